Context: an optimization exercise on an open-source flow, tuned for small area, a short achievable clock period and few clock cycles. The choices shown serve that exercise and are no tape-out recipe.
At most, simulation tests tie the RTL to the original design; equivalence was not proved.
Order is by start time. A run may have started before the one above it ended, and the first run may already hold edits.
Not every run is shown, and edits may drop behaviour that the tests do not exercise.
Function not checked in runs 1 to 8, 14 and 22: the RTL went through the layout flow alone.
Power is estimated from default activity; no workload was simulated.

[flow/design.v]
package streamer_pkg;
  typedef logic [32-1:0] data_t;
  typedef logic [32-1:0] addr_t;
  typedef logic [16-1:0]  len_t;
  typedef logic [$clog2(4)-1:0] ch_idx_t;
  localparam ch_idx_t CH_X = 2'd0;
  localparam ch_idx_t CH_W = 2'd1;
  localparam ch_idx_t CH_Y = 2'd2;
  localparam ch_idx_t CH_Z = 2'd3;
  typedef struct packed {
    addr_t base;
    addr_t stride;
    len_t  len;
  } ch_cfg_t;
  typedef struct packed {
    addr_t addr;
    logic  we;
    data_t wdata;
  } mem_req_t;
  typedef struct packed {
    logic  rvalid;
    data_t rdata;
  } mem_rsp_t;
  typedef struct packed {
    addr_t addr;
    data_t wdata;
  } store_item_t;
endpackage
`timescale 1ns/1ps
module stream_fifo #(
  parameter int unsigned WIDTH  = 1,
  parameter int unsigned DEPTH  = 4,
  localparam int unsigned CNT_W = $clog2(DEPTH + 1),
  localparam int unsigned PTR_W = (DEPTH > 1) ? $clog2(DEPTH) : 1
) (
  input  logic             clk_i,
  input  logic             rst_n_i,
  input  logic             push_i,
  input  logic [WIDTH-1:0] item_i,
  output logic             full_o,
  input  logic             pop_i,
  output logic [WIDTH-1:0] item_o,
  output logic             empty_o,
  output logic [CNT_W-1:0] free_o
);
  logic [WIDTH-1:0] mem_q [DEPTH];
  logic [PTR_W-1:0] wr_ptr_q;
  logic [PTR_W-1:0] rd_ptr_q;
  logic [CNT_W-1:0] count_q;
  logic             push_en;
  logic             pop_en;
  assign empty_o = (count_q == '0);
  assign full_o  = (count_q == CNT_W'(DEPTH));
  assign free_o  = CNT_W'(DEPTH) - count_q;
  assign item_o  = mem_q[rd_ptr_q];
  assign pop_en  = pop_i && !empty_o;
  assign push_en = push_i && (!full_o || pop_i);
  always_ff @(posedge clk_i) begin
    if (!rst_n_i) begin
      wr_ptr_q <= '0;
      rd_ptr_q <= '0;
      count_q  <= '0;
    end else begin
      if (push_en) begin
        wr_ptr_q <= (wr_ptr_q == PTR_W'(DEPTH - 1)) ? '0 : wr_ptr_q + 1'b1;
      end
      if (pop_en) begin
        rd_ptr_q <= (rd_ptr_q == PTR_W'(DEPTH - 1)) ? '0 : rd_ptr_q + 1'b1;
      end
      if (push_en && !pop_en) begin
        count_q <= count_q + 1'b1;
      end else if (pop_en && !push_en) begin
        count_q <= count_q - 1'b1;
      end
    end
  end
  always_ff @(posedge clk_i) begin
    if (push_en) begin
      mem_q[wr_ptr_q] <= item_i;
    end
  end
endmodule
`timescale 1ns/1ps
module load_source (
  input  logic                  clk_i,
  input  logic                  rst_n_i,
  input  logic                  start_i,
  input  streamer_pkg::ch_cfg_t cfg_i,
  output logic                  req_o,
  output streamer_pkg::mem_req_t req_o_data,
  input  logic                  gnt_i,
  input  streamer_pkg::mem_rsp_t rsp_i,
  output logic                  valid_o,
  input  logic                  ready_i,
  output streamer_pkg::data_t   data_o,
  output logic                  done_o
);
  localparam int unsigned CNT_W = $clog2(4 + 1);
  logic             busy_q;
  logic             done_q;
  streamer_pkg::len_t             req_left_q;
  streamer_pkg::len_t             out_left_q;
  streamer_pkg::addr_t            addr_q;
  streamer_pkg::addr_t            stride_q;
  logic [CNT_W-1:0] inflight_q;
  logic [CNT_W-1:0] fifo_free;
  logic             fifo_empty;
  logic             start_ok;
  logic             req_fire;
  logic             pop;
  assign start_ok = start_i && !busy_q;
  assign req_fire = req_o && gnt_i;
  assign pop      = valid_o && ready_i;
  assign req_o = busy_q && (req_left_q != '0) && (fifo_free > inflight_q);
  assign req_o_data.addr  = addr_q;
  assign req_o_data.we    = 1'b0;
  assign req_o_data.wdata = '0;
  assign valid_o = !fifo_empty;
  assign done_o  = done_q;
  always_ff @(posedge clk_i) begin
    if (!rst_n_i) begin
      busy_q     <= 1'b0;
      done_q     <= 1'b0;
      req_left_q <= '0;
      out_left_q <= '0;
      inflight_q <= '0;
    end else begin
      done_q <= 1'b0;
      if (start_ok) begin
        busy_q     <= (cfg_i.len != '0);
        done_q     <= (cfg_i.len == '0);
        req_left_q <= cfg_i.len;
        out_left_q <= cfg_i.len;
      end else begin
        if (req_fire) begin
          req_left_q <= req_left_q - 1'b1;
        end
        if (pop) begin
          out_left_q <= out_left_q - 1'b1;
          if (out_left_q == streamer_pkg::len_t'(1)) begin
            busy_q <= 1'b0;
            done_q <= 1'b1;
          end
        end
      end
      if (req_fire && !rsp_i.rvalid) begin
        inflight_q <= inflight_q + 1'b1;
      end else if (!req_fire && rsp_i.rvalid) begin
        inflight_q <= inflight_q - 1'b1;
      end
    end
  end
  always_ff @(posedge clk_i) begin
    if (start_ok) begin
      addr_q   <= cfg_i.base;
      stride_q <= cfg_i.stride;
    end else if (req_fire) begin
      addr_q <= addr_q + stride_q;
    end
  end
  stream_fifo #(
    .WIDTH  (32),
    .DEPTH  (4)
  ) i_load_fifo (
    .clk_i   (clk_i),
    .rst_n_i (rst_n_i),
    .push_i  (rsp_i.rvalid),
    .item_i  (rsp_i.rdata),
    .full_o  (),
    .pop_i   (pop),
    .item_o  (data_o),
    .empty_o (fifo_empty),
    .free_o  (fifo_free)
  );
endmodule
`timescale 1ns/1ps
module store_sink (
  input  logic                   clk_i,
  input  logic                   rst_n_i,
  input  logic                   start_i,
  input  streamer_pkg::ch_cfg_t  cfg_i,
  input  logic                   valid_i,
  output logic                   ready_o,
  input  streamer_pkg::data_t    data_i,
  output logic                   req_o,
  output streamer_pkg::mem_req_t req_o_data,
  input  logic                   gnt_i,
  output logic                   done_o
);
  logic        busy_q;
  logic        done_q;
  streamer_pkg::len_t        acc_left_q;
  streamer_pkg::len_t        wr_left_q;
  streamer_pkg::addr_t       addr_q;
  streamer_pkg::addr_t       stride_q;
  streamer_pkg::store_item_t push_item;
  streamer_pkg::store_item_t head;
  logic        fifo_full;
  logic        fifo_empty;
  logic        start_ok;
  logic        push;
  logic        wr_fire;
  assign start_ok = start_i && !busy_q;
  assign ready_o  = busy_q && (acc_left_q != '0) && !fifo_full;
  assign push     = valid_i && ready_o;
  assign wr_fire  = req_o && gnt_i;
  assign push_item.addr  = addr_q;
  assign push_item.wdata = data_i;
  assign req_o            = !fifo_empty;
  assign req_o_data.addr  = head.addr;
  assign req_o_data.we    = 1'b1;
  assign req_o_data.wdata = head.wdata;
  assign done_o           = done_q;
  always_ff @(posedge clk_i) begin
    if (!rst_n_i) begin
      busy_q     <= 1'b0;
      done_q     <= 1'b0;
      acc_left_q <= '0;
      wr_left_q  <= '0;
    end else begin
      done_q <= 1'b0;
      if (start_ok) begin
        busy_q     <= (cfg_i.len != '0);
        done_q     <= (cfg_i.len == '0);
        acc_left_q <= cfg_i.len;
        wr_left_q  <= cfg_i.len;
      end else begin
        if (push) begin
          acc_left_q <= acc_left_q - 1'b1;
        end
        if (wr_fire) begin
          wr_left_q <= wr_left_q - 1'b1;
          if (wr_left_q == streamer_pkg::len_t'(1)) begin
            busy_q <= 1'b0;
            done_q <= 1'b1;
          end
        end
      end
    end
  end
  always_ff @(posedge clk_i) begin
    if (start_ok) begin
      addr_q   <= cfg_i.base;
      stride_q <= cfg_i.stride;
    end else if (push) begin
      addr_q <= addr_q + stride_q;
    end
  end
  stream_fifo #(
    .WIDTH  (32 + 32),
    .DEPTH  (2)
  ) i_store_fifo (
    .clk_i   (clk_i),
    .rst_n_i (rst_n_i),
    .push_i  (push),
    .item_i  (push_item),
    .full_o  (fifo_full),
    .pop_i   (wr_fire),
    .item_o  (head),
    .empty_o (fifo_empty),
    .free_o  ()
  );
endmodule
`timescale 1ns/1ps
module tcdm_arbiter #(
  localparam int unsigned REQ_W = 32 + 1 + 32,
  localparam int unsigned RSP_W = 1 + 32
) (
  input  logic                                        clk_i,
  input  logic                                        rst_n_i,
  input  logic [4-1:0]                   req_i,
  input  logic [4*REQ_W-1:0]             req_data_i,
  output logic [4-1:0]                   gnt_o,
  output logic [4*RSP_W-1:0]             rsp_o,
  output logic                                        mem_req_o,
  output streamer_pkg::mem_req_t                      mem_req_data_o,
  input  logic                                        mem_gnt_i,
  input  streamer_pkg::mem_rsp_t                      mem_rsp_i
);
  localparam int unsigned N_CH = 4;
  streamer_pkg::ch_idx_t last_q;
  streamer_pkg::ch_idx_t rr_sel;
  streamer_pkg::ch_idx_t idx;
  streamer_pkg::ch_idx_t sel;
  logic    found;
  logic    hold_q;
  streamer_pkg::ch_idx_t hold_idx_q;
  logic    rd_pend_q;
  streamer_pkg::ch_idx_t rd_idx_q;
  logic    mem_fire;
  always_comb begin
    found  = 1'b0;
    rr_sel = last_q;
    idx    = last_q;
    for (int unsigned off = 1; off <= N_CH; off++) begin
      idx = streamer_pkg::ch_idx_t'((int'(last_q) + off) % N_CH);
      if (!found && req_i[idx]) begin
        found  = 1'b1;
        rr_sel = idx;
      end
    end
  end
  assign sel            = hold_q ? hold_idx_q : rr_sel;
  assign mem_req_o      = found;
  assign mem_req_data_o = req_data_i[sel*REQ_W +: REQ_W];
  assign mem_fire       = mem_req_o && mem_gnt_i;
  always_comb begin
    gnt_o = '0;
    if (mem_fire) begin
      gnt_o[sel] = 1'b1;
    end
  end
  always_comb begin
    for (int unsigned i = 0; i < N_CH; i++) begin
      rsp_o[i*RSP_W +: RSP_W] = {mem_rsp_i.rvalid && rd_pend_q && (rd_idx_q == streamer_pkg::ch_idx_t'(i)),
                                 mem_rsp_i.rdata};
    end
  end
  always_ff @(posedge clk_i) begin
    if (!rst_n_i) begin
      last_q    <= '0;
      hold_q    <= 1'b0;
      rd_pend_q <= 1'b0;
    end else begin
      hold_q    <= mem_req_o && !mem_gnt_i;
      rd_pend_q <= mem_fire && !mem_req_data_o.we;
      if (mem_fire) begin
        last_q <= sel;
      end
    end
  end
  always_ff @(posedge clk_i) begin
    hold_idx_q <= sel;
    rd_idx_q   <= sel;
  end
endmodule
`timescale 1ns/1ps
module redmule_streamer (
  input  logic                   clk_i,
  input  logic                   rst_n_i,
  input  logic                   x_start_i,
  input  streamer_pkg::ch_cfg_t  x_cfg_i,
  output logic                   x_valid_o,
  input  logic                   x_ready_i,
  output streamer_pkg::data_t    x_data_o,
  output logic                   x_done_o,
  input  logic                   w_start_i,
  input  streamer_pkg::ch_cfg_t  w_cfg_i,
  output logic                   w_valid_o,
  input  logic                   w_ready_i,
  output streamer_pkg::data_t    w_data_o,
  output logic                   w_done_o,
  input  logic                   y_start_i,
  input  streamer_pkg::ch_cfg_t  y_cfg_i,
  output logic                   y_valid_o,
  input  logic                   y_ready_i,
  output streamer_pkg::data_t    y_data_o,
  output logic                   y_done_o,
  input  logic                   z_start_i,
  input  streamer_pkg::ch_cfg_t  z_cfg_i,
  input  logic                   z_valid_i,
  output logic                   z_ready_o,
  input  streamer_pkg::data_t    z_data_i,
  output logic                   z_done_o,
  output logic                   mem_req_o,
  output streamer_pkg::mem_req_t mem_req_data_o,
  input  logic                   mem_gnt_i,
  input  streamer_pkg::mem_rsp_t mem_rsp_i
);
  logic     [4-1:0] ch_req;
  logic     [4-1:0] ch_gnt;
  streamer_pkg::mem_req_t        x_req_data;
  streamer_pkg::mem_req_t        w_req_data;
  streamer_pkg::mem_req_t        y_req_data;
  streamer_pkg::mem_req_t        z_req_data;
  streamer_pkg::mem_rsp_t        x_rsp;
  streamer_pkg::mem_rsp_t        w_rsp;
  streamer_pkg::mem_rsp_t        y_rsp;
  streamer_pkg::mem_rsp_t        z_rsp;
  logic [4*(32 + 1 + 32)-1:0] ch_req_data;
  logic [4*(1 + 32)-1:0] ch_rsp;
  assign ch_req_data = {z_req_data, y_req_data, w_req_data, x_req_data};
  assign {z_rsp, y_rsp, w_rsp, x_rsp} = ch_rsp;
  load_source i_x_source (
    .clk_i   (clk_i),     .rst_n_i    (rst_n_i),
    .start_i (x_start_i), .cfg_i      (x_cfg_i),
    .req_o   (ch_req[0]), .req_o_data (x_req_data),
    .gnt_i   (ch_gnt[0]), .rsp_i      (x_rsp),
    .valid_o (x_valid_o), .ready_i    (x_ready_i),
    .data_o  (x_data_o),  .done_o     (x_done_o)
  );
  load_source i_w_source (
    .clk_i   (clk_i),     .rst_n_i    (rst_n_i),
    .start_i (w_start_i), .cfg_i      (w_cfg_i),
    .req_o   (ch_req[1]), .req_o_data (w_req_data),
    .gnt_i   (ch_gnt[1]), .rsp_i      (w_rsp),
    .valid_o (w_valid_o), .ready_i    (w_ready_i),
    .data_o  (w_data_o),  .done_o     (w_done_o)
  );
  load_source i_y_source (
    .clk_i   (clk_i),     .rst_n_i    (rst_n_i),
    .start_i (y_start_i), .cfg_i      (y_cfg_i),
    .req_o   (ch_req[2]), .req_o_data (y_req_data),
    .gnt_i   (ch_gnt[2]), .rsp_i      (y_rsp),
    .valid_o (y_valid_o), .ready_i    (y_ready_i),
    .data_o  (y_data_o),  .done_o     (y_done_o)
  );
  store_sink i_z_sink (
    .clk_i   (clk_i),     .rst_n_i    (rst_n_i),
    .start_i (z_start_i), .cfg_i      (z_cfg_i),
    .valid_i (z_valid_i), .ready_o    (z_ready_o),
    .data_i  (z_data_i),
    .req_o   (ch_req[3]), .req_o_data (z_req_data),
    .gnt_i   (ch_gnt[3]), .done_o     (z_done_o)
  );
  tcdm_arbiter i_arbiter (
    .clk_i          (clk_i),
    .rst_n_i        (rst_n_i),
    .req_i          (ch_req),
    .req_data_i     (ch_req_data),
    .gnt_o          (ch_gnt),
    .rsp_o          (ch_rsp),
    .mem_req_o      (mem_req_o),
    .mem_req_data_o (mem_req_data_o),
    .mem_gnt_i      (mem_gnt_i),
    .mem_rsp_i      (mem_rsp_i)
  );
endmodule
[flow/run.sh]
#!/bin/bash
# synth_recipe.tcl (not shown) runs the flow's synth.tcl, then flattens the netlist and writes it again
# the make line also repeats each setting of config.mk as NAME=value (left out here)
make -C /OpenROAD-flow-scripts/flow DESIGN_CONFIG=/design/flow/config.mk WORK_HOME=/design/flow/orfs CLKGATE_MAP_FILE= SYNTH_SCRIPT=/design/flow/synth_recipe.tcl finish
[flow/config.mk]
export PLATFORM = sky130hd
export DESIGN_NAME = redmule_streamer
export DESIGN_NICKNAME = redmule_streamer
export VERILOG_FILES = /design/flow/design.v
export SDC_FILE = /design/flow/constraint.sdc
export NUM_CORES = 4
export LEC_CHECK = 0
export CAP_MARGIN = 20
export CORE_MARGIN = 2
export CORE_UTILIZATION = 40
export SLEW_MARGIN = 20
[flow/constraint.sdc]
create_clock -name core_clock -period 5.5 [get_ports {clk_i}]
set_input_delay 1.1000 -clock core_clock [delete_from_list [all_inputs] [get_ports {clk_i}]]
set_output_delay 1.1000 -clock core_clock [all_outputs]
set_load 0.01 [all_outputs]
==> results of run 1 <==
per-stage QoR:
stage          hold slack (ps)  instance area, um^2  utilization (%)  setup WS, ps
6_report                 467.0                55890            50.51         194.1
5_1_grt                  492.8                55890            50.50        -4.575
4_1_cts                  466.7                55650            50.29        0.7532
3_5_place_dp             456.8                52100            47.08         478.6
3_3_place_gp             456.0                52090            47.07         515.0
2_1_floorplan            438.4                44580                -         780.4
routing by layer:
metal	up-vias	routed length (um)
li1	14552	-
met1	15363	58770
met2	1091	60600
met3	206	10140
met4	14	4693
met5	-	96
sequential cells by signal, summed over array words and instances, names as in the netlist, 32 cells and up, named ones only:
register / flops
i_x_source.addr_q: 32
i_w_source.addr_q: 32
i_w_source.i_load_fifo.mem_q: 128
i_z_sink.i_store_fifo.mem_q: 128
i_y_source.i_load_fifo.mem_q: 128
i_y_source.addr_q: 32
i_x_source.stride_q: 32
i_z_sink.stride_q: 32
i_y_source.stride_q: 32
i_w_source.stride_q: 32
i_z_sink.addr_q: 32
i_x_source.i_load_fifo.mem_q: 128
logic make-up (layout without fill, tap and decap cells):
logic type / after synthesis / count (layout) / synth area share [%]
compound gates: 764 / 764 / 10.90
xor+xnor: 141 / 141 / 2.770
fa+ha+maj: 186 / 186 / 5.389
buf+inv: 267 / 958 / 2.296
flops: 951 / 951 / 59.95
mux: 274 / 274 / 8.945
other cells: 0 / 21 / 0
simple gates: 889 / 889 / 9.756
what timing repair did:
action,CTS,global route
resized for setup,8,40
setup buffers,2,6
pin swaps,1,2
setup endpoints to repair,65,61
gates cloned,0,0
cells in the mapped netlist (all sizes together), types with 20 or more instances:
library cell | count | area [um^2]
mux2i | 143 | 1431
mux4 | 96 | 2162
edfxtp | 768 | 23060
or4 | 21 | 161.4
nand4 | 20 | 131.4
nor3 | 79 | 395.4
nor2 | 246 | 923.4
a31oi | 52 | 325.3
inv | 128 | 480.5
nand2b | 30 | 187.7
o21ai | 170 | 850.8
xnor2 | 71 | 621.9
and2 | 24 | 152.6
buf | 37 | 160.2
nand3 | 56 | 280.3
xor2 | 70 | 613.1
mux2 | 35 | 394.1
dfxtp | 183 | 3664
o21a | 28 | 210.2
o31ai | 43 | 322.8
nor4 | 39 | 265.3
nand2 | 229 | 859.6
clkbuf | 98 | 367.9
a21o | 55 | 412.9
ha | 176 | 2202
a21oi | 231 | 1156
and3 | 27 | 168.9
or3 | 45 | 281.5
a211oi | 27 | 202.7
worst max path at each step:
| stage | start | to | slack, ps |
|---|---|---|---|
| 2_1_floorplan | i_z_sink.acc_left_q[0] | i_z_sink.i_store_fifo.mem_q[0][0] | 780 |
| 3_3_place_gp | i_y_source.i_load_fifo.count_q[0] | mem_req_data_o[53] | 510 |
| 3_5_place_dp | i_y_source.i_load_fifo.count_q[0] | mem_req_data_o[54] | 480 |
| 4_1_cts | i_y_source.i_load_fifo.count_q[0] | mem_req_data_o[37] | 0.8 |
| 5_1_grt | i_y_source.i_load_fifo.count_q[0] | mem_req_data_o[34] | -5 |
| 6_report | i_y_source.i_load_fifo.count_q[0] | mem_req_data_o[34] | 190 |
critical path: cells and delay by family (launching register included):
kind / cells / cell delay, ps
multiplexers: 2 / 250
adder cells (fa/ha/maj): 3 / 760
AO/OA/AOI/OAI: 4 / 830
flip-flops: 1 / 360
buffers and inverters: 5 / 1010
AND/OR/NAND/NOR: 3 / 270
layout by cell type, fill, tap and decap left out, types with 23 or more instances in the layout:
cell type and instances:
a211oi_1 27, a21o_1 55, a21oi_1 229, a31oi_1 51, and2_1 23, and3_1 26, buf_4 52, clkbuf_16 105
clkdlybuf4s50_1 535, clkinv_1 27, dfxtp_1 176, dlymetal6s2s_1 23, edfxtp_1 768, ha_1 176, inv_1 125, mux2_2 35
mux2i_1 137, mux4_2 96, nand2_1 227, nand2b_1 26, nand3_1 56, nor2_1 245, nor3_1 78, nor4_1 36
o21a_1 27, o21ai_0 168, o31ai_1 43, or3_1 45, xnor2_1 71, xor2_1 70
where the power goes:
part / total [uW] / switching, uW / internal (uW) / leakage, uW
Clock: 7130 / 3000 / 4140 / 0.00168
Combinational: 9340 / 4800 / 4540 / 0.00967
Sequential: 9410 / 816 / 8590 / 0.00858
Total: 25900 / 8610 / 17300 / 0.0199
cell type report:
cell class              instances  area [um^2]  share of cell area (%)
diodes                         21        52.55                 0.09402
well taps                    1488         1862                   3.331
flip-flops and latches        951        26740                   47.84
multi-input cells            2254        16940                   30.30
repair buffers                626         6279                   11.23
clock inverters                77        799.5                   1.430
inverters                     132        500.5                  0.8954
clock buffers                 123         2725                   4.875
==> notes.md, run 1 <==
TNS Setup = 0 ps
CTS Buf Count = 105
sequential area share after synthesis = 59.95%
Core Area = 110700 um^2
Skew-Pair Late Insertion Delay = 710 ps
num rows = 122
Critical Path Sink Type = primary output
M1 GR Usage = 32.10%
initial antenna violation count = 41
routability congestion estimate = 0.9521
Max Clock Skew = 75.17 ps
syn avg cell area = 12.84 um^2
cells along the critical path = inv_1, ha_1, ha_1, inv_1, ha_1, nand3_1, nand2_1, a21oi_2, nand2_1, o22a_1, o21a_2, o21ai_4, buf_12, buf_12, mux2i_1, mux2i_1, clkdlybuf4s50_1
non-filler cells, final = 5672
CTS root buffer = clkbuf_16
Final Hold Vio Count = 0
vias per cell = 5.505
Initial Util = 40.28%
overall routing resource usage = 23.03%
Slew headroom = 32.33%
vias = 31226
CTS tree = done
Max-Cap Viols = 0
setup violators final = 0
largest net degree at the start of global routing = 85
HPWL after detailed placement = 97780 um
min Tclk post-route = 5306 ps
ratio of cells with drive above 1 in the final layout = 10.02%
Pre-antenna DRT Iters = 5
Die X = 337.8 um
Die H = 337.8 um
Num Clock Sinks = 951
FF-to-FF path depth = 16
Max IR drop VDD = 357.9 uV
Ys Warns = 5
hold worst-path end = i_z_sink.acc_left_q[7]
Tightest Pin Transition = 1011 ps
CTS max path bufs = 3
GR Util met3 = 4.496%
share of flip-flops with an asynchronous set or reset = 0%
nets = 4652
drt drc = 0
H-tree Lvls = 3
dpl cells = 5442
Worst-path clk slew = 60 ps
Layout fillers = 9639
CP Max Fanout = 13
total leakage power = 0.01993 uW
Final Cycle Share = 96.47%
Max Slew Vio Count = 0
Reg-to-Reg Start = i_y_source.req_left_q[0]
Die ar. = 114100 um^2
required time worst endpoint = 4400 ps
most used cell, CP = ha_1
Worst setup SP type = flop
Worst Hold Class = reg2reg
Syn Nets = 4054
CP Class = reg2out
register bit count reported by yosys = 951
drt wl/cell = 23.68 um
first-pass GRT wire length = 193800 um
global routing usage on met2 = 35.78%
Layout area overhead = 25.38%
Arr. time, crit path = 4210 ps
Primary FF master, synth = edfxtp_1
initial DRC count = 2434
fmax = 188.5 MHz
grt total ovfl = 0
Post-synth EDFFs = 768
synthesized area = 44580 um^2
I/O pins = 566
pwr dens = 463.1 nW/um^2
cell count after synthesis = 3472
outcome = finished clean
Overall Power = 25890 uW
layer carrying the most global-route usage = met2
Hold Crit Start = i_z_sink.acc_left_q[7]
reg2reg end = i_x_source.inflight_q[2]
r2r setup slk = 1060 ps
Hold Crit Depth = 2
Slowest Stage Delay on Critical Path = 560 ps
port bufs = 565
Synth cell types = 85
Post-Route WL = 134300 um
slowest CP cell = clkdlybuf4s50_1
cts hold-fix bufs = 0
vias in the first global route = 29966
antenna-violating nets left = 0
==> inputs of run 2 (changes only) <==
==> flow/design.v (replaced) <==
package streamer_pkg;
  typedef logic [32-1:0] data_t;
  typedef logic [32-1:0] addr_t;
  typedef logic [16-1:0]  len_t;
  typedef logic [$clog2(4)-1:0] ch_idx_t;
  localparam ch_idx_t CH_X = 2'd0;
  localparam ch_idx_t CH_W = 2'd1;
  localparam ch_idx_t CH_Y = 2'd2;
  localparam ch_idx_t CH_Z = 2'd3;
  typedef struct packed {
    addr_t base;
    addr_t stride;
    len_t  len;
  } ch_cfg_t;
  typedef struct packed {
    addr_t addr;
    logic  we;
    data_t wdata;
  } mem_req_t;
  typedef struct packed {
    logic  rvalid;
    data_t rdata;
  } mem_rsp_t;
  typedef struct packed {
    addr_t addr;
    data_t wdata;
  } store_item_t;
endpackage
`timescale 1ns/1ps
module stream_fifo #(
  parameter int unsigned WIDTH  = 1,
  parameter int unsigned DEPTH  = 4,
  localparam int unsigned CNT_W = $clog2(DEPTH + 1),
  localparam int unsigned PTR_W = (DEPTH > 1) ? $clog2(DEPTH) : 1
) (
  input  logic             clk_i,
  input  logic             rst_n_i,
  input  logic             push_i,
  input  logic [WIDTH-1:0] item_i,
  output logic             full_o,
  input  logic             pop_i,
  output logic [WIDTH-1:0] item_o,
  output logic             empty_o,
  output logic [CNT_W-1:0] free_o
);
  logic [WIDTH-1:0] mem_q [DEPTH];
  logic [PTR_W-1:0] wr_ptr_q;
  logic [PTR_W-1:0] rd_ptr_q;
  logic [CNT_W-1:0] count_q;
  logic             push_en;
  logic             pop_en;
  assign empty_o = (count_q == '0);
  assign full_o  = (count_q == CNT_W'(DEPTH));
  assign free_o  = CNT_W'(DEPTH) - count_q;
  assign item_o  = mem_q[rd_ptr_q];
  assign pop_en  = pop_i && !empty_o;
  assign push_en = push_i && (!full_o || pop_i);
  always_ff @(posedge clk_i) begin
    if (!rst_n_i) begin
      wr_ptr_q <= '0;
      rd_ptr_q <= '0;
      count_q  <= '0;
    end else begin
      if (push_en) begin
        wr_ptr_q <= (wr_ptr_q == PTR_W'(DEPTH - 1)) ? '0 : wr_ptr_q + 1'b1;
      end
      if (pop_en) begin
        rd_ptr_q <= (rd_ptr_q == PTR_W'(DEPTH - 1)) ? '0 : rd_ptr_q + 1'b1;
      end
      if (push_en && !pop_en) begin
        count_q <= count_q + 1'b1;
      end else if (pop_en && !push_en) begin
        count_q <= count_q - 1'b1;
      end
    end
  end
  always_ff @(posedge clk_i) begin
    if (push_en) begin
      mem_q[wr_ptr_q] <= item_i;
    end
  end
endmodule
`timescale 1ns/1ps
module load_source #(
  parameter int unsigned DEPTH = 1
) (
  input  logic                  clk_i,
  input  logic                  rst_n_i,
  input  logic                  start_i,
  input  streamer_pkg::ch_cfg_t cfg_i,
  output logic                  elig_o,
  output streamer_pkg::addr_t   addr_o,
  input  logic                  fire_i,
  input  streamer_pkg::data_t   rdata_i,
  output logic                  valid_o,
  input  logic                  ready_i,
  output streamer_pkg::data_t   data_o,
  output logic                  done_o
);
  logic                busy_q;
  logic                done_q;
  logic                arr_q;      
  streamer_pkg::len_t  rleft_q;    
  streamer_pkg::addr_t addr_q;
  streamer_pkg::addr_t stride_q;
  logic [DEPTH-1:0]    occ_q;      
  streamer_pkg::data_t buf_q [DEPTH];
  logic                start_ok;
  logic                pop;
  logic [DEPTH-1:0]    occ_p;
  logic [DEPTH-1:0]    occ_d;
  logic                more;
  logic                room;
  assign start_ok = start_i && !busy_q;
  assign pop      = occ_q[0] && ready_i;
  assign occ_p    = pop ? (occ_q >> 1) : occ_q;
  assign occ_d    = arr_q ? ((occ_p << 1) | DEPTH'(1)) : occ_p;
  assign more = (rleft_q[15:1] != '0) || (rleft_q[0] && !fire_i);
  if (DEPTH == 1) begin : g_room1
    assign room = !occ_d[0] && !fire_i;
  end else begin : g_roomn
    assign room = !occ_d[DEPTH-1] && !(occ_d[DEPTH-2] && fire_i);
  end
  assign elig_o = busy_q ? (more && room) : (start_ok && (cfg_i.len != '0));
  assign addr_o  = addr_q;
  assign valid_o = occ_q[0];
  assign data_o  = buf_q[0];
  assign done_o  = done_q;
  always_ff @(posedge clk_i) begin
    if (!rst_n_i) begin
      busy_q <= 1'b0;
      done_q <= 1'b0;
      arr_q  <= 1'b0;
      occ_q  <= '0;
    end else begin
      arr_q <= fire_i;
      occ_q <= occ_d;
      done_q <= 1'b0;
      if (start_ok) begin
        busy_q <= (cfg_i.len != '0);
        done_q <= (cfg_i.len == '0);
      end else if (busy_q && (rleft_q == '0) && !arr_q && !occ_p[0]) begin
        busy_q <= 1'b0;
        done_q <= 1'b1;
      end
    end
  end
  always_ff @(posedge clk_i) begin
    if (start_ok) begin
      rleft_q  <= cfg_i.len;
      addr_q   <= cfg_i.base;
      stride_q <= cfg_i.stride;
    end else if (fire_i) begin
      rleft_q <= rleft_q - 1'b1;
      addr_q  <= addr_q + stride_q;
    end
  end
  for (genvar i = 0; i < DEPTH; i++) begin : g_buf
    logic wr_here;
    if (i == 0) begin : g_w0
      assign wr_here = arr_q && !occ_p[0];
    end else begin : g_wn
      assign wr_here = arr_q && !occ_p[i] && occ_p[i-1];
    end
    always_ff @(posedge clk_i) begin
      if (wr_here) begin
        buf_q[i] <= rdata_i;
      end else if (pop) begin
        if (i + 1 < DEPTH) begin
          buf_q[i] <= buf_q[(i + 1) % DEPTH];
        end
      end
    end
  end
endmodule
`timescale 1ns/1ps
module store_sink #(
  parameter int unsigned DEPTH = 1
) (
  input  logic                  clk_i,
  input  logic                  rst_n_i,
  input  logic                  start_i,
  input  streamer_pkg::ch_cfg_t cfg_i,
  input  logic                  valid_i,
  output logic                  ready_o,
  input  streamer_pkg::data_t   data_i,
  output logic                  elig_o,
  output streamer_pkg::addr_t   addr_o,
  output streamer_pkg::data_t   wdata_o,
  input  logic                  fire_i,
  output logic                  done_o
);
  logic                busy_q;
  logic                done_q;
  logic                rdy_q;
  streamer_pkg::len_t  wleft_q;    
  streamer_pkg::addr_t addr_q;
  streamer_pkg::addr_t stride_q;
  logic [DEPTH-1:0]    occ_q;      
  streamer_pkg::data_t buf_q [DEPTH];
  logic                start_ok;
  logic                push;
  logic                last;
  logic                busy_d;
  logic [DEPTH-1:0]    occ_p;
  logic [DEPTH-1:0]    occ_d;
  assign start_ok = start_i && !busy_q;
  assign push     = valid_i && rdy_q;
  assign last     = fire_i && (wleft_q == streamer_pkg::len_t'(1));
  assign occ_p    = fire_i ? (occ_q >> 1) : occ_q;
  assign occ_d    = push ? ((occ_p << 1) | DEPTH'(1)) : occ_p;
  assign busy_d   = busy_q ? !last : (start_ok && (cfg_i.len != '0));
  assign elig_o  = busy_q && occ_d[0];
  assign ready_o = rdy_q;
  assign addr_o  = addr_q;
  assign wdata_o = buf_q[0];
  assign done_o  = done_q;
  always_ff @(posedge clk_i) begin
    if (!rst_n_i) begin
      busy_q <= 1'b0;
      done_q <= 1'b0;
      rdy_q  <= 1'b0;
      occ_q  <= '0;
    end else begin
      busy_q <= busy_d;
      rdy_q  <= busy_d && !occ_d[DEPTH-1];
      occ_q  <= occ_d;
      done_q <= busy_q ? last : (start_ok && (cfg_i.len == '0));
    end
  end
  always_ff @(posedge clk_i) begin
    if (start_ok) begin
      wleft_q  <= cfg_i.len;
      addr_q   <= cfg_i.base;
      stride_q <= cfg_i.stride;
    end else if (fire_i) begin
      wleft_q <= wleft_q - 1'b1;
      addr_q  <= addr_q + stride_q;
    end
  end
  for (genvar i = 0; i < DEPTH; i++) begin : g_buf
    logic wr_here;
    if (i == 0) begin : g_w0
      assign wr_here = push && !occ_p[0];
    end else begin : g_wn
      assign wr_here = push && !occ_p[i] && occ_p[i-1];
    end
    always_ff @(posedge clk_i) begin
      if (wr_here) begin
        buf_q[i] <= data_i;
      end else if (fire_i) begin
        if (i + 1 < DEPTH) begin
          buf_q[i] <= buf_q[(i + 1) % DEPTH];
        end
      end
    end
  end
endmodule
`timescale 1ns/1ps
module tcdm_arbiter (
  input  logic                      clk_i,
  input  logic                      rst_n_i,
  input  logic [4-1:0] elig_i,
  input  logic                      mem_gnt_i,
  output logic                      req_o,
  output logic [4-1:0] sel_o,
  output logic [4-1:0] fire_o
);
  localparam int unsigned N_CH = 4;
  logic            req_q;
  logic [N_CH-1:0] sel_q;
  logic [N_CH-1:0] pick;
  logic            hold;
  always_comb begin
    logic [2*N_CH-1:0] dbl;
    logic [2*N_CH-1:0] ptr;
    logic              found;
    pick  = '0;
    found = 1'b0;
    dbl   = {elig_i, elig_i};
    for (int unsigned p = 0; p < N_CH; p++) begin
      if (sel_q[p]) begin
        for (int unsigned off = 1; off <= N_CH; off++) begin
          if (!found && dbl[p + off]) begin
            found = 1'b1;
            pick[(p + off) % N_CH] = 1'b1;
          end
        end
      end
    end
  end
  assign hold   = req_q && !mem_gnt_i;
  assign req_o  = req_q;
  assign sel_o  = sel_q;
  assign fire_o = (req_q && mem_gnt_i) ? sel_q : '0;
  always_ff @(posedge clk_i) begin
    if (!rst_n_i) begin
      req_q <= 1'b0;
      sel_q <= N_CH'(1);
    end else if (!hold) begin
      req_q <= (elig_i != '0);
      if (elig_i != '0) begin
        sel_q <= pick;
      end
    end
  end
endmodule
`timescale 1ns/1ps
module redmule_streamer (
  input  logic                   clk_i,
  input  logic                   rst_n_i,
  input  logic                   x_start_i,
  input  streamer_pkg::ch_cfg_t  x_cfg_i,
  output logic                   x_valid_o,
  input  logic                   x_ready_i,
  output streamer_pkg::data_t    x_data_o,
  output logic                   x_done_o,
  input  logic                   w_start_i,
  input  streamer_pkg::ch_cfg_t  w_cfg_i,
  output logic                   w_valid_o,
  input  logic                   w_ready_i,
  output streamer_pkg::data_t    w_data_o,
  output logic                   w_done_o,
  input  logic                   y_start_i,
  input  streamer_pkg::ch_cfg_t  y_cfg_i,
  output logic                   y_valid_o,
  input  logic                   y_ready_i,
  output streamer_pkg::data_t    y_data_o,
  output logic                   y_done_o,
  input  logic                   z_start_i,
  input  streamer_pkg::ch_cfg_t  z_cfg_i,
  input  logic                   z_valid_i,
  output logic                   z_ready_o,
  input  streamer_pkg::data_t    z_data_i,
  output logic                   z_done_o,
  output logic                   mem_req_o,
  output streamer_pkg::mem_req_t mem_req_data_o,
  input  logic                   mem_gnt_i,
  input  streamer_pkg::mem_rsp_t mem_rsp_i
);
  logic [4-1:0] elig;
  logic [4-1:0] sel;
  logic [4-1:0] fire;
  streamer_pkg::addr_t       x_addr;
  streamer_pkg::addr_t       w_addr;
  streamer_pkg::addr_t       y_addr;
  streamer_pkg::addr_t       z_addr;
  streamer_pkg::data_t       z_wdata;
  load_source i_x_source (
    .clk_i   (clk_i),     .rst_n_i (rst_n_i),
    .start_i (x_start_i), .cfg_i   (x_cfg_i),
    .elig_o  (elig[0]),   .addr_o  (x_addr),
    .fire_i  (fire[0]),   .rdata_i (mem_rsp_i.rdata),
    .valid_o (x_valid_o), .ready_i (x_ready_i),
    .data_o  (x_data_o),  .done_o  (x_done_o)
  );
  load_source i_w_source (
    .clk_i   (clk_i),     .rst_n_i (rst_n_i),
    .start_i (w_start_i), .cfg_i   (w_cfg_i),
    .elig_o  (elig[1]),   .addr_o  (w_addr),
    .fire_i  (fire[1]),   .rdata_i (mem_rsp_i.rdata),
    .valid_o (w_valid_o), .ready_i (w_ready_i),
    .data_o  (w_data_o),  .done_o  (w_done_o)
  );
  load_source i_y_source (
    .clk_i   (clk_i),     .rst_n_i (rst_n_i),
    .start_i (y_start_i), .cfg_i   (y_cfg_i),
    .elig_o  (elig[2]),   .addr_o  (y_addr),
    .fire_i  (fire[2]),   .rdata_i (mem_rsp_i.rdata),
    .valid_o (y_valid_o), .ready_i (y_ready_i),
    .data_o  (y_data_o),  .done_o  (y_done_o)
  );
  store_sink i_z_sink (
    .clk_i   (clk_i),     .rst_n_i (rst_n_i),
    .start_i (z_start_i), .cfg_i   (z_cfg_i),
    .valid_i (z_valid_i), .ready_o (z_ready_o),
    .data_i  (z_data_i),
    .elig_o  (elig[3]),   .addr_o  (z_addr),
    .wdata_o (z_wdata),   .fire_i  (fire[3]),
    .done_o  (z_done_o)
  );
  tcdm_arbiter i_arbiter (
    .clk_i     (clk_i),
    .rst_n_i   (rst_n_i),
    .elig_i    (elig),
    .mem_gnt_i (mem_gnt_i),
    .req_o     (mem_req_o),
    .sel_o     (sel),
    .fire_o    (fire)
  );
  assign mem_req_data_o.addr  = ({32{sel[0]}} & x_addr) | ({32{sel[1]}} & w_addr) |
                                ({32{sel[2]}} & y_addr) | ({32{sel[3]}} & z_addr);
  assign mem_req_data_o.we    = sel[3];
  assign mem_req_data_o.wdata = z_wdata;
endmodule
==> run 2 against run 1 <==
Against the previous run: utilization increased by 3.7 points; register-to-register slack improved by 820 ps; via count decreased by 38%; non-clock buffer count is 45 lower; largest power group unchanged.
==> notes.md, run 2 <==
Worst Hold Class = reg2reg
Tightest Pin Transition = 1059 ps (+47.15 ps)
post-place setup slack = 1697 ps (+1218 ps)
first-pass GRT wire length = 114100 um (-41%)
Primary FF master, synth = edfxtp_1
slowest CP cell = dfxtp_2
Final Cycle Share = 70.28% (-26 points)
PnR worst setup slack = 1635 ps (+1441 ps)
non-filler cells, final = 3538 (-38%)
H-tree Lvls = 2 (-1)
register bit count reported by yosys = 469 (-51%)
leading cell types in the layout, fill and taps excluded = clkdlybuf4s50_1, edfxtp_1, nand2_1, a21oi_1, nor2_1
Post-CTS Setup Bufs = 0 (-2)
pwr dens = 341.6 nW/um^2 (-26%)
HPWL after detailed placement = 58260 um (-40%)
sequential area share after synthesis = 57.14% (-2.8 points)
Util after Layout = 54.17% (+3.7 points)
nets = 3228 (-31%)
FF-to-FF path depth = 12 (-4)
TNS Setup = 0 ps (unchanged)
CTS tree = done
Final Hold Vio Count = 0 (unchanged)
dpl cells = 3425 (-37%)
CTS max path bufs = 3 (unchanged)
Hold Crit Depth = 2 (unchanged)
Slowest Stage Delay on Critical Path = 940 ps (+380 ps)
CTS resizes = 0 (-8)
vias = 19292 (-38%)
Critical Path Sink Type = primary output
Slew headroom = 29.27% (-3.1 points)
Arr. time, crit path = 2770 ps (-1440 ps)
CTS Buf Count = 54 (-49%)
Layout area overhead = 34.17%
initial DRC count = 1477 (-39%)
outcome = finished clean
Die H = 250.4 um (-26%)
routability congestion estimate = 0.9150 (-3.9%)
overall routing resource usage = 23.94% (+0.91 points)
drt drc = 0 (unchanged)
CTS root buffer = clkbuf_16
Post-Route WL = 76920 um (-43%)
Worst-path clk slew = 60 ps (about the same)
dominant cells by area after synthesis = edfxtp_1, ha_1, nand2_1
most common library cells after synthesis = edfxtp_1, nand2_1, a21oi_1, nor2_1, o21ai_1
CP Max Fanout = 41 (+28)
Post-synth EDFFs = 448 (-42%)
cell count after synthesis = 2132 (-39%)
largest net degree at the start of global routing = 58 (-32%)
initial antenna violation count = 31 (-24%)
share of the synthesized area in the top cell type = 55.41% (+3.7 points)
Ys Warns = 5 (unchanged)
Pre-antenna DRT Iters = 5 (unchanged)
Die ar. = 62680 um^2 (-45%)
Skew-Pair Late Insertion Delay = 610 ps (-100 ps)
most frequent cell after synthesis = edfxtp_1
vias per cell = 5.453 (-0.95%)
Num Clock Sinks = 469 (-51%)
Die X = 250.4 um (-26%)
Max-Cap Viols = 0 (unchanged)
CP Class = reg2out
I/O pins = 566 (unchanged)
Core Area = 60130 um^2 (-46%)
Max Slew Vio Count = 0 (unchanged)
Syn Nets = 2661 (-34%)
antenna-violating nets left = 0 (unchanged)
total leakage power = 0.01186 uW (-40%)
num rows = 90 (-26%)
commonest non-fill, non-tap cell in the layout = clkdlybuf4s50_1
fmax = 258.7 MHz (+37%)
min Tclk post-route = 3865 ps (-1441 ps)
cells along the critical path = a22oi_1, nand2_1, clkdlybuf4s50_1
Worst setup SP type = flop
Max IR drop VDD = 229.7 uV (-36%)
port bufs = 564 (-0.18%)
RSZ-0062 raised after global routing = false
final hold slack = 507.6 ps (+40.58 ps)
syn avg cell area = 11.39 um^2 (-11%)
Synth cell types = 79 (-7.1%)
share of flip-flops with an asynchronous set or reset = 0% (unchanged)
ratio of cells with drive above 1 in the final layout = 4.453% (-5.6 points)
drt wl/cell = 21.74 um (-8.2%)
grt total ovfl = 0 (unchanged)
required time worst endpoint = 4400 ps (about the same)
synthesized area = 24280 um^2 (-46%)
cts hold-fix bufs = 0 (unchanged)
vias in the first global route = 19078 (-36%)
Initial Util = 40.37% (+0.092 points)
Layout fillers = 5294 (-45%)
Yosys top cell by area = edfxtp_1
setup violators final = 0 (unchanged)
Max Clock Skew = 19.30 ps (-55.87 ps)
==> run 2: final cells by class <==
type	count	area (um^2)	share of cell area, %
Clock buffer	63	1385	4.252
Timing Repair Buffer	581	5786	17.76
Inverter	58	217.7	0.6684
Clock inverter	34	325.3	0.9987
Sequential cell	469	13880	42.60
Tap cell	782	978.4	3.004
Multi-Input combinational cell	1535	9966	30.59
Antenna cell	16	40.04	0.1229
==> run 2: critical path, delay by kind of cell, from the launching register on <==
kind	cells	cell delay, ps
DFF	1	940
buffers and inverters	1	570
AOI/OAI and AO/OA	1	370
and+or+nand+nor	1	250
==> run 2: cell families (layout without fill, tap and decap cells) <==
logic type / after synthesis / in the layout / share of synthesized area (%)
compound gates: 612 / 612 / 15.80
xor+xnor: 150 / 150 / 5.411
fa+ha+maj: 133 / 133 / 6.978
buf+inv: 128 / 736 / 2.056
flops: 469 / 469 / 57.14
mux: 5 / 5 / 0.2164
other cells: 0 / 16 / 0
simple gates: 635 / 635 / 12.39
==> run 2: final timing paths <==
| check | slack (ps) | start | endpoint |
|---|---|---|---|
| setup / recovery | 1630 | i_arbiter.sel_q[0] | mem_req_data_o[55] |
| hold / removal | 510 | i_x_source.arr_q | i_x_source.occ_q |
| setup reg to reg | 1880 | i_w_source.addr_q[0] | i_w_source.addr_q[28] |
| hold reg to reg | 510 | i_x_source.arr_q | i_x_source.occ_q |
==> run 2: routing by layer <==
layer	global-route usage (%)	vias up	wire (um)
li1	-	9200	-
met1	32.42	9282	33130
met2	37.73	642	35550
met3	5.882	136	6023
met4	7.870	32	2031
met5	0	-	186
==> run 2: power by group <==
group / total (uW) / switching, uW / internal [uW]
clock: 3550 / 1480 / 2070
combinational: 2940 / 1570 / 1370
sequential: 4640 / 259 / 4380
==> run 2: stage by stage <==
step	cell area, um^2	total power [uW]
floorplan	24280	6497
global placement	30820	7549
detailed placement	30820	7605
CTS	32530	11190
global route	32570	11670
finish	32570	11130
==> inputs of run 3 (changes only) <==
--- a/flow/design.v
+++ b/flow/design.v
@@ -89,7 +89,7 @@
   input  logic                  start_i,
   input  streamer_pkg::ch_cfg_t cfg_i,
   output logic                  elig_o,
-  output streamer_pkg::addr_t   addr_o,
+  output streamer_pkg::addr_t   addr_nx_o,
   input  logic                  fire_i,
   input  streamer_pkg::data_t   rdata_i,
   output logic                  valid_o,
@@ -122,7 +122,11 @@
     assign room = !occ_d[DEPTH-1] && !(occ_d[DEPTH-2] && fire_i);
   end
   assign elig_o = busy_q ? (more && room) : (start_ok && (cfg_i.len != '0));
-  assign addr_o  = addr_q;
+  if (DEPTH == 1) begin : g_nx1
+    assign addr_nx_o = start_ok ? cfg_i.base : addr_q;
+  end else begin : g_nxn
+    assign addr_nx_o = start_ok ? cfg_i.base : (fire_i ? addr_q + stride_q : addr_q);
+  end
   assign valid_o = occ_q[0];
   assign data_o  = buf_q[0];
   assign done_o  = done_q;
@@ -185,7 +189,7 @@
   output logic                  ready_o,
   input  streamer_pkg::data_t   data_i,
   output logic                  elig_o,
-  output streamer_pkg::addr_t   addr_o,
+  output streamer_pkg::addr_t   addr_nx_o,
   output streamer_pkg::data_t   wdata_o,
   input  logic                  fire_i,
   output logic                  done_o
@@ -212,7 +216,11 @@
   assign busy_d   = busy_q ? !last : (start_ok && (cfg_i.len != '0));
   assign elig_o  = busy_q && occ_d[0];
   assign ready_o = rdy_q;
-  assign addr_o  = addr_q;
+  if (DEPTH == 1) begin : g_nx1
+    assign addr_nx_o = start_ok ? cfg_i.base : addr_q;
+  end else begin : g_nxn
+    assign addr_nx_o = start_ok ? cfg_i.base : (fire_i ? addr_q + stride_q : addr_q);
+  end
   assign wdata_o = buf_q[0];
   assign done_o  = done_q;
   always_ff @(posedge clk_i) begin
@@ -264,6 +272,7 @@
   input  logic                      mem_gnt_i,
   output logic                      req_o,
   output logic [4-1:0] sel_o,
+  output logic [4-1:0] sel_nx_o,
   output logic [4-1:0] fire_o
 );
   localparam int unsigned N_CH = 4;
@@ -293,6 +302,7 @@
   assign req_o  = req_q;
   assign sel_o  = sel_q;
   assign fire_o = (req_q && mem_gnt_i) ? sel_q : '0;
+  assign sel_nx_o = hold ? sel_q : pick;
   always_ff @(posedge clk_i) begin
     if (!rst_n_i) begin
       req_q <= 1'b0;
@@ -346,10 +356,12 @@
   streamer_pkg::addr_t       y_addr;
   streamer_pkg::addr_t       z_addr;
   streamer_pkg::data_t       z_wdata;
+  logic [4-1:0] sel_nx;
+  streamer_pkg::addr_t       addr_q;
   load_source i_x_source (
     .clk_i   (clk_i),     .rst_n_i (rst_n_i),
     .start_i (x_start_i), .cfg_i   (x_cfg_i),
-    .elig_o  (elig[0]),   .addr_o  (x_addr),
+    .elig_o  (elig[0]),   .addr_nx_o (x_addr),
     .fire_i  (fire[0]),   .rdata_i (mem_rsp_i.rdata),
     .valid_o (x_valid_o), .ready_i (x_ready_i),
     .data_o  (x_data_o),  .done_o  (x_done_o)
@@ -357,7 +369,7 @@
   load_source i_w_source (
     .clk_i   (clk_i),     .rst_n_i (rst_n_i),
     .start_i (w_start_i), .cfg_i   (w_cfg_i),
-    .elig_o  (elig[1]),   .addr_o  (w_addr),
+    .elig_o  (elig[1]),   .addr_nx_o (w_addr),
     .fire_i  (fire[1]),   .rdata_i (mem_rsp_i.rdata),
     .valid_o (w_valid_o), .ready_i (w_ready_i),
     .data_o  (w_data_o),  .done_o  (w_done_o)
@@ -365,7 +377,7 @@
   load_source i_y_source (
     .clk_i   (clk_i),     .rst_n_i (rst_n_i),
     .start_i (y_start_i), .cfg_i   (y_cfg_i),
-    .elig_o  (elig[2]),   .addr_o  (y_addr),
+    .elig_o  (elig[2]),   .addr_nx_o (y_addr),
     .fire_i  (fire[2]),   .rdata_i (mem_rsp_i.rdata),
     .valid_o (y_valid_o), .ready_i (y_ready_i),
     .data_o  (y_data_o),  .done_o  (y_done_o)
@@ -375,7 +387,7 @@
     .start_i (z_start_i), .cfg_i   (z_cfg_i),
     .valid_i (z_valid_i), .ready_o (z_ready_o),
     .data_i  (z_data_i),
-    .elig_o  (elig[3]),   .addr_o  (z_addr),
+    .elig_o  (elig[3]),   .addr_nx_o (z_addr),
     .wdata_o (z_wdata),   .fire_i  (fire[3]),
     .done_o  (z_done_o)
   );
@@ -386,10 +398,14 @@
     .mem_gnt_i (mem_gnt_i),
     .req_o     (mem_req_o),
     .sel_o     (sel),
+    .sel_nx_o  (sel_nx),
     .fire_o    (fire)
   );
-  assign mem_req_data_o.addr  = ({32{sel[0]}} & x_addr) | ({32{sel[1]}} & w_addr) |
-                                ({32{sel[2]}} & y_addr) | ({32{sel[3]}} & z_addr);
+  always_ff @(posedge clk_i) begin
+    addr_q <= ({32{sel_nx[0]}} & x_addr) | ({32{sel_nx[1]}} & w_addr) |
+              ({32{sel_nx[2]}} & y_addr) | ({32{sel_nx[3]}} & z_addr);
+  end
+  assign mem_req_data_o.addr  = addr_q;
   assign mem_req_data_o.we    = sel[3];
   assign mem_req_data_o.wdata = z_wdata;
 endmodule
--- a/flow/config.mk
+++ b/flow/config.mk
@@ -5,7 +5,9 @@
 export SDC_FILE = /design/flow/constraint.sdc
 export NUM_CORES = 4
 export LEC_CHECK = 0
+export ABC_CLOCK_PERIOD_IN_PS = 3000
 export CAP_MARGIN = 20
 export CORE_MARGIN = 2
 export CORE_UTILIZATION = 40
+export SETUP_SLACK_MARGIN = 2.5
 export SLEW_MARGIN = 20
==> run 3 against run 2 <==
Against the previous run: global-route usage up 2.0 points; design area up 13%; die area up 8.7%; hold slack worse by 16 ps; clock-buffer cell count up 13; synthesized cell count up 14%; sequential power up 6.3%; critical path depth up 7; sequential cell count up 32; register-to-register slack better by 630 ps; synthesized area up 8.8%; critical endpoint is now addr_q[6]; highest routed layer unchanged.
==> notes.md, run 3 <==
outcome = finished clean
most common library cells after synthesis = edfxtp_1, nand2_1, o21ai_0, a21oi_1, ha_1
Die H = 261.0 um (+4.3%)
nets = 3592 (+11%)
Final Cycle Share = 54.34% (-16 points)
Yosys top cell by area = edfxtp_1
initial antenna violation count = 9 (-71%)
share of the synthesized area in the top cell type = 50.91% (-4.5 points)
Max Slew Vio Count = 0 (unchanged)
Post-synth EDFFs = 448 (unchanged)
Slew headroom = 29.49% (+0.22 points)
Hold Crit Start = i_x_source.busy_q
Max Clock Skew = 24.85 ps (+5.548 ps)
total leakage power = 0.01361 uW (+15%)
placed cell areas = 32900 um^2 (+6.7%)
Critical Path Sink Type = flop
Ys Warns = 6 (+1)
Final Cell Area = 36650 um^2 (+13%)
CTS tree = done
Num Clock Sinks = 501 (+6.8%)
cell count after synthesis = 2427 (+14%)
overall routing resource usage = 25.94% (+2.0 points)
vias = 22210 (+15%)
num rows = 94 (+4.4%)
Syn Nets = 2956 (+11%)
Primary FF master, synth = edfxtp_1
Post-Route WL = 93390 um (+21%)
Final Hold Vio Count = 0 (unchanged)
share of flip-flops with an asynchronous set or reset = 0% (unchanged)
hold worst-path end = i_x_source.busy_q
largest net degree at the start of global routing = 116 (+100%)
synthesized area = 26420 um^2 (+8.8%)
Layout area overhead = 38.71%
H-tree Lvls = 2 (unchanged)
first-pass GRT wire length = 132600 um (+16%)
cells along the critical path = or4_4, or4_4, o211ai_4, a41oi_2, or3_4, a21boi_4, buf_12, buf_16, a21oi_4, a2111o_1
pwr dens = 329.7 nW/um^2 (-3.5%)
Hold Crit Depth = 2 (unchanged)
Synth cell types = 88 (+11%)
final hold slack = 491.3 ps (-16.31 ps)
setup violators final = 0 (unchanged)
RSZ-0062 raised after global routing = true
port bufs = 564 (unchanged)
Worst-path clk slew = 60 ps (about the same)
routability congestion estimate = 0.9398 (+2.7%)
Buf+Inv Stages, Crit Path = 2 (+1)
Overall Power = 12090 uW (+8.6%)
most frequent cell after synthesis = edfxtp_1
r2r setup slk = 2510 ps (+630 ps)
Max IR drop VDD = 272.3 uV (+19%)
dominant cells by area after synthesis = edfxtp_1, nand2_1, ha_1
slowest CP cell = or4_4
min Tclk post-route = 2989 ps (-876.8 ps)
CP Class = reg2reg
syn avg cell area = 10.89 um^2 (-4.4%)
dpl cells = 3791 (+11%)
commonest non-fill, non-tap cell in the layout = clkdlybuf4s50_1
required time worst endpoint = 6080 ps (+1680 ps)
CTS max path bufs = 3 (unchanged)
FF-to-FF path depth = 10 (-2)
CTS Buf Count = 57 (+5.6%)
ratio of cells with drive above 1 in the final layout = 12.32% (+7.9 points)
sequential area share after synthesis = 54.93% (-2.2 points)
Arr. time, crit path = 3570 ps (+800 ps)
reg2reg end = addr_q[6]
drt drc = 0 (unchanged)
Core Area = 65630 um^2 (+9.1%)
Die X = 261.0 um (+4.3%)
Tightest Pin Transition = 1057 ps (-2.095 ps)
Pre-antenna DRT Iters = 6 (+1)
non-filler cells, final = 3979 (+12%)
Reg-to-Reg Start = i_x_source.rleft_q[3]
Worst setup SP type = flop
HPWL after detailed placement = 68790 um (+18%)
TNS Setup = 0 ps (unchanged)
antenna-violating nets left = 0 (unchanged)
CP Max Fanout = 8 (-80%)
Max-Cap Viols = 0 (unchanged)
leading cell types in the layout, fill and taps excluded = clkdlybuf4s50_1, edfxtp_1, nand2_1, o21ai_0, ha_1
Skew-Pair Late Insertion Delay = 630 ps (+20 ps)
CTS root buffer = clkbuf_16
initial DRC count = 1908 (+29%)
vias in the first global route = 21338 (+12%)
Slowest Stage Delay on Critical Path = 560 ps (-380 ps)
I/O pins = 566 (unchanged)
Worst path top cell family by delay = simple AND/OR/NAND/NOR gates
Die ar. = 68130 um^2 (+8.7%)
most used cell, CP = or4_4
fmax = 334.6 MHz (+29%)
Worst Hold Class = reg2reg
register bit count reported by yosys = 501 (+6.8%)
grt total ovfl = 0 (unchanged)
drt wl/cell = 23.47 um (+7.9%)
Initial Util = 40.26% (-0.11 points)
vias per cell = 5.582 (+2.4%)
## run 3: changes by cell type in the layout (fill, tap and decap cells not counted), sizes merged, moves of 24 or more
cell           change
nand2            +194
buf               +73
a22oi             -61
o21ai             +55
nor2              -41
clkdlybuf4s50     -34
a2111o            +32
dfxtp             +32
a21oi             +24
## run 3: how the worst max path moves through the flow
stage                                 startpoint                     to  slack [ps]  cells after the start
final                      i_x_source.rleft_q[3]              addr_q[6]        2510                     10
after global routing      i_x_source.rleft_q[11]             addr_q[30]        2420                     10
after CTS                 i_w_source.stride_q[0]  i_w_source.addr_q[24]        2440                     12
after detailed placement               w_start_i              addr_q[4]        1140                     10
after global placement                w_cfg_i[1]              addr_q[2]        1210                     10
after floorplan                        x_ready_i             addr_q[21]        2500                      9
## run 3: layout make-up
cell class              count  area (um^2)
clock inverters            29        261.5
clock buffers              76         1652
repair buffers            658         6625
repair inverters            3        26.28
diodes                      6        15.01
fillers                  5637        28980
well taps                 864         1081
inverters                  75        310.3
multi-input cells        1767        12170
flip-flops and latches    501        14510
## run 3: routing by layer
layer  track usage (%)  vias up  share of wire (%)
met5                 0        -              0.018
met4             8.523        2                3.3
met3             3.920      162                7.0
met2             42.41      915                 47
met1             35.42    10741                 43
li1                  -    10390                  -
## run 3: kinds of logic (layout without fill, tap and decap cells)
| logic type | Yosys count | in the layout | share of synthesized area (%) |
|---|---|---|---|
| buf+inv | 161 | 841 | 2.988 |
| xor+xnor | 128 | 128 | 4.243 |
| fa+ha+maj | 133 | 133 | 6.411 |
| flops | 501 | 501 | 54.93 |
| mux | 3 | 3 | 0.1136 |
| other cells | 0 | 6 | 0 |
| simple gates | 812 | 812 | 14.11 |
| compound gates | 689 | 691 | 17.21 |
## run 3: worst min-delay path, stage by stage (launching register included)
cell	delay [ps]
dfxtp_1	330
nand2_1	60
a21oi_1	50
## run 3: stage by stage
step,utilization (%),setup slack [ps]
6_report,55.85,2511
5_1_grt,55.84,2423
2_1_floorplan,-,2503
3_3_place_gp,50.12,1209
4_1_cts,54.65,2439
3_5_place_dp,50.12,1136
## run 3: timing repair
action | 4_1_cts | 5_1_grt
hold buffers | 0 | 0
setup endpoints to repair | 74 | 92
cloned | 7 | 4
setup buffers | 32 | 33
pin swaps | 25 | 50
resized for setup | 146 | 93
## run 3: power by group
part | internal (uW) | switching [uW]
Clock | 2290 | 1620
Combinational | 1490 | 1770
Sequential | 4650 | 276
Total | 8430 | 3660
==> inputs of run 4 (changes only) <==
--- a/flow/config.mk
+++ b/flow/config.mk
@@ -5,9 +5,9 @@
 export SDC_FILE = /design/flow/constraint.sdc
 export NUM_CORES = 4
 export LEC_CHECK = 0
-export ABC_CLOCK_PERIOD_IN_PS = 3000
+export ABC_CLOCK_PERIOD_IN_PS = 2200
 export CAP_MARGIN = 20
 export CORE_MARGIN = 2
 export CORE_UTILIZATION = 40
-export SETUP_SLACK_MARGIN = 2.5
+export SETUP_SLACK_MARGIN = 3.3
 export SLEW_MARGIN = 20
==> run 4 against run 3 <==
Against the previous run: clock skew fell by 8.3 ps; first-iteration DRC count fell by 9.3%; maximum frequency fell by 4.6%; via count rose by 3.6%; die area did not move; clock power rose by 4%; total power rose by 8.7%; largest power group unchanged; register-to-register slack got worse by 140 ps; hold slack got worse by 4.2 ps; clock-buffer cell count fell by 6; design area rose by 7.4%; setup slack got worse by 140 ps.
==> notes.md, run 4 <==
dpl cells = 3784 (-0.18%)
min Tclk post-route = 3133 ps (+144.9 ps)
most common library cells after synthesis = edfxtp_1, nand2_1, o21ai_0, a21oi_1, ha_1
CP Class = reg2reg
CTS Buf Count = 57 (unchanged)
register bit count reported by yosys = 501 (unchanged)
Syn Nets = 2956 (unchanged)
Num Clock Sinks = 501 (unchanged)
Slew headroom = 30.05% (+0.56 points)
Ys Warns = 6 (unchanged)
Util after Layout = 59.99% (+4.1 points)
required time worst endpoint = 6070 ps (about the same)
CTS root buffer = clkbuf_16
syn avg cell area = 10.89 um^2 (unchanged)
H-tree Lvls = 2 (unchanged)
antenna-violating nets left = 0 (unchanged)
Max Slew Vio Count = 0 (unchanged)
overall routing resource usage = 27.31% (+1.4 points)
Layout area overhead = 49.00%
HPWL after detailed placement = 69030 um (+0.35%)
Hold Crit Depth = 2 (unchanged)
ratio of cells with drive above 1 in the final layout = 28.43% (+16 points)
largest net degree at the start of global routing = 93 (-20%)
dominant cells by area after synthesis = edfxtp_1, nand2_1, ha_1
Final Cycle Share = 56.97% (+2.6 points)
synthesized area = 26420 um^2 (unchanged)
Worst path top cell family by delay = simple AND/OR/NAND/NOR gates
Pre-antenna DRT Iters = 6 (unchanged)
TNS Setup = 0 ps (unchanged)
Post-synth EDFFs = 448 (unchanged)
Max-Cap Viols = 0 (unchanged)
share of the synthesized area in the top cell type = 50.91% (unchanged)
Primary FF master, synth = edfxtp_1
Skew-Pair Late Insertion Delay = 630 ps (about the same)
pwr dens = 333.8 nW/um^2 (+1.2%)
initial antenna violation count = 19 (+10)
cts hold-fix bufs = 0 (unchanged)
port bufs = 564 (unchanged)
total leakage power = 0.01469 uW (+7.9%)
outcome = finished clean
Overall Power = 13140 uW (+8.7%)
Max IR drop VDD = 261.4 uV (-4.0%)
drt wl/cell = 24.11 um (+2.7%)
Slowest Stage Delay on Critical Path = 550 ps (about the same)
Max Used Layer = met5
share of flip-flops with an asynchronous set or reset = 0% (unchanged)
Worst setup SP type = flop
Max Clock Skew = 16.54 ps (-8.309 ps)
Die X = 261.0 um (unchanged)
Final Hold Vio Count = 0 (unchanged)
vias per cell = 5.622 (+0.72%)
cell count after synthesis = 2427 (unchanged)
commonest non-fill, non-tap cell in the layout = edfxtp_1
initial DRC count = 1731 (-9.3%)
cells along the critical path = or4_4, or4_4, o211ai_4, a41oi_2, or3_4, a21boi_4, buf_12, bufbuf_16, a21oi_4, a2111o_1
Buf+Inv Stages, Crit Path = 2 (unchanged)
Worst-path clk slew = 60 ps (about the same)
RSZ-0062 raised after global routing = true
CTS tree = done
most frequent cell after synthesis = edfxtp_1
grt total ovfl = 0 (unchanged)
non-filler cells, final = 4092 (+2.8%)
Yosys top cell by area = edfxtp_1
leading cell types in the layout, fill and taps excluded = edfxtp_1, nand2_1, clkdlybuf4s50_1, buf_2, o21ai_0
Arr. time, crit path = 3700 ps (+130 ps)
Core Area = 65630 um^2 (unchanged)
vias = 23005 (+3.6%)
FF-to-FF path depth = 10 (unchanged)
drt drc = 0 (unchanged)
setup violators final = 0 (unchanged)
num rows = 94 (unchanged)
sequential area share after synthesis = 54.93% (unchanged)
Die ar. = 68130 um^2 (unchanged)
Met3 Routed Length = 7486 um (+15%)
Synth cell types = 88 (unchanged)
most used cell, CP = or4_4
Worst path depth = 10 (unchanged)
Initial Util = 40.26% (unchanged)
vias in the first global route = 22494 (+5.4%)
Post-Route WL = 98650 um (+5.6%)
slowest CP cell = or4_4
Critical Path Sink Type = flop
I/O pins = 566 (unchanged)
nets = 3695 (+2.9%)
CTS max path bufs = 3 (unchanged)
CP Max Fanout = 8 (unchanged)
fmax = 319.1 MHz (-4.6%)
Worst Hold Class = reg2reg
Tightest Pin Transition = 1048 ps (-8.436 ps)
M1 WL = 40190 um (+0.35%)
DR WL met2 = 47140 um (+7.8%)
routability congestion estimate = 0.9501 (+1.1%)
Die H = 261.0 um (unchanged)
first-pass GRT wire length = 139500 um (+5.2%)
-- run 4: changes by cell type in the layout (fill, tap and decap cells not counted), sizes merged, moves of 3 or more --
cell and change:
dlygate4sd2 +7, clkdlybuf4s50 -169, clkinv +7, clkbuf -4, inv -5, buf +267
diode +7, bufinv +4, nand2 +3, dlymetal6s2s -7
-- run 4: power by group --
part / internal [uW] / total (uW) / switching [uW]
clock network: 2400 / 4050 / 1640
registers: 4670 / 4980 / 306
logic: 2010 / 4120 / 2110
total: 9090 / 13100 / 4060
-- run 4: routing by layer --
layer	up-vias	track usage, %
li1	10634	-
met1	11226	35.72
met2	942	45.06
met3	193	5.197
met4	10	10.37
met5	-	0
-- run 4: cell families after synthesis --
kind of cell,count (synthesis),synth area share [%]
and+or+nand+nor,812,14.11
buffers and inverters,161,2.988
adders and majority gates,133,6.411
DFF,501,54.93
AOI/OAI and AO/OA,689,17.21
muxes,3,0.1136
xor gates and xnor gates,128,4.243
-- run 4: worst register-to-register path, delay by kind of cell, from the launching register on --
| family | cells | cell delay [ps] |
|---|---|---|
| AOI/OAI and AO/OA | 5 | 830 |
| buffers and inverters | 2 | 460 |
| DFF | 1 | 410 |
| and+or+nand+nor | 3 | 1380 |
-- run 4: path summary, 6_finish.rpt --
path | slack [ps] | from | endpoint
hold / removal | 490 | i_x_source.busy_q | i_x_source.busy_q
setup / recovery | 2370 | i_x_source.rleft_q[3] | addr_q[4]
setup reg to reg | 2370 | i_x_source.rleft_q[3] | addr_q[4]
hold reg to reg | 490 | i_x_source.busy_q | i_x_source.busy_q
-- run 4: area by class of cell --
class / count / area (um^2)
diodes: 13 / 32.53
clock buffers: 70 / 1567
clock inverters: 38 / 432.9
fillers: 5375 / 26260
inverters: 75 / 329.1
multi-input cells: 1771 / 14160
flip-flops and latches: 501 / 14600
well taps: 864 / 1081
repair buffers: 759 / 7167
repair inverters: 1 / 8.758
-- run 4: through the flow --
| stage | setup slack [ps] | cell area (um^2) | hold slack (ps) |
|---|---|---|---|
| after floorplan | 2530 | 27470 | 444.4 |
| after global placement | 1073 | 33700 | 465.2 |
| after detailed placement | 1045 | 33700 | 468.0 |
| after CTS | 2419 | 37880 | 481.0 |
| after global routing | 2339 | 39370 | 511.1 |
| final | 2367 | 39370 | 487.1 |
-- run 4: timing repair --
item                                     CTS  global route
pin swaps                                146           163
cloned                                    12             5
endpoints found under the setup margin   713           584
resized for setup                       1141           197
setup buffers                            109            61
==> inputs of run 5 (changes only) <==
==> flow/design.v (replaced) <==
package streamer_pkg;
  typedef logic [32-1:0] data_t;
  typedef logic [32-1:0] addr_t;
  typedef logic [16-1:0]  len_t;
  typedef logic [$clog2(4)-1:0] ch_idx_t;
  localparam ch_idx_t CH_X = 2'd0;
  localparam ch_idx_t CH_W = 2'd1;
  localparam ch_idx_t CH_Y = 2'd2;
  localparam ch_idx_t CH_Z = 2'd3;
  typedef struct packed {
    addr_t base;
    addr_t stride;
    len_t  len;
  } ch_cfg_t;
  typedef struct packed {
    addr_t addr;
    logic  we;
    data_t wdata;
  } mem_req_t;
  typedef struct packed {
    logic  rvalid;
    data_t rdata;
  } mem_rsp_t;
  typedef struct packed {
    addr_t addr;
    data_t wdata;
  } store_item_t;
endpackage
`timescale 1ns/1ps
module stream_fifo #(
  parameter int unsigned WIDTH  = 1,
  parameter int unsigned DEPTH  = 4,
  localparam int unsigned CNT_W = $clog2(DEPTH + 1),
  localparam int unsigned PTR_W = (DEPTH > 1) ? $clog2(DEPTH) : 1
) (
  input  logic             clk_i,
  input  logic             rst_n_i,
  input  logic             push_i,
  input  logic [WIDTH-1:0] item_i,
  output logic             full_o,
  input  logic             pop_i,
  output logic [WIDTH-1:0] item_o,
  output logic             empty_o,
  output logic [CNT_W-1:0] free_o
);
  logic [WIDTH-1:0] mem_q [DEPTH];
  logic [PTR_W-1:0] wr_ptr_q;
  logic [PTR_W-1:0] rd_ptr_q;
  logic [CNT_W-1:0] count_q;
  logic             push_en;
  logic             pop_en;
  assign empty_o = (count_q == '0);
  assign full_o  = (count_q == CNT_W'(DEPTH));
  assign free_o  = CNT_W'(DEPTH) - count_q;
  assign item_o  = mem_q[rd_ptr_q];
  assign pop_en  = pop_i && !empty_o;
  assign push_en = push_i && (!full_o || pop_i);
  always_ff @(posedge clk_i) begin
    if (!rst_n_i) begin
      wr_ptr_q <= '0;
      rd_ptr_q <= '0;
      count_q  <= '0;
    end else begin
      if (push_en) begin
        wr_ptr_q <= (wr_ptr_q == PTR_W'(DEPTH - 1)) ? '0 : wr_ptr_q + 1'b1;
      end
      if (pop_en) begin
        rd_ptr_q <= (rd_ptr_q == PTR_W'(DEPTH - 1)) ? '0 : rd_ptr_q + 1'b1;
      end
      if (push_en && !pop_en) begin
        count_q <= count_q + 1'b1;
      end else if (pop_en && !push_en) begin
        count_q <= count_q - 1'b1;
      end
    end
  end
  always_ff @(posedge clk_i) begin
    if (push_en) begin
      mem_q[wr_ptr_q] <= item_i;
    end
  end
endmodule
`timescale 1ns/1ps
module load_source (
  input  logic                  clk_i,
  input  logic                  rst_n_i,
  input  logic                  start_i,
  input  streamer_pkg::ch_cfg_t cfg_i,
  output logic                  elig_o,
  output streamer_pkg::addr_t   addr_nx_o,
  output streamer_pkg::addr_t   stride_nx_o,
  input  logic                  fire_i,
  input  streamer_pkg::addr_t   addr_inc_i,
  input  streamer_pkg::data_t   rdata_i,
  output logic                  valid_o,
  input  logic                  ready_i,
  output streamer_pkg::data_t   data_o,
  output logic                  done_o
);
  logic                busy_q;
  logic                done_q;
  logic                arr_q;      
  logic                full_q;     
  logic                nz_q;       
  streamer_pkg::len_t  rleft_q;
  streamer_pkg::addr_t addr_q;
  streamer_pkg::addr_t stride_q;
  streamer_pkg::data_t data_q;
  logic                start_ok;
  logic                full_d;
  assign start_ok = start_i && !busy_q;
  assign full_d   = arr_q || (full_q && !ready_i);
  assign elig_o = busy_q ? (nz_q && !fire_i && !full_d)
                         : (start_ok && (cfg_i.len != '0));
  assign addr_nx_o   = start_ok ? cfg_i.base : addr_q;
  assign stride_nx_o = start_ok ? cfg_i.stride : stride_q;
  assign valid_o = full_q;
  assign data_o  = data_q;
  assign done_o  = done_q;
  always_ff @(posedge clk_i) begin
    if (!rst_n_i) begin
      busy_q <= 1'b0;
      done_q <= 1'b0;
      arr_q  <= 1'b0;
      full_q <= 1'b0;
    end else begin
      arr_q  <= fire_i;
      full_q <= full_d;
      done_q <= 1'b0;
      if (start_ok) begin
        busy_q <= (cfg_i.len != '0);
        done_q <= (cfg_i.len == '0);
      end else if (busy_q && !nz_q && !full_d) begin
        busy_q <= 1'b0;
        done_q <= 1'b1;
      end
    end
  end
  always_ff @(posedge clk_i) begin
    if (start_ok) begin
      rleft_q  <= cfg_i.len;
      nz_q     <= (cfg_i.len != '0);
      addr_q   <= cfg_i.base;
      stride_q <= cfg_i.stride;
    end else if (fire_i) begin
      rleft_q <= rleft_q - 1'b1;
      nz_q    <= (rleft_q != streamer_pkg::len_t'(1));
      addr_q  <= addr_inc_i;
    end
  end
  always_ff @(posedge clk_i) begin
    if (arr_q) begin
      data_q <= rdata_i;
    end
  end
endmodule
`timescale 1ns/1ps
module store_sink (
  input  logic                  clk_i,
  input  logic                  rst_n_i,
  input  logic                  start_i,
  input  streamer_pkg::ch_cfg_t cfg_i,
  input  logic                  valid_i,
  output logic                  ready_o,
  input  streamer_pkg::data_t   data_i,
  output logic                  elig_o,
  output streamer_pkg::addr_t   addr_nx_o,
  output streamer_pkg::addr_t   stride_nx_o,
  output streamer_pkg::data_t   wdata_o,
  input  logic                  fire_i,
  input  streamer_pkg::addr_t   addr_inc_i,
  output logic                  done_o
);
  logic                busy_q;
  logic                done_q;
  logic                rdy_q;
  logic                full_q;     
  logic                one_q;      
  streamer_pkg::len_t  wleft_q;
  streamer_pkg::addr_t addr_q;
  streamer_pkg::addr_t stride_q;
  streamer_pkg::data_t data_q;
  logic                start_ok;
  logic                push;
  logic                last;
  logic                busy_d;
  logic                full_d;
  assign start_ok = start_i && !busy_q;
  assign push     = valid_i && rdy_q;
  assign last     = fire_i && one_q;
  assign full_d   = push || (full_q && !fire_i);
  assign busy_d   = busy_q ? !last : (start_ok && (cfg_i.len != '0));
  assign elig_o      = busy_q && full_d;
  assign addr_nx_o   = start_ok ? cfg_i.base : addr_q;
  assign stride_nx_o = start_ok ? cfg_i.stride : stride_q;
  assign ready_o = rdy_q;
  assign wdata_o = data_q;
  assign done_o  = done_q;
  always_ff @(posedge clk_i) begin
    if (!rst_n_i) begin
      busy_q <= 1'b0;
      done_q <= 1'b0;
      rdy_q  <= 1'b0;
      full_q <= 1'b0;
    end else begin
      busy_q <= busy_d;
      rdy_q  <= busy_d && !full_d;
      full_q <= full_d;
      done_q <= busy_q ? last : (start_ok && (cfg_i.len == '0));
    end
  end
  always_ff @(posedge clk_i) begin
    if (start_ok) begin
      wleft_q  <= cfg_i.len;
      one_q    <= (cfg_i.len == streamer_pkg::len_t'(1));
      addr_q   <= cfg_i.base;
      stride_q <= cfg_i.stride;
    end else if (fire_i) begin
      wleft_q <= wleft_q - 1'b1;
      one_q   <= (wleft_q == streamer_pkg::len_t'(2));
      addr_q  <= addr_inc_i;
    end
  end
  always_ff @(posedge clk_i) begin
    if (push) begin
      data_q <= data_i;
    end
  end
endmodule
`timescale 1ns/1ps
module tcdm_arbiter (
  input  logic                                         clk_i,
  input  logic                                         rst_n_i,
  input  logic [4-1:0]                    elig_i,
  input  logic [4*32-1:0]   addr_nx_i,
  input  logic [4*32-1:0]   stride_nx_i,
  input  logic                                         mem_gnt_i,
  output logic                                         req_o,
  output streamer_pkg::addr_t                          addr_o,
  output logic [4-1:0]                    sel_o,
  output logic [4-1:0]                    fire_o,
  output streamer_pkg::addr_t                          addr_inc_o
);
  localparam int unsigned N_CH = 4;
  localparam int unsigned AW   = 32;
  logic                req_q;
  logic [N_CH-1:0]     sel_q;
  streamer_pkg::addr_t addr_q;
  streamer_pkg::addr_t stride_q;
  logic [N_CH-1:0]     pick;
  logic [N_CH-1:0]     sel_nx;
  logic                hold;
  streamer_pkg::addr_t addr_d;
  streamer_pkg::addr_t stride_d;
  always_comb begin
    logic [2*N_CH-1:0] dbl;
    logic              found;
    pick  = '0;
    found = 1'b0;
    dbl   = {elig_i, elig_i};
    for (int unsigned p = 0; p < N_CH; p++) begin
      if (sel_q[p]) begin
        for (int unsigned off = 1; off <= N_CH; off++) begin
          if (!found && dbl[p + off]) begin
            found = 1'b1;
            pick[(p + off) % N_CH] = 1'b1;
          end
        end
      end
    end
  end
  assign hold   = req_q && !mem_gnt_i;
  assign sel_nx = hold ? sel_q : pick;
  assign req_o  = req_q;
  assign addr_o = addr_q;
  assign sel_o  = sel_q;
  assign fire_o = (req_q && mem_gnt_i) ? sel_q : '0;
  always_comb begin
    addr_d   = '0;
    stride_d = '0;
    for (int unsigned c = 0; c < N_CH; c++) begin
      addr_d   = addr_d   | ({AW{sel_nx[c]}} & addr_nx_i[c*AW +: AW]);
      stride_d = stride_d | ({AW{sel_nx[c]}} & stride_nx_i[c*AW +: AW]);
    end
  end
  always_ff @(posedge clk_i) begin
    if (!rst_n_i) begin
      req_q <= 1'b0;
      sel_q <= N_CH'(1);
    end else if (!hold) begin
      req_q <= (elig_i != '0);
      if (elig_i != '0) begin
        sel_q <= pick;
      end
    end
  end
  always_ff @(posedge clk_i) begin
    addr_q   <= addr_d;
    stride_q <= stride_d;
  end
  always_comb begin
    logic [AW-1:0] g;
    logic [AW-1:0] p;
    logic [AW-1:0] gn;
    logic [AW-1:0] pn;
    g = addr_q & stride_q;
    p = addr_q ^ stride_q;
    for (int unsigned lvl = 0; lvl < $clog2(AW); lvl++) begin
      gn = g;
      pn = p;
      for (int unsigned i = 0; i < AW; i++) begin
        if (i[lvl]) begin
          gn[i] = g[i] | (p[i] & g[((i >> lvl) << lvl) - 1]);
          pn[i] = p[i] & p[((i >> lvl) << lvl) - 1];
        end
      end
      g = gn;
      p = pn;
    end
    addr_inc_o = (addr_q ^ stride_q) ^ {g[AW-2:0], 1'b0};
  end
endmodule
`timescale 1ns/1ps
module redmule_streamer (
  input  logic                   clk_i,
  input  logic                   rst_n_i,
  input  logic                   x_start_i,
  input  streamer_pkg::ch_cfg_t  x_cfg_i,
  output logic                   x_valid_o,
  input  logic                   x_ready_i,
  output streamer_pkg::data_t    x_data_o,
  output logic                   x_done_o,
  input  logic                   w_start_i,
  input  streamer_pkg::ch_cfg_t  w_cfg_i,
  output logic                   w_valid_o,
  input  logic                   w_ready_i,
  output streamer_pkg::data_t    w_data_o,
  output logic                   w_done_o,
  input  logic                   y_start_i,
  input  streamer_pkg::ch_cfg_t  y_cfg_i,
  output logic                   y_valid_o,
  input  logic                   y_ready_i,
  output streamer_pkg::data_t    y_data_o,
  output logic                   y_done_o,
  input  logic                   z_start_i,
  input  streamer_pkg::ch_cfg_t  z_cfg_i,
  input  logic                   z_valid_i,
  output logic                   z_ready_o,
  input  streamer_pkg::data_t    z_data_i,
  output logic                   z_done_o,
  output logic                   mem_req_o,
  output streamer_pkg::mem_req_t mem_req_data_o,
  input  logic                   mem_gnt_i,
  input  streamer_pkg::mem_rsp_t mem_rsp_i
);
  logic [4-1:0] elig;
  logic [4-1:0] sel;
  logic [4-1:0] fire;
  streamer_pkg::addr_t       x_addr, x_stride;
  streamer_pkg::addr_t       w_addr, w_stride;
  streamer_pkg::addr_t       y_addr, y_stride;
  streamer_pkg::addr_t       z_addr, z_stride;
  streamer_pkg::addr_t       addr_inc;
  streamer_pkg::data_t       z_wdata;
  load_source i_x_source (
    .clk_i       (clk_i),     .rst_n_i    (rst_n_i),
    .start_i     (x_start_i), .cfg_i      (x_cfg_i),
    .elig_o      (elig[0]),
    .addr_nx_o   (x_addr),    .stride_nx_o (x_stride),
    .fire_i      (fire[0]),   .addr_inc_i (addr_inc),
    .rdata_i     (mem_rsp_i.rdata),
    .valid_o     (x_valid_o), .ready_i    (x_ready_i),
    .data_o      (x_data_o),  .done_o     (x_done_o)
  );
  load_source i_w_source (
    .clk_i       (clk_i),     .rst_n_i    (rst_n_i),
    .start_i     (w_start_i), .cfg_i      (w_cfg_i),
    .elig_o      (elig[1]),
    .addr_nx_o   (w_addr),    .stride_nx_o (w_stride),
    .fire_i      (fire[1]),   .addr_inc_i (addr_inc),
    .rdata_i     (mem_rsp_i.rdata),
    .valid_o     (w_valid_o), .ready_i    (w_ready_i),
    .data_o      (w_data_o),  .done_o     (w_done_o)
  );
  load_source i_y_source (
    .clk_i       (clk_i),     .rst_n_i    (rst_n_i),
    .start_i     (y_start_i), .cfg_i      (y_cfg_i),
    .elig_o      (elig[2]),
    .addr_nx_o   (y_addr),    .stride_nx_o (y_stride),
    .fire_i      (fire[2]),   .addr_inc_i (addr_inc),
    .rdata_i     (mem_rsp_i.rdata),
    .valid_o     (y_valid_o), .ready_i    (y_ready_i),
    .data_o      (y_data_o),  .done_o     (y_done_o)
  );
  store_sink i_z_sink (
    .clk_i       (clk_i),     .rst_n_i    (rst_n_i),
    .start_i     (z_start_i), .cfg_i      (z_cfg_i),
    .valid_i     (z_valid_i), .ready_o    (z_ready_o),
    .data_i      (z_data_i),
    .elig_o      (elig[3]),
    .addr_nx_o   (z_addr),    .stride_nx_o (z_stride),
    .wdata_o     (z_wdata),
    .fire_i      (fire[3]),   .addr_inc_i (addr_inc),
    .done_o      (z_done_o)
  );
  tcdm_arbiter i_arbiter (
    .clk_i       (clk_i),
    .rst_n_i     (rst_n_i),
    .elig_i      (elig),
    .addr_nx_i   ({z_addr, y_addr, w_addr, x_addr}),
    .stride_nx_i ({z_stride, y_stride, w_stride, x_stride}),
    .mem_gnt_i   (mem_gnt_i),
    .req_o       (mem_req_o),
    .addr_o      (mem_req_data_o.addr),
    .sel_o       (sel),
    .fire_o      (fire),
    .addr_inc_o  (addr_inc)
  );
  assign mem_req_data_o.we    = sel[3];
  assign mem_req_data_o.wdata = z_wdata;
endmodule
--- a/flow/config.mk
+++ b/flow/config.mk
@@ -5,9 +5,7 @@
 export SDC_FILE = /design/flow/constraint.sdc
 export NUM_CORES = 4
 export LEC_CHECK = 0
-export ABC_CLOCK_PERIOD_IN_PS = 2200
 export CAP_MARGIN = 20
 export CORE_MARGIN = 2
 export CORE_UTILIZATION = 40
-export SETUP_SLACK_MARGIN = 3.3
 export SLEW_MARGIN = 20
==> run 5 against run 4 <==
Against the previous run: cell count fell by 1.1%; clock-buffer cell count up 8; hold slack worse by 42 ps; setup slack got worse by 890 ps; clock skew about the same; total power down 7.7%; sequential share of layout area increased by 4.5 points; first-iteration DRC count increased by 7.0%; via count down 1.1%; critical path type is now in2reg; largest power group unchanged.
==> notes.md, run 5 <==
outcome = finished clean
sequential area share after synthesis = 55.68% (+0.76 points)
synthesized area = 25130 um^2 (-4.9%)
total leakage power = 0.01288 uW (-12%)
Max IR drop VDD = 259.7 uV (-0.64%)
Reg-to-Reg Start = i_x_source.arr_q
first-pass GRT wire length = 139000 um (-0.37%)
min Tclk post-route = 4024 ps (+890.1 ps)
placed cell areas = 31690 um^2 (-6.0%)
vias = 22745 (-1.1%)
setup violators final = 0 (unchanged)
HPWL after detailed placement = 65840 um (-4.6%)
initial DRC count = 1853 (+7.0%)
drt drc = 0 (unchanged)
r2r setup slk = 1970 ps (-400 ps)
most frequent cell after synthesis = nand2_1
Critical Path Sink Type = flop
Max Slew Vio Count = 0 (unchanged)
Final Cycle Share = 73.16% (+16 points)
Layout area overhead = 34.09%
Layout fillers = 5597 (+4.1%)
Die ar. = 64850 um^2 (-4.8%)
Die X = 254.7 um (-2.4%)
Max Clock Skew = 16.70 ps (+0.1539 ps)
vias per cell = 5.619 (about the same)
CTS Buf Count = 58 (+1.8%)
Hold Crit Start = i_y_source.stride_q[2]
Post-synth EDFFs = 324 (-28%)
Post-CTS Setup Bufs = 0 (-100%)
GR Util met3 = 5.634% (+0.44 points)
required time worst endpoint = 6050 ps (-20 ps)
Final Hold Vio Count = 0 (unchanged)
CP Max Fanout = 50 (+42)
Util after Layout = 54.40% (-5.6 points)
Crit. Startpoint = x_cfg_i[1]
Worst Hold Class = reg2reg
Primary FF master, synth = edfxtp_1
Yosys top cell by area = edfxtp_1
largest net degree at the start of global routing = 66 (-29%)
Worst-path clk slew = 60 ps (about the same)
Syn Nets = 3097 (+4.8%)
Die H = 254.7 um (-2.4%)
port bufs = 564 (unchanged)
Skew-Pair Late Insertion Delay = 630 ps (about the same)
dpl cells = 3931 (+3.9%)
Ys Warns = 3 (-3)
share of the synthesized area in the top cell type = 38.72% (-12 points)
cts hold-fix bufs = 0 (unchanged)
commonest non-fill, non-tap cell in the layout = nand2_1
CTS tree = done
Final Cell Area = 33700 um^2 (-14%)
FF-to-FF path depth = 8 (-2)
leading cell types in the layout, fill and taps excluded = nand2_1, clkdlybuf4s50_1, edfxtp_1, o21ai_0, dfxtp_1
CTS root buffer = clkbuf_16
CTS max path bufs = 3 (unchanged)
Synth cell types = 72 (-18%)
antenna-violating nets left = 0 (unchanged)
drt wl/cell = 23.68 um (-1.8%)
register bit count reported by yosys = 537 (+7.2%)
share of flip-flops with an asynchronous set or reset = 0% (unchanged)
Worst setup endpoint = i_arbiter.addr_q[21]
Worst setup SP type = input port
overall routing resource usage = 28.54% (+1.2 points)
H-tree Lvls = 2 (unchanged)
Initial Util = 40.57% (+0.31 points)
Slew headroom = 30.67% (+0.62 points)
CTS resizes = 0 (-100%)
nets = 3594 (-2.7%)
non-filler cells, final = 4048 (-1.1%)
fmax = 248.5 MHz (-22%)
global routing usage on met2 = 45.99% (+0.94 points)
syn avg cell area = 9.455 um^2 (-13%)
I/O pins = 566 (unchanged)
dominant cells by area after synthesis = edfxtp_1, dfxtp_1, nand2_1
routability congestion estimate = 0.9017 (-5.1%)
vias in the first global route = 22122 (-1.7%)
layer carrying the most global-route usage = met2
most common library cells after synthesis = nand2_1, edfxtp_1, o21ai_0, dfxtp_1, nor2_1
initial antenna violation count = 13 (-6)
TNS Setup = 0 ps (unchanged)
CP Class = in2reg
Max-Cap Viols = 0 (unchanged)
Num Clock Sinks = 537 (+7.2%)
RSZ-0062 raised after global routing = false
ratio of cells with drive above 1 in the final layout = 5.462% (-23 points)
num rows = 91 (-3.2%)
M1 GR Usage = 38.01% (+2.3 points)
Core Area = 61940 um^2 (-5.6%)
pwr dens = 360.0 nW/um^2 (+7.8%)
Pre-antenna DRT Iters = 6 (unchanged)
reg2reg end = i_arbiter.addr_q[21]
Tightest Pin Transition = 1038 ps (-10.38 ps)
grt total ovfl = 0 (unchanged)
cell count after synthesis = 2658 (+9.5%)
Post-Route WL = 95860 um (-2.8%)
Arr. time, crit path = 4570 ps (+870 ps)
## run 5: worst min-delay path by stage
stage / slack [ps] / cells after the start / to
4_1_cts: 440 / 2 / i_y_source.stride_q[19]
5_1_grt: 460 / 2 / i_y_source.stride_q[17]
6_report: 440 / 2 / i_y_source.stride_q[2]
3_5_place_dp: 430 / 2 / i_y_source.stride_q[19]
2_1_floorplan: 410 / 2 / i_w_source.stride_q[0]
3_3_place_gp: 420 / 2 / i_w_source.stride_q[27]
## run 5: stage by stage
step | total power [uW] | setup slack (ps) | hold slack (ps)
after floorplan | 6872 | 2010 | 412.7
after global placement | 8016 | 1031 | 424.2
after detailed placement | 8097 | 936.3 | 428.4
after CTS | 12150 | 1582 | 444.2
after global routing | 12650 | 1412 | 460.7
final | 12130 | 1476 | 444.8
## run 5: logic make-up after synthesis
| logic type | after synthesis | share of synthesized area (%) |
|---|---|---|
| AND/OR/NAND/NOR | 1128 | 19.51 |
| multiplexers | 43 | 1.713 |
| flip-flops | 537 | 55.68 |
| adder cells (fa/ha/maj) | 43 | 2.290 |
| AO/OA/AOI/OAI | 614 | 15.10 |
| buffers and inverters | 230 | 3.505 |
| XOR/XNOR | 63 | 2.196 |
## run 5: routing by layer
metal  vias to the layer above  share of wire [%]
li1                      10500                  -
met1                     10931                 41
met3                       188                9.3
met4                        16                3.4
met5                         -               0.11
met2                      1110                 46
## run 5: cell type report
| type | count | area (um^2) | share of cell area (%) |
|---|---|---|---|
| antenna | 7 | 17.52 | 0.05198 |
| clock buffer | 78 | 1658 | 4.920 |
| clock inverter | 31 | 307.8 | 0.9134 |
| inverter | 63 | 236.5 | 0.7018 |
| multi-input combinational | 1891 | 10420 | 30.91 |
| sequential | 537 | 14000 | 41.54 |
| tap | 837 | 1047 | 3.108 |
| timing repair buffer | 604 | 6016 | 17.85 |
## run 5: power by group
part	switching (uW)	total, uW	leakage [uW]	internal, uW
clock	1720	4070	0.000983	2360
sequential	299	5270	0.00484	4970
combinational	1630	2790	0.00705	1150
total	3650	12100	0.0129	8480
## run 5: critical path: stages
cell and delay, ps:
clkdlybuf4s50_1 430, nor4_1 470, a41oi_1 320, a41oi_4 240, buf_4 340, o21ai_2 140, a2111oi_4 400, buf_4 670
o21ai_0 270, o2111ai_1 160
==> inputs of run 6 (changes only) <==
--- a/flow/config.mk
+++ b/flow/config.mk
@@ -8,4 +8,5 @@
 export CAP_MARGIN = 20
 export CORE_MARGIN = 2
 export CORE_UTILIZATION = 40
+export SETUP_SLACK_MARGIN = 2.5
 export SLEW_MARGIN = 20
==> run 6 against run 5 <==
Against the previous run: critical path depth shrank 2; design area increased by 4.0%; cell count up 1.6%; still clean on timing, DRC and antenna; hold slack worse by 3.6 ps; global-route usage up 1.3 points; utilization is 2.2 points higher; synthesized cell count stayed put; register-to-register slack better by 520 ps; wire length up 7.7%; clock-buffer cell count is 2 lower; sequential cell count did not move; critical path type is now reg2reg; first-iteration DRC count is 4.6% higher.
==> notes.md, run 6 <==
grt total ovfl = 0 (unchanged)
overall routing resource usage = 29.86% (+1.3 points)
sequential area share after synthesis = 55.68% (unchanged)
most frequent cell after synthesis = nand2_1
Yosys top cell by area = edfxtp_1
vias = 23478 (+3.2%)
Syn Nets = 3097 (unchanged)
setup violators final = 0 (unchanged)
post-synthesis simple-gate area fraction = 19.51% (unchanged)
Layout fillers = 5469 (-2.3%)
fraction of synthesized cell area in xor and xnor cells = 2.196% (unchanged)
dominant cells by area after synthesis = edfxtp_1, dfxtp_1, nand2_1
drt drc = 0 (unchanged)
HPWL after detailed placement = 65580 um (-0.39%)
Max Slew Vio Count = 0 (unchanged)
Final Cycle Share = 54.70% (-18 points)
adder-cell share of the synthesized area = 2.290% (unchanged)
Pre-antenna DRT Iters = 5 (-1)
Layout area overhead = 39.40%
CTS Buf Count = 59 (+1.7%)
CTS root buffer = clkbuf_16
most common library cells after synthesis = nand2_1, edfxtp_1, o21ai_0, dfxtp_1, nor2_1
Arr. time, crit path = 3470 ps (-1100 ps)
largest net degree at the start of global routing = 119 (+80%)
routability congestion estimate = 0.8775 (-2.7%)
share of the synthesized area in the top cell type = 38.72% (unchanged)
non-filler cells, final = 4112 (+1.6%)
pwr dens = 350.5 nW/um^2 (-2.6%)
nets = 3652 (+1.6%)
synthesized area = 25130 um^2 (unchanged)
post-synthesis mux area share = 1.713% (unchanged)
Tightest Pin Transition = 1160 ps (+122.1 ps)
cells along the critical path = ha_2, a211o_1, a21oi_4, o211ai_1, o2111a_2, o2111a_2, or4_4, a31oi_1
Critical Path Sink Type = flop
Die H = 254.7 um (unchanged)
TNS Setup = 0 ps (unchanged)
Final Hold Vio Count = 0 (unchanged)
cell count after synthesis = 2658 (unchanged)
CP Max Fanout = 5 (-90%)
Worst path top cell family by delay = compound AO/OA/AOI/OAI gates
initial antenna violation count = 20 (+7)
fmax = 332.4 MHz (+34%)
Initial Util = 40.57% (unchanged)
Primary FF master, synth = edfxtp_1
largest family of logic cells by synthesized area = simple AND/OR/NAND/NOR gates
ratio of cells with drive above 1 in the final layout = 8.648% (+3.2 points)
Core Area = 61940 um^2 (unchanged)
Worst-path clk slew = 60 ps (about the same)
Worst Hold Class = reg2reg
total leakage power = 0.01362 uW (+5.8%)
syn avg cell area = 9.455 um^2 (unchanged)
Worst setup SP type = flop
Buf+Inv Stages, Crit Path = 0 (-3)
CTS tree = done
Die ar. = 64850 um^2 (unchanged)
Max Clock Skew = 32.27 ps (+15.57 ps)
first-pass GRT wire length = 145200 um (+4.5%)
vias in the first global route = 22740 (+2.8%)
leading cell types in the layout, fill and taps excluded = nand2_1, clkdlybuf4s50_1, edfxtp_1, o21ai_0, dfxtp_1
outcome = finished clean
vias per cell = 5.710 (+1.6%)
commonest non-fill, non-tap cell in the layout = nand2_1
Post-Route WL = 103300 um (+7.7%)
register bit count reported by yosys = 537 (unchanged)
CP Class = reg2reg
Num Clock Sinks = 537 (unchanged)
CTS max path bufs = 3 (unchanged)
most used cell, CP = o2111a_2
required time worst endpoint = 5960 ps (-90 ps)
Die X = 254.7 um (unchanged)
H-tree Lvls = 2 (unchanged)
Slowest Stage Delay on Critical Path = 540 ps (-130 ps)
min Tclk post-route = 3009 ps (-1015 ps)
dpl cells = 3930 (-0.025%)
Max-Cap Viols = 0 (unchanged)
initial DRC count = 1939 (+4.6%)
cts hold-fix bufs = 0 (unchanged)
slowest CP cell = or4_4
antenna-violating nets left = 0 (unchanged)
GR Util met3 = 5.930% (+0.30 points)
I/O pins = 566 (unchanged)
global routing usage on met2 = 48.46% (+2.5 points)
drt wl/cell = 25.12 um (+6.1%)
Max IR drop VDD = 340.3 uV (+31%)
port bufs = 564 (unchanged)
Skew-Pair Late Insertion Delay = 640 ps (about the same)
Slew headroom = 22.68% (-8.0 points)
M1 GR Usage = 39.66% (+1.6 points)
Synth cell types = 72 (unchanged)
Ys Warns = 3 (unchanged)
num rows = 91 (unchanged)
Post-synth EDFFs = 324 (unchanged)
share of flip-flops with an asynchronous set or reset = 0% (unchanged)
layer carrying the most global-route usage = met2
post-synthesis compound-gate area fraction = 15.10% (unchanged)
RSZ-0062 raised after global routing = true
## run 6: cell count changes in the layout (fill, tap and decap cells not counted), moves of 6 or more
cell             previous run  this run
clkdlybuf4s50_1           564       526
dlymetal6s2s_1              0        31
buf_4                      35        53
nor4_1                     32        20
buf_12                      4        14
nor4_4                      0        10
buf_6                       0         8
clkbuf_16                  61        68
dfxtp_1                   210       203
diode_2                     7        14
clkinv_1                    5        11
ha_1                       38        32
## run 6: layout make-up
class	instances	area, um^2	area share [%]
well taps	837	1047	2.989
multi-input cells	1895	10890	31.07
inverters	63	236.5	0.6750
clock inverters	33	246.5	0.7036
clock buffers	76	1622	4.629
flip-flops and latches	537	14010	40.00
repair buffers	657	6947	19.83
diodes	14	35.03	0.1000
## run 6: power breakdown
part           internal [uW]  switching [uW]
clock network           2210            1690
logic                   1320            1780
registers               4970             306
## run 6: through the flow
stage	cell area (um^2)	util, %	worst slack [ps]	total power, uW	hold WS (ps)
after floorplan	25140	-	2514	6870	412.7
after global placement	31690	51.17	1141	8007	423.5
after detailed placement	31690	51.17	1069	8099	426.9
after CTS	34390	55.52	2466	12150	441.8
after global routing	35020	56.53	2446	12790	460.0
final	35030	56.56	2491	12280	441.2
## run 6: metal layers
layer	part of all wire, %	vias to the layer above
met4	3.3	10
li1	-	10657
met3	9.5	205
met5	0.068	-
met1	40	11469
met2	47	1137
## run 6: path summary, 6_finish.rpt
check	from	end	slack [ps]	cells past startpoint
max	i_arbiter.addr_q[7]	i_w_source.addr_q[31]	2490	8
min	i_z_sink.stride_q[3]	i_z_sink.stride_q[3]	440	2
max reg2reg	i_arbiter.addr_q[7]	i_w_source.addr_q[31]	2490	8
min reg2reg	i_z_sink.stride_q[3]	i_z_sink.stride_q[3]	440	2
## run 6: repair_timing
| action | 4_1_cts | 5_1_grt |
|---|---|---|
| endpoints found under the setup margin | 142 | 124 |
| pin swaps | 27 | 29 |
| setup buffers | 30 | 10 |
| cloned | 9 | 10 |
| resized for setup | 79 | 81 |
## run 6: logic make-up (layout without fill, tap and decap cells)
logic type	count (synthesis)	count (layout)
AOI/OAI and AO/OA	614	616
xor gates and xnor gates	63	63
adders and majority gates	43	43
buffers and inverters	230	829
DFF	537	537
muxes	43	43
other	0	14
and+or+nand+nor	1128	1130
## run 6: worst min-delay path, delay by kind of cell, from the launching register on
family / cells / cell delay (ps)
flip-flops: 1 / 300
AND/OR/NAND/NOR: 2 / 100
==> inputs of run 7 (changes only) <==
==> flow/flow/run.sh (new file) <==
#!/bin/bash
# The standard layout, with the smallest buffer on every input and output port.
set -euo pipefail
cd "$(dirname "$0")/.."
export BUFFER_PORTS_ARGS="-buffer_cell sky130_fd_sc_hd__buf_1"
bash standard.sh > standard.log 2>&1
==> flow/standard.sh (new file) <==
#!/bin/bash
# synth_recipe.tcl (not shown) runs the flow's synth.tcl, then flattens the netlist and writes it again
# the make line also repeats each setting of config.mk as NAME=value (left out here)
make -C /OpenROAD-flow-scripts/flow DESIGN_CONFIG=/design/flow/config.mk WORK_HOME=/design/flow/orfs CLKGATE_MAP_FILE= SYNTH_SCRIPT=/design/flow/synth_recipe.tcl "${@:-finish}"
--- a/flow/config.mk
+++ b/flow/config.mk
@@ -8,5 +8,5 @@
 export CAP_MARGIN = 20
 export CORE_MARGIN = 2
 export CORE_UTILIZATION = 40
-export SETUP_SLACK_MARGIN = 2.5
+export SETUP_SLACK_MARGIN = 3.1
 export SLEW_MARGIN = 20
removed: flow/run.sh
==> run 7 against run 6 <==
Against the previous run: clock-buffer cell count grew 8; global-route usage grew 1.2 points; total power grew 6.0%; die area is the same; hold slack gained 4.6 ps; cell count grew 1.5%; first-iteration DRC count grew 5.0%; sequential cell count is the same.
==> notes.md, run 7 <==
initial DRC count = 2035 (+5.0%)
initial antenna violation count = 11 (-45%)
share of the synthesized area in the top cell type = 38.72% (unchanged)
antenna-violating nets left = 0 (unchanged)
pwr dens = 383.4 nW/um^2 (+9.4%)
total leakage power = 0.01273 uW (-6.5%)
TNS Setup = 0 ps (unchanged)
Die ar. = 64850 um^2 (unchanged)
Pre-antenna DRT Iters = 6 (+1)
Layout fillers = 5501 (+0.59%)
leading cell types in the layout, fill and taps excluded = nand2_1, buf_1, edfxtp_1, dfxtp_1, nor2_1
syn avg cell area = 9.455 um^2 (unchanged)
num rows = 91 (unchanged)
nets = 3715 (+1.7%)
Max-Cap Viols = 0 (unchanged)
dominant cells by area after synthesis = edfxtp_1, dfxtp_1, nand2_1
outcome = finished clean
Primary FF master, synth = edfxtp_1
Worst Hold Class = reg2reg
overall routing resource usage = 31.10% (+1.2 points)
CTS root buffer = clkbuf_16
final hold slack = 445.9 ps (+4.613 ps)
most used cell, CP = buf_12
non-filler cells, final = 4174 (+1.5%)
register bit count reported by yosys = 537 (unchanged)
Die H = 254.7 um (unchanged)
grt total ovfl = 0 (unchanged)
RSZ-0062 raised after global routing = true
most frequent cell after synthesis = nand2_1
Initial Util = 40.57% (unchanged)
min Tclk post-route = 2942 ps (-66.70 ps)
CTS tree = done
drt drc = 0 (unchanged)
Slew headroom = 22.85% (+0.17 points)
cell count after synthesis = 2658 (unchanged)
I/O pins = 566 (unchanged)
H-tree Lvls = 2 (unchanged)
post-place setup slack = 1302 ps (+233.0 ps)
Die X = 254.7 um (unchanged)
Yosys top cell by area = edfxtp_1
sequential area share after synthesis = 55.68% (unchanged)
CTS max path bufs = 3 (unchanged)
Post-Route WL = 105100 um (+1.7%)
Core Area = 61940 um^2 (unchanged)
drt wl/cell = 25.17 um (+0.20%)
synthesized area = 25130 um^2 (unchanged)
CP Max Fanout = 6 (+1)
Layout area overhead = 35.13%
Num Clock Sinks = 537 (unchanged)
Syn Nets = 3097 (unchanged)
Slowest Stage Delay on Critical Path = 370 ps (-170 ps)
Max Clock Skew = 20.88 ps (-11.39 ps)
Arr. time, crit path = 3500 ps (+30 ps)
Final Hold Vio Count = 0 (unchanged)
most common library cells after synthesis = nand2_1, edfxtp_1, o21ai_0, dfxtp_1, nor2_1
Max IR drop VDD = 247.3 uV (-27%)
Final Cycle Share = 53.49% (-1.2 points)
vias in the first global route = 23320 (+2.6%)
largest net degree at the start of global routing = 115 (-3.4%)
commonest non-fill, non-tap cell in the layout = nand2_1
Synth cell types = 72 (unchanged)
PnR worst setup slack = 2558 ps (+66.70 ps)
share of flip-flops with an asynchronous set or reset = 0% (unchanged)
vias per cell = 5.762 (+0.92%)
Worst path top cell family by delay = buffers and inverters
Ys Warns = 3 (unchanged)
CP Class = in2reg
vias = 24052 (+2.4%)
Post-synth EDFFs = 324 (unchanged)
slowest CP cell = nor4_4
required time worst endpoint = 6060 ps (+100 ps)
Critical Path Sink Type = flop
fmax = 339.9 MHz (+2.3%)
first-pass GRT wire length = 149100 um (+2.6%)
cells along the critical path = buf_8, nor4_4, a41oi_2, a41oi_4, buf_6, buf_12, buf_6, nand4b_1, a21oi_4, buf_12, buf_12, buf_8, buf_16, o21ai_2, nand4_1
Worst-path clk slew = 60 ps (about the same)
Worst setup SP type = input port
CTS Buf Count = 59 (unchanged)
ratio of cells with drive above 1 in the final layout = 16.99% (+8.3 points)
Buf+Inv Stages, Crit Path = 8 (+8)
HPWL after detailed placement = 60760 um (-7.4%)
Max Slew Vio Count = 0 (unchanged)
port bufs = 564 (unchanged)
Skew-Pair Late Insertion Delay = 630 ps (about the same)
Tightest Pin Transition = 1157 ps (-2.569 ps)
routability congestion estimate = 0.8593 (-2.1%)
setup violators final = 0 (unchanged)
dpl cells = 3921 (-0.23%)
## run 7: cell counts after synthesis
No cell type changed its count.
## run 7: layer usage
metal / wire length [um] / vias up / share of wire [%] / global-route usage (%)
li1: - / 10827 / - / -
met1: 40930 / 11572 / 39 / 39.72
met2: 48530 / 1362 / 46 / 50.50
met3: 10640 / 279 / 10 / 7.257
met4: 4883 / 12 / 4.6 / 13.45
met5: 72 / - / 0.069 / 0
## run 7: kinds of logic after synthesis
family	share of synthesized area [%]
flip-flops	55.68
buffers and inverters	3.505
AND/OR/NAND/NOR	19.51
XOR/XNOR	2.196
AO/OA/AOI/OAI	15.10
adder cells (fa/ha/maj)	2.290
multiplexers	1.713
## run 7: layout make-up
class | instances | area [um^2] | share of cell area [%]
Clock inverter | 27 | 314.1 | 0.9248
Inverter | 63 | 239.0 | 0.7038
Multi-Input combinational cell | 1899 | 12060 | 35.52
Timing Repair Buffer | 716 | 4468 | 13.16
Tap cell | 837 | 1047 | 3.084
Clock buffer | 84 | 1764 | 5.195
Antenna cell | 11 | 27.53 | 0.08106
Sequential cell | 537 | 14030 | 41.33
## run 7: stage by stage
stage	cell area [um^2]	total power [uW]	utilization (%)
final	33960	13020	54.82
after global routing	33940	13490	54.79
after CTS	33080	12760	53.41
after detailed placement	28300	7878	45.69
after global placement	28300	7779	45.69
after floorplan	25540	6939	-
## run 7: power by group
| part | leakage, uW | internal (uW) | switching (uW) |
|---|---|---|---|
| Clock | 0.00102 | 2510 | 1730 |
| Sequential | 0.00485 | 4980 | 313 |
| Combinational | 0.00687 | 1390 | 2100 |
## run 7: final timing paths
| path | startpoint | to | slack [ps] | depth (start not counted) |
|---|---|---|---|---|
| min | i_y_source.stride_q[24] | i_y_source.stride_q[24] | 450 | 2 |
| max | x_cfg_i[14] | i_arbiter.stride_q[4] | 2560 | 15 |
| min reg2reg | i_y_source.stride_q[24] | i_y_source.stride_q[24] | 450 | 2 |
| max reg2reg | i_arbiter.stride_q[19] | i_x_source.addr_q[31] | 2590 | 8 |
## run 7: repair_timing
action                                  CTS  global route
pin swaps                               135            91
setup buffers                            71            23
hold buffers                              0             0
endpoints found under the setup margin  222           267
gates cloned                             36             1
resized for setup                       378           195
## run 7: worst reg2reg max path, cell delays in order (launching register included)
cell and delay, ps:
dfxtp_1 420, ha_1 320, a21oi_1 160, o21ai_0 190, a221oi_2 390, o21ai_2 200
o2111a_2 340, or4_4 530, a31oi_2 180
==> inputs of run 8 (changes only) <==
--- a/flow/config.mk
+++ b/flow/config.mk
@@ -8,5 +8,5 @@
 export CAP_MARGIN = 20
 export CORE_MARGIN = 2
 export CORE_UTILIZATION = 40
-export SETUP_SLACK_MARGIN = 3.1
+export SETUP_SLACK_MARGIN = 2.5
 export SLEW_MARGIN = 20
==> run 8 against run 7 <==
Against the previous run: highest routed layer unchanged; hold slack got worse by 4.8 ps; wire length down 8.4%; sequential cell count unchanged; largest power group unchanged; cell count fell by 2.5%; synthesized cell count unchanged; total power down 7.2%; maximum frequency shrank 1.9%.
==> notes.md, run 8 <==
share of flip-flops with an asynchronous set or reset = 0% (unchanged)
Pre-antenna DRT Iters = 5 (-1)
synthesized area = 25130 um^2 (unchanged)
Sequential Area = 14010 um^2 (-0.17%)
Skew-Pair Late Insertion Delay = 640 ps (about the same)
fmax = 333.4 MHz (-1.9%)
Num Clock Sinks = 537 (unchanged)
Primary FF master, synth = edfxtp_1
fraction of synthesized cell area in xor and xnor cells = 2.196% (unchanged)
Max Clock Skew = 23.17 ps (+2.295 ps)
leading cell types in the layout, fill and taps excluded = nand2_1, buf_1, edfxtp_1, o21ai_0, dfxtp_1
Slew headroom = 24.02% (+1.2 points)
min Tclk post-route = 2999 ps (+57.31 ps)
routability congestion estimate = 0.8804 (+2.5%)
ratio of cells with drive above 1 in the final layout = 7.683% (-9.3 points)
share of the synthesized area in the top cell type = 38.72% (unchanged)
post-synthesis compound-gate area fraction = 15.10% (unchanged)
CTS root buffer = clkbuf_16
largest net degree at the start of global routing = 119 (+3.5%)
Max-Cap Viols = 0 (unchanged)
grt total ovfl = 0 (unchanged)
drt drc = 0 (unchanged)
CP Max Fanout = 4 (-2)
Layout area overhead = 22.96%
Die ar. = 64850 um^2 (unchanged)
antenna-violating nets left = 0 (unchanged)
Arr. time, crit path = 3470 ps (-30 ps)
initial DRC count = 1733 (-15%)
CTS tree = done
total leakage power = 0.01157 uW (-9.2%)
vias in the first global route = 22233 (-4.7%)
Synth cell types = 72 (unchanged)
vias = 22952 (-4.6%)
Util after Layout = 49.89% (-4.9 points)
register bit count reported by yosys = 537 (unchanged)
Die X = 254.7 um (unchanged)
Worst-path clk slew = 60 ps (about the same)
cts hold-fix bufs = 0 (unchanged)
RSZ-0062 raised after global routing = true
slowest CP cell = or4_4
TNS Setup = 0 ps (unchanged)
Yosys top cell by area = edfxtp_1
Worst path top cell family by delay = compound AO/OA/AOI/OAI gates
HPWL after detailed placement = 61890 um (+1.9%)
CTS max path bufs = 3 (unchanged)
Buf+Inv Stages, Crit Path = 1 (-7)
adder-cell share of the synthesized area = 2.290% (unchanged)
Layout fillers = 5799 (+5.4%)
overall routing resource usage = 28.38% (-2.7 points)
commonest non-fill, non-tap cell in the layout = nand2_1
pwr dens = 391.2 nW/um^2 (+2.0%)
initial antenna violation count = 15 (+4)
Max IR drop VDD = 253.6 uV (+2.5%)
cells along the critical path = ha_4, a211o_1, a21oi_4, o211ai_1, buf_4, o2111a_2, o2111a_1, or4_4, a31oi_1
most common library cells after synthesis = nand2_1, edfxtp_1, o21ai_0, dfxtp_1, nor2_1
H-tree Lvls = 2 (unchanged)
dominant cells by area after synthesis = edfxtp_1, dfxtp_1, nand2_1
Ys Warns = 3 (unchanged)
Die H = 254.7 um (unchanged)
Final Hold Vio Count = 0 (unchanged)
Core Area = 61940 um^2 (unchanged)
Initial Util = 40.57% (unchanged)
Final Cycle Share = 54.53% (+1.0 points)
Slowest Stage Delay on Critical Path = 530 ps (+160 ps)
first-pass GRT wire length = 138000 um (-7.4%)
required time worst endpoint = 5970 ps (-90 ps)
Post-synth EDFFs = 324 (unchanged)
Worst Hold Class = reg2reg
post-synthesis mux area share = 1.713% (unchanged)
Worst setup SP type = flop
I/O pins = 566 (unchanged)
vias per cell = 5.639 (-2.1%)
CP Class = reg2reg
nets = 3616 (-2.7%)
Post-Route WL = 96230 um (-8.4%)
drt wl/cell = 23.64 um (-6.1%)
cell count after synthesis = 2658 (unchanged)
post-synthesis simple-gate area fraction = 19.51% (unchanged)
CTS Buf Count = 59 (unchanged)
most frequent cell after synthesis = nand2_1
num rows = 91 (unchanged)
sequential area share after synthesis = 55.68% (unchanged)
largest family of logic cells by synthesized area = simple AND/OR/NAND/NOR gates
Tightest Pin Transition = 1140 ps (-17.54 ps)
setup violators final = 0 (unchanged)
syn avg cell area = 9.455 um^2 (unchanged)
Max Slew Vio Count = 0 (unchanged)
multi-input logic area = 10800 um^2 (-10%)
port bufs = 564 (unchanged)
outcome = finished clean
Syn Nets = 3097 (unchanged)
Critical Path Sink Type = flop
run 8: cells by family after synthesis:
family,after synthesis
AOI/OAI and AO/OA,614
xor gates and xnor gates,63
adders and majority gates,43
buffers and inverters,230
DFF,537
muxes,43
and+or+nand+nor,1128
run 8: layer usage:
layer,global-route usage [%],routed length [um],vias up
met5,0,100,-
met4,10.21,3374,16
met3,6.930,9751,213
met2,45.69,43870,1186
met1,37.17,39130,10968
li1,-,-,10569
run 8: worst reg2reg max path, cell delays in order (launching register included):
cell      delay (ps)
dfxtp_2          390
ha_4             220
a211o_1          310
a21oi_4          210
o211ai_1         200
buf_4            200
o2111a_2         310
o2111a_1         280
or4_4            530
a31oi_1          190
run 8: timing repair:
item | CTS | global route
setup endpoints to repair | 129 | 125
pin swaps | 12 | 15
resized for setup | 33 | 58
endpoints found under the hold margin | 0 | 0
gates cloned | 5 | 1
setup buffers | 16 | 8
run 8: worst paths after layout:
path | startpoint | end | slack, ps | cells past startpoint
worst max-delay path | i_arbiter.stride_q[8] | i_w_source.addr_q[31] | 2500 | 9
worst min register to register | i_z_sink.stride_q[18] | i_z_sink.stride_q[18] | 440 | 2
worst min-delay path | i_z_sink.stride_q[18] | i_z_sink.stride_q[18] | 440 | 2
worst max register to register | i_arbiter.stride_q[8] | i_w_source.addr_q[31] | 2500 | 9
run 8: layout make-up:
| cell class | count | area share, % |
|---|---|---|
| Multi-Input combinational cell | 1895 | 34.95 |
| Inverter | 63 | 0.7653 |
| Timing Repair Buffer | 621 | 9.021 |
| Tap cell | 837 | 3.389 |
| Clock inverter | 32 | 0.9880 |
| Clock buffer | 80 | 5.503 |
| Sequential cell | 537 | 45.34 |
| Antenna cell | 5 | 0.04049 |
run 8: through the flow:
stage	setup slack, ps	cell area, um^2	hold slack [ps]	total power [uW]	std cells
2_1_floorplan	2514	25140	412.7	6870	2658
3_3_place_gp	1153	28120	423.2	7731	3922
3_5_place_dp	1052	28120	428.2	7827	3922
4_1_cts	2500	30520	443.9	12000	4055
5_1_grt	2454	30900	459.4	12610	4070
6_report	2501	30900	441.0	12090	4070
run 8: where the power goes:
group          internal, uW  total, uW  switching, uW  leakage [uW]
Sequential             4970       5280            304       0.00485
Clock                  2360       4100           1740      0.000987
Combinational           985       2710           1730       0.00573
==> inputs of run 9 (changes only) <==
--- a/flow/design.v
+++ b/flow/design.v
@@ -87,8 +87,8 @@
   input  logic                  start_i,
   input  streamer_pkg::ch_cfg_t cfg_i,
   output logic                  elig_o,
-  output streamer_pkg::addr_t   addr_nx_o,
-  output streamer_pkg::addr_t   stride_nx_o,
+  output streamer_pkg::addr_t   addr_o,
+  output streamer_pkg::addr_t   stride_o,
   input  logic                  fire_i,
   input  streamer_pkg::addr_t   addr_inc_i,
   input  streamer_pkg::data_t   rdata_i,
@@ -110,10 +110,9 @@
   logic                full_d;
   assign start_ok = start_i && !busy_q;
   assign full_d   = arr_q || (full_q && !ready_i);
-  assign elig_o = busy_q ? (nz_q && !fire_i && !full_d)
-                         : (start_ok && (cfg_i.len != '0));
-  assign addr_nx_o   = start_ok ? cfg_i.base : addr_q;
-  assign stride_nx_o = start_ok ? cfg_i.stride : stride_q;
+  assign elig_o   = busy_q && nz_q && !full_d;
+  assign addr_o   = addr_q;
+  assign stride_o = stride_q;
   assign valid_o = full_q;
   assign data_o  = data_q;
   assign done_o  = done_q;
@@ -138,14 +137,19 @@
   end
   always_ff @(posedge clk_i) begin
     if (start_ok) begin
-      rleft_q  <= cfg_i.len;
-      nz_q     <= (cfg_i.len != '0);
-      addr_q   <= cfg_i.base;
-      stride_q <= cfg_i.stride;
+      rleft_q <= cfg_i.len;
+      nz_q    <= (cfg_i.len != '0);
     end else if (fire_i) begin
       rleft_q <= rleft_q - 1'b1;
       nz_q    <= (rleft_q != streamer_pkg::len_t'(1));
-      addr_q  <= addr_inc_i;
+    end
+  end
+  always_ff @(posedge clk_i) begin
+    if (start_ok) begin
+      addr_q   <= cfg_i.base;
+      stride_q <= cfg_i.stride;
+    end else if (arr_q) begin
+      addr_q <= addr_inc_i;
     end
   end
   always_ff @(posedge clk_i) begin
@@ -164,8 +168,8 @@
   output logic                  ready_o,
   input  streamer_pkg::data_t   data_i,
   output logic                  elig_o,
-  output streamer_pkg::addr_t   addr_nx_o,
-  output streamer_pkg::addr_t   stride_nx_o,
+  output streamer_pkg::addr_t   addr_o,
+  output streamer_pkg::addr_t   stride_o,
   output streamer_pkg::data_t   wdata_o,
   input  logic                  fire_i,
   input  streamer_pkg::addr_t   addr_inc_i,
@@ -175,6 +179,7 @@
   logic                done_q;
   logic                rdy_q;
   logic                full_q;     
+  logic                fired_q;    
   logic                one_q;      
   streamer_pkg::len_t  wleft_q;
   streamer_pkg::addr_t addr_q;
@@ -190,35 +195,42 @@
   assign last     = fire_i && one_q;
   assign full_d   = push || (full_q && !fire_i);
   assign busy_d   = busy_q ? !last : (start_ok && (cfg_i.len != '0));
-  assign elig_o      = busy_q && full_d;
-  assign addr_nx_o   = start_ok ? cfg_i.base : addr_q;
-  assign stride_nx_o = start_ok ? cfg_i.stride : stride_q;
+  assign elig_o   = busy_q && (push || full_q);
+  assign addr_o   = fired_q ? addr_inc_i : addr_q;
+  assign stride_o = stride_q;
   assign ready_o = rdy_q;
   assign wdata_o = data_q;
   assign done_o  = done_q;
   always_ff @(posedge clk_i) begin
     if (!rst_n_i) begin
-      busy_q <= 1'b0;
-      done_q <= 1'b0;
-      rdy_q  <= 1'b0;
-      full_q <= 1'b0;
+      busy_q  <= 1'b0;
+      done_q  <= 1'b0;
+      rdy_q   <= 1'b0;
+      full_q  <= 1'b0;
+      fired_q <= 1'b0;
     end else begin
-      busy_q <= busy_d;
-      rdy_q  <= busy_d && !full_d;
-      full_q <= full_d;
-      done_q <= busy_q ? last : (start_ok && (cfg_i.len == '0));
+      busy_q  <= busy_d;
+      rdy_q   <= busy_d && !full_d;
+      full_q  <= full_d;
+      fired_q <= fire_i;
+      done_q  <= busy_q ? last : (start_ok && (cfg_i.len == '0));
     end
   end
   always_ff @(posedge clk_i) begin
     if (start_ok) begin
-      wleft_q  <= cfg_i.len;
-      one_q    <= (cfg_i.len == streamer_pkg::len_t'(1));
-      addr_q   <= cfg_i.base;
-      stride_q <= cfg_i.stride;
+      wleft_q <= cfg_i.len;
+      one_q   <= (cfg_i.len == streamer_pkg::len_t'(1));
     end else if (fire_i) begin
       wleft_q <= wleft_q - 1'b1;
       one_q   <= (wleft_q == streamer_pkg::len_t'(2));
-      addr_q  <= addr_inc_i;
+    end
+  end
+  always_ff @(posedge clk_i) begin
+    if (start_ok) begin
+      addr_q   <= cfg_i.base;
+      stride_q <= cfg_i.stride;
+    end else if (fired_q) begin
+      addr_q <= addr_inc_i;
     end
   end
   always_ff @(posedge clk_i) begin
@@ -232,8 +244,8 @@
   input  logic                                         clk_i,
   input  logic                                         rst_n_i,
   input  logic [4-1:0]                    elig_i,
-  input  logic [4*32-1:0]   addr_nx_i,
-  input  logic [4*32-1:0]   stride_nx_i,
+  input  logic [4*32-1:0]   addr_i,
+  input  logic [4*32-1:0]   stride_i,
   input  logic                                         mem_gnt_i,
   output logic                                         req_o,
   output streamer_pkg::addr_t                          addr_o,
@@ -246,18 +258,21 @@
   logic                req_q;
   logic [N_CH-1:0]     sel_q;
   streamer_pkg::addr_t addr_q;
-  streamer_pkg::addr_t stride_q;
+  streamer_pkg::addr_t inc_q;
+  logic [N_CH-1:0]     cand;
   logic [N_CH-1:0]     pick;
   logic [N_CH-1:0]     sel_nx;
   logic                hold;
   streamer_pkg::addr_t addr_d;
-  streamer_pkg::addr_t stride_d;
+  streamer_pkg::addr_t stride;
+  streamer_pkg::addr_t inc_d;
+  assign cand = elig_i & ~(req_q ? sel_q : '0);
   always_comb begin
     logic [2*N_CH-1:0] dbl;
     logic              found;
     pick  = '0;
     found = 1'b0;
-    dbl   = {elig_i, elig_i};
+    dbl   = {cand, cand};
     for (int unsigned p = 0; p < N_CH; p++) begin
       if (sel_q[p]) begin
         for (int unsigned off = 1; off <= N_CH; off++) begin
@@ -276,11 +291,11 @@
   assign sel_o  = sel_q;
   assign fire_o = (req_q && mem_gnt_i) ? sel_q : '0;
   always_comb begin
-    addr_d   = '0;
-    stride_d = '0;
+    addr_d = '0;
+    stride = '0;
     for (int unsigned c = 0; c < N_CH; c++) begin
-      addr_d   = addr_d   | ({AW{sel_nx[c]}} & addr_nx_i[c*AW +: AW]);
-      stride_d = stride_d | ({AW{sel_nx[c]}} & stride_nx_i[c*AW +: AW]);
+      addr_d = addr_d | ({AW{sel_nx[c]}} & addr_i[c*AW +: AW]);
+      stride = stride | ({AW{sel_q[c]}} & stride_i[c*AW +: AW]);
     end
   end
   always_ff @(posedge clk_i) begin
@@ -288,23 +303,19 @@
       req_q <= 1'b0;
       sel_q <= N_CH'(1);
     end else if (!hold) begin
-      req_q <= (elig_i != '0);
-      if (elig_i != '0) begin
+      req_q <= (cand != '0);
+      if (cand != '0) begin
         sel_q <= pick;
       end
     end
   end
-  always_ff @(posedge clk_i) begin
-    addr_q   <= addr_d;
-    stride_q <= stride_d;
-  end
   always_comb begin
     logic [AW-1:0] g;
     logic [AW-1:0] p;
     logic [AW-1:0] gn;
     logic [AW-1:0] pn;
-    g = addr_q & stride_q;
-    p = addr_q ^ stride_q;
+    g = addr_q & stride;
+    p = addr_q ^ stride;
     for (int unsigned lvl = 0; lvl < $clog2(AW); lvl++) begin
       gn = g;
       pn = p;
@@ -317,8 +328,13 @@
       g = gn;
       p = pn;
     end
-    addr_inc_o = (addr_q ^ stride_q) ^ {g[AW-2:0], 1'b0};
+    inc_d = (addr_q ^ stride) ^ {g[AW-2:0], 1'b0};
+  end
+  always_ff @(posedge clk_i) begin
+    addr_q <= addr_d;
+    inc_q  <= inc_d;
   end
+  assign addr_inc_o = inc_q;
 endmodule
 `timescale 1ns/1ps
 module redmule_streamer (
@@ -366,7 +382,7 @@
     .clk_i       (clk_i),     .rst_n_i    (rst_n_i),
     .start_i     (x_start_i), .cfg_i      (x_cfg_i),
     .elig_o      (elig[0]),
-    .addr_nx_o   (x_addr),    .stride_nx_o (x_stride),
+    .addr_o      (x_addr),    .stride_o   (x_stride),
     .fire_i      (fire[0]),   .addr_inc_i (addr_inc),
     .rdata_i     (mem_rsp_i.rdata),
     .valid_o     (x_valid_o), .ready_i    (x_ready_i),
@@ -376,7 +392,7 @@
     .clk_i       (clk_i),     .rst_n_i    (rst_n_i),
     .start_i     (w_start_i), .cfg_i      (w_cfg_i),
     .elig_o      (elig[1]),
-    .addr_nx_o   (w_addr),    .stride_nx_o (w_stride),
+    .addr_o      (w_addr),    .stride_o   (w_stride),
     .fire_i      (fire[1]),   .addr_inc_i (addr_inc),
     .rdata_i     (mem_rsp_i.rdata),
     .valid_o     (w_valid_o), .ready_i    (w_ready_i),
@@ -386,7 +402,7 @@
     .clk_i       (clk_i),     .rst_n_i    (rst_n_i),
     .start_i     (y_start_i), .cfg_i      (y_cfg_i),
     .elig_o      (elig[2]),
-    .addr_nx_o   (y_addr),    .stride_nx_o (y_stride),
+    .addr_o      (y_addr),    .stride_o   (y_stride),
     .fire_i      (fire[2]),   .addr_inc_i (addr_inc),
     .rdata_i     (mem_rsp_i.rdata),
     .valid_o     (y_valid_o), .ready_i    (y_ready_i),
@@ -398,7 +414,7 @@
     .valid_i     (z_valid_i), .ready_o    (z_ready_o),
     .data_i      (z_data_i),
     .elig_o      (elig[3]),
-    .addr_nx_o   (z_addr),    .stride_nx_o (z_stride),
+    .addr_o      (z_addr),    .stride_o   (z_stride),
     .wdata_o     (z_wdata),
     .fire_i      (fire[3]),   .addr_inc_i (addr_inc),
     .done_o      (z_done_o)
@@ -407,8 +423,8 @@
     .clk_i       (clk_i),
     .rst_n_i     (rst_n_i),
     .elig_i      (elig),
-    .addr_nx_i   ({z_addr, y_addr, w_addr, x_addr}),
-    .stride_nx_i ({z_stride, y_stride, w_stride, x_stride}),
+    .addr_i      ({z_addr, y_addr, w_addr, x_addr}),
+    .stride_i    ({z_stride, y_stride, w_stride, x_stride}),
     .mem_gnt_i   (mem_gnt_i),
     .req_o       (mem_req_o),
     .addr_o      (mem_req_data_o.addr),
--- a/flow/config.mk
+++ b/flow/config.mk
@@ -8,5 +8,5 @@
 export CAP_MARGIN = 20
 export CORE_MARGIN = 2
 export CORE_UTILIZATION = 40
-export SETUP_SLACK_MARGIN = 2.5
+export SETUP_SLACK_MARGIN = 2.9
 export SLEW_MARGIN = 20
==> run 9 against run 8 <==
Against the previous run: still clean on timing, DRC and antenna; sequential share of layout area is 6.6 points higher; clock power is 8.8% lower; first-iteration DRC count is 35% lower; die area is 9.9% lower; largest power group unchanged.
==> notes.md, run 9 <==
syn avg cell area = 13.15 um^2 (+39%)
vias per cell = 5.371 (-4.8%)
num rows = 87 (-4.4%)
routability congestion estimate = 0.8722 (-0.93%)
clock share of power = 33.1% (-0.8 points)
Final Cell Area = 28890 um^2 (-6.5%)
CP Class = reg2reg
Die ar. = 58440 um^2 (-9.9%)
Critical Path Sink Type = flop
most frequent cell after synthesis = edfxtp_1
pwr dens = 390.9 nW/um^2 (about the same)
Arr. time, crit path = 3380 ps (-90 ps)
grt total ovfl = 0 (unchanged)
Tightest Pin Transition = 1107 ps (-32.98 ps)
switching share of power = 28.04% (-3.1 points)
Yosys top cell by area = edfxtp_1
Slew headroom = 25.96% (+1.9 points)
nets = 2780 (-23%)
dominant cells by area after synthesis = edfxtp_1, dfxtp_1, mux2_2
min Tclk post-route = 2841 ps (-157.7 ps)
final hold slack = 474.9 ps (+33.83 ps)
commonest non-fill, non-tap cell in the layout = buf_1
Num Clock Sinks = 538 (+0.19%)
Post-synth EDFFs = 420 (+30%)
Max-Cap Viols = 0 (unchanged)
NetSw = 3167 uW (-16%)
Die H = 241.7 um (-5.1%)
H-tree Lvls = 2 (unchanged)
Skew-Pair Late Insertion Delay = 610 ps (-30 ps)
port bufs = 564 (unchanged)
total leakage power = 0.009754 uW (-16%)
vias in the first global route = 16896 (-24%)
post-place setup slack = 1650 ps (+598.7 ps)
Reg power frac = 47.9% (+4.2 points)
drt wl/cell = 23.79 um (+0.62%)
Primary FF master, synth = edfxtp_1
leading cell types in the layout, fill and taps excluded = buf_1, edfxtp_1, nor2_1, mux2_2, o21ai_0
CTS root buffer = clkbuf_16
Core Area = 56170 um^2 (-9.3%)
initial antenna violation count = 23 (+8)
first-pass GRT wire length = 107300 um (-22%)
Pre-antenna DRT Iters = 5 (unchanged)
most common library cells after synthesis = edfxtp_1, nor2_1, nand2_1, mux2_2, o21ai_0
CTS Buf Count = 56 (-5.1%)
synthesized area = 22610 um^2 (-10%)
setup violators final = 0 (unchanged)
PnR worst setup slack = 2659 ps (+157.7 ps)
outcome = finished clean
fmax = 351.9 MHz (+5.6%)
Layout area overhead = 27.79%
initial DRC count = 1133 (-35%)
overall routing resource usage = 24.66% (-3.7 points)
CP Max Fanout = 4 (unchanged)
Overall Power = 11290 uW (-6.6%)
required time worst endpoint = 6040 ps (+70 ps)
largest net degree at the start of global routing = 75 (-37%)
Final Hold Vio Count = 0 (unchanged)
Die X = 241.7 um (-5.1%)
register bit count reported by yosys = 538 (+0.19%)
Max Clock Skew = 20.15 ps (-3.022 ps)
combinational power share = 19.0% (-3.4 points)
cell count after synthesis = 1719 (-35%)
r2r setup slk = 2660 ps (+160 ps)
ratio of cells with drive above 1 in the final layout = 18.27% (+11 points)
CTS tree = done
TNS Setup = 0 ps (unchanged)
Syn Nets = 2158 (-30%)
Max IR drop VDD = 292.1 uV (+15%)
Worst setup SP type = flop
RSZ-0062 raised after global routing = true
drt drc = 0 (unchanged)
Worst-path clk slew = 60 ps (about the same)
placed cell areas = 25620 um^2 (-8.9%)
Post-Route WL = 75200 um (-22%)
Ys Warns = 3 (unchanged)
CTS max path bufs = 3 (unchanged)
antenna-violating nets left = 0 (unchanged)
Final Cycle Share = 51.66% (-2.9 points)
Internal = 8125 uW (-2.3%)
HPWL after detailed placement = 50850 um (-18%)
Worst Hold Class = reg2reg
sequential area share after synthesis = 66.23% (+11 points)
share of the synthesized area in the top cell type = 55.79% (+17 points)
Synth cell types = 68 (-5.6%)
Initial Util = 40.25% (-0.32 points)
share of flip-flops with an asynchronous set or reset = 0% (unchanged)
Max Slew Vio Count = 0 (unchanged)
I/O pins = 566 (unchanged)
vias = 16978 (-26%)
run 9: what timing repair did:
action	CTS	global route
setup buffers	43	14
pin swaps	37	43
gates cloned	1	2
setup endpoints to repair	109	61
resized for setup	92	72
hold buffers	0	0
run 9: through the flow:
stage / instances / utilization, %
global placement: 2978 / 45.58
CTS: 3127 / 50.38
global route: 3160 / 51.43
floorplan: 1719 / -
detailed placement: 2979 / 45.61
finish: 3161 / 51.43
run 9: area by class of cell:
cell class / instances / area (um^2)
antenna: 18 / 45.04
sequential: 538 / 15010
timing repair buffer: 644 / 2972
multi-input combinational: 1038 / 7856
inverter: 63 / 252.7
clock buffer: 64 / 1494
tap: 756 / 945.9
clock inverter: 40 / 319.1
fill: 4934 / 27280
run 9: final timing paths:
check                                       endpoint  cells after the start                   from
worst min register to register  i_arbiter.addr_q[22]                      2  i_y_source.addr_q[22]
worst min-delay path            i_arbiter.addr_q[22]                      2  i_y_source.addr_q[22]
worst max-delay path              i_arbiter.inc_q[8]                     11     i_arbiter.sel_q[2]
worst max register to register    i_arbiter.inc_q[8]                     11     i_arbiter.sel_q[2]
run 9: cells by family (layout without fill, tap and decap cells):
family | Yosys count | count (layout) | share of synthesized area [%]
simple gates | 428 | 429 | 8.811
other cells | 0 | 18 | 0
compound gates | 367 | 367 | 10.74
xor+xnor | 71 | 71 | 2.751
flops | 538 | 538 | 66.24
mux | 128 | 128 | 6.376
buf+inv | 144 | 811 | 2.540
fa+ha+maj | 43 | 43 | 2.546
run 9: worst max-delay path: stages (launching register included):
cell,delay [ps]
dfxtp_4,390
a22oi_2,250
nand2_4,130
ha_4,180
fa_2,360
a21oi_4,200
nor2_4,80
or3_4,340
a21o_1,200
a21oi_2,170
fa_1,440
inv_1,60
run 9: layer usage:
layer / wire (um) / track usage (%) / vias up
li1: - / - / 7726
met2: 37330 / 41.29 / 749
met4: 2764 / 10.46 / 8
met1: 29650 / 30.93 / 8347
met3: 5392 / 5.294 / 148
met5: 57 / 0 / -
run 9: power by group through the flow:
stage,logic (uW),registers [uW],clock network [uW]
CTS,2000,5390,3800
global route,2340,5470,3960
finish,2140,5410,3740
detailed placement,1750,5480,0
floorplan,1150,5340,0
global placement,1700,5470,0
Testbench counts for the RTL of run 9, summed over its fixed seeds: cycles 11,327.
==> inputs of run 10 (changes only) <==
--- a/flow/config.mk
+++ b/flow/config.mk
@@ -8,5 +8,7 @@
 export CAP_MARGIN = 20
 export CORE_MARGIN = 2
 export CORE_UTILIZATION = 40
+export CTS_CLUSTER_DIAMETER = 100
+export CTS_CLUSTER_SIZE = 30
 export SETUP_SLACK_MARGIN = 2.9
 export SLEW_MARGIN = 20
==> run 10 against run 9 <==
Against the previous run: still clean; first-iteration DRC count is 0.18% higher; clock skew grew 3.3 ps; hold slack gained 16 ps; utilization shrank 2.2 points; design area decreased by 4.4%; maximum frequency fell by 0.53%; critical path type unchanged; highest routed layer unchanged.
==> notes.md, run 10 <==
Crit. Startpoint = i_arbiter.sel_q[2]
Final Hold Vio Count = 0 (unchanged)
nets = 2735 (-1.6%)
first-pass GRT wire length = 105800 um (-1.4%)
Util after Layout = 49.20% (-2.2 points)
min Tclk post-route = 2857 ps (+15.12 ps)
initial antenna violation count = 23 (unchanged)
cell count after synthesis = 1719 (unchanged)
Worst-path clk slew = 120 ps (+60 ps)
ratio of cells with drive above 1 in the final layout = 15.56% (-2.7 points)
Syn Nets = 2158 (unchanged)
most frequent cell after synthesis = edfxtp_1
Max-Cap Viols = 0 (unchanged)
Worst setup SP type = flop
most common library cells after synthesis = edfxtp_1, nor2_1, nand2_1, mux2_2, o21ai_0
HPWL after detailed placement = 50850 um (unchanged)
outcome = finished clean
Post-synth EDFFs = 420 (unchanged)
commonest non-fill, non-tap cell in the layout = buf_1
Skew-Pair Late Insertion Delay = 600 ps (about the same)
r2r setup slk = 2640 ps (-20 ps)
Max Clock Skew = 23.42 ps (+3.269 ps)
Die H = 241.7 um (unchanged)
sequential area share after synthesis = 66.23% (unchanged)
Post-Route WL = 73700 um (-2.0%)
syn avg cell area = 13.15 um^2 (unchanged)
dominant cells by area after synthesis = edfxtp_1, dfxtp_1, mux2_2
Pre-antenna DRT Iters = 5 (unchanged)
Core Area = 56170 um^2 (unchanged)
grt total ovfl = 0 (unchanged)
CTS max path bufs = 3 (unchanged)
Die ar. = 58440 um^2 (unchanged)
final hold slack = 490.5 ps (+15.67 ps)
Arr. time, crit path = 3410 ps (+30 ps)
total leakage power = 0.009185 uW (-5.8%)
Ys Warns = 3 (unchanged)
Synth cell types = 68 (unchanged)
drt drc = 0 (unchanged)
Final Cycle Share = 51.94% (+0.27 points)
antenna-violating nets left = 0 (unchanged)
Slew headroom = 25.64% (-0.31 points)
Max Slew Vio Count = 0 (unchanged)
Primary FF master, synth = edfxtp_1
drt wl/cell = 23.87 um (+0.33%)
Hold Crit Start = i_y_source.addr_q[31]
Worst Hold Class = reg2reg
synthesized area = 22610 um^2 (unchanged)
setup violators final = 0 (unchanged)
Worst setup endpoint = i_arbiter.inc_q[8]
Max IR drop VDD = 289.2 uV (-0.98%)
Die X = 241.7 um (unchanged)
reg2reg end = i_arbiter.inc_q[8]
share of flip-flops with an asynchronous set or reset = 0% (unchanged)
CTS root buffer = clkbuf_16
vias = 16586 (-2.3%)
H-tree Lvls = 1 (-1)
CTS tree = done
CP Class = reg2reg
RSZ-0062 raised after global routing = true
vias per cell = 5.371 (about the same)
CP Max Fanout = 5 (+1)
Sequential Area = 15010 um^2 (unchanged)
Num Clock Sinks = 538 (unchanged)
vias in the first global route = 16537 (-2.1%)
multi-input logic area = 7765 um^2 (-1.2%)
Critical Path Sink Type = flop
initial DRC count = 1135 (+0.18%)
port bufs = 564 (unchanged)
routability congestion estimate = 0.8722 (unchanged)
required time worst endpoint = 6050 ps (about the same)
share of the synthesized area in the top cell type = 55.79% (unchanged)
TNS Setup = 0 ps (unchanged)
Layout area overhead = 22.23%
Overall Power = 9811 uW (-13%)
Reg-to-Reg Start = i_arbiter.sel_q[2]
leading cell types in the layout, fill and taps excluded = buf_1, edfxtp_1, nor2_1, mux2_2, o21ai_0
non-filler cells, final = 3088 (-2.3%)
FF-to-FF path depth = 11 (unchanged)
pwr dens = 355.0 nW/um^2 (-9.2%)
largest net degree at the start of global routing = 75 (unchanged)
CTS Buf Count = 25 (-55%)
num rows = 87 (unchanged)
Tightest Pin Transition = 1111 ps (+4.707 ps)
fmax = 350.1 MHz (-0.53%)
Yosys top cell by area = edfxtp_1
register bit count reported by yosys = 538 (unchanged)
Layout fillers = 5044 (+2.2%)
overall routing resource usage = 24.18% (-0.48 points)
dpl cells = 2979 (unchanged)
I/O pins = 566 (unchanged)
Initial Util = 40.25% (unchanged)
cts hold-fix bufs = 0 (unchanged)
## run 10: cell counts after synthesis
Identical to the previous run, type by type.
## run 10: final cells by class
cell class / instances / area share, %
antenna: 18 / 0.1630
inverter: 63 / 0.9011
timing repair buffer: 630 / 10.09
clock inverter: 11 / 0.5932
tap: 756 / 3.423
sequential: 538 / 54.30
multi-input combinational: 1038 / 28.10
clock buffer: 34 / 2.427
## run 10: how the worst min path moves through the flow
stage                      endpoint  cells after the start  slack, ps
6_report       i_arbiter.addr_q[31]                      2        490
5_1_grt        i_arbiter.addr_q[31]                      2        520
4_1_cts        i_arbiter.addr_q[31]                      2        490
3_5_place_dp    i_arbiter.addr_q[3]                      2        470
3_3_place_gp   i_arbiter.addr_q[17]                      2        460
2_1_floorplan  i_arbiter.addr_q[31]                      2        450
## run 10: what timing repair did
item,in CTS,in global routing
setup endpoints to repair,113,58
resized for setup,65,76
cloned,1,0
pin swaps,25,40
setup buffers,34,11
## run 10: per-layer routing
layer,vias to the layer above,track usage (%),part of all wire [%]
li1,7616,-,-
met1,8179,30.66,40
met2,671,41.53,50
met3,112,4.728,6.9
met4,8,7.970,3.0
met5,-,0,0.076
## run 10: cell families after synthesis
group / Yosys count / synth area share [%]
flip-flops: 538 / 66.24
AND/OR/NAND/NOR: 428 / 8.811
AO/OA/AOI/OAI: 367 / 10.74
buffers and inverters: 144 / 2.540
multiplexers: 128 / 6.376
XOR/XNOR: 71 / 2.751
adder cells (fa/ha/maj): 43 / 2.546
## run 10: worst max-delay path, cell delays in order (launching register included)
cell and delay [ps]:
dfxtp_4 410, buf_4 190, a22oi_2 230, nand2_4 130
fa_2 390, a21oi_4 180, nor2_4 70, or3_4 340
a21o_1 210, a21oi_2 140, fa_2 450, inv_1 60
## run 10: metrics by stage
stage	area, um^2	setup WS, ps
floorplan	22720	2797
global placement	25600	1710
detailed placement	25620	1650
CTS	27080	2644
global route	27630	2573
finish	27630	2643
## run 10: report_power, final
part	switching [uW]	total [uW]	leakage [uW]	internal [uW]
Combinational	1150	2080	0.00382	929
Sequential	387	5400	0.00495	5010
Clock	1370	2340	0.000408	970
==> inputs of run 11 (changes only) <==
--- a/flow/design.v
+++ b/flow/design.v
@@ -258,13 +258,14 @@
   logic                req_q;
   logic [N_CH-1:0]     sel_q;
   streamer_pkg::addr_t addr_q;
+  streamer_pkg::addr_t stride_q;
   streamer_pkg::addr_t inc_q;
   logic [N_CH-1:0]     cand;
   logic [N_CH-1:0]     pick;
   logic [N_CH-1:0]     sel_nx;
   logic                hold;
   streamer_pkg::addr_t addr_d;
-  streamer_pkg::addr_t stride;
+  streamer_pkg::addr_t stride_d;
   streamer_pkg::addr_t inc_d;
   assign cand = elig_i & ~(req_q ? sel_q : '0);
   always_comb begin
@@ -291,11 +292,11 @@
   assign sel_o  = sel_q;
   assign fire_o = (req_q && mem_gnt_i) ? sel_q : '0;
   always_comb begin
-    addr_d = '0;
-    stride = '0;
+    addr_d   = '0;
+    stride_d = '0;
     for (int unsigned c = 0; c < N_CH; c++) begin
-      addr_d = addr_d | ({AW{sel_nx[c]}} & addr_i[c*AW +: AW]);
-      stride = stride | ({AW{sel_q[c]}} & stride_i[c*AW +: AW]);
+      addr_d   = addr_d   | ({AW{sel_nx[c]}} & addr_i[c*AW +: AW]);
+      stride_d = stride_d | ({AW{sel_nx[c]}} & stride_i[c*AW +: AW]);
     end
   end
   always_ff @(posedge clk_i) begin
@@ -314,8 +315,8 @@
     logic [AW-1:0] p;
     logic [AW-1:0] gn;
     logic [AW-1:0] pn;
-    g = addr_q & stride;
-    p = addr_q ^ stride;
+    g = addr_q & stride_q;
+    p = addr_q ^ stride_q;
     for (int unsigned lvl = 0; lvl < $clog2(AW); lvl++) begin
       gn = g;
       pn = p;
@@ -328,11 +329,12 @@
       g = gn;
       p = pn;
     end
-    inc_d = (addr_q ^ stride) ^ {g[AW-2:0], 1'b0};
+    inc_d = (addr_q ^ stride_q) ^ {g[AW-2:0], 1'b0};
   end
   always_ff @(posedge clk_i) begin
-    addr_q <= addr_d;
-    inc_q  <= inc_d;
+    addr_q   <= addr_d;
+    stride_q <= stride_d;
+    inc_q    <= inc_d;
   end
   assign addr_inc_o = inc_q;
 endmodule
--- a/flow/config.mk
+++ b/flow/config.mk
@@ -9,6 +9,6 @@
 export CORE_MARGIN = 2
 export CORE_UTILIZATION = 40
 export CTS_CLUSTER_DIAMETER = 100
-export CTS_CLUSTER_SIZE = 30
-export SETUP_SLACK_MARGIN = 2.9
+export CTS_CLUSTER_SIZE = 20
+export SETUP_SLACK_MARGIN = 3.0
 export SLEW_MARGIN = 20
==> run 11 against run 10 <==
Against the previous run: synthesized cell count shrank 8.3%; utilization is 0.34 points higher; first-iteration DRC count grew 1.7%; critical path type is now in2reg; design area decreased by 0.65%; highest routed layer unchanged; register-to-register slack improved by 270 ps; wire length fell by 5.5%; clock skew up 2.0 ps; sequential share of layout area increased by 2.7 points; synthesized area fell by 0.33%; still clean.
==> notes.md, run 11 <==
share of flip-flops with an asynchronous set or reset = 0% (unchanged)
total leakage power = 0.009422 uW (+2.6%)
layer carrying the most global-route usage = met2
Sequential Area = 15650 um^2 (+4.3%)
Tightest Pin Transition = 933.9 ps (-177.5 ps)
RSZ-0062 raised after global routing = true
overall routing resource usage = 23.04% (-1.1 points)
Primary FF master, synth = edfxtp_1
Pre-antenna DRT Iters = 8 (+3)
CTS Buf Count = 35 (+40%)
min Tclk post-route = 2623 ps (-233.6 ps)
synthesized area = 22530 um^2 (-0.33%)
clock share of power = 25.9% (+2.1 points)
Ys Warns = 3 (unchanged)
first-pass GRT wire length = 97920 um (-7.5%)
Synth cell types = 61 (-10%)
Die X = 241.3 um (-0.16%)
ratio of cells with drive above 1 in the final layout = 12.01% (-3.5 points)
global routing usage on met2 = 40.03% (-1.5 points)
Arr. time, crit path = 3050 ps (-360 ps)
CTS max path bufs = 3 (unchanged)
Max Clock Skew = 25.39 ps (+1.974 ps)
Layout area overhead = 21.83%
vias = 15436 (-6.9%)
Worst Hold Class = reg2reg
CP Class = in2reg
HPWL after detailed placement = 47380 um (-6.8%)
Initial Util = 40.66% (+0.41 points)
CP Max Fanout = 7 (+2)
largest net degree at the start of global routing = 64 (-15%)
Critical Path Sink Type = flop
drt drc = 0 (unchanged)
Reg power frac = 54.8% (-0.2 points)
syn avg cell area = 14.29 um^2 (+8.6%)
routability congestion estimate = 0.8512 (-2.4%)
TNS Setup = 0 ps (unchanged)
Slew headroom = 37.74% (+12 points)
Final Hold Vio Count = 0 (unchanged)
I/O pins = 566 (unchanged)
share of the synthesized area in the top cell type = 55.97% (+0.19 points)
grt total ovfl = 0 (unchanged)
Worst setup SP type = input port
cells along the critical path = buf_6, nand2b_4, nand4_1, a31oi_2, o21a_1, nor3_4, a21o_4, buf_12, a222oi_1, nand2_1
Num Clock Sinks = 570 (+5.9%)
initial antenna violation count = 11 (-52%)
multi-input logic area = 6819 um^2 (-12%)
vias per cell = 5.243 (-2.4%)
Max-Cap Viols = 0 (unchanged)
Internal = 7576 uW (+9.7%)
Skew-Pair Late Insertion Delay = 560 ps (-40 ps)
placed cell areas = 25410 um^2 (-0.80%)
combinational power share = 19.3% (-1.9 points)
GR Util met3 = 4.797% (+0.069 points)
CTS tree = done
Die H = 241.3 um (-0.16%)
Worst-path clk slew = 80 ps (-40 ps)
Buf+Inv Stages, Crit Path = 2 (unchanged)
Worst path top cell family by delay = compound AO/OA/AOI/OAI gates
outcome = finished clean
most common library cells after synthesis = edfxtp_1, nand2_1, dfxtp_1, mux2_2, o21ai_0
cell count after synthesis = 1577 (-8.3%)
Util after Layout = 49.54% (+0.34 points)
register bit count reported by yosys = 570 (+5.9%)
M1 GR Usage = 28.85% (-1.8 points)
required time worst endpoint = 5930 ps (-120 ps)
Max IR drop VDD = 324.3 uV (+12%)
port bufs = 564 (unchanged)
num rows = 86 (-1.1%)
slowest CP cell = a222oi_1
antenna-violating nets left = 0 (unchanged)
CTS root buffer = clkbuf_16
sequential area share after synthesis = 69.30% (+3.1 points)
Yosys top cell by area = edfxtp_1
vias in the first global route = 15310 (-7.4%)
pwr dens = 382.0 nW/um^2 (+7.6%)
leading cell types in the layout, fill and taps excluded = buf_1, edfxtp_1, nand2_1, dfxtp_1, mux2_2
Syn Nets = 2016 (-6.6%)
commonest non-fill, non-tap cell in the layout = buf_1
NetSw = 2911 uW (+0.30%)
Final Cycle Share = 47.69% (-4.2 points)
setup violators final = 0 (unchanged)
fmax = 381.2 MHz (+8.9%)
Die ar. = 58250 um^2 (-0.33%)
Post-synth EDFFs = 420 (unchanged)
Core Area = 55420 um^2 (-1.3%)
cts hold-fix bufs = 0 (unchanged)
drt wl/cell = 23.66 um (-0.86%)
Final Cell Area = 27450 um^2 (-0.65%)
most frequent cell after synthesis = edfxtp_1
Post-Route WL = 69660 um (-5.5%)
Layout fillers = 4920 (-2.5%)
initial DRC count = 1154 (+1.7%)
nets = 2602 (-4.9%)
Slowest Stage Delay on Critical Path = 440 ps (about the same)
switching share of power = 27.76% (-1.8 points)
dominant cells by area after synthesis = edfxtp_1, dfxtp_1, mux2_2
H-tree Lvls = 2 (+1)
Max Slew Vio Count = 0 (unchanged)
## run 11: repair_timing
item,CTS,global route
gates cloned,9,3
setup endpoints to repair,177,129
resized for setup,76,36
setup buffers,16,10
pin swaps,24,48
## run 11: metal layers
layer | vias up | share of wire [%]
met3 | 90 | 7.1
met4 | 6 | 2.3
li1 | 7156 | -
met2 | 563 | 50
met1 | 7621 | 40
met5 | - | 0.062
## run 11: worst min-delay path, cell delays in order, from the launching register on
cell	delay, ps
edfxtp_1	320
nand2_1	40
nand2_1	40
## run 11: stage by stage
stage               total power [uW]  hold slack (ps)  worst slack (ps)  std cells
floorplan                       6907            408.1              2600       1577
detailed placement              7626            425.0              1535       2836
global route                   10980            457.5              2769       2942
global placement                7568            422.8              1588       2836
CTS                            10510            434.4              2905       2924
finish                         10490            430.7              2877       2944
## run 11: area by class of cell
| class | instances | area share, % |
|---|---|---|
| sequential | 570 | 56.99 |
| multi-input combinational | 913 | 24.84 |
| timing repair buffer | 615 | 10.37 |
| clock buffer | 58 | 3.660 |
| tap | 748 | 3.409 |
| inverter | 28 | 0.4284 |
| clock inverter | 5 | 0.2370 |
| antenna | 7 | 0.06381 |
## run 11: cells by family after synthesis
logic type	count (synthesis)	share of synthesized area, %
adder cells (fa/ha/maj)	43	2.554
flip-flops	570	69.30
multiplexers	130	6.308
XOR/XNOR	74	2.876
buffers and inverters	100	2.121
AND/OR/NAND/NOR	371	7.602
AO/OA/AOI/OAI	289	9.240
## run 11: power by group through the flow
stage | logic (uW) | registers, uW | clock network (uW)
after floorplan | 1210 | 5700 | 0
after global placement | 1750 | 5810 | 0
after detailed placement | 1800 | 5820 | 0
after CTS | 1960 | 5740 | 2800
after global routing | 2230 | 5820 | 2930
final | 2020 | 5750 | 2720
## run 11: worst paths after layout
path | slack [ps] | to | cells past startpoint | from
max | 2880 | i_arbiter.stride_q[13] | 10 | x_ready_i
min | 430 | i_arbiter.stride_q[26] | 2 | i_y_source.stride_q[26]
max reg2reg | 2910 | i_arbiter.inc_q[17] | 13 | i_arbiter.stride_q[0]
min reg2reg | 430 | i_arbiter.stride_q[26] | 2 | i_y_source.stride_q[26]
Testbench counts for the RTL of run 11, summed over its fixed seeds: cycles 11,327.
==> inputs of run 12 (changes only) <==
--- a/flow/design.v
+++ b/flow/design.v
@@ -262,6 +262,7 @@
   streamer_pkg::addr_t inc_q;
   logic [N_CH-1:0]     cand;
   logic [N_CH-1:0]     pick;
+  logic [N_CH-1:0]     pri_q [N_CH];
   logic [N_CH-1:0]     sel_nx;
   logic                hold;
   streamer_pkg::addr_t addr_d;
@@ -269,18 +270,14 @@
   streamer_pkg::addr_t inc_d;
   assign cand = elig_i & ~(req_q ? sel_q : '0);
   always_comb begin
-    logic [2*N_CH-1:0] dbl;
-    logic              found;
-    pick  = '0;
-    found = 1'b0;
-    dbl   = {cand, cand};
-    for (int unsigned p = 0; p < N_CH; p++) begin
-      if (sel_q[p]) begin
-        for (int unsigned off = 1; off <= N_CH; off++) begin
-          if (!found && dbl[p + off]) begin
-            found = 1'b1;
-            pick[(p + off) % N_CH] = 1'b1;
-          end
+    for (int unsigned c = 0; c < N_CH; c++) begin
+      pick[c] = cand[c];
+      for (int unsigned j = 0; j < N_CH; j++) begin
+        if (j < c && cand[j] && pri_q[j][c]) begin
+          pick[c] = 1'b0;
+        end
+        if (j > c && cand[j] && !pri_q[c][j]) begin
+          pick[c] = 1'b0;
         end
       end
     end
@@ -303,11 +300,26 @@
     if (!rst_n_i) begin
       req_q <= 1'b0;
       sel_q <= N_CH'(1);
+      for (int unsigned i = 0; i < N_CH; i++) begin
+        for (int unsigned j = i + 1; j < N_CH; j++) begin
+          pri_q[i][j] <= 1'b1;
+        end
+      end
     end else if (!hold) begin
       req_q <= (cand != '0);
       if (cand != '0) begin
         sel_q <= pick;
       end
+      for (int unsigned i = 0; i < N_CH; i++) begin
+        for (int unsigned j = i + 1; j < N_CH; j++) begin
+          if (pick[j]) begin
+            pri_q[i][j] <= 1'b1;
+          end
+          if (pick[i]) begin
+            pri_q[i][j] <= 1'b0;
+          end
+        end
+      end
     end
   end
   always_comb begin
==> run 12 against run 11 <==
Against the previous run: maximum frequency shrank 4.6%; clock-buffer cell count shrank 1; via count grew 6.7%; wire length grew 2.2%; clock power is essentially flat; setup slack lost 130 ps; non-clock buffer count is the same; sequential cell count grew 6; design area is essentially flat; largest power group unchanged; highest routed layer unchanged; register-to-register slack lost 160 ps; critical endpoint is now i_arbiter.inc_q[17]; hold slack gained 8.0 ps.
==> notes.md, run 12 <==
Max-Cap Viols = 0 (unchanged)
setup violators final = 0 (unchanged)
leading cell types in the layout, fill and taps excluded = buf_1, edfxtp_1, nand2_1, dfxtp_1, nor2_1
min Tclk post-route = 2750 ps (+127.2 ps)
share of flip-flops with an asynchronous set or reset = 0% (unchanged)
most common library cells after synthesis = nand2_1, edfxtp_1, dfxtp_1, nor2_1, o21ai_0
CTS max path bufs = 3 (unchanged)
nets = 2809 (+8.0%)
grt total ovfl = 0 (unchanged)
num rows = 87 (+1.2%)
Reg-to-Reg Start = i_arbiter.stride_q[0]
share of the synthesized area in the top cell type = 55.34% (-0.64 points)
dominant cells by area after synthesis = edfxtp_1, dfxtp_1, nand2_1
Final Hold Vio Count = 0 (unchanged)
first-pass GRT wire length = 102700 um (+4.9%)
I/O pins = 566 (unchanged)
ratio of cells with drive above 1 in the final layout = 9.353% (-2.7 points)
sequential area share after synthesis = 69.04% (-0.26 points)
initial DRC count = 1302 (+13%)
layer carrying the most global-route usage = met2
Layout area overhead = 20.51%
Max IR drop VDD = 301.1 uV (-7.2%)
Post-Route WL = 71210 um (+2.2%)
Synth cell types = 63 (+3.3%)
pwr dens = 375.1 nW/um^2 (-1.8%)
Post-synth EDFFs = 420 (unchanged)
Yosys top cell by area = edfxtp_1
drt drc = 0 (unchanged)
total leakage power = 0.009825 uW (+4.3%)
r2r setup slk = 2750 ps (-160 ps)
most frequent cell after synthesis = nand2_1
Slew headroom = 32.80% (-4.9 points)
Ys Warns = 4 (+1)
Critical Path Sink Type = flop
Skew-Pair Late Insertion Delay = 570 ps (about the same)
required time worst endpoint = 5960 ps (+30 ps)
overall routing resource usage = 23.30% (+0.26 points)
FF-to-FF path depth = 9 (-4)
synthesized area = 22790 um^2 (+1.1%)
commonest non-fill, non-tap cell in the layout = buf_1
Worst setup SP type = flop
NetSw = 2941 uW (+1.0%)
vias = 16465 (+6.7%)
Worst-path clk slew = 90 ps (about the same)
routability congestion estimate = 0.8647 (+1.6%)
Worst Hold Class = reg2reg
Arr. time, crit path = 3210 ps (+160 ps)
final hold slack = 438.7 ps (+8.025 ps)
CTS tree = done
CP Class = reg2reg
Max Clock Skew = 21.13 ps (-4.266 ps)
clock share of power = 26.1% (+0.2 points)
Tightest Pin Transition = 1008 ps (+74.07 ps)
Internal = 7361 uW (-2.8%)
Num Clock Sinks = 576 (+1.1%)
TNS Setup = 0 ps (unchanged)
hold worst-path end = i_arbiter.stride_q[26]
Final Cycle Share = 50.00% (+2.3 points)
Hold Crit Depth = 2 (unchanged)
CTS root buffer = clkbuf_16
port bufs = 564 (unchanged)
Die H = 242.7 um (+0.56%)
Pre-antenna DRT Iters = 8 (unchanged)
Die X = 242.7 um (+0.56%)
Syn Nets = 2228 (+11%)
HPWL after detailed placement = 48440 um (+2.2%)
Max Slew Vio Count = 0 (unchanged)
outcome = finished clean
vias in the first global route = 16325 (+6.6%)
fmax = 363.6 MHz (-4.6%)
CP Max Fanout = 4 (-3)
H-tree Lvls = 2 (unchanged)
antenna-violating nets left = 0 (unchanged)
switching share of power = 28.55% (+0.79 points)
global routing usage on met2 = 39.63% (-0.40 points)
drt wl/cell = 22.55 um (-4.7%)
vias per cell = 5.214 (-0.56%)
Die ar. = 58910 um^2 (+1.1%)
Initial Util = 40.42% (-0.24 points)
M1 GR Usage = 30.38% (+1.5 points)
Reg power frac = 55.8% (+1.0 points)
RSZ-0062 raised after global routing = true
syn avg cell area = 12.74 um^2 (-11%)
largest net degree at the start of global routing = 66 (+3.1%)
initial antenna violation count = 12 (+1)
cell count after synthesis = 1789 (+13%)
CTS Buf Count = 35 (unchanged)
reg2reg end = i_arbiter.inc_q[17]
combinational power share = 18.1% (-1.2 points)
Primary FF master, synth = edfxtp_1
GR Util met3 = 4.213% (-0.58 points)
Core Area = 56390 um^2 (+1.8%)
register bit count reported by yosys = 576 (+1.1%)
Hold Crit Start = i_z_sink.stride_q[26]
[run 12: cell types whose count changed after synthesis, moves of 10 or more]
cell       delta
a221o_1      -31
a21o_1       -10
nor2_1       +73
a21oi_1      -28
a222oi_1     +32
mux2i_1      -34
o2bb2ai_1    -31
mux2_2       -32
nand2_1     +251
[run 12: cells by family after synthesis]
family | share of synthesized area, %
AND/OR/NAND/NOR | 13.07
flip-flops | 69.04
AO/OA/AOI/OAI | 7.488
buffers and inverters | 2.031
XOR/XNOR | 2.690
multiplexers | 3.162
adder cells (fa/ha/maj) | 2.525
[run 12: per-stage QoR]
| stage | util (%) | instances | power [uW] | instance area (um^2) | setup slack [ps] |
|---|---|---|---|---|---|
| 6_report | 48.71 | 3158 | 10300 | 27470 | 2750 |
| 5_1_grt | 48.71 | 3157 | 10780 | 27460 | 2674 |
| 4_1_cts | 48.31 | 3143 | 10290 | 27240 | 2768 |
| 3_5_place_dp | 45.65 | 3049 | 7514 | 25740 | 1622 |
| 3_3_place_gp | 45.62 | 3048 | 7458 | 25720 | 1711 |
| 2_1_floorplan | - | 1789 | 6801 | 22870 | 2668 |
[run 12: how the worst max path moves through the flow]
stage / startpoint / end / slack, ps / depth (start not counted)
floorplan: z_valid_i / i_arbiter.stride_q[23] / 2670 / 9
global placement: mem_gnt_i / i_arbiter.stride_q[9] / 1710 / 7
detailed placement: z_valid_i / i_arbiter.stride_q[25] / 1620 / 9
CTS: i_arbiter.stride_q[0] / i_arbiter.inc_q[17] / 2770 / 9
global route: i_arbiter.stride_q[0] / i_arbiter.inc_q[17] / 2670 / 9
finish: i_arbiter.stride_q[0] / i_arbiter.inc_q[17] / 2750 / 9
[run 12: critical path: stages, from the launching register on]
cell      delay [ps]
dfxtp_4          380
ha_4             170
fa_2             390
a211oi_2         240
o211ai_1         160
a22o_4           310
o31a_1           260
or2_4            250
fa_2             340
xor2_1           140
[run 12: area by class of cell]
| cell class | instances | area (um^2) |
|---|---|---|
| diodes | 7 | 17.52 |
| clock buffers | 57 | 979.7 |
| clock inverters | 5 | 55.05 |
| fillers | 5189 | 28920 |
| inverters | 22 | 93.84 |
| multi-input cells | 1120 | 6972 |
| flip-flops and latches | 576 | 15760 |
| well taps | 756 | 945.9 |
| repair buffers | 615 | 2644 |
[run 12: layer usage]
layer | routed length, um | part of all wire [%]
met5 | 63 | 0.088
met4 | 1792 | 2.5
met3 | 4888 | 6.9
met2 | 34880 | 49
met1 | 29580 | 42
[run 12: power by group through the flow]
stage               registers (uW)  logic, uW  clock network [uW]
CTS                           5740       1810                2740
global route                  5810       2070                2910
global placement              5820       1640                   0
floorplan                     5690       1110                   0
detailed placement            5830       1690                   0
finish                        5750       1870                2690
[run 12: what timing repair did]
action                                  4_1_cts  5_1_grt
endpoints found under the setup margin      174       91
cloned                                        6        2
setup buffers                                26        6
gates resized for setup                      42       36
pin swaps                                    19       20
hold buffers                                  0        0
Testbench counts for the RTL of run 12, summed over its fixed seeds: cycles 11,314.
==> inputs of run 13 (changes only) <==
--- a/flow/design.v
+++ b/flow/design.v
@@ -262,7 +262,6 @@
   streamer_pkg::addr_t inc_q;
   logic [N_CH-1:0]     cand;
   logic [N_CH-1:0]     pick;
-  logic [N_CH-1:0]     pri_q [N_CH];
   logic [N_CH-1:0]     sel_nx;
   logic                hold;
   streamer_pkg::addr_t addr_d;
@@ -270,14 +269,18 @@
   streamer_pkg::addr_t inc_d;
   assign cand = elig_i & ~(req_q ? sel_q : '0);
   always_comb begin
-    for (int unsigned c = 0; c < N_CH; c++) begin
-      pick[c] = cand[c];
-      for (int unsigned j = 0; j < N_CH; j++) begin
-        if (j < c && cand[j] && pri_q[j][c]) begin
-          pick[c] = 1'b0;
-        end
-        if (j > c && cand[j] && !pri_q[c][j]) begin
-          pick[c] = 1'b0;
+    logic [2*N_CH-1:0] dbl;
+    logic              found;
+    pick  = '0;
+    found = 1'b0;
+    dbl   = {cand, cand};
+    for (int unsigned p = 0; p < N_CH; p++) begin
+      if (sel_q[p]) begin
+        for (int unsigned off = 1; off <= N_CH; off++) begin
+          if (!found && dbl[p + off]) begin
+            found = 1'b1;
+            pick[(p + off) % N_CH] = 1'b1;
+          end
         end
       end
     end
@@ -300,26 +303,11 @@
     if (!rst_n_i) begin
       req_q <= 1'b0;
       sel_q <= N_CH'(1);
-      for (int unsigned i = 0; i < N_CH; i++) begin
-        for (int unsigned j = i + 1; j < N_CH; j++) begin
-          pri_q[i][j] <= 1'b1;
-        end
-      end
     end else if (!hold) begin
       req_q <= (cand != '0);
       if (cand != '0) begin
         sel_q <= pick;
       end
-      for (int unsigned i = 0; i < N_CH; i++) begin
-        for (int unsigned j = i + 1; j < N_CH; j++) begin
-          if (pick[j]) begin
-            pri_q[i][j] <= 1'b1;
-          end
-          if (pick[i]) begin
-            pri_q[i][j] <= 1'b0;
-          end
-        end
-      end
     end
   end
   always_comb begin
--- a/flow/config.mk
+++ b/flow/config.mk
@@ -7,8 +7,9 @@
 export LEC_CHECK = 0
 export CAP_MARGIN = 20
 export CORE_MARGIN = 2
-export CORE_UTILIZATION = 40
+export CORE_UTILIZATION = 60
 export CTS_CLUSTER_DIAMETER = 100
 export CTS_CLUSTER_SIZE = 20
+export PLACE_DENSITY = 0.72
 export SETUP_SLACK_MARGIN = 3.0
 export SLEW_MARGIN = 20
==> run 13 against run 12 <==
Against the previous run: still clean on timing, DRC and antenna; maximum frequency rose by 7.3%; synthesized cell count fell by 12%; setup slack improved by 190 ps; total power rose by 0.16%; clock power fell by 3%; clock skew fell by 7.7 ps; hold slack got worse by 4.9 ps; cell count fell by 16%; critical path depth rose by 2; first-iteration DRC count fell by 13%; sequential share of layout area rose by 1.0 points; register-to-register slack improved by 240 ps; critical path type is now in2reg; largest cell class unchanged; highest routed layer unchanged.
==> notes.md, run 13 <==
Ys Warns = 3 (-1)
Worst-path clk slew = 80 ps (about the same)
drt drc = 0 (unchanged)
min Tclk post-route = 2563 ps (-187.6 ps)
Core Area = 36790 um^2 (-35%)
I/O pins = 566 (unchanged)
outcome = finished clean
ratio of cells with drive above 1 in the final layout = 10.57% (+1.2 points)
Max Used Layer = met5
grt total ovfl = 0 (unchanged)
Final Hold Vio Count = 0 (unchanged)
placed cell areas = 25030 um^2 (-2.8%)
nets = 2589 (-7.8%)
fmax = 390.2 MHz (+7.3%)
Layout fillers = 2541 (-51%)
Pre-antenna DRT Iters = 9 (+1)
post-place setup slack = 1704 ps (+82.55 ps)
dpl cells = 2552 (-16%)
Max-Cap Viols = 0 (unchanged)
RSZ-0062 raised after global routing = true
CP Class = in2reg
share of flip-flops with an asynchronous set or reset = 0% (unchanged)
synthesized area = 22530 um^2 (-1.1%)
Final Cycle Share = 46.59% (-3.4 points)
vias per cell = 5.905 (+13%)
DR WL met2 = 32220 um (-7.7%)
drt wl/cell = 24.28 um (+7.7%)
pwr dens = 385.4 nW/um^2 (+2.8%)
PnR worst setup slack = 2937 ps (+187.6 ps)
Post-synth EDFFs = 420 (unchanged)
combinational power share = 18.9% (+0.8 points)
routability congestion estimate = 0.8649 (about the same)
Primary FF master, synth = edfxtp_1
leading cell types in the layout, fill and taps excluded = buf_1, edfxtp_1, nand2_1, dfxtp_1, mux2_2
Skew-Pair Late Insertion Delay = 550 ps (-20 ps)
initial antenna violation count = 20 (+8)
Worst setup SP type = input port
Post-Route WL = 64580 um (-9.3%)
Sequential Area = 15630 um^2 (-0.84%)
Crit. Startpoint = x_ready_i
H-tree Lvls = 2 (unchanged)
CTS tree = done
Tightest Pin Transition = 1134 ps (+125.9 ps)
r2r setup slk = 2990 ps (+240 ps)
overall routing resource usage = 31.72% (+8.4 points)
setup violators final = 0 (unchanged)
Num Clock Sinks = 570 (-1.0%)
Internal = 7487 uW (+1.7%)
Arr. time, crit path = 2980 ps (-230 ps)
sequential area share after synthesis = 69.30% (+0.26 points)
NetSw = 2831 uW (-3.7%)
port bufs = 564 (unchanged)
Max Clock Skew = 13.41 ps (-7.717 ps)
Die X = 197.8 um (-19%)
reg2reg end = i_arbiter.inc_q[16]
switching share of power = 27.43% (-1.1 points)
multi-input logic area = 6704 um^2 (-3.8%)
share of the synthesized area in the top cell type = 55.97% (+0.64 points)
Hold Crit Start = i_y_source.stride_q[22]
Worst Hold Class = reg2reg
FF-to-FF path depth = 13 (+4)
num rows = 70 (-20%)
Die H = 197.8 um (-19%)
initial DRC count = 1131 (-13%)
HPWL after detailed placement = 44030 um (-9.1%)
Final Cell Area = 26770 um^2 (-2.5%)
syn avg cell area = 14.29 um^2 (+12%)
Slew headroom = 24.41% (-8.4 points)
CTS Buf Count = 34 (-2.9%)
Syn Nets = 2016 (-9.5%)
Yosys top cell by area = edfxtp_1
Worst setup endpoint = i_arbiter.stride_q[21]
Critical Path Sink Type = flop
commonest non-fill, non-tap cell in the layout = buf_1
total leakage power = 0.009278 uW (-5.6%)
register bit count reported by yosys = 570 (-1.0%)
vias = 15708 (-4.6%)
Max Slew Vio Count = 0 (unchanged)
CP Max Fanout = 6 (+2)
first-pass GRT wire length = 91000 um (-11%)
most frequent cell after synthesis = edfxtp_1
TNS Setup = 0 ps (unchanged)
required time worst endpoint = 5920 ps (-40 ps)
dominant cells by area after synthesis = edfxtp_1, dfxtp_1, mux2_2
Initial Util = 61.26% (+21 points)
Reg-to-Reg Start = i_arbiter.addr_q[0]
CTS max path bufs = 3 (unchanged)
clock share of power = 25.4% (-0.7 points)
Layout area overhead = 18.81%
final hold slack = 433.8 ps (-4.924 ps)
Synth cell types = 61 (-3.2%)
non-filler cells, final = 2660 (-16%)
M1 WL = 23580 um (-20%)
CTS root buffer = clkbuf_16
Met3 Routed Length = 5468 um (+12%)
Max IR drop VDD = 359.3 uV (+19%)
cell count after synthesis = 1577 (-12%)
antenna-violating nets left = 0 (unchanged)
Die ar. = 39120 um^2 (-34%)
most common library cells after synthesis = edfxtp_1, nand2_1, dfxtp_1, mux2_2, o21ai_0
cts hold-fix bufs = 0 (unchanged)
Reg power frac = 55.8% (about the same)
vias in the first global route = 15301 (-6.3%)
largest net degree at the start of global routing = 78 (+18%)
run 13: changes by cell type in the layout (fill, tap and decap cells not counted), sizes merged, moves of 7 or more:
| cell | change |
|---|---|
| mux2i | +34 |
| o2bb2ai | +31 |
| nand2 | -251 |
| a21o | +7 |
| diode | +10 |
| a21oi | +29 |
| a222oi | -32 |
| nor2 | -73 |
| mux2 | +32 |
| clkbuf | +8 |
| buf | -15 |
| a221o | +31 |
run 13: stage by stage:
step / total power, uW / utilization, %
floorplan: 6907 / -
global placement: 7491 / 68.04
detailed placement: 7572 / 68.04
CTS: 10210 / 71.56
global route: 10720 / 72.76
finish: 10320 / 72.78
run 13: cell families after synthesis:
| kind of cell | share of synthesized area (%) |
|---|---|
| adder cells (fa/ha/maj) | 2.554 |
| AO/OA/AOI/OAI | 9.240 |
| XOR/XNOR | 2.876 |
| buffers and inverters | 2.121 |
| AND/OR/NAND/NOR | 7.602 |
| multiplexers | 6.308 |
| flip-flops | 69.30 |
run 13: how the worst min path moves through the flow:
stage,endpoint,depth (start not counted)
finish,i_arbiter.stride_q[22],2
detailed placement,i_arbiter.stride_q[10],2
global placement,i_arbiter.stride_q[19],2
floorplan,i_arbiter.stride_q[10],2
global route,i_arbiter.stride_q[12],2
CTS,i_arbiter.stride_q[6],2
run 13: power groups by stage:
stage | Combinational (uW) | Sequential (uW) | Clock (uW)
5_1_grt | 2110 | 5810 | 2800
6_report | 1950 | 5750 | 2620
3_3_place_gp | 1690 | 5800 | 0
3_5_place_dp | 1750 | 5820 | 0
4_1_cts | 1830 | 5740 | 2640
2_1_floorplan | 1210 | 5700 | 0
run 13: timing repair:
action,in CTS,in global routing
setup buffers,8,10
gates resized for setup,42,34
setup endpoints to repair,154,99
gates cloned,4,8
pin swaps,15,45
run 13: layout make-up:
type / instances / area share (%)
antenna: 17 / 0.1589
clock buffer: 60 / 3.781
sequential: 570 / 58.37
multi-input combinational: 911 / 25.04
timing repair buffer: 605 / 9.969
tap: 468 / 2.187
clock inverter: 1 / 0.04206
inverter: 28 / 0.4487
run 13: critical path: stages:
cell	delay [ps]
buf_6	70
nand2b_4	110
nand4_1	170
a31oi_2	270
o21a_1	200
nor3_4	60
a21o_4	240
buf_12	150
buf_12	130
a222oi_1	360
nand2_1	100
run 13: per-layer routing:
metal / vias to the layer above / global-route usage, %
li1: 7133 / -
met1: 7625 / 39.11
met2: 801 / 53.50
met3: 145 / 6.166
met4: 4 / 16.40
met5: - / 0
Testbench counts for the RTL of run 13, summed over its fixed seeds: cycles 11,327.
==> inputs of run 14 (changes only) <==
--- a/flow/design.v
+++ b/flow/design.v
@@ -259,28 +259,23 @@
   logic [N_CH-1:0]     sel_q;
   streamer_pkg::addr_t addr_q;
   streamer_pkg::addr_t stride_q;
-  streamer_pkg::addr_t inc_q;
   logic [N_CH-1:0]     cand;
   logic [N_CH-1:0]     pick;
+  logic [N_CH-1:0]     pri_q [N_CH];
   logic [N_CH-1:0]     sel_nx;
   logic                hold;
   streamer_pkg::addr_t addr_d;
   streamer_pkg::addr_t stride_d;
-  streamer_pkg::addr_t inc_d;
   assign cand = elig_i & ~(req_q ? sel_q : '0);
   always_comb begin
-    logic [2*N_CH-1:0] dbl;
-    logic              found;
-    pick  = '0;
-    found = 1'b0;
-    dbl   = {cand, cand};
-    for (int unsigned p = 0; p < N_CH; p++) begin
-      if (sel_q[p]) begin
-        for (int unsigned off = 1; off <= N_CH; off++) begin
-          if (!found && dbl[p + off]) begin
-            found = 1'b1;
-            pick[(p + off) % N_CH] = 1'b1;
-          end
+    for (int unsigned c = 0; c < N_CH; c++) begin
+      pick[c] = cand[c];
+      for (int unsigned j = 0; j < N_CH; j++) begin
+        if (j < c && cand[j] && pri_q[j][c]) begin
+          pick[c] = 1'b0;
+        end
+        if (j > c && cand[j] && !pri_q[c][j]) begin
+          pick[c] = 1'b0;
         end
       end
     end
@@ -303,40 +298,40 @@
     if (!rst_n_i) begin
       req_q <= 1'b0;
       sel_q <= N_CH'(1);
+      for (int unsigned i = 0; i < N_CH; i++) begin
+        for (int unsigned j = i + 1; j < N_CH; j++) begin
+          pri_q[i][j] <= 1'b1;
+        end
+      end
     end else if (!hold) begin
       req_q <= (cand != '0);
       if (cand != '0) begin
         sel_q <= pick;
       end
-    end
-  end
-  always_comb begin
-    logic [AW-1:0] g;
-    logic [AW-1:0] p;
-    logic [AW-1:0] gn;
-    logic [AW-1:0] pn;
-    g = addr_q & stride_q;
-    p = addr_q ^ stride_q;
-    for (int unsigned lvl = 0; lvl < $clog2(AW); lvl++) begin
-      gn = g;
-      pn = p;
-      for (int unsigned i = 0; i < AW; i++) begin
-        if (i[lvl]) begin
-          gn[i] = g[i] | (p[i] & g[((i >> lvl) << lvl) - 1]);
-          pn[i] = p[i] & p[((i >> lvl) << lvl) - 1];
+      for (int unsigned i = 0; i < N_CH; i++) begin
+        for (int unsigned j = i + 1; j < N_CH; j++) begin
+          if (pick[j]) begin
+            pri_q[i][j] <= 1'b1;
+          end
+          if (pick[i]) begin
+            pri_q[i][j] <= 1'b0;
+          end
         end
       end
-      g = gn;
-      p = pn;
     end
-    inc_d = (addr_q ^ stride_q) ^ {g[AW-2:0], 1'b0};
   end
+  logic [15:0] lo_q;
+  logic        cy_q;
+  logic [15:0] hi0_q;
+  logic [15:0] hi1_q;
   always_ff @(posedge clk_i) begin
     addr_q   <= addr_d;
     stride_q <= stride_d;
-    inc_q    <= inc_d;
+    {cy_q, lo_q} <= {1'b0, addr_q[15:0]} + {1'b0, stride_q[15:0]};
+    hi0_q    <= addr_q[31:16] + stride_q[31:16];
+    hi1_q    <= addr_q[31:16] + stride_q[31:16] + 16'd1;
   end
-  assign addr_inc_o = inc_q;
+  assign addr_inc_o = {cy_q ? hi1_q : hi0_q, lo_q};
 endmodule
 `timescale 1ns/1ps
 module redmule_streamer (
==> run 14 against run 13 <==
Against the previous run: setup slack got worse by 87 ps; critical path depth shrank 1; utilization shrank 0.53 points; total power is 5.1% higher; clock-buffer cell count did not move; clock power is 2% higher; hold slack gained 2.4 ps; register-to-register slack got worse by 140 ps; sequential power increased by 2%; design area grew 4.0%; cell count is 13% higher.
==> notes.md, run 14 <==
Max Slew Vio Count = 0 (unchanged)
I/O pins = 566 (unchanged)
syn avg cell area = 12.58 um^2 (-12%)
Syn Nets = 2299 (+14%)
Slew headroom = 22.20% (-2.2 points)
Final Hold Vio Count = 0 (unchanged)
Skew-Pair Late Insertion Delay = 580 ps (+30 ps)
fmax = 377.4 MHz (-3.3%)
min Tclk post-route = 2650 ps (+87.17 ps)
synthesized area = 23420 um^2 (+3.9%)
pwr dens = 389.4 nW/um^2 (+1.0%)
slowest CP cell = dfxtp_4
initial DRC count = 1794 (+59%)
CTS root buffer = clkbuf_16
cell count after synthesis = 1861 (+18%)
routability congestion estimate = 0.9058 (+4.7%)
port bufs = 564 (unchanged)
antenna-violating nets left = 0 (unchanged)
dominant cells by area after synthesis = edfxtp_1, dfxtp_1, nand2_1
num rows = 72 (+2.9%)
vias in the first global route = 17060 (+11%)
Max IR drop VDD = 273.4 uV (-24%)
Layout area overhead = 18.95%
Tightest Pin Transition = 1167 ps (+33.04 ps)
CP Max Fanout = 3 (-3)
Ys Warns = 4 (+1)
Layout fillers = 2803 (+10%)
H-tree Lvls = 2 (unchanged)
CP Class = reg2reg
clock share of power = 24.7% (-0.7 points)
cts hold-fix bufs = 0 (unchanged)
Core Area = 38560 um^2 (+4.8%)
Hold Crit Depth = 2 (unchanged)
TNS Setup = 0 ps (unchanged)
Final Cycle Share = 48.18% (+1.6 points)
Reg power frac = 54.2% (-1.6 points)
Pre-antenna DRT Iters = 9 (unchanged)
sequential area share after synthesis = 68.65% (-0.65 points)
reg2reg end = i_arbiter.hi1_q[14]
first-pass GRT wire length = 98870 um (+8.7%)
total leakage power = 0.009803 uW (+5.7%)
initial antenna violation count = 14 (-30%)
Primary FF master, synth = edfxtp_1
setup violators final = 0 (unchanged)
Critical Path Sink Type = flop
Worst setup SP type = flop
commonest non-fill, non-tap cell in the layout = buf_1
CTS Buf Count = 35 (+2.9%)
switching share of power = 28.98% (+1.5 points)
Post-synth EDFFs = 420 (unchanged)
nets = 2883 (+11%)
most common library cells after synthesis = edfxtp_1, nand2_1, dfxtp_1, nor2_1, o21ai_0
Overall Power = 10850 uW (+5.1%)
HPWL after detailed placement = 45570 um (+3.5%)
cells along the critical path = ha_4, fa_2, a21o_1, a22oi_2, a31oi_4, a221oi_4, xor2_2, nor4_4, nand4_1, xnor2_1
most frequent cell after synthesis = edfxtp_1
Worst setup endpoint = i_arbiter.hi1_q[14]
ratio of cells with drive above 1 in the final layout = 7.857% (-2.7 points)
vias per cell = 5.867 (-0.65%)
overall routing resource usage = 32.56% (+0.84 points)
Die ar. = 40620 um^2 (+3.8%)
combinational power share = 21.1% (+2.2 points)
Max Clock Skew = 31.45 ps (+18.04 ps)
CTS max path bufs = 3 (unchanged)
multi-input logic area = 7273 um^2 (+8.5%)
vias = 17618 (+12%)
Synth cell types = 77 (+26%)
r2r setup slk = 2850 ps (-140 ps)
Reg-to-Reg Start = i_arbiter.addr_q[16]
NetSw = 3143 uW (+11%)
Slowest Stage Delay on Critical Path = 370 ps (about the same)
Max-Cap Viols = 0 (unchanged)
leading cell types in the layout, fill and taps excluded = buf_1, edfxtp_1, nand2_1, dfxtp_1, nor2_1
grt total ovfl = 0 (unchanged)
share of the synthesized area in the top cell type = 53.86% (-2.1 points)
Crit. Startpoint = i_arbiter.addr_q[16]
Die H = 201.6 um (+1.9%)
Yosys top cell by area = edfxtp_1
FF-to-FF path depth = 10 (-3)
drt drc = 0 (unchanged)
Initial Util = 60.73% (-0.52 points)
largest net degree at the start of global routing = 64 (-18%)
Post-Route WL = 68150 um (+5.5%)
outcome = finished clean
Die X = 201.6 um (+1.9%)
Num Clock Sinks = 593 (+4.0%)
RSZ-0062 raised after global routing = true
Worst-path clk slew = 80 ps (about the same)
Internal = 7704 uW (+2.9%)
share of flip-flops with an asynchronous set or reset = 0% (unchanged)
drt wl/cell = 22.69 um (-6.5%)
required time worst endpoint = 5960 ps (+40 ps)
register bit count reported by yosys = 593 (+4.0%)
Sequential Area = 16090 um^2 (+2.9%)
Arr. time, crit path = 3110 ps (+130 ps)
Worst Hold Class = reg2reg
CTS tree = done
## run 14: cell types whose count changed after synthesis, moves of 30 or more
cell,delta
nand2_1,+171
nor2_1,+66
o21ai_0,+57
a21oi_1,+36
mux2_2,-95
o2bb2ai_1,-30
a222oi_1,+32
a221o_1,-32
## run 14: critical path, delay by kind of cell, from the launching register on
family / cells / cell delay, ps
AOI/OAI and AO/OA: 4 / 910
xor gates and xnor gates: 2 / 290
adders and majority gates: 2 / 510
DFF: 1 / 370
and+or+nand+nor: 2 / 460
## run 14: through the flow
stage | area [um^2] | worst slack (ps) | cells | hold slack, ps | utilization, %
after floorplan | 23500 | 2656 | 1861 | 415.6 | -
after global placement | 26020 | 1510 | 2879 | 422.9 | 67.49
after detailed placement | 26020 | 1434 | 2879 | 422.2 | 67.49
after CTS | 27510 | 2776 | 2975 | 435.0 | 71.34
after global routing | 27840 | 2686 | 2997 | 452.0 | 72.20
final | 27850 | 2850 | 3003 | 436.2 | 72.24
## run 14: worst min path at each step
stage,from,end,slack (ps)
6_report,i_z_sink.stride_q[13],i_arbiter.stride_q[13],440
3_3_place_gp,i_z_sink.stride_q[29],i_arbiter.stride_q[29],420
3_5_place_dp,i_z_sink.stride_q[13],i_arbiter.stride_q[13],420
5_1_grt,i_z_sink.stride_q[13],i_arbiter.stride_q[13],450
4_1_cts,i_z_sink.stride_q[13],i_arbiter.stride_q[13],430
2_1_floorplan,i_z_sink.stride_q[0],i_arbiter.stride_q[0],420
## run 14: metal layers
layer  track usage (%)  up-vias  part of all wire, %
met1             39.87     8549                   37
met5                 0        -                0.041
met2             55.34      891                   50
met3             5.718      147                  8.8
met4             17.44        4                  4.4
li1                  -     8027                    -
## run 14: final cells by class
class	count	area share, %
diodes	16	0.1437
clock buffers	60	3.634
clock inverters	1	0.03144
inverters	33	0.4986
multi-input cells	1158	26.11
flip-flops and latches	593	57.75
well taps	518	2.327
repair buffers	624	9.505
## run 14: cell families after synthesis
kind of cell,synth area share (%)
flops,68.65
xor+xnor,3.393
buf+inv,2.169
simple gates,12.01
mux,1.416
fa+ha+maj,2.308
compound gates,10.06
## run 14: repair_timing
action | CTS | global route
setup endpoints to repair | 181 | 110
gates resized for setup | 36 | 48
setup buffers | 31 | 10
gates cloned | 4 | 2
pin swaps | 20 | 33
## run 14: power by group through the flow
stage          Clock, uW  Combinational (uW)  Sequential [uW]
2_1_floorplan          0                1410             5870
3_3_place_gp           0                1980             5950
3_5_place_dp           0                2050             5960
4_1_cts             2700                2180             5870
5_1_grt             2870                2500             5930
6_report            2670                2290             5880
==> inputs of run 15 (changes only) <==
--- a/flow/design.v
+++ b/flow/design.v
@@ -259,6 +259,7 @@
   logic [N_CH-1:0]     sel_q;
   streamer_pkg::addr_t addr_q;
   streamer_pkg::addr_t stride_q;
+  streamer_pkg::addr_t inc_q;
   logic [N_CH-1:0]     cand;
   logic [N_CH-1:0]     pick;
   logic [N_CH-1:0]     pri_q [N_CH];
@@ -266,6 +267,7 @@
   logic                hold;
   streamer_pkg::addr_t addr_d;
   streamer_pkg::addr_t stride_d;
+  streamer_pkg::addr_t inc_d;
   assign cand = elig_i & ~(req_q ? sel_q : '0);
   always_comb begin
     for (int unsigned c = 0; c < N_CH; c++) begin
@@ -320,18 +322,33 @@
       end
     end
   end
-  logic [15:0] lo_q;
-  logic        cy_q;
-  logic [15:0] hi0_q;
-  logic [15:0] hi1_q;
+  always_comb begin
+    logic [AW-1:0] g;
+    logic [AW-1:0] p;
+    logic [AW-1:0] gn;
+    logic [AW-1:0] pn;
+    g = addr_q & stride_q;
+    p = addr_q ^ stride_q;
+    for (int unsigned lvl = 0; lvl < $clog2(AW); lvl++) begin
+      gn = g;
+      pn = p;
+      for (int unsigned i = 0; i < AW; i++) begin
+        if (i[lvl]) begin
+          gn[i] = g[i] | (p[i] & g[((i >> lvl) << lvl) - 1]);
+          pn[i] = p[i] & p[((i >> lvl) << lvl) - 1];
+        end
+      end
+      g = gn;
+      p = pn;
+    end
+    inc_d = (addr_q ^ stride_q) ^ {g[AW-2:0], 1'b0};
+  end
   always_ff @(posedge clk_i) begin
     addr_q   <= addr_d;
     stride_q <= stride_d;
-    {cy_q, lo_q} <= {1'b0, addr_q[15:0]} + {1'b0, stride_q[15:0]};
-    hi0_q    <= addr_q[31:16] + stride_q[31:16];
-    hi1_q    <= addr_q[31:16] + stride_q[31:16] + 16'd1;
+    inc_q    <= inc_d;
   end
-  assign addr_inc_o = {cy_q ? hi1_q : hi0_q, lo_q};
+  assign addr_inc_o = inc_q;
 endmodule
 `timescale 1ns/1ps
 module redmule_streamer (
==> run 15 against run 14 <==
Against the previous run: still clean on timing, DRC and antenna; wire length shrank 0.21%; design area decreased by 1.5%; first-iteration DRC count down 17%; sequential power decreased by 2%; cell count down 2.3%; global-route usage grew 0.49 points; clock power about the same; synthesized cell count down 3.9%; maximum frequency fell by 3.3%; die area shrank 2.6%.
==> notes.md, run 15 <==
drt wl/cell = 23.19 um (+2.2%)
Final Cell Area = 27440 um^2 (-1.5%)
TNS Setup = 0 ps (unchanged)
reg2reg end = i_arbiter.inc_q[17]
commonest non-fill, non-tap cell in the layout = buf_1
Synth cell types = 63 (-18%)
Die H = 198.9 um (-1.3%)
initial DRC count = 1486 (-17%)
Primary FF master, synth = edfxtp_1
CTS tree = done
Num Clock Sinks = 576 (-2.9%)
Worst path top cell family by delay = compound AO/OA/AOI/OAI gates
Slowest Stage Delay on Critical Path = 370 ps (about the same)
Pre-antenna DRT Iters = 8 (-1)
CTS root buffer = clkbuf_16
RSZ-0062 raised after global routing = true
largest net degree at the start of global routing = 86 (+34%)
Yosys top cell by area = edfxtp_1
Final Hold Vio Count = 0 (unchanged)
CP Class = reg2reg
Slew headroom = 24.41% (+2.2 points)
fraction of synthesized cell area in xor and xnor cells = 2.690% (-0.70 points)
total leakage power = 0.009926 uW (+1.3%)
Syn Nets = 2228 (-3.1%)
placed cell areas = 25370 um^2 (-2.5%)
Hold Crit Depth = 2 (unchanged)
nets = 2819 (-2.2%)
Buf+Inv Stages, Crit Path = 0 (unchanged)
hold worst-path end = i_arbiter.addr_q[2]
Post-Route WL = 68010 um (-0.21%)
Die ar. = 39560 um^2 (-2.6%)
Reg-to-Reg Start = i_arbiter.stride_q[0]
Max Slew Vio Count = 0 (unchanged)
drt drc = 0 (unchanged)
Max-Cap Viols = 0 (unchanged)
cell count after synthesis = 1789 (-3.9%)
slowest CP cell = dfxtp_4
ratio of cells with drive above 1 in the final layout = 9.439% (+1.6 points)
CTS max path bufs = 3 (unchanged)
Worst-path clk slew = 90 ps (about the same)
vias per cell = 5.818 (-0.83%)
num rows = 71 (-1.4%)
Worst setup SP type = flop
PnR worst setup slack = 2761 ps (-89.62 ps)
Layout area overhead = 20.37%
vias in the first global route = 16412 (-3.8%)
Hold Crit Start = i_x_source.addr_q[2]
register bit count reported by yosys = 576 (-2.9%)
Worst Hold Class = reg2reg
HPWL after detailed placement = 44950 um (-1.4%)
CTS Buf Count = 34 (-2.9%)
pwr dens = 376.8 nW/um^2 (-3.2%)
post-synthesis mux area share = 3.162% (+1.7 points)
r2r setup slk = 2760 ps (-90 ps)
cells along the critical path = ha_4, fa_2, a211oi_2, o211ai_1, a22o_2, o31a_1, or2_4, fa_2, xor2_1
Max Clock Skew = 24.14 ps (-7.316 ps)
dominant cells by area after synthesis = edfxtp_1, dfxtp_1, nand2_1
FF-to-FF path depth = 9 (-1)
setup violators final = 0 (unchanged)
routability congestion estimate = 0.8701 (-3.9%)
share of flip-flops with an asynchronous set or reset = 0% (unchanged)
fmax = 365.0 MHz (-3.3%)
leading cell types in the layout, fill and taps excluded = buf_1, edfxtp_1, nand2_1, dfxtp_1, nor2_1
Ys Warns = 4 (unchanged)
min Tclk post-route = 2739 ps (+89.62 ps)
adder-cell share of the synthesized area = 2.525% (+0.22 points)
Skew-Pair Late Insertion Delay = 560 ps (-20 ps)
I/O pins = 566 (unchanged)
sequential area share after synthesis = 69.04% (+0.39 points)
CP Max Fanout = 4 (+1)
H-tree Lvls = 2 (unchanged)
share of the synthesized area in the top cell type = 55.34% (+1.5 points)
Arr. time, crit path = 3180 ps (+70 ps)
antenna-violating nets left = 0 (unchanged)
post-synthesis compound-gate area fraction = 7.488% (-2.6 points)
Final Cycle Share = 49.81% (+1.6 points)
Layout fillers = 2635 (-6.0%)
syn avg cell area = 12.74 um^2 (+1.2%)
post-synthesis simple-gate area fraction = 13.07% (+1.1 points)
Critical Path Sink Type = flop
most used cell, CP = fa_2
post-place setup slack = 1490 ps (+55.94 ps)
Post-synth EDFFs = 420 (unchanged)
first-pass GRT wire length = 95570 um (-3.3%)
synthesized area = 22790 um^2 (-2.7%)
Overall Power = 10340 uW (-4.7%)
most frequent cell after synthesis = nand2_1
most common library cells after synthesis = nand2_1, edfxtp_1, dfxtp_1, nor2_1, o21ai_0
Tightest Pin Transition = 1134 ps (-33.16 ps)
Initial Util = 60.65% (-0.081 points)
grt total ovfl = 0 (unchanged)
largest family of logic cells by synthesized area = simple AND/OR/NAND/NOR gates
Die X = 198.9 um (-1.3%)
Max IR drop VDD = 349.9 uV (+28%)
Core Area = 37580 um^2 (-2.5%)
port bufs = 564 (unchanged)
initial antenna violation count = 23 (+9)
required time worst endpoint = 5940 ps (-20 ps)
overall routing resource usage = 33.05% (+0.49 points)
vias = 17064 (-3.1%)
outcome = finished clean
run 15: worst register-to-register path, stage by stage, from the launching register on:
cell and delay, ps:
dfxtp_4 370, ha_4 160, fa_2 340, a211oi_2 260
o211ai_1 150, a22o_2 290, o31a_1 320, or2_4 260
fa_2 340, xor2_1 150
run 15: power breakdown:
group	internal, uW	switching, uW	total, uW
Sequential	5330	407	5740
Clock	1290	1370	2660
Combinational	823	1120	1940
run 15: worst max path at each step:
stage,endpoint,start,slack (ps),cells past startpoint
floorplan,i_arbiter.stride_q[23],z_valid_i,2670,9
global placement,i_arbiter.addr_q[8],z_valid_i,1470,9
detailed placement,i_x_source.addr_q[17],x_start_i,1490,5
CTS,i_arbiter.inc_q[17],i_arbiter.stride_q[0],2770,9
global route,i_arbiter.inc_q[17],i_arbiter.stride_q[0],2660,9
finish,i_arbiter.inc_q[17],i_arbiter.stride_q[0],2760,9
run 15: stage by stage:
step | hold WS [ps] | utilization, % | instances
floorplan | 408.1 | - | 1789
global placement | 419.8 | 67.50 | 2800
detailed placement | 422.4 | 67.52 | 2800
CTS | 441.0 | 71.84 | 2898
global route | 461.5 | 73.00 | 2931
finish | 435.6 | 73.01 | 2933
run 15: logic make-up after synthesis:
kind of cell | Yosys count
multiplexers | 64
AND/OR/NAND/NOR | 700
XOR/XNOR | 70
buffers and inverters | 100
flip-flops | 576
adder cells (fa/ha/maj) | 43
AO/OA/AOI/OAI | 236
run 15: layout make-up:
type	count	area, um^2	area share (%)
clock buffer	61	1037	3.781
antenna	17	42.54	0.1551
sequential	576	15750	57.42
inverter	22	118.9	0.4333
multi-input combinational	1123	7022	25.59
tap	511	639.4	2.330
timing repair buffer	623	2821	10.28
run 15: timing repair:
action	CTS	global route
pin swaps	23	63
endpoints found under the setup margin	316	114
gates resized for setup	52	45
gates cloned	7	9
setup buffers	30	9
hold buffers	0	0
run 15: routing by layer:
| metal | vias up | global-route usage (%) | wire [um] |
|---|---|---|---|
| li1 | 7721 | - | - |
| met1 | 8194 | 39.62 | 24320 |
| met2 | 957 | 57.16 | 34200 |
| met3 | 180 | 6.104 | 5905 |
| met4 | 12 | 17.05 | 3494 |
| met5 | - | 0 | 81 |
Testbench counts for the RTL of run 15, summed over its fixed seeds: cycles 11,314.
==> inputs of run 16 (changes only) <==
--- a/flow/config.mk
+++ b/flow/config.mk
@@ -11,5 +11,5 @@
 export CTS_CLUSTER_DIAMETER = 100
 export CTS_CLUSTER_SIZE = 20
 export PLACE_DENSITY = 0.72
-export SETUP_SLACK_MARGIN = 3.0
+export SETUP_SLACK_MARGIN = 2.8
 export SLEW_MARGIN = 20
==> run 16 against run 15 <==
Against the previous run: maximum frequency decreased by 1.5%; critical path type unchanged; critical path depth unchanged; setup slack got worse by 43 ps; largest cell class unchanged; still clean; combinational power decreased by 8%; hold slack got worse by 7.0 ps.
==> notes.md, run 16 <==
outcome = finished clean
largest net degree at the start of global routing = 71 (-17%)
initial antenna violation count = 16 (-30%)
Die H = 198.9 um (unchanged)
drt wl/cell = 22.61 um (-2.5%)
vias per cell = 5.720 (-1.7%)
leading cell types in the layout, fill and taps excluded = buf_1, nand2_1, edfxtp_1, dfxtp_1, nor2_1
TNS Setup = 0 ps (unchanged)
switching share of power = 27.51% (-0.50 points)
total leakage power = 0.009716 uW (-2.1%)
Syn Nets = 2228 (unchanged)
I/O pins = 566 (unchanged)
share of flip-flops with an asynchronous set or reset = 0% (unchanged)
Critical Path Sink Type = flop
Num Clock Sinks = 576 (unchanged)
most common library cells after synthesis = nand2_1, edfxtp_1, dfxtp_1, nor2_1, o21ai_0
HPWL after detailed placement = 44980 um (about the same)
sequential area share after synthesis = 69.04% (unchanged)
Post-synth EDFFs = 420 (unchanged)
Primary FF master, synth = edfxtp_1
register bit count reported by yosys = 576 (unchanged)
ratio of cells with drive above 1 in the final layout = 8.025% (-1.4 points)
grt total ovfl = 0 (unchanged)
port bufs = 564 (unchanged)
Initial Util = 60.65% (unchanged)
Die X = 198.9 um (unchanged)
Skew-Pair Late Insertion Delay = 560 ps (about the same)
Max IR drop VDD = 374.3 uV (+7.0%)
setup violators final = 0 (unchanged)
pwr dens = 377.7 nW/um^2 (+0.22%)
H-tree Lvls = 2 (unchanged)
initial DRC count = 1407 (-5.3%)
Die ar. = 39560 um^2 (unchanged)
num rows = 71 (unchanged)
clock share of power = 26.1% (+0.3 points)
most frequent cell after synthesis = nand2_1
CP Max Fanout = 5 (+1)
Util after Layout = 71.53% (-1.5 points)
Arr. time, crit path = 3230 ps (+50 ps)
Pre-antenna DRT Iters = 7 (-1)
vias = 16616 (-2.6%)
nets = 2795 (-0.85%)
CTS max path bufs = 3 (unchanged)
Worst Hold Class = reg2reg
required time worst endpoint = 5950 ps (about the same)
post-place setup slack = 1623 ps (+132.2 ps)
Final Hold Vio Count = 0 (unchanged)
Reg power frac = 56.4% (+0.9 points)
Tightest Pin Transition = 1100 ps (-33.51 ps)
antenna-violating nets left = 0 (unchanged)
commonest non-fill, non-tap cell in the layout = buf_1
Ys Warns = 4 (unchanged)
routability congestion estimate = 0.9006 (+3.5%)
fmax = 359.5 MHz (-1.5%)
cell count after synthesis = 1789 (unchanged)
syn avg cell area = 12.74 um^2 (unchanged)
Slew headroom = 26.65% (+2.2 points)
min Tclk post-route = 2782 ps (+42.51 ps)
share of the synthesized area in the top cell type = 55.34% (unchanged)
first-pass GRT wire length = 93480 um (-2.2%)
Layout fillers = 2733 (+3.7%)
Worst setup SP type = flop
Max Clock Skew = 18.98 ps (-5.151 ps)
CP Class = reg2reg
vias in the first global route = 15996 (-2.5%)
synthesized area = 22790 um^2 (unchanged)
NetSw = 2793 uW (-3.6%)
Layout area overhead = 17.93%
RSZ-0062 raised after global routing = true
Worst-path clk slew = 90 ps (about the same)
Max Slew Vio Count = 0 (unchanged)
overall routing resource usage = 32.22% (-0.83 points)
CTS root buffer = clkbuf_16
Max-Cap Viols = 0 (unchanged)
CTS tree = done
Internal = 7358 uW (-1.1%)
CTS Buf Count = 34 (unchanged)
Synth cell types = 63 (unchanged)
Yosys top cell by area = edfxtp_1
dominant cells by area after synthesis = edfxtp_1, dfxtp_1, nand2_1
combinational power share = 17.5% (-1.3 points)
PnR worst setup slack = 2718 ps (-42.51 ps)
Post-Route WL = 65680 um (-3.4%)
Core Area = 37580 um^2 (unchanged)
Final Cycle Share = 50.58% (+0.77 points)
drt drc = 0 (unchanged)
cts hold-fix bufs = 0 (unchanged)
-- run 16: per-stage QoR --
stage                     power (uW)  cell area, um^2  hold WS, ps  std cells
final                          10150            26880        428.6       2905
after global routing           10580            26870        449.5       2902
after CTS                      10090            26580        434.2       2872
after detailed placement        7457            25360        422.3       2801
after global placement          7379            25340        416.8       2800
after floorplan                 6795            22840        408.0       1789
-- run 16: logic make-up (layout without fill, tap and decap cells) --
logic type / Yosys count / in the layout / share of synthesized area, %
AND/OR/NAND/NOR: 700 / 701 / 13.07
flip-flops: 576 / 576 / 69.04
AO/OA/AOI/OAI: 236 / 238 / 7.488
buffers and inverters: 100 / 688 / 2.031
XOR/XNOR: 70 / 70 / 2.690
multiplexers: 64 / 64 / 3.162
adder cells (fa/ha/maj): 43 / 43 / 2.525
other: 0 / 14 / 0
-- run 16: repair_timing --
action | 4_1_cts | 5_1_grt
setup buffers | 9 | 15
cloned | 2 | 4
setup endpoints to repair | 60 | 61
gates resized for setup | 24 | 16
pin swaps | 11 | 10
-- run 16: area by class of cell --
cell class	count	area, um^2	share of cell area (%)
Timing Repair Buffer	606	2552	9.496
Tap cell	511	639.4	2.379
Clock buffer	60	1033	3.845
Antenna cell	14	35.03	0.1303
Multi-Input combinational cell	1116	6780	25.23
Sequential cell	576	15750	58.59
Inverter	22	88.84	0.3305
-- run 16: worst paths after layout --
check / startpoint / to / slack (ps) / cells past startpoint
worst min-delay path: i_z_sink.stride_q[31] / i_arbiter.stride_q[31] / 430 / 2
worst max register to register: i_arbiter.stride_q[0] / i_arbiter.inc_q[17] / 2720 / 9
worst min register to register: i_z_sink.stride_q[31] / i_arbiter.stride_q[31] / 430 / 2
worst max-delay path: i_arbiter.stride_q[0] / i_arbiter.inc_q[17] / 2720 / 9
-- run 16: per-layer routing --
layer  global-route usage [%]  routed length (um)
met3                    7.155                5941
met2                    53.63               32240
met5                        0                  42
met4                    17.14                3350
met1                    39.45               24110
-- run 16: power groups by stage --
stage	clock network, uW	logic [uW]	registers, uW
finish	2650	1780	5730
global route	2840	1970	5780
CTS	2670	1700	5720
detailed placement	0	1650	5810
global placement	0	1590	5790
floorplan	0	1100	5690
-- run 16: worst max-delay path: stages (launching register included) --
cell	delay, ps
dfxtp_2	360
ha_4	160
fa_2	370
a211oi_2	260
o211ai_1	150
a22o_2	340
o31a_1	270
or2_4	280
fa_2	340
xor2_1	140
==> inputs of run 17 (changes only) <==
--- a/flow/design.v
+++ b/flow/design.v
@@ -262,7 +262,6 @@
   streamer_pkg::addr_t inc_q;
   logic [N_CH-1:0]     cand;
   logic [N_CH-1:0]     pick;
-  logic [N_CH-1:0]     pri_q [N_CH];
   logic [N_CH-1:0]     sel_nx;
   logic                hold;
   streamer_pkg::addr_t addr_d;
@@ -270,14 +269,18 @@
   streamer_pkg::addr_t inc_d;
   assign cand = elig_i & ~(req_q ? sel_q : '0);
   always_comb begin
-    for (int unsigned c = 0; c < N_CH; c++) begin
-      pick[c] = cand[c];
-      for (int unsigned j = 0; j < N_CH; j++) begin
-        if (j < c && cand[j] && pri_q[j][c]) begin
-          pick[c] = 1'b0;
-        end
-        if (j > c && cand[j] && !pri_q[c][j]) begin
-          pick[c] = 1'b0;
+    logic [2*N_CH-1:0] dbl;
+    logic              found;
+    pick  = '0;
+    found = 1'b0;
+    dbl   = {cand, cand};
+    for (int unsigned p = 0; p < N_CH; p++) begin
+      if (sel_q[p]) begin
+        for (int unsigned off = 1; off <= N_CH; off++) begin
+          if (!found && dbl[p + off]) begin
+            found = 1'b1;
+            pick[(p + off) % N_CH] = 1'b1;
+          end
         end
       end
     end
@@ -300,26 +303,11 @@
     if (!rst_n_i) begin
       req_q <= 1'b0;
       sel_q <= N_CH'(1);
-      for (int unsigned i = 0; i < N_CH; i++) begin
-        for (int unsigned j = i + 1; j < N_CH; j++) begin
-          pri_q[i][j] <= 1'b1;
-        end
-      end
     end else if (!hold) begin
       req_q <= (cand != '0);
       if (cand != '0) begin
         sel_q <= pick;
       end
-      for (int unsigned i = 0; i < N_CH; i++) begin
-        for (int unsigned j = i + 1; j < N_CH; j++) begin
-          if (pick[j]) begin
-            pri_q[i][j] <= 1'b1;
-          end
-          if (pick[i]) begin
-            pri_q[i][j] <= 1'b0;
-          end
-        end
-      end
     end
   end
   always_comb begin
--- a/flow/config.mk
+++ b/flow/config.mk
@@ -5,11 +5,12 @@
 export SDC_FILE = /design/flow/constraint.sdc
 export NUM_CORES = 4
 export LEC_CHECK = 0
+export ABC_AREA = 1
 export CAP_MARGIN = 20
 export CORE_MARGIN = 2
 export CORE_UTILIZATION = 60
 export CTS_CLUSTER_DIAMETER = 100
 export CTS_CLUSTER_SIZE = 20
 export PLACE_DENSITY = 0.72
-export SETUP_SLACK_MARGIN = 2.8
+export SETUP_SLACK_MARGIN = 3.0
 export SLEW_MARGIN = 20
==> run 17 against run 16 <==
Against the previous run: maximum frequency rose by 9.9%; sequential cell count is 6 lower; non-clock buffer count up 29; critical path type unchanged; largest power group unchanged.
==> notes.md, run 17 <==
adder-cell share of the synthesized area = 2.354% (-0.17 points)
TNS Setup = 0 ps (unchanged)
syn avg cell area = 9.919 um^2 (-22%)
DR WL met2 = 38860 um (+21%)
outcome = finished clean
switching share of power = 32.39% (+4.9 points)
vias in the first global route = 19318 (+21%)
Syn Nets = 2904 (+30%)
Internal = 7674 uW (+4.3%)
CP Class = reg2reg
PnR worst setup slack = 2968 ps (+250.2 ps)
antenna-violating nets left = 0 (unchanged)
M1 WL = 27790 um (+15%)
ratio of cells with drive above 1 in the final layout = 8.869% (+0.84 points)
Post-Route WL = 77930 um (+19%)
CTS max path bufs = 3 (unchanged)
num rows = 73 (+2.8%)
Ys Warns = 3 (-1)
sequential area share after synthesis = 63.87% (-5.2 points)
first-pass GRT wire length = 111500 um (+19%)
Post-synth EDFFs = 420 (unchanged)
I/O pins = 566 (unchanged)
cts hold-fix bufs = 0 (unchanged)
vias = 20093 (+21%)
Worst-path clk slew = 80 ps (about the same)
post-synthesis simple-gate area fraction = 22.15% (+9.1 points)
non-filler cells, final = 3628 (+25%)
clock share of power = 23.1% (-3.0 points)
NetSw = 3677 uW (+32%)
post-synthesis mux area share = 1.474% (-1.7 points)
most frequent cell after synthesis = nand2_1
most common library cells after synthesis = nand2_1, edfxtp_1, nand3_1, inv_1, dfxtp_1
dpl cells = 3484 (+24%)
Max Slew Vio Count = 0 (unchanged)
Reg-to-Reg Start = i_arbiter.stride_q[0]
synthesized area = 24450 um^2 (+7.3%)
Max Used Layer = met5
Num Clock Sinks = 570 (-1.0%)
r2r setup slk = 2970 ps (+250 ps)
Die ar. = 42380 um^2 (+7.1%)
combinational power share = 25.8% (+8.3 points)
Max-Cap Viols = 0 (unchanged)
Slew headroom = 24.57% (-2.1 points)
largest family of logic cells by synthesized area = simple AND/OR/NAND/NOR gates
Die X = 205.9 um (+3.5%)
Met3 Routed Length = 7473 um (+26%)
Final Cycle Share = 46.03% (-4.5 points)
Worst Hold Class = reg2reg
total leakage power = 0.01209 uW (+24%)
Worst setup endpoint = i_arbiter.inc_q[6]
drt drc = 0 (unchanged)
Initial Util = 61.12% (+0.46 points)
FF-to-FF path depth = 19 (+10)
CTS tree = done
H-tree Lvls = 2 (unchanged)
Core Area = 40010 um^2 (+6.5%)
overall routing resource usage = 35.65% (+3.4 points)
Max Clock Skew = 29.28 ps (+10.30 ps)
Critical Path Sink Type = flop
Max IR drop VDD = 303.5 uV (-19%)
CTS Buf Count = 34 (unchanged)
commonest non-fill, non-tap cell in the layout = nand2_1
Crit. Startpoint = i_arbiter.stride_q[0]
grt total ovfl = 0 (unchanged)
min Tclk post-route = 2532 ps (-250.2 ps)
Skew-Pair Late Insertion Delay = 580 ps (+20 ps)
vias per cell = 5.538 (-3.2%)
Final Hold Vio Count = 0 (unchanged)
post-place setup slack = 1473 ps (-149.8 ps)
leading cell types in the layout, fill and taps excluded = nand2_1, buf_1, edfxtp_1, nand3_1, inv_1
fmax = 395.0 MHz (+9.9%)
initial antenna violation count = 24 (+8)
Yosys top cell by area = edfxtp_1
initial DRC count = 1737 (+23%)
setup violators final = 0 (unchanged)
CP Max Fanout = 2 (-3)
routability congestion estimate = 0.9065 (+0.66%)
fraction of synthesized cell area in xor and xnor cells = 1.505% (-1.2 points)
HPWL after detailed placement = 49960 um (+11%)
Worst setup SP type = flop
dominant cells by area after synthesis = edfxtp_1, nand2_1, dfxtp_1
Reg power frac = 51.0% (-5.4 points)
Arr. time, crit path = 2990 ps (-240 ps)
Die H = 205.9 um (+3.5%)
register bit count reported by yosys = 570 (-1.0%)
Layout area overhead = 19.44%
RSZ-0062 raised after global routing = true
port bufs = 564 (unchanged)
Primary FF master, synth = edfxtp_1
Synth cell types = 43 (-32%)
Tightest Pin Transition = 1132 ps (+31.23 ps)
share of flip-flops with an asynchronous set or reset = 0% (unchanged)
post-synthesis compound-gate area fraction = 2.963% (-4.5 points)
largest net degree at the start of global routing = 84 (+18%)
CTS root buffer = clkbuf_16
Pre-antenna DRT Iters = 5 (-2)
drt wl/cell = 21.48 um (-5.0%)
nets = 3492 (+25%)
reg2reg end = i_arbiter.inc_q[6]
required time worst endpoint = 5960 ps (about the same)
cell count after synthesis = 2465 (+38%)
pwr dens = 388.7 nW/um^2 (+2.9%)
share of the synthesized area in the top cell type = 51.58% (-3.8 points)
==> run 17: cell count changes after synthesis, sizes merged, moves of 24 or more <==
cell    previous run  this run
nand2            422       866
nand3             12       240
nor4              38        14
xnor2             49        12
a222oi            64         0
inv               21       254
mux2              64        32
==> run 17: power groups by stage <==
stage	Sequential [uW]	Combinational, uW	Clock [uW]
CTS	5770	2740	2640
detailed placement	5870	2440	0
global placement	5850	2350	0
finish	5790	2930	2630
global route	5850	3240	2790
floorplan	5760	1660	0
==> run 17: how the worst min path moves through the flow <==
| stage | startpoint | endpoint | depth (start not counted) | slack [ps] |
|---|---|---|---|---|
| 2_1_floorplan | i_arbiter.stride_q[0] | i_arbiter.inc_q[0] | 1 | 420 |
| 5_1_grt | i_arbiter.stride_q[0] | i_arbiter.inc_q[0] | 1 | 530 |
| 3_3_place_gp | i_arbiter.addr_q[0] | i_arbiter.inc_q[0] | 1 | 480 |
| 4_1_cts | i_arbiter.stride_q[0] | i_arbiter.inc_q[0] | 1 | 500 |
| 3_5_place_dp | i_arbiter.addr_q[0] | i_arbiter.inc_q[0] | 1 | 480 |
| 6_report | i_arbiter.stride_q[0] | i_arbiter.inc_q[0] | 1 | 510 |
==> run 17: what timing repair did <==
item | 4_1_cts | 5_1_grt
gates cloned | 8 | 3
pin swaps | 13 | 12
gates resized for setup | 43 | 56
setup buffers | 37 | 10
setup endpoints to repair | 115 | 141
==> run 17: routing by layer <==
| metal | vias to the layer above | GRT usage (%) |
|---|---|---|
| met5 | - | 0 |
| met4 | 4 | 18.57 |
| met3 | 202 | 7.364 |
| met2 | 1081 | 60.46 |
| met1 | 9488 | 43.18 |
| li1 | 9318 | - |
==> run 17: layout make-up <==
| cell class | instances | area (um^2) |
|---|---|---|
| Sequential cell | 570 | 15640 |
| Inverter | 256 | 962.2 |
| Multi-Input combinational cell | 1556 | 7949 |
| Tap cell | 525 | 656.9 |
| Timing Repair Buffer | 635 | 2944 |
| Fill cell | 3056 | 10800 |
| Antenna cell | 25 | 62.56 |
| Clock buffer | 59 | 965.9 |
| Clock inverter | 2 | 20.02 |
==> run 17: logic make-up (layout without fill, tap and decap cells) <==
| kind of cell | after synthesis | after routing |
|---|---|---|
| adders and majority gates | 43 | 43 |
| DFF | 570 | 570 |
| buffers and inverters | 346 | 952 |
| muxes | 32 | 32 |
| AOI/OAI and AO/OA | 128 | 128 |
| other | 0 | 25 |
| xor gates and xnor gates | 42 | 42 |
| and+or+nand+nor | 1304 | 1311 |
==> run 17: stage by stage <==
| stage | hold WS (ps) | instance area (um^2) | util, % | total power [uW] |
|---|---|---|---|---|
| final | 514.3 | 29200 | 73.00 | 11350 |
| after global routing | 525.0 | 29190 | 72.97 | 11890 |
| after CTS | 503.9 | 28770 | 71.91 | 11150 |
| after detailed placement | 482.4 | 27070 | 67.66 | 8310 |
| after global placement | 475.1 | 27070 | 67.66 | 8201 |
| after floorplan | 420.0 | 24550 | - | 7415 |
==> run 17: worst max-delay path, stage by stage (launching register included) <==
cell and delay (ps):
dfxtp_4 370, ha_4 150, inv_2 50, fa_2 190
inv_2 50, nand3_2 50, nand2_2 60, nand3_2 70
nand2_2 60, buf_4 150, buf_4 120, buf_4 120
buf_4 120, buf_4 120, buf_4 120, buf_4 120
buf_4 120, buf_4 120, buf_4 120, xor2_1 140
Testbench counts for the RTL of run 17, summed over its fixed seeds: cycles 11,327.
==> inputs of run 18 (changes only) <==
--- a/flow/design.v
+++ b/flow/design.v
@@ -262,6 +262,7 @@
   streamer_pkg::addr_t inc_q;
   logic [N_CH-1:0]     cand;
   logic [N_CH-1:0]     pick;
+  logic [N_CH-1:0]     pri_q [N_CH];
   logic [N_CH-1:0]     sel_nx;
   logic                hold;
   streamer_pkg::addr_t addr_d;
@@ -269,18 +270,14 @@
   streamer_pkg::addr_t inc_d;
   assign cand = elig_i & ~(req_q ? sel_q : '0);
   always_comb begin
-    logic [2*N_CH-1:0] dbl;
-    logic              found;
-    pick  = '0;
-    found = 1'b0;
-    dbl   = {cand, cand};
-    for (int unsigned p = 0; p < N_CH; p++) begin
-      if (sel_q[p]) begin
-        for (int unsigned off = 1; off <= N_CH; off++) begin
-          if (!found && dbl[p + off]) begin
-            found = 1'b1;
-            pick[(p + off) % N_CH] = 1'b1;
-          end
+    for (int unsigned c = 0; c < N_CH; c++) begin
+      pick[c] = cand[c];
+      for (int unsigned j = 0; j < N_CH; j++) begin
+        if (j < c && cand[j] && pri_q[j][c]) begin
+          pick[c] = 1'b0;
+        end
+        if (j > c && cand[j] && !pri_q[c][j]) begin
+          pick[c] = 1'b0;
         end
       end
     end
@@ -303,11 +300,26 @@
     if (!rst_n_i) begin
       req_q <= 1'b0;
       sel_q <= N_CH'(1);
+      for (int unsigned i = 0; i < N_CH; i++) begin
+        for (int unsigned j = i + 1; j < N_CH; j++) begin
+          pri_q[i][j] <= 1'b1;
+        end
+      end
     end else if (!hold) begin
       req_q <= (cand != '0);
       if (cand != '0) begin
         sel_q <= pick;
       end
+      for (int unsigned i = 0; i < N_CH; i++) begin
+        for (int unsigned j = i + 1; j < N_CH; j++) begin
+          if (pick[j]) begin
+            pri_q[i][j] <= 1'b1;
+          end
+          if (pick[i]) begin
+            pri_q[i][j] <= 1'b0;
+          end
+        end
+      end
     end
   end
   always_comb begin
==> run 18 against run 17 <==
Against the previous run: sequential power hardly changed; hold slack worse by 52 ps; design area is 5.1% lower; critical path depth is 15 lower; maximum frequency is 2.0% higher; global-route usage is 1.5 points lower; first-iteration DRC count is 0.52% lower; clock-buffer cell count is 1 higher; via count is 4.1% lower; non-clock buffer count is 50 lower; largest power group unchanged; clock skew is 5.0 ps lower.
==> notes.md, run 18 <==
share of the synthesized area in the top cell type = 52.61% (+1.0 points)
Synth cell types = 44 (+2.3%)
Primary FF master, synth = edfxtp_1
Worst setup SP type = input port
Die ar. = 41570 um^2 (-1.9%)
Max Slew Vio Count = 0 (unchanged)
Overall Power = 10420 uW (-8.2%)
Buf+Inv Stages, Crit Path = 2 (-10)
r2r setup slk = 3120 ps (+150 ps)
FF-to-FF path depth = 10 (-9)
vias in the first global route = 18048 (-6.6%)
TNS Setup = 0 ps (unchanged)
ratio of cells with drive above 1 in the final layout = 4.545% (-4.3 points)
CTS root buffer = clkbuf_16
Die X = 203.9 um (-0.96%)
NetSw = 3139 uW (-15%)
hold worst-path end = i_arbiter.inc_q[0]
nets = 3252 (-6.9%)
Hold Crit Start = i_arbiter.stride_q[0]
routability congestion estimate = 0.9041 (-0.26%)
Worst-path clk slew = 90 ps (about the same)
HPWL after detailed placement = 49730 um (-0.46%)
Slew headroom = 22.41% (-2.2 points)
outcome = finished clean
Num Clock Sinks = 576 (+1.1%)
Tightest Pin Transition = 1164 ps (+32.40 ps)
commonest non-fill, non-tap cell in the layout = nand2_1
combinational power share = 19.4% (-6.4 points)
Post-Route WL = 73660 um (-5.5%)
Syn Nets = 2720 (-6.3%)
dpl cells = 3295 (-5.4%)
Max-Cap Viols = 0 (unchanged)
Core Area = 39550 um^2 (-1.1%)
required time worst endpoint = 5610 ps (-350 ps)
multi-input logic area = 7392 um^2 (-7.0%)
most frequent cell after synthesis = nand2_1
largest net degree at the start of global routing = 81 (-3.6%)
Reg power frac = 55.4% (+4.4 points)
cts hold-fix bufs = 0 (unchanged)
Final Cycle Share = 45.12% (-0.91 points)
non-filler cells, final = 3378 (-6.9%)
share of flip-flops with an asynchronous set or reset = 0% (unchanged)
most common library cells after synthesis = nand2_1, edfxtp_1, nand3_1, dfxtp_1, inv_1
initial DRC count = 1728 (-0.52%)
setup violators final = 0 (unchanged)
register bit count reported by yosys = 576 (+1.1%)
CTS tree = done
drt drc = 0 (unchanged)
synthesized area = 23970 um^2 (-1.9%)
H-tree Lvls = 2 (unchanged)
CP Class = in2reg
Die H = 203.9 um (-0.96%)
CTS max path bufs = 3 (unchanged)
total leakage power = 0.01077 uW (-11%)
first-pass GRT wire length = 105600 um (-5.3%)
num rows = 73 (unchanged)
min Tclk post-route = 2481 ps (-50.31 ps)
Max IR drop VDD = 319.2 uV (+5.2%)
antenna-violating nets left = 0 (unchanged)
Critical Path Sink Type = flop
vias = 19270 (-4.1%)
reg2reg end = i_arbiter.inc_q[17]
Yosys top cell by area = edfxtp_1
Ys Warns = 4 (+1)
Post-synth EDFFs = 420 (unchanged)
syn avg cell area = 10.51 um^2 (+6.0%)
clock share of power = 25.2% (+2.1 points)
Worst Hold Class = reg2reg
vias per cell = 5.705 (+3.0%)
I/O pins = 566 (unchanged)
Slowest Stage Delay on Critical Path = 670 ps (+300 ps)
RSZ-0062 raised after global routing = true
Initial Util = 60.62% (-0.50 points)
grt total ovfl = 0 (unchanged)
placed cell areas = 26500 um^2 (-2.1%)
sequential area share after synthesis = 65.63% (+1.8 points)
Final Hold Vio Count = 0 (unchanged)
initial antenna violation count = 16 (-33%)
Pre-antenna DRT Iters = 5 (unchanged)
Sequential Area = 15740 um^2 (+0.62%)
Max Clock Skew = 24.28 ps (-5.005 ps)
overall routing resource usage = 34.13% (-1.5 points)
pwr dens = 376.0 nW/um^2 (-3.3%)
leading cell types in the layout, fill and taps excluded = nand2_1, buf_1, edfxtp_1, nand3_1, dfxtp_1
fmax = 403.0 MHz (+2.0%)
Hold Crit Depth = 1 (unchanged)
switching share of power = 30.13% (-2.3 points)
slowest CP cell = nand2_1
Internal = 7281 uW (-5.1%)
CTS Buf Count = 34 (unchanged)
cells along the critical path = buf_1, nand2_2, buf_4, nand2_1
Layout fillers = 3102 (+1.5%)
CP Max Fanout = 50 (+48)
drt wl/cell = 21.81 um (+1.5%)
Worst path top cell family by delay = simple AND/OR/NAND/NOR gates
cell count after synthesis = 2281 (-7.5%)
Skew-Pair Late Insertion Delay = 570 ps (about the same)
Reg-to-Reg Start = i_arbiter.addr_q[0]
port bufs = 564 (unchanged)
final hold slack = 462.7 ps (-51.70 ps)
dominant cells by area after synthesis = edfxtp_1, dfxtp_1, nand2_1
Layout area overhead = 15.59%
Arr. time, crit path = 2590 ps (-400 ps)
Final Cell Area = 27710 um^2 (-5.1%)
run 18: per-stage QoR:
step | worst slack [ps] | utilization (%)
6_report | 3019 | 70.07
5_1_grt | 2974 | 70.05
4_1_cts | 2980 | 69.70
3_5_place_dp | 2014 | 67.00
3_3_place_gp | 2014 | 67.00
2_1_floorplan | 2617 | -
run 18: how the worst max path moves through the flow:
| stage | from | to | depth (start not counted) |
|---|---|---|---|
| after detailed placement | x_ready_i | i_arbiter.addr_q[12] | 10 |
| after global placement | x_ready_i | i_arbiter.addr_q[29] | 10 |
| final | z_start_i | i_z_sink.wleft_q[7] | 4 |
| after global routing | i_arbiter.addr_q[0] | i_arbiter.inc_q[17] | 10 |
| after floorplan | mem_gnt_i | i_x_source.nz_q | 2 |
| after CTS | i_w_source.arr_q | i_arbiter.stride_q[24] | 10 |
run 18: final cells by class:
| type | instances | share of cell area (%) |
|---|---|---|
| multi-input cells | 1466 | 26.68 |
| well taps | 525 | 2.370 |
| diodes | 15 | 0.1355 |
| repair buffers | 585 | 8.362 |
| clock buffers | 60 | 3.576 |
| clock inverters | 1 | 0.03161 |
| flip-flops and latches | 576 | 56.80 |
| inverters | 150 | 2.050 |
run 18: power groups by stage:
stage          Sequential, uW  Clock, uW  Combinational (uW)
5_1_grt                  5820       2810                2270
4_1_cts                  5760       2650                1970
6_report                 5780       2620                2020
3_5_place_dp             5850          0                1950
2_1_floorplan            5710          0                1290
3_3_place_gp             5840          0                1880
run 18: metal layers:
layer | wire (um) | global-route usage (%)
met5 | 17 | 0
met1 | 27260 | 43.62
met3 | 7395 | 6.266
met2 | 35850 | 56.22
met4 | 3143 | 17.15
run 18: logic make-up after synthesis:
| family | share of synthesized area, % |
|---|---|
| flops | 65.63 |
| xor+xnor | 1.315 |
| compound gates | 3.617 |
| fa+ha+maj | 2.401 |
| simple gates | 21.30 |
| buf+inv | 4.227 |
| mux | 1.503 |
run 18: worst register-to-register path: stages (launching register included):
cell and delay (ps):
dfxtp_1 350, ha_1 220, fa_1 400, nand2_1 80, nand2_1 40, o21ai_0 180, o21ai_2 180, nand2_1 140
nand2_4 140, fa_1 410, xor2_1 140
run 18: timing repair:
item | in CTS | in global routing
pin swaps | 1 | 6
setup endpoints to repair | 72 | 70
gates cloned | 0 | 5
setup buffers | 0 | 2
resized for setup | 15 | 14
endpoints found under the hold margin | 0 | 0
Testbench counts for the RTL of run 18, summed over its fixed seeds: cycles 11,314.
==> inputs of run 19 (changes only) <==
--- a/flow/design.v
+++ b/flow/design.v
@@ -262,7 +262,6 @@
   streamer_pkg::addr_t inc_q;
   logic [N_CH-1:0]     cand;
   logic [N_CH-1:0]     pick;
-  logic [N_CH-1:0]     pri_q [N_CH];
   logic [N_CH-1:0]     sel_nx;
   logic                hold;
   streamer_pkg::addr_t addr_d;
@@ -270,14 +269,18 @@
   streamer_pkg::addr_t inc_d;
   assign cand = elig_i & ~(req_q ? sel_q : '0);
   always_comb begin
-    for (int unsigned c = 0; c < N_CH; c++) begin
-      pick[c] = cand[c];
-      for (int unsigned j = 0; j < N_CH; j++) begin
-        if (j < c && cand[j] && pri_q[j][c]) begin
-          pick[c] = 1'b0;
-        end
-        if (j > c && cand[j] && !pri_q[c][j]) begin
-          pick[c] = 1'b0;
+    logic [2*N_CH-1:0] dbl;
+    logic              found;
+    pick  = '0;
+    found = 1'b0;
+    dbl   = {cand, cand};
+    for (int unsigned p = 0; p < N_CH; p++) begin
+      if (sel_q[p]) begin
+        for (int unsigned off = 1; off <= N_CH; off++) begin
+          if (!found && dbl[p + off]) begin
+            found = 1'b1;
+            pick[(p + off) % N_CH] = 1'b1;
+          end
         end
       end
     end
@@ -300,26 +303,11 @@
     if (!rst_n_i) begin
       req_q <= 1'b0;
       sel_q <= N_CH'(1);
-      for (int unsigned i = 0; i < N_CH; i++) begin
-        for (int unsigned j = i + 1; j < N_CH; j++) begin
-          pri_q[i][j] <= 1'b1;
-        end
-      end
     end else if (!hold) begin
       req_q <= (cand != '0);
       if (cand != '0) begin
         sel_q <= pick;
       end
-      for (int unsigned i = 0; i < N_CH; i++) begin
-        for (int unsigned j = i + 1; j < N_CH; j++) begin
-          if (pick[j]) begin
-            pri_q[i][j] <= 1'b1;
-          end
-          if (pick[i]) begin
-            pri_q[i][j] <= 1'b0;
-          end
-        end
-      end
     end
   end
   always_comb begin
--- a/flow/config.mk
+++ b/flow/config.mk
@@ -5,10 +5,10 @@
 export SDC_FILE = /design/flow/constraint.sdc
 export NUM_CORES = 4
 export LEC_CHECK = 0
-export ABC_AREA = 1
 export CAP_MARGIN = 20
 export CORE_MARGIN = 2
 export CORE_UTILIZATION = 60
+export CTS_BUF_LIST = sky130_fd_sc_hd__clkbuf_8 sky130_fd_sc_hd__clkbuf_16
 export CTS_CLUSTER_DIAMETER = 100
 export CTS_CLUSTER_SIZE = 20
 export PLACE_DENSITY = 0.72
==> run 19 against run 18 <==
Against the previous run: still clean; cell count down 21%; hold slack worse by 27 ps; via count down 19%; setup slack worse by 74 ps; clock-buffer cell count down 23; critical path depth up 7; sequential share of layout area up 1.7 points; maximum frequency down 2.9%.
==> notes.md, run 19 <==
Reg power frac = 56.0% (+0.6 points)
Skew-Pair Late Insertion Delay = 550 ps (-20 ps)
CTS tree = done
Overall Power = 10260 uW (-1.5%)
switching share of power = 27.55% (-2.6 points)
routability congestion estimate = 0.8649 (-4.3%)
vias = 15595 (-19%)
largest net degree at the start of global routing = 78 (-3.7%)
initial antenna violation count = 20 (+4)
Layout area overhead = 18.49%
Tightest Pin Transition = 1100 ps (-63.48 ps)
required time worst endpoint = 5920 ps (+310 ps)
share of flip-flops with an asynchronous set or reset = 0% (unchanged)
most frequent cell after synthesis = edfxtp_1
initial DRC count = 1207 (-30%)
Post-Route WL = 64140 um (-13%)
Initial Util = 61.26% (+0.64 points)
outcome = finished clean
drt drc = 0 (unchanged)
RSZ-0062 raised after global routing = true
syn avg cell area = 14.29 um^2 (+36%)
CTS root buffer = clkbuf_16
Die ar. = 39120 um^2 (-5.9%)
Critical Path Sink Type = flop
H-tree Lvls = 2 (unchanged)
synthesized area = 22530 um^2 (-6.0%)
Internal = 7437 uW (+2.1%)
Max Clock Skew = 13.07 ps (-11.21 ps)
vias per cell = 5.872 (+2.9%)
dominant cells by area after synthesis = edfxtp_1, dfxtp_1, mux2_2
fmax = 391.4 MHz (-2.9%)
register bit count reported by yosys = 570 (-1.0%)
CTS max path bufs = 3 (unchanged)
Post-synth EDFFs = 420 (unchanged)
ratio of cells with drive above 1 in the final layout = 10.51% (+6.0 points)
Final Cycle Share = 46.45% (+1.3 points)
Worst setup SP type = input port
Max-Cap Viols = 0 (unchanged)
Slew headroom = 26.38% (+4.0 points)
setup violators final = 0 (unchanged)
vias in the first global route = 15283 (-15%)
overall routing resource usage = 31.72% (-2.4 points)
Die H = 197.8 um (-3.0%)
most common library cells after synthesis = edfxtp_1, nand2_1, dfxtp_1, mux2_2, o21ai_0
port bufs = 564 (unchanged)
cts hold-fix bufs = 0 (unchanged)
NetSw = 2828 uW (-9.9%)
Arr. time, crit path = 2980 ps (+390 ps)
Num Clock Sinks = 570 (-1.0%)
cell count after synthesis = 1577 (-31%)
nets = 2584 (-21%)
final hold slack = 435.3 ps (-27.35 ps)
Syn Nets = 2016 (-26%)
CP Class = in2reg
CTS Buf Count = 34 (unchanged)
Final Cell Area = 26700 um^2 (-3.7%)
I/O pins = 566 (unchanged)
Worst-path clk slew = 90 ps (about the same)
CP Max Fanout = 6 (-88%)
commonest non-fill, non-tap cell in the layout = buf_1
Util after Layout = 72.58% (+2.5 points)
drt wl/cell = 24.15 um (+11%)
Yosys top cell by area = edfxtp_1
Worst Hold Class = reg2reg
share of the synthesized area in the top cell type = 55.97% (+3.4 points)
total leakage power = 0.009333 uW (-13%)
Synth cell types = 61 (+39%)
TNS Setup = 0 ps (unchanged)
placed cell areas = 25030 um^2 (-5.5%)
pwr dens = 384.5 nW/um^2 (+2.2%)
Ys Warns = 3 (-1)
Core Area = 36790 um^2 (-7.0%)
Max IR drop VDD = 361.1 uV (+13%)
combinational power share = 18.8% (-0.6 points)
leading cell types in the layout, fill and taps excluded = buf_1, edfxtp_1, nand2_1, dfxtp_1, mux2_2
clock share of power = 25.1% (about the same)
min Tclk post-route = 2555 ps (+73.58 ps)
Pre-antenna DRT Iters = 10 (+5)
Final Hold Vio Count = 0 (unchanged)
Max Slew Vio Count = 0 (unchanged)
first-pass GRT wire length = 90960 um (-14%)
grt total ovfl = 0 (unchanged)
HPWL after detailed placement = 44030 um (-11%)
Die X = 197.8 um (-3.0%)
sequential area share after synthesis = 69.30% (+3.7 points)
antenna-violating nets left = 0 (unchanged)
num rows = 70 (-4.1%)
Primary FF master, synth = edfxtp_1
-- run 19: cell type report --
type / count / area, um^2
sequential: 570 / 15630
timing repair buffer: 600 / 2589
antenna: 18 / 45.04
clock inverter: 24 / 97.59
fill: 2557 / 10090
inverter: 28 / 120.1
multi-input combinational: 911 / 6709
tap: 468 / 585.6
clock buffer: 37 / 925.9
-- run 19: worst paths after layout --
| kind | start | to | slack, ps | cells after the start |
|---|---|---|---|---|
| worst min-delay path | i_y_source.stride_q[17] | i_arbiter.stride_q[17] | 440 | 2 |
| worst min register to register | i_y_source.stride_q[17] | i_arbiter.stride_q[17] | 440 | 2 |
| worst max-delay path | x_ready_i | i_arbiter.stride_q[21] | 2950 | 11 |
| worst max register to register | i_arbiter.addr_q[0] | i_arbiter.inc_q[17] | 2990 | 13 |
-- run 19: per-layer routing --
layer,vias up,track usage [%],wire (um)
met5,-,0,26
li1,7128,-,-
met1,7566,39.02,24020
met3,152,6.268,5060
met4,4,16.46,3260
met2,745,53.48,31770
-- run 19: power groups by stage --
stage | clock [uW] | combinational, uW | sequential [uW]
finish | 2580 | 1930 | 5750
global route | 2760 | 2100 | 5810
CTS | 2600 | 1830 | 5740
detailed placement | 0 | 1750 | 5820
global placement | 0 | 1690 | 5800
floorplan | 0 | 1210 | 5700
-- run 19: cell families after synthesis --
logic type	Yosys count	share of synthesized area, %
compound gates	289	9.240
simple gates	371	7.602
buf+inv	100	2.121
mux	130	6.308
flops	570	69.30
fa+ha+maj	43	2.554
xor+xnor	74	2.876
-- run 19: critical path, stage by stage --
cell,delay (ps)
buf_6,70
nand2b_4,110
nand4_1,140
a31oi_2,250
o21a_1,190
nor3_4,70
a21o_4,240
buf_12,150
buf_12,130
a222oi_1,390
nand2_1,100
-- run 19: what timing repair did --
item                       in CTS  in global routing
cloned                          4                  5
setup endpoints to repair     154                 99
setup buffers                   8                  8
pin swaps                      15                 43
resized for setup              42                 35
-- run 19: metrics by stage --
| step | std cells | setup slack, ps |
|---|---|---|
| floorplan | 1577 | 2600 |
| global placement | 2552 | 1760 |
| detailed placement | 2552 | 1704 |
| CTS | 2625 | 2984 |
| global route | 2652 | 2883 |
| finish | 2656 | 2945 |
Testbench counts for the RTL of run 19, summed over its fixed seeds: cycles 11,327.
==> inputs of run 20 (changes only) <==
--- a/flow/design.v
+++ b/flow/design.v
@@ -262,6 +262,7 @@
   streamer_pkg::addr_t inc_q;
   logic [N_CH-1:0]     cand;
   logic [N_CH-1:0]     pick;
+  logic [N_CH-1:0]     pri_q [N_CH];
   logic [N_CH-1:0]     sel_nx;
   logic                hold;
   streamer_pkg::addr_t addr_d;
@@ -269,18 +270,14 @@
   streamer_pkg::addr_t inc_d;
   assign cand = elig_i & ~(req_q ? sel_q : '0);
   always_comb begin
-    logic [2*N_CH-1:0] dbl;
-    logic              found;
-    pick  = '0;
-    found = 1'b0;
-    dbl   = {cand, cand};
-    for (int unsigned p = 0; p < N_CH; p++) begin
-      if (sel_q[p]) begin
-        for (int unsigned off = 1; off <= N_CH; off++) begin
-          if (!found && dbl[p + off]) begin
-            found = 1'b1;
-            pick[(p + off) % N_CH] = 1'b1;
-          end
+    for (int unsigned c = 0; c < N_CH; c++) begin
+      pick[c] = cand[c];
+      for (int unsigned j = 0; j < N_CH; j++) begin
+        if (j < c && cand[j] && pri_q[j][c]) begin
+          pick[c] = 1'b0;
+        end
+        if (j > c && cand[j] && !pri_q[c][j]) begin
+          pick[c] = 1'b0;
         end
       end
     end
@@ -303,11 +300,26 @@
     if (!rst_n_i) begin
       req_q <= 1'b0;
       sel_q <= N_CH'(1);
+      for (int unsigned i = 0; i < N_CH; i++) begin
+        for (int unsigned j = i + 1; j < N_CH; j++) begin
+          pri_q[i][j] <= 1'b1;
+        end
+      end
     end else if (!hold) begin
       req_q <= (cand != '0);
       if (cand != '0) begin
         sel_q <= pick;
       end
+      for (int unsigned i = 0; i < N_CH; i++) begin
+        for (int unsigned j = i + 1; j < N_CH; j++) begin
+          if (pick[j]) begin
+            pri_q[i][j] <= 1'b1;
+          end
+          if (pick[i]) begin
+            pri_q[i][j] <= 1'b0;
+          end
+        end
+      end
     end
   end
   always_comb begin
==> flow/config.mk (replaced) <==
export PLATFORM = sky130hd
export DESIGN_NAME = redmule_streamer
export DESIGN_NICKNAME = redmule_streamer
export VERILOG_FILES = /design/flow/design.v
export SDC_FILE = /design/flow/constraint.sdc
export NUM_CORES = 4
export LEC_CHECK = 0
export ABC_AREA = 1
export CAP_MARGIN = 20
export CORE_MARGIN = 2
export CORE_UTILIZATION = 60
export CTS_BUF_LIST = sky130_fd_sc_hd__clkbuf_8
export CTS_CLUSTER_DIAMETER = 60
export CTS_CLUSTER_SIZE = 14
export PLACE_DENSITY = 0.72
export SETUP_SLACK_MARGIN = 3.0
export SLEW_MARGIN = 20
==> run 20 against run 19 <==
Against the previous run: clock skew rose by 24 ps; setup slack improved by 110 ps; total power fell by 0.80%; wire length rose by 14%; synthesized cell count rose by 45%; design area rose by 3.4%; global-route usage rose by 2.4 points; critical path depth fell by 10; hold slack improved by 28 ps; sequential share of layout area fell by 1.5 points; clock power fell by 7%; utilization fell by 2.8 points; largest cell class unchanged; highest routed layer unchanged.
==> notes.md, run 20 <==
min Tclk post-route = 2440 ps (-114.9 ps)
commonest non-fill, non-tap cell in the layout = nand2_1
Critical Path Sink Type = primary output
drt drc = 0 (unchanged)
CTS Buf Count = 49 (+44%)
most common library cells after synthesis = nand2_1, edfxtp_1, nand3_1, dfxtp_1, inv_1
synthesized area = 23970 um^2 (+6.4%)
dominant cells by area after synthesis = edfxtp_1, dfxtp_1, nand2_1
Num Clock Sinks = 576 (+1.1%)
total leakage power = 0.01088 uW (+17%)
Max Slew Vio Count = 0 (unchanged)
Max Clock Skew = 36.93 ps (+23.86 ps)
Syn Nets = 2720 (+35%)
overall routing resource usage = 34.12% (+2.4 points)
Die X = 203.9 um (+3.1%)
r2r setup slk = 3140 ps (+150 ps)
Max-Cap Viols = 0 (unchanged)
required time worst endpoint = 4400 ps (-1520 ps)
Layout area overhead = 15.13%
drt wl/cell = 21.46 um (-11%)
antenna-violating nets left = 0 (unchanged)
Buf+Inv Stages, Crit Path = 1 (-2)
H-tree Lvls = 2 (unchanged)
CTS max path bufs = 3 (unchanged)
Skew-Pair Late Insertion Delay = 680 ps (+130 ps)
Yosys top cell by area = edfxtp_1
Final Cycle Share = 44.37% (-2.1 points)
outcome = finished clean
Worst Hold Class = reg2reg
register bit count reported by yosys = 576 (+1.1%)
initial DRC count = 1614 (+34%)
placed cell areas = 26500 um^2 (+5.9%)
switching share of power = 31.17% (+3.6 points)
Worst-path clk slew = 100 ps (about the same)
CTS tree = done
port bufs = 564 (unchanged)
Initial Util = 60.62% (-0.64 points)
Tightest Pin Transition = 1179 ps (+78.14 ps)
setup violators final = 0 (unchanged)
leading cell types in the layout, fill and taps excluded = nand2_1, buf_1, edfxtp_1, nand3_1, inv_1
Arr. time, crit path = 1340 ps (-1640 ps)
Final Cell Area = 27600 um^2 (+3.4%)
share of the synthesized area in the top cell type = 52.61% (-3.4 points)
initial antenna violation count = 14 (-30%)
slowest CP cell = dfxtp_2
Final Hold Vio Count = 0 (unchanged)
CP Max Fanout = 2 (-4)
HPWL after detailed placement = 49730 um (+13%)
num rows = 73 (+4.3%)
routability congestion estimate = 0.9041 (+4.5%)
Post-synth EDFFs = 420 (unchanged)
syn avg cell area = 10.51 um^2 (-26%)
TNS Setup = 0 ps (unchanged)
clock share of power = 23.5% (-1.6 points)
grt total ovfl = 0 (unchanged)
pwr dens = 368.9 nW/um^2 (-4.1%)
Slowest Stage Delay on Critical Path = 470 ps (+80 ps)
Internal = 7008 uW (-5.8%)
RSZ-0062 raised after global routing = false
vias = 19315 (+24%)
Primary FF master, synth = edfxtp_1
sequential area share after synthesis = 65.63% (-3.7 points)
combinational power share = 19.7% (+0.9 points)
Synth cell types = 44 (-28%)
cells along the critical path = buf_1
Worst path top cell family by delay = flip-flops
most frequent cell after synthesis = nand2_1
largest net degree at the start of global routing = 81 (+3.8%)
NetSw = 3174 uW (+12%)
CTS root buffer = clkbuf_8
first-pass GRT wire length = 105800 um (+16%)
Die ar. = 41570 um^2 (+6.3%)
share of flip-flops with an asynchronous set or reset = 0% (unchanged)
fmax = 409.8 MHz (+4.7%)
Pre-antenna DRT Iters = 6 (-4)
Max IR drop VDD = 242.8 uV (-33%)
cell count after synthesis = 2281 (+45%)
vias in the first global route = 18118 (+19%)
nets = 3265 (+26%)
Reg power frac = 56.7% (+0.7 points)
Worst setup SP type = flop
Core Area = 39550 um^2 (+7.5%)
Post-Route WL = 73070 um (+14%)
Ys Warns = 4 (+1)
I/O pins = 566 (unchanged)
Die H = 203.9 um (+3.1%)
CP Class = reg2out
vias per cell = 5.673 (-3.4%)
Slew headroom = 21.43% (-4.9 points)
ratio of cells with drive above 1 in the final layout = 5.720% (-4.8 points)
==> run 20: cell types whose count changed after synthesis, moves of 32 or more <==
cell / delta
a221o_1: -32
a222oi_1: -32
inv_1: +115
mux2_2: -67
mux2i_1: -34
nand2_1: +519
nand3_1: +234
nand4_1: +64
nor2_1: +57
o2bb2ai_1: -32
xnor2_1: -39
==> run 20: final timing paths <==
kind / startpoint / to / cells past startpoint
worst max-delay path: i_arbiter.addr_q[11] / mem_req_data_o[44] / 1
worst min-delay path: i_z_sink.stride_q[0] / i_arbiter.stride_q[0] / 2
worst max register to register: i_w_source.arr_q / i_arbiter.addr_q[16] / 10
worst min register to register: i_z_sink.stride_q[0] / i_arbiter.stride_q[0] / 2
==> run 20: stage by stage <==
stage	total power [uW]	util, %	instances	hold WS [ps]	setup WS, ps
after floorplan	7007	-	2281	420.0	2617
after global placement	7719	67.00	3295	445.3	2014
after detailed placement	7802	67.00	3295	443.6	2014
after CTS	10140	69.53	3387	468.7	2989
after global routing	10670	69.77	3402	491.6	3003
final	10180	69.79	3405	463.7	3060
==> run 20: worst register-to-register path: cells and delay by family (launching register included) <==
kind                   cells  cell delay, ps
DFF                        1             330
buffers and inverters      3             890
AOI/OAI and AO/OA          1             160
and+or+nand+nor            6             930
==> run 20: logic make-up after synthesis <==
| group | share of synthesized area (%) |
|---|---|
| multiplexers | 1.503 |
| flip-flops | 65.63 |
| adder cells (fa/ha/maj) | 2.401 |
| buffers and inverters | 4.227 |
| AO/OA/AOI/OAI | 3.617 |
| AND/OR/NAND/NOR | 21.30 |
| XOR/XNOR | 1.315 |
==> run 20: cell type report <==
class	count	area, um^2
inverters	150	564.3
diodes	13	32.53
fillers	3140	11950
flip-flops and latches	576	15750
repair buffers	585	2306
multi-input cells	1464	7366
clock inverters	38	186.4
well taps	525	656.9
clock buffers	54	743.2
==> run 20: repair_timing <==
action,4_1_cts,5_1_grt
resized for setup,23,11
hold buffers,0,0
setup buffers,0,2
pin swaps,1,4
setup endpoints to repair,74,66
gates cloned,0,3
==> run 20: per-layer routing <==
metal	wire [um]	vias up	global-route usage [%]
li1	-	8905	-
met1	27480	9193	43.63
met2	35750	1027	56.97
met3	6988	186	6.920
met4	2820	4	14.34
met5	31	-	0
==> run 20: power by group through the flow <==
stage,Clock [uW],Combinational (uW),Sequential [uW]
6_report,2400,2010,5780
3_3_place_gp,0,1880,5840
3_5_place_dp,0,1950,5850
2_1_floorplan,0,1290,5710
5_1_grt,2580,2260,5830
4_1_cts,2410,1970,5760
Testbench counts for the RTL of run 20, summed over its fixed seeds: cycles 11,314.
==> inputs of run 21 (changes only) <==
--- a/flow/design.v
+++ b/flow/design.v
@@ -262,7 +262,6 @@
   streamer_pkg::addr_t inc_q;
   logic [N_CH-1:0]     cand;
   logic [N_CH-1:0]     pick;
-  logic [N_CH-1:0]     pri_q [N_CH];
   logic [N_CH-1:0]     sel_nx;
   logic                hold;
   streamer_pkg::addr_t addr_d;
@@ -270,14 +269,18 @@
   streamer_pkg::addr_t inc_d;
   assign cand = elig_i & ~(req_q ? sel_q : '0);
   always_comb begin
-    for (int unsigned c = 0; c < N_CH; c++) begin
-      pick[c] = cand[c];
-      for (int unsigned j = 0; j < N_CH; j++) begin
-        if (j < c && cand[j] && pri_q[j][c]) begin
-          pick[c] = 1'b0;
-        end
-        if (j > c && cand[j] && !pri_q[c][j]) begin
-          pick[c] = 1'b0;
+    logic [2*N_CH-1:0] dbl;
+    logic              found;
+    pick  = '0;
+    found = 1'b0;
+    dbl   = {cand, cand};
+    for (int unsigned p = 0; p < N_CH; p++) begin
+      if (sel_q[p]) begin
+        for (int unsigned off = 1; off <= N_CH; off++) begin
+          if (!found && dbl[p + off]) begin
+            found = 1'b1;
+            pick[(p + off) % N_CH] = 1'b1;
+          end
         end
       end
     end
@@ -300,26 +303,11 @@
     if (!rst_n_i) begin
       req_q <= 1'b0;
       sel_q <= N_CH'(1);
-      for (int unsigned i = 0; i < N_CH; i++) begin
-        for (int unsigned j = i + 1; j < N_CH; j++) begin
-          pri_q[i][j] <= 1'b1;
-        end
-      end
     end else if (!hold) begin
       req_q <= (cand != '0);
       if (cand != '0) begin
         sel_q <= pick;
       end
-      for (int unsigned i = 0; i < N_CH; i++) begin
-        for (int unsigned j = i + 1; j < N_CH; j++) begin
-          if (pick[j]) begin
-            pri_q[i][j] <= 1'b1;
-          end
-          if (pick[i]) begin
-            pri_q[i][j] <= 1'b0;
-          end
-        end
-      end
     end
   end
   always_comb begin
--- a/flow/config.mk
+++ b/flow/config.mk
@@ -5,7 +5,6 @@
 export SDC_FILE = /design/flow/constraint.sdc
 export NUM_CORES = 4
 export LEC_CHECK = 0
-export ABC_AREA = 1
 export CAP_MARGIN = 20
 export CORE_MARGIN = 2
 export CORE_UTILIZATION = 60
==> run 21 against run 20 <==
Against the previous run: hold slack got worse by 25 ps; maximum frequency decreased by 5.6%; still clean; total power decreased by 3.6%; via count decreased by 19%; non-clock buffer count increased by 5; die area decreased by 5.9%; sequential cell count decreased by 6.
==> notes.md, run 21 <==
post-synthesis compound-gate area fraction = 9.240% (+5.6 points)
Hold Crit Start = i_y_source.stride_q[6]
TNS Setup = 0 ps (unchanged)
post-synthesis mux area share = 6.308% (+4.8 points)
syn avg cell area = 14.29 um^2 (+36%)
overall routing resource usage = 31.72% (-2.4 points)
vias per cell = 5.847 (+3.1%)
most frequent cell after synthesis = edfxtp_1
Synth cell types = 61 (+39%)
Final Cycle Share = 46.99% (+2.6 points)
Worst-path clk slew = 90 ps (about the same)
Yosys top cell by area = edfxtp_1
ratio of cells with drive above 1 in the final layout = 10.67% (+4.9 points)
share of the synthesized area in the top cell type = 55.97% (+3.4 points)
antenna-violating nets left = 0 (unchanged)
leading cell types in the layout, fill and taps excluded = buf_1, edfxtp_1, nand2_1, dfxtp_1, mux2_2
register bit count reported by yosys = 570 (-1.0%)
Die ar. = 39120 um^2 (-5.9%)
vias = 15629 (-19%)
Worst setup SP type = flop
RSZ-0062 raised after global routing = true
required time worst endpoint = 6060 ps (+1660 ps)
most used cell, CP = fa_2
Hold Crit Depth = 2 (unchanged)
cells along the critical path = ha_4, inv_2, fa_2, nand2b_4, a21oi_4, o41ai_2, a21o_1, nor2_2, o21ai_2, nand2b_1, a21oi_2, fa_2, inv_1
Max IR drop VDD = 242.9 uV (about the same)
pwr dens = 373.8 nW/um^2 (+1.3%)
setup violators final = 0 (unchanged)
Ys Warns = 3 (-1)
Max Clock Skew = 34.97 ps (-1.959 ps)
largest net degree at the start of global routing = 78 (-3.7%)
share of flip-flops with an asynchronous set or reset = 0% (unchanged)
Layout fillers = 2612 (-17%)
Pre-antenna DRT Iters = 5 (-1)
HPWL after detailed placement = 44030 um (-11%)
fmax = 386.9 MHz (-5.6%)
synthesized area = 22530 um^2 (-6.0%)
Final Cell Area = 26260 um^2 (-4.9%)
Num Clock Sinks = 570 (-1.0%)
slowest CP cell = fa_2
Slew headroom = 28.48% (+7.0 points)
commonest non-fill, non-tap cell in the layout = buf_1
Initial Util = 61.26% (+0.64 points)
Slowest Stage Delay on Critical Path = 520 ps (+50 ps)
drt wl/cell = 23.73 um (+11%)
Worst Hold Class = reg2reg
fraction of synthesized cell area in xor and xnor cells = 2.876% (+1.6 points)
Core Area = 36790 um^2 (-7.0%)
Die H = 197.8 um (-3.0%)
grt total ovfl = 0 (unchanged)
total leakage power = 0.009196 uW (-15%)
most common library cells after synthesis = edfxtp_1, nand2_1, dfxtp_1, mux2_2, o21ai_0
post-place setup slack = 1704 ps (-309.8 ps)
Layout area overhead = 16.56%
PnR worst setup slack = 2915 ps (-144.4 ps)
drt drc = 0 (unchanged)
hold worst-path end = i_arbiter.stride_q[6]
Critical Path Sink Type = flop
cell count after synthesis = 1577 (-31%)
Reg-to-Reg Start = i_arbiter.addr_q[0]
num rows = 70 (-4.1%)
adder-cell share of the synthesized area = 2.554% (+0.15 points)
Post-synth EDFFs = 420 (unchanged)
CP Max Fanout = 3 (+1)
reg2reg end = i_arbiter.inc_q[16]
CTS root buffer = clkbuf_8
vias in the first global route = 15382 (-15%)
initial DRC count = 1086 (-33%)
CTS Buf Count = 47 (-4.1%)
Max Slew Vio Count = 0 (unchanged)
placed cell areas = 25030 um^2 (-5.5%)
dominant cells by area after synthesis = edfxtp_1, dfxtp_1, mux2_2
I/O pins = 566 (unchanged)
Tightest Pin Transition = 1069 ps (-109.5 ps)
Post-Route WL = 63430 um (-13%)
port bufs = 564 (unchanged)
CTS max path bufs = 3 (unchanged)
min Tclk post-route = 2585 ps (+144.4 ps)
Arr. time, crit path = 3140 ps (+1800 ps)
FF-to-FF path depth = 13 (+3)
initial antenna violation count = 23 (+9)
Final Hold Vio Count = 0 (unchanged)
final hold slack = 439.1 ps (-24.55 ps)
Primary FF master, synth = edfxtp_1
post-synthesis simple-gate area fraction = 7.602% (-14 points)
sequential area share after synthesis = 69.30% (+3.7 points)
first-pass GRT wire length = 90580 um (-14%)
cts hold-fix bufs = 0 (unchanged)
outcome = finished clean
largest family of logic cells by synthesized area = compound AO/OA/AOI/OAI gates
Max-Cap Viols = 0 (unchanged)
Skew-Pair Late Insertion Delay = 650 ps (-30 ps)
routability congestion estimate = 0.8649 (-4.3%)
nets = 2586 (-21%)
CP Class = reg2reg
CTS tree = done
r2r setup slk = 2920 ps (-220 ps)
H-tree Lvls = 2 (unchanged)
Die X = 197.8 um (-3.0%)
Syn Nets = 2016 (-26%)
==> run 21: changes by cell type after synthesis, sizes merged, moves of 32 or more <==
| cell | change |
|---|---|
| nand4 | -64 |
| a222oi | +32 |
| xnor2 | +39 |
| nor2 | -61 |
| nand2 | -523 |
| inv | -119 |
| o2bb2ai | +32 |
| nand3 | -234 |
| mux2i | +34 |
| a221o | +32 |
| mux2 | +64 |
==> run 21: layout make-up <==
| cell class | instances | area, um^2 | area share [%] |
|---|---|---|---|
| Timing Repair Buffer | 590 | 2372 | 9.032 |
| Inverter | 28 | 115.1 | 0.4383 |
| Sequential cell | 570 | 15640 | 59.53 |
| Tap cell | 468 | 585.6 | 2.230 |
| Antenna cell | 21 | 52.55 | 0.2001 |
| Multi-Input combinational cell | 910 | 6666 | 25.38 |
| Clock buffer | 50 | 688.2 | 2.620 |
| Clock inverter | 36 | 148.9 | 0.5669 |
==> run 21: report_power, final <==
| group | switching [uW] | internal, uW |
|---|---|---|
| clock network | 1350 | 848 |
| registers | 421 | 5330 |
| logic | 1030 | 841 |
| total | 2800 | 7020 |
==> run 21: how the worst max path moves through the flow <==
stage / cells past startpoint / from / slack, ps / endpoint
after detailed placement: 10 / z_valid_i / 1700 / i_arbiter.stride_q[8]
after CTS: 13 / i_arbiter.addr_q[0] / 2950 / i_arbiter.inc_q[16]
after floorplan: 9 / z_valid_i / 2600 / i_arbiter.addr_q[10]
after global routing: 13 / i_arbiter.addr_q[0] / 2800 / i_arbiter.inc_q[16]
final: 13 / i_arbiter.addr_q[0] / 2920 / i_arbiter.inc_q[16]
after global placement: 10 / z_valid_i / 1760 / i_arbiter.stride_q[29]
==> run 21: layer usage <==
layer / track usage (%) / vias to the layer above / wire, um
li1: - / 7125 / -
met1: 38.26 / 7585 / 23440
met2: 52.40 / 736 / 31150
met3: 7.290 / 179 / 5123
met4: 18.94 / 4 / 3691
met5: 0 / - / 33
==> run 21: timing repair <==
item	4_1_cts	5_1_grt
endpoints found under the setup margin	121	139
setup buffers	8	2
pin swaps	11	9
cloned	2	1
gates resized for setup	34	31
==> run 21: worst max-delay path: cells and delay by family (launching register included) <==
kind | cells | cell delay [ps]
fa+ha+maj | 3 | 1000
compound gates | 5 | 630
simple gates | 3 | 420
flops | 1 | 370
buf+inv | 2 | 70
==> run 21: logic make-up after synthesis <==
logic type,count (synthesis)
AND/OR/NAND/NOR,371
buffers and inverters,100
AO/OA/AOI/OAI,289
multiplexers,130
adder cells (fa/ha/maj),43
flip-flops,570
XOR/XNOR,74
==> run 21: stage by stage <==
step           total power [uW]  util, %  instances
5_1_grt                   10260    71.37       2669
3_3_place_gp               7491    68.04       2552
3_5_place_dp               7572    68.04       2552
6_report                   9816    71.40       2673
4_1_cts                    9808    70.85       2648
2_1_floorplan              6907        -       1577
Testbench counts for the RTL of run 21, summed over its fixed seeds: cycles 11,327.
==> inputs of run 22 (changes only) <==
--- a/flow/design.v
+++ b/flow/design.v
@@ -310,27 +310,7 @@
       end
     end
   end
-  always_comb begin
-    logic [AW-1:0] g;
-    logic [AW-1:0] p;
-    logic [AW-1:0] gn;
-    logic [AW-1:0] pn;
-    g = addr_q & stride_q;
-    p = addr_q ^ stride_q;
-    for (int unsigned lvl = 0; lvl < $clog2(AW); lvl++) begin
-      gn = g;
-      pn = p;
-      for (int unsigned i = 0; i < AW; i++) begin
-        if (i[lvl]) begin
-          gn[i] = g[i] | (p[i] & g[((i >> lvl) << lvl) - 1]);
-          pn[i] = p[i] & p[((i >> lvl) << lvl) - 1];
-        end
-      end
-      g = gn;
-      p = pn;
-    end
-    inc_d = (addr_q ^ stride_q) ^ {g[AW-2:0], 1'b0};
-  end
+  assign inc_d = addr_q + stride_q;
   always_ff @(posedge clk_i) begin
     addr_q   <= addr_d;
     stride_q <= stride_d;
==> run 22 against run 21 <==
Against the previous run: first-iteration DRC count increased by 14%; largest cell class unchanged; synthesized area up 1.6%; clock-buffer cell count did not move.
==> notes.md, run 22 <==
Syn Nets = 2046 (+1.5%)
Worst path top cell family by delay = compound AO/OA/AOI/OAI gates
CTS tree = done
Primary FF master, synth = edfxtp_1
leading cell types in the layout, fill and taps excluded = buf_1, edfxtp_1, dfxtp_1, nand2_1, mux2_2
Buf+Inv Stages, Crit Path = 4 (+2)
Die X = 199.3 um (+0.76%)
H-tree Lvls = 2 (unchanged)
I/O pins = 566 (unchanged)
cell count after synthesis = 1610 (+2.1%)
port bufs = 564 (unchanged)
required time worst endpoint = 6030 ps (-30 ps)
Max Clock Skew = 38.36 ps (+3.387 ps)
placed cell areas = 25520 um^2 (+1.9%)
setup violators final = 0 (unchanged)
Post-Route WL = 69240 um (+9.1%)
Arr. time, crit path = 3160 ps (+20 ps)
RSZ-0062 raised after global routing = true
ratio of cells with drive above 1 in the final layout = 13.81% (+3.1 points)
switching share of power = 28.82% (+0.31 points)
vias per cell = 5.933 (+1.5%)
Final Hold Vio Count = 0 (unchanged)
vias = 16518 (+5.7%)
TNS Setup = 0 ps (unchanged)
slowest CP cell = a221o_1
Final Cycle Share = 47.78% (+0.79 points)
pwr dens = 361.1 nW/um^2 (-3.4%)
Tightest Pin Transition = 1088 ps (+18.63 ps)
synthesized area = 22880 um^2 (+1.6%)
Post-synth EDFFs = 420 (unchanged)
Worst path depth = 12 (-1)
sequential area share after synthesis = 68.23% (-1.1 points)
grt total ovfl = 0 (unchanged)
cells along the critical path = buf_1, nand2b_1, nand4b_1, buf_4, a21oi_4, a2bb2oi_2, o21ai_2, a21oi_2, o21ai_4, buf_12, buf_12, a221o_1
CP Max Fanout = 16 (+13)
Worst setup SP type = input port
drt drc = 0 (unchanged)
Worst-path clk slew = 90 ps (about the same)
Hold Crit Depth = 1 (-1)
share of the synthesized area in the top cell type = 55.11% (-0.86 points)
Layout area overhead = 20.02%
combinational power share = 19.2% (+0.2 points)
register bit count reported by yosys = 570 (unchanged)
Max-Cap Viols = 0 (unchanged)
Ys Warns = 3 (unchanged)
Pre-antenna DRT Iters = 6 (+1)
CTS root buffer = clkbuf_8
antenna-violating nets left = 0 (unchanged)
syn avg cell area = 14.21 um^2 (-0.52%)
Worst Hold Class = reg2reg
Max IR drop VDD = 240.1 uV (-1.2%)
routability congestion estimate = 0.8893 (+2.8%)
Reg power frac = 57.5% (-1.1 points)
commonest non-fill, non-tap cell in the layout = buf_1
FF-to-FF path depth = 8 (-5)
outcome = finished clean
largest net degree at the start of global routing = 69 (-12%)
min Tclk post-route = 2628 ps (+43.40 ps)
drt wl/cell = 24.87 um (+4.8%)
Skew-Pair Late Insertion Delay = 660 ps (about the same)
overall routing resource usage = 32.70% (+0.98 points)
num rows = 71 (+1.4%)
Die ar. = 39720 um^2 (+1.5%)
share of flip-flops with an asynchronous set or reset = 0% (unchanged)
Num Clock Sinks = 570 (unchanged)
vias in the first global route = 15471 (+0.58%)
fmax = 380.5 MHz (-1.7%)
Yosys top cell by area = edfxtp_1
most used cell, CP = buf_12
dominant cells by area after synthesis = edfxtp_1, dfxtp_1, mux2_2
initial antenna violation count = 22 (-4.3%)
Synth cell types = 66 (+8.2%)
initial DRC count = 1243 (+14%)
CP Class = in2reg
most frequent cell after synthesis = edfxtp_1
HPWL after detailed placement = 46010 um (+4.5%)
Critical Path Sink Type = flop
NetSw = 2858 uW (+2.1%)
most common library cells after synthesis = edfxtp_1, dfxtp_1, nand2_1, mux2_2, nor2_1
Final Cell Area = 27470 um^2 (+4.6%)
Core Area = 37580 um^2 (+2.2%)
clock share of power = 23.3% (+0.9 points)
nets = 2649 (+2.4%)
Max Slew Vio Count = 0 (unchanged)
CTS Buf Count = 48 (+2.1%)
CTS max path bufs = 3 (unchanged)
Slowest Stage Delay on Critical Path = 310 ps (-210 ps)
Slew headroom = 27.49% (-0.99 points)
Internal = 7060 uW (+0.61%)
total leakage power = 0.009504 uW (+3.4%)
first-pass GRT wire length = 94190 um (+4.0%)
Initial Util = 60.90% (-0.36 points)
Die H = 199.3 um (+0.76%)
==> run 22: per-stage QoR <==
step	total power (uW)	util [%]	hold WS, ps	cells	worst slack (ps)
2_1_floorplan	6772	-	420.0	1610	2598
3_3_place_gp	7364	67.91	451.0	2629	1607
3_5_place_dp	7428	67.91	456.3	2629	1503
4_1_cts	9761	71.29	451.4	2738	2956
5_1_grt	10300	73.04	481.3	2777	2781
6_report	9918	73.09	455.5	2784	2872
==> run 22: kinds of logic after synthesis <==
kind of cell,count (synthesis),synth area share (%)
compound gates,359,11.43
xor+xnor,77,2.947
flops,570,68.23
fa+ha+maj,40,2.220
mux,129,6.167
buf+inv,101,1.935
simple gates,334,7.064
==> run 22: repair_timing <==
item | CTS | global route
hold buffers | 0 | 0
cloned | 4 | 11
pin swaps | 11 | 25
endpoints found under the hold margin | 0 | 0
resized for setup | 56 | 69
setup endpoints to repair | 138 | 143
setup buffers | 16 | 14
==> run 22: worst register-to-register path, stage by stage, from the launching register on <==
cell and delay, ps:
dfxtp_1 450, ha_1 350, a21o_1 210, a21o_1 200, a21oi_4 250, o21ai_0 180
o211ai_1 300, nand3b_1 210, o311a_1 330
==> run 22: cell type report <==
class / count / area, um^2
well taps: 511 / 639.4
inverters: 30 / 115.1
flip-flops and latches: 570 / 15660
fillers: 2568 / 10110
repair buffers: 616 / 2750
clock buffers: 50 / 688.2
multi-input cells: 947 / 7363
diodes: 21 / 52.55
clock inverters: 39 / 198.9
==> run 22: power groups by stage <==
stage / Combinational [uW] / Clock [uW] / Sequential (uW)
2_1_floorplan: 1150 / 0 / 5620
3_3_place_gp: 1610 / 0 / 5760
3_5_place_dp: 1660 / 0 / 5770
4_1_cts: 1750 / 2330 / 5680
5_1_grt: 2060 / 2480 / 5750
6_report: 1910 / 2310 / 5700
==> run 22: layer usage <==
metal,vias up,global-route usage [%],wire [um]
li1,7433,-,-
met1,8006,43.77,27300
met2,922,52.63,32890
met3,149,6.700,6656
met4,8,13.21,2336
met5,-,0,52
==> run 22: worst paths after layout <==
check	from	end	slack, ps
min	i_w_source.addr_q[2]	i_arbiter.addr_q[2]	460
max	x_ready_i	i_arbiter.stride_q[2]	2870
min reg2reg	i_w_source.addr_q[2]	i_arbiter.addr_q[2]	460
max reg2reg	i_arbiter.stride_q[15]	i_arbiter.inc_q[28]	2910
==> inputs of run 23 (changes only) <==
==> flow/design.v: back to that of run 12 <==
--- a/flow/config.mk
+++ b/flow/config.mk
@@ -5,12 +5,13 @@
 export SDC_FILE = /design/flow/constraint.sdc
 export NUM_CORES = 4
 export LEC_CHECK = 0
+export ABC_AREA = 1
 export CAP_MARGIN = 20
 export CORE_MARGIN = 2
-export CORE_UTILIZATION = 60
+export CORE_UTILIZATION = 70
 export CTS_BUF_LIST = sky130_fd_sc_hd__clkbuf_8
 export CTS_CLUSTER_DIAMETER = 60
 export CTS_CLUSTER_SIZE = 14
-export PLACE_DENSITY = 0.72
+export PLACE_DENSITY = 0.8
 export SETUP_SLACK_MARGIN = 3.0
 export SLEW_MARGIN = 20
==> run 23 against run 22 <==
Against the previous run: still clean; utilization grew 8.4 points; total power grew 0.82%; global-route usage is 6.0 points higher; via count increased by 20%; first-iteration DRC count is 76% higher; synthesized cell count grew 42%; maximum frequency is 7.1% higher; highest routed layer unchanged.
==> notes.md, run 23 <==
outcome = finished clean
nets = 3263 (+23%)
largest net degree at the start of global routing = 83 (+20%)
r2r setup slk = 3120 ps (+210 ps)
Max Slew Vio Count = 0 (unchanged)
drt wl/cell = 21.51 um (-14%)
Reg-to-Reg Start = i_arbiter.addr_q[0]
CTS Buf Count = 47 (-2.1%)
share of the synthesized area in the top cell type = 52.61% (-2.5 points)
most common library cells after synthesis = nand2_1, edfxtp_1, nand3_1, dfxtp_1, inv_1
Internal = 6887 uW (-2.5%)
Post-synth EDFFs = 420 (unchanged)
Util after Layout = 81.54% (+8.4 points)
synthesized area = 23970 um^2 (+4.8%)
Yosys top cell by area = edfxtp_1
Syn Nets = 2720 (+33%)
required time worst endpoint = 5730 ps (-300 ps)
hold worst-path end = i_arbiter.stride_q[27]
Worst Hold Class = reg2reg
syn avg cell area = 10.51 um^2 (-26%)
Core Area = 33620 um^2 (-11%)
setup violators final = 0 (unchanged)
Reg power frac = 57.5% (about the same)
pwr dens = 364.8 nW/um^2 (+1.0%)
vias per cell = 5.954 (+0.35%)
Final Hold Vio Count = 0 (unchanged)
combinational power share = 20.5% (+1.3 points)
CTS max path bufs = 3 (unchanged)
H-tree Lvls = 2 (unchanged)
num rows = 67 (-5.6%)
Die ar. = 35750 um^2 (-10%)
RSZ-0062 raised after global routing = false
register bit count reported by yosys = 576 (+1.1%)
sequential area share after synthesis = 65.63% (-2.6 points)
Max-Cap Viols = 0 (unchanged)
Critical Path Sink Type = flop
drt drc = 0 (unchanged)
Die X = 189.1 um (-5.1%)
min Tclk post-route = 2454 ps (-173.6 ps)
vias = 19767 (+20%)
CP Max Fanout = 82 (+66)
initial DRC count = 2191 (+76%)
initial antenna violation count = 14 (-36%)
Layout area overhead = 14.33%
port bufs = 564 (unchanged)
vias in the first global route = 18801 (+22%)
NetSw = 3113 uW (+8.9%)
most frequent cell after synthesis = nand2_1
Worst setup SP type = input port
leading cell types in the layout, fill and taps excluded = nand2_1, buf_1, edfxtp_1, nand3_1, inv_1
grt total ovfl = 0 (unchanged)
Hold Crit Start = i_z_sink.stride_q[27]
cell count after synthesis = 2281 (+42%)
CTS tree = done
Tightest Pin Transition = 1151 ps (+63.54 ps)
Max IR drop VDD = 271.4 uV (+13%)
overall routing resource usage = 38.69% (+6.0 points)
reg2reg end = i_arbiter.inc_q[17]
Ys Warns = 4 (+1)
routability congestion estimate = 0.9364 (+5.3%)
ratio of cells with drive above 1 in the final layout = 4.998% (-8.8 points)
Die H = 189.1 um (-5.1%)
Hold Crit Depth = 2 (+1)
Initial Util = 71.32% (+10 points)
switching share of power = 31.13% (+2.3 points)
Final Cycle Share = 44.62% (-3.2 points)
Num Clock Sinks = 576 (+1.1%)
I/O pins = 566 (unchanged)
clock share of power = 22.0% (-1.3 points)
HPWL after detailed placement = 48470 um (+5.3%)
TNS Setup = 0 ps (unchanged)
Arr. time, crit path = 2680 ps (-480 ps)
Synth cell types = 44 (-33%)
Max Clock Skew = 23.92 ps (-14.43 ps)
Skew-Pair Late Insertion Delay = 600 ps (-60 ps)
Slew headroom = 23.25% (-4.2 points)
total leakage power = 0.01083 uW (+14%)
CTS root buffer = clkbuf_8
first-pass GRT wire length = 104300 um (+11%)
commonest non-fill, non-tap cell in the layout = nand2_1
Worst-path clk slew = 100 ps (about the same)
CP Class = in2reg
Primary FF master, synth = edfxtp_1
share of flip-flops with an asynchronous set or reset = 0% (unchanged)
Pre-antenna DRT Iters = 8 (+2)
dominant cells by area after synthesis = edfxtp_1, dfxtp_1, nand2_1
fmax = 407.4 MHz (+7.1%)
cts hold-fix bufs = 0 (unchanged)
Post-Route WL = 71420 um (+3.1%)
antenna-violating nets left = 0 (unchanged)
Layout fillers = 2111 (-18%)
FF-to-FF path depth = 10 (+2)
## run 23: final cells by class
class	count	area [um^2]	share of cell area, %
clock buffer	50	688.2	2.511
antenna	11	27.53	0.1004
timing repair buffer	584	2286	8.340
inverter	150	566.8	2.068
sequential	576	15740	57.43
clock inverter	36	138.9	0.5067
multi-input combinational	1465	7400	27.00
tap	448	560.5	2.045
## run 23: worst max-delay path by stage
stage	from	end	slack, ps	cells after the start
global placement	x_ready_i	i_arbiter.stride_q[30]	2160	10
detailed placement	x_ready_i	i_arbiter.addr_q[21]	2120	10
global route	i_w_source.arr_q	i_arbiter.stride_q[17]	2970	11
floorplan	mem_gnt_i	i_x_source.nz_q	2620	2
CTS	i_y_source.arr_q	i_arbiter.addr_q[15]	2990	10
finish	x_start_i	i_x_source.addr_q[12]	3050	5
## run 23: metal layers
layer | global-route usage (%) | vias to the layer above | routed length [um]
met5 | 0 | - | 27
met3 | 6.951 | 281 | 8485
met2 | 65.27 | 1480 | 34370
met4 | 20.61 | 4 | 4719
met1 | 47.94 | 9107 | 23810
li1 | - | 8895 | -
## run 23: cells by family (layout without fill, tap and decap cells)
family	count (synthesis)	count (layout)	synth area share [%]
adder cells (fa/ha/maj)	43	43	2.401
AND/OR/NAND/NOR	1193	1197	21.30
other	0	11	0
flip-flops	576	576	65.63
XOR/XNOR	36	36	1.315
buffers and inverters	244	820	4.227
multiplexers	32	32	1.503
AO/OA/AOI/OAI	157	157	3.617
## run 23: through the flow
stage	power [uW]	cell area [um^2]	instances	setup WS (ps)	hold slack, ps
2_1_floorplan	7007	24010	2281	2617	420.0
3_3_place_gp	7653	26390	3217	2159	432.7
3_5_place_dp	7771	26390	3217	2119	446.9
4_1_cts	9882	27260	3303	2995	467.4
5_1_grt	10420	27400	3318	2971	490.7
6_report	10000	27410	3320	3046	465.0
## run 23: power by group through the flow
stage | logic [uW] | clock network [uW] | registers [uW]
5_1_grt | 2280 | 2340 | 5790
4_1_cts | 1970 | 2190 | 5730
3_3_place_gp | 1850 | 0 | 5800
2_1_floorplan | 1290 | 0 | 5710
3_5_place_dp | 1950 | 0 | 5820
6_report | 2050 | 2200 | 5750
## run 23: repair_timing
item | 4_1_cts | 5_1_grt
pin swaps | 0 | 4
setup endpoints to repair | 130 | 66
gates cloned | 0 | 4
endpoints found under the hold margin | 0 | 0
resized for setup | 11 | 14
setup buffers | 0 | 2
## run 23: critical path, cell delays in order
cell and delay (ps):
buf_1 60, inv_1 80, nor2_4 110, buf_6 620, or2_4 640
Testbench counts for the RTL of run 23, summed over its fixed seeds: cycles 11,314.
==> inputs of run 24 (changes only) <==
--- a/flow/config.mk
+++ b/flow/config.mk
@@ -8,10 +8,10 @@
 export ABC_AREA = 1
 export CAP_MARGIN = 20
 export CORE_MARGIN = 2
-export CORE_UTILIZATION = 70
+export CORE_UTILIZATION = 60
 export CTS_BUF_LIST = sky130_fd_sc_hd__clkbuf_8
 export CTS_CLUSTER_DIAMETER = 60
 export CTS_CLUSTER_SIZE = 14
-export PLACE_DENSITY = 0.8
-export SETUP_SLACK_MARGIN = 3.0
+export PLACE_DENSITY = 0.72
+export SETUP_SLACK_MARGIN = 3.3
 export SLEW_MARGIN = 20
==> run 24 against run 23 <==
Against the previous run: register-to-register slack improved by 230 ps; setup slack better by 78 ps; via count hardly changed; die area is 16% higher; combinational power is 16% higher; clock skew increased by 8.0 ps; synthesized area is the same; design area rose by 5.3%; critical path depth down 4; still clean on timing, DRC and antenna; synthesized cell count unchanged; highest routed layer unchanged; sequential power hardly changed; sequential cell count unchanged.
==> notes.md, run 24 <==
overall routing resource usage = 36.72% (-2.0 points)
Worst Hold Class = reg2reg
slowest CP cell = edfxtp_1
Worst path top cell family by delay = flip-flops
Die ar. = 41570 um^2 (+16%)
Num Clock Sinks = 576 (unchanged)
combinational power share = 22.6% (+2.1 points)
Internal = 7179 uW (+4.2%)
Max-Cap Viols = 0 (unchanged)
Synth cell types = 44 (unchanged)
vias in the first global route = 19179 (+2.0%)
nets = 3314 (+1.6%)
cells along the critical path = clkbuf_2
HPWL after detailed placement = 51280 um (+5.8%)
required time worst endpoint = 4400 ps (-1330 ps)
Layout fillers = 2937 (+39%)
CP Max Fanout = 1 (-99%)
Skew-Pair Late Insertion Delay = 690 ps (+90 ps)
share of the synthesized area in the top cell type = 52.61% (unchanged)
Crit. Startpoint = i_y_source.data_q[24]
multi-input logic area = 7731 um^2 (+4.5%)
Slew headroom = 25.31% (+2.1 points)
drt wl/cell = 22.85 um (+6.2%)
I/O pins = 566 (unchanged)
Final Hold Vio Count = 0 (unchanged)
clock share of power = 22.3% (+0.3 points)
ratio of cells with drive above 1 in the final layout = 13.89% (+8.9 points)
Die H = 203.9 um (+7.8%)
total leakage power = 0.01172 uW (+8.2%)
Critical Path Sink Type = primary output
Post-Route WL = 78800 um (+10%)
port bufs = 564 (unchanged)
Core Area = 39550 um^2 (+18%)
RSZ-0062 raised after global routing = true
antenna-violating nets left = 0 (unchanged)
CTS Buf Count = 49 (+4.3%)
Initial Util = 60.62% (-11 points)
vias per cell = 5.735 (-3.7%)
register bit count reported by yosys = 576 (unchanged)
Final Cycle Share = 43.21% (-1.4 points)
largest net degree at the start of global routing = 84 (+1.2%)
initial DRC count = 1745 (-20%)
drt drc = 0 (unchanged)
synthesized area = 23970 um^2 (unchanged)
syn avg cell area = 10.51 um^2 (unchanged)
cts hold-fix bufs = 0 (unchanged)
r2r setup slk = 3350 ps (+230 ps)
Primary FF master, synth = edfxtp_1
Tightest Pin Transition = 1120 ps (-30.88 ps)
dominant cells by area after synthesis = edfxtp_1, dfxtp_1, nand2_1
Reg power frac = 55.1% (-2.4 points)
Worst-path clk slew = 90 ps (about the same)
most frequent cell after synthesis = nand2_1
CTS tree = done
Layout area overhead = 20.36%
routability congestion estimate = 0.9108 (-2.7%)
Max Slew Vio Count = 0 (unchanged)
sequential area share after synthesis = 65.63% (unchanged)
min Tclk post-route = 2377 ps (-77.53 ps)
leading cell types in the layout, fill and taps excluded = nand2_1, edfxtp_1, buf_1, nand3_1, inv_1
CTS root buffer = clkbuf_8
setup violators final = 0 (unchanged)
TNS Setup = 0 ps (unchanged)
Max IR drop VDD = 268.6 uV (-1.0%)
Hold Crit Start = i_z_sink.stride_q[9]
Arr. time, crit path = 1280 ps (-1400 ps)
Max Clock Skew = 31.92 ps (+7.998 ps)
first-pass GRT wire length = 112300 um (+7.7%)
Worst setup SP type = flop
CTS max path bufs = 3 (unchanged)
grt total ovfl = 0 (unchanged)
Die X = 203.9 um (+7.8%)
num rows = 73 (+9.0%)
switching share of power = 31.50% (+0.37 points)
outcome = finished clean
Reg-to-Reg Start = i_arbiter.addr_q[0]
pwr dens = 363.2 nW/um^2 (-0.45%)
H-tree Lvls = 2 (unchanged)
Ys Warns = 4 (unchanged)
vias = 19774 (+0.035%)
Syn Nets = 2720 (unchanged)
commonest non-fill, non-tap cell in the layout = nand2_1
fmax = 420.7 MHz (+3.3%)
Post-synth EDFFs = 420 (unchanged)
Slowest Stage Delay on Critical Path = 440 ps (-200 ps)
Pre-antenna DRT Iters = 6 (-2)
initial antenna violation count = 9 (-5)
NetSw = 3301 uW (+6.0%)
most common library cells after synthesis = nand2_1, edfxtp_1, nand3_1, dfxtp_1, inv_1
cell count after synthesis = 2281 (unchanged)
Util after Layout = 72.96% (-8.6 points)
Buf+Inv Stages, Crit Path = 1 (-2)
CP Class = reg2out
share of flip-flops with an asynchronous set or reset = 0% (unchanged)
Sequential Area = 15840 um^2 (+0.63%)
Yosys top cell by area = edfxtp_1
-- run 24: cell types whose count changed in the layout (fill, tap and decap cells not counted), moves of 5 or more --
cell      delta
nand2_1      -8
buf_12       +5
nand2_8      +9
buf_1      -147
buf_6       +50
dfxtp_1     -41
buf_2       +29
nand2_2      +7
buf_4       +28
dfxtp_2     +22
dfxtp_4     +19
clkbuf_2    +67
-- run 24: timing repair --
action | CTS | global route
pin swaps | 9 | 10
setup buffers | 29 | 11
cloned | 10 | 7
gates resized for setup | 234 | 117
setup endpoints to repair | 440 | 352
-- run 24: final timing paths --
check                           to  depth (start not counted)
max                   y_data_o[24]                          1
min          i_arbiter.stride_q[9]                          2
max reg2reg    i_arbiter.inc_q[17]                         11
min reg2reg  i_arbiter.stride_q[9]                          2
-- run 24: layer usage --
metal  GRT usage, %  wire [um]  vias to the layer above
li1               -          -                     9017
met1          44.08      27820                     9287
met2          62.97      38330                     1195
met3          7.749       8149                      269
met4          18.25       4450                        6
met5              0         46                        -
-- run 24: kinds of logic after synthesis --
| kind of cell | Yosys count | share of synthesized area [%] |
|---|---|---|
| AOI/OAI and AO/OA | 157 | 3.617 |
| buffers and inverters | 244 | 4.227 |
| xor gates and xnor gates | 36 | 1.315 |
| muxes | 32 | 1.503 |
| DFF | 576 | 65.63 |
| and+or+nand+nor | 1193 | 21.30 |
| adders and majority gates | 43 | 2.401 |
-- run 24: final cells by class --
class                      count  share of cell area (%)
inverter                     150                   1.986
clock buffer                  49                   2.337
multi-input combinational   1478                   26.79
timing repair buffer         620                   10.91
antenna                        8                 0.06938
tap                          525                   2.276
sequential                   576                   54.90
clock inverter                42                  0.7371
-- run 24: power groups by stage --
stage | logic, uW | clock network (uW) | registers (uW)
after detailed placement | 1970 | 0 | 5830
after global routing | 2610 | 2520 | 5820
after global placement | 1900 | 0 | 5820
final | 2370 | 2340 | 5770
after floorplan | 1310 | 0 | 5710
after CTS | 2240 | 2360 | 5760
-- run 24: through the flow --
step / hold slack (ps) / setup slack, ps / area, um^2 / instances / total power, uW
after floorplan: 420.0 / 3269 / 24120 / 2281 / 7022
after global placement: 430.6 / 1996 / 26530 / 3292 / 7720
after detailed placement: 438.9 / 1997 / 26530 / 3292 / 7802
after CTS: 461.2 / 3092 / 28370 / 3422 / 10350
after global routing: 478.6 / 3098 / 28850 / 3444 / 10950
final: 453.8 / 3123 / 28860 / 3448 / 10480
==> inputs of run 25 (changes only) <==
--- a/flow/config.mk
+++ b/flow/config.mk
@@ -13,5 +13,5 @@
 export CTS_CLUSTER_DIAMETER = 60
 export CTS_CLUSTER_SIZE = 14
 export PLACE_DENSITY = 0.72
-export SETUP_SLACK_MARGIN = 3.3
+export SETUP_SLACK_MARGIN = 3.15
 export SLEW_MARGIN = 20
==> run 25 against run 24 <==
Against the previous run: still clean on timing, DRC and antenna; clock-buffer cell count up 4; critical path depth did not move; global-route usage is 1.6 points lower; synthesized cell count stayed put; clock skew grew 11 ps; maximum frequency rose by 0.48%; setup slack gained 11 ps; sequential power barely moved; clock power grew 4%; cell count fell by 1.2%; critical endpoint is now w_data_o[13]; largest cell class unchanged; largest power group unchanged; highest routed layer unchanged.
==> notes.md, run 25 <==
Final Hold Vio Count = 0 (unchanged)
port bufs = 564 (unchanged)
vias = 19388 (-2.0%)
share of the synthesized area in the top cell type = 52.61% (unchanged)
Layout fillers = 3086 (+5.1%)
Internal = 7096 uW (-1.2%)
Core Area = 39550 um^2 (unchanged)
Worst path top cell family by delay = flip-flops
Critical Path Sink Type = primary output
Max IR drop VDD = 235.6 uV (-12%)
initial DRC count = 1688 (-3.3%)
routability congestion estimate = 0.9159 (+0.56%)
Worst setup SP type = flop
outcome = finished clean
Ys Warns = 4 (unchanged)
CTS tree = done
CTS max path bufs = 3 (unchanged)
Post-Route WL = 74760 um (-5.1%)
dominant cells by area after synthesis = edfxtp_1, dfxtp_1, nand2_1
HPWL after detailed placement = 50390 um (-1.7%)
grt total ovfl = 0 (unchanged)
Pre-antenna DRT Iters = 6 (unchanged)
pwr dens = 368.3 nW/um^2 (+1.4%)
drt wl/cell = 21.95 um (-3.9%)
NetSw = 3188 uW (-3.4%)
sequential area share after synthesis = 65.63% (unchanged)
vias in the first global route = 18473 (-3.7%)
CTS Buf Count = 49 (unchanged)
drt drc = 0 (unchanged)
clock share of power = 23.6% (+1.3 points)
cells along the critical path = clkbuf_2
min Tclk post-route = 2365 ps (-11.32 ps)
Slew headroom = 21.15% (-4.2 points)
Primary FF master, synth = edfxtp_1
TNS Setup = 0 ps (unchanged)
num rows = 73 (unchanged)
H-tree Lvls = 2 (unchanged)
synthesized area = 23970 um^2 (unchanged)
total leakage power = 0.01111 uW (-5.2%)
Buf+Inv Stages, Crit Path = 1 (unchanged)
Num Clock Sinks = 576 (unchanged)
Max Slew Vio Count = 0 (unchanged)
DR WL met2 = 35490 um (-7.4%)
ratio of cells with drive above 1 in the final layout = 8.377% (-5.5 points)
Met3 Routed Length = 7384 um (-9.4%)
Max Used Layer = met5
fmax = 422.7 MHz (+0.48%)
slowest CP cell = edfxtp_1
Initial Util = 60.62% (unchanged)
Layout area overhead = 16.46%
PnR worst setup slack = 3135 ps (+11.32 ps)
Tightest Pin Transition = 1181 ps (+61.14 ps)
Worst-path clk slew = 100 ps (about the same)
M1 WL = 27660 um (-0.56%)
most frequent cell after synthesis = nand2_1
largest net degree at the start of global routing = 79 (-6.0%)
CP Max Fanout = 1 (unchanged)
Die ar. = 41570 um^2 (unchanged)
overall routing resource usage = 35.08% (-1.6 points)
post-place setup slack = 2086 ps (+89.77 ps)
Final Cycle Share = 43.01% (-0.21 points)
cell count after synthesis = 2281 (unchanged)
I/O pins = 566 (unchanged)
nets = 3276 (-1.1%)
Max-Cap Viols = 0 (unchanged)
register bit count reported by yosys = 576 (unchanged)
Worst Hold Class = reg2reg
most common library cells after synthesis = nand2_1, edfxtp_1, nand3_1, dfxtp_1, inv_1
Yosys top cell by area = edfxtp_1
Syn Nets = 2720 (unchanged)
Reg power frac = 56.0% (+0.9 points)
Skew-Pair Late Insertion Delay = 670 ps (-20 ps)
antenna-violating nets left = 0 (unchanged)
commonest non-fill, non-tap cell in the layout = nand2_1
switching share of power = 31.00% (-0.50 points)
CP Class = reg2out
Die H = 203.9 um (unchanged)
vias per cell = 5.692 (-0.74%)
syn avg cell area = 10.51 um^2 (unchanged)
Arr. time, crit path = 1270 ps (about the same)
non-filler cells, final = 3406 (-1.2%)
Die X = 203.9 um (unchanged)
Post-synth EDFFs = 420 (unchanged)
first-pass GRT wire length = 108100 um (-3.7%)
dpl cells = 3297 (+0.15%)
required time worst endpoint = 4400 ps (about the same)
Max Clock Skew = 42.85 ps (+10.93 ps)
Slowest Stage Delay on Critical Path = 450 ps (about the same)
RSZ-0062 raised after global routing = true
leading cell types in the layout, fill and taps excluded = nand2_1, buf_1, edfxtp_1, nand3_1, inv_1
CTS root buffer = clkbuf_8
share of flip-flops with an asynchronous set or reset = 0% (unchanged)
Synth cell types = 44 (unchanged)
initial antenna violation count = 10 (+1)
combinational power share = 20.4% (-2.2 points)
setup violators final = 0 (unchanged)
cts hold-fix bufs = 0 (unchanged)
run 25: cell counts after synthesis:
No cell type changed its count.
run 25: worst paths after layout:
path,to,start,slack [ps],depth (start not counted)
max reg2reg,i_arbiter.inc_q[17],i_arbiter.addr_q[0],3210,10
min,i_arbiter.stride_q[20],i_z_sink.stride_q[20],460,2
max,w_data_o[13],i_w_source.data_q[13],3130,1
min reg2reg,i_arbiter.stride_q[20],i_z_sink.stride_q[20],460,2
run 25: stage by stage:
stage / util, % / area [um^2] / power [uW] / hold WS, ps
CTS: 70.17 / 27750 / 10230 / 468.3
global placement: 67.10 / 26540 / 7705 / 448.1
detailed placement: 67.10 / 26540 / 7784 / 448.2
floorplan: - / 24050 / 7011 / 420.0
global route: 70.58 / 27910 / 10780 / 487.1
finish: 70.59 / 27920 / 10280 / 465.0
run 25: what timing repair did:
item                       in CTS  in global routing
cloned                          3                  4
resized for setup             100                 31
pin swaps                       4                  3
setup buffers                   4                  3
setup endpoints to repair     220                 93
run 25: layout make-up:
cell class / instances / area [um^2] / share of cell area, %
clock inverter: 38 / 216.5 / 0.7753
timing repair buffer: 592 / 2475 / 8.864
sequential: 576 / 15780 / 56.53
clock buffer: 53 / 729.5 / 2.613
tap: 525 / 656.9 / 2.353
inverter: 150 / 566.8 / 2.030
antenna: 4 / 10.01 / 0.03585
multi-input combinational: 1468 / 7481 / 26.79
run 25: logic make-up after synthesis:
kind of cell / after synthesis / synth area share, %
muxes: 32 / 1.503
buffers and inverters: 244 / 4.227
DFF: 576 / 65.63
and+or+nand+nor: 1193 / 21.30
AOI/OAI and AO/OA: 157 / 3.617
xor gates and xnor gates: 36 / 1.315
adders and majority gates: 43 / 2.401
run 25: power by group through the flow:
stage	registers, uW	logic, uW	clock network [uW]
2_1_floorplan	5710	1300	0
3_3_place_gp	5810	1900	0
3_5_place_dp	5820	1960	0
4_1_cts	5740	2030	2460
5_1_grt	5810	2350	2620
6_report	5750	2100	2430
run 25: layer usage:
metal  global-route usage (%)  vias to the layer above
met2                    57.58                     1126
met4                    18.95                       10
li1                         -                     8928
met5                        0                        -
met3                    6.457                      235
met1                    44.45                     9089
==> inputs of run 26 (changes only) <==
--- a/flow/design.v
+++ b/flow/design.v
@@ -262,7 +262,6 @@
   streamer_pkg::addr_t inc_q;
   logic [N_CH-1:0]     cand;
   logic [N_CH-1:0]     pick;
-  logic [N_CH-1:0]     pri_q [N_CH];
   logic [N_CH-1:0]     sel_nx;
   logic                hold;
   streamer_pkg::addr_t addr_d;
@@ -270,14 +269,18 @@
   streamer_pkg::addr_t inc_d;
   assign cand = elig_i & ~(req_q ? sel_q : '0);
   always_comb begin
-    for (int unsigned c = 0; c < N_CH; c++) begin
-      pick[c] = cand[c];
-      for (int unsigned j = 0; j < N_CH; j++) begin
-        if (j < c && cand[j] && pri_q[j][c]) begin
-          pick[c] = 1'b0;
-        end
-        if (j > c && cand[j] && !pri_q[c][j]) begin
-          pick[c] = 1'b0;
+    logic [2*N_CH-1:0] dbl;
+    logic              found;
+    pick  = '0;
+    found = 1'b0;
+    dbl   = {cand, cand};
+    for (int unsigned p = 0; p < N_CH; p++) begin
+      if (sel_q[p]) begin
+        for (int unsigned off = 1; off <= N_CH; off++) begin
+          if (!found && dbl[p + off]) begin
+            found = 1'b1;
+            pick[(p + off) % N_CH] = 1'b1;
+          end
         end
       end
     end
@@ -300,26 +303,11 @@
     if (!rst_n_i) begin
       req_q <= 1'b0;
       sel_q <= N_CH'(1);
-      for (int unsigned i = 0; i < N_CH; i++) begin
-        for (int unsigned j = i + 1; j < N_CH; j++) begin
-          pri_q[i][j] <= 1'b1;
-        end
-      end
     end else if (!hold) begin
       req_q <= (cand != '0);
       if (cand != '0) begin
         sel_q <= pick;
       end
-      for (int unsigned i = 0; i < N_CH; i++) begin
-        for (int unsigned j = i + 1; j < N_CH; j++) begin
-          if (pick[j]) begin
-            pri_q[i][j] <= 1'b1;
-          end
-          if (pick[i]) begin
-            pri_q[i][j] <= 1'b0;
-          end
-        end
-      end
     end
   end
   always_comb begin
==> run 26 against run 25 <==
Against the previous run: hold slack better by 37 ps; global-route usage up 2.6 points; non-clock buffer count up 48; critical path depth up 16.
==> notes.md, run 26 <==
Max Slew Vio Count = 0 (unchanged)
vias = 21000 (+8.3%)
Syn Nets = 2904 (+6.8%)
Reg-to-Reg Start = i_arbiter.addr_q[0]
Tightest Pin Transition = 1112 ps (-69.73 ps)
H-tree Lvls = 2 (unchanged)
reg2reg end = i_arbiter.inc_q[16]
clock share of power = 20.6% (-3.0 points)
Max IR drop VDD = 336.5 uV (+43%)
Hold Crit Start = i_arbiter.stride_q[0]
Final Hold Vio Count = 0 (unchanged)
Slowest Stage Delay on Critical Path = 510 ps (+60 ps)
Reg power frac = 50.0% (-6.0 points)
Die ar. = 42380 um^2 (+1.9%)
nets = 3515 (+7.3%)
Initial Util = 61.12% (+0.50 points)
TNS Setup = 0 ps (unchanged)
grt total ovfl = 0 (unchanged)
most frequent cell after synthesis = nand2_1
Die X = 205.9 um (+0.97%)
Worst-path clk slew = 100 ps (about the same)
non-filler cells, final = 3661 (+7.5%)
CP Max Fanout = 3 (+2)
leading cell types in the layout, fill and taps excluded = nand2_1, buf_1, edfxtp_1, inv_1, nand3_1
outcome = finished clean
Worst path top cell family by delay = adder cells
syn avg cell area = 9.919 um^2 (-5.6%)
Internal = 7582 uW (+6.8%)
Worst Hold Class = reg2reg
cell count after synthesis = 2465 (+8.1%)
largest net degree at the start of global routing = 83 (+5.1%)
Post-Route WL = 84940 um (+14%)
I/O pins = 566 (unchanged)
port bufs = 564 (unchanged)
CTS Buf Count = 48 (-2.0%)
most common library cells after synthesis = nand2_1, edfxtp_1, nand3_1, inv_1, dfxtp_1
initial DRC count = 2694 (+60%)
hold worst-path end = i_arbiter.inc_q[0]
Post-synth EDFFs = 420 (unchanged)
drt wl/cell = 23.20 um (+5.7%)
drt drc = 0 (unchanged)
num rows = 73 (unchanged)
required time worst endpoint = 6100 ps (+1700 ps)
Worst setup SP type = flop
Primary FF master, synth = edfxtp_1
CTS root buffer = clkbuf_8
fmax = 398.1 MHz (-5.8%)
Layout area overhead = 24.73%
post-place setup slack = 1785 ps (-301.0 ps)
min Tclk post-route = 2512 ps (+146.5 ps)
register bit count reported by yosys = 570 (-1.0%)
share of the synthesized area in the top cell type = 51.58% (-1.0 points)
r2r setup slk = 2990 ps (-220 ps)
dominant cells by area after synthesis = edfxtp_1, nand2_1, dfxtp_1
combinational power share = 29.4% (+9.0 points)
Critical Path Sink Type = flop
PnR worst setup slack = 2988 ps (-146.5 ps)
pwr dens = 380.8 nW/um^2 (+3.4%)
Final Cycle Share = 45.67% (+2.7 points)
final hold slack = 501.7 ps (+36.69 ps)
Pre-antenna DRT Iters = 8 (+2)
setup violators final = 0 (unchanged)
Skew-Pair Late Insertion Delay = 700 ps (+30 ps)
placed cell areas = 27220 um^2 (+2.6%)
Yosys top cell by area = edfxtp_1
dpl cells = 3481 (+5.6%)
share of flip-flops with an asynchronous set or reset = 0% (unchanged)
Hold Crit Depth = 1 (-1)
CP Class = reg2reg
NetSw = 4032 uW (+26%)
overall routing resource usage = 37.71% (+2.6 points)
Arr. time, crit path = 3110 ps (+1840 ps)
CTS max path bufs = 3 (unchanged)
ratio of cells with drive above 1 in the final layout = 18.26% (+9.9 points)
Slew headroom = 25.88% (+4.7 points)
switching share of power = 34.72% (+3.7 points)
commonest non-fill, non-tap cell in the layout = nand2_1
Synth cell types = 43 (-2.3%)
Max Clock Skew = 24.66 ps (-18.19 ps)
first-pass GRT wire length = 116900 um (+8.1%)
antenna-violating nets left = 0 (unchanged)
Max-Cap Viols = 0 (unchanged)
Buf+Inv Stages, Crit Path = 5 (+4)
RSZ-0062 raised after global routing = true
Final Cell Area = 30500 um^2 (+9.2%)
vias per cell = 5.736 (+0.77%)
initial antenna violation count = 13 (+3)
synthesized area = 24450 um^2 (+2.0%)
FF-to-FF path depth = 17 (+7)
Ys Warns = 3 (-1)
Num Clock Sinks = 570 (-1.0%)
total leakage power = 0.01291 uW (+16%)
HPWL after detailed placement = 51210 um (+1.6%)
CTS tree = done
Core Area = 40010 um^2 (+1.2%)
vias in the first global route = 19808 (+7.2%)
slowest CP cell = fa_2
routability congestion estimate = 0.9133 (-0.28%)
cells along the critical path = ha_4, inv_2, fa_2, inv_2, nand3_2, nand2_2, nand3_2, nand2_2, nand2_2, nand2_2, a21oi_4, inv_2, nand3b_1, nand2_4, inv_2, fa_2, inv_1
sequential area share after synthesis = 63.87% (-1.8 points)
Die H = 205.9 um (+0.97%)
[run 26: cell types whose count changed in the layout (fill, tap and decap cells not counted), sizes merged, moves of 9 or more]
| cell | previous run | this run |
|---|---|---|
| diode | 4 | 20 |
| inv | 180 | 289 |
| clkbuf | 60 | 99 |
| nand4 | 72 | 9 |
| nand2 | 699 | 867 |
| o21ai | 76 | 55 |
| a21oi | 44 | 35 |
[run 26: area by class of cell]
type / instances / area, um^2
fillers: 2798 / 9509
well taps: 525 / 656.9
clock buffers: 48 / 660.6
diodes: 20 / 50.05
inverters: 256 / 982.2
clock inverters: 42 / 242.7
repair buffers: 640 / 3453
flip-flops and latches: 570 / 15690
multi-input cells: 1560 / 8766
[run 26: cell families after synthesis]
group	Yosys count	synth area share, %
compound gates	128	2.963
xor+xnor	42	1.505
fa+ha+maj	43	2.354
buf+inv	346	5.685
flops	570	63.87
mux	32	1.474
simple gates	1304	22.15
[run 26: metal layers]
| layer | GRT usage, % | vias to the layer above | wire length [um] |
|---|---|---|---|
| met5 | 0 | - | 8 |
| met2 | 60.39 | 1437 | 39890 |
| met4 | 20.79 | 2 | 5069 |
| li1 | - | 9365 | - |
| met3 | 8.688 | 285 | 10490 |
| met1 | 47.76 | 9911 | 29490 |
[run 26: worst max path at each step]
| stage | start | to | slack, ps | cells past startpoint |
|---|---|---|---|---|
| after floorplan | x_ready_i | i_arbiter.stride_q[23] | 3010 | 16 |
| after global placement | x_ready_i | i_arbiter.stride_q[23] | 1770 | 16 |
| after detailed placement | x_ready_i | i_arbiter.stride_q[23] | 1790 | 16 |
| after CTS | i_w_source.data_q[12] | w_data_o[12] | 3030 | 1 |
| after global routing | i_arbiter.addr_q[0] | i_arbiter.inc_q[16] | 2890 | 17 |
| final | i_arbiter.addr_q[0] | i_arbiter.inc_q[16] | 2990 | 17 |
[run 26: power groups by stage]
stage / Clock, uW / Combinational, uW / Sequential, uW
2_1_floorplan: 0 / 1700 / 5760
3_3_place_gp: 0 / 2420 / 5840
3_5_place_dp: 0 / 2500 / 5860
4_1_cts: 2380 / 2870 / 5760
5_1_grt: 2550 / 3680 / 5860
6_report: 2390 / 3410 / 5810
[run 26: what timing repair did]
| action | CTS | global route |
|---|---|---|
| gates resized for setup | 139 | 272 |
| pin swaps | 22 | 128 |
| setup buffers | 41 | 12 |
| gates cloned | 11 | 6 |
| endpoints found under the setup margin | 198 | 190 |
| endpoints found under the hold margin | 0 | 0 |
| hold buffers | 0 | 0 |
[run 26: stage by stage]
stage	utilization, %	total power, uW
global placement	68.04	8256
CTS	73.06	11010
global route	76.18	12090
floorplan	-	7461
detailed placement	68.04	8360
finish	76.23	11610
Testbench counts for the RTL of run 26, summed over its fixed seeds: cycles 11,327.
==> inputs of run 27 (changes only) <==
--- a/flow/design.v
+++ b/flow/design.v
@@ -262,6 +262,7 @@
   streamer_pkg::addr_t inc_q;
   logic [N_CH-1:0]     cand;
   logic [N_CH-1:0]     pick;
+  logic [N_CH-1:0]     pri_q [N_CH];
   logic [N_CH-1:0]     sel_nx;
   logic                hold;
   streamer_pkg::addr_t addr_d;
@@ -269,18 +270,14 @@
   streamer_pkg::addr_t inc_d;
   assign cand = elig_i & ~(req_q ? sel_q : '0);
   always_comb begin
-    logic [2*N_CH-1:0] dbl;
-    logic              found;
-    pick  = '0;
-    found = 1'b0;
-    dbl   = {cand, cand};
-    for (int unsigned p = 0; p < N_CH; p++) begin
-      if (sel_q[p]) begin
-        for (int unsigned off = 1; off <= N_CH; off++) begin
-          if (!found && dbl[p + off]) begin
-            found = 1'b1;
-            pick[(p + off) % N_CH] = 1'b1;
-          end
+    for (int unsigned c = 0; c < N_CH; c++) begin
+      pick[c] = cand[c];
+      for (int unsigned j = 0; j < N_CH; j++) begin
+        if (j < c && cand[j] && pri_q[j][c]) begin
+          pick[c] = 1'b0;
+        end
+        if (j > c && cand[j] && !pri_q[c][j]) begin
+          pick[c] = 1'b0;
         end
       end
     end
@@ -303,11 +300,26 @@
     if (!rst_n_i) begin
       req_q <= 1'b0;
       sel_q <= N_CH'(1);
+      for (int unsigned i = 0; i < N_CH; i++) begin
+        for (int unsigned j = i + 1; j < N_CH; j++) begin
+          pri_q[i][j] <= 1'b1;
+        end
+      end
     end else if (!hold) begin
       req_q <= (cand != '0);
       if (cand != '0) begin
         sel_q <= pick;
       end
+      for (int unsigned i = 0; i < N_CH; i++) begin
+        for (int unsigned j = i + 1; j < N_CH; j++) begin
+          if (pick[j]) begin
+            pri_q[i][j] <= 1'b1;
+          end
+          if (pick[i]) begin
+            pri_q[i][j] <= 1'b0;
+          end
+        end
+      end
     end
   end
   always_comb begin
--- a/flow/config.mk
+++ b/flow/config.mk
@@ -8,10 +8,10 @@
 export ABC_AREA = 1
 export CAP_MARGIN = 20
 export CORE_MARGIN = 2
-export CORE_UTILIZATION = 60
+export CORE_UTILIZATION = 55
 export CTS_BUF_LIST = sky130_fd_sc_hd__clkbuf_8
-export CTS_CLUSTER_DIAMETER = 60
-export CTS_CLUSTER_SIZE = 14
-export PLACE_DENSITY = 0.72
+export CTS_CLUSTER_DIAMETER = 50
+export CTS_CLUSTER_SIZE = 12
+export PLACE_DENSITY = 0.68
 export SETUP_SLACK_MARGIN = 3.15
 export SLEW_MARGIN = 20
==> run 27 against run 26 <==
Against the previous run: wire length down 9.4%; register-to-register slack better by 240 ps; critical endpoint is now w_data_o[4]; sequential share of layout area up 4.2 points; clock-buffer cell count up 11; synthesized cell count down 7.5%; critical path depth down 16; non-clock buffer count down 40; design area down 6.9%; total power down 10%.
==> notes.md, run 27 <==
Layout fillers = 3594 (+28%)
Final Hold Vio Count = 0 (unchanged)
outcome = finished clean
Initial Util = 55.66% (-5.5 points)
drt drc = 0 (unchanged)
initial DRC count = 1880 (-30%)
Syn Nets = 2720 (-6.3%)
Buf+Inv Stages, Crit Path = 1 (-4)
Arr. time, crit path = 1240 ps (-1870 ps)
Post-Route WL = 76950 um (-9.4%)
Critical Path Sink Type = primary output
port bufs = 564 (unchanged)
Ys Warns = 4 (+1)
most common library cells after synthesis = nand2_1, edfxtp_1, nand3_1, dfxtp_1, inv_1
CP Class = reg2out
Max Slew Vio Count = 0 (unchanged)
Worst-path clk slew = 80 ps (-20 ps)
Crit. Startpoint = i_w_source.data_q[4]
CTS tree = done
H-tree Lvls = 2 (unchanged)
fraction of synthesized cell area in xor and xnor cells = 1.315% (-0.19 points)
adder-cell share of the synthesized area = 2.401% (+0.047 points)
reg2reg end = i_arbiter.inc_q[17]
Slowest Stage Delay on Critical Path = 410 ps (-100 ps)
TNS Setup = 0 ps (unchanged)
post-synthesis mux area share = 1.503% (+0.029 points)
Synth cell types = 44 (+2.3%)
CTS max path bufs = 3 (unchanged)
Hold Crit Start = i_z_sink.stride_q[26]
Reg-to-Reg Start = i_arbiter.addr_q[13]
CP Max Fanout = 1 (-2)
Max IR drop VDD = 237.4 uV (-29%)
register bit count reported by yosys = 576 (+1.1%)
cell count after synthesis = 2281 (-7.5%)
drt wl/cell = 21.97 um (-5.3%)
fmax = 427.1 MHz (+7.3%)
nets = 3293 (-6.3%)
setup violators final = 0 (unchanged)
CTS root buffer = clkbuf_8
Die X = 212.8 um (+3.4%)
pwr dens = 368.2 nW/um^2 (-3.3%)
initial antenna violation count = 19 (+6)
overall routing resource usage = 33.51% (-4.2 points)
Die ar. = 45280 um^2 (+6.8%)
Pre-antenna DRT Iters = 6 (-2)
total leakage power = 0.01134 uW (-12%)
post-synthesis compound-gate area fraction = 3.617% (+0.65 points)
first-pass GRT wire length = 111300 um (-4.8%)
post-place setup slack = 2019 ps (+234.1 ps)
ratio of cells with drive above 1 in the final layout = 9.580% (-8.7 points)
grt total ovfl = 0 (unchanged)
share of the synthesized area in the top cell type = 52.61% (+1.0 points)
vias in the first global route = 18611 (-6.0%)
placed cell areas = 26590 um^2 (-2.3%)
min Tclk post-route = 2341 ps (-170.7 ps)
required time worst endpoint = 4400 ps (-1700 ps)
hold worst-path end = i_arbiter.stride_q[26]
cells along the critical path = buf_6
Core Area = 43080 um^2 (+7.7%)
Final Cell Area = 28390 um^2 (-6.9%)
largest family of logic cells by synthesized area = simple AND/OR/NAND/NOR gates
Primary FF master, synth = edfxtp_1
Yosys top cell by area = edfxtp_1
HPWL after detailed placement = 51060 um (-0.29%)
Hold Crit Depth = 2 (+1)
vias = 19434 (-7.5%)
Max Clock Skew = 30.31 ps (+5.653 ps)
sequential area share after synthesis = 65.63% (+1.8 points)
Worst path top cell family by delay = flip-flops
antenna-violating nets left = 0 (unchanged)
syn avg cell area = 10.51 um^2 (+6.0%)
I/O pins = 566 (unchanged)
CTS Buf Count = 56 (+17%)
RSZ-0062 raised after global routing = true
vias per cell = 5.548 (-3.3%)
largest net degree at the start of global routing = 65 (-22%)
Worst Hold Class = reg2reg
Num Clock Sinks = 576 (+1.1%)
routability congestion estimate = 0.9227 (+1.0%)
num rows = 76 (+4.1%)
post-synthesis simple-gate area fraction = 21.30% (-0.85 points)
most frequent cell after synthesis = nand2_1
Tightest Pin Transition = 1114 ps (+1.921 ps)
slowest CP cell = edfxtp_1
commonest non-fill, non-tap cell in the layout = nand2_1
Layout area overhead = 18.41%
cts hold-fix bufs = 0 (unchanged)
synthesized area = 23970 um^2 (-1.9%)
Slew headroom = 25.68% (-0.21 points)
Util after Layout = 65.90% (-10 points)
FF-to-FF path depth = 8 (-9)
Worst path depth = 1 (-16)
dominant cells by area after synthesis = edfxtp_1, dfxtp_1, nand2_1
r2r setup slk = 3230 ps (+240 ps)
Die H = 212.8 um (+3.4%)
Worst setup SP type = flop
Max-Cap Viols = 0 (unchanged)
Final Cycle Share = 42.57% (-3.1 points)
Skew-Pair Late Insertion Delay = 690 ps (about the same)
leading cell types in the layout, fill and taps excluded = nand2_1, buf_1, edfxtp_1, nand3_1, inv_1
PnR worst setup slack = 3159 ps (+170.7 ps)
Post-synth EDFFs = 420 (unchanged)
share of flip-flops with an asynchronous set or reset = 0% (unchanged)
## run 27: cell count changes in the layout (fill, tap and decap cells not counted), moves of 21 or more
cell	delta
nand2_2	-55
o21ai_0	+21
buf_1	+33
nand3_4	-26
buf_12	-24
nand3_1	+95
nand2_1	-99
nand4_1	+63
nand3_2	-68
inv_1	-63
clkbuf_2	-26
inv_2	-37
## run 27: final cells by class
cell class	instances	area (um^2)	area share [%]
clock inverter	47	221.5	0.7801
clock buffer	59	812.0	2.861
tap	585	732.0	2.578
multi-input combinational	1470	7553	26.61
antenna	16	40.04	0.1410
inverter	150	575.6	2.028
timing repair buffer	600	2654	9.349
sequential	576	15800	55.66
## run 27: where the power goes
group | total (uW) | internal (uW) | leakage (uW) | switching, uW
Sequential | 5750 | 5360 | 0.00528 | 397
Combinational | 2160 | 773 | 0.00539 | 1380
Clock | 2540 | 1050 | 0.000665 | 1500
Total | 10500 | 7180 | 0.0113 | 3280
## run 27: cell families (layout without fill, tap and decap cells)
group	after synthesis	count (layout)
AO/OA/AOI/OAI	157	157
flip-flops	576	576
multiplexers	32	32
other	0	16
AND/OR/NAND/NOR	1193	1202
adder cells (fa/ha/maj)	43	43
buffers and inverters	244	856
XOR/XNOR	36	36
## run 27: worst min-delay path, cell delays in order, from the launching register on
cell and delay (ps):
edfxtp_1 320, nand2_1 50, nand4_1 70
## run 27: repair_timing
action / CTS / global route
endpoints found under the setup margin: 299 / 221
setup buffers: 14 / 4
resized for setup: 129 / 56
pin swaps: 6 / 3
cloned: 8 / 1
## run 27: per-layer routing
| metal | vias up | global-route usage [%] | wire [um] |
|---|---|---|---|
| met4 | 8 | 18.16 | 3760 |
| met5 | - | 0 | 56 |
| met2 | 1027 | 55.07 | 36900 |
| li1 | 8982 | - | - |
| met1 | 9215 | 41.86 | 29370 |
| met3 | 202 | 6.795 | 6859 |
## run 27: worst max-delay path by stage
stage / endpoint / slack, ps
detailed placement: i_arbiter.stride_q[17] / 2020
finish: w_data_o[4] / 3160
CTS: y_data_o[28] / 3130
floorplan: i_y_source.nz_q / 3160
global placement: i_arbiter.stride_q[15] / 2050
global route: w_data_o[4] / 3120
## run 27: through the flow
stage | hold WS, ps | cells | total power [uW]
final | 470.1 | 3503 | 10450
after global routing | 491.0 | 3500 | 10940
after CTS | 466.5 | 3482 | 10410
after detailed placement | 442.6 | 3354 | 7801
after global placement | 450.2 | 3354 | 7727
after floorplan | 420.0 | 2281 | 7011
Testbench counts for the RTL of run 27, summed over its fixed seeds: cycles 11,314.
==> inputs of run 28 (changes only) <==
==> flow/config.mk (replaced) <==
export PLATFORM = sky130hd
export DESIGN_NAME = redmule_streamer
export DESIGN_NICKNAME = redmule_streamer
export VERILOG_FILES = /design/flow/design.v
export SDC_FILE = /design/flow/constraint.sdc
export NUM_CORES = 4
export LEC_CHECK = 0
export ABC_AREA = 1
export CAP_MARGIN = 5
export CORE_MARGIN = 2
export CORE_UTILIZATION = 60
export CTS_BUF_LIST = sky130_fd_sc_hd__clkbuf_8
export CTS_CLUSTER_DIAMETER = 60
export CTS_CLUSTER_SIZE = 14
export PLACE_DENSITY = 0.72
export SETUP_SLACK_MARGIN = 3.15
export SLEW_MARGIN = 5
==> run 28 against run 27 <==
Against the previous run: sequential share of layout area increased by 0.88 points; register-to-register slack got worse by 20 ps; clock skew increased by 13 ps; still clean on timing, DRC and antenna.
==> notes.md, run 28 <==
Synth cell types = 44 (unchanged)
antenna-violating nets left = 0 (unchanged)
H-tree Lvls = 2 (unchanged)
Final Hold Vio Count = 0 (unchanged)
drt drc = 0 (unchanged)
required time worst endpoint = 4400 ps (about the same)
leading cell types in the layout, fill and taps excluded = nand2_1, buf_1, edfxtp_1, nand3_1, inv_1
register bit count reported by yosys = 576 (unchanged)
Tightest Pin Transition = 1181 ps (+67.81 ps)
Die X = 203.9 um (-4.2%)
sequential area share after synthesis = 65.63% (unchanged)
CTS max path bufs = 3 (unchanged)
FF-to-FF path depth = 10 (+2)
largest net degree at the start of global routing = 79 (+22%)
vias in the first global route = 18473 (-0.74%)
reg2reg end = i_arbiter.inc_q[17]
nets = 3276 (-0.52%)
num rows = 73 (-3.9%)
Die ar. = 41570 um^2 (-8.2%)
vias = 19388 (-0.24%)
Worst Hold Class = reg2reg
TNS Setup = 0 ps (unchanged)
setup violators final = 0 (unchanged)
Worst setup SP type = flop
cells along the critical path = clkbuf_2
initial DRC count = 1688 (-10%)
CTS tree = done
Post-synth EDFFs = 420 (unchanged)
Layout fillers = 3086 (-14%)
HPWL after detailed placement = 50390 um (-1.3%)
Max IR drop VDD = 235.6 uV (-0.76%)
outcome = finished clean
most common library cells after synthesis = nand2_1, edfxtp_1, nand3_1, dfxtp_1, inv_1
Ys Warns = 4 (unchanged)
Slew headroom = 21.15% (-4.5 points)
Primary FF master, synth = edfxtp_1
slowest CP cell = edfxtp_1
Die H = 203.9 um (-4.2%)
Reg-to-Reg Start = i_arbiter.addr_q[0]
Arr. time, crit path = 1270 ps (+30 ps)
most frequent cell after synthesis = nand2_1
Worst path top cell family by delay = flip-flops
Max-Cap Viols = 0 (unchanged)
Max Slew Vio Count = 0 (unchanged)
Layout area overhead = 16.46%
Num Clock Sinks = 576 (unchanged)
first-pass GRT wire length = 108100 um (-2.8%)
Critical Path Sink Type = primary output
Max Clock Skew = 42.85 ps (+12.54 ps)
ratio of cells with drive above 1 in the final layout = 8.377% (-1.2 points)
Buf+Inv Stages, Crit Path = 1 (unchanged)
RSZ-0062 raised after global routing = true
share of flip-flops with an asynchronous set or reset = 0% (unchanged)
Post-Route WL = 74760 um (-2.8%)
share of the synthesized area in the top cell type = 52.61% (unchanged)
dominant cells by area after synthesis = edfxtp_1, dfxtp_1, nand2_1
CP Max Fanout = 1 (unchanged)
total leakage power = 0.01111 uW (-2.0%)
cell count after synthesis = 2281 (unchanged)
syn avg cell area = 10.51 um^2 (unchanged)
post-place setup slack = 2086 ps (+66.94 ps)
r2r setup slk = 3210 ps (-20 ps)
Yosys top cell by area = edfxtp_1
Final Cycle Share = 43.01% (+0.44 points)
drt wl/cell = 21.95 um (about the same)
grt total ovfl = 0 (unchanged)
Core Area = 39550 um^2 (-8.2%)
CP Class = reg2out
min Tclk post-route = 2365 ps (+24.17 ps)
hold worst-path end = i_arbiter.stride_q[20]
Pre-antenna DRT Iters = 6 (unchanged)
port bufs = 564 (unchanged)
Initial Util = 60.62% (+5.0 points)
Slowest Stage Delay on Critical Path = 450 ps (+40 ps)
commonest non-fill, non-tap cell in the layout = nand2_1
vias per cell = 5.692 (+2.6%)
fmax = 422.7 MHz (-1.0%)
I/O pins = 566 (unchanged)
PnR worst setup slack = 3135 ps (-24.17 ps)
Hold Crit Start = i_z_sink.stride_q[20]
initial antenna violation count = 10 (-9)
overall routing resource usage = 35.08% (+1.6 points)
Skew-Pair Late Insertion Delay = 670 ps (-20 ps)
CTS root buffer = clkbuf_8
synthesized area = 23970 um^2 (unchanged)
Syn Nets = 2720 (unchanged)
Worst-path clk slew = 100 ps (+20 ps)
pwr dens = 368.3 nW/um^2 (about the same)
routability congestion estimate = 0.9159 (-0.74%)
Hold Crit Depth = 2 (unchanged)
CTS Buf Count = 49 (-13%)
run 28: cell count changes in the layout (fill, tap and decap cells not counted), sizes merged:
cell / delta
buf: +4
nand2: -1
or2: -1
bufinv: +1
inv: -6
diode: -12
clkinv: -3
clkbuf: -18
clkinvlp: -1
run 28: final cells by class:
class                      count  area [um^2]  area share (%)
antenna                        4        10.01         0.03585
clock buffer                  53        729.5           2.613
clock inverter                38        216.5          0.7753
inverter                     150        566.8           2.030
multi-input combinational   1468         7481           26.79
sequential                   576        15780           56.53
tap                          525        656.9           2.353
timing repair buffer         592         2475           8.864
run 28: logic make-up (layout without fill, tap and decap cells):
family | Yosys count | count (layout) | share of synthesized area [%]
compound gates | 157 | 157 | 3.617
xor+xnor | 36 | 36 | 1.315
fa+ha+maj | 43 | 43 | 2.401
buf+inv | 244 | 833 | 4.227
flops | 576 | 576 | 65.63
mux | 32 | 32 | 1.503
other cells | 0 | 4 | 0
simple gates | 1193 | 1200 | 21.30
run 28: how the worst max path moves through the flow:
stage	start	to	slack (ps)	cells past startpoint
after CTS	i_w_source.data_q[13]	w_data_o[13]	3090	1
after global placement	w_start_i	i_w_source.rleft_q[7]	2070	6
after floorplan	y_start_i	i_y_source.nz_q	3160	5
after detailed placement	w_start_i	i_w_source.rleft_q[5]	2090	6
after global routing	i_w_source.data_q[13]	w_data_o[13]	3100	1
final	i_w_source.data_q[13]	w_data_o[13]	3130	1
run 28: per-stage QoR:
step | area [um^2] | hold slack, ps | total power [uW] | util [%] | cells
2_1_floorplan | 24050 | 420.0 | 7011 | - | 2281
3_3_place_gp | 26540 | 448.1 | 7705 | 67.10 | 3297
3_5_place_dp | 26540 | 448.2 | 7784 | 67.10 | 3297
4_1_cts | 27750 | 468.3 | 10230 | 70.17 | 3395
5_1_grt | 27910 | 487.1 | 10780 | 70.58 | 3404
6_report | 27920 | 465.0 | 10280 | 70.59 | 3406
run 28: metal layers:
metal / share of wire [%] / wire length [um] / global-route usage (%) / up-vias
li1: - / - / - / 8928
met1: 37 / 27660 / 44.45 / 9089
met2: 47 / 35490 / 57.58 / 1126
met3: 9.9 / 7384 / 6.457 / 235
met4: 5.6 / 4164 / 18.95 / 10
met5: 0.088 / 66 / 0 / -
run 28: where the power goes:
part | internal (uW) | switching, uW
registers | 5360 | 398
logic | 743 | 1360
clock network | 997 | 1430
total | 7100 | 3190
run 28: repair_timing:
item,CTS,global route
hold buffers,0,0
setup endpoints to repair,220,93
setup buffers,4,3
cloned,3,4
endpoints found under the hold margin,0,0
resized for setup,100,31
pin swaps,4,3
==> inputs of run 29 (changes only) <==
--- a/flow/config.mk
+++ b/flow/config.mk
@@ -8,10 +8,10 @@
 export ABC_AREA = 1
 export CAP_MARGIN = 5
 export CORE_MARGIN = 2
-export CORE_UTILIZATION = 60
+export CORE_UTILIZATION = 55
 export CTS_BUF_LIST = sky130_fd_sc_hd__clkbuf_8
-export CTS_CLUSTER_DIAMETER = 60
-export CTS_CLUSTER_SIZE = 14
-export PLACE_DENSITY = 0.72
-export SETUP_SLACK_MARGIN = 3.15
+export CTS_CLUSTER_DIAMETER = 50
+export CTS_CLUSTER_SIZE = 12
+export PLACE_DENSITY = 0.68
+export SETUP_SLACK_MARGIN = 3.2
 export SLEW_MARGIN = 5
==> run 29 against run 28 <==
Against the previous run: still clean; first-iteration DRC count is 9.2% higher; global-route usage is 1.0 points lower; critical endpoint is now y_data_o[5]; highest routed layer unchanged; hold slack worse by 12 ps; setup slack worse by 77 ps.
==> notes.md, run 29 <==
most common library cells after synthesis = nand2_1, edfxtp_1, nand3_1, dfxtp_1, inv_1
Primary FF master, synth = edfxtp_1
vias in the first global route = 18668 (+1.1%)
vias = 19702 (+1.6%)
initial antenna violation count = 17 (+7)
most frequent cell after synthesis = nand2_1
commonest non-fill, non-tap cell in the layout = nand2_1
FF-to-FF path depth = 7 (-3)
outcome = finished clean
Skew-Pair Late Insertion Delay = 700 ps (+30 ps)
share of the synthesized area in the top cell type = 52.61% (unchanged)
r2r setup slk = 3270 ps (+60 ps)
cell count after synthesis = 2281 (unchanged)
I/O pins = 566 (unchanged)
slowest CP cell = edfxtp_1
Slowest Stage Delay on Critical Path = 470 ps (+20 ps)
switching share of power = 31.07% (+0.067 points)
initial DRC count = 1843 (+9.2%)
ratio of cells with drive above 1 in the final layout = 14.33% (+6.0 points)
CTS tree = done
Worst-path clk slew = 80 ps (-20 ps)
Final Cell Area = 28850 um^2 (+3.3%)
pwr dens = 369.8 nW/um^2 (+0.39%)
port bufs = 564 (unchanged)
Initial Util = 55.66% (-5.0 points)
required time worst endpoint = 4400 ps (about the same)
Hold Crit Depth = 1 (-1)
reg2reg end = i_arbiter.inc_q[16]
Reg-to-Reg Start = i_arbiter.addr_q[13]
register bit count reported by yosys = 576 (unchanged)
drt drc = 0 (unchanged)
Post-Route WL = 79480 um (+6.3%)
cts hold-fix bufs = 0 (unchanged)
placed cell areas = 26590 um^2 (+0.21%)
Worst path top cell family by delay = flip-flops
Pre-antenna DRT Iters = 7 (+1)
NetSw = 3314 uW (+4.0%)
CTS root buffer = clkbuf_8
CP Class = reg2out
Hold Crit Start = i_arbiter.stride_q[0]
Final Cycle Share = 44.40% (+1.4 points)
Synth cell types = 44 (unchanged)
Internal = 7354 uW (+3.6%)
Max IR drop VDD = 236.0 uV (+0.20%)
Critical Path Sink Type = primary output
Worst Hold Class = reg2reg
routability congestion estimate = 0.9561 (+4.4%)
Die X = 212.8 um (+4.4%)
fmax = 409.5 MHz (-3.1%)
leading cell types in the layout, fill and taps excluded = nand2_1, edfxtp_1, buf_1, nand3_1, inv_1
Die H = 212.8 um (+4.4%)
Ys Warns = 4 (unchanged)
Syn Nets = 2720 (unchanged)
antenna-violating nets left = 0 (unchanged)
hold worst-path end = i_arbiter.inc_q[0]
Slew headroom = 23.42% (+2.3 points)
Post-synth EDFFs = 420 (unchanged)
combinational power share = 21.5% (+1.1 points)
TNS Setup = 0 ps (unchanged)
grt total ovfl = 0 (unchanged)
Core Area = 43080 um^2 (+8.9%)
H-tree Lvls = 2 (unchanged)
largest net degree at the start of global routing = 61 (-23%)
overall routing resource usage = 34.03% (-1.0 points)
Worst setup SP type = flop
Tightest Pin Transition = 1149 ps (-32.75 ps)
CTS Buf Count = 58 (+18%)
Reg power frac = 54.1% (-1.9 points)
total leakage power = 0.01177 uW (+5.9%)
Arr. time, crit path = 1340 ps (+70 ps)
vias per cell = 5.592 (-1.8%)
Crit. Startpoint = i_y_source.data_q[5]
Layout area overhead = 20.34%
Num Clock Sinks = 576 (unchanged)
share of flip-flops with an asynchronous set or reset = 0% (unchanged)
sequential area share after synthesis = 65.63% (unchanged)
non-filler cells, final = 3523 (+3.4%)
Max Clock Skew = 31.29 ps (-11.57 ps)
first-pass GRT wire length = 112300 um (+3.9%)
nets = 3315 (+1.2%)
HPWL after detailed placement = 51640 um (+2.5%)
setup violators final = 0 (unchanged)
syn avg cell area = 10.51 um^2 (unchanged)
Buf+Inv Stages, Crit Path = 1 (unchanged)
min Tclk post-route = 2442 ps (+76.78 ps)
post-place setup slack = 2030 ps (-56.36 ps)
Max Slew Vio Count = 0 (unchanged)
Die ar. = 45280 um^2 (+8.9%)
CTS max path bufs = 3 (unchanged)
Max-Cap Viols = 0 (unchanged)
cells along the critical path = clkbuf_2
synthesized area = 23970 um^2 (unchanged)
num rows = 76 (+4.1%)
dpl cells = 3355 (+1.8%)
CP Max Fanout = 1 (unchanged)
dominant cells by area after synthesis = edfxtp_1, dfxtp_1, nand2_1
RSZ-0062 raised after global routing = true
Final Hold Vio Count = 0 (unchanged)
PnR worst setup slack = 3058 ps (-76.78 ps)
drt wl/cell = 22.56 um (+2.8%)
clock share of power = 24.4% (+0.8 points)
Yosys top cell by area = edfxtp_1
==> run 29: cell counts after synthesis <==
Identical to the previous run, type by type.
==> run 29: power groups by stage <==
| stage | registers (uW) | logic [uW] | clock network (uW) |
|---|---|---|---|
| 2_1_floorplan | 5710 | 1300 | 0 |
| 3_3_place_gp | 5830 | 1900 | 0 |
| 3_5_place_dp | 5840 | 1970 | 0 |
| 4_1_cts | 5760 | 2220 | 2640 |
| 5_1_grt | 5830 | 2540 | 2790 |
| 6_report | 5770 | 2300 | 2600 |
==> run 29: worst register-to-register path, stage by stage (launching register included) <==
cell and delay, ps:
dfxtp_4 380, buf_4 160, ha_1 350, nand2_1 120
nor4_1 350, nand2_2 120, nand2_4 180, fa_1 440
==> run 29: cell type report <==
class	instances	area, um^2
antenna	15	37.54
multi-input combinational	1473	7548
inverter	150	573.1
timing repair buffer	617	3033
sequential	576	15840
clock inverter	44	220.2
clock buffer	63	867.1
tap	585	732.0
fill	3425	14230
==> run 29: what timing repair did <==
item	4_1_cts	5_1_grt
setup buffers	25	9
endpoints found under the setup margin	330	327
pin swaps	8	4
gates cloned	10	2
gates resized for setup	212	124
==> run 29: worst max-delay path by stage <==
stage                                 to  slack, ps  cells past startpoint
floorplan                i_y_source.nz_q       2880                      5
global placement    i_arbiter.addr_q[28]       2040                     12
detailed placement  i_arbiter.addr_q[14]       2030                     12
CTS                          y_data_o[5]       3030                      1
global route                 y_data_o[5]       3060                      1
finish                       y_data_o[5]       3060                      1
==> run 29: metrics by stage <==
stage	total power (uW)	hold WS (ps)	utilization, %
after floorplan	7011	420.0	-
final	10670	453.5	66.97
after detailed placement	7807	441.6	61.73
after CTS	10620	460.4	66.14
after global placement	7734	431.1	61.73
after global routing	11160	474.7	66.96
==> run 29: cells by family after synthesis <==
logic type               Yosys count  synth area share [%]
AO/OA/AOI/OAI                    157                 3.617
XOR/XNOR                          36                 1.315
adder cells (fa/ha/maj)           43                 2.401
buffers and inverters            244                 4.227
flip-flops                       576                 65.63
multiplexers                      32                 1.503
AND/OR/NAND/NOR                 1193                 21.30
==> run 29: layer usage <==
layer / up-vias / wire [um] / share of wire, % / global-route usage, %
li1: 9020 / - / - / -
met5: - / 47 / 0.059 / 0
met4: 6 / 4199 / 5.3 / 18.40
met2: 1135 / 37530 / 47 / 55.21
met3: 201 / 7711 / 9.7 / 7.648
met1: 9340 / 29990 / 38 / 42.68

-- port drivers added, routing unchanged --
In the flow no input, the clock included, has a driving cell. The finished layouts below were timed again as built, in two steps. Step 1, drivers: a clkbuf_16 drives clk_i and a buf_2 each remaining input, both assumed. Step 2, shift: input delay + t, output delay - t, t = (earliest + latest rising clock arrival at the registers) / 2. This alone moves slack from input paths to output paths. a / b / c = ideal ports / drivers / drivers and shift; a / b = the first two.
run	t (ns)	setup slack, ns	worst setup path at the end
run 1	0.736	0.194 / 0.131 / 0.867	register to output
run 2	0.664	1.635 / 1.572 / 1.691	input to register
run 3	0.686	2.511 / 2.511 / 1.892	input to register
run 4	0.691	2.367 / 2.367 / 1.711	input to register
run 5	0.692	1.476 / 1.502 / 0.810	input to register
run 6	0.692	2.491 / 2.491 / 1.879	input to register
run 7	0.688	2.558 / 2.559 / 1.872	input to register
run 8	0.691	2.501 / 2.501 / 1.874	input to register
run 9	0.661	2.659 / 2.659 / 2.395	input to register
run 10	0.647	2.643 / 2.643 / 2.382	input to register
run 11	0.601	2.877 / 2.890 / 2.289	input to register
run 12	0.614	2.750 / 2.750 / 2.364	input to register
run 13	0.593	2.937 / 2.955 / 2.362	input to register
run 14	0.620	2.850 / 2.850 / 2.378	input to register
run 15	0.601	2.761 / 2.761 / 2.258	input to register
run 16	0.607	2.718 / 2.718 / 2.223	input to register
run 17	0.619	2.968 / 2.968 / 2.365	input to register
run 18	0.612	3.019 / 2.999 / 2.442	input to register
run 19	0.593	2.945 / 2.962 / 2.369	input to register
run 20	0.714	3.060 / 3.005 / 2.398	input to register
run 21	0.688	2.915 / 2.915 / 2.366	input to register
run 22	0.696	2.872 / 2.873 / 2.177	input to register
run 23	0.647	3.046 / 3.002 / 2.427	input to register
run 24	0.727	3.123 / 3.065 / 2.630	input to register
run 25	0.705	3.135 / 3.082 / 2.496	input to register
run 26	0.742	2.988 / 2.988 / 2.327	input to register
run 27	0.728	3.159 / 3.103 / 2.512	input to register
run 28	0.705	3.135 / 3.082 / 2.496	input to register
run 29	0.732	3.058 / 3.006 / 2.552	input to register
After both steps every run listed still meets setup and hold. For run 22, which loses most, drivers alone change the setup slack by +0.001 ns; drivers and shift together by -0.695 ns.
